What follows belongs to an exercise in optimizing a design on an open flow for small area, a short achievable clock period and few clock cycles per item; a production flow would make more cautious choices. At most, simulation tests tie the RTL to the original design; equivalence was not proved. Runs are listed by start time; runs that overlapped did not see each other's results, and the first one shown may already differ from the original design. Not every run is shown, and edits may drop behaviour that the tests do not exercise. For runs 7, 8, 10, 12 to 17, 19 to 23, 26 and 29, only the layout was checked, not whether the RTL still works. Power figures rest on the tool's default switching activity, not on a simulated workload.

==> flow/design.v <==
module vec_normalize #(
  parameter int     QW    = 16,
  parameter longint SCALE = 100000000
) (
  input  logic               clk,
  input  logic               rst,
  input  logic               in_valid,
  output logic               in_ready,
  input  logic signed [27:0] real_1,
  input  logic signed [27:0] imag_1,
  input  logic signed [27:0] real_2,
  input  logic signed [27:0] imag_2,
  input  logic signed [55:0] norm_in,
  output logic               out_valid,
  input  logic               out_ready,
  output logic signed [27:0] q_real_1,
  output logic signed [27:0] q_imag_1,
  output logic signed [27:0] q_real_2,
  output logic signed [27:0] q_imag_2,
  output logic               div_zero,
  output logic               sat
);
  localparam int CW = $clog2(QW);
  localparam logic [CW-1:0] CNT_INIT = QW[CW-1:0] - 1'b1;
  typedef enum logic [2:0] {IDLE, LOAD, DIV, STORE, DONE} state_t;
  state_t             st_q, st_d;
  logic [1:0]         k_q, k_d;
  logic [CW-1:0]      cnt_q, cnt_d;
  logic [55:0]        rem_q, rem_d;
  logic [55+QW:0]     den_q, den_d;
  logic [QW-1:0]      quo_q, quo_d;
  logic signed [55:0] norm_q, norm_d;
  logic [3:0][27:0]   x_q, x_d;
  logic [3:0][27:0]   qo_q, qo_d;
  logic               dz_q, dz_d, sat_q, sat_d;
  logic signed [27:0] xk, mag, qv;
  logic [27:0]        ax;
  logic [55:0]        prod;
  logic               sat_k, ge, accept;
  assign accept    = in_valid & in_ready;
  assign in_ready  = (st_q == IDLE) & ~rst;
  assign out_valid = st_q == DONE;
  assign xk    = x_q[k_q];
  assign ax    = xk[27] ? 28'(-xk) : 28'(xk);
  assign prod  = 56'(ax) * 56'(SCALE);
  assign sat_k = {{QW{1'b0}}, prod} >= {norm_q, {QW{1'b0}}};
  assign ge    = {{QW{1'b0}}, rem_q} >= den_q;
  assign mag   = 28'(quo_q);
  assign qv    = xk[27] ? -mag : mag;
  assign q_real_1 = qo_q[0];
  assign q_imag_1 = qo_q[1];
  assign q_real_2 = qo_q[2];
  assign q_imag_2 = qo_q[3];
  assign div_zero = dz_q;
  assign sat      = sat_q;
  always_comb begin
    st_d   = st_q;
    k_d    = k_q;
    cnt_d  = cnt_q;
    rem_d  = rem_q;
    den_d  = den_q;
    quo_d  = quo_q;
    norm_d = norm_q;
    x_d    = x_q;
    qo_d   = qo_q;
    dz_d   = dz_q;
    sat_d  = sat_q;
    case (st_q)
      IDLE: if (accept) begin
        x_d[0] = real_1;
        x_d[1] = imag_1;
        x_d[2] = real_2;
        x_d[3] = imag_2;
        norm_d = norm_in;
        sat_d  = 1'b0;
        k_d    = 2'd0;
        dz_d   = norm_in[55] || norm_in == '0;
        st_d   = dz_d ? DONE : LOAD;
        if (dz_d) qo_d = '0;
      end
      LOAD: begin
        rem_d = prod;
        den_d = {{QW{1'b0}}, norm_q} << (QW - 1);
        cnt_d = CNT_INIT;
        quo_d = sat_k ? '1 : '0;
        sat_d = sat_q | sat_k;
        st_d  = sat_k ? STORE : DIV;
      end
      DIV: begin
        rem_d = ge ? rem_q - den_q[55:0] : rem_q;
        quo_d = {quo_q[QW-2:0], ge};
        den_d = den_q >> 1;
        cnt_d = cnt_q - 1'b1;
        st_d  = cnt_q == '0 ? STORE : DIV;
      end
      STORE: begin
        qo_d[k_q] = qv;
        k_d  = k_q + 2'd1;
        st_d = k_q == 2'd3 ? DONE : LOAD;
      end
      DONE: st_d = out_ready ? IDLE : DONE;
      default: st_d = IDLE;
    endcase
  end
  always_ff @(posedge clk) begin
    if (rst) begin
      st_q   <= IDLE;
      k_q    <= '0;
      cnt_q  <= '0;
      rem_q  <= '0;
      den_q  <= '0;
      quo_q  <= '0;
      norm_q <= '0;
      x_q    <= '0;
      qo_q   <= '0;
      dz_q   <= 1'b0;
      sat_q  <= 1'b0;
    end else begin
      st_q   <= st_d;
      k_q    <= k_d;
      cnt_q  <= cnt_d;
      rem_q  <= rem_d;
      den_q  <= den_d;
      quo_q  <= quo_d;
      norm_q <= norm_d;
      x_q    <= x_d;
      qo_q   <= qo_d;
      dz_q   <= dz_d;
      sat_q  <= sat_d;
    end
  end
endmodule
==> flow/run.sh <==
#!/bin/bash
# synth_recipe.tcl (not shown) runs the flow's synth.tcl, then flattens the netlist and writes it again
# the make line also repeats each setting of config.mk as NAME=value (left out here)
make -C /OpenROAD-flow-scripts/flow DESIGN_CONFIG=/design/flow/config.mk WORK_HOME=/design/flow/orfs CLKGATE_MAP_FILE= SYNTH_SCRIPT=/design/flow/synth_recipe.tcl finish
==> flow/config.mk <==
export PLATFORM = sky130hd
export DESIGN_NAME = vec_normalize
export DESIGN_NICKNAME = vec_normalize
export VERILOG_FILES = /design/flow/design.v
export SDC_FILE = /design/flow/constraint.sdc
export NUM_CORES = 4
export LEC_CHECK = 0
export CAP_MARGIN = 20
export CORE_MARGIN = 2
export CORE_UTILIZATION = 40
export SLEW_MARGIN = 20
==> flow/constraint.sdc <==
create_clock -name core_clock -period 11.0 [get_ports {clk}]
set_input_delay 2.2000 -clock core_clock [delete_from_list [all_inputs] [get_ports {clk}]]
set_output_delay 2.2000 -clock core_clock [all_outputs]
set_load 0.01 [all_outputs]
==> results of run 1 <==
[layer usage]
| layer | routed length, um | up-vias | share of wire [%] |
|---|---|---|---|
| met1 | 47400 | 13900 | 45 |
| met4 | 2770 | 6 | 2.7 |
| li1 | - | 14100 | - |
| met3 | 8040 | 130 | 7.7 |
| met2 | 46000 | 839 | 44 |
| met5 | 38 | - | 0.036 |
[synthesized netlist by cell type (all sizes together), types with 5 or more instances]
cell     count
a2111oi      8
a211oi      36
a21boi      10
a21o        62
a21oi      317
a221oi       9
a22oi      105
a311oi      12
a31oi       26
and2        18
and3        17
and4         5
buf         39
clkbuf     181
dfxtp      434
fa         227
ha         279
inv        509
mux2         5
mux2i       10
mux4        30
nand2      549
nand2b      12
nand3      190
nand4       38
nor2       313
nor2b       22
nor3        51
nor3b        7
nor4        35
o211a        5
o211ai      12
o21a        19
o21ai      134
o21bai      12
o22ai       42
o31ai       49
or2          8
or3          7
xnor2       95
xor2        69
[metrics by stage]
step	instance area (sq um)	instances	setup WS, ps	hold WS [ps]
floorplan	33300	4058	1030	431
global placement	37100	5251	332	439
detailed placement	37100	5251	175	445
CTS	38700	5339	135	454
global route	39000	5348	-29.6	474
finish	39000	5348	545	452
[worst max-delay path, delay by kind of cell, from the launching register on]
| kind | cells | cell delay, ps |
|---|---|---|
| muxes | 1 | 560 |
| adders and majority gates | 8 | 3760 |
| AOI/OAI and AO/OA | 14 | 2550 |
| and+or+nand+nor | 5 | 1170 |
| DFF | 1 | 440 |
| xor gates and xnor gates | 2 | 480 |
| buffers and inverters | 9 | 1270 |
[repair_timing]
item,CTS,global route
setup buffers,0,8
resized for setup,0,22
setup endpoints to repair,0,18
[layout make-up]
type,instances,area share (%)
repair buffers,351,8.65
clock buffers,72,3.68
clock inverters,16,0.600
diodes,1,0.00642
flip-flops and latches,434,22.3
inverters,509,4.91
multi-input cells,2895,56.4
well taps,1070,3.43
[flip-flops by register name (all words and copies together) (netlist names)]
register  cells
k_q           2
st_q          3
quo_q        16
dz_q          1
rem_q        56
sat_q         1
qo_q        112
x_q         112
norm_q       56
den_q        71
cnt_q         4
[cell families (layout without fill, tap and decap cells)]
group	count (synthesis)	after routing	synth area share, %
compound gates	893	893	17.1
xor+xnor	164	164	4.61
fa+ha+maj	506	506	24.2
buf+inv	729	948	8.42
flops	434	434	26.1
mux	45	45	2.50
other cells	0	1	0
simple gates	1287	1287	17.1
[how the worst max path moves through the flow]
stage / depth (start not counted) / endpoint / startpoint
floorplan: 43 / quo_q[10] / k_q[0]
global placement: 40 / st_q[0] / k_q[0]
global route: 40 / quo_q[11] / k_q[0]
detailed placement: 40 / quo_q[10] / k_q[0]
CTS: 40 / quo_q[12] / k_q[0]
finish: 39 / quo_q[11] / k_q[0]
==> impl_metrics.py, run 1 <==
metrics = {
    "clocking": {
        "clock_latency_ps": 610,
        "cts_tree": "done",
        "clkSinkCount": 434,
        "hold_buffers": 0,
        "cts_max_path_buffers": 3,
        "root_buffer": "clkbuf_16",
        "h-tree-depth": 2,
        "clkSlewWorstSetupHoldPaths_ps": 60,
        "cts_buffers": 49,
    },
    "timing": {
        "fmax_mhz": 95.6,
        "final-setup-viol-count": 0,
        "finalMaxSlewViolations": 0,
        "min_period_ps": 10460,
        "hold_viol": 0,
        "finClkSkew_ps": 23.4,
        "fin_crit_sh_pct": 95.0,
        "worst_slew_pin_slew_ps": 1090,
        "tns_ps": 0,
        "relSlewSlack_pct": 27.2,
    },
    "worst_setup_path": {
        "cp-end-kind": "register",
        "arrival_ps": 10890,
        "critPathMaxStageDelay_ps": 570,
        "reg2reg_depth": 39,
        "crit_fanout": 18,
        "timing.rr.start": "k_q[0]",
        "critPathRequiredTime_ps": 11440,
        "cp_slowest_cell": "fa_1",
        "path_class": "register to register",
        "worstReg2RegEnd": "quo_q[11]",
        "rrSetupSlack_ps": 540,
        "cp-start-kind": "register",
    },
    "grt": {
        "met1_usage_pct": 33.6,
        "grt_max_degree": 104,
        "globalRouteMet3Util_pct": 5.23,
        "busiest_layer": "met2",
        "overflow": 0,
        "gr-usage-met2_pct": 37.6,
        "grt_pass1_vias": 28200,
        "grt_pass1_wl_um": 162000,
        "antenna_found_initial": 5,
        "gr-usage-all-layers_pct": 24.1,
    },
    "layout": {
        "final_common_cell": "nand2_1",
        "fin_util_pct": 47.4,
        "drive_gt1_share_pct": 5.82,
        "final_nets": 4918,
        "multi_input_area_sq_um": 22000,
        "regArea_sq_um": 8700,
        "final_cell_mix": "nand2_1 (547), inv_1 (503), dfxtp_1 (432)",
        "fillers": 8125,
        "syn_to_final_growth_pct": 17.2,
    },
    "route": {
        "drc": 0,
        "wl_per_cell_um": 19.5,
        "drtIter0Drc": 2123,
        "totalWireLength_um": 104000,
        "vias": 29000,
        "vias_per_cell": 5.43,
        "drtAntennaViolNets": 0,
        "firstDrtPassIters": 5,
    },
    "synth": {
        "seq_area_frac_synth_pct": 26.1,
        "postSynthAreaPerCell_sq_um": 8.19,
        "yosys_warnings": 1,
        "synth-edff-count": 0,
        "ys.flop_type": "dfxtp_1",
        "syn_area_sq_um": 33300,
        "ys_ff_latch": 434,
        "synth_nets": 4736,
        "postSynthCellCount": 4058,
        "synthTopCellsByArea": "dfxtp_1 (26%), fa_1 (14%), ha_1 (10%)",
        "yosys.area.top_type": "dfxtp_1",
        "yosysUniqueCellTypes": 94,
        "synthDominantCellAreaShare_pct": 26.1,
        "synthArstFlopShare_pct": 0,
    },
    "die": {
        "dieArea_sq_um": 85400,
        "coreArea_sq_um": 82200,
        "fp.dieH_um": 292,
        "placement_rows": 105,
        "die_w_um": 292,
        "io_pins": 288,
        "start_util_pct": 40.4,
    },
    "min_path": {
        "holdPathStages": 2,
        "min_from": "x_q[104]",
        "worstHoldPathType": "register to register",
        "holdPathEnd": "x_q[104]",
    },
    "placed_design": {
        "routabilityCongestion": 0.919,
        "port_buffers": 287,
        "dpl.hpwl_um": 80900,
    },
    "status": {
        "run_status": "complete, no violations",
    },
    "flow_run": {
        "maxCapViolCount": 0,
    },
}
Testbench counts, summed over its fixed seeds: cycles 37,888, items 512.
Power of run 1 is not shown: default switching activity piles up to over one toggle a cycle in this logic, so the estimate is an artifact.
==> inputs of run 2 (changes only) <==
==> flow/design.v (replaced) <==
module vec_normalize (
  input  logic               clk,
  input  logic               rst,
  input  logic               in_valid,
  output logic               in_ready,
  input  logic signed [27:0] real_1,
  input  logic signed [27:0] imag_1,
  input  logic signed [27:0] real_2,
  input  logic signed [27:0] imag_2,
  input  logic signed [55:0] norm_in,
  output logic               out_valid,
  input  logic               out_ready,
  output logic signed [27:0] q_real_1,
  output logic signed [27:0] q_imag_1,
  output logic signed [27:0] q_real_2,
  output logic signed [27:0] q_imag_2,
  output logic               div_zero,
  output logic               sat
);
  logic [1:0]  sidx;       
  logic [1:0]  ycnt;       
  logic        acc;        
  logic [27:0] s_x;
  logic [36:0] y;          
  logic        y_sg;
  logic [27:0] xsel, a;
  logic [45:0] m;          
  logic        yok, load;
  always_comb begin
    case (sidx)
      2'd0: xsel = real_1;
      2'd1: xsel = imag_1;
      2'd2: xsel = real_2;
      default: xsel = imag_2;
    endcase
  end
  assign a = s_x ^ {28{s_x[27]}};
  assign m = {y, 9'd0} + {2'd0, y, 7'd0} - {5'd0, y, 4'd0} + {9'd0, y};
  assign in_ready = acc & ~rst;
  assign yok = in_valid & ~acc & ycnt[1];
  always_ff @(posedge clk) begin
    s_x  <= xsel;
    y    <= {a, 9'd0} + {a, 7'd0} - {a, 4'd0} + a + (s_x[27] ? 37'd625 : 37'd0);
    y_sg <= s_x[27];
    if (rst) begin
      sidx <= '0;
      ycnt <= '0;
      acc  <= 1'b0;
    end else begin
      if (acc) begin
        if (in_valid) begin
          acc  <= 1'b0;
          ycnt <= '0;
        end
      end else if (load) begin
        sidx <= sidx + 2'd1;
        ycnt <= '0;
        if (sidx == 2'd3) acc <= 1'b1;
      end else if (!in_valid) begin
        ycnt <= '0;
      end else if (!ycnt[1]) begin
        ycnt <= ycnt + 2'd1;
      end
    end
  end
  logic        run, fin;
  logic [4:0]  j;          
  logic [52:0] r;          
  logic [8:0]  l;          
  logic [15:0] qp, qn;     
  logic        nz, c_sg, c_sat;
  logic [53:0] nrm;
  logic        big, dz;
  logic [54:0] sm;         
  logic [53:0] t, d;
  logic        bw, ge, z3, z8, sk3, sk8, stp, last, satd, blocked, wr;
  logic [15:0] qp_n, qn_n;
  logic        nz_n;
  assign t = {r, l[8]};
  assign {bw, d} = {1'b0, t} - {1'b0, nrm};
  assign ge = ~bw & ~big;
  always_comb begin
    sm[54] = big;
    for (int i = 53; i >= 0; i--) sm[i] = sm[i+1] | nrm[i];
  end
  always_comb begin
    z3 = 1'b1;
    z8 = 1'b1;
    for (int i = 0; i < 53; i++) begin
      if (i + 4 <= 54) begin
        if (r[i] & ~sm[i+4]) z3 = 1'b0;
      end else if (r[i]) z3 = 1'b0;
      if (i + 9 <= 54) begin
        if (r[i] & ~sm[i+9]) z8 = 1'b0;
      end else if (r[i]) z8 = 1'b0;
    end
  end
  assign sk8  = (j >= 5'd7) & z8;
  assign sk3  = ~sk8 & (j >= 5'd2) & z3;
  assign stp  = ~sk8 & ~sk3;
  assign last = run & ((sk8 & j == 5'd7) | (sk3 & j == 5'd2) | (stp & j == 5'd0));
  assign satd = run & stp & (j == 5'd16) & ge;
  assign blocked = out_valid & ~out_ready;
  assign wr   = (last | fin) & ~blocked;
  assign load = yok & ((~run & ~fin) | wr);
  always_comb begin
    qp_n = qp;
    qn_n = qn;
    nz_n = nz;
    if (run) begin
      if (sk8) begin
        qp_n = {qp[7:0], 8'd0};
        qn_n = {qn[7:0], 8'd0};
      end else if (sk3) begin
        qp_n = {qp[12:0], 3'd0};
        qn_n = {qn[12:0], 3'd0};
      end else begin
        qp_n = {qp[14:0], ge};
        qn_n = ge ? {~qp[14:0], 1'b1} : {qn[14:0], 1'b0};
        nz_n = nz | ge;
      end
    end
  end
  always_ff @(posedge clk) begin
    if (run) begin
      if (sk8) begin
        r <= {r[44:0], l[8:1]};
        l <= {l[0], 8'd0};
        j <= j - 5'd8;
      end else if (sk3) begin
        r <= {r[49:0], l[8:6]};
        l <= {l[5:0], 3'd0};
        j <= j - 5'd3;
      end else begin
        r <= ge ? d[52:0] : t[52:0];
        l <= {l[7:0], 1'b0};
        j <= j - 5'd1;
      end
      qp <= qp_n;
      qn <= qn_n;
      nz <= nz_n;
    end
    if (satd) c_sat <= 1'b1;
    if (load) begin
      r     <= {7'd0, m[45:9]};
      l     <= m[8:0];
      j     <= 5'd16;
      nz    <= 1'b0;
      c_sg  <= y_sg;
      c_sat <= 1'b0;
      if (sidx == 2'd0) begin
        nrm <= norm_in[53:0];
        big <= norm_in[55] | norm_in[54] | (norm_in == '0);
        dz  <= norm_in[55] | (norm_in == '0);
      end
    end
    if (rst) begin
      run <= 1'b0;
      fin <= 1'b0;
    end else if (load) begin
      run <= 1'b1;
      fin <= 1'b0;
    end else begin
      if (run & (last | satd)) run <= 1'b0;
      fin <= (fin & blocked) | satd | (last & blocked);
    end
  end
  logic [3:0][16:0] ob;
  logic [1:0]       widx;
  logic             ov, osat, odz;
  logic [16:0]      wdat;
  always_comb begin
    if (c_sat) wdat = c_sg ? {1'b1, 16'h0001} : {1'b0, 16'hffff};
    else       wdat = c_sg ? {nz_n, qn_n} : {1'b0, qp_n};
  end
  always_ff @(posedge clk) begin
    if (wr) begin
      ob[widx] <= wdat;
      odz      <= dz;
      osat     <= (widx != 2'd0 & osat) | c_sat;
    end
    if (rst) begin
      widx <= '0;
      ov   <= 1'b0;
    end else begin
      if (wr) widx <= widx + 2'd1;
      ov <= (wr & widx == 2'd3) | blocked;
    end
  end
  assign out_valid = ov;
  assign q_real_1  = {{11{ob[0][16]}}, ob[0]};
  assign q_imag_1  = {{11{ob[1][16]}}, ob[1]};
  assign q_real_2  = {{11{ob[2][16]}}, ob[2]};
  assign q_imag_2  = {{11{ob[3][16]}}, ob[3]};
  assign div_zero  = odz;
  assign sat       = osat;
endmodule
==> run 2 against run 1 <==
  * Area after synthesis decreased by 20%
  * Cell count decreased by 26%
  * Global-route usage decreased by 2.1 points
  * Via count decreased by 22%
  * Clock skew increased by 17 ps
  * Fmax increased by 71%
  * Critical path type unchanged
  * Largest cell class unchanged
==> impl_metrics.py, run 2 <==
metrics = {
    "status": {
        "run_status": "complete, no violations",
    },
    "layout": {
        "fin_util_pct": 47.4,
        "antenna_cells": 0,
        "syn_to_final_growth_pct": 17.3,
        "largest_reg_flops": 68,
        "drive_gt1_share_pct": 4.95,
        "final_cell_mix": "inv_1 (388), clkdlybuf4s50_1 (287), a21oi_1 (221)",
        "final_common_cell": "inv_1",
        "top_regs": "ob x68, nrm x54, r x53",
        "final_nets": 3576,
        "largest_register": "ob",
    },
    "worst_setup_path": {
        "cp-end-kind": "register",
        "path_class": "register to register",
        "crit_fanout": 34,
        "cp-start-kind": "register",
        "critPathRequiredTime_ps": 11520,
        "arrival_ps": 6640,
    },
    "clocking": {
        "clkSinkCount": 304,
        "root_buffer": "clkbuf_16",
        "h-tree-depth": 2,
        "clock_latency_ps": 600,
        "postCtsSetupBuffers": 0,
        "cts_resized": 0,
        "cts_buffers": 40,
        "clkSlewWorstSetupHoldPaths_ps": 60,
        "cts_tree": "done",
        "cts_max_path_buffers": 3,
        "hold_buffers": 0,
    },
    "grt": {
        "gr-usage-all-layers_pct": 21.9,
        "overflow": 0,
        "grt_pass1_wl_um": 121000,
        "grt_pass1_vias": 22600,
        "antenna_found_initial": 0,
        "grt_max_degree": 72,
    },
    "synth": {
        "synth-edff-count": 205,
        "ys_ff_latch": 304,
        "synthTopCellsByCount": "inv_1 (388), a21oi_1 (221), ha_1 (218)",
        "synthMostInstantiatedCell": "inv_1",
        "ys.flop_type": "edfxtp_1",
        "synthTopCellsByArea": "edfxtp_1 (23%), ha_1 (10%), fa_1 (8.1%)",
        "yosys.area.top_type": "edfxtp_1",
        "syn_area_sq_um": 26500,
        "synth_nets": 3372,
        "seq_area_frac_synth_pct": 30.7,
        "yosysUniqueCellTypes": 100,
        "synthDominantCellAreaShare_pct": 23.2,
        "postSynthAreaPerCell_sq_um": 9.22,
        "postSynthCellCount": 2875,
        "yosys_warnings": 1,
        "synthArstFlopShare_pct": 0,
    },
    "route": {
        "drtAntennaViolNets": 0,
        "wl_per_cell_um": 19.3,
        "totalWireLength_um": 76800,
        "vias": 22600,
        "drtIter0Drc": 1612,
        "drc": 0,
        "firstDrtPassIters": 8,
        "vias_per_cell": 5.69,
    },
    "timing": {
        "min_period_ps": 6120,
        "finClkSkew_ps": 40.8,
        "finalMaxSlewViolations": 0,
        "relSlewSlack_pct": 28.3,
        "hold_viol": 0,
        "setup_ws_ps": 4880,
        "fin_crit_sh_pct": 55.6,
        "whs_ps": 404,
        "rsz0062_at_grt": "no",
        "fmax_mhz": 163,
        "final-setup-viol-count": 0,
        "worst_slew_pin_slew_ps": 1080,
        "tns_ps": 0,
    },
    "die": {
        "placement_rows": 94,
        "die_w_um": 261,
        "fp.dieH_um": 261,
        "coreArea_sq_um": 65600,
        "io_pins": 288,
        "start_util_pct": 40.4,
        "dieArea_sq_um": 68300,
    },
    "min_path": {
        "worstHoldPathType": "register to register",
    },
    "placed_design": {
        "place_ws_ps": 4910,
        "routabilityCongestion": 0.878,
        "port_buffers": 287,
        "dpl.hpwl_um": 59100,
    },
    "flow_run": {
        "maxCapViolCount": 0,
    },
}
## run 2: changes by cell type after synthesis, sizes merged, moves of 32 or more
| cell | delta |
|---|---|
| buf | +58 |
| clkbuf | -133 |
| nor2 | -168 |
| mux2i | +50 |
| o2bb2ai | +32 |
| nand2 | -401 |
| fa | -120 |
| inv | -119 |
| ha | -61 |
| edfxtp | +205 |
| a22oi | -92 |
| nand3 | -104 |
| a21oi | -94 |
| dfxtp | -335 |
## run 2: final timing paths
path           start    end  slack [ps]  depth (start not counted)
min             y_sg   c_sg         400                          0
max          s_x[27]  y[34]        4880                         19
min reg2reg     y_sg   c_sg         400                          0
max reg2reg  s_x[27]  y[34]        4880                         19
## run 2: area by class of cell
class	instances	area, sq um
Clock buffer	49	1050
Clock inverter	23	206
Fill cell	6240	34500
Inverter	392	1470
Multi-Input combinational cell	2034	16100
Sequential cell	304	8140
Tap cell	864	1080
Timing Repair Buffer	307	3020
## run 2: metrics by stage
| stage | instances | cell area (sq um) |
|---|---|---|
| 3_3_place_gp | 3901 | 29800 |
| 4_1_cts | 3973 | 31100 |
| 6_report | 3973 | 31100 |
| 2_1_floorplan | 2875 | 26500 |
| 3_5_place_dp | 3901 | 29800 |
| 5_1_grt | 3973 | 31100 |
## run 2: logic make-up after synthesis
family | after synthesis | synth area share, %
compound gates | 849 | 22.1
xor+xnor | 153 | 5.06
fa+ha+maj | 325 | 18.4
buf+inv | 537 | 8.66
flops | 304 | 30.7
mux | 88 | 3.46
simple gates | 619 | 11.6
## run 2: routing by layer
layer / part of all wire [%] / wire [um] / global-route usage (%) / vias up
met4: 2.4 / 1860 / 6.20 / 0
met3: 4.9 / 3730 / 3.03 / 130
met1: 42 / 32300 / 27.7 / 11100
met2: 51 / 38900 / 39.0 / 601
met5: 0 / 0 / 0 / -
li1: - / - / - / 10800
## run 2: critical path, cell delays in order, from the launching register on
cell and delay [ps]:
dfxtp_2 890, xor2_1 530, inv_1 120, fa_1 500, inv_1 50, fa_1 490, inv_1 40, ha_1 270
ha_1 360, a21o_1 200, a2111oi_0 760, nand3_1 210, o21ai_1 240, a31oi_1 190, o2111ai_1 290, a31oi_1 180
a221oi_1 260, nand2b_1 150, nor2b_1 170, xnor2_1 130
Testbench counts for the RTL of run 2, summed over its fixed seeds: cycles 17,328, items 512.
Power of run 2 is not shown: the default activity estimate is doubtful for this run.
==> inputs of run 3 (changes only) <==
--- a/flow/design.v
+++ b/flow/design.v
@@ -19,2 +19,20 @@
 );
+  function automatic logic [56:0] bk_add(input logic [55:0] a, input logic [55:0] b, input logic ci);
+    logic [56:0] g, p, c;
+    logic [55:0] s;
+    g = {a & b, ci};
+    p = {a ^ b, 1'b0};
+    for (int l = 0; l < 6; l++)
+      for (int i = 0; i <= 56; i++)
+        if (((i + 1) % (2 << l)) == 0 && i >= (1 << l)) begin
+          g[i] = g[i] | (p[i] & g[i - (1 << l)]);
+          p[i] = p[i] & p[i - (1 << l)];
+        end
+    for (int l = 5; l >= 0; l--)
+      for (int i = 0; i <= 56; i++)
+        if (((i + 1) % (2 << l)) == (1 << l) && i >= (2 << l))
+          g[i] = g[i] | (p[i] & g[i - (1 << l)]);
+    s = a ^ b ^ g[55:0];
+    bk_add = {g[56], s};
+  endfunction
   logic [1:0]  sidx;       
@@ -22,7 +40,10 @@
   logic        acc;        
-  logic [27:0] s_x;
-  logic [36:0] y;          
+  logic [26:0] s_a;        
+  logic        s_sg;
+  logic [45:0] ys, yc;     
   logic        y_sg;
-  logic [27:0] xsel, a;
-  logic [45:0] m;          
+  logic [27:0] xsel;
+  logic [55:0] c1s, c1c, c2s, c2c, c3s, c3c, c4s, c4c, c5s, c5c;
+  logic [55:0] op0, op1, op2, op3, op4, op5, op6;
+  logic [56:0] msum;       
   logic        yok, load;
@@ -36,10 +57,30 @@
   end
-  assign a = s_x ^ {28{s_x[27]}};
-  assign m = {y, 9'd0} + {2'd0, y, 7'd0} - {5'd0, y, 4'd0} + {9'd0, y};
-  assign in_ready = acc & ~rst;
+  always_comb begin
+    op0 = {29'd0, s_a} << 19;
+    op1 = ~({29'd0, s_a} << 17);
+    op2 = ~({29'd0, s_a} << 11);
+    op3 = ~({29'd0, s_a} << 9);
+    op4 = ~({29'd0, s_a} << 5);
+    op5 = {29'd0, s_a};
+    op6 = 56'd4 + (s_sg ? 56'd390625 : 56'd0);
+    c1s = op0 ^ op1 ^ op2;
+    c1c = ((op0 & op1) | (op0 & op2) | (op1 & op2)) << 1;
+    c2s = op3 ^ op4 ^ op5;
+    c2c = ((op3 & op4) | (op3 & op5) | (op4 & op5)) << 1;
+    c3s = c1s ^ c1c ^ c2s;
+    c3c = ((c1s & c1c) | (c1s & c2s) | (c1c & c2s)) << 1;
+    c4s = c2c ^ op6 ^ c3s;
+    c4c = ((c2c & op6) | (c2c & c3s) | (op6 & c3s)) << 1;
+    c5s = c3c ^ c4s ^ c4c;
+    c5c = ((c3c & c4s) | (c3c & c4c) | (c4s & c4c)) << 1;
+  end
+  assign msum = bk_add({10'd0, ys}, {10'd0, yc}, 1'b0);
+  assign in_ready = acc;
   assign yok = in_valid & ~acc & ycnt[1];
   always_ff @(posedge clk) begin
-    s_x  <= xsel;
-    y    <= {a, 9'd0} + {a, 7'd0} - {a, 4'd0} + a + (s_x[27] ? 37'd625 : 37'd0);
-    y_sg <= s_x[27];
+    s_a  <= xsel[26:0] ^ {27{xsel[27]}};
+    s_sg <= xsel[27];
+    ys   <= c5s[45:0];
+    yc   <= c5c[45:0];
+    y_sg <= s_sg;
     if (rst) begin
@@ -75,3 +116,4 @@
   logic [53:0] t, d;
-  logic        bw, ge, z3, z8, sk3, sk8, stp, last, satd, blocked, wr;
+  logic [56:0] dsum;
+  logic        ge, z3, z8, sk3, sk8, stp, last, satd, blocked, wr;
   logic [15:0] qp_n, qn_n;
@@ -79,7 +121,12 @@
   assign t = {r, l[8]};
-  assign {bw, d} = {1'b0, t} - {1'b0, nrm};
-  assign ge = ~bw & ~big;
-  always_comb begin
-    sm[54] = big;
-    for (int i = 53; i >= 0; i--) sm[i] = sm[i+1] | nrm[i];
+  assign dsum = bk_add({2'd0, t}, {2'b11, ~nrm}, 1'b1);
+  assign d = dsum[53:0];
+  assign ge = ~dsum[55] & ~big;    
+  always_comb begin
+    logic [54:0] v;
+    v = {big, nrm};
+    for (int l = 0; l < 6; l++)
+      for (int i = 0; i <= 54; i++)
+        if (((54 - i) >> l) % 2 == 1) v[i] = v[i] | v[54 - (((54 - i) >> l) << l) + 1];
+    sm = v;
   end
@@ -124,26 +171,24 @@
   always_ff @(posedge clk) begin
-    if (run) begin
-      if (sk8) begin
-        r <= {r[44:0], l[8:1]};
-        l <= {l[0], 8'd0};
-        j <= j - 5'd8;
-      end else if (sk3) begin
-        r <= {r[49:0], l[8:6]};
-        l <= {l[5:0], 3'd0};
-        j <= j - 5'd3;
-      end else begin
-        r <= ge ? d[52:0] : t[52:0];
-        l <= {l[7:0], 1'b0};
-        j <= j - 5'd1;
-      end
-      qp <= qp_n;
-      qn <= qn_n;
-      nz <= nz_n;
-    end
+    if (load) begin
+      r <= {7'd0, msum[45:9]};
+      l <= msum[8:0];
+      j <= 5'd16;
+    end else if (sk8) begin
+      r <= {r[44:0], l[8:1]};
+      l <= {l[0], 8'd0};
+      j <= j - 5'd8;
+    end else if (sk3) begin
+      r <= {r[49:0], l[8:6]};
+      l <= {l[5:0], 3'd0};
+      j <= j - 5'd3;
+    end else begin
+      r <= ge ? d[52:0] : t[52:0];
+      l <= {l[7:0], 1'b0};
+      j <= j - 5'd1;
+    end
+    qp <= qp_n;
+    qn <= qn_n;
+    nz <= load ? 1'b0 : nz_n;
     if (satd) c_sat <= 1'b1;
     if (load) begin
-      r     <= {7'd0, m[45:9]};
-      l     <= m[8:0];
-      j     <= 5'd16;
-      nz    <= 1'b0;
       c_sg  <= y_sg;
==> run 3 against run 2 <==
  * Still clean on timing, DRC and antenna
  * Hold slack improved by 0.99 ps
  * Sequential cell count increased by 53
  * Sequential share of layout area increased by 3.7 points
  * Critical path depth shrank 7
  * Cell area decreased by 9.3%
  * Via count fell by 19%
  * Cell count fell by 14%
  * First-iteration DRC count fell by 24%
  * Global-route usage increased by 0.092 points
  * Clock skew down 7.1 ps
  * Largest cell class unchanged
==> impl_metrics.py, run 3 <==
metrics = {
    "clocking": {
        "cts_tree": "done",
        "clkSinkCount": 357,
        "postCtsSetupBuffers": 0,
        "hold_buffers": 0,
        "cts_max_path_buffers": 3,
        "clkSlewWorstSetupHoldPaths_ps": 60,
        "h-tree-depth": 2,
        "cts_resized": 0,
        "cts_buffers": 41,
        "root_buffer": "clkbuf_16",
        "clock_latency_ps": 600,
    },
    "worst_setup_path": {
        "critPathMaxStageDelay_ps": 580,
        "cp-start-kind": "register",
        "crit_fanout": 56,
        "arrival_ps": 5610,
        "critPathRequiredTime_ps": 11210,
        "crit_chain": "or4_4 -> nor4_4 -> nand3_1 -> or3_4 -> a2111oi_4 -> or2_4 -> xnor2_2 -> a31oi_4 -> a221oi_4 -> buf_6 -> and2_2 -> buf_4",
        "cp-end-kind": "register",
        "path_class": "register to register",
        "cp_slowest_cell": "a221oi_4",
    },
    "synth": {
        "yosysUniqueCellTypes": 81,
        "yosys.area.top_type": "dfxtp_1",
        "synthMostInstantiatedCell": "inv_1",
        "synth_nets": 2935,
        "seq_area_frac_synth_pct": 35.6,
        "synthTopCellsByCount": "inv_1 (357), dfxtp_1 (230), a21oi_1 (192)",
        "postSynthCellCount": 2436,
        "synth-edff-count": 127,
        "synthTopCellsByArea": "dfxtp_1 (19%), edfxtp_1 (16%), fa_1 (13%)",
        "synthArstFlopShare_pct": 0,
        "postSynthAreaPerCell_sq_um": 9.69,
        "ys.flop_type": "dfxtp_1",
        "ys_ff_latch": 357,
        "synthDominantCellAreaShare_pct": 19.5,
        "syn_area_sq_um": 23600,
        "yosys_warnings": 1,
    },
    "timing": {
        "finalMaxSlewViolations": 0,
        "finClkSkew_ps": 33.7,
        "min_period_ps": 5400,
        "whs_ps": 405,
        "setup_ws_ps": 5600,
        "final-setup-viol-count": 0,
        "rsz0062_at_grt": "no",
        "hold_viol": 0,
        "fin_crit_sh_pct": 49.1,
        "tns_ps": 0,
        "fmax_mhz": 185,
        "worst_slew_pin_slew_ps": 1020,
        "relSlewSlack_pct": 31.8,
    },
    "route": {
        "totalWireLength_um": 67000,
        "drtAntennaViolNets": 0,
        "drc": 0,
        "firstDrtPassIters": 6,
        "vias": 18400,
        "vias_per_cell": 5.36,
        "wl_per_cell_um": 19.5,
        "drtIter0Drc": 1221,
    },
    "layout": {
        "fin_util_pct": 48.1,
        "largest_register": "ob",
        "syn_to_final_growth_pct": 19.4,
        "top_regs": "ob x68, nrm x54, r x53",
        "final_common_cell": "inv_1",
        "drive_gt1_share_pct": 4.96,
        "multi_input_area_sq_um": 13100,
        "regArea_sq_um": 8420,
        "largest_reg_flops": 68,
        "final_cell_mix": "inv_1 (356), clkdlybuf4s50_1 (287), dfxtp_1 (230)",
        "fillers": 5442,
        "final_nets": 3129,
        "antenna_cells": 0,
    },
    "die": {
        "io_pins": 288,
        "placement_rows": 89,
        "die_w_um": 247,
        "dieArea_sq_um": 61000,
        "coreArea_sq_um": 58700,
        "fp.dieH_um": 247,
        "start_util_pct": 40.2,
    },
    "grt": {
        "grt_pass1_vias": 18800,
        "grt_pass1_wl_um": 105000,
        "grt_max_degree": 95,
        "overflow": 0,
        "antenna_found_initial": 0,
        "gr-usage-all-layers_pct": 22.0,
    },
    "status": {
        "run_status": "complete, no violations",
    },
    "power": {
        "peakVddDrop_mv": 0.114,
        "p_per_area_nw_per_um2": 232,
        "p_leak_nw": 12.0,
    },
    "placed_design": {
        "dpl.hpwl_um": 52500,
        "port_buffers": 287,
        "routabilityCongestion": 0.947,
        "place_ws_ps": 5190,
    },
    "min_path": {
        "worstHoldPathType": "register to register",
    },
    "flow_run": {
        "maxCapViolCount": 0,
    },
}
run 3: layout make-up:
| type | count | share of cell area [%] |
|---|---|---|
| clock buffers | 51 | 3.92 |
| clock inverters | 25 | 0.958 |
| inverters | 357 | 4.75 |
| multi-input cells | 1571 | 46.5 |
| flip-flops and latches | 357 | 29.9 |
| well taps | 773 | 3.43 |
| repair buffers | 302 | 10.6 |
run 3: kinds of logic (layout without fill, tap and decap cells):
family | count (synthesis) | in the layout | share of synthesized area, %
DFF | 357 | 357 | 35.6
xor gates and xnor gates | 89 | 89 | 3.33
muxes | 43 | 43 | 1.87
AOI/OAI and AO/OA | 638 | 638 | 18.1
adders and majority gates | 327 | 327 | 22.3
and+or+nand+nor | 474 | 474 | 9.72
buffers and inverters | 508 | 735 | 9.00
run 3: path summary, 6_finish.rpt:
path              cells past startpoint  slack (ps)       to    start
setup / recovery                     12        5600  nrm[46]  nrm[51]
hold / removal                        0         410     c_sg     y_sg
setup reg to reg                     12        5600  nrm[46]  nrm[51]
hold reg to reg                       0         410     c_sg     y_sg
run 3: critical path: cells and delay by family (launching register included):
| family | cells | cell delay, ps |
|---|---|---|
| XOR/XNOR | 1 | 190 |
| flip-flops | 1 | 480 |
| buffers and inverters | 2 | 840 |
| AO/OA/AOI/OAI | 3 | 1170 |
| AND/OR/NAND/NOR | 6 | 2300 |
run 3: where the power goes:
group	internal [W]	switching [W]
clock network	0.000797	0.000597
logic	0.00135	0.00170
registers	0.00171	0.000405
total	0.00386	0.00270
run 3: layer usage:
layer / wire [um] / up-vias / global-route usage (%) / part of all wire, %
li1: - / 8848 / - / -
met1: 29100 / 8881 / 28.1 / 43
met2: 33000 / 583 / 38.6 / 49
met3: 3060 / 115 / 3.02 / 4.6
met4: 1870 / 0 / 6.72 / 2.8
met5: 0 / - / 0 / 0
run 3: metrics by stage:
step	area, sq um	instances	total power [W]
after global placement	26800	3359	0.00514
after global routing	28200	3436	0.00710
final	28200	3436	0.00656
after detailed placement	26800	3359	0.00520
after CTS	28200	3435	0.00662
after floorplan	23600	2436	0.00415
Testbench counts for the RTL of run 3, summed over its fixed seeds: cycles 17,328, items 512.
==> inputs of run 4 (changes only) <==
--- a/flow/config.mk
+++ b/flow/config.mk
@@ -9,3 +9,4 @@
 export CORE_MARGIN = 2
-export CORE_UTILIZATION = 40
+export CORE_UTILIZATION = 65
+export PLACE_DENSITY = 0.75
 export SLEW_MARGIN = 20
==> run 4 against run 3 <==
  * Cell count shrank 9.2%
  * Die area shrank 38%
  * Synthesized cell count is the same
  * Core utilization grew 30 points
  * Area after synthesis is the same
  * Register-to-register slack gained 90 ps
  * Global-route usage grew 12 points
  * Critical path depth is the same
  * Via count grew 3.7%
  * First-iteration DRC count grew 33%
  * Setup slack gained 86 ps
==> impl_metrics.py, run 4 <==
metrics = {
    "status": {
        "run_status": "complete, no violations",
    },
    "synth": {
        "synthTopCellsByCount": "inv_1 (357), dfxtp_1 (230), a21oi_1 (192)",
        "ys.flop_type": "dfxtp_1",
        "postSynthCellCount": 2436,
        "synthMostInstantiatedCell": "inv_1",
        "syn_area_sq_um": 23600,
        "synth_nets": 2935,
        "synthDominantCellAreaShare_pct": 19.5,
        "yosys.area.top_type": "dfxtp_1",
        "synth-edff-count": 127,
        "synthTopCellsByArea": "dfxtp_1 (19%), edfxtp_1 (16%), fa_1 (13%)",
        "yosysUniqueCellTypes": 81,
        "ys_ff_latch": 357,
        "yosys_warnings": 1,
        "seq_area_frac_synth_pct": 35.6,
        "postSynthAreaPerCell_sq_um": 9.69,
        "synthArstFlopShare_pct": 0,
    },
    "grt": {
        "antenna_found_initial": 0,
        "gr-usage-all-layers_pct": 33.9,
        "grt_max_degree": 97,
        "grt_pass1_vias": 19300,
        "overflow": 0,
        "grt_pass1_wl_um": 102000,
    },
    "die": {
        "io_pins": 288,
        "fp.dieH_um": 195,
        "die_w_um": 195,
        "dieArea_sq_um": 37900,
        "start_util_pct": 66.2,
        "coreArea_sq_um": 35700,
        "placement_rows": 69,
    },
    "layout": {
        "final_cell_mix": "inv_1 (357), clkdlybuf4s50_1 (287), dfxtp_1 (230)",
        "largest_register": "ob",
        "syn_to_final_growth_pct": 17.5,
        "top_regs": "ob x68, nrm x54, r x53",
        "final_common_cell": "inv_1",
        "regArea_sq_um": 8420,
        "final_nets": 3129,
        "fillers": 2358,
        "drive_gt1_share_pct": 4.85,
        "largest_reg_flops": 68,
        "multi_input_area_sq_um": 13100,
        "antenna_cells": 0,
    },
    "clocking": {
        "h-tree-depth": 2,
        "cts_max_path_buffers": 3,
        "root_buffer": "clkbuf_16",
        "cts_resized": 0,
        "clkSinkCount": 357,
        "cts_tree": "done",
        "clock_latency_ps": 560,
        "cts_buffers": 40,
        "postCtsSetupBuffers": 0,
        "clkSlewWorstSetupHoldPaths_ps": 60,
        "hold_buffers": 0,
    },
    "route": {
        "drc": 0,
        "totalWireLength_um": 64700,
        "wl_per_cell_um": 20.7,
        "vias": 19100,
        "drtAntennaViolNets": 0,
        "drtIter0Drc": 1625,
        "vias_per_cell": 6.13,
        "firstDrtPassIters": 8,
    },
    "power": {
        "peakVddDrop_mv": 0.265,
        "intPower_w": 0.00388,
        "p_leak_nw": 12.0,
        "p_comb_share_pct": 47.9,
        "power_frac_clock_pct": 20.2,
        "seqPwrFrac_pct": 31.9,
        "total_power_w": 0.00661,
        "switchingPower_w": 0.00273,
        "p_per_area_nw_per_um2": 238,
        "p_sw_share_pct": 41.3,
    },
    "timing": {
        "final-setup-viol-count": 0,
        "tns_ps": 0,
        "finalMaxSlewViolations": 0,
        "hold_viol": 0,
        "fin_crit_sh_pct": 48.3,
        "worst_slew_pin_slew_ps": 1160,
        "min_period_ps": 5310,
        "fmax_mhz": 188,
        "relSlewSlack_pct": 22.0,
        "finClkSkew_ps": 26.1,
        "rsz0062_at_grt": "no",
    },
    "placed_design": {
        "routabilityCongestion": 0.942,
        "port_buffers": 287,
        "dpl.hpwl_um": 49100,
    },
    "worst_setup_path": {
        "cp_common_cell": "buf_4",
        "reg2reg_depth": 12,
        "worstReg2RegEnd": "nrm[3]",
        "path_class": "register to register",
        "critPathMaxStageDelay_ps": 590,
        "rrSetupSlack_ps": 5690,
        "arrival_ps": 5480,
        "cp-start-kind": "register",
        "cp-end-kind": "register",
        "cp_slowest_cell": "buf_4",
        "crit_chain": "or4_4 -> nor4_4 -> nand3_1 -> or3_4 -> a21oi_1 -> or3_2 -> buf_4 -> a31oi_4 -> a221oi_4 -> buf_4 -> and2_2 -> buf_4",
        "timing.rr.start": "nrm[51]",
        "critPathRequiredTime_ps": 11170,
        "crit_fanout": 63,
    },
    "min_path": {
        "worstHoldPathType": "register to register",
        "holdPathStages": 0,
        "min_from": "y_sg",
        "holdPathEnd": "c_sg",
    },
    "flow_run": {
        "maxCapViolCount": 0,
    },
}
run 4: logic make-up after synthesis:
group / count (synthesis) / share of synthesized area (%)
XOR/XNOR: 89 / 3.33
flip-flops: 357 / 35.6
AND/OR/NAND/NOR: 474 / 9.72
buffers and inverters: 508 / 9.00
adder cells (fa/ha/maj): 327 / 22.3
multiplexers: 43 / 1.87
AO/OA/AOI/OAI: 638 / 18.1
run 4: cell type report:
| cell class | instances | area share [%] |
|---|---|---|
| multi-input combinational | 1571 | 47.2 |
| sequential | 357 | 30.3 |
| timing repair buffer | 303 | 10.8 |
| inverter | 357 | 4.83 |
| clock buffer | 59 | 4.32 |
| tap | 461 | 2.08 |
| clock inverter | 11 | 0.406 |
run 4: stage by stage:
stage,setup slack (ps),cells,hold slack [ps],cell area [sq um],util [%]
2_1_floorplan,4830,2436,386,23600,-
3_3_place_gp,5900,3049,386,26400,74.1
3_5_place_dp,5790,3049,405,26400,74.1
4_1_cts,5750,3119,420,27700,77.8
5_1_grt,5380,3119,418,27700,77.8
6_report,5690,3119,422,27700,77.8
run 4: how the worst max path moves through the flow:
stage | slack, ps | cells past startpoint | startpoint | to
floorplan | 4830 | 10 | nrm[51] | ob[0]
global placement | 5900 | 12 | nrm[51] | nrm[0]
detailed placement | 5790 | 12 | nrm[51] | nrm[0]
CTS | 5750 | 12 | nrm[51] | nrm[4]
global route | 5380 | 12 | nrm[51] | nrm[5]
finish | 5690 | 12 | nrm[51] | nrm[3]
run 4: power groups by stage:
stage               Combinational [W]  Clock [W]  Sequential (W)
floorplan                     0.00220          0         0.00195
global placement              0.00299          0         0.00211
detailed placement            0.00311          0         0.00212
CTS                           0.00316    0.00135         0.00210
global route                  0.00353    0.00140         0.00214
finish                        0.00317    0.00133         0.00211
run 4: worst max-delay path, delay by kind of cell (launching register included):
family,cells,cell delay [ps]
simple gates,6,2020
buf+inv,3,1660
compound gates,3,690
flops,1,480
run 4: metal layers:
layer  GRT usage [%]  wire (um)  vias up
met5               0          0        -
met4            16.2       3330        0
met3            4.41       3840      230
met2            61.0      33200      840
met1            40.2      24300     9170
li1                -          -     8866
==> inputs of run 5 (changes only) <==
==> flow/flow/run.sh (new file) <==
#!/bin/bash
# Standard flow, with timing repair aimed well below the clock period.
bash standard.sh SETUP_SLACK_MARGIN=7.5 TNS_END_PERCENT=100 finish > standard.log 2>&1
==> flow/standard.sh (new file) <==
#!/bin/bash
# synth_recipe.tcl (not shown) runs the flow's synth.tcl, then flattens the netlist and writes it again
# the make line also repeats each setting of config.mk as NAME=value (left out here)
make -C /OpenROAD-flow-scripts/flow DESIGN_CONFIG=/design/flow/config.mk WORK_HOME=/design/flow/orfs CLKGATE_MAP_FILE= SYNTH_SCRIPT=/design/flow/synth_recipe.tcl "${@:-finish}"
--- a/flow/config.mk
+++ b/flow/config.mk
@@ -9,4 +9,3 @@
 export CORE_MARGIN = 2
-export CORE_UTILIZATION = 65
-export PLACE_DENSITY = 0.75
+export CORE_UTILIZATION = 40
 export SLEW_MARGIN = 20
removed: flow/run.sh
==> run 5 against run 4 <==
  * Still clean on timing, DRC and antenna
  * Non-clock buffer count is 234 higher
  * Register-to-register slack better by 1500 ps
  * Die area grew 61%
  * Clock skew is 3.2 ps higher
  * First-iteration DRC count fell by 4.1%
  * Sequential cell count did not move
  * Fmax grew 39%
  * Total power grew 12%
  * Critical path depth increased by 3
  * Global-route usage fell by 8.9 points
  * Sequential power grew 2%
  * Critical endpoint is now l[3]
==> impl_metrics.py, run 5 <==
metrics = {
    "clocking": {
        "clock_latency_ps": 590,
        "clkSinkCount": 357,
        "cts_tree": "done",
        "hold_buffers": 0,
        "clkSlewWorstSetupHoldPaths_ps": 60,
        "root_buffer": "clkbuf_16",
        "h-tree-depth": 2,
        "cts_max_path_buffers": 3,
        "cts_buffers": 43,
    },
    "synth": {
        "yosys_warnings": 1,
        "postSynthCellCount": 2436,
        "synthTopCellsByCount": "inv_1 (357), dfxtp_1 (230), a21oi_1 (192)",
        "synth-simple-area-share_pct": 9.72,
        "ys.flop_type": "dfxtp_1",
        "synthMostInstantiatedCell": "inv_1",
        "synth_compound_area_share_pct": 18.1,
        "synthTopCellsByArea": "dfxtp_1 (19%), edfxtp_1 (16%), fa_1 (13%)",
        "seq_area_frac_synth_pct": 35.6,
        "synthArstFlopShare_pct": 0,
        "yosysUniqueCellTypes": 81,
        "synthAdderAreaFrac_pct": 22.3,
        "synth-xor-area-share_pct": 3.33,
        "synthDominantCellAreaShare_pct": 19.5,
        "ys_ff_latch": 357,
        "yosys.area.top_type": "dfxtp_1",
        "synth_nets": 2935,
        "synth_comb_area_leader": "adder cells",
        "synth-edff-count": 127,
        "synth.area.mux_share_pct": 1.87,
        "syn_area_sq_um": 23600,
        "postSynthAreaPerCell_sq_um": 9.69,
    },
    "die": {
        "dieArea_sq_um": 61000,
        "io_pins": 288,
        "fp.dieH_um": 247,
        "placement_rows": 89,
        "die_w_um": 247,
        "start_util_pct": 40.2,
        "coreArea_sq_um": 58700,
    },
    "layout": {
        "final_cell_mix": "inv_1 (347), dfxtp_1 (213), clkdlybuf4s50_1 (164)",
        "largest_register": "ob",
        "final_nets": 3381,
        "syn_to_final_growth_pct": 42.4,
        "largest_reg_flops": 68,
        "final_common_cell": "inv_1",
        "fin_util_pct": 57.3,
        "drive_gt1_share_pct": 25.3,
        "top_regs": "ob x68, nrm x54, r x53",
    },
    "worst_setup_path": {
        "crit_chain": "or4_4 -> nor3b_4 -> nand3_2 -> or3_4 -> a2111oi_4 -> or2_4 -> xnor2_4 -> a31oi_4 -> a221oi_4 -> buf_6 -> buf_16 -> buf_12 -> buf_16 -> a211o_1 -> o21ai_2",
        "critPathRequiredTime_ps": 11470,
        "arrival_ps": 4290,
        "cp-end-kind": "register",
        "critPathMaxStageDelay_ps": 630,
        "cp_common_cell": "buf_16",
        "path_class": "register to register",
        "crit_fanout": 8,
        "cp-start-kind": "register",
        "cp_slowest_cell": "or4_4",
        "rrSetupSlack_ps": 7180,
    },
    "grt": {
        "grt_pass1_vias": 20400,
        "grt_pass1_wl_um": 118000,
        "grt_max_degree": 57,
        "overflow": 0,
        "antenna_found_initial": 4,
        "gr-usage-all-layers_pct": 25.0,
    },
    "route": {
        "firstDrtPassIters": 5,
        "drc": 0,
        "vias": 20600,
        "vias_per_cell": 5.57,
        "drtIter0Drc": 1558,
        "drtAntennaViolNets": 0,
        "totalWireLength_um": 82400,
        "wl_per_cell_um": 22.3,
    },
    "timing": {
        "worst_slew_pin_slew_ps": 1350,
        "hold_viol": 0,
        "relSlewSlack_pct": 9.80,
        "whs_ps": 411,
        "finalMaxSlewViolations": 0,
        "final-setup-viol-count": 0,
        "min_period_ps": 3820,
        "finClkSkew_ps": 29.3,
        "fmax_mhz": 262,
        "fin_crit_sh_pct": 34.7,
        "rsz0062_at_grt": "yes",
        "setup_ws_ps": 7180,
        "tns_ps": 0,
    },
    "placed_design": {
        "routabilityCongestion": 0.930,
        "place_ws_ps": 5730,
        "port_buffers": 287,
        "dpl.hpwl_um": 52600,
    },
    "status": {
        "run_status": "complete, no violations",
    },
    "power": {
        "p_leak_nw": 14.4,
        "p_per_area_nw_per_um2": 219,
        "peakVddDrop_mv": 0.124,
    },
    "flow_run": {
        "maxCapViolCount": 0,
    },
    "min_path": {
        "worstHoldPathType": "register to register",
    },
}
run 5: cell counts after synthesis:
No cell type changed its count.
run 5: stage by stage:
stage	std cells	total power, W	cell area [sq um]
2_1_floorplan	2436	0.00416	23700
3_3_place_gp	3359	0.00501	26900
3_5_place_dp	3359	0.00507	26900
4_1_cts	3594	0.00683	31100
5_1_grt	3689	0.00789	33600
6_report	3692	0.00738	33600
run 5: where the power goes:
group / switching [W] / internal [W] / total, W
registers: 0.000443 / 0.00171 / 0.00216
logic: 0.00200 / 0.00175 / 0.00375
clock network: 0.000596 / 0.000876 / 0.00147
run 5: layout make-up:
cell class	instances	area [sq um]
Fill cell	4877	25100
Multi-Input combinational cell	1586	15100
Sequential cell	357	8440
Timing Repair Buffer	537	6270
Inverter	357	1340
Clock buffer	59	1260
Tap cell	773	967
Clock inverter	20	204
Antenna cell	3	7.51
run 5: worst paths after layout:
check                             to  cells past startpoint  startpoint
worst min register to register  c_sg                      0        y_sg
worst max-delay path            l[3]                     15     nrm[42]
worst min-delay path            c_sg                      0        y_sg
worst max register to register  l[3]                     15     nrm[42]
run 5: kinds of logic after synthesis:
family / count (synthesis)
compound gates: 638
xor+xnor: 89
fa+ha+maj: 327
buf+inv: 508
flops: 357
mux: 43
simple gates: 474
run 5: timing repair:
action,in CTS,in global routing
gates resized for setup,555,390
pin swaps,67,153
endpoints found under the setup margin,424,364
setup buffers,117,70
gates cloned,39,24
run 5: worst max-delay path: cells and delay by family, from the launching register on:
kind / cells / cell delay (ps)
buffers and inverters: 4 / 580
and+or+nand+nor: 5 / 1630
xor gates and xnor gates: 1 / 150
AOI/OAI and AO/OA: 5 / 880
DFF: 1 / 460
run 5: metal layers:
| layer | track usage, % | vias to the layer above | wire, um |
|---|---|---|---|
| li1 | - | 9407 | - |
| met1 | 29.7 | 9926 | 30600 |
| met2 | 45.0 | 962 | 41400 |
| met3 | 3.48 | 277 | 5650 |
| met4 | 10.9 | 4 | 4730 |
| met5 | 0 | - | 23 |
==> inputs of run 6 (changes only) <==
--- a/flow/design.v
+++ b/flow/design.v
@@ -78,3 +78,3 @@
   assign in_ready = acc;
-  assign yok = in_valid & ~acc & ycnt[1];
+  assign yok = ~acc & ycnt[1];    
   always_ff @(posedge clk) begin
@@ -113,2 +113,4 @@
   logic [53:0] nrm;
+  logic [5:0]  nmsb;       
+  logic [5:0]  nmsb_in;
   logic        big, dz;
@@ -125,8 +127,8 @@
   always_comb begin
-    logic [54:0] v;
-    v = {big, nrm};
-    for (int l = 0; l < 6; l++)
-      for (int i = 0; i <= 54; i++)
-        if (((54 - i) >> l) % 2 == 1) v[i] = v[i] | v[54 - (((54 - i) >> l) << l) + 1];
-    sm = v;
+    nmsb_in = '0;
+    for (int i = 0; i < 54; i++) if (norm_in[i]) nmsb_in = 6'(i);
+  end
+  always_comb begin
+    sm[54] = big;
+    for (int i = 0; i < 54; i++) sm[i] = big | (6'(i) <= nmsb);
   end
@@ -144,9 +146,9 @@
   end
-  assign sk8  = (j >= 5'd7) & z8;
-  assign sk3  = ~sk8 & (j >= 5'd2) & z3;
+  assign sk8  = (j >= 5'd8) & z8;
+  assign sk3  = ~sk8 & (j >= 5'd3) & z3;
   assign stp  = ~sk8 & ~sk3;
-  assign last = run & ((sk8 & j == 5'd7) | (sk3 & j == 5'd2) | (stp & j == 5'd0));
+  assign last = run & (j == 5'd0);
   assign satd = run & stp & (j == 5'd16) & ge;
   assign blocked = out_valid & ~out_ready;
-  assign wr   = (last | fin) & ~blocked;
+  assign wr   = (last | fin) & ~ov;
   assign load = yok & ((~run & ~fin) | wr);
@@ -197,2 +199,3 @@
         nrm <= norm_in[53:0];
+        nmsb <= nmsb_in;
         big <= norm_in[55] | norm_in[54] | (norm_in == '0);
@@ -209,3 +212,3 @@
       if (run & (last | satd)) run <= 1'b0;
-      fin <= (fin & blocked) | satd | (last & blocked);
+      fin <= satd | ((fin | last) & ov);
     end
==> flow/run.sh (new file) <==
#!/bin/bash
# synth_recipe.tcl (not shown) runs the flow's synth.tcl, then flattens the netlist and writes it again
# the make line also repeats each setting of config.mk as NAME=value (left out here)
make -C /OpenROAD-flow-scripts/flow DESIGN_CONFIG=/design/flow/config.mk WORK_HOME=/design/flow/orfs CLKGATE_MAP_FILE= SYNTH_SCRIPT=/design/flow/synth_recipe.tcl finish
removed: flow/flow/run.sh
removed: flow/standard.sh
==> run 6 against run 5 <==
  * Critical path depth is 4 lower
  * Wire length is 6.3% lower
  * First-iteration DRC count grew 7.4%
  * Clock-buffer cell count down 7
  * Hold slack worse by 7.2 ps
  * Area after synthesis up 5.3%
==> impl_metrics.py, run 6 <==
metrics = {
    "status": {
        "run_status": "complete, no violations",
    },
    "die": {
        "fp.dieH_um": 253,
        "io_pins": 288,
        "dieArea_sq_um": 64200,
        "coreArea_sq_um": 61600,
        "die_w_um": 253,
        "placement_rows": 91,
        "start_util_pct": 40.4,
    },
    "worst_setup_path": {
        "crit_family": "compound AO/OA/AOI/OAI gates",
        "cp_slowest_cell": "edfxtp_1",
        "arrival_ps": 5710,
        "critPathMaxStageDelay_ps": 910,
        "cp-end-kind": "register",
        "critPathRequiredTime_ps": 11280,
        "crit_fanout": 88,
        "worst-path-buf-inv": 2,
        "cp_common_cell": "buf_4",
        "cp-start-kind": "register",
        "crit_chain": "nor4bb_1 -> a221oi_1 -> a2111oi_1 -> nand3_1 -> nor4b_2 -> and2_2 -> buf_4 -> nor4_1 -> buf_4 -> o31ai_1 -> o22ai_1",
        "path_class": "register to register",
        "rrSetupSlack_ps": 5570,
    },
    "clocking": {
        "root_buffer": "clkbuf_16",
        "cts_resized": 0,
        "postCtsSetupBuffers": 0,
        "h-tree-depth": 2,
        "clkSlewWorstSetupHoldPaths_ps": 60,
        "clkSinkCount": 363,
        "cts_buffers": 42,
        "clock_latency_ps": 580,
        "cts_tree": "done",
        "hold_buffers": 0,
        "cts_max_path_buffers": 3,
    },
    "layout": {
        "final_nets": 3317,
        "largest_reg_flops": 68,
        "multi_input_area_sq_um": 14100,
        "final_cell_mix": "inv_1 (351), clkdlybuf4s50_1 (287), dfxtp_1 (230)",
        "drive_gt1_share_pct": 4.31,
        "largest_register": "ob",
        "fillers": 5828,
        "regArea_sq_um": 8600,
        "syn_to_final_growth_pct": 18.6,
        "final_common_cell": "inv_1",
        "top_regs": "ob x68, nrm x54, r x53",
    },
    "timing": {
        "rsz0062_at_grt": "no",
        "setup_ws_ps": 5570,
        "finClkSkew_ps": 19.0,
        "relSlewSlack_pct": 21.2,
        "hold_viol": 0,
        "min_period_ps": 5430,
        "fin_crit_sh_pct": 49.4,
        "worst_slew_pin_slew_ps": 1170,
        "tns_ps": 0,
        "fmax_mhz": 184,
        "finalMaxSlewViolations": 0,
        "final-setup-viol-count": 0,
    },
    "synth": {
        "synthArstFlopShare_pct": 0,
        "ys.flop_type": "dfxtp_1",
        "synth-edff-count": 133,
        "synthMostInstantiatedCell": "inv_1",
        "postSynthCellCount": 2634,
        "synthTopCellsByCount": "inv_1 (351), dfxtp_1 (230), nor2_1 (186)",
        "syn_area_sq_um": 24900,
        "synthTopCellsByArea": "dfxtp_1 (19%), edfxtp_1 (16%), fa_1 (12%)",
        "yosys.area.top_type": "dfxtp_1",
        "synthDominantCellAreaShare_pct": 18.5,
        "synth_nets": 3133,
        "ys_ff_latch": 363,
        "yosysUniqueCellTypes": 86,
        "postSynthAreaPerCell_sq_um": 9.44,
        "yosys_warnings": 1,
        "seq_area_frac_synth_pct": 34.6,
    },
    "route": {
        "drtAntennaViolNets": 0,
        "totalWireLength_um": 77200,
        "vias": 20600,
        "firstDrtPassIters": 8,
        "drtIter0Drc": 1674,
        "wl_per_cell_um": 20.9,
        "vias_per_cell": 5.59,
        "drc": 0,
    },
    "grt": {
        "antenna_found_initial": 0,
        "overflow": 0,
        "gr-usage-all-layers_pct": 23.8,
        "grt_pass1_vias": 20500,
        "grt_max_degree": 89,
        "grt_pass1_wl_um": 119000,
    },
    "flow_run": {
        "maxCapViolCount": 0,
    },
    "power": {
        "peakVddDrop_mv": 0.127,
        "p_leak_nw": 12.4,
        "p_per_area_nw_per_um2": 245,
    },
    "placed_design": {
        "port_buffers": 287,
        "place_ws_ps": 5760,
        "routabilityCongestion": 0.938,
        "dpl.hpwl_um": 59700,
    },
    "min_path": {
        "worstHoldPathType": "register to register",
    },
}
-- run 6: changes by cell type in the layout (fill, tap and decap cells not counted), sizes merged, moves of 19 or more --
| cell | change |
|---|---|
| nor2 | +37 |
| clkbuf | -24 |
| clkdlybuf4s15 | -38 |
| clkdlybuf4s50 | +123 |
| mux2i | -19 |
| buf | -257 |
| dlygate4sd2 | -29 |
| a211oi | +35 |
| o221ai | -28 |
| nand2 | +39 |
-- run 6: cell type report --
type | count | area share, %
diodes | 1 | 0.00849
repair buffers | 311 | 10.4
clock inverters | 26 | 0.679
multi-input cells | 1749 | 47.8
well taps | 837 | 3.55
flip-flops and latches | 363 | 29.2
inverters | 351 | 4.47
clock buffers | 52 | 3.98
-- run 6: through the flow --
stage	hold slack [ps]	instances	cell area, sq um	power [W]	util (%)
after global placement	393	3611	28100	0.00574	45.6
after detailed placement	392	3611	28100	0.00585	45.6
after CTS	406	3689	29500	0.00727	47.9
final	404	3690	29500	0.00723	47.9
after floorplan	386	2634	24900	0.00467	-
after global routing	421	3689	29500	0.00787	47.9
-- run 6: cells by family (layout without fill, tap and decap cells) --
group                    Yosys count  count (layout)  synth area share (%)
adder cells (fa/ha/maj)          329             329                  21.2
other                              0               1                     0
flip-flops                       363             363                  34.6
XOR/XNOR                          88              88                  3.10
AND/OR/NAND/NOR                  578             578                  11.1
multiplexers                      17              17                 0.689
buffers and inverters            522             740                  8.87
AO/OA/AOI/OAI                    737             737                  20.4
-- run 6: report_power, final --
group / internal [W] / switching, W
Combinational: 0.00157 / 0.00196
Clock: 0.000809 / 0.000587
Sequential: 0.00180 / 0.000498
Total: 0.00419 / 0.00305
-- run 6: per-layer routing --
metal	track usage [%]	routed length, um	vias up
met5	0	0	-
li1	-	-	9695
met1	30.3	32200	9983
met2	41.1	37800	800
met4	8.44	2710	0
met3	3.30	4450	162
-- run 6: worst paths after layout --
kind,from,to,cells after the start
worst min-delay path,y_sg,c_sg,0
worst max-delay path,nmsb[0],ob[33],11
worst max register to register,nmsb[0],ob[33],11
worst min register to register,y_sg,c_sg,0
Testbench counts for the RTL of run 6, summed over its fixed seeds: cycles 17,444, items 512.
==> inputs of run 7 (changes only) <==
--- a/flow/design.v
+++ b/flow/design.v
@@ -20,3 +20,3 @@
   function automatic logic [56:0] bk_add(input logic [55:0] a, input logic [55:0] b, input logic ci);
-    logic [56:0] g, p, c;
+    logic [56:0] g, p;
     logic [55:0] s;
@@ -106,8 +106,2 @@
   end
-  logic        run, fin;
-  logic [4:0]  j;          
-  logic [52:0] r;          
-  logic [8:0]  l;          
-  logic [15:0] qp, qn;     
-  logic        nz, c_sg, c_sat;
   logic [53:0] nrm;
@@ -117,11 +111,2 @@
   logic [54:0] sm;         
-  logic [53:0] t, d;
-  logic [56:0] dsum;
-  logic        ge, z3, z8, sk3, sk8, stp, last, satd, blocked, wr;
-  logic [15:0] qp_n, qn_n;
-  logic        nz_n;
-  assign t = {r, l[8]};
-  assign dsum = bk_add({2'd0, t}, {2'b11, ~nrm}, 1'b1);
-  assign d = dsum[53:0];
-  assign ge = ~dsum[55] & ~big;    
   always_comb begin
@@ -134,103 +119,137 @@
   end
-  always_comb begin
-    z3 = 1'b1;
-    z8 = 1'b1;
-    for (int i = 0; i < 53; i++) begin
-      if (i + 4 <= 54) begin
-        if (r[i] & ~sm[i+4]) z3 = 1'b0;
-      end else if (r[i]) z3 = 1'b0;
-      if (i + 9 <= 54) begin
-        if (r[i] & ~sm[i+9]) z8 = 1'b0;
-      end else if (r[i]) z8 = 1'b0;
-    end
-  end
-  assign sk8  = (j >= 5'd8) & z8;
-  assign sk3  = ~sk8 & (j >= 5'd3) & z3;
-  assign stp  = ~sk8 & ~sk3;
-  assign last = run & (j == 5'd0);
-  assign satd = run & stp & (j == 5'd16) & ge;
-  assign blocked = out_valid & ~out_ready;
-  assign wr   = (last | fin) & ~ov;
-  assign load = yok & ((~run & ~fin) | wr);
-  always_comb begin
-    qp_n = qp;
-    qn_n = qn;
-    nz_n = nz;
-    if (run) begin
-      if (sk8) begin
-        qp_n = {qp[7:0], 8'd0};
-        qn_n = {qn[7:0], 8'd0};
-      end else if (sk3) begin
-        qp_n = {qp[12:0], 3'd0};
-        qn_n = {qn[12:0], 3'd0};
+  logic [1:0]        run, fin, ld, free, wr, last, satd;
+  logic [1:0][4:0]   j;          
+  logic [1:0][52:0]  r;          
+  logic [1:0][8:0]   l;          
+  logic [1:0][15:0]  qp, qn;     
+  logic [1:0]        nz, c_sg, c_sat;
+  logic [1:0][1:0]   cidx;       
+  logic [1:0][53:0]  t, d;
+  logic [1:0]        ge, z3, z8, sk3, sk8;
+  logic [1:0][15:0]  qp_n, qn_n;
+  logic [1:0]        nz_n;
+  logic [1:0][16:0]  wdat;
+  logic              ov, vfree;
+  for (genvar u = 0; u < 2; u++) begin : g_div
+    logic [56:0] dsum;
+    assign t[u] = {r[u], l[u][8]};
+    assign dsum = bk_add({2'd0, t[u]}, {2'b11, ~nrm}, 1'b1);
+    assign d[u] = dsum[53:0];
+    assign ge[u] = ~dsum[55] & ~big;    
+    always_comb begin
+      z3[u] = 1'b1;
+      z8[u] = 1'b1;
+      for (int i = 0; i < 53; i++) begin
+        if (i + 4 <= 54) begin
+          if (r[u][i] & ~sm[i+4]) z3[u] = 1'b0;
+        end else if (r[u][i]) z3[u] = 1'b0;
+        if (i + 9 <= 54) begin
+          if (r[u][i] & ~sm[i+9]) z8[u] = 1'b0;
+        end else if (r[u][i]) z8[u] = 1'b0;
+      end
+    end
+    assign sk8[u]  = (j[u] >= 5'd8) & z8[u];
+    assign sk3[u]  = ~sk8[u] & (j[u] >= 5'd3) & z3[u];
+    assign last[u] = run[u] & (j[u] == 5'd0);
+    assign satd[u] = run[u] & ~sk8[u] & ~sk3[u] & (j[u] == 5'd16) & ge[u];
+    assign wr[u]   = (last[u] | fin[u]) & ~ov;
+    assign free[u] = (~run[u] & ~fin[u]) | wr[u];
+    always_comb begin
+      qp_n[u] = qp[u];
+      qn_n[u] = qn[u];
+      nz_n[u] = nz[u];
+      if (run[u]) begin
+        if (sk8[u]) begin
+          qp_n[u] = {qp[u][7:0], 8'd0};
+          qn_n[u] = {qn[u][7:0], 8'd0};
+        end else if (sk3[u]) begin
+          qp_n[u] = {qp[u][12:0], 3'd0};
+          qn_n[u] = {qn[u][12:0], 3'd0};
+        end else begin
+          qp_n[u] = {qp[u][14:0], ge[u]};
+          qn_n[u] = ge[u] ? {~qp[u][14:0], 1'b1} : {qn[u][14:0], 1'b0};
+          nz_n[u] = nz[u] | ge[u];
+        end
+      end
+    end
+    always_comb begin
+      if (c_sat[u]) wdat[u] = c_sg[u] ? {1'b1, 16'h0001} : {1'b0, 16'hffff};
+      else          wdat[u] = c_sg[u] ? {nz_n[u], qn_n[u]} : {1'b0, qp_n[u]};
+    end
+    always_ff @(posedge clk) begin
+      if (ld[u]) begin
+        r[u] <= {7'd0, msum[45:9]};
+        l[u] <= msum[8:0];
+        j[u] <= 5'd16;
+      end else if (sk8[u]) begin
+        r[u] <= {r[u][44:0], l[u][8:1]};
+        l[u] <= {l[u][0], 8'd0};
+        j[u] <= j[u] - 5'd8;
+      end else if (sk3[u]) begin
+        r[u] <= {r[u][49:0], l[u][8:6]};
+        l[u] <= {l[u][5:0], 3'd0};
+        j[u] <= j[u] - 5'd3;
       end else begin
-        qp_n = {qp[14:0], ge};
-        qn_n = ge ? {~qp[14:0], 1'b1} : {qn[14:0], 1'b0};
-        nz_n = nz | ge;
-      end
-    end
-  end
+        r[u] <= ge[u] ? d[u][52:0] : t[u][52:0];
+        l[u] <= {l[u][7:0], 1'b0};
+        j[u] <= j[u] - 5'd1;
+      end
+      qp[u] <= qp_n[u];
+      qn[u] <= qn_n[u];
+      nz[u] <= ld[u] ? 1'b0 : nz_n[u];
+      if (satd[u]) c_sat[u] <= 1'b1;
+      if (ld[u]) begin
+        c_sg[u]  <= y_sg;
+        c_sat[u] <= 1'b0;
+        cidx[u]  <= sidx;
+      end
+      if (rst) begin
+        run[u] <= 1'b0;
+        fin[u] <= 1'b0;
+      end else if (ld[u]) begin
+        run[u] <= 1'b1;
+        fin[u] <= 1'b0;
+      end else begin
+        if (run[u] & (last[u] | satd[u])) run[u] <= 1'b0;
+        fin[u] <= satd[u] | ((fin[u] | last[u]) & ov);
+      end
+    end
+  end
+  assign vfree = (sidx != 2'd0) | (free[0] & free[1]);
+  assign ld[0] = yok & vfree & free[0];
+  assign ld[1] = yok & vfree & ~free[0] & free[1];
+  assign load  = ld[0] | ld[1];
   always_ff @(posedge clk) begin
-    if (load) begin
-      r <= {7'd0, msum[45:9]};
-      l <= msum[8:0];
-      j <= 5'd16;
-    end else if (sk8) begin
-      r <= {r[44:0], l[8:1]};
-      l <= {l[0], 8'd0};
-      j <= j - 5'd8;
-    end else if (sk3) begin
-      r <= {r[49:0], l[8:6]};
-      l <= {l[5:0], 3'd0};
-      j <= j - 5'd3;
+    if (load & (sidx == 2'd0)) begin
+      nrm  <= norm_in[53:0];
+      nmsb <= nmsb_in;
+      big  <= norm_in[55] | norm_in[54] | (norm_in == '0);
+      dz   <= norm_in[55] | (norm_in == '0);
+    end
+  end
+  logic [3:0][16:0] ob;
+  logic [2:0]       wcnt;       
+  logic [2:0]       wcnt_n;
+  logic             osat, odz;
+  assign wcnt_n = wcnt + {2'd0, wr[0]} + {2'd0, wr[1]};
+  always_ff @(posedge clk) begin
+    for (int k = 0; k < 4; k++) begin
+      if (wr[0] & (cidx[0] == 2'(k)))      ob[k] <= wdat[0];
+      else if (wr[1] & (cidx[1] == 2'(k))) ob[k] <= wdat[1];
+    end
+    if (wr[0] | wr[1]) begin
+      odz  <= dz;
+      osat <= ((wcnt != 3'd0) & osat) | (wr[0] & c_sat[0]) | (wr[1] & c_sat[1]);
+    end
+    if (rst) begin
+      wcnt <= '0;
+      ov   <= 1'b0;
+    end else if (ov) begin
+      if (out_ready) begin
+        ov   <= 1'b0;
+        wcnt <= '0;
+      end
     end else begin
-      r <= ge ? d[52:0] : t[52:0];
-      l <= {l[7:0], 1'b0};
-      j <= j - 5'd1;
-    end
-    qp <= qp_n;
-    qn <= qn_n;
-    nz <= load ? 1'b0 : nz_n;
-    if (satd) c_sat <= 1'b1;
-    if (load) begin
-      c_sg  <= y_sg;
-      c_sat <= 1'b0;
-      if (sidx == 2'd0) begin
-        nrm <= norm_in[53:0];
-        nmsb <= nmsb_in;
-        big <= norm_in[55] | norm_in[54] | (norm_in == '0);
-        dz  <= norm_in[55] | (norm_in == '0);
-      end
-    end
-    if (rst) begin
-      run <= 1'b0;
-      fin <= 1'b0;
-    end else if (load) begin
-      run <= 1'b1;
-      fin <= 1'b0;
-    end else begin
-      if (run & (last | satd)) run <= 1'b0;
-      fin <= satd | ((fin | last) & ov);
-    end
-  end
-  logic [3:0][16:0] ob;
-  logic [1:0]       widx;
-  logic             ov, osat, odz;
-  logic [16:0]      wdat;
-  always_comb begin
-    if (c_sat) wdat = c_sg ? {1'b1, 16'h0001} : {1'b0, 16'hffff};
-    else       wdat = c_sg ? {nz_n, qn_n} : {1'b0, qp_n};
-  end
-  always_ff @(posedge clk) begin
-    if (wr) begin
-      ob[widx] <= wdat;
-      odz      <= dz;
-      osat     <= (widx != 2'd0 & osat) | c_sat;
-    end
-    if (rst) begin
-      widx <= '0;
-      ov   <= 1'b0;
-    end else begin
-      if (wr) widx <= widx + 2'd1;
-      ov <= (wr & widx == 2'd3) | blocked;
+      wcnt <= wcnt_n;
+      ov   <= wcnt_n[2];
     end
==> flow/flow/run.sh (new file) <==
#!/bin/bash
# Standard flow, with timing repair aimed well below the clock period.
bash standard.sh SETUP_SLACK_MARGIN=7.5 TNS_END_PERCENT=100 finish > standard.log 2>&1
==> flow/standard.sh (new file) <==
#!/bin/bash
# synth_recipe.tcl (not shown) runs the flow's synth.tcl, then flattens the netlist and writes it again
# the make line also repeats each setting of config.mk as NAME=value (left out here)
make -C /OpenROAD-flow-scripts/flow DESIGN_CONFIG=/design/flow/config.mk WORK_HOME=/design/flow/orfs CLKGATE_MAP_FILE= SYNTH_SCRIPT=/design/flow/synth_recipe.tcl "${@:-finish}"
removed: flow/run.sh
==> run 7 against run 6 <==
  * Die area increased by 34%
  * Area after synthesis increased by 34%
  * Combinational power increased by about 80%
  * Clock power increased by 41%
  * Largest cell class unchanged
  * Non-clock buffer count increased by 411
  * Via count increased by 61%
  * Core utilization increased by 9.7 points
  * Clock-buffer cell count increased by 24
==> impl_metrics.py, run 7 <==
metrics = {
    "min_path": {
        "holdPathStages": 0,
        "worstHoldPathType": "register to register",
    },
    "clocking": {
        "root_buffer": "clkbuf_16",
        "clkSlewWorstSetupHoldPaths_ps": 60,
        "cts_tree": "done",
        "clkSinkCount": 472,
        "cts_buffers": 57,
        "cts_max_path_buffers": 3,
        "clock_latency_ps": 660,
        "hold_buffers": 0,
        "h-tree-depth": 2,
    },
    "power": {
        "p_per_area_nw_per_um2": 246,
        "peakVddDrop_mv": 0.157,
        "total_power_w": 0.0117,
        "p_leak_nw": 19.6,
    },
    "synth": {
        "synth_nets": 4239,
        "ys.flop_type": "dfxtp_1",
        "postSynthCellCount": 3660,
        "synthDominantCellAreaShare_pct": 20.0,
        "postSynthAreaPerCell_sq_um": 9.13,
        "yosys.area.top_type": "dfxtp_1",
        "seq_area_frac_synth_pct": 32.4,
        "synthTopCellsByArea": "dfxtp_1 (20%), edfxtp_1 (12%), fa_1 (11%)",
        "yosysUniqueCellTypes": 89,
        "synthMostInstantiatedCell": "inv_1",
        "syn_area_sq_um": 33400,
        "synthArstFlopShare_pct": 0,
        "ys_ff_latch": 472,
        "synth-edff-count": 138,
        "synthTopCellsByCount": "inv_1 (375), dfxtp_1 (334), nor2_1 (276)",
        "yosys_warnings": 1,
    },
    "grt": {
        "grt_pass1_wl_um": 209000,
        "gr-usage-all-layers_pct": 32.4,
        "antenna_found_initial": 8,
        "grt_max_degree": 71,
        "grt_pass1_vias": 31900,
        "overflow": 0,
    },
    "timing": {
        "fmax_mhz": 234,
        "tns_ps": 0,
        "min_period_ps": 4280,
        "finalMaxSlewViolations": 0,
        "whs_ps": 436,
        "finClkSkew_ps": 43.8,
        "final-setup-viol-count": 0,
        "hold_viol": 0,
        "fin_crit_sh_pct": 38.9,
        "rsz0062_at_grt": "yes",
        "worst_slew_pin_slew_ps": 1220,
        "relSlewSlack_pct": 18.0,
    },
    "worst_setup_path": {
        "cp-start-kind": "register",
        "path_class": "register to register",
        "arrival_ps": 4690,
        "cp-end-kind": "register",
        "reg2reg_depth": 18,
        "critPathRequiredTime_ps": 11410,
        "crit_fanout": 10,
    },
    "layout": {
        "top_regs": "r x106, ob x68, nrm x54",
        "syn_to_final_growth_pct": 41.9,
        "finalNonFillerCells": 5323,
        "final_cell_mix": "inv_1 (353), dfxtp_1 (277), nor2_1 (227)",
        "fillers": 6966,
        "final_common_cell": "inv_1",
        "final_nets": 4783,
        "fin_util_pct": 57.5,
        "largest_reg_flops": 106,
        "drive_gt1_share_pct": 29.4,
        "largest_register": "r",
    },
    "route": {
        "wl_per_cell_um": 28.6,
        "drtIter0Drc": 3953,
        "firstDrtPassIters": 10,
        "vias_per_cell": 6.26,
        "drtAntennaViolNets": 0,
        "vias": 33300,
        "drc": 0,
        "totalWireLength_um": 152000,
    },
    "die": {
        "start_util_pct": 40.5,
        "fp.dieH_um": 293,
        "coreArea_sq_um": 82400,
        "io_pins": 288,
        "dieArea_sq_um": 85800,
        "die_w_um": 293,
        "placement_rows": 105,
    },
    "flow_run": {
        "maxCapViolCount": 0,
    },
    "placed_design": {
        "port_buffers": 287,
        "dpl.hpwl_um": 92100,
        "dp_cells": 4817,
        "routabilityCongestion": 1.06,
    },
    "status": {
        "run_status": "complete, no violations",
    },
}
==> run 7: per-stage QoR <==
| step | setup slack, ps | instance area, sq um |
|---|---|---|
| after floorplan | 7180 | 33600 |
| after global placement | 5300 | 37000 |
| after detailed placement | 5330 | 37000 |
| after CTS | 6850 | 44300 |
| after global routing | 6740 | 47400 |
| final | 6720 | 47400 |
==> run 7: cells by family after synthesis <==
kind of cell	synth area share [%]
buf+inv	7.60
compound gates	22.4
xor+xnor	3.12
fa+ha+maj	19.4
flops	32.4
simple gates	11.9
mux	3.26
==> run 7: where the power goes <==
part           internal, W  switching (W)
Clock              0.00115       0.000821
Sequential         0.00234       0.000976
Combinational      0.00285        0.00354
==> run 7: what timing repair did <==
action	CTS	global route
resized for setup	1059	448
setup endpoints to repair	475	406
pin swaps	221	280
cloned	45	23
setup buffers	207	123
==> run 7: layout make-up <==
cell class	count	area (sq um)	share of cell area, %
clock buffer	76	1620	3.42
antenna	1	2.50	0.00528
timing repair buffer	722	8330	17.6
inverter	376	1440	3.03
clock inverter	31	328	0.692
multi-input combinational	2575	23400	49.4
sequential	472	10900	23.0
tap	1070	1340	2.83
==> run 7: worst max-delay path, cell delays in order (launching register included) <==
cell and delay [ps]:
edfxtp_1 520, inv_2 130, buf_6 100, ha_4 190, buf_4 130, o21ai_1 170, o221ai_2 170, a21oi_2 240
o31ai_4 90, o211ai_1 520, nand2_1 210, clkinvlp_4 160, a21o_4 190, buf_16 170, buf_4 120, mux2i_1 170
o221ai_1 150, o221a_2 330, mux2_4 270
==> run 7: layer usage <==
| metal | GRT usage (%) | part of all wire (%) |
|---|---|---|
| met1 | 39.2 | 36 |
| met2 | 50.4 | 43 |
| met3 | 9.40 | 12 |
| met4 | 20.7 | 8.7 |
| met5 | 0.227 | 0.12 |
==> run 7: worst paths after layout <==
check / from / endpoint / slack, ps
setup / recovery: nrm[13] / ob[5] / 6720
hold / removal: dz / odz / 440
setup reg to reg: nrm[13] / ob[5] / 6720
hold reg to reg: dz / odz / 440
==> inputs of run 8 (changes only) <==
--- a/flow/design.v
+++ b/flow/design.v
@@ -119,3 +119,3 @@
   end
-  logic [1:0]        run, fin, ld, free, wr, last, satd;
+  logic [1:0]        run, fin, ld, free, xfer, last, satd;
   logic [1:0][4:0]   j;          
@@ -123,4 +123,4 @@
   logic [1:0][8:0]   l;          
-  logic [1:0][15:0]  qp, qn;     
-  logic [1:0]        nz, c_sg, c_sat;
+  logic [1:0][15:0]  qp;         
+  logic [1:0]        c_sg, c_sat;
   logic [1:0][1:0]   cidx;       
@@ -128,4 +128,6 @@
   logic [1:0]        ge, z3, z8, sk3, sk8;
-  logic [1:0][15:0]  qp_n, qn_n;
-  logic [1:0]        nz_n;
+  logic [1:0][15:0]  qp_n;
+  logic [1:0]        wv, wsg, wsat, wdz, wbw;
+  logic [1:0][15:0]  wq;
+  logic [1:0][1:0]   widx;
   logic [1:0][16:0]  wdat;
@@ -134,2 +136,3 @@
     logic [56:0] dsum;
+    logic [15:0] mag;
     assign t[u] = {r[u], l[u][8]};
@@ -154,26 +157,15 @@
     assign satd[u] = run[u] & ~sk8[u] & ~sk3[u] & (j[u] == 5'd16) & ge[u];
-    assign wr[u]   = (last[u] | fin[u]) & ~ov;
-    assign free[u] = (~run[u] & ~fin[u]) | wr[u];
+    assign wbw[u]  = wv[u] & ~ov;
+    assign xfer[u] = (last[u] | fin[u]) & (~wv[u] | wbw[u]);
+    assign free[u] = (~run[u] & ~fin[u]) | xfer[u];
     always_comb begin
       qp_n[u] = qp[u];
-      qn_n[u] = qn[u];
-      nz_n[u] = nz[u];
       if (run[u]) begin
-        if (sk8[u]) begin
-          qp_n[u] = {qp[u][7:0], 8'd0};
-          qn_n[u] = {qn[u][7:0], 8'd0};
-        end else if (sk3[u]) begin
-          qp_n[u] = {qp[u][12:0], 3'd0};
-          qn_n[u] = {qn[u][12:0], 3'd0};
-        end else begin
-          qp_n[u] = {qp[u][14:0], ge[u]};
-          qn_n[u] = ge[u] ? {~qp[u][14:0], 1'b1} : {qn[u][14:0], 1'b0};
-          nz_n[u] = nz[u] | ge[u];
-        end
-      end
-    end
-    always_comb begin
-      if (c_sat[u]) wdat[u] = c_sg[u] ? {1'b1, 16'h0001} : {1'b0, 16'hffff};
-      else          wdat[u] = c_sg[u] ? {nz_n[u], qn_n[u]} : {1'b0, qp_n[u]};
-    end
+        if (sk8[u])      qp_n[u] = {qp[u][7:0], 8'd0};
+        else if (sk3[u]) qp_n[u] = {qp[u][12:0], 3'd0};
+        else             qp_n[u] = {qp[u][14:0], ge[u]};
+      end
+    end
+    assign mag = wsat[u] ? 16'hffff : wq[u];
+    assign wdat[u] = wsg[u] ? 17'(-{1'b0, mag}) : {1'b0, mag};
     always_ff @(posedge clk) begin
@@ -197,4 +189,2 @@
       qp[u] <= qp_n[u];
-      qn[u] <= qn_n[u];
-      nz[u] <= ld[u] ? 1'b0 : nz_n[u];
       if (satd[u]) c_sat[u] <= 1'b1;
@@ -205,2 +195,9 @@
       end
+      if (xfer[u]) begin
+        wq[u]   <= qp_n[u];
+        wsg[u]  <= c_sg[u];
+        wsat[u] <= c_sat[u];
+        wdz[u]  <= dz;
+        widx[u] <= cidx[u];
+      end
       if (rst) begin
@@ -208,8 +205,12 @@
         fin[u] <= 1'b0;
-      end else if (ld[u]) begin
-        run[u] <= 1'b1;
-        fin[u] <= 1'b0;
+        wv[u]  <= 1'b0;
       end else begin
-        if (run[u] & (last[u] | satd[u])) run[u] <= 1'b0;
-        fin[u] <= satd[u] | ((fin[u] | last[u]) & ov);
+        wv[u] <= xfer[u] | (wv[u] & ~wbw[u]);
+        if (ld[u]) begin
+          run[u] <= 1'b1;
+          fin[u] <= 1'b0;
+        end else begin
+          if (run[u] & (last[u] | satd[u])) run[u] <= 1'b0;
+          fin[u] <= satd[u] | ((fin[u] | last[u]) & ~xfer[u]);
+        end
       end
@@ -233,11 +234,11 @@
   logic             osat, odz;
-  assign wcnt_n = wcnt + {2'd0, wr[0]} + {2'd0, wr[1]};
+  assign wcnt_n = wcnt + {2'd0, wbw[0]} + {2'd0, wbw[1]};
   always_ff @(posedge clk) begin
     for (int k = 0; k < 4; k++) begin
-      if (wr[0] & (cidx[0] == 2'(k)))      ob[k] <= wdat[0];
-      else if (wr[1] & (cidx[1] == 2'(k))) ob[k] <= wdat[1];
-    end
-    if (wr[0] | wr[1]) begin
-      odz  <= dz;
-      osat <= ((wcnt != 3'd0) & osat) | (wr[0] & c_sat[0]) | (wr[1] & c_sat[1]);
+      if (wbw[0] & (widx[0] == 2'(k)))      ob[k] <= wdat[0];
+      else if (wbw[1] & (widx[1] == 2'(k))) ob[k] <= wdat[1];
+    end
+    if (wbw[0] | wbw[1]) begin
+      odz  <= wbw[0] ? wdz[0] : wdz[1];
+      osat <= ((wcnt != 3'd0) & osat) | (wbw[0] & wsat[0]) | (wbw[1] & wsat[1]);
     end
==> flow/flow/run.sh (replaced) <==
#!/bin/bash
# The standard flow, with its timing repair aimed at a period well below the
# clock's and plain buffers on the ports; make's output goes to standard.log,
# each ORFS step's to its own log under orfs/logs.
bash standard.sh SETUP_SLACK_MARGIN=7.5 TNS_END_PERCENT=100 CORE_UTILIZATION=40 \
  "BUFFER_PORTS_ARGS=-buffer_cell sky130_fd_sc_hd__buf_2" finish > standard.log 2>&1
==> run 8 against run 7 <==
  * Still clean
  * Clock skew is 5.5 ps lower
  * Critical path depth is 2 lower
  * Fmax is 7.3% higher
  * Critical path type unchanged
  * Critical endpoint is now r[51]
  * Largest power group unchanged
==> impl_metrics.py, run 8 <==
metrics = {
    "status": {
        "run_status": "complete, no violations",
    },
    "route": {
        "highest_layer": "met5",
        "wl_met3_um": 12600,
        "totalWireLength_um": 128000,
        "vias": 29600,
        "firstDrtPassIters": 9,
        "vias_per_cell": 5.91,
        "drtIter0Drc": 3211,
        "drt-met1-wl_um": 48300,
        "wl_met2_um": 57300,
        "wl_per_cell_um": 25.5,
        "drtAntennaViolNets": 0,
        "drc": 0,
    },
    "placed_design": {
        "routabilityCongestion": 0.970,
        "port_buffers": 287,
        "place_area_sq_um": 35000,
        "dpl.hpwl_um": 81700,
    },
    "worst_setup_path": {
        "crit_fanout": 7,
        "timing.rr.start": "r[12]",
        "worstReg2RegEnd": "r[51]",
        "critPathRequiredTime_ps": 11560,
        "cp-start-kind": "register",
        "reg2reg_depth": 16,
        "cp-end-kind": "register",
        "rrSetupSlack_ps": 7010,
        "path_class": "register to register",
        "arrival_ps": 4550,
    },
    "die": {
        "placement_rows": 104,
        "io_pins": 288,
        "fp.dieH_um": 290,
        "dieArea_sq_um": 84000,
        "start_util_pct": 40.5,
        "coreArea_sq_um": 80700,
        "die_w_um": 290,
    },
    "synth": {
        "yosys.area.top_type": "dfxtp_1",
        "synthAdderAreaFrac_pct": 19.9,
        "synth.area.mux_share_pct": 4.80,
        "postSynthCellCount": 3455,
        "synthArstFlopShare_pct": 0,
        "synth-simple-area-share_pct": 11.6,
        "synthDominantCellAreaShare_pct": 18.5,
        "synthMostInstantiatedCell": "inv_1",
        "synth_nets": 4036,
        "synth_comb_area_leader": "adder cells",
        "ys.flop_type": "dfxtp_1",
        "synth-xor-area-share_pct": 3.51,
        "yosys_warnings": 1,
        "postSynthAreaPerCell_sq_um": 9.46,
        "synth_compound_area_share_pct": 18.0,
        "ys_ff_latch": 482,
        "synthTopCellsByArea": "dfxtp_1 (19%), edfxtp_1 (17%), fa_1 (11%)",
        "seq_area_frac_synth_pct": 35.0,
        "synthTopCellsByCount": "inv_1 (365), nor2_1 (340), dfxtp_1 (302)",
        "synth-edff-count": 180,
        "syn_area_sq_um": 32700,
        "yosysUniqueCellTypes": 82,
    },
    "layout": {
        "drive_gt1_share_pct": 29.9,
        "fillers": 6988,
        "final_nets": 4475,
        "top_regs": "r x106, ob x68, nrm x54",
        "final_common_cell": "inv_1",
        "syn_to_final_growth_pct": 33.3,
        "largest_reg_flops": 106,
        "largest_register": "r",
        "fin_util_pct": 54.0,
        "fin_area_sq_um": 43600,
        "final_cell_mix": "inv_1 (346), nor2_1 (308), dfxtp_1 (259)",
    },
    "min_path": {
        "holdPathStages": 0,
        "min_from": "cidx[0]",
        "holdPathEnd": "widx[0]",
        "worstHoldPathType": "register to register",
    },
    "clocking": {
        "cts_buffers": 55,
        "clkSinkCount": 482,
        "cts_tree": "done",
        "root_buffer": "clkbuf_16",
        "clkSlewWorstSetupHoldPaths_ps": 70,
        "cts_max_path_buffers": 3,
        "h-tree-depth": 2,
        "clock_latency_ps": 660,
    },
    "grt": {
        "overflow": 0,
        "grt_max_degree": 63,
        "grt_pass1_vias": 28900,
        "grt_pass1_wl_um": 184000,
        "gr-usage-all-layers_pct": 28.8,
        "antenna_found_initial": 4,
    },
    "timing": {
        "hold_viol": 0,
        "finalMaxSlewViolations": 0,
        "fmax_mhz": 251,
        "final-setup-viol-count": 0,
        "fin_crit_sh_pct": 36.3,
        "worst_slew_pin_slew_ps": 1090,
        "min_period_ps": 3990,
        "tns_ps": 0,
        "relSlewSlack_pct": 27.1,
        "finClkSkew_ps": 38.4,
        "rsz0062_at_grt": "yes",
    },
    "power": {
        "p_per_area_nw_per_um2": 251,
        "p_leak_nw": 18.5,
        "power_frac_clock_pct": 17.6,
        "p_comb_share_pct": 52.4,
        "intPower_w": 0.00612,
        "peakVddDrop_mv": 0.118,
        "seqPwrFrac_pct": 30.0,
        "switchingPower_w": 0.00483,
        "p_sw_share_pct": 44.2,
    },
    "flow_run": {
        "maxCapViolCount": 0,
    },
}
==> run 8: cell types whose count changed after synthesis, sizes merged, moves of 32 or more <==
cell    before  now
nor3        63   31
edfxtp     138  180
nor2       277  340
mux2        30   77
xnor2       38   70
dfxtp      334  302
nand2      226  193
a211oi     132   14
o211ai      82    8
==> run 8: per-layer routing <==
layer,vias up,global-route usage (%)
li1,13200,-
met2,1727,46.1
met1,14200,35.9
met3,508,6.07
met5,-,0
met4,6,16.7
==> run 8: worst max-delay path, stage by stage, from the launching register on <==
cell and delay [ps]:
dfxtp_1 470, ha_2 250, and2_4 150, a2111o_1 330, nor4_4 430, a211oi_4 120
buf_12 160, o31ai_4 310, o31ai_2 90, inv_1 110, o31a_1 180, o21ai_2 120
a211oi_2 270, fa_1 450, mux2i_2 220, o21ai_0 110, a21oi_1 150
==> run 8: kinds of logic (layout without fill, tap and decap cells) <==
family                     Yosys count  after routing
buffers and inverters              570           1052
other                                0              1
AOI/OAI and AO/OA                  883            885
adders and majority gates          410            410
muxes                              147            147
xor gates and xnor gates           131            131
DFF                                482            482
and+or+nand+nor                    832            834
==> run 8: worst max-delay path by stage <==
stage / from / to / slack, ps / depth (start not counted)
global route: nrm[14] / r[51] / 6900 / 17
detailed placement: nrm[1] / r[86] / 5910 / 13
floorplan: norm_in[6] / nmsb[1] / 7420 / 10
global placement: nrm[1] / r[78] / 5990 / 13
finish: r[12] / r[51] / 7010 / 16
CTS: nrm[14] / r[49] / 7060 / 17
==> run 8: stage by stage <==
stage / hold slack, ps / worst slack (ps) / cells / total power (W)
finish: 413 / 7010 / 5002 / 0.0110
global route: 426 / 6900 / 5001 / 0.0116
CTS: 412 / 7060 / 4916 / 0.0104
detailed placement: 405 / 5910 / 4641 / 0.00781
global placement: 402 / 5990 / 4641 / 0.00775
floorplan: 400 / 7420 / 3455 / 0.00610
==> run 8: power groups by stage <==
stage               logic [W]  registers [W]  clock network (W)
global route          0.00630        0.00328            0.00202
floorplan             0.00335        0.00275                  0
CTS                   0.00531        0.00319            0.00195
global placement      0.00457        0.00318                  0
detailed placement    0.00463        0.00318                  0
finish                0.00574        0.00329            0.00192
==> run 8: cell type report <==
cell class | count | area, sq um | area share, %
flip-flops and latches | 482 | 11500 | 26.5
clock buffers | 76 | 1570 | 3.60
well taps | 1060 | 1330 | 3.05
diodes | 1 | 2.50 | 0.00575
multi-input cells | 2407 | 21600 | 49.5
repair buffers | 581 | 5850 | 13.4
inverters | 367 | 1400 | 3.21
clock inverters | 28 | 309 | 0.710
==> run 8: repair_timing <==
item | in CTS | in global routing
setup buffers | 127 | 71
pin swaps | 175 | 142
gates cloned | 44 | 14
hold buffers | 0 | 0
endpoints found under the setup margin | 327 | 326
hold endpoints to repair | 0 | 0
resized for setup | 572 | 307
==> inputs of run 9 (changes only) <==
==> flow/design.v: back to that of run 6 <==
==> run 9 against run 8 <==
  * Die area is 24% lower
  * Largest power group unchanged
  * Register-to-register slack gained 220 ps
  * Largest cell class unchanged
  * Global-route usage fell by 3.3 points
  * Core utilization is 1.2 points lower
  * Combinational power fell by 24%
  * Non-clock buffer count fell by 121
  * Area after synthesis is 24% lower
  * Cell area is 25% lower
  * Fmax up 5.8%
  * Highest routed layer is now met4
  * Via count fell by 25%
  * Wire length shrank 33%
  * Clock power shrank 23%
==> impl_metrics.py, run 9 <==
metrics = {
    "synth": {
        "synthDominantCellAreaShare_pct": 18.5,
        "synthAdderAreaFrac_pct": 21.2,
        "synthMostInstantiatedCell": "inv_1",
        "syn_area_sq_um": 24900,
        "synthArstFlopShare_pct": 0,
        "synth.area.mux_share_pct": 0.689,
        "synth_compound_area_share_pct": 20.4,
        "ys_ff_latch": 363,
        "yosys_warnings": 1,
        "synth-edff-count": 133,
        "seq_area_frac_synth_pct": 34.6,
        "postSynthAreaPerCell_sq_um": 9.44,
        "synth_nets": 3133,
        "synth_comb_area_leader": "adder cells",
        "ys.flop_type": "dfxtp_1",
        "synthTopCellsByCount": "inv_1 (351), dfxtp_1 (230), nor2_1 (186)",
        "yosys.area.top_type": "dfxtp_1",
        "yosysUniqueCellTypes": 86,
        "synthTopCellsByArea": "dfxtp_1 (19%), edfxtp_1 (16%), fa_1 (12%)",
        "postSynthCellCount": 2634,
        "synth-simple-area-share_pct": 11.1,
        "synth-xor-area-share_pct": 3.10,
    },
    "layout": {
        "syn_to_final_growth_pct": 30.9,
        "antenna_cells": 0,
        "drive_gt1_share_pct": 30.7,
        "regArea_sq_um": 8690,
        "fin_util_pct": 52.8,
        "final_common_cell": "inv_1",
        "largest_register": "ob",
        "fin_area_sq_um": 32500,
        "fillers": 5451,
        "final_nets": 3469,
        "multi_input_area_sq_um": 16200,
        "final_cell_mix": "inv_1 (337), buf_2 (236), dfxtp_1 (182)",
        "largest_reg_flops": 68,
        "top_regs": "ob x68, nrm x54, r x53",
    },
    "worst_setup_path": {
        "critPathMaxStageDelay_ps": 450,
        "crit_chain": "inv_2 -> ha_4 -> nand4_1 -> nor4_4 -> nand4_1 -> a21oi_4 -> buf_6 -> o31ai_1 -> buf_4 -> buf_6 -> nand2_8 -> buf_12 -> and4_1 -> nor3_2 -> nor2_1 -> inv_1 -> a21o_1 -> a22o_1",
        "crit_family": "simple AND/OR/NAND/NOR gates",
        "critPathRequiredTime_ps": 11350,
        "path_class": "register to register",
        "arrival_ps": 4120,
        "crit_fanout": 6,
        "worst-path-buf-inv": 6,
        "cp-end-kind": "register",
        "cp-start-kind": "register",
        "cp_slowest_cell": "nor4_4",
    },
    "clocking": {
        "root_buffer": "clkbuf_16",
        "clkSlewWorstSetupHoldPaths_ps": 60,
        "clock_latency_ps": 610,
        "cts_tree": "done",
        "cts_max_path_buffers": 3,
        "h-tree-depth": 2,
        "clkSinkCount": 363,
        "cts_buffers": 43,
        "hold_buffers": 0,
    },
    "placed_design": {
        "place_area_sq_um": 26700,
        "dpl.hpwl_um": 57700,
        "port_buffers": 287,
        "routabilityCongestion": 0.910,
    },
    "timing": {
        "relSlewSlack_pct": 20.5,
        "fin_crit_sh_pct": 34.3,
        "whs_ps": 393,
        "finalMaxSlewViolations": 0,
        "hold_viol": 0,
        "finClkSkew_ps": 32.6,
        "rsz0062_at_grt": "yes",
        "final-setup-viol-count": 0,
        "min_period_ps": 3770,
        "tns_ps": 0,
        "worst_slew_pin_slew_ps": 1180,
        "fmax_mhz": 265,
    },
    "die": {
        "coreArea_sq_um": 61600,
        "io_pins": 288,
        "start_util_pct": 40.4,
        "placement_rows": 91,
        "dieArea_sq_um": 64200,
        "fp.dieH_um": 253,
        "die_w_um": 253,
    },
    "status": {
        "run_status": "complete, no violations",
    },
    "route": {
        "vias": 22100,
        "drtIter0Drc": 1822,
        "firstDrtPassIters": 6,
        "vias_per_cell": 5.74,
        "wl_per_cell_um": 22.3,
        "drtAntennaViolNets": 0,
        "drc": 0,
        "totalWireLength_um": 85600,
    },
    "power": {
        "p_leak_nw": 14.0,
        "p_per_area_nw_per_um2": 254,
        "peakVddDrop_mv": 0.144,
    },
    "flow_run": {
        "maxCapViolCount": 0,
    },
    "grt": {
        "gr-usage-all-layers_pct": 25.5,
        "grt_pass1_vias": 21900,
        "overflow": 0,
        "antenna_found_initial": 1,
        "grt_max_degree": 81,
        "grt_pass1_wl_um": 126000,
    },
    "min_path": {
        "worstHoldPathType": "register to register",
    },
}
## run 9: cells by family after synthesis
kind of cell               count (synthesis)
AOI/OAI and AO/OA                        737
and+or+nand+nor                          578
buffers and inverters                    522
DFF                                      363
adders and majority gates                329
xor gates and xnor gates                  88
muxes                                     17
## run 9: path summary, 6_finish.rpt
check | startpoint | endpoint | slack (ps) | cells after the start
worst min-delay path | dz | odz | 390 | 0
worst max-delay path | nrm[41] | ob[14] | 7230 | 18
worst min register to register | dz | odz | 390 | 0
worst max register to register | nrm[41] | ob[14] | 7230 | 18
## run 9: area by class of cell
type	instances	area share (%)
timing repair buffer	460	11.7
clock buffer	59	3.74
sequential	363	26.7
tap	837	3.22
timing repair inverter	1	0.0231
clock inverter	21	0.723
inverter	351	4.06
multi-input combinational	1750	49.8
## run 9: power by group
group / internal, W / total [W] / switching [W]
sequential: 0.00184 / 0.00241 / 0.000575
combinational: 0.00203 / 0.00436 / 0.00233
clock: 0.000856 / 0.00148 / 0.000621
## run 9: metrics by stage
stage	total power, W	setup WS, ps	instances
final	0.00825	7230	3842
after global routing	0.00889	7060	3842
after CTS	0.00778	7290	3792
after detailed placement	0.00584	5760	3606
after global placement	0.00575	5800	3606
after floorplan	0.00468	7340	2634
## run 9: timing repair
| item | 4_1_cts | 5_1_grt |
|---|---|---|
| gates resized for setup | 302 | 313 |
| pin swaps | 74 | 201 |
| setup endpoints to repair | 284 | 190 |
| cloned | 13 | 12 |
| setup buffers | 93 | 38 |
## run 9: per-layer routing
metal	GRT usage (%)	up-vias	wire length, um
li1	-	10000	-
met1	31.8	10800	34100
met2	43.2	960	41100
met3	4.02	255	5960
met4	11.5	0	4430
met5	0	-	0
Testbench counts for the RTL of run 9, summed over its fixed seeds: cycles 17,444, items 512.
==> inputs of run 10 (changes only) <==
==> flow/design.v (replaced) <==
module vec_normalize (
  input  logic               clk,
  input  logic               rst,
  input  logic               in_valid,
  output logic               in_ready,
  input  logic signed [27:0] real_1,
  input  logic signed [27:0] imag_1,
  input  logic signed [27:0] real_2,
  input  logic signed [27:0] imag_2,
  input  logic signed [55:0] norm_in,
  output logic               out_valid,
  input  logic               out_ready,
  output logic signed [27:0] q_real_1,
  output logic signed [27:0] q_imag_1,
  output logic signed [27:0] q_real_2,
  output logic signed [27:0] q_imag_2,
  output logic               div_zero,
  output logic               sat
);
  function automatic logic [56:0] bk_add(input logic [55:0] a, input logic [55:0] b, input logic ci);
    logic [56:0] g, p;
    logic [55:0] s;
    g = {a & b, ci};
    p = {a ^ b, 1'b0};
    for (int l = 0; l < 6; l++)
      for (int i = 0; i <= 56; i++)
        if (((i + 1) % (2 << l)) == 0 && i >= (1 << l)) begin
          g[i] = g[i] | (p[i] & g[i - (1 << l)]);
          p[i] = p[i] & p[i - (1 << l)];
        end
    for (int l = 5; l >= 0; l--)
      for (int i = 0; i <= 56; i++)
        if (((i + 1) % (2 << l)) == (1 << l) && i >= (2 << l))
          g[i] = g[i] | (p[i] & g[i - (1 << l)]);
    s = a ^ b ^ g[55:0];
    bk_add = {g[56], s};
  endfunction
  logic [1:0]  sidx;       
  logic [1:0]  ycnt;       
  logic        acc;        
  logic [26:0] s_a;        
  logic        s_sg;
  logic [45:0] ys, yc;     
  logic        y_sg;
  logic [27:0] xsel;
  logic [55:0] c1s, c1c, c2s, c2c, c3s, c3c, c4s, c4c, c5s, c5c;
  logic [55:0] op0, op1, op2, op3, op4, op5, op6;
  logic [56:0] msum;       
  logic        yok, load;
  logic        itag;       
  always_comb begin
    case (sidx)
      2'd0: xsel = real_1;
      2'd1: xsel = imag_1;
      2'd2: xsel = real_2;
      default: xsel = imag_2;
    endcase
  end
  always_comb begin
    op0 = {29'd0, s_a} << 19;
    op1 = ~({29'd0, s_a} << 17);
    op2 = ~({29'd0, s_a} << 11);
    op3 = ~({29'd0, s_a} << 9);
    op4 = ~({29'd0, s_a} << 5);
    op5 = {29'd0, s_a};
    op6 = 56'd4 + (s_sg ? 56'd390625 : 56'd0);
    c1s = op0 ^ op1 ^ op2;
    c1c = ((op0 & op1) | (op0 & op2) | (op1 & op2)) << 1;
    c2s = op3 ^ op4 ^ op5;
    c2c = ((op3 & op4) | (op3 & op5) | (op4 & op5)) << 1;
    c3s = c1s ^ c1c ^ c2s;
    c3c = ((c1s & c1c) | (c1s & c2s) | (c1c & c2s)) << 1;
    c4s = c2c ^ op6 ^ c3s;
    c4c = ((c2c & op6) | (c2c & c3s) | (op6 & c3s)) << 1;
    c5s = c3c ^ c4s ^ c4c;
    c5c = ((c3c & c4s) | (c3c & c4c) | (c4s & c4c)) << 1;
  end
  assign msum = bk_add({10'd0, ys}, {10'd0, yc}, 1'b0);
  assign in_ready = acc;
  assign yok = ~acc & ycnt[1];    
  always_ff @(posedge clk) begin
    s_a  <= xsel[26:0] ^ {27{xsel[27]}};
    s_sg <= xsel[27];
    ys   <= c5s[45:0];
    yc   <= c5c[45:0];
    y_sg <= s_sg;
    if (rst) begin
      sidx <= '0;
      ycnt <= '0;
      acc  <= 1'b0;
      itag <= 1'b0;
    end else begin
      if (acc) begin
        if (in_valid) begin
          acc  <= 1'b0;
          ycnt <= '0;
        end
      end else if (load) begin
        sidx <= sidx + 2'd1;
        ycnt <= '0;
        if (sidx == 2'd3) begin
          acc  <= 1'b1;
          itag <= ~itag;
        end
      end else if (!in_valid) begin
        ycnt <= '0;
      end else if (!ycnt[1]) begin
        ycnt <= ycnt + 2'd1;
      end
    end
  end
  logic [5:0]  nmsb_in;    
  logic        big_in, dz_in;
  always_comb begin
    nmsb_in = '0;
    for (int i = 0; i < 54; i++) if (norm_in[i]) nmsb_in = 6'(i);
  end
  assign dz_in  = norm_in[55] | (norm_in == '0);
  assign big_in = dz_in | norm_in[54];
  logic [1:0]        run, fin, ld, free, xfer, last, satd;
  logic [1:0][4:0]   j;          
  logic [1:0][52:0]  r;          
  logic [1:0][8:0]   l;          
  logic [1:0][15:0]  qp;         
  logic [1:0]        c_sg, c_sat;
  logic [1:0][1:0]   cidx;       
  logic [1:0][53:0]  t, d;
  logic [1:0]        ge, z3, z8, sk3, sk8;
  logic [1:0][15:0]  qp_n;
  logic [1:0][53:0]  nrm;        
  logic [1:0][5:0]   nmsb;       
  logic [1:0]        big, dz, ctag;
  logic [1:0][54:0]  sm;         
  logic [1:0]        wv, wsg, wsat, wdz, wbw, wtag;
  logic              otag;       
  logic [1:0][15:0]  wq;
  logic [1:0][1:0]   widx;
  logic [1:0][16:0]  wdat;
  logic              ov, vfree;
  for (genvar u = 0; u < 2; u++) begin : g_div
    logic [56:0] dsum;
    logic [15:0] mag;
    assign t[u] = {r[u], l[u][8]};
    assign dsum = {3'd0, t[u]} - {3'd0, nrm[u]};
    assign d[u] = dsum[53:0];
    assign ge[u] = ~dsum[55] & ~big[u];    
    always_comb begin
      sm[u][54] = big[u];
      for (int i = 0; i < 54; i++) sm[u][i] = big[u] | (6'(i) <= nmsb[u]);
    end
    always_comb begin
      z3[u] = 1'b1;
      z8[u] = 1'b1;
      for (int i = 0; i < 53; i++) begin
        if (i + 4 <= 54) begin
          if (r[u][i] & ~sm[u][i+4]) z3[u] = 1'b0;
        end else if (r[u][i]) z3[u] = 1'b0;
        if (i + 9 <= 54) begin
          if (r[u][i] & ~sm[u][i+9]) z8[u] = 1'b0;
        end else if (r[u][i]) z8[u] = 1'b0;
      end
    end
    assign sk8[u]  = (j[u] >= 5'd8) & z8[u];
    assign sk3[u]  = ~sk8[u] & (j[u] >= 5'd3) & z3[u];
    assign last[u] = run[u] & (j[u] == 5'd0);
    assign satd[u] = run[u] & ~sk8[u] & ~sk3[u] & (j[u] == 5'd16) & ge[u];
    assign wbw[u]  = wv[u] & ~ov & (wtag[u] == otag);
    assign xfer[u] = (last[u] | fin[u]) & (~wv[u] | wbw[u]);
    assign free[u] = (~run[u] & ~fin[u]) | xfer[u];
    always_comb begin
      qp_n[u] = qp[u];
      if (run[u]) begin
        if (sk8[u])      qp_n[u] = {qp[u][7:0], 8'd0};
        else if (sk3[u]) qp_n[u] = {qp[u][12:0], 3'd0};
        else             qp_n[u] = {qp[u][14:0], ge[u]};
      end
    end
    assign mag = wsat[u] ? 16'hffff : wq[u];
    assign wdat[u] = wsg[u] ? 17'(-{1'b0, mag}) : {1'b0, mag};
    always_ff @(posedge clk) begin
      if (ld[u]) begin
        r[u] <= {7'd0, msum[45:9]};
        l[u] <= msum[8:0];
        j[u] <= 5'd16;
      end else if (sk8[u]) begin
        r[u] <= {r[u][44:0], l[u][8:1]};
        l[u] <= {l[u][0], 8'd0};
        j[u] <= j[u] - 5'd8;
      end else if (sk3[u]) begin
        r[u] <= {r[u][49:0], l[u][8:6]};
        l[u] <= {l[u][5:0], 3'd0};
        j[u] <= j[u] - 5'd3;
      end else begin
        r[u] <= ge[u] ? d[u][52:0] : t[u][52:0];
        l[u] <= {l[u][7:0], 1'b0};
        j[u] <= j[u] - 5'd1;
      end
      qp[u] <= qp_n[u];
      if (satd[u]) c_sat[u] <= 1'b1;
      if (ld[u]) begin
        c_sg[u]  <= y_sg;
        c_sat[u] <= 1'b0;
        cidx[u]  <= sidx;
        ctag[u]  <= itag;
        nrm[u]   <= norm_in[53:0];
        nmsb[u]  <= nmsb_in;
        big[u]   <= big_in;
        dz[u]    <= dz_in;
      end
      if (xfer[u]) begin
        wq[u]   <= qp_n[u];
        wsg[u]  <= c_sg[u];
        wsat[u] <= c_sat[u];
        wdz[u]  <= dz[u];
        widx[u] <= cidx[u];
        wtag[u] <= ctag[u];
      end
      if (rst) begin
        run[u] <= 1'b0;
        fin[u] <= 1'b0;
        wv[u]  <= 1'b0;
      end else begin
        wv[u] <= xfer[u] | (wv[u] & ~wbw[u]);
        if (ld[u]) begin
          run[u] <= 1'b1;
          fin[u] <= 1'b0;
        end else begin
          if (run[u] & (last[u] | satd[u])) run[u] <= 1'b0;
          fin[u] <= satd[u] | ((fin[u] | last[u]) & ~xfer[u]);
        end
      end
    end
  end
  assign ld[0] = yok & free[0];
  assign ld[1] = yok & ~free[0] & free[1];
  assign load  = ld[0] | ld[1];
  logic [3:0][16:0] ob;
  logic [2:0]       wcnt;       
  logic [2:0]       wcnt_n;
  logic             osat, odz;
  assign wcnt_n = wcnt + {2'd0, wbw[0]} + {2'd0, wbw[1]};
  always_ff @(posedge clk) begin
    for (int k = 0; k < 4; k++) begin
      if (wbw[0] & (widx[0] == 2'(k)))      ob[k] <= wdat[0];
      else if (wbw[1] & (widx[1] == 2'(k))) ob[k] <= wdat[1];
    end
    if (wbw[0] | wbw[1]) begin
      odz  <= wbw[0] ? wdz[0] : wdz[1];
      osat <= ((wcnt != 3'd0) & osat) | (wbw[0] & wsat[0]) | (wbw[1] & wsat[1]);
    end
    if (rst) begin
      wcnt <= '0;
      ov   <= 1'b0;
      otag <= 1'b0;
    end else if (ov) begin
      if (out_ready) begin
        ov   <= 1'b0;
        wcnt <= '0;
        otag <= ~otag;
      end
    end else begin
      wcnt <= wcnt_n;
      ov   <= wcnt_n[2];
    end
  end
  assign out_valid = ov;
  assign q_real_1  = {{11{ob[0][16]}}, ob[0]};
  assign q_imag_1  = {{11{ob[1][16]}}, ob[1]};
  assign q_real_2  = {{11{ob[2][16]}}, ob[2]};
  assign q_imag_2  = {{11{ob[3][16]}}, ob[3]};
  assign div_zero  = odz;
  assign sat       = osat;
endmodule
==> run 10 against run 9 <==
  * Clock skew about the same
  * Sequential cell count rose by 187
  * Combinational power increased by 49%
  * Highest routed layer is now met5
  * Fmax fell by 4.5%
  * Sequential power up 48%
  * Hold slack better by 18 ps
  * Still clean
  * Wire length grew 53%
  * Via count is 48% higher
  * Largest power group unchanged
  * Largest cell class unchanged
  * Critical path depth fell by 5
  * Clock power grew 51%
  * Synthesized cell count up 49%
  * Setup slack worse by 180 ps
==> impl_metrics.py, run 10 <==
metrics = {
    "synth": {
        "postSynthCellCount": 3934,
        "yosysUniqueCellTypes": 101,
        "synthMostInstantiatedCell": "inv_1",
        "synth-edff-count": 246,
        "synthArstFlopShare_pct": 0,
        "ys_ff_latch": 550,
        "syn_area_sq_um": 36300,
        "synthTopCellsByCount": "inv_1 (374), a21oi_1 (347), nor2_1 (340)",
        "synthTopCellsByArea": "edfxtp_1 (20%), dfxtp_1 (17%), ha_1 (7.8%)",
        "ys.flop_type": "dfxtp_1",
        "yosys.area.top_type": "edfxtp_1",
        "yosys_warnings": 1,
        "synthDominantCellAreaShare_pct": 20.3,
        "postSynthAreaPerCell_sq_um": 9.23,
        "seq_area_frac_synth_pct": 37.1,
        "synth_nets": 4465,
    },
    "timing": {
        "fmax_mhz": 253,
        "setup_ws_ps": 7060,
        "fin_crit_sh_pct": 35.9,
        "relSlewSlack_pct": 30.7,
        "min_period_ps": 3950,
        "finClkSkew_ps": 32.4,
        "tns_ps": 0,
        "worst_slew_pin_slew_ps": 1040,
        "rsz0062_at_grt": "yes",
        "final-setup-viol-count": 0,
        "hold_viol": 0,
        "finalMaxSlewViolations": 0,
    },
    "layout": {
        "largest_reg_flops": 108,
        "final_cell_mix": "inv_1 (366), nor2_1 (306), a21oi_1 (306)",
        "final_nets": 4813,
        "top_regs": "nrm x108, r x106, ob x68",
        "largest_register": "nrm",
        "syn_to_final_growth_pct": 23.7,
        "fillers": 8321,
        "final_common_cell": "inv_1",
        "drive_gt1_share_pct": 23.6,
    },
    "worst_setup_path": {
        "path_class": "input port to register",
        "critPathRequiredTime_ps": 11330,
        "crit_start": "norm_in[3]",
        "cp-end-kind": "register",
        "crit_fanout": 4,
        "timing.rr.start": "r[71]",
        "cp-start-kind": "input port",
        "reg2reg_depth": 13,
        "arrival_ps": 4270,
        "rrSetupSlack_ps": 7250,
        "worstReg2RegEnd": "r[81]",
        "crit_path_end": "nmsb[7]",
    },
    "die": {
        "io_pins": 288,
        "coreArea_sq_um": 90000,
        "placement_rows": 110,
        "dieArea_sq_um": 93200,
        "start_util_pct": 40.3,
        "fp.dieH_um": 305,
        "die_w_um": 305,
    },
    "clocking": {
        "h-tree-depth": 3,
        "cts_buffers": 67,
        "clkSlewWorstSetupHoldPaths_ps": 60,
        "cts_max_path_buffers": 3,
        "clkSinkCount": 550,
        "cts_tree": "done",
        "clock_latency_ps": 610,
        "root_buffer": "clkbuf_16",
    },
    "route": {
        "vias": 32700,
        "totalWireLength_um": 131000,
        "drtAntennaViolNets": 0,
        "drtIter0Drc": 3394,
        "wl_per_cell_um": 23.8,
        "vias_per_cell": 5.93,
        "drc": 0,
        "firstDrtPassIters": 6,
    },
    "placed_design": {
        "dpl.hpwl_um": 92600,
        "place_ws_ps": 6030,
        "routabilityCongestion": 0.951,
        "port_buffers": 287,
    },
    "grt": {
        "grt_pass1_vias": 30400,
        "gr-usage-all-layers_pct": 26.1,
        "grt_pass1_wl_um": 188000,
        "overflow": 0,
        "grt_max_degree": 67,
        "antenna_found_initial": 7,
    },
    "power": {
        "p_leak_nw": 18.8,
        "switchingPower_w": 0.00549,
        "p_sw_share_pct": 44.6,
        "seqPwrFrac_pct": 29.0,
        "p_per_area_nw_per_um2": 274,
        "intPower_w": 0.00682,
        "peakVddDrop_mv": 0.198,
        "p_comb_share_pct": 52.8,
        "power_frac_clock_pct": 18.2,
    },
    "min_path": {
        "worstHoldPathType": "register to register",
    },
    "flow_run": {
        "maxCapViolCount": 0,
    },
    "status": {
        "run_status": "complete, no violations",
    },
}
-- run 10: per-layer routing --
metal,part of all wire [%],global-route usage (%)
met1,40,34.1
met2,44,41.3
met3,9.8,4.51
met4,6.4,13.6
met5,0.021,0
-- run 10: cell families after synthesis --
| logic type | count (synthesis) | share of synthesized area, % |
|---|---|---|
| multiplexers | 95 | 2.69 |
| XOR/XNOR | 162 | 3.91 |
| flip-flops | 550 | 37.1 |
| adder cells (fa/ha/maj) | 361 | 15.2 |
| AND/OR/NAND/NOR | 980 | 12.5 |
| AO/OA/AOI/OAI | 1182 | 21.5 |
| buffers and inverters | 604 | 7.18 |
-- run 10: power by group through the flow --
stage                     combinational (W)  sequential [W]  clock, W
final                               0.00650         0.00356   0.00224
after global routing                0.00704         0.00357   0.00235
after CTS                           0.00586         0.00345   0.00228
after detailed placement            0.00533         0.00346         0
after global placement              0.00530         0.00347         0
after floorplan                     0.00366         0.00305         0
-- run 10: timing repair --
item | CTS | global route
setup buffers | 78 | 77
pin swaps | 62 | 156
gates resized for setup | 244 | 382
cloned | 13 | 19
hold buffers | 0 | 0
endpoints found under the setup margin | 369 | 248
-- run 10: critical path: stages --
cell and delay [ps]:
buf_6 110, nor2_4 140, o31ai_4 70, a211oi_2 220, o31ai_2 110, a21boi_2 200
o31ai_2 100, a211oi_2 240, nor3_2 90, o311ai_1 250, a311oi_1 130, o31ai_1 270
a21boi_1 130
-- run 10: area by class of cell --
cell class | count | area [sq um] | area share, %
multi-input cells | 2787 | 22100 | 49.1
flip-flops and latches | 550 | 13600 | 30.2
repair buffers | 495 | 4110 | 9.15
clock buffers | 95 | 1910 | 4.26
inverters | 381 | 1470 | 3.28
well taps | 1176 | 1470 | 3.28
clock inverters | 26 | 297 | 0.660
diodes | 4 | 10.0 | 0.0223
-- run 10: worst min path at each step --
stage / depth (start not counted) / slack (ps) / from / end
after floorplan: 0 / 400 / dz[0] / wdz[0]
after global placement: 0 / 400 / ctag[1] / wtag[1]
after detailed placement: 0 / 410 / ctag[1] / wtag[1]
after CTS: 0 / 420 / dz[1] / wdz[1]
after global routing: 0 / 420 / dz[1] / wdz[1]
final: 0 / 410 / dz[1] / wdz[1]
-- run 10: metrics by stage --
step | area [sq um] | total power, W | instances | util, % | hold slack (ps)
floorplan | 36400 | 0.00671 | 3934 | - | 400
global placement | 38400 | 0.00876 | 5202 | 42.6 | 400
detailed placement | 38400 | 0.00879 | 5202 | 42.6 | 408
CTS | 42500 | 0.0116 | 5414 | 47.2 | 420
global route | 44900 | 0.0130 | 5510 | 49.9 | 421
finish | 44900 | 0.0123 | 5514 | 49.9 | 411
==> inputs of run 11 (changes only) <==
--- a/flow/design.v
+++ b/flow/design.v
@@ -143,3 +143,3 @@
     assign t[u] = {r[u], l[u][8]};
-    assign dsum = {3'd0, t[u]} - {3'd0, nrm[u]};
+    assign dsum = bk_add({2'd0, t[u]}, {2'b11, ~nrm[u]}, 1'b1);
     assign d[u] = dsum[53:0];
==> run 11 against run 10 <==
  * Critical path type is now register to register
  * Highest routed layer unchanged
  * Area after synthesis shrank 1.7%
  * Register-to-register slack is essentially flat
  * Core utilization increased by 1.2 points
  * Via count shrank 5.0%
  * Die area decreased by 1.7%
==> impl_metrics.py, run 11 <==
metrics = {
    "clocking": {
        "h-tree-depth": 3,
        "clkSinkCount": 550,
        "root_buffer": "clkbuf_16",
        "cts_max_path_buffers": 3,
        "clock_latency_ps": 620,
        "cts_tree": "done",
        "clkSlewWorstSetupHoldPaths_ps": 60,
        "cts_buffers": 66,
    },
    "grt": {
        "met1_usage_pct": 33.9,
        "antenna_found_initial": 23,
        "busiest_layer": "met2",
        "grt_max_degree": 75,
        "grt_pass1_wl_um": 184000,
        "grt_pass1_vias": 29600,
        "globalRouteMet3Util_pct": 5.79,
        "gr-usage-met2_pct": 41.9,
        "overflow": 0,
        "gr-usage-all-layers_pct": 26.6,
    },
    "timing": {
        "hold_viol": 0,
        "fin_crit_sh_pct": 34.1,
        "final-setup-viol-count": 0,
        "fmax_mhz": 266,
        "tns_ps": 0,
        "finalMaxSlewViolations": 0,
        "relSlewSlack_pct": 24.7,
        "whs_ps": 412,
        "min_period_ps": 3750,
        "rsz0062_at_grt": "yes",
        "finClkSkew_ps": 25.3,
        "worst_slew_pin_slew_ps": 1130,
    },
    "synth": {
        "yosys.area.top_type": "edfxtp_1",
        "synthDominantCellAreaShare_pct": 20.7,
        "synth_nets": 4276,
        "synthArstFlopShare_pct": 0,
        "yosysUniqueCellTypes": 93,
        "ys.flop_type": "dfxtp_1",
        "ys_ff_latch": 550,
        "postSynthCellCount": 3694,
        "syn_area_sq_um": 35700,
        "postSynthAreaPerCell_sq_um": 9.67,
        "synthTopCellsByArea": "edfxtp_1 (21%), dfxtp_1 (17%), fa_1 (10%)",
        "yosys_warnings": 1,
        "synthMostInstantiatedCell": "inv_1",
        "seq_area_frac_synth_pct": 37.7,
        "synthTopCellsByCount": "inv_1 (435), dfxtp_1 (304), nor2_1 (287)",
        "synth-edff-count": 246,
    },
    "layout": {
        "top_regs": "nrm x108, r x106, ob x68",
        "fillers": 7867,
        "fin_util_pct": 51.1,
        "largest_register": "nrm",
        "final_nets": 4660,
        "final_cell_mix": "inv_1 (430), nor2_1 (266), dfxtp_1 (255)",
        "final_common_cell": "inv_1",
        "drive_gt1_share_pct": 25.1,
        "largest_reg_flops": 108,
        "syn_to_final_growth_pct": 26.4,
    },
    "worst_setup_path": {
        "arrival_ps": 4250,
        "cp-end-kind": "register",
        "crit_fanout": 3,
        "crit_start": "nrm[37]",
        "critPathRequiredTime_ps": 11490,
        "path_class": "register to register",
        "cp-start-kind": "register",
        "timing.rr.start": "nrm[37]",
    },
    "route": {
        "totalWireLength_um": 127000,
        "firstDrtPassIters": 9,
        "drtIter0Drc": 3652,
        "drc": 0,
        "vias": 31100,
        "vias_per_cell": 5.86,
        "drtAntennaViolNets": 0,
        "wl_per_cell_um": 24.0,
    },
    "status": {
        "run_status": "complete, no violations",
    },
    "power": {
        "p_leak_nw": 18.8,
        "p_per_area_nw_per_um2": 268,
        "total_power_w": 0.0121,
        "peakVddDrop_mv": 0.154,
    },
    "die": {
        "die_w_um": 303,
        "placement_rows": 109,
        "dieArea_sq_um": 91700,
        "coreArea_sq_um": 88400,
        "fp.dieH_um": 303,
        "start_util_pct": 40.4,
        "io_pins": 288,
    },
    "placed_design": {
        "routabilityCongestion": 0.974,
        "dpl.hpwl_um": 88100,
        "port_buffers": 287,
    },
    "min_path": {
        "min_from": "cidx[3]",
        "worstHoldPathType": "register to register",
    },
    "flow_run": {
        "maxCapViolCount": 0,
    },
}
==> run 11: layout make-up <==
| cell class | count | area [sq um] | share of cell area (%) |
|---|---|---|---|
| timing repair buffer | 521 | 4590 | 10.2 |
| clock buffer | 94 | 1910 | 4.23 |
| clock inverter | 25 | 275 | 0.610 |
| multi-input combinational | 2500 | 21700 | 48.0 |
| sequential | 550 | 13600 | 30.0 |
| antenna | 10 | 25.0 | 0.0554 |
| tap | 1165 | 1460 | 3.23 |
| inverter | 439 | 1670 | 3.70 |
==> run 11: worst paths after layout <==
| check | cells after the start | slack (ps) | end |
|---|---|---|---|
| max | 15 | 7250 | r[51] |
| min reg2reg | 0 | 410 | widx[3] |
| min | 0 | 410 | widx[3] |
| max reg2reg | 15 | 7250 | r[51] |
==> run 11: timing repair <==
item                       CTS  global route
cloned                      20            12
gates resized for setup    367           245
hold buffers                 0             0
setup buffers              113            69
setup endpoints to repair  340           225
pin swaps                   93           127
==> run 11: where the power goes <==
part | switching (W) | total [W] | leakage [nW] | internal (W)
registers | 0.000815 | 0.00350 | 4.77 | 0.00268
logic | 0.00359 | 0.00637 | 13.0 | 0.00278
clock network | 0.000906 | 0.00222 | 1.06 | 0.00131
==> run 11: cell families (layout without fill, tap and decap cells) <==
family | Yosys count | after routing | synth area share (%)
AO/OA/AOI/OAI | 1004 | 1006 | 19.1
XOR/XNOR | 128 | 128 | 3.14
adder cells (fa/ha/maj) | 413 | 413 | 18.3
buffers and inverters | 650 | 1079 | 7.68
flip-flops | 550 | 550 | 37.7
multiplexers | 116 | 116 | 3.34
other | 0 | 10 | 0
AND/OR/NAND/NOR | 833 | 837 | 10.7
==> run 11: metrics by stage <==
step                      worst slack [ps]  area [sq um]  std cells
after global routing                  7150         45100       5295
after global placement                6090         37800       4961
after floorplan                       7360         35700       3694
after detailed placement              6030         37800       4961
after CTS                             7320         43200       5213
final                                 7250         45100       5304
==> run 11: routing by layer <==
layer  wire length [um]  up-vias  share of wire (%)
met3              12000      422                9.4
li1                   -    14000                  -
met1              50100    14900                 39
met4               8460       28                6.7
met2              56500     1738                 44
met5                205        -               0.16
==> run 11: critical path, stage by stage (launching register included) <==
cell and delay, ps:
edfxtp_1 390, inv_2 60, ha_4 270, nand4_1 220, nor4_4 410, buf_4 190, nand2_2 40, o211ai_1 300
nor3_4 120, or4_4 460, buf_4 150, nand2_1 50, a21oi_1 90, fa_2 530, a211oi_1 70, a221o_1 270
Testbench counts for the RTL of run 11, summed over its fixed seeds: cycles 9,678, items 512.
==> inputs of run 12 (changes only) <==
--- a/flow/design.v
+++ b/flow/design.v
@@ -45,4 +45,3 @@
   logic [27:0] xsel;
-  logic [55:0] c1s, c1c, c2s, c2c, c3s, c3c, c4s, c4c, c5s, c5c;
-  logic [55:0] op0, op1, op2, op3, op4, op5, op6;
+  logic [45:0] mys, myc;    
   logic [56:0] msum;       
@@ -58,21 +57,265 @@
   end
-  always_comb begin
-    op0 = {29'd0, s_a} << 19;
-    op1 = ~({29'd0, s_a} << 17);
-    op2 = ~({29'd0, s_a} << 11);
-    op3 = ~({29'd0, s_a} << 9);
-    op4 = ~({29'd0, s_a} << 5);
-    op5 = {29'd0, s_a};
-    op6 = 56'd4 + (s_sg ? 56'd390625 : 56'd0);
-    c1s = op0 ^ op1 ^ op2;
-    c1c = ((op0 & op1) | (op0 & op2) | (op1 & op2)) << 1;
-    c2s = op3 ^ op4 ^ op5;
-    c2c = ((op3 & op4) | (op3 & op5) | (op4 & op5)) << 1;
-    c3s = c1s ^ c1c ^ c2s;
-    c3c = ((c1s & c1c) | (c1s & c2s) | (c1c & c2s)) << 1;
-    c4s = c2c ^ op6 ^ c3s;
-    c4c = ((c2c & op6) | (c2c & c3s) | (op6 & c3s)) << 1;
-    c5s = c3c ^ c4s ^ c4c;
-    c5c = ((c3c & c4s) | (c3c & c4c) | (c4s & c4c)) << 1;
-  end
+  logic cs1, cs2, cs3, cs4, cs5, cs6, cs7, cs8, cs9, cs10, cs11, cs12, cs13, cs14, cs15, cs16, cs17, cs18, cs19, cs20, cs21, cs22, cs23, cs24, cs25, cs26, cs27, cs28, cs29, cs30, cs31, cs32, cs33, cs34, cs35, cs36, cs37, cs38, cs39, cs40, cs41, cs42, cs43, cs44, cs45, cs46, cs47, cs48, cs49, cs50, cs51, cs52, cs53, cs54, cs55, cs56, cs57, cs58, cs59, cs60, cs61, cs62, cs63, cs64, cs65, cs66, cs67, cs68, cs69, cs70, cs71, cs72, cs73, cs74, cs75, cs76, cs77, cs78, cs79, cs80, cs81, cs82, cs83, cs84, cs85, cs86, cs87, cs88, cs89, cs90, cs91, cs92, cs93, cs94, cs95, cs96, cs97, cs98, cs99, cs100, cs101, cs102, cs103, cs104, cs105, cs106, cs107, cs108, cs109, cs110, cs111, cs112, cs113, cs114, cs115, cs116, cs117, cs118, cs119, cs120, cs121, cs122, cs123, cs124, cs125, cs126, cs127, cs128, cs129, cs130, cs131, cs132, cs133, cs134, cs135, cs136, cs137, cs138, cs139, cs140, cs141, cs142, cs143, cs144, cs145, cs146, cs147, cs148, cs149, cs150, cs151, cs152, cs153, cs154, cs155, cs156, cs157, cs158, cs159, cs160, cs161, cs162, cs163, cs164, cs165, cs166, cs167, cs168, cs169, cs170, cs171, cs172, cs173, cs174, cs175, cs176, cs177, cs178, cs179, cs180, cs181, cs182, cs183, cs184, cs185, cs186, cs187, cs188, cs189, cs190, cs191, cs192, cs193, cs194, cs195, cs196, cs197, cs198, cs199, cs200, cs201, cs202, cs203, cs204, cs205, cs206, cs207, cs208, cs209, cs210, cs211, cs212, cs213, cs214, cs215, cs216, cs217, cs218, cs219, cs220, cs221, cs222, cs223, cs224, cs225, cs226, cs227, cs228, cs229, cs230, cs231, cs232, cs233, cs234, cs235, cs236, cs237, cs238, cs239, cs240, cs241, cs242, cs243, cs244, cs245, cs246, cs247, cs248, cs249, cs250, cs251, cs252, cs253, cs254, cs255, cs256, cs257, cs258, cs259, cs260;
+  assign cs1 = s_a[0] ^ s_a[19];
+  assign cs2 = s_a[0] & s_a[19];
+  assign cs3 = s_a[1] ^ s_a[20];
+  assign cs4 = s_a[1] & s_a[20];
+  assign cs5 = s_a[2] ^ s_a[21];
+  assign cs6 = s_a[2] & s_a[21];
+  assign cs7 = s_a[3] ^ s_a[22];
+  assign cs8 = s_a[3] & s_a[22];
+  assign cs9 = s_a[4] ^ s_a[23];
+  assign cs10 = s_a[4] & s_a[23];
+  assign cs11 = s_a[5] ^ s_a[24];
+  assign cs12 = s_a[5] & s_a[24];
+  assign cs13 = s_a[6] ^ s_a[25];
+  assign cs14 = s_a[6] & s_a[25];
+  assign cs15 = s_a[7] ^ s_a[26];
+  assign cs16 = s_a[7] & s_a[26];
+  assign cs17 = s_a[11] ^ ~s_a[0];
+  assign cs18 = s_a[11] & ~s_a[0];
+  assign cs19 = s_a[12] ^ ~s_a[1];
+  assign cs20 = s_a[12] & ~s_a[1];
+  assign cs21 = s_a[13] ^ ~s_a[2];
+  assign cs22 = s_a[13] & ~s_a[2];
+  assign cs23 = s_a[14] ^ ~s_a[3];
+  assign cs24 = s_a[14] & ~s_a[3];
+  assign cs25 = s_a[15] ^ ~s_a[4];
+  assign cs26 = s_a[15] & ~s_a[4];
+  assign cs27 = s_a[16] ^ ~s_a[5];
+  assign cs28 = s_a[16] & ~s_a[5];
+  assign cs29 = s_a[17] ^ ~s_a[0] ^ ~s_a[6];
+  assign cs30 = (s_a[17] & ~s_a[0]) | (s_a[17] & ~s_a[6]) | (~s_a[0] & ~s_a[6]);
+  assign cs31 = ~s_a[8] ^ ~s_a[12];
+  assign cs32 = ~s_a[8] & ~s_a[12];
+  assign cs33 = s_a[18] ^ ~s_a[1] ^ ~s_a[7];
+  assign cs34 = (s_a[18] & ~s_a[1]) | (s_a[18] & ~s_a[7]) | (~s_a[1] & ~s_a[7]);
+  assign cs35 = ~s_a[9] ^ ~s_a[13];
+  assign cs36 = ~s_a[9] & ~s_a[13];
+  assign cs37 = ~s_a[2] ^ ~s_a[8] ^ ~s_a[10];
+  assign cs38 = (~s_a[2] & ~s_a[8]) | (~s_a[2] & ~s_a[10]) | (~s_a[8] & ~s_a[10]);
+  assign cs39 = ~s_a[14] ^ s_sg ^ cs1;
+  assign cs40 = (~s_a[14] & s_sg) | (~s_a[14] & cs1) | (s_sg & cs1);
+  assign cs41 = ~s_a[3] ^ ~s_a[9] ^ ~s_a[11];
+  assign cs42 = (~s_a[3] & ~s_a[9]) | (~s_a[3] & ~s_a[11]) | (~s_a[9] & ~s_a[11]);
+  assign cs43 = ~s_a[15] ^ cs2 ^ cs3;
+  assign cs44 = (~s_a[15] & cs2) | (~s_a[15] & cs3) | (cs2 & cs3);
+  assign cs45 = ~s_a[4] ^ ~s_a[10] ^ ~s_a[12];
+  assign cs46 = (~s_a[4] & ~s_a[10]) | (~s_a[4] & ~s_a[12]) | (~s_a[10] & ~s_a[12]);
+  assign cs47 = ~s_a[16] ^ cs4 ^ cs5;
+  assign cs48 = (~s_a[16] & cs4) | (~s_a[16] & cs5) | (cs4 & cs5);
+  assign cs49 = ~s_a[5] ^ ~s_a[11] ^ ~s_a[13];
+  assign cs50 = (~s_a[5] & ~s_a[11]) | (~s_a[5] & ~s_a[13]) | (~s_a[11] & ~s_a[13]);
+  assign cs51 = ~s_a[17] ^ cs6 ^ cs7;
+  assign cs52 = (~s_a[17] & cs6) | (~s_a[17] & cs7) | (cs6 & cs7);
+  assign cs53 = ~s_a[6] ^ ~s_a[12] ^ ~s_a[14];
+  assign cs54 = (~s_a[6] & ~s_a[12]) | (~s_a[6] & ~s_a[14]) | (~s_a[12] & ~s_a[14]);
+  assign cs55 = ~s_a[18] ^ cs8 ^ cs9;
+  assign cs56 = (~s_a[18] & cs8) | (~s_a[18] & cs9) | (cs8 & cs9);
+  assign cs57 = ~s_a[7] ^ ~s_a[13] ^ ~s_a[15];
+  assign cs58 = (~s_a[7] & ~s_a[13]) | (~s_a[7] & ~s_a[15]) | (~s_a[13] & ~s_a[15]);
+  assign cs59 = ~s_a[19] ^ cs10 ^ cs11;
+  assign cs60 = (~s_a[19] & cs10) | (~s_a[19] & cs11) | (cs10 & cs11);
+  assign cs61 = ~s_a[8] ^ ~s_a[14] ^ ~s_a[16];
+  assign cs62 = (~s_a[8] & ~s_a[14]) | (~s_a[8] & ~s_a[16]) | (~s_a[14] & ~s_a[16]);
+  assign cs63 = ~s_a[20] ^ cs12 ^ cs13;
+  assign cs64 = (~s_a[20] & cs12) | (~s_a[20] & cs13) | (cs12 & cs13);
+  assign cs65 = ~s_a[9] ^ ~s_a[15] ^ ~s_a[17];
+  assign cs66 = (~s_a[9] & ~s_a[15]) | (~s_a[9] & ~s_a[17]) | (~s_a[15] & ~s_a[17]);
+  assign cs67 = ~s_a[21] ^ cs14 ^ cs15;
+  assign cs68 = (~s_a[21] & cs14) | (~s_a[21] & cs15) | (cs14 & cs15);
+  assign cs69 = s_a[8] ^ ~s_a[10] ^ ~s_a[16];
+  assign cs70 = (s_a[8] & ~s_a[10]) | (s_a[8] & ~s_a[16]) | (~s_a[10] & ~s_a[16]);
+  assign cs71 = ~s_a[18] ^ ~s_a[22] ^ cs16;
+  assign cs72 = (~s_a[18] & ~s_a[22]) | (~s_a[18] & cs16) | (~s_a[22] & cs16);
+  assign cs73 = s_a[9] ^ ~s_a[11] ^ ~s_a[17];
+  assign cs74 = (s_a[9] & ~s_a[11]) | (s_a[9] & ~s_a[17]) | (~s_a[11] & ~s_a[17]);
+  assign cs75 = ~s_a[19] ^ ~s_a[23];
+  assign cs76 = ~s_a[19] & ~s_a[23];
+  assign cs77 = s_a[10] ^ ~s_a[12] ^ ~s_a[18];
+  assign cs78 = (s_a[10] & ~s_a[12]) | (s_a[10] & ~s_a[18]) | (~s_a[12] & ~s_a[18]);
+  assign cs79 = ~s_a[20] ^ ~s_a[24];
+  assign cs80 = ~s_a[20] & ~s_a[24];
+  assign cs81 = s_a[11] ^ ~s_a[13] ^ ~s_a[19];
+  assign cs82 = (s_a[11] & ~s_a[13]) | (s_a[11] & ~s_a[19]) | (~s_a[13] & ~s_a[19]);
+  assign cs83 = ~s_a[21] ^ ~s_a[25];
+  assign cs84 = ~s_a[21] & ~s_a[25];
+  assign cs85 = s_a[12] ^ ~s_a[14] ^ ~s_a[20];
+  assign cs86 = (s_a[12] & ~s_a[14]) | (s_a[12] & ~s_a[20]) | (~s_a[14] & ~s_a[20]);
+  assign cs87 = ~s_a[22] ^ ~s_a[26];
+  assign cs88 = ~s_a[22] & ~s_a[26];
+  assign cs89 = s_a[13] ^ ~s_a[15] ^ ~s_a[21];
+  assign cs90 = (s_a[13] & ~s_a[15]) | (s_a[13] & ~s_a[21]) | (~s_a[15] & ~s_a[21]);
+  assign cs91 = ~s_a[23] ^ 1'b1;
+  assign cs92 = ~s_a[23] & 1'b1;
+  assign cs93 = s_a[14] ^ ~s_a[16] ^ ~s_a[22];
+  assign cs94 = (s_a[14] & ~s_a[16]) | (s_a[14] & ~s_a[22]) | (~s_a[16] & ~s_a[22]);
+  assign cs95 = ~s_a[24] ^ 1'b1;
+  assign cs96 = ~s_a[24] & 1'b1;
+  assign cs97 = s_a[15] ^ ~s_a[17] ^ ~s_a[23];
+  assign cs98 = (s_a[15] & ~s_a[17]) | (s_a[15] & ~s_a[23]) | (~s_a[17] & ~s_a[23]);
+  assign cs99 = ~s_a[25] ^ 1'b1;
+  assign cs100 = ~s_a[25] & 1'b1;
+  assign cs101 = s_a[16] ^ ~s_a[18] ^ ~s_a[24];
+  assign cs102 = (s_a[16] & ~s_a[18]) | (s_a[16] & ~s_a[24]) | (~s_a[18] & ~s_a[24]);
+  assign cs103 = ~s_a[26] ^ 1'b1;
+  assign cs104 = ~s_a[26] & 1'b1;
+  assign cs105 = s_a[17] ^ ~s_a[19];
+  assign cs106 = s_a[17] & ~s_a[19];
+  assign cs107 = s_a[18] ^ ~s_a[20];
+  assign cs108 = s_a[18] & ~s_a[20];
+  assign cs109 = s_a[9] ^ ~s_a[0];
+  assign cs110 = s_a[9] & ~s_a[0];
+  assign cs111 = s_a[10] ^ ~s_a[1];
+  assign cs112 = s_a[10] & ~s_a[1];
+  assign cs113 = ~s_a[2] ^ ~s_a[6] ^ ~s_sg;
+  assign cs114 = (~s_a[2] & ~s_a[6]) | (~s_a[2] & ~s_sg) | (~s_a[6] & ~s_sg);
+  assign cs115 = ~s_a[3] ^ ~s_a[7] ^ cs18;
+  assign cs116 = (~s_a[3] & ~s_a[7]) | (~s_a[3] & cs18) | (~s_a[7] & cs18);
+  assign cs117 = ~s_a[4] ^ ~s_a[8] ^ cs20;
+  assign cs118 = (~s_a[4] & ~s_a[8]) | (~s_a[4] & cs20) | (~s_a[8] & cs20);
+  assign cs119 = ~s_a[5] ^ ~s_a[9] ^ cs22;
+  assign cs120 = (~s_a[5] & ~s_a[9]) | (~s_a[5] & cs22) | (~s_a[9] & cs22);
+  assign cs121 = ~s_a[6] ^ ~s_a[10] ^ cs24;
+  assign cs122 = (~s_a[6] & ~s_a[10]) | (~s_a[6] & cs24) | (~s_a[10] & cs24);
+  assign cs123 = ~s_a[7] ^ ~s_a[11] ^ cs26;
+  assign cs124 = (~s_a[7] & ~s_a[11]) | (~s_a[7] & cs26) | (~s_a[11] & cs26);
+  assign cs125 = ~s_sg ^ cs28 ^ cs29;
+  assign cs126 = (~s_sg & cs28) | (~s_sg & cs29) | (cs28 & cs29);
+  assign cs127 = cs30 ^ cs32 ^ cs33;
+  assign cs128 = (cs30 & cs32) | (cs30 & cs33) | (cs32 & cs33);
+  assign cs129 = cs34 ^ cs36 ^ cs37;
+  assign cs130 = (cs34 & cs36) | (cs34 & cs37) | (cs36 & cs37);
+  assign cs131 = cs38 ^ cs40 ^ cs41;
+  assign cs132 = (cs38 & cs40) | (cs38 & cs41) | (cs40 & cs41);
+  assign cs133 = cs42 ^ cs44 ^ cs45;
+  assign cs134 = (cs42 & cs44) | (cs42 & cs45) | (cs44 & cs45);
+  assign cs135 = cs46 ^ cs48 ^ cs49;
+  assign cs136 = (cs46 & cs48) | (cs46 & cs49) | (cs48 & cs49);
+  assign cs137 = cs50 ^ cs52 ^ cs53;
+  assign cs138 = (cs50 & cs52) | (cs50 & cs53) | (cs52 & cs53);
+  assign cs139 = cs54 ^ cs56 ^ cs57;
+  assign cs140 = (cs54 & cs56) | (cs54 & cs57) | (cs56 & cs57);
+  assign cs141 = cs58 ^ cs60 ^ cs61;
+  assign cs142 = (cs58 & cs60) | (cs58 & cs61) | (cs60 & cs61);
+  assign cs143 = cs62 ^ cs64 ^ cs65;
+  assign cs144 = (cs62 & cs64) | (cs62 & cs65) | (cs64 & cs65);
+  assign cs145 = cs66 ^ cs68 ^ cs69;
+  assign cs146 = (cs66 & cs68) | (cs66 & cs69) | (cs68 & cs69);
+  assign cs147 = cs70 ^ cs72 ^ cs73;
+  assign cs148 = (cs70 & cs72) | (cs70 & cs73) | (cs72 & cs73);
+  assign cs149 = cs74 ^ cs76 ^ cs77;
+  assign cs150 = (cs74 & cs76) | (cs74 & cs77) | (cs76 & cs77);
+  assign cs151 = cs78 ^ cs80 ^ cs81;
+  assign cs152 = (cs78 & cs80) | (cs78 & cs81) | (cs80 & cs81);
+  assign cs153 = cs82 ^ cs84 ^ cs85;
+  assign cs154 = (cs82 & cs84) | (cs82 & cs85) | (cs84 & cs85);
+  assign cs155 = cs86 ^ cs88 ^ cs89;
+  assign cs156 = (cs86 & cs88) | (cs86 & cs89) | (cs88 & cs89);
+  assign cs157 = cs90 ^ cs92 ^ cs93;
+  assign cs158 = (cs90 & cs92) | (cs90 & cs93) | (cs92 & cs93);
+  assign cs159 = cs94 ^ cs96 ^ cs97;
+  assign cs160 = (cs94 & cs96) | (cs94 & cs97) | (cs96 & cs97);
+  assign cs161 = cs98 ^ cs100 ^ cs101;
+  assign cs162 = (cs98 & cs100) | (cs98 & cs101) | (cs100 & cs101);
+  assign cs163 = ~s_a[25] ^ cs102 ^ cs104;
+  assign cs164 = (~s_a[25] & cs102) | (~s_a[25] & cs104) | (cs102 & cs104);
+  assign cs165 = ~s_a[26] ^ 1'b1 ^ cs106;
+  assign cs166 = (~s_a[26] & 1'b1) | (~s_a[26] & cs106) | (1'b1 & cs106);
+  assign cs167 = s_a[19] ^ ~s_a[21];
+  assign cs168 = s_a[19] & ~s_a[21];
+  assign cs169 = s_a[20] ^ ~s_a[22];
+  assign cs170 = s_a[20] & ~s_a[22];
+  assign cs171 = s_a[21] ^ ~s_a[23];
+  assign cs172 = s_a[21] & ~s_a[23];
+  assign cs173 = s_a[22] ^ ~s_a[24];
+  assign cs174 = s_a[22] & ~s_a[24];
+  assign cs175 = s_a[23] ^ ~s_a[25];
+  assign cs176 = s_a[23] & ~s_a[25];
+  assign cs177 = s_a[24] ^ ~s_a[26];
+  assign cs178 = s_a[24] & ~s_a[26];
+  assign cs179 = s_a[5] ^ ~s_a[0];
+  assign cs180 = s_a[5] & ~s_a[0];
+  assign cs181 = s_a[6] ^ ~s_a[1];
+  assign cs182 = s_a[6] & ~s_a[1];
+  assign cs183 = s_a[7] ^ ~s_a[2];
+  assign cs184 = s_a[7] & ~s_a[2];
+  assign cs185 = s_a[8] ^ ~s_a[3];
+  assign cs186 = s_a[8] & ~s_a[3];
+  assign cs187 = ~s_a[4] ^ ~s_sg ^ cs109;
+  assign cs188 = (~s_a[4] & ~s_sg) | (~s_a[4] & cs109) | (~s_sg & cs109);
+  assign cs189 = ~s_a[5] ^ cs110 ^ cs111;
+  assign cs190 = (~s_a[5] & cs110) | (~s_a[5] & cs111) | (cs110 & cs111);
+  assign cs191 = cs17 ^ cs112 ^ cs113;
+  assign cs192 = (cs17 & cs112) | (cs17 & cs113) | (cs112 & cs113);
+  assign cs193 = cs19 ^ cs114 ^ cs115;
+  assign cs194 = (cs19 & cs114) | (cs19 & cs115) | (cs114 & cs115);
+  assign cs195 = cs21 ^ cs116 ^ cs117;
+  assign cs196 = (cs21 & cs116) | (cs21 & cs117) | (cs116 & cs117);
+  assign cs197 = cs23 ^ cs118 ^ cs119;
+  assign cs198 = (cs23 & cs118) | (cs23 & cs119) | (cs118 & cs119);
+  assign cs199 = cs25 ^ cs120 ^ cs121;
+  assign cs200 = (cs25 & cs120) | (cs25 & cs121) | (cs120 & cs121);
+  assign cs201 = cs27 ^ cs122 ^ cs123;
+  assign cs202 = (cs27 & cs122) | (cs27 & cs123) | (cs122 & cs123);
+  assign cs203 = cs31 ^ cs124 ^ cs125;
+  assign cs204 = (cs31 & cs124) | (cs31 & cs125) | (cs124 & cs125);
+  assign cs205 = cs35 ^ cs126 ^ cs127;
+  assign cs206 = (cs35 & cs126) | (cs35 & cs127) | (cs126 & cs127);
+  assign cs207 = cs39 ^ cs128 ^ cs129;
+  assign cs208 = (cs39 & cs128) | (cs39 & cs129) | (cs128 & cs129);
+  assign cs209 = cs43 ^ cs130 ^ cs131;
+  assign cs210 = (cs43 & cs130) | (cs43 & cs131) | (cs130 & cs131);
+  assign cs211 = cs47 ^ cs132 ^ cs133;
+  assign cs212 = (cs47 & cs132) | (cs47 & cs133) | (cs132 & cs133);
+  assign cs213 = cs51 ^ cs134 ^ cs135;
+  assign cs214 = (cs51 & cs134) | (cs51 & cs135) | (cs134 & cs135);
+  assign cs215 = cs55 ^ cs136 ^ cs137;
+  assign cs216 = (cs55 & cs136) | (cs55 & cs137) | (cs136 & cs137);
+  assign cs217 = cs59 ^ cs138 ^ cs139;
+  assign cs218 = (cs59 & cs138) | (cs59 & cs139) | (cs138 & cs139);
+  assign cs219 = cs63 ^ cs140 ^ cs141;
+  assign cs220 = (cs63 & cs140) | (cs63 & cs141) | (cs140 & cs141);
+  assign cs221 = cs67 ^ cs142 ^ cs143;
+  assign cs222 = (cs67 & cs142) | (cs67 & cs143) | (cs142 & cs143);
+  assign cs223 = cs71 ^ cs144 ^ cs145;
+  assign cs224 = (cs71 & cs144) | (cs71 & cs145) | (cs144 & cs145);
+  assign cs225 = cs75 ^ cs146 ^ cs147;
+  assign cs226 = (cs75 & cs146) | (cs75 & cs147) | (cs146 & cs147);
+  assign cs227 = cs79 ^ cs148 ^ cs149;
+  assign cs228 = (cs79 & cs148) | (cs79 & cs149) | (cs148 & cs149);
+  assign cs229 = cs83 ^ cs150 ^ cs151;
+  assign cs230 = (cs83 & cs150) | (cs83 & cs151) | (cs150 & cs151);
+  assign cs231 = cs87 ^ cs152 ^ cs153;
+  assign cs232 = (cs87 & cs152) | (cs87 & cs153) | (cs152 & cs153);
+  assign cs233 = cs91 ^ cs154 ^ cs155;
+  assign cs234 = (cs91 & cs154) | (cs91 & cs155) | (cs154 & cs155);
+  assign cs235 = cs95 ^ cs156 ^ cs157;
+  assign cs236 = (cs95 & cs156) | (cs95 & cs157) | (cs156 & cs157);
+  assign cs237 = cs99 ^ cs158 ^ cs159;
+  assign cs238 = (cs99 & cs158) | (cs99 & cs159) | (cs158 & cs159);
+  assign cs239 = cs103 ^ cs160 ^ cs161;
+  assign cs240 = (cs103 & cs160) | (cs103 & cs161) | (cs160 & cs161);
+  assign cs241 = cs105 ^ cs162 ^ cs163;
+  assign cs242 = (cs105 & cs162) | (cs105 & cs163) | (cs162 & cs163);
+  assign cs243 = cs107 ^ cs164 ^ cs165;
+  assign cs244 = (cs107 & cs164) | (cs107 & cs165) | (cs164 & cs165);
+  assign cs245 = cs108 ^ cs166 ^ cs167;
+  assign cs246 = (cs108 & cs166) | (cs108 & cs167) | (cs166 & cs167);
+  assign cs247 = 1'b1 ^ cs168 ^ cs169;
+  assign cs248 = (1'b1 & cs168) | (1'b1 & cs169) | (cs168 & cs169);
+  assign cs249 = 1'b1 ^ cs170 ^ cs171;
+  assign cs250 = (1'b1 & cs170) | (1'b1 & cs171) | (cs170 & cs171);
+  assign cs251 = 1'b1 ^ cs172 ^ cs173;
+  assign cs252 = (1'b1 & cs172) | (1'b1 & cs173) | (cs172 & cs173);
+  assign cs253 = 1'b1 ^ cs174 ^ cs175;
+  assign cs254 = (1'b1 & cs174) | (1'b1 & cs175) | (cs174 & cs175);
+  assign cs255 = 1'b1 ^ cs176 ^ cs177;
+  assign cs256 = (1'b1 & cs176) | (1'b1 & cs177) | (cs176 & cs177);
+  assign cs257 = s_a[25] ^ cs178;
+  assign cs258 = s_a[25] & cs178;
+  assign cs259 = s_a[26] ^ 1'b1;
+  assign cs260 = s_a[26] & 1'b1;
+  assign mys = {cs258, cs256, cs254, cs252, cs250, cs248, cs246, cs244, cs242, cs240, cs238, cs236, cs234, cs232, cs230, cs228, cs226, cs224, cs222, cs220, cs218, cs216, cs214, cs212, cs210, cs208, cs206, cs204, cs202, cs200, cs198, cs196, cs194, cs192, cs190, cs188, cs186, cs184, cs182, cs180, ~s_sg, s_a[4], s_a[3], s_a[2], s_a[1], s_a[0]};
+  assign myc = {cs259, cs257, cs255, cs253, cs251, cs249, cs247, cs245, cs243, cs241, cs239, cs237, cs235, cs233, cs231, cs229, cs227, cs225, cs223, cs221, cs219, cs217, cs215, cs213, cs211, cs209, cs207, cs205, cs203, cs201, cs199, cs197, cs195, cs193, cs191, cs189, cs187, cs185, cs183, cs181, cs179, 1'b0, 1'b0, 1'b0, 1'b0, s_sg};
   assign msum = bk_add({10'd0, ys}, {10'd0, yc}, 1'b0);
@@ -83,4 +326,4 @@
     s_sg <= xsel[27];
-    ys   <= c5s[45:0];
-    yc   <= c5c[45:0];
+    ys   <= mys;
+    yc   <= myc;
     y_sg <= s_sg;
==> run 12 against run 11 <==
  * Sequential share of layout area rose by 2.2 points
  * Clock skew increased by 11 ps
  * Largest power group unchanged
  * Total power decreased by 13%
  * Highest routed layer is now met4
  * Synthesized cell count decreased by 3.8%
  * Critical endpoint is now nmsb[7]
  * Via count is 5.8% lower
  * Hold slack improved by 6.8 ps
  * Largest cell class unchanged
  * Clock power is 5% lower
  * Still clean on timing, DRC and antenna
==> impl_metrics.py, run 12 <==
metrics = {
    "synth": {
        "syn_area_sq_um": 34600,
        "synth_nets": 4090,
        "synthTopCellsByArea": "edfxtp_1 (21%), dfxtp_1 (17%), fa_1 (9.1%)",
        "ys.flop_type": "dfxtp_1",
        "yosys_warnings": 1,
        "synthTopCellsByCount": "inv_1 (370), dfxtp_1 (301), nor2_1 (287)",
        "synthArstFlopShare_pct": 0,
        "synth-edff-count": 246,
        "seq_area_frac_synth_pct": 38.7,
        "synthMostInstantiatedCell": "inv_1",
        "ys_ff_latch": 547,
        "synthDominantCellAreaShare_pct": 21.3,
        "yosysUniqueCellTypes": 85,
        "postSynthAreaPerCell_sq_um": 9.74,
        "yosys.area.top_type": "edfxtp_1",
        "postSynthCellCount": 3553,
    },
    "die": {
        "fp.dieH_um": 298,
        "dieArea_sq_um": 88900,
        "placement_rows": 107,
        "die_w_um": 298,
        "coreArea_sq_um": 85400,
        "start_util_pct": 40.5,
        "io_pins": 288,
    },
    "grt": {
        "overflow": 0,
        "grt_max_degree": 73,
        "grt_pass1_vias": 28200,
        "grt_pass1_wl_um": 175000,
        "antenna_found_initial": 4,
        "gr-usage-all-layers_pct": 25.7,
    },
    "layout": {
        "final_common_cell": "inv_1",
        "top_regs": "nrm x108, r x106, ob x68",
        "largest_register": "nrm",
        "syn_to_final_growth_pct": 20.7,
        "largest_reg_flops": 108,
        "drive_gt1_share_pct": 21.0,
        "final_nets": 4390,
        "final_cell_mix": "inv_1 (364), nor2_1 (263), dfxtp_1 (260)",
        "fillers": 8005,
    },
    "clocking": {
        "clock_latency_ps": 630,
        "cts_max_path_buffers": 3,
        "hold_buffers": 0,
        "h-tree-depth": 3,
        "cts_buffers": 66,
        "clkSinkCount": 547,
        "cts_tree": "done",
        "clkSlewWorstSetupHoldPaths_ps": 60,
        "root_buffer": "clkbuf_16",
    },
    "flow_run": {
        "maxCapViolCount": 0,
    },
    "worst_setup_path": {
        "cp-end-kind": "register",
        "reg2reg_depth": 15,
        "crit_family": "compound AO/OA/AOI/OAI gates",
        "crit_start": "norm_in[4]",
        "timing.rr.start": "r[58]",
        "worstSetupPathDepth": 10,
        "critPathMaxStageDelay_ps": 310,
        "arrival_ps": 4250,
        "crit_fanout": 2,
        "rrSetupSlack_ps": 7280,
        "crit_path_end": "nmsb[7]",
        "cp-start-kind": "input port",
        "cp_slowest_cell": "o311ai_2",
        "worst-path-buf-inv": 1,
        "crit_chain": "buf_12 -> o31ai_4 -> a211oi_2 -> o31ai_1 -> a211oi_1 -> o31ai_1 -> a211oi_2 -> o311ai_2 -> nand4_1 -> a21oi_4",
        "critPathRequiredTime_ps": 11430,
        "path_class": "input port to register",
        "worstReg2RegEnd": "r[102]",
    },
    "min_path": {
        "worstHoldPathType": "register to register",
    },
    "route": {
        "drtIter0Drc": 3027,
        "totalWireLength_um": 119000,
        "drtAntennaViolNets": 0,
        "firstDrtPassIters": 9,
        "drc": 0,
        "vias": 29300,
        "wl_per_cell_um": 23.5,
        "vias_per_cell": 5.79,
    },
    "power": {
        "p_leak_nw": 17.3,
        "peakVddDrop_mv": 0.212,
        "total_power_w": 0.0106,
        "p_per_area_nw_per_um2": 252,
    },
    "timing": {
        "hold_viol": 0,
        "worst_slew_pin_slew_ps": 1110,
        "finClkSkew_ps": 36.4,
        "tns_ps": 0,
        "fin_crit_sh_pct": 34.7,
        "fmax_mhz": 262,
        "min_period_ps": 3820,
        "rsz0062_at_grt": "yes",
        "relSlewSlack_pct": 25.7,
        "whs_ps": 419,
        "finalMaxSlewViolations": 0,
        "final-setup-viol-count": 0,
    },
    "status": {
        "run_status": "complete, no violations",
    },
    "placed_design": {
        "routabilityCongestion": 0.934,
        "dpl.hpwl_um": 85200,
        "port_buffers": 287,
    },
}
==> run 12: cell types whose count changed in the layout (fill, tap and decap cells not counted), sizes merged, moves of 25 or more <==
cell,delta
a21oi,-41
buf,-75
fa,-25
inv,-63
mux2i,+40
nand2,-58
o211ai,+27
o21ai,-29
==> run 12: metal layers <==
layer	track usage, %	wire length (um)	vias to the layer above
li1	-	-	13400
met1	34.4	49100	14200
met2	39.9	53100	1446
met3	4.35	10000	268
met4	13.3	6600	0
met5	0	0	-
==> run 12: what timing repair did <==
action                     CTS  global route
cloned                       7             6
pin swaps                   65            73
setup endpoints to repair  331           202
setup buffers               63            50
gates resized for setup    246           165
==> run 12: worst min path at each step <==
stage               slack (ps)      end     from  cells past startpoint
floorplan                  350    ys[0]   s_a[0]                      0
global placement           400   wdz[0]    dz[0]                      0
detailed placement         410  wtag[1]  ctag[1]                      0
CTS                        420  wtag[1]  ctag[1]                      0
global route               430  wtag[1]  ctag[1]                      0
finish                     420  widx[1]  cidx[1]                      0
==> run 12: cell type report <==
cell class	instances	area [sq um]	area share (%)
inverter	375	1430	3.42
clock inverter	20	153	0.365
clock buffer	100	1920	4.60
sequential	547	13500	32.3
tap	1144	1430	3.43
antenna	1	2.50	0.00599
multi-input combinational	2418	20000	47.8
timing repair buffer	445	3410	8.17
==> run 12: cells by family (layout without fill, tap and decap cells) <==
| family | after synthesis | after routing | synth area share [%] |
|---|---|---|---|
| muxes | 159 | 159 | 4.70 |
| adders and majority gates | 370 | 370 | 16.7 |
| AOI/OAI and AO/OA | 950 | 950 | 18.4 |
| xor gates and xnor gates | 127 | 127 | 3.21 |
| other | 0 | 1 | 0 |
| and+or+nand+nor | 811 | 812 | 11.0 |
| DFF | 547 | 547 | 38.7 |
| buffers and inverters | 589 | 940 | 7.21 |
==> run 12: through the flow <==
step           cell area [sq um]  utilization [%]  cells  setup WS, ps
2_1_floorplan              34700                -   3553          7310
3_3_place_gp               36700             43.0   4803          6220
3_5_place_dp               36700             43.0   4803          6100
4_1_cts                    40600             47.5   4993          7310
5_1_grt                    41800             48.9   5050          7150
6_report                   41800             48.9   5050          7180
==> run 12: power by group <==
part | switching, W | total (W) | internal (W)
sequential | 0.000809 | 0.00343 | 0.00262
combinational | 0.00279 | 0.00500 | 0.00221
clock | 0.000904 | 0.00212 | 0.00122
total | 0.00450 | 0.0106 | 0.00605
==> run 12: worst reg2reg max path: stages, from the launching register on <==
cell       delay [ps]
dfxtp_1           440
ha_1              380
o21ai_0            80
nor2_1            160
o2111ai_2         150
buf_4             170
a211o_4           370
nand2_4           100
a31oi_4           110
o21a_1            260
nor2b_4           150
o21a_1            180
o21a_1            180
fa_2              520
a211oi_1           70
a221o_1           270
==> inputs of run 13 (changes only) <==
--- a/flow/flow/run.sh
+++ b/flow/flow/run.sh
@@ -4,3 +4,3 @@
 # each ORFS step's to its own log under orfs/logs.
-bash standard.sh SETUP_SLACK_MARGIN=7.5 TNS_END_PERCENT=100 CORE_UTILIZATION=40 \
+bash standard.sh SETUP_SLACK_MARGIN=6.5 TNS_END_PERCENT=100 CORE_UTILIZATION=40 \
   "BUFFER_PORTS_ARGS=-buffer_cell sky130_fd_sc_hd__buf_2" finish > standard.log 2>&1
==> run 13 against run 12 <==
  * Total power down 6.7%
  * Critical path depth up 2
  * Clock power down 2%
  * Fmax down 11%
  * Core utilization down 3.3 points
  * Clock skew down 14 ps
  * Critical path type is now register to register
  * Largest cell class unchanged
==> impl_metrics.py, run 13 <==
metrics = {
    "status": {
        "run_status": "complete, no violations",
    },
    "route": {
        "firstDrtPassIters": 9,
        "drtIter0Drc": 2851,
        "vias": 28100,
        "drtAntennaViolNets": 0,
        "wl_per_cell_um": 22.8,
        "drc": 0,
        "totalWireLength_um": 112000,
        "vias_per_cell": 5.71,
    },
    "grt": {
        "grt_pass1_vias": 27000,
        "grt_max_degree": 70,
        "antenna_found_initial": 2,
        "grt_pass1_wl_um": 169000,
        "overflow": 0,
        "gr-usage-all-layers_pct": 24.7,
    },
    "timing": {
        "finClkSkew_ps": 22.7,
        "fin_crit_sh_pct": 39.1,
        "rsz0062_at_grt": "yes",
        "min_period_ps": 4300,
        "relSlewSlack_pct": 27.0,
        "worst_slew_pin_slew_ps": 1090,
        "fmax_mhz": 232,
        "tns_ps": 0,
        "final-setup-viol-count": 0,
        "finalMaxSlewViolations": 0,
        "hold_viol": 0,
    },
    "power": {
        "p_per_area_nw_per_um2": 253,
        "peakVddDrop_mv": 0.189,
        "p_leak_nw": 16.2,
    },
    "placed_design": {
        "dp_cells": 4804,
        "dpl.hpwl_um": 85400,
        "routabilityCongestion": 0.981,
        "port_buffers": 287,
    },
    "min_path": {
        "worstHoldPathType": "register to register",
        "holdPathStages": 0,
        "min_from": "cidx[3]",
    },
    "worst_setup_path": {
        "crit_start": "r[29]",
        "cp_slowest_cell": "a211oi_1",
        "cp-start-kind": "register",
        "critPathMaxStageDelay_ps": 540,
        "timing.rr.start": "r[29]",
        "path_class": "register to register",
        "crit_chain": "ha_1 -> nand4_1 -> nor4_1 -> nand2_1 -> a211oi_1 -> nor4_2 -> o21ai_1 -> o21ba_2 -> buf_6 -> nand2b_2 -> o221ai_1 -> o21ai_0",
        "crit_fanout": 61,
        "cp-end-kind": "register",
        "reg2reg_depth": 12,
        "critPathRequiredTime_ps": 11560,
        "arrival_ps": 4860,
    },
    "clocking": {
        "cts_buffers": 61,
        "cts_max_path_buffers": 3,
        "hold_buffers": 0,
        "clock_latency_ps": 640,
        "clkSlewWorstSetupHoldPaths_ps": 60,
        "root_buffer": "clkbuf_16",
        "cts_tree": "done",
        "h-tree-depth": 2,
        "clkSinkCount": 547,
    },
    "die": {
        "coreArea_sq_um": 85400,
        "placement_rows": 107,
        "fp.dieH_um": 298,
        "dieArea_sq_um": 88900,
        "die_w_um": 298,
        "start_util_pct": 40.5,
        "io_pins": 288,
    },
    "synth": {
        "yosysUniqueCellTypes": 85,
        "ys_ff_latch": 547,
        "ys.flop_type": "dfxtp_1",
        "synthTopCellsByCount": "inv_1 (370), dfxtp_1 (301), nor2_1 (287)",
        "synthMostInstantiatedCell": "inv_1",
        "postSynthAreaPerCell_sq_um": 9.74,
        "synthAdderAreaFrac_pct": 16.7,
        "syn_area_sq_um": 34600,
        "synth-simple-area-share_pct": 11.0,
        "synth_compound_area_share_pct": 18.4,
        "synth-xor-area-share_pct": 3.21,
        "synth_comb_area_leader": "compound AO/OA/AOI/OAI gates",
        "synthArstFlopShare_pct": 0,
        "yosys_warnings": 1,
        "synth.area.mux_share_pct": 4.70,
        "synthTopCellsByArea": "edfxtp_1 (21%), dfxtp_1 (17%), fa_1 (9.1%)",
        "synth_nets": 4090,
        "seq_area_frac_synth_pct": 38.7,
        "synth-edff-count": 246,
        "synthDominantCellAreaShare_pct": 21.3,
        "yosys.area.top_type": "edfxtp_1",
        "postSynthCellCount": 3553,
    },
    "layout": {
        "fillers": 8229,
        "final_common_cell": "inv_1",
        "regArea_sq_um": 13400,
        "largest_reg_flops": 108,
        "drive_gt1_share_pct": 13.3,
        "top_regs": "nrm x108, r x106, ob x68",
        "final_cell_mix": "inv_1 (367), dfxtp_1 (300), buf_2 (287)",
        "antenna_cells": 0,
        "largest_register": "nrm",
        "finalNonFillerCells": 4929,
        "final_nets": 4271,
        "syn_to_final_growth_pct": 12.5,
        "multi_input_area_sq_um": 18800,
        "fin_util_pct": 45.6,
    },
    "flow_run": {
        "maxCapViolCount": 0,
    },
}
==> run 13: cell counts after synthesis <==
Identical to the previous run, type by type.
==> run 13: layer usage <==
metal | up-vias | track usage [%] | wire length, um
li1 | 13100 | - | -
met1 | 13500 | 33.2 | 47900
met2 | 1293 | 38.8 | 50200
met3 | 216 | 4.76 | 8880
met4 | 2 | 10.7 | 5310
met5 | - | 0 | 13
==> run 13: through the flow <==
stage	setup WS (ps)	cell area [sq um]	total power, W	hold slack, ps
final	6700	38900	0.00984	420
after detailed placement	6140	36700	0.00770	410
after global placement	6250	36700	0.00766	401
after global routing	6490	38900	0.0105	430
after CTS	6520	38800	0.00980	424
after floorplan	6870	34600	0.00594	355
==> run 13: worst max-delay path, delay by kind of cell (launching register included) <==
kind            cells  cell delay (ps)
flops               1              420
simple gates        5             1400
fa+ha+maj           1              410
compound gates      5             1530
buf+inv             1              460
==> run 13: path summary, 6_finish.rpt <==
| check | to | slack [ps] |
|---|---|---|
| hold reg to reg | widx[3] | 420 |
| hold / removal | widx[3] | 420 |
| setup / recovery | r[1] | 6700 |
| setup reg to reg | r[1] | 6700 |
==> run 13: power by group <==
part,internal (W),switching [W],leakage (nW)
clock network,0.00121,0.000868,0.986
registers,0.00260,0.000795,4.74
logic,0.00179,0.00258,10.5
==> run 13: cell type report <==
class	instances	area share (%)
inverters	375	3.65
clock inverters	34	0.816
flip-flops and latches	547	34.5
repair buffers	331	4.67
clock buffers	80	4.39
well taps	1144	3.68
multi-input cells	2418	48.3
==> run 13: kinds of logic (layout without fill, tap and decap cells) <==
kind of cell	after synthesis	count (layout)
muxes	159	159
DFF	547	547
AOI/OAI and AO/OA	950	950
and+or+nand+nor	811	812
adders and majority gates	370	370
xor gates and xnor gates	127	127
buffers and inverters	589	820
==> run 13: repair_timing <==
action                                  in CTS  in global routing
endpoints found under the setup margin      86                 84
gates resized for setup                      6                 16
pin swaps                                    0                  1
cloned                                       1                  0
setup buffers                                1                  9
==> inputs of run 14 (changes only) <==
--- a/flow/flow/run.sh
+++ b/flow/flow/run.sh
@@ -4,3 +4,3 @@
 # each ORFS step's to its own log under orfs/logs.
-bash standard.sh SETUP_SLACK_MARGIN=6.5 TNS_END_PERCENT=100 CORE_UTILIZATION=40 \
+bash standard.sh SETUP_SLACK_MARGIN=8.5 TNS_END_PERCENT=100 CORE_UTILIZATION=40 \
   "BUFFER_PORTS_ARGS=-buffer_cell sky130_fd_sc_hd__buf_2" finish > standard.log 2>&1
==> run 14 against run 13 <==
  * Cell count increased by 8.6%
  * Sequential power increased by 3%
  * Combinational power increased by 37%
  * Critical path type is now input port to register
  * Largest power group unchanged
==> impl_metrics.py, run 14 <==
metrics = {
    "worst_setup_path": {
        "reg2reg_depth": 17,
        "worstSetupPathDepth": 10,
        "crit_chain": "buf_6 -> o31ai_4 -> a211oi_2 -> o31ai_1 -> a211oi_1 -> o31ai_1 -> a211oi_2 -> o311ai_1 -> nand4_1 -> a21oi_2",
        "critPathRequiredTime_ps": 11470,
        "crit_family": "compound AO/OA/AOI/OAI gates",
        "crit_fanout": 5,
        "path_class": "input port to register",
        "cp-start-kind": "input port",
        "critPathMaxStageDelay_ps": 350,
        "arrival_ps": 4160,
        "cp-end-kind": "register",
        "worst-path-buf-inv": 1,
        "cp_slowest_cell": "o311ai_1",
    },
    "grt": {
        "gr-usage-all-layers_pct": 27.9,
        "grt_pass1_vias": 30800,
        "grt_max_degree": 60,
        "overflow": 0,
        "antenna_found_initial": 4,
        "met1_usage_pct": 35.8,
        "busiest_layer": "met2",
        "gr-usage-met2_pct": 44.1,
        "grt_pass1_wl_um": 190000,
        "globalRouteMet3Util_pct": 6.00,
    },
    "die": {
        "dieArea_sq_um": 88900,
        "start_util_pct": 40.5,
        "io_pins": 288,
        "die_w_um": 298,
        "placement_rows": 107,
        "fp.dieH_um": 298,
        "coreArea_sq_um": 85400,
    },
    "power": {
        "p_per_area_nw_per_um2": 241,
        "total_power_w": 0.0118,
        "peakVddDrop_mv": 0.252,
        "p_leak_nw": 20.0,
    },
    "timing": {
        "fmax_mhz": 271,
        "finClkSkew_ps": 38.7,
        "rsz0062_at_grt": "yes",
        "finalMaxSlewViolations": 0,
        "worst_slew_pin_slew_ps": 1190,
        "hold_viol": 0,
        "min_period_ps": 3700,
        "final-setup-viol-count": 0,
        "whs_ps": 420,
        "tns_ps": 0,
        "relSlewSlack_pct": 19.8,
        "fin_crit_sh_pct": 33.6,
    },
    "layout": {
        "syn_to_final_growth_pct": 41.0,
        "largest_reg_flops": 108,
        "top_regs": "nrm x108, r x106, ob x68",
        "drive_gt1_share_pct": 35.7,
        "fillers": 7100,
        "final_common_cell": "inv_1",
        "fin_util_pct": 57.1,
        "final_nets": 4689,
        "finalNonFillerCells": 5352,
        "largest_register": "nrm",
        "final_cell_mix": "inv_1 (347), edfxtp_1 (246), buf_4 (243)",
    },
    "synth": {
        "yosysUniqueCellTypes": 85,
        "yosys.area.top_type": "edfxtp_1",
        "yosys_warnings": 1,
        "synthDominantCellAreaShare_pct": 21.3,
        "seq_area_frac_synth_pct": 38.7,
        "synthMostInstantiatedCell": "inv_1",
        "synthTopCellsByCount": "inv_1 (370), dfxtp_1 (301), nor2_1 (287)",
        "synthTopCellsByArea": "edfxtp_1 (21%), dfxtp_1 (17%), fa_1 (9.1%)",
        "postSynthAreaPerCell_sq_um": 9.74,
        "synth-edff-count": 246,
        "synth_nets": 4090,
        "ys.flop_type": "dfxtp_1",
        "synthArstFlopShare_pct": 0,
        "syn_area_sq_um": 34600,
        "postSynthCellCount": 3553,
        "ys_ff_latch": 547,
    },
    "route": {
        "vias": 31300,
        "drtIter0Drc": 3322,
        "drc": 0,
        "wl_per_cell_um": 24.2,
        "vias_per_cell": 5.85,
        "totalWireLength_um": 129000,
        "firstDrtPassIters": 8,
        "drtAntennaViolNets": 0,
    },
    "min_path": {
        "holdPathStages": 0,
        "worstHoldPathType": "register to register",
    },
    "clocking": {
        "clkSlewWorstSetupHoldPaths_ps": 60,
        "h-tree-depth": 3,
        "cts_tree": "done",
        "cts_max_path_buffers": 3,
        "root_buffer": "clkbuf_16",
        "cts_buffers": 66,
        "clkSinkCount": 547,
        "clock_latency_ps": 620,
    },
    "placed_design": {
        "port_buffers": 287,
        "dp_cells": 4808,
        "dpl.hpwl_um": 84000,
        "routabilityCongestion": 0.969,
    },
    "status": {
        "run_status": "complete, no violations",
    },
    "flow_run": {
        "maxCapViolCount": 0,
    },
}
==> run 14: cell counts after synthesis <==
No cell type changed its count.
==> run 14: cells by family (layout without fill, tap and decap cells) <==
logic type	count (synthesis)	after routing	synth area share, %
AO/OA/AOI/OAI	950	953	18.4
XOR/XNOR	127	127	3.21
adder cells (fa/ha/maj)	370	370	16.7
buffers and inverters	589	1236	7.21
flip-flops	547	547	38.7
multiplexers	159	159	4.70
other	0	2	0
AND/OR/NAND/NOR	811	814	11.0
==> run 14: repair_timing <==
action                     4_1_cts  5_1_grt
hold endpoints to repair         0        0
gates cloned                    49       11
resized for setup              667      268
setup buffers                  293       67
setup endpoints to repair      592      516
pin swaps                      209      183
hold buffers                     0        0
==> run 14: layout make-up <==
type                            count  area, sq um  share of cell area, %
Clock inverter                     28          365                  0.749
Tap cell                         1144         1430                   2.93
Sequential cell                   547        13500                   27.7
Multi-Input combinational cell   2423        22600                   46.3
Timing Repair Buffer              735         7480                   15.3
Antenna cell                        2         5.00                 0.0103
Timing Repair inverter              4         50.0                  0.103
Inverter                          375         1470                   3.01
Clock buffer                       94         1890                   3.87
==> run 14: stage by stage <==
step,setup WS [ps],instance area (sq um)
finish,7300,48800
global route,7200,48800
CTS,7340,46900
detailed placement,5640,37900
global placement,5730,37900
floorplan,7320,36500
==> run 14: final timing paths <==
kind	from	endpoint	slack [ps]
worst max-delay path	norm_in[4]	nmsb[7]	7300
worst min register to register	cidx[0]	widx[0]	420
worst max register to register	yc[6]	r[13]	7380
worst min-delay path	cidx[0]	widx[0]	420
==> run 14: where the power goes <==
group / switching [W] / internal, W / leakage [nW]
sequential: 0.000883 / 0.00262 / 4.75
combinational: 0.00323 / 0.00275 / 14.2
clock: 0.000908 / 0.00137 / 1.10
total: 0.00503 / 0.00674 / 20.0
==> run 14: routing by layer <==
layer  up-vias  share of wire (%)
li1      14000                  -
met1     15200                 40
met2      1640                 45
met3       440                9.1
met4         2                6.0
met5         -              0.010
==> inputs of run 15 (changes only) <==
--- a/flow/design.v
+++ b/flow/design.v
@@ -38,2 +38,3 @@
   logic [1:0]  sidx;       
+  logic [1:0]  sidx_n;
   logic [1:0]  ycnt;       
@@ -49,4 +50,5 @@
   logic        itag;       
+  assign sidx_n = load ? sidx + 2'd1 : sidx;
   always_comb begin
-    case (sidx)
+    case (sidx_n)
       2'd0: xsel = real_1;
@@ -341,4 +343,4 @@
       end else if (load) begin
-        sidx <= sidx + 2'd1;
-        ycnt <= '0;
+        sidx <= sidx_n;
+        ycnt <= 2'd1;
         if (sidx == 2'd3) begin
@@ -356,5 +358,13 @@
   logic        big_in, dz_in;
+  logic [63:0]  lzv;
+  logic [383:0] lzi;
   always_comb begin
-    nmsb_in = '0;
-    for (int i = 0; i < 54; i++) if (norm_in[i]) nmsb_in = 6'(i);
+    lzv = {10'd0, norm_in[53:0]};
+    lzi = '0;
+    for (int lv = 0; lv < 6; lv++)
+      for (int i = 0; i < (64 >> (lv + 1)); i++) begin
+        lzi[6*i +: 6] = lzv[2*i+1] ? (lzi[6*(2*i+1) +: 6] | 6'(1 << lv)) : lzi[6*(2*i) +: 6];
+        lzv[i] = lzv[2*i+1] | lzv[2*i];
+      end
+    nmsb_in = lzi[5:0];
   end
--- a/flow/flow/run.sh
+++ b/flow/flow/run.sh
@@ -4,3 +4,3 @@
 # each ORFS step's to its own log under orfs/logs.
-bash standard.sh SETUP_SLACK_MARGIN=8.5 TNS_END_PERCENT=100 CORE_UTILIZATION=40 \
+bash standard.sh SETUP_SLACK_MARGIN=7.5 TNS_END_PERCENT=100 CORE_UTILIZATION=40 \
   "BUFFER_PORTS_ARGS=-buffer_cell sky130_fd_sc_hd__buf_2" finish > standard.log 2>&1
==> run 15 against run 14 <==
  * Critical endpoint is now r[49]
  * Non-clock buffer count shrank 245
  * Sequential share of layout area rose by 3.5 points
  * Critical path depth increased by 6
  * First-iteration DRC count down 5.4%
  * Global-route usage shrank 1.0 points
==> impl_metrics.py, run 15 <==
metrics = {
    "power": {
        "p_leak_nw": 18.3,
        "p_per_area_nw_per_um2": 263,
        "peakVddDrop_mv": 0.152,
        "total_power_w": 0.0114,
    },
    "synth": {
        "synthTopCellsByCount": "inv_1 (363), dfxtp_1 (301), nor2_1 (263)",
        "synthArstFlopShare_pct": 0,
        "synth_nets": 4099,
        "synthDominantCellAreaShare_pct": 21.2,
        "ys.flop_type": "dfxtp_1",
        "yosys.area.top_type": "edfxtp_1",
        "synthTopCellsByArea": "edfxtp_1 (21%), dfxtp_1 (17%), fa_1 (9.0%)",
        "postSynthAreaPerCell_sq_um": 9.78,
        "yosysUniqueCellTypes": 83,
        "ys_ff_latch": 547,
        "synthMostInstantiatedCell": "inv_1",
        "synth-edff-count": 246,
        "yosys_warnings": 1,
        "postSynthCellCount": 3566,
        "seq_area_frac_synth_pct": 38.4,
        "syn_area_sq_um": 34900,
    },
    "grt": {
        "grt_pass1_vias": 28900,
        "gr-usage-all-layers_pct": 26.9,
        "overflow": 0,
        "grt_pass1_wl_um": 183000,
        "antenna_found_initial": 13,
        "grt_max_degree": 80,
    },
    "clocking": {
        "clock_latency_ps": 660,
        "root_buffer": "clkbuf_16",
        "hold_buffers": 0,
        "h-tree-depth": 2,
        "cts_buffers": 61,
        "cts_tree": "done",
        "clkSlewWorstSetupHoldPaths_ps": 60,
        "cts_max_path_buffers": 3,
        "clkSinkCount": 547,
    },
    "die": {
        "die_w_um": 299,
        "coreArea_sq_um": 86600,
        "placement_rows": 108,
        "fp.dieH_um": 299,
        "io_pins": 288,
        "start_util_pct": 40.3,
        "dieArea_sq_um": 89600,
    },
    "worst_setup_path": {
        "crit_family": "compound AO/OA/AOI/OAI gates",
        "crit_fanout": 3,
        "crit_start": "nrm[10]",
        "critPathRequiredTime_ps": 11530,
        "critPathMaxStageDelay_ps": 540,
        "worst-path-buf-inv": 3,
        "arrival_ps": 4210,
        "cp_slowest_cell": "fa_2",
        "timing.rr.start": "nrm[10]",
        "path_class": "register to register",
        "cp-end-kind": "register",
        "reg2reg_depth": 16,
        "worstSetupPathDepth": 16,
        "crit_chain": "inv_1 -> ha_1 -> nand3_2 -> nor2_4 -> a211oi_4 -> buf_6 -> nor4_4 -> a32o_2 -> buf_6 -> nor2_4 -> o21ai_2 -> a21o_1 -> a21oi_2 -> fa_2 -> a311oi_2 -> a22o_1",
        "cp-start-kind": "register",
    },
    "status": {
        "run_status": "complete, no violations",
    },
    "route": {
        "firstDrtPassIters": 6,
        "drtIter0Drc": 3141,
        "drtAntennaViolNets": 0,
        "vias": 30200,
        "drc": 0,
        "wl_per_cell_um": 24.7,
        "totalWireLength_um": 126000,
        "vias_per_cell": 5.91,
    },
    "flow_run": {
        "maxCapViolCount": 0,
    },
    "timing": {
        "whs_ps": 417,
        "hold_viol": 0,
        "tns_ps": 0,
        "final-setup-viol-count": 0,
        "rsz0062_at_grt": "yes",
        "min_period_ps": 3670,
        "relSlewSlack_pct": 20.6,
        "fin_crit_sh_pct": 33.4,
        "finalMaxSlewViolations": 0,
        "finClkSkew_ps": 32.0,
        "fmax_mhz": 272,
        "worst_slew_pin_slew_ps": 1190,
    },
    "min_path": {
        "min_from": "ctag[1]",
        "holdPathStages": 0,
        "worstHoldPathType": "register to register",
    },
    "placed_design": {
        "routabilityCongestion": 0.971,
        "port_buffers": 287,
        "dpl.hpwl_um": 88000,
    },
    "layout": {
        "largest_reg_flops": 108,
        "drive_gt1_share_pct": 24.3,
        "top_regs": "nrm x108, r x106, ob x68",
        "final_common_cell": "inv_1",
        "final_cell_mix": "inv_1 (352), dfxtp_1 (266), edfxtp_1 (246)",
        "largest_register": "nrm",
        "final_nets": 4430,
        "syn_to_final_growth_pct": 23.8,
    },
}
[run 15: changes by cell type after synthesis, moves of 20 or more]
cell,delta
and3_1,+21
mux2i_1,-60
nand3_1,-35
nand2_1,+54
a222oi_1,-34
xor2_1,+37
mux4_2,+28
a21oi_1,+26
clkbuf_1,+28
nor2_1,-24
xnor2_1,-32
a221o_1,+20
o211ai_1,-27
o221ai_1,+28
[run 15: path summary, 6_finish.rpt]
kind | slack (ps) | to
hold / removal | 420 | wtag[1]
setup reg to reg | 7330 | r[49]
hold reg to reg | 420 | wtag[1]
setup / recovery | 7330 | r[49]
[run 15: per-layer routing]
| metal | global-route usage, % | wire length, um | up-vias |
|---|---|---|---|
| met3 | 5.36 | 11200 | 359 |
| met4 | 14.4 | 7480 | 8 |
| met5 | 0 | 48 | - |
| li1 | - | - | 13500 |
| met2 | 43.6 | 58500 | 1585 |
| met1 | 33.9 | 49200 | 14700 |
[run 15: cells by family after synthesis]
group	count (synthesis)	share of synthesized area (%)
adder cells (fa/ha/maj)	367	16.5
multiplexers	135	5.01
flip-flops	547	38.4
XOR/XNOR	132	3.31
AO/OA/AOI/OAI	990	19.1
AND/OR/NAND/NOR	805	10.6
buffers and inverters	590	7.05
[run 15: report_power, final]
group          switching, W  internal, W  total (W)
logic               0.00334      0.00251    0.00585
registers          0.000728      0.00261    0.00333
clock network      0.000919      0.00128    0.00220
total               0.00499      0.00639     0.0114
[run 15: what timing repair did]
action	in CTS	in global routing
setup endpoints to repair	341	215
resized for setup	250	255
pin swaps	63	115
cloned	18	8
setup buffers	91	54
[run 15: cell type report]
cell class,count,area [sq um]
Antenna cell,7,17.5
Clock buffer,81,1770
Clock inverter,35,405
Fill cell,7846,43400
Inverter,364,1390
Multi-Input combinational cell,2432,20600
Sequential cell,547,13500
Tap cell,1155,1450
Timing Repair Buffer,490,4110
Timing Repair inverter,1,7.51
[run 15: metrics by stage]
| step | instances | setup WS [ps] | utilization [%] | instance area [sq um] |
|---|---|---|---|---|
| after floorplan | 3566 | 7390 | - | 34900 |
| after CTS | 5042 | 7290 | 48.0 | 41600 |
| after global routing | 5106 | 7260 | 49.8 | 43200 |
| after global placement | 4817 | 6420 | 42.8 | 37100 |
| final | 5112 | 7330 | 49.9 | 43200 |
| after detailed placement | 4817 | 6330 | 42.8 | 37100 |
==> inputs of run 16 (changes only) <==
--- a/flow/design.v
+++ b/flow/design.v
@@ -1,2 +1,2 @@
-module vec_normalize (
+module vec_normalize #(parameter int NU = 3) (
   input  logic               clk,
@@ -372,23 +372,23 @@
   assign big_in = dz_in | norm_in[54];
-  logic [1:0]        run, fin, ld, free, xfer, last, satd;
-  logic [1:0][4:0]   j;          
-  logic [1:0][52:0]  r;          
-  logic [1:0][8:0]   l;          
-  logic [1:0][15:0]  qp;         
-  logic [1:0]        c_sg, c_sat;
-  logic [1:0][1:0]   cidx;       
-  logic [1:0][53:0]  t, d;
-  logic [1:0]        ge, z3, z8, sk3, sk8;
-  logic [1:0][15:0]  qp_n;
-  logic [1:0][53:0]  nrm;        
-  logic [1:0][5:0]   nmsb;       
-  logic [1:0]        big, dz, ctag;
-  logic [1:0][54:0]  sm;         
-  logic [1:0]        wv, wsg, wsat, wdz, wbw, wtag;
+  logic [NU-1:0]        run, fin, ld, free, xfer, last, satd;
+  logic [NU-1:0][4:0]   j;          
+  logic [NU-1:0][52:0]  r;          
+  logic [NU-1:0][8:0]   l;          
+  logic [NU-1:0][15:0]  qp;         
+  logic [NU-1:0]        c_sg, c_sat;
+  logic [NU-1:0][1:0]   cidx;       
+  logic [NU-1:0][53:0]  t, d;
+  logic [NU-1:0]        ge, z3, z8, sk3, sk8;
+  logic [NU-1:0][15:0]  qp_n;
+  logic [NU-1:0][53:0]  nrm;        
+  logic [NU-1:0][5:0]   nmsb;       
+  logic [NU-1:0]        big, dz, ctag;
+  logic [NU-1:0][54:0]  sm;         
+  logic [NU-1:0]        wv, wsg, wsat, wdz, wbw, wtag;
   logic              otag;       
-  logic [1:0][15:0]  wq;
-  logic [1:0][1:0]   widx;
-  logic [1:0][16:0]  wdat;
+  logic [NU-1:0][15:0]  wq;
+  logic [NU-1:0][1:0]   widx;
+  logic [NU-1:0][16:0]  wdat;
   logic              ov, vfree;
-  for (genvar u = 0; u < 2; u++) begin : g_div
+  for (genvar u = 0; u < NU; u++) begin : g_div
     logic [56:0] dsum;
@@ -486,5 +486,11 @@
   end
-  assign ld[0] = yok & free[0];
-  assign ld[1] = yok & ~free[0] & free[1];
-  assign load  = ld[0] | ld[1];
+  always_comb begin
+    logic taken;
+    taken = 1'b0;
+    for (int u = 0; u < NU; u++) begin
+      ld[u] = yok & free[u] & ~taken;
+      taken = taken | free[u];
+    end
+  end
+  assign load  = |ld;
   logic [3:0][16:0] ob;
@@ -493,11 +499,13 @@
   logic             osat, odz;
-  assign wcnt_n = wcnt + {2'd0, wbw[0]} + {2'd0, wbw[1]};
+  always_comb begin
+    wcnt_n = wcnt;
+    for (int u = 0; u < NU; u++) wcnt_n = wcnt_n + {2'd0, wbw[u]};
+  end
   always_ff @(posedge clk) begin
-    for (int k = 0; k < 4; k++) begin
-      if (wbw[0] & (widx[0] == 2'(k)))      ob[k] <= wdat[0];
-      else if (wbw[1] & (widx[1] == 2'(k))) ob[k] <= wdat[1];
-    end
-    if (wbw[0] | wbw[1]) begin
-      odz  <= wbw[0] ? wdz[0] : wdz[1];
-      osat <= ((wcnt != 3'd0) & osat) | (wbw[0] & wsat[0]) | (wbw[1] & wsat[1]);
+    for (int k = 0; k < 4; k++)
+      for (int u = 0; u < NU; u++)
+        if (wbw[u] & (widx[u] == 2'(k))) ob[k] <= wdat[u];
+    if (|wbw) begin
+      for (int u = 0; u < NU; u++) if (wbw[u]) odz <= wdz[u];
+      osat <= ((wcnt != 3'd0) & osat) | (|(wbw & wsat));
     end
==> run 16 against run 15 <==
  * Largest cell class unchanged
  * First-iteration DRC count grew 53%
  * Core utilization grew 0.54 points
  * Fmax fell by 6.3%
  * Setup slack got worse by 250 ps
  * Total power up 41%
  * Sequential share of layout area down 0.95 points
  * Die area up 35%
==> impl_metrics.py, run 16 <==
metrics = {
    "min_path": {
        "holdPathEnd": "wsg[1]",
        "min_from": "c_sg[1]",
        "worstHoldPathType": "register to register",
        "holdPathStages": 0,
    },
    "clocking": {
        "clkSinkCount": 722,
        "cts_max_path_buffers": 3,
        "h-tree-depth": 3,
        "clock_latency_ps": 680,
        "cts_buffers": 84,
        "root_buffer": "clkbuf_16",
        "clkSlewWorstSetupHoldPaths_ps": 70,
        "cts_tree": "done",
    },
    "layout": {
        "fin_area_sq_um": 59400,
        "final_common_cell": "inv_1",
        "final_cell_mix": "inv_1 (464), nor2_1 (369), edfxtp_1 (334)",
        "syn_to_final_growth_pct": 25.3,
        "fillers": 10500,
        "final_nets": 5979,
        "largest_register": "nrm",
        "drive_gt1_share_pct": 24.5,
        "largest_reg_flops": 162,
        "top_regs": "nrm x162, r x159, ob x68",
    },
    "route": {
        "vias_per_cell": 6.09,
        "totalWireLength_um": 183000,
        "drtIter0Drc": 4794,
        "vias": 42500,
        "drc": 0,
        "wl_per_cell_um": 26.3,
        "firstDrtPassIters": 6,
        "drtAntennaViolNets": 0,
    },
    "die": {
        "fp.dieH_um": 348,
        "io_pins": 288,
        "placement_rows": 126,
        "start_util_pct": 40.2,
        "die_w_um": 348,
        "coreArea_sq_um": 118000,
        "dieArea_sq_um": 121000,
    },
    "timing": {
        "worst_slew_pin_slew_ps": 1140,
        "rsz0062_at_grt": "yes",
        "hold_viol": 0,
        "relSlewSlack_pct": 23.7,
        "min_period_ps": 3920,
        "final-setup-viol-count": 0,
        "finalMaxSlewViolations": 0,
        "fin_crit_sh_pct": 35.6,
        "fmax_mhz": 255,
        "finClkSkew_ps": 39.8,
        "tns_ps": 0,
    },
    "grt": {
        "overflow": 0,
        "grt_pass1_vias": 40600,
        "grt_pass1_wl_um": 266000,
        "antenna_found_initial": 12,
        "gr-usage-all-layers_pct": 29.0,
        "grt_max_degree": 68,
    },
    "synth": {
        "syn_area_sq_um": 47400,
        "synthMostInstantiatedCell": "inv_1",
        "yosys_warnings": 1,
        "ys_ff_latch": 722,
        "yosysUniqueCellTypes": 103,
        "postSynthAreaPerCell_sq_um": 9.58,
        "synthTopCellsByCount": "inv_1 (486), nor2_1 (397), dfxtp_1 (388)",
        "ys.flop_type": "dfxtp_1",
        "synthArstFlopShare_pct": 0,
        "synth-edff-count": 334,
        "seq_area_frac_synth_pct": 37.6,
        "postSynthCellCount": 4945,
        "synth_nets": 5565,
        "yosys.area.top_type": "edfxtp_1",
        "synthDominantCellAreaShare_pct": 21.2,
        "synthTopCellsByArea": "edfxtp_1 (21%), dfxtp_1 (16%), fa_1 (7.8%)",
    },
    "worst_setup_path": {
        "cp-start-kind": "register",
        "path_class": "register to register",
        "timing.rr.start": "nrm[109]",
        "cp-end-kind": "register",
        "crit_fanout": 3,
        "worstReg2RegEnd": "r[156]",
        "reg2reg_depth": 18,
        "arrival_ps": 4480,
        "rrSetupSlack_ps": 7080,
        "critPathRequiredTime_ps": 11560,
    },
    "flow_run": {
        "maxCapViolCount": 0,
    },
    "placed_design": {
        "port_buffers": 287,
        "routabilityCongestion": 0.996,
        "dpl.hpwl_um": 125000,
        "place_area_sq_um": 50000,
    },
    "power": {
        "peakVddDrop_mv": 0.289,
        "p_per_area_nw_per_um2": 270,
        "p_leak_nw": 24.1,
    },
    "status": {
        "run_status": "complete, no violations",
    },
}
[run 16: layer usage]
metal | vias up | global-route usage [%] | wire length, um
li1 | 18900 | - | -
met1 | 20600 | 38.2 | 72800
met2 | 2474 | 44.3 | 79900
met3 | 553 | 4.92 | 17200
met4 | 8 | 17.8 | 13200
met5 | - | 0 | 56
[run 16: kinds of logic (layout without fill, tap and decap cells)]
| kind of cell | Yosys count | count (layout) | synth area share [%] |
|---|---|---|---|
| other cells | 0 | 7 | 0 |
| mux | 276 | 276 | 6.62 |
| buf+inv | 780 | 1261 | 6.87 |
| fa+ha+maj | 455 | 455 | 14.9 |
| simple gates | 1153 | 1153 | 11.2 |
| xor+xnor | 164 | 164 | 3.03 |
| compound gates | 1395 | 1398 | 19.8 |
| flops | 722 | 722 | 37.6 |
[run 16: critical path, stage by stage, from the launching register on]
cell	delay [ps]
edfxtp_1	440
inv_1	70
ha_1	270
nand2b_1	90
a21oi_2	170
o21ai_2	100
a311oi_4	290
o211ai_1	310
a211o_1	430
nand2_1	120
a31oi_2	110
o21bai_1	200
a21oi_2	90
fa_2	360
xnor2_2	170
nand2_1	70
a21oi_1	50
a2111oi_2	340
nor3_1	90
[run 16: how the worst max path moves through the flow]
stage	from	endpoint	cells after the start
global placement	norm_in[17]	nmsb[12]	6
finish	nrm[109]	r[156]	18
global route	nrm[109]	r[156]	18
CTS	nrm[109]	r[156]	18
floorplan	norm_in[45]	big[0]	5
detailed placement	otag	r[133]	10
[run 16: area by class of cell]
class                           instances  area [sq um]  area share, %
Clock buffer                          110          2350           3.95
Clock inverter                         46           519          0.875
Timing Repair inverter                  3          25.0         0.0422
Timing Repair Buffer                  613          5550           9.35
Tap cell                             1536          1920           3.24
Multi-Input combinational cell       3446         29100           49.1
Sequential cell                       722         17900           30.2
Inverter                              489          1910           3.22
Antenna cell                            7          17.5         0.0295
[run 16: report_power, final]
part / switching, W / internal (W)
combinational: 0.00473 / 0.00366
sequential: 0.00118 / 0.00350
clock: 0.00124 / 0.00171
[run 16: repair_timing]
action / in CTS / in global routing
gates resized for setup: 519 / 322
setup buffers: 159 / 75
pin swaps: 126 / 151
hold buffers: 0 / 0
gates cloned: 25 / 10
endpoints found under the setup margin: 548 / 387
[run 16: through the flow]
| stage | std cells | power (W) | worst slack, ps | util (%) | hold WS (ps) |
|---|---|---|---|---|---|
| floorplan | 4945 | 0.00813 | 7270 | - | 355 |
| global placement | 6539 | 0.0108 | 6060 | 42.4 | 401 |
| detailed placement | 6539 | 0.0109 | 6070 | 42.4 | 405 |
| CTS | 6879 | 0.0150 | 7190 | 48.5 | 418 |
| global route | 6967 | 0.0167 | 7000 | 50.4 | 423 |
| finish | 6972 | 0.0160 | 7080 | 50.4 | 416 |
==> inputs of run 17 (changes only) <==
==> flow/design.v: back to that of run 15 <==
--- a/flow/flow/run.sh
+++ b/flow/flow/run.sh
@@ -4,3 +4,3 @@
 # each ORFS step's to its own log under orfs/logs.
-bash standard.sh SETUP_SLACK_MARGIN=7.5 TNS_END_PERCENT=100 CORE_UTILIZATION=40 \
+bash standard.sh SETUP_SLACK_MARGIN=8.0 TNS_END_PERCENT=100 CORE_UTILIZATION=40 \
   "BUFFER_PORTS_ARGS=-buffer_cell sky130_fd_sc_hd__buf_2" finish > standard.log 2>&1
==> run 17 against run 16 <==
  * Synthesized cell count shrank 28%
  * Cell count shrank 23%
  * Area after synthesis shrank 26%
  * Critical endpoint is now r[49]
  * Register-to-register slack gained 280 ps
  * Sequential share of layout area shrank 2.3 points
  * Highest routed layer unchanged
  * Core utilization grew 5.5 points
  * Setup slack gained 280 ps
  * Still clean
==> impl_metrics.py, run 17 <==
metrics = {
    "status": {
        "run_status": "complete, no violations",
    },
    "layout": {
        "final_common_cell": "inv_1",
        "fillers": 7228,
        "fin_util_pct": 55.9,
        "largest_register": "nrm",
        "drive_gt1_share_pct": 35.2,
        "top_regs": "nrm x108, r x106, ob x68",
        "final_nets": 4658,
        "final_cell_mix": "inv_1 (344), dfxtp_1 (250), edfxtp_1 (246)",
        "syn_to_final_growth_pct": 38.7,
        "largest_reg_flops": 108,
    },
    "flow_run": {
        "maxCapViolCount": 0,
    },
    "synth": {
        "postSynthAreaPerCell_sq_um": 9.78,
        "synthArstFlopShare_pct": 0,
        "yosys.area.top_type": "edfxtp_1",
        "yosys_warnings": 1,
        "synth-edff-count": 246,
        "synthMostInstantiatedCell": "inv_1",
        "synthDominantCellAreaShare_pct": 21.2,
        "yosysUniqueCellTypes": 83,
        "ys_ff_latch": 547,
        "synthTopCellsByArea": "edfxtp_1 (21%), dfxtp_1 (17%), fa_1 (9.0%)",
        "synthTopCellsByCount": "inv_1 (363), dfxtp_1 (301), nor2_1 (263)",
        "postSynthCellCount": 3566,
        "syn_area_sq_um": 34900,
        "synth_nets": 4099,
        "seq_area_frac_synth_pct": 38.4,
        "ys.flop_type": "dfxtp_1",
    },
    "power": {
        "p_per_area_nw_per_um2": 257,
        "peakVddDrop_mv": 0.162,
        "p_leak_nw": 20.3,
    },
    "die": {
        "dieArea_sq_um": 89600,
        "coreArea_sq_um": 86600,
        "fp.dieH_um": 299,
        "placement_rows": 108,
        "io_pins": 288,
        "die_w_um": 299,
        "start_util_pct": 40.3,
    },
    "route": {
        "totalWireLength_um": 139000,
        "wl_per_cell_um": 26.1,
        "drc": 0,
        "drtAntennaViolNets": 0,
        "vias": 32400,
        "vias_per_cell": 6.05,
        "drtIter0Drc": 3775,
        "firstDrtPassIters": 7,
    },
    "worst_setup_path": {
        "cp-end-kind": "register",
        "critPathRequiredTime_ps": 11520,
        "arrival_ps": 4160,
        "crit_fanout": 6,
        "rrSetupSlack_ps": 7360,
        "path_class": "register to register",
        "cp-start-kind": "register",
    },
    "placed_design": {
        "dpl.hpwl_um": 88300,
        "routabilityCongestion": 0.946,
        "port_buffers": 287,
    },
    "clocking": {
        "clock_latency_ps": 640,
        "cts_max_path_buffers": 3,
        "clkSlewWorstSetupHoldPaths_ps": 70,
        "cts_buffers": 66,
        "cts_tree": "done",
        "clkSinkCount": 547,
        "h-tree-depth": 3,
        "root_buffer": "clkbuf_16",
    },
    "timing": {
        "worst_slew_pin_slew_ps": 1040,
        "fin_crit_sh_pct": 33.1,
        "finClkSkew_ps": 25.4,
        "relSlewSlack_pct": 30.7,
        "fmax_mhz": 275,
        "finalMaxSlewViolations": 0,
        "hold_viol": 0,
        "min_period_ps": 3640,
        "final-setup-viol-count": 0,
        "whs_ps": 416,
        "rsz0062_at_grt": "yes",
        "tns_ps": 0,
    },
    "grt": {
        "grt_pass1_vias": 31200,
        "gr-usage-all-layers_pct": 29.4,
        "antenna_found_initial": 23,
        "overflow": 0,
        "grt_max_degree": 76,
        "grt_pass1_wl_um": 198000,
    },
    "min_path": {
        "worstHoldPathType": "register to register",
    },
}
[run 17: cell count changes in the layout (fill, tap and decap cells not counted), moves of 67 or more]
cell	change
nor2_1	-183
mux2i_1	-145
inv_1	-120
nand2_1	-102
edfxtp_1	-88
a21oi_1	-78
o22ai_1	-78
buf_6	+72
o21ai_0	-67
[run 17: what timing repair did]
action                     4_1_cts  5_1_grt
pin swaps                      239      199
setup endpoints to repair      522      432
setup buffers                  256       75
hold buffers                     0        0
resized for setup              764      355
gates cloned                    51       11
[run 17: final timing paths]
check                 end  cells after the start     from
setup / recovery    r[49]                     14     r[4]
hold / removal    wtag[0]                      0  ctag[0]
setup reg to reg    r[49]                     14     r[4]
hold reg to reg   wtag[0]                      0  ctag[0]
[run 17: worst max-delay path, cell delays in order, from the launching register on]
cell and delay, ps:
dfxtp_1 560, ha_1 300, o21a_1 120, o21ai_2 170, a21oi_4 70, a211oi_4 250
buf_6 170, nor4_4 70, a32o_2 290, o21a_4 240, o31a_4 300, buf_12 160
buf_16 140, or4_1 460, a22o_1 200
[run 17: final cells by class]
cell class | count | area [sq um] | share of cell area [%]
Timing Repair inverter | 1 | 7.51 | 0.0155
Clock buffer | 96 | 1830 | 3.79
Sequential cell | 547 | 13500 | 27.9
Antenna cell | 12 | 30.0 | 0.0621
Timing Repair Buffer | 707 | 7190 | 14.9
Multi-Input combinational cell | 2438 | 22700 | 46.9
Clock inverter | 26 | 260 | 0.538
Tap cell | 1155 | 1450 | 2.99
Inverter | 364 | 1400 | 2.90
[run 17: kinds of logic after synthesis]
group / count (synthesis) / share of synthesized area [%]
fa+ha+maj: 367 / 16.5
compound gates: 990 / 19.1
xor+xnor: 132 / 3.31
buf+inv: 590 / 7.05
mux: 135 / 5.01
flops: 547 / 38.4
simple gates: 805 / 10.6
[run 17: power breakdown]
group	internal, W	switching (W)
clock	0.00123	0.000939
sequential	0.00261	0.000796
combinational	0.00305	0.00381
total	0.00689	0.00554
[run 17: metrics by stage]
stage | power (W) | instance area, sq um | cells | worst slack (ps)
3_3_place_gp | 0.00808 | 37400 | 4819 | 5770
5_1_grt | 0.0130 | 48400 | 5335 | 7290
4_1_cts | 0.0116 | 45900 | 5248 | 7410
2_1_floorplan | 0.00624 | 35300 | 3566 | 7400
3_5_place_dp | 0.00812 | 37400 | 4819 | 5740
6_report | 0.0124 | 48400 | 5346 | 7360
[run 17: per-layer routing]
| metal | global-route usage, % | vias up | share of wire (%) |
|---|---|---|---|
| li1 | - | 14000 | - |
| met4 | 17.9 | 24 | 7.6 |
| met5 | 0 | - | 0.10 |
| met3 | 8.03 | 593 | 11 |
| met1 | 35.2 | 15600 | 36 |
| met2 | 47.4 | 2146 | 45 |
==> inputs of run 18 (changes only) <==
--- a/flow/design.v
+++ b/flow/design.v
@@ -396,3 +396,3 @@
     assign t[u] = {r[u], l[u][8]};
-    assign dsum = bk_add({2'd0, t[u]}, {2'b11, ~nrm[u]}, 1'b1);
+    assign dsum = {3'd0, t[u]} - {3'd0, nrm[u]};
     assign d[u] = dsum[53:0];
--- a/flow/flow/run.sh
+++ b/flow/flow/run.sh
@@ -4,3 +4,3 @@
 # each ORFS step's to its own log under orfs/logs.
-bash standard.sh SETUP_SLACK_MARGIN=8.0 TNS_END_PERCENT=100 CORE_UTILIZATION=40 \
+bash standard.sh SETUP_SLACK_MARGIN=7.5 TNS_END_PERCENT=100 CORE_UTILIZATION=40 \
   "BUFFER_PORTS_ARGS=-buffer_cell sky130_fd_sc_hd__buf_2" finish > standard.log 2>&1
==> run 18 against run 17 <==
  * Wire length down 3.0%
  * Critical path depth down 12
  * Non-clock buffer count down 237
  * Cell area down 9.4%
  * Area after synthesis up 3.8%
  * Hold slack worse by 21 ps
  * Clock power about the same
  * Cell count up 1.4%
  * Clock-buffer cell count down 10
  * Sequential power up 1%
  * Sequential cell count unchanged
  * Fmax up 2.0%
==> impl_metrics.py, run 18 <==
metrics = {
    "status": {
        "run_status": "complete, no violations",
    },
    "die": {
        "die_w_um": 305,
        "fp.dieH_um": 305,
        "dieArea_sq_um": 93000,
        "placement_rows": 110,
        "io_pins": 288,
        "start_util_pct": 40.3,
        "coreArea_sq_um": 89900,
    },
    "worst_setup_path": {
        "cp-start-kind": "register",
        "worstReg2RegEnd": "j[9]",
        "crit_start": "ob[16]",
        "timing.rr.start": "nmsb[6]",
        "critPathRequiredTime_ps": 8800,
        "rrSetupSlack_ps": 7450,
        "arrival_ps": 1360,
        "reg2reg_depth": 14,
        "crit_fanout": 4,
        "cp-end-kind": "primary output",
        "path_class": "register to primary output",
    },
    "route": {
        "vias_per_cell": 6.02,
        "firstDrtPassIters": 7,
        "totalWireLength_um": 135000,
        "drtAntennaViolNets": 0,
        "drc": 0,
        "drtIter0Drc": 3752,
        "vias": 32600,
        "wl_per_cell_um": 24.9,
    },
    "synth": {
        "postSynthAreaPerCell_sq_um": 9.30,
        "postSynthCellCount": 3894,
        "yosysUniqueCellTypes": 104,
        "synthTopCellsByArea": "edfxtp_1 (20%), dfxtp_1 (17%), ha_1 (7.0%)",
        "synthArstFlopShare_pct": 0,
        "synth-simple-area-share_pct": 12.8,
        "syn_area_sq_um": 36200,
        "yosys_warnings": 1,
        "synthDominantCellAreaShare_pct": 20.4,
        "ys_ff_latch": 547,
        "synthTopCellsByCount": "inv_1 (336), nor2_1 (315), dfxtp_1 (301)",
        "synthMostInstantiatedCell": "inv_1",
        "synthAdderAreaFrac_pct": 13.0,
        "synth-edff-count": 246,
        "synth_comb_area_leader": "compound AO/OA/AOI/OAI gates",
        "synth.area.mux_share_pct": 4.50,
        "seq_area_frac_synth_pct": 37.0,
        "synth_nets": 4375,
        "synth_compound_area_share_pct": 21.7,
        "synth-xor-area-share_pct": 3.89,
        "ys.flop_type": "dfxtp_1",
        "yosys.area.top_type": "edfxtp_1",
    },
    "placed_design": {
        "dp_cells": 5147,
        "dpl.hpwl_um": 97700,
        "port_buffers": 287,
        "routabilityCongestion": 0.989,
    },
    "grt": {
        "overflow": 0,
        "grt_pass1_vias": 30800,
        "gr-usage-all-layers_pct": 27.5,
        "grt_max_degree": 75,
        "antenna_found_initial": 15,
        "grt_pass1_wl_um": 195000,
    },
    "clocking": {
        "h-tree-depth": 2,
        "root_buffer": "clkbuf_16",
        "clock_latency_ps": 640,
        "cts_buffers": 58,
        "cts_max_path_buffers": 3,
        "cts_tree": "done",
        "clkSinkCount": 547,
        "clkSlewWorstSetupHoldPaths_ps": 60,
    },
    "timing": {
        "hold_viol": 0,
        "relSlewSlack_pct": 31.9,
        "fmax_mhz": 281,
        "worst_slew_pin_slew_ps": 1020,
        "fin_crit_sh_pct": 32.4,
        "finalMaxSlewViolations": 0,
        "finClkSkew_ps": 20.4,
        "final-setup-viol-count": 0,
        "min_period_ps": 3560,
        "rsz0062_at_grt": "yes",
        "tns_ps": 0,
    },
    "layout": {
        "fillers": 8439,
        "drive_gt1_share_pct": 21.4,
        "final_cell_mix": "inv_1 (330), nor2_1 (305), nand2_1 (268)",
        "largest_reg_flops": 108,
        "fin_util_pct": 48.8,
        "top_regs": "nrm x108, r x106, ob x68",
        "final_nets": 4669,
        "final_common_cell": "inv_1",
        "finalNonFillerCells": 5421,
        "largest_register": "nrm",
        "syn_to_final_growth_pct": 21.0,
    },
    "flow_run": {
        "maxCapViolCount": 0,
    },
    "min_path": {
        "holdPathEnd": "ys[0]",
        "min_from": "s_a[0]",
        "holdPathStages": 0,
        "worstHoldPathType": "register to register",
    },
    "power": {
        "p_per_area_nw_per_um2": 271,
        "peakVddDrop_mv": 0.170,
        "p_leak_nw": 18.2,
    },
}
==> run 18: cells by family after synthesis <==
family	count (synthesis)
buffers and inverters	582
muxes	126
xor gates and xnor gates	161
and+or+nand+nor	988
DFF	547
AOI/OAI and AO/OA	1176
adders and majority gates	314
==> run 18: worst max-delay path, stage by stage (launching register included) <==
cell and delay, ps:
edfxtp_1 430, buf_4 170, buf_2 130
==> run 18: area by class of cell <==
class                      count  area, sq um  area share [%]
clock buffer                  86         1840            4.19
sequential                   547        13500            30.8
inverter                     339         1290            2.94
timing repair buffer         470         3840            8.77
multi-input combinational   2772        21600            49.3
clock inverter                24          302           0.688
antenna                        7         17.5          0.0400
tap                         1176         1470            3.36
==> run 18: per-stage QoR <==
step / hold slack, ps / worst slack (ps) / instance area, sq um / total power [W]
final: 395 / 7440 / 43800 / 0.0119
after global routing: 396 / 7370 / 43800 / 0.0125
after CTS: 391 / 7360 / 42200 / 0.0113
after detailed placement: 382 / 5820 / 38200 / 0.00877
after global placement: 398 / 5930 / 38200 / 0.00875
after floorplan: 355 / 7300 / 36300 / 0.00660
==> run 18: worst max-delay path by stage <==
| stage | depth (start not counted) | slack (ps) | to |
|---|---|---|---|
| 2_1_floorplan | 5 | 7300 | big[0] |
| 3_3_place_gp | 11 | 5930 | r[0] |
| 3_5_place_dp | 11 | 5820 | r[0] |
| 4_1_cts | 14 | 7360 | r[96] |
| 5_1_grt | 2 | 7370 | q_real_1[16] |
| 6_report | 2 | 7440 | q_real_1[16] |
==> run 18: power breakdown <==
part	internal (W)	leakage [nW]	switching, W
combinational	0.00255	12.4	0.00371
clock	0.00130	1.06	0.000870
sequential	0.00264	4.75	0.000818
total	0.00649	18.2	0.00540
==> run 18: repair_timing <==
item | CTS | global route
pin swaps | 59 | 66
setup buffers | 77 | 58
hold buffers | 0 | 0
gates resized for setup | 240 | 198
endpoints found under the setup margin | 401 | 262
cloned | 10 | 12
==> run 18: layer usage <==
metal  track usage, %  vias to the layer above  wire [um]
met5                0                        -        137
met4             17.2                       20       9360
met3             5.19                      406      12300
met2             43.6                     1750      60500
met1             34.5                    15700      52700
li1                 -                    14800          -
Testbench counts for the RTL of run 18, summed over its fixed seeds: cycles 9,352, items 512.
==> inputs of run 19 (changes only) <==
--- a/flow/design.v
+++ b/flow/design.v
@@ -382,3 +382,3 @@
   logic [1:0][15:0]  qp_n;
-  logic [1:0][53:0]  nrm;        
+  logic [1:0][53:0]  nrmn;       
   logic [1:0][5:0]   nmsb;       
@@ -396,3 +396,3 @@
     assign t[u] = {r[u], l[u][8]};
-    assign dsum = {3'd0, t[u]} - {3'd0, nrm[u]};
+    assign dsum = {3'd0, t[u]} + {3'b111, nrmn[u]} + 57'd1;    
     assign d[u] = dsum[53:0];
@@ -457,3 +457,3 @@
         ctag[u]  <= itag;
-        nrm[u]   <= norm_in[53:0];
+        nrmn[u]  <= ~norm_in[53:0];
         nmsb[u]  <= nmsb_in;
--- a/flow/flow/run.sh
+++ b/flow/flow/run.sh
@@ -5,2 +5,2 @@
 bash standard.sh SETUP_SLACK_MARGIN=7.5 TNS_END_PERCENT=100 CORE_UTILIZATION=40 \
-  "BUFFER_PORTS_ARGS=-buffer_cell sky130_fd_sc_hd__buf_2" finish > standard.log 2>&1
+  "BUFFER_PORTS_ARGS=-buffer_cell sky130_fd_sc_hd__buf_1" finish > standard.log 2>&1
==> run 19 against run 18 <==
  * Sequential power down 1%
  * Register-to-register slack worse by 380 ps
  * Sequential cell count unchanged
  * Critical path type is now register to register
  * Highest routed layer unchanged
  * Critical endpoint is now r[4]
  * Clock power down 4%
  * Hold slack better by 17 ps
  * Combinational power hardly changed
==> impl_metrics.py, run 19 <==
metrics = {
    "route": {
        "wl_met3_um": 13000,
        "drtAntennaViolNets": 0,
        "firstDrtPassIters": 8,
        "drtIter0Drc": 3774,
        "wl_met2_um": 60500,
        "highest_layer": "met5",
        "vias_per_cell": 6.08,
        "totalWireLength_um": 136000,
        "vias": 32900,
        "drc": 0,
        "wl_per_cell_um": 25.2,
        "drt-met1-wl_um": 52400,
    },
    "synth": {
        "yosys_warnings": 1,
        "ys_ff_latch": 547,
        "postSynthCellCount": 3841,
        "yosysUniqueCellTypes": 89,
        "synth_nets": 4324,
        "yosys.area.top_type": "edfxtp_1",
        "synthTopCellsByCount": "nand2_1 (354), a21oi_1 (328), nor2_1 (318)",
        "synthMostInstantiatedCell": "nand2_1",
        "synthDominantCellAreaShare_pct": 20.8,
        "postSynthAreaPerCell_sq_um": 9.25,
        "synthArstFlopShare_pct": 0,
        "seq_area_frac_synth_pct": 37.8,
        "synthTopCellsByArea": "edfxtp_1 (21%), dfxtp_1 (17%), ha_1 (7.2%)",
        "synth-edff-count": 246,
        "ys.flop_type": "dfxtp_1",
        "syn_area_sq_um": 35500,
    },
    "worst_setup_path": {
        "cp-end-kind": "register",
        "path_class": "register to register",
        "arrival_ps": 4520,
        "cp-start-kind": "register",
        "reg2reg_depth": 12,
        "crit_fanout": 5,
        "critPathRequiredTime_ps": 11590,
    },
    "grt": {
        "gr-usage-all-layers_pct": 28.3,
        "overflow": 0,
        "grt_pass1_vias": 31200,
        "grt_max_degree": 76,
        "grt_pass1_wl_um": 195000,
        "antenna_found_initial": 8,
    },
    "die": {
        "dieArea_sq_um": 91200,
        "start_util_pct": 40.3,
        "coreArea_sq_um": 88200,
        "fp.dieH_um": 302,
        "placement_rows": 109,
        "die_w_um": 302,
        "io_pins": 288,
    },
    "min_path": {
        "worstHoldPathType": "register to register",
        "holdPathStages": 0,
    },
    "layout": {
        "largest_register": "nrmn",
        "final_common_cell": "nand2_1",
        "regArea_sq_um": 13500,
        "final_cell_mix": "nand2_1 (324), a21oi_1 (299), nor2_1 (295)",
        "final_nets": 4673,
        "top_regs": "nrmn x108, r x106, ob x68",
        "fillers": 8187,
        "largest_reg_flops": 108,
        "syn_to_final_growth_pct": 23.1,
        "fin_area_sq_um": 43700,
        "multi_input_area_sq_um": 21800,
        "drive_gt1_share_pct": 18.4,
    },
    "flow_run": {
        "maxCapViolCount": 0,
    },
    "placed_design": {
        "port_buffers": 287,
        "routabilityCongestion": 0.975,
        "place_ws_ps": 5840,
        "place_area_sq_um": 37300,
        "dpl.hpwl_um": 94700,
    },
    "clocking": {
        "root_buffer": "clkbuf_16",
        "clock_latency_ps": 650,
        "clkSinkCount": 547,
        "cts_buffers": 61,
        "cts_max_path_buffers": 3,
        "cts_tree": "done",
        "h-tree-depth": 2,
        "clkSlewWorstSetupHoldPaths_ps": 70,
    },
    "timing": {
        "finalMaxSlewViolations": 0,
        "worst_slew_pin_slew_ps": 1090,
        "setup_ws_ps": 7070,
        "tns_ps": 0,
        "relSlewSlack_pct": 27.0,
        "fmax_mhz": 254,
        "min_period_ps": 3930,
        "rsz0062_at_grt": "yes",
        "final-setup-viol-count": 0,
        "finClkSkew_ps": 32.0,
        "fin_crit_sh_pct": 35.8,
        "hold_viol": 0,
        "whs_ps": 412,
    },
    "status": {
        "run_status": "complete, no violations",
    },
    "power": {
        "peakVddDrop_mv": 0.208,
        "total_power_w": 0.0117,
        "p_leak_nw": 17.8,
        "p_per_area_nw_per_um2": 269,
    },
}
-- run 19: per-stage QoR --
| step | std cells | util, % |
|---|---|---|
| finish | 5412 | 49.5 |
| global route | 5409 | 49.5 |
| CTS | 5339 | 47.5 |
| detailed placement | 5088 | 42.3 |
| global placement | 5088 | 42.3 |
| floorplan | 3841 | - |
-- run 19: path summary, 6_finish.rpt --
path | startpoint | end | slack (ps)
max | nrmn[3] | r[4] | 7070
min | s_a[0] | ys[0] | 410
max reg2reg | nrmn[3] | r[4] | 7070
min reg2reg | s_a[0] | ys[0] | 410
-- run 19: cell families (layout without fill, tap and decap cells) --
logic type	count (synthesis)	after routing	share of synthesized area (%)
AO/OA/AOI/OAI	1150	1153	21.2
AND/OR/NAND/NOR	1050	1054	13.6
buffers and inverters	505	898	5.93
flip-flops	547	547	37.8
multiplexers	106	107	4.01
adder cells (fa/ha/maj)	318	318	13.4
XOR/XNOR	165	166	4.07
other	0	4	0
-- run 19: repair_timing --
action / 4_1_cts / 5_1_grt
setup endpoints to repair: 380 / 251
hold buffers: 0 / 0
cloned: 21 / 14
pin swaps: 73 / 118
setup buffers: 114 / 55
gates resized for setup: 258 / 314
-- run 19: worst max-delay path: stages, from the launching register on --
cell and delay [ps]:
edfxtp_1 480, ha_4 330, o21a_1 180, o31ai_4 120, a211oi_2 270, or4b_4 570, a2111oi_4 540, nor4_4 100
or2_4 300, buf_12 150, or3_4 370, a311o_1 330, a21oi_2 130
-- run 19: power breakdown --
group | switching (W) | internal [W] | total (W)
logic | 0.00362 | 0.00262 | 0.00624
registers | 0.000814 | 0.00260 | 0.00342
clock network | 0.000904 | 0.00119 | 0.00209
total | 0.00534 | 0.00641 | 0.0117
-- run 19: final cells by class --
class | instances | area share (%)
clock buffers | 74 | 3.74
repair inverters | 1 | 0.0172
multi-input cells | 2798 | 49.9
repair buffers | 510 | 8.74
inverters | 271 | 2.38
diodes | 4 | 0.0229
well taps | 1165 | 3.33
clock inverters | 42 | 0.985
flip-flops and latches | 547 | 30.9
-- run 19: layer usage --
layer  track usage [%]  vias up
met1              36.1    15700
met2              45.3     1999
met4              17.0        8
li1                  -    14700
met5                 0        -
met3              4.71      473
==> inputs of run 20 (changes only) <==
--- a/flow/design.v
+++ b/flow/design.v
@@ -40,3 +40,3 @@
   logic [1:0]  ycnt;       
-  logic        acc;        
+  logic [1:0]  sidx_nx, ycnt_nx;
   logic [26:0] s_a;        
@@ -323,4 +323,11 @@
   assign msum = bk_add({10'd0, ys}, {10'd0, yc}, 1'b0);
-  assign in_ready = acc;
-  assign yok = ~acc & ycnt[1];    
+  assign yok = ycnt[1];    
+  always_comb begin
+    sidx_nx = sidx_n;
+    if (load & (sidx == 2'd3)) ycnt_nx = 2'd0;       
+    else if (load)             ycnt_nx = 2'd1;       
+    else if (!in_valid)        ycnt_nx = 2'd0;
+    else if (!ycnt[1])         ycnt_nx = ycnt + 2'd1;
+    else                       ycnt_nx = ycnt;
+  end
   always_ff @(posedge clk) begin
@@ -334,22 +341,7 @@
       ycnt <= '0;
-      acc  <= 1'b0;
       itag <= 1'b0;
     end else begin
-      if (acc) begin
-        if (in_valid) begin
-          acc  <= 1'b0;
-          ycnt <= '0;
-        end
-      end else if (load) begin
-        sidx <= sidx_n;
-        ycnt <= 2'd1;
-        if (sidx == 2'd3) begin
-          acc  <= 1'b1;
-          itag <= ~itag;
-        end
-      end else if (!in_valid) begin
-        ycnt <= '0;
-      end else if (!ycnt[1]) begin
-        ycnt <= ycnt + 2'd1;
-      end
+      sidx <= sidx_nx;
+      ycnt <= ycnt_nx;
+      if (load & (sidx == 2'd3)) itag <= ~itag;
     end
@@ -382,3 +374,3 @@
   logic [1:0][15:0]  qp_n;
-  logic [1:0][53:0]  nrmn;       
+  logic [1:0][53:0]  nrm;        
   logic [1:0][5:0]   nmsb;       
@@ -391,3 +383,5 @@
   logic [1:0][16:0]  wdat;
-  logic              ov, vfree;
+  logic              ov, ov_nx, otag_nx, irdy;
+  logic [1:0]        run_nx, fin_nx, wv_nx, wtag_nx, free_nx;
+  logic [1:0][4:0]   j_nx;
   for (genvar u = 0; u < 2; u++) begin : g_div
@@ -396,3 +390,3 @@
     assign t[u] = {r[u], l[u][8]};
-    assign dsum = {3'd0, t[u]} + {3'b111, nrmn[u]} + 57'd1;    
+    assign dsum = {3'd0, t[u]} - {3'd0, nrm[u]};
     assign d[u] = dsum[53:0];
@@ -432,3 +426,23 @@
     assign wdat[u] = wsg[u] ? 17'(-{1'b0, mag}) : {1'b0, mag};
+    always_comb begin
+      if (ld[u])       j_nx[u] = 5'd16;
+      else if (sk8[u]) j_nx[u] = j[u] - 5'd8;
+      else if (sk3[u]) j_nx[u] = j[u] - 5'd3;
+      else             j_nx[u] = j[u] - 5'd1;
+      if (rst) begin
+        run_nx[u] = 1'b0;
+        fin_nx[u] = 1'b0;
+        wv_nx[u]  = 1'b0;
+      end else begin
+        wv_nx[u]  = xfer[u] | (wv[u] & ~wbw[u]);
+        run_nx[u] = ld[u] | (run[u] & ~last[u] & ~satd[u]);
+        fin_nx[u] = ~ld[u] & (satd[u] | ((fin[u] | last[u]) & ~xfer[u]));
+      end
+      wtag_nx[u] = xfer[u] ? ctag[u] : wtag[u];
+      free_nx[u] = (~run_nx[u] & ~fin_nx[u]) |
+                   (((run_nx[u] & (j_nx[u] == 5'd0)) | fin_nx[u]) &
+                    (~wv_nx[u] | (~ov_nx & (wtag_nx[u] == otag_nx))));
+    end
     always_ff @(posedge clk) begin
+      j[u] <= j_nx[u];
       if (ld[u]) begin
@@ -436,3 +450,2 @@
         l[u] <= msum[8:0];
-        j[u] <= 5'd16;
       end else if (sk8[u]) begin
@@ -440,3 +453,2 @@
         l[u] <= {l[u][0], 8'd0};
-        j[u] <= j[u] - 5'd8;
       end else if (sk3[u]) begin
@@ -444,3 +456,2 @@
         l[u] <= {l[u][5:0], 3'd0};
-        j[u] <= j[u] - 5'd3;
       end else begin
@@ -448,3 +459,2 @@
         l[u] <= {l[u][7:0], 1'b0};
-        j[u] <= j[u] - 5'd1;
       end
@@ -457,3 +467,3 @@
         ctag[u]  <= itag;
-        nrmn[u]  <= ~norm_in[53:0];
+        nrm[u]   <= norm_in[53:0];
         nmsb[u]  <= nmsb_in;
@@ -468,18 +478,7 @@
         widx[u] <= cidx[u];
-        wtag[u] <= ctag[u];
-      end
-      if (rst) begin
-        run[u] <= 1'b0;
-        fin[u] <= 1'b0;
-        wv[u]  <= 1'b0;
-      end else begin
-        wv[u] <= xfer[u] | (wv[u] & ~wbw[u]);
-        if (ld[u]) begin
-          run[u] <= 1'b1;
-          fin[u] <= 1'b0;
-        end else begin
-          if (run[u] & (last[u] | satd[u])) run[u] <= 1'b0;
-          fin[u] <= satd[u] | ((fin[u] | last[u]) & ~xfer[u]);
-        end
       end
+      wtag[u] <= wtag_nx[u];
+      run[u]  <= run_nx[u];
+      fin[u]  <= fin_nx[u];
+      wv[u]   <= wv_nx[u];
     end
@@ -489,2 +488,5 @@
   assign load  = ld[0] | ld[1];
+  always_ff @(posedge clk)
+    irdy <= ~rst & (sidx_nx == 2'd3) & ycnt_nx[1] & (free_nx[0] | free_nx[1]);
+  assign in_ready = irdy;
   logic [3:0][16:0] ob;
@@ -505,13 +507,20 @@
       wcnt <= '0;
-      ov   <= 1'b0;
-      otag <= 1'b0;
     end else if (ov) begin
-      if (out_ready) begin
-        ov   <= 1'b0;
-        wcnt <= '0;
-        otag <= ~otag;
-      end
+      if (out_ready) wcnt <= '0;
     end else begin
       wcnt <= wcnt_n;
-      ov   <= wcnt_n[2];
+    end
+    ov   <= ov_nx;
+    otag <= otag_nx;
+  end
+  always_comb begin
+    if (rst) begin
+      ov_nx   = 1'b0;
+      otag_nx = 1'b0;
+    end else if (ov) begin
+      ov_nx   = ~out_ready;
+      otag_nx = otag ^ out_ready;
+    end else begin
+      ov_nx   = wcnt_n[2];
+      otag_nx = otag;
     end
--- a/flow/flow/run.sh
+++ b/flow/flow/run.sh
@@ -5,2 +5,2 @@
 bash standard.sh SETUP_SLACK_MARGIN=7.5 TNS_END_PERCENT=100 CORE_UTILIZATION=40 \
-  "BUFFER_PORTS_ARGS=-buffer_cell sky130_fd_sc_hd__buf_1" finish > standard.log 2>&1
+  "BUFFER_PORTS_ARGS=-buffer_cell sky130_fd_sc_hd__buf_2" finish > standard.log 2>&1
==> run 20 against run 19 <==
  * Clock-buffer cell count up 2
  * Still clean on timing, DRC and antenna
  * Core utilization up 1.5 points
  * Sequential power up 6.1%
  * Via count up 0.35%
  * Die area up 1.0%
==> impl_metrics.py, run 20 <==
metrics = {
    "grt": {
        "grt_pass1_wl_um": 196000,
        "gr-usage-all-layers_pct": 28.2,
        "grt_max_degree": 90,
        "grt_pass1_vias": 30900,
        "overflow": 0,
        "antenna_found_initial": 9,
    },
    "layout": {
        "regArea_sq_um": 13500,
        "fillers": 8110,
        "drive_gt1_share_pct": 25.2,
        "largest_reg_flops": 108,
        "syn_to_final_growth_pct": 26.2,
        "finalNonFillerCells": 5484,
        "final_common_cell": "nor2_1",
        "top_regs": "nrm x108, r x106, ob x68",
        "fin_area_sq_um": 45300,
        "final_cell_mix": "nor2_1 (328), inv_1 (312), a21oi_1 (293)",
        "largest_register": "nrm",
        "multi_input_area_sq_um": 22300,
        "final_nets": 4742,
    },
    "timing": {
        "fin_crit_sh_pct": 34.5,
        "finalMaxSlewViolations": 0,
        "hold_viol": 0,
        "final-setup-viol-count": 0,
        "fmax_mhz": 263,
        "finClkSkew_ps": 33.4,
        "rsz0062_at_grt": "yes",
        "min_period_ps": 3800,
        "worst_slew_pin_slew_ps": 973,
        "tns_ps": 0,
        "relSlewSlack_pct": 35.2,
    },
    "worst_setup_path": {
        "cp-start-kind": "register",
        "arrival_ps": 4380,
        "timing.rr.start": "nrm[54]",
        "rrSetupSlack_ps": 7200,
        "path_class": "register to register",
        "worstReg2RegEnd": "r[98]",
        "crit_fanout": 6,
        "critPathRequiredTime_ps": 11580,
        "cp-end-kind": "register",
        "reg2reg_depth": 16,
    },
    "clocking": {
        "cts_buffers": 60,
        "clkSlewWorstSetupHoldPaths_ps": 60,
        "cts_max_path_buffers": 3,
        "clock_latency_ps": 650,
        "clkSinkCount": 547,
        "hold_buffers": 0,
        "root_buffer": "clkbuf_16",
        "cts_tree": "done",
        "h-tree-depth": 2,
    },
    "synth": {
        "ys_ff_latch": 547,
        "synthArstFlopShare_pct": 0,
        "ys.flop_type": "dfxtp_1",
        "yosys_warnings": 1,
        "postSynthAreaPerCell_sq_um": 9.21,
        "syn_area_sq_um": 35900,
        "seq_area_frac_synth_pct": 37.3,
        "synth-edff-count": 244,
        "yosysUniqueCellTypes": 92,
        "yosys.area.top_type": "edfxtp_1",
        "synthMostInstantiatedCell": "nor2_1",
        "synthDominantCellAreaShare_pct": 20.4,
        "synthTopCellsByCount": "nor2_1 (349), inv_1 (322), a21oi_1 (321)",
        "postSynthCellCount": 3896,
        "synth_nets": 4379,
        "synthTopCellsByArea": "edfxtp_1 (20%), dfxtp_1 (17%), ha_1 (7.1%)",
    },
    "die": {
        "coreArea_sq_um": 88600,
        "placement_rows": 109,
        "dieArea_sq_um": 92100,
        "die_w_um": 304,
        "io_pins": 288,
        "fp.dieH_um": 304,
        "start_util_pct": 40.5,
    },
    "route": {
        "vias_per_cell": 6.02,
        "drtIter0Drc": 3485,
        "wl_per_cell_um": 25.1,
        "vias": 33000,
        "totalWireLength_um": 138000,
        "drtAntennaViolNets": 0,
        "firstDrtPassIters": 6,
        "drc": 0,
    },
    "placed_design": {
        "dp_cells": 5145,
        "place_area_sq_um": 38000,
        "dpl.hpwl_um": 95100,
        "routabilityCongestion": 0.945,
        "port_buffers": 287,
    },
    "power": {
        "p_leak_nw": 19.4,
        "p_per_area_nw_per_um2": 279,
        "peakVddDrop_mv": 0.177,
    },
    "min_path": {
        "holdPathEnd": "widx[0]",
        "min_from": "cidx[0]",
        "holdPathStages": 0,
        "worstHoldPathType": "register to register",
    },
    "flow_run": {
        "maxCapViolCount": 0,
    },
    "status": {
        "run_status": "complete, no violations",
    },
}
==> run 20: cell count changes after synthesis, sizes merged, moves of 13 or more <==
cell,previous run,this run
a311oi,34,21
mux2i,67,85
inv,269,326
o21ai,242,229
a21o,83,109
clkbuf,140,103
nand2,354,274
o211ai,37,55
nor2,318,349
buf,94,128
a222oi,15,2
a211oi,30,65
nor3,58,73
==> run 20: cell families after synthesis <==
family                   Yosys count  share of synthesized area (%)
AND/OR/NAND/NOR                 1047                           13.6
adder cells (fa/ha/maj)          315                           13.2
multiplexers                     136                           4.85
XOR/XNOR                         159                           3.88
flip-flops                       547                           37.3
AO/OA/AOI/OAI                   1135                           20.5
buffers and inverters            557                           6.58
==> run 20: worst max-delay path by stage <==
stage           startpoint  endpoint  slack (ps)  cells after the start
3_3_place_gp       nmsb[7]      irdy        6030                     11
2_1_floorplan  norm_in[49]   nmsb[0]        7390                      5
3_5_place_dp         r[78]      irdy        6040                     14
5_1_grt             nrm[0]     r[33]        7100                     17
4_1_cts            nmsb[8]      irdy        7330                     14
6_report           nrm[54]     r[98]        7200                     16
==> run 20: what timing repair did <==
item                                   4_1_cts  5_1_grt
gates cloned                                22       18
setup buffers                              114       63
setup endpoints to repair                  411      356
pin swaps                                   91      144
gates resized for setup                    370      320
endpoints found under the hold margin        0        0
==> run 20: stage by stage <==
stage          worst slack [ps]  hold WS [ps]  util [%]  power, W
2_1_floorplan              7390           355         -   0.00690
3_3_place_gp               6030           401      42.9   0.00913
3_5_place_dp               6040           405      42.9   0.00916
4_1_cts                    7330           418      48.6    0.0119
5_1_grt                    7100           425      51.1    0.0133
6_report                   7200           417      51.1    0.0126
==> run 20: layer usage <==
metal	GRT usage [%]	wire length, um	up-vias
li1	-	-	14900
met1	36.3	54000	15900
met2	45.1	60900	1883
met3	5.08	14100	418
met4	14.8	8810	2
met5	0	12	-
==> run 20: power by group <==
group          switching, W  internal (W)
registers          0.000945       0.00268
clock network      0.000889       0.00118
logic               0.00391       0.00302
total               0.00574       0.00688
==> run 20: area by class of cell <==
type                    instances  area share, %
flip-flops and latches        547           29.8
clock inverters                38          0.785
clock buffers                  76           3.70
multi-input cells            2799           49.3
diodes                          8         0.0442
repair buffers                525           10.5
well taps                    1165           3.22
inverters                     326           2.75
==> run 20: critical path, cell delays in order, from the launching register on <==
cell and delay, ps:
edfxtp_1 420, ha_4 200, fa_2 410, nor2b_2 140
o31a_1 220, o41ai_4 130, o21ai_4 210, a41oi_4 220
o211ai_2 230, o211a_4 230, or2_4 210, buf_4 130
buf_6 130, nor2_4 50, a2111oi_0 530, mux2i_1 170
nand2_1 120
==> inputs of run 21 (changes only) <==
--- a/flow/flow/run.sh
+++ b/flow/flow/run.sh
@@ -4,3 +4,3 @@
 # each ORFS step's to its own log under orfs/logs.
-bash standard.sh SETUP_SLACK_MARGIN=7.5 TNS_END_PERCENT=100 CORE_UTILIZATION=40 \
+bash standard.sh SETUP_SLACK_MARGIN=7.0 TNS_END_PERCENT=100 CORE_UTILIZATION=40 \
   "BUFFER_PORTS_ARGS=-buffer_cell sky130_fd_sc_hd__buf_2" finish > standard.log 2>&1
==> run 21 against run 20 <==
  * Still clean on timing, DRC and antenna
  * Cell area decreased by 8.2%
  * Sequential power decreased by 3%
  * Hold slack improved by 2.6 ps
  * Critical path depth decreased by 11
  * First-iteration DRC count decreased by 2.8%
  * Register-to-register slack got worse by 210 ps
  * Combinational power decreased by 14%
  * Wire length decreased by 7.3%
  * Non-clock buffer count decreased by 140
  * Sequential share of layout area increased by 2.5 points
  * Area after synthesis unchanged
  * Synthesized cell count unchanged
  * Largest power group unchanged
==> impl_metrics.py, run 21 <==
metrics = {
    "status": {
        "run_status": "complete, no violations",
    },
    "route": {
        "drc": 0,
        "vias": 31700,
        "vias_per_cell": 5.93,
        "drtIter0Drc": 3388,
        "wl_per_cell_um": 23.9,
        "totalWireLength_um": 128000,
        "drtAntennaViolNets": 0,
        "firstDrtPassIters": 7,
    },
    "die": {
        "fp.dieH_um": 304,
        "coreArea_sq_um": 88600,
        "dieArea_sq_um": 92100,
        "placement_rows": 109,
        "die_w_um": 304,
        "start_util_pct": 40.5,
        "io_pins": 288,
    },
    "synth": {
        "synth-xor-area-share_pct": 3.88,
        "synthTopCellsByArea": "edfxtp_1 (20%), dfxtp_1 (17%), ha_1 (7.1%)",
        "synthMostInstantiatedCell": "nor2_1",
        "postSynthAreaPerCell_sq_um": 9.21,
        "synthDominantCellAreaShare_pct": 20.4,
        "yosys_warnings": 1,
        "yosysUniqueCellTypes": 92,
        "synthArstFlopShare_pct": 0,
        "ys_ff_latch": 547,
        "postSynthCellCount": 3896,
        "synthTopCellsByCount": "nor2_1 (349), inv_1 (322), a21oi_1 (321)",
        "synth-simple-area-share_pct": 13.6,
        "seq_area_frac_synth_pct": 37.3,
        "syn_area_sq_um": 35900,
        "synth_compound_area_share_pct": 20.5,
        "synthAdderAreaFrac_pct": 13.2,
        "ys.flop_type": "dfxtp_1",
        "synth-edff-count": 244,
        "synth.area.mux_share_pct": 4.85,
        "synth_comb_area_leader": "compound AO/OA/AOI/OAI gates",
        "synth_nets": 4379,
        "yosys.area.top_type": "edfxtp_1",
    },
    "worst_setup_path": {
        "cp-start-kind": "input port",
        "crit_fanout": 6,
        "path_class": "input port to register",
        "arrival_ps": 4360,
        "cp-end-kind": "register",
        "critPathRequiredTime_ps": 11350,
        "rrSetupSlack_ps": 6990,
    },
    "grt": {
        "grt_max_degree": 95,
        "antenna_found_initial": 13,
        "gr-usage-all-layers_pct": 26.9,
        "grt_pass1_vias": 29600,
        "grt_pass1_wl_um": 187000,
        "overflow": 0,
    },
    "timing": {
        "finalMaxSlewViolations": 0,
        "final-setup-viol-count": 0,
        "worst_slew_pin_slew_ps": 1130,
        "finClkSkew_ps": 26.0,
        "relSlewSlack_pct": 24.5,
        "fmax_mhz": 249,
        "hold_viol": 0,
        "tns_ps": 0,
        "min_period_ps": 4010,
        "rsz0062_at_grt": "yes",
        "fin_crit_sh_pct": 36.4,
    },
    "layout": {
        "largest_reg_flops": 108,
        "fillers": 8488,
        "top_regs": "nrm x108, r x106, ob x68",
        "final_cell_mix": "nor2_1 (344), inv_1 (321), a21oi_1 (314)",
        "drive_gt1_share_pct": 16.4,
        "regArea_sq_um": 13400,
        "multi_input_area_sq_um": 20700,
        "final_common_cell": "nor2_1",
        "fin_util_pct": 46.9,
        "largest_register": "nrm",
        "syn_to_final_growth_pct": 15.9,
        "final_nets": 4608,
        "fin_area_sq_um": 41600,
    },
    "min_path": {
        "worstHoldPathType": "register to register",
    },
    "clocking": {
        "cts_buffers": 66,
        "h-tree-depth": 3,
        "clkSlewWorstSetupHoldPaths_ps": 60,
        "clkSinkCount": 547,
        "cts_max_path_buffers": 3,
        "root_buffer": "clkbuf_16",
        "clock_latency_ps": 620,
        "cts_tree": "done",
    },
    "power": {
        "p_per_area_nw_per_um2": 285,
        "p_comb_share_pct": 50.4,
        "p_leak_nw": 18.0,
        "seqPwrFrac_pct": 29.8,
        "power_frac_clock_pct": 19.8,
        "switchingPower_w": 0.00531,
        "p_sw_share_pct": 44.8,
        "intPower_w": 0.00654,
        "peakVddDrop_mv": 0.158,
    },
    "placed_design": {
        "dpl.hpwl_um": 94000,
        "port_buffers": 287,
        "routabilityCongestion": 0.953,
        "place_area_sq_um": 37900,
    },
    "flow_run": {
        "maxCapViolCount": 0,
    },
}
==> run 21: cells by family (layout without fill, tap and decap cells) <==
family / Yosys count / in the layout
AO/OA/AOI/OAI: 1135 / 1135
adder cells (fa/ha/maj): 315 / 315
other: 0 / 3
buffers and inverters: 557 / 831
XOR/XNOR: 159 / 159
flip-flops: 547 / 547
AND/OR/NAND/NOR: 1047 / 1053
multiplexers: 136 / 137
==> run 21: routing by layer <==
| metal | global-route usage (%) | vias to the layer above | share of wire (%) |
|---|---|---|---|
| met1 | 35.4 | 15200 | 41 |
| met2 | 43.1 | 1601 | 45 |
| li1 | - | 14600 | - |
| met5 | 0 | - | 0.081 |
| met4 | 13.3 | 14 | 5.4 |
| met3 | 4.30 | 299 | 8.2 |
==> run 21: critical path, stage by stage <==
cell and delay (ps):
buf_2 170, nor4_1 540, and3_1 500, o221ai_1 420, a32oi_1 520
==> run 21: per-stage QoR <==
step	worst slack (ps)	hold WS [ps]	power [W]	instances
after floorplan	7040	355	0.00690	3896
after global placement	6040	403	0.00906	5146
after detailed placement	5930	407	0.00910	5146
after CTS	6850	425	0.0116	5315
after global routing	6840	439	0.0126	5342
final	6990	420	0.0119	5345
==> run 21: what timing repair did <==
action                     4_1_cts  5_1_grt
setup buffers                   44       21
gates cloned                     5        6
setup endpoints to repair      233      163
pin swaps                        9       19
gates resized for setup         67       72
hold buffers                     0        0
==> run 21: area by class of cell <==
| cell class | instances | area share (%) |
|---|---|---|
| clock inverters | 35 | 1.09 |
| multi-input cells | 2799 | 49.8 |
| repair buffers | 385 | 5.83 |
| well taps | 1165 | 3.51 |
| diodes | 3 | 0.0181 |
| flip-flops and latches | 547 | 32.3 |
| clock buffers | 85 | 4.52 |
| inverters | 326 | 2.97 |
==> run 21: power groups by stage <==
stage	sequential, W	clock, W	combinational [W]
2_1_floorplan	0.00308	0	0.00381
3_3_place_gp	0.00353	0	0.00553
3_5_place_dp	0.00352	0	0.00558
4_1_cts	0.00348	0.00238	0.00577
5_1_grt	0.00356	0.00245	0.00655
6_report	0.00353	0.00235	0.00598
==> run 21: worst paths after layout <==
kind               start       to  cells after the start
min              cidx[2]  widx[2]                      0
min reg2reg      cidx[2]  widx[2]                      0
max          norm_in[21]  nmsb[6]                      5
max reg2reg      nmsb[1]     irdy                     11
==> inputs of run 22 (changes only) <==
--- a/flow/flow/run.sh
+++ b/flow/flow/run.sh
@@ -4,3 +4,3 @@
 # each ORFS step's to its own log under orfs/logs.
-bash standard.sh SETUP_SLACK_MARGIN=7.0 TNS_END_PERCENT=100 CORE_UTILIZATION=40 \
+bash standard.sh SETUP_SLACK_MARGIN=7.25 TNS_END_PERCENT=100 CORE_UTILIZATION=40 \
   "BUFFER_PORTS_ARGS=-buffer_cell sky130_fd_sc_hd__buf_2" finish > standard.log 2>&1
==> run 22 against run 21 <==
  * Hold slack got worse by 1.8 ps
  * Global-route usage barely moved
  * Core utilization is 1.4 points higher
  * Non-clock buffer count up 44
  * Cell area grew 3.0%
  * Sequential share of layout area shrank 0.81 points
  * Synthesized cell count unchanged
  * Clock-buffer cell count shrank 1
  * Critical path type is now register to register
  * Largest power group unchanged
==> impl_metrics.py, run 22 <==
metrics = {
    "status": {
        "run_status": "complete, no violations",
    },
    "synth": {
        "postSynthCellCount": 3896,
        "synth_nets": 4379,
        "synth_comb_area_leader": "compound AO/OA/AOI/OAI gates",
        "syn_area_sq_um": 35900,
        "seq_area_frac_synth_pct": 37.3,
        "yosysUniqueCellTypes": 92,
        "synthArstFlopShare_pct": 0,
        "synthTopCellsByCount": "nor2_1 (349), inv_1 (322), a21oi_1 (321)",
        "synth-xor-area-share_pct": 3.88,
        "ys.flop_type": "dfxtp_1",
        "ys_ff_latch": 547,
        "synthMostInstantiatedCell": "nor2_1",
        "synth_compound_area_share_pct": 20.5,
        "synthAdderAreaFrac_pct": 13.2,
        "synth.area.mux_share_pct": 4.85,
        "postSynthAreaPerCell_sq_um": 9.21,
        "yosys.area.top_type": "edfxtp_1",
        "synth-simple-area-share_pct": 13.6,
        "yosys_warnings": 1,
        "synth-edff-count": 244,
        "synthTopCellsByArea": "edfxtp_1 (20%), dfxtp_1 (17%), ha_1 (7.1%)",
        "synthDominantCellAreaShare_pct": 20.4,
    },
    "clocking": {
        "clkSinkCount": 547,
        "cts_tree": "done",
        "clkSlewWorstSetupHoldPaths_ps": 60,
        "clock_latency_ps": 650,
        "hold_buffers": 0,
        "h-tree-depth": 2,
        "cts_buffers": 61,
        "cts_max_path_buffers": 3,
        "root_buffer": "clkbuf_16",
    },
    "worst_setup_path": {
        "arrival_ps": 4400,
        "cp-end-kind": "register",
        "crit_fanout": 12,
        "cp-start-kind": "register",
        "path_class": "register to register",
        "critPathRequiredTime_ps": 11580,
    },
    "die": {
        "dieArea_sq_um": 92100,
        "placement_rows": 109,
        "io_pins": 288,
        "die_w_um": 304,
        "start_util_pct": 40.5,
        "fp.dieH_um": 304,
        "coreArea_sq_um": 88600,
    },
    "placed_design": {
        "dp_cells": 5151,
        "routabilityCongestion": 0.990,
        "dpl.hpwl_um": 94300,
        "port_buffers": 287,
    },
    "timing": {
        "tns_ps": 0,
        "finalMaxSlewViolations": 0,
        "fin_crit_sh_pct": 34.7,
        "relSlewSlack_pct": 15.0,
        "rsz0062_at_grt": "yes",
        "worst_slew_pin_slew_ps": 1260,
        "finClkSkew_ps": 27.8,
        "min_period_ps": 3820,
        "final-setup-viol-count": 0,
        "fmax_mhz": 262,
        "hold_viol": 0,
    },
    "flow_run": {
        "maxCapViolCount": 0,
    },
    "layout": {
        "final_nets": 4645,
        "finalNonFillerCells": 5385,
        "fillers": 8446,
        "drive_gt1_share_pct": 20.1,
        "top_regs": "nrm x108, r x106, ob x68",
        "final_common_cell": "nor2_1",
        "multi_input_area_sq_um": 21400,
        "regArea_sq_um": 13500,
        "final_cell_mix": "nor2_1 (336), inv_1 (314), a21oi_1 (310)",
        "largest_reg_flops": 108,
        "syn_to_final_growth_pct": 19.3,
        "largest_register": "nrm",
    },
    "grt": {
        "antenna_found_initial": 9,
        "grt_pass1_wl_um": 188000,
        "grt_pass1_vias": 30000,
        "grt_max_degree": 92,
        "overflow": 0,
        "gr-usage-all-layers_pct": 26.9,
    },
    "power": {
        "p_per_area_nw_per_um2": 283,
        "p_leak_nw": 18.4,
        "peakVddDrop_mv": 0.155,
    },
    "route": {
        "wl_per_cell_um": 24.1,
        "totalWireLength_um": 130000,
        "vias": 32000,
        "firstDrtPassIters": 8,
        "drtIter0Drc": 2947,
        "drtAntennaViolNets": 0,
        "drc": 0,
        "vias_per_cell": 5.94,
    },
    "min_path": {
        "worstHoldPathType": "register to register",
    },
}
-- run 22: area by class of cell --
cell class / instances / share of cell area, %
diodes: 5 / 0.0292
clock buffers: 84 / 4.23
clock inverters: 32 / 0.760
inverters: 326 / 2.90
multi-input cells: 2797 / 50.0
flip-flops and latches: 547 / 31.5
well taps: 1165 / 3.41
repair buffers: 429 / 7.26
-- run 22: worst paths after layout --
| check | start | to | slack, ps | cells past startpoint |
|---|---|---|---|---|
| min reg2reg | cidx[3] | widx[3] | 420 | 0 |
| max | nmsb[0] | irdy | 7180 | 13 |
| max reg2reg | nmsb[0] | irdy | 7180 | 13 |
| min | cidx[3] | widx[3] | 420 | 0 |
-- run 22: worst max-delay path, cell delays in order, from the launching register on --
cell and delay, ps:
edfxtp_1 470, buf_6 210, nand2_2 130, a222oi_1 360
o2bb2ai_1 150, a211oi_2 240, o211ai_1 180, or4b_4 600
or2_1 270, and3_1 190, o41ai_2 320, nor4b_4 360
a22oi_1 120, a31oi_1 170
-- run 22: cells by family (layout without fill, tap and decap cells) --
kind of cell | Yosys count | count (layout)
flops | 547 | 547
compound gates | 1135 | 1135
other cells | 0 | 5
fa+ha+maj | 315 | 315
simple gates | 1047 | 1051
xor+xnor | 159 | 159
mux | 136 | 137
buf+inv | 557 | 871
-- run 22: what timing repair did --
item,CTS,global route
setup buffers,58,36
cloned,11,8
setup endpoints to repair,312,202
gates resized for setup,175,174
pin swaps,34,57
-- run 22: stage by stage --
stage,util (%),hold slack [ps],setup slack [ps],power (W),cell area (sq um)
after floorplan,-,355,7310,0.00690,35900
after global placement,42.8,401,5970,0.00906,38000
after detailed placement,42.8,405,5990,0.00909,38000
after CTS,46.9,420,7030,0.0117,41600
after global routing,48.3,426,7090,0.0128,42800
final,48.3,418,7180,0.0121,42800
-- run 22: metal layers --
metal / global-route usage (%) / up-vias / share of wire [%]
met2: 43.3 / 1674 / 44
li1: - / 14600 / -
met5: 0 / - / 0.032
met4: 14.1 / 6 / 6.3
met3: 4.13 / 360 / 8.5
met1: 35.1 / 15300 / 41
-- run 22: power by group --
part,internal [W],switching [W]
Combinational,0.00272,0.00364
Sequential,0.00268,0.000919
Clock,0.00125,0.000897
Total,0.00665,0.00546
==> inputs of run 23 (changes only) <==
--- a/flow/flow/run.sh
+++ b/flow/flow/run.sh
@@ -4,3 +4,3 @@
 # each ORFS step's to its own log under orfs/logs.
-bash standard.sh SETUP_SLACK_MARGIN=7.25 TNS_END_PERCENT=100 CORE_UTILIZATION=40 \
+bash standard.sh SETUP_SLACK_MARGIN=7.75 TNS_END_PERCENT=100 CORE_UTILIZATION=40 \
   "BUFFER_PORTS_ARGS=-buffer_cell sky130_fd_sc_hd__buf_2" finish > standard.log 2>&1
==> run 23 against run 22 <==
  * Still clean on timing, DRC and antenna
  * Sequential cell count stayed put
  * Combinational power is 17% higher
  * Clock power about the same
  * Critical path type unchanged
==> impl_metrics.py, run 23 <==
metrics = {
    "status": {
        "run_status": "complete, no violations",
    },
    "timing": {
        "fmax_mhz": 262,
        "whs_ps": 417,
        "fin_crit_sh_pct": 34.6,
        "hold_viol": 0,
        "min_period_ps": 3810,
        "finalMaxSlewViolations": 0,
        "relSlewSlack_pct": 18.6,
        "worst_slew_pin_slew_ps": 1210,
        "finClkSkew_ps": 47.3,
        "final-setup-viol-count": 0,
        "rsz0062_at_grt": "yes",
        "tns_ps": 0,
    },
    "route": {
        "vias": 34200,
        "drc": 0,
        "vias_per_cell": 6.10,
        "drtAntennaViolNets": 0,
        "totalWireLength_um": 143000,
        "wl_per_cell_um": 25.5,
        "drtIter0Drc": 3904,
        "firstDrtPassIters": 9,
    },
    "power": {
        "p_per_area_nw_per_um2": 276,
        "intPower_w": 0.00723,
        "p_sw_share_pct": 45.3,
        "switchingPower_w": 0.00598,
        "p_comb_share_pct": 56.3,
        "power_frac_clock_pct": 16.3,
        "seqPwrFrac_pct": 27.5,
        "total_power_w": 0.0132,
        "peakVddDrop_mv": 0.187,
        "p_leak_nw": 20.5,
    },
    "clocking": {
        "clock_latency_ps": 660,
        "h-tree-depth": 2,
        "root_buffer": "clkbuf_16",
        "cts_buffers": 61,
        "cts_tree": "done",
        "clkSinkCount": 547,
        "cts_max_path_buffers": 3,
        "clkSlewWorstSetupHoldPaths_ps": 70,
    },
    "layout": {
        "largest_register": "nrm",
        "final_common_cell": "inv_1",
        "top_regs": "nrm x108, r x106, ob x68",
        "drive_gt1_share_pct": 29.7,
        "final_cell_mix": "inv_1 (313), nor2_1 (312), a21oi_1 (272)",
        "final_nets": 4864,
        "largest_reg_flops": 108,
        "fin_area_sq_um": 47800,
        "syn_to_final_growth_pct": 33.3,
    },
    "synth": {
        "synthDominantCellAreaShare_pct": 20.4,
        "synthTopCellsByCount": "nor2_1 (349), inv_1 (322), a21oi_1 (321)",
        "synth_nets": 4379,
        "postSynthAreaPerCell_sq_um": 9.21,
        "ys_ff_latch": 547,
        "synthTopCellsByArea": "edfxtp_1 (20%), dfxtp_1 (17%), ha_1 (7.1%)",
        "ys.flop_type": "dfxtp_1",
        "synthMostInstantiatedCell": "nor2_1",
        "seq_area_frac_synth_pct": 37.3,
        "syn_area_sq_um": 35900,
        "synthArstFlopShare_pct": 0,
        "yosysUniqueCellTypes": 92,
        "yosys.area.top_type": "edfxtp_1",
        "synth-edff-count": 244,
        "yosys_warnings": 1,
        "postSynthCellCount": 3896,
    },
    "die": {
        "die_w_um": 304,
        "start_util_pct": 40.5,
        "io_pins": 288,
        "placement_rows": 109,
        "dieArea_sq_um": 92100,
        "fp.dieH_um": 304,
        "coreArea_sq_um": 88600,
    },
    "placed_design": {
        "routabilityCongestion": 1.00,
        "port_buffers": 287,
        "dpl.hpwl_um": 94000,
        "place_area_sq_um": 38100,
    },
    "grt": {
        "gr-usage-all-layers_pct": 29.3,
        "grt_max_degree": 62,
        "antenna_found_initial": 8,
        "grt_pass1_vias": 32300,
        "grt_pass1_wl_um": 204000,
        "overflow": 0,
    },
    "flow_run": {
        "maxCapViolCount": 0,
    },
    "worst_setup_path": {
        "crit_fanout": 7,
        "crit_family": "compound AO/OA/AOI/OAI gates",
        "critPathRequiredTime_ps": 11530,
        "crit_chain": "ha_4 -> fa_2 -> nor2b_4 -> o31a_1 -> o41ai_4 -> buf_4 -> o21ai_4 -> a41oi_4 -> o211ai_4 -> o211a_4 -> buf_12 -> nor2_4 -> buf_12 -> buf_6 -> buf_16 -> or3_1 -> mux2i_1 -> nor2_1",
        "crit_start": "nrm[54]",
        "cp_common_cell": "buf_12",
        "cp-end-kind": "register",
        "worst-path-buf-inv": 5,
        "arrival_ps": 4340,
        "critPathMaxStageDelay_ps": 420,
        "cp_slowest_cell": "edfxtp_1",
        "path_class": "register to register",
        "cp-start-kind": "register",
        "timing.rr.start": "nrm[54]",
    },
    "min_path": {
        "min_from": "cidx[2]",
        "worstHoldPathType": "register to register",
    },
}
[run 23: cell counts after synthesis]
Identical to the previous run, type by type.
[run 23: through the flow]
step | util [%] | setup WS [ps] | std cells
global placement | 43.0 | 6090 | 5144
detailed placement | 43.0 | 6190 | 5144
floorplan | - | 7400 | 3896
CTS | 51.2 | 7320 | 5502
global route | 54.0 | 7120 | 5599
finish | 54.0 | 7190 | 5603
[run 23: metal layers]
layer	vias up	part of all wire (%)	GRT usage (%)
li1	15100	-	-
met1	16400	38	37.8
met2	2151	44	46.5
met3	494	11	5.89
met4	6	6.6	15.8
met5	-	0.026	0
[run 23: what timing repair did]
action                                  4_1_cts  5_1_grt
hold endpoints to repair                      0        0
hold buffers                                  0        0
gates cloned                                 42       13
setup buffers                               201       83
pin swaps                                   202      169
gates resized for setup                     608      359
endpoints found under the setup margin      512      445
[run 23: cell type report]
class | count | area (sq um)
fill | 7730 | 40800
inverter | 326 | 1270
multi-input combinational | 2803 | 23300
clock inverter | 27 | 319
clock buffer | 88 | 1790
sequential | 547 | 13500
antenna | 5 | 12.5
timing repair inverter | 1 | 11.3
tap | 1165 | 1460
timing repair buffer | 641 | 6250
[run 23: power by group through the flow]
| stage | combinational, W | sequential [W] | clock (W) |
|---|---|---|---|
| 2_1_floorplan | 0.00387 | 0.00309 | 0 |
| 3_3_place_gp | 0.00562 | 0.00352 | 0 |
| 3_5_place_dp | 0.00566 | 0.00352 | 0 |
| 4_1_cts | 0.00689 | 0.00352 | 0.00216 |
| 5_1_grt | 0.00795 | 0.00363 | 0.00224 |
| 6_report | 0.00743 | 0.00363 | 0.00215 |
[run 23: worst register-to-register path, stage by stage (launching register included)]
cell and delay [ps]:
edfxtp_1 420, ha_4 190, fa_2 420, nor2b_4 140
o31a_1 230, o41ai_4 70, buf_4 160, o21ai_4 180
a41oi_4 220, o211ai_4 280, o211a_4 250, buf_12 120
nor2_4 40, buf_12 150, buf_6 140, buf_16 140
or3_1 330, mux2i_1 150, nor2_1 60
[run 23: kinds of logic (layout without fill, tap and decap cells)]
kind of cell	after synthesis	count (layout)	synth area share, %
other	0	5	0
adder cells (fa/ha/maj)	315	315	13.2
XOR/XNOR	159	159	3.88
AND/OR/NAND/NOR	1047	1056	13.6
AO/OA/AOI/OAI	1135	1136	20.5
multiplexers	136	137	4.85
buffers and inverters	557	1083	6.58
flip-flops	547	547	37.3
[run 23: path summary, 6_finish.rpt]
| path | cells after the start | to | slack (ps) |
|---|---|---|---|
| max | 18 | r[100] | 7190 |
| min | 0 | widx[2] | 420 |
| max reg2reg | 18 | r[100] | 7190 |
| min reg2reg | 0 | widx[2] | 420 |
==> inputs of run 24 (changes only) <==
==> flow/design.v: back to that of run 18 <==
--- a/flow/flow/run.sh
+++ b/flow/flow/run.sh
@@ -4,3 +4,3 @@
 # each ORFS step's to its own log under orfs/logs.
-bash standard.sh SETUP_SLACK_MARGIN=7.75 TNS_END_PERCENT=100 CORE_UTILIZATION=40 \
+bash standard.sh SETUP_SLACK_MARGIN=7.5 TNS_END_PERCENT=100 CORE_UTILIZATION=55 \
   "BUFFER_PORTS_ARGS=-buffer_cell sky130_fd_sc_hd__buf_2" finish > standard.log 2>&1
==> run 24 against run 23 <==
  * Still clean
  * Wire length decreased by 1.8%
  * Hold slack got worse by 4.1 ps
  * Sequential power decreased by 5%
  * Clock power decreased by 4%
  * Clock skew increased by 19 ps
  * Clock-buffer cell count decreased by 13
  * Die area decreased by 26%
  * Combinational power decreased by 13%
  * Register-to-register slack improved by 250 ps
  * Non-clock buffer count decreased by 169
  * First-iteration DRC count increased by 13%
  * Critical path depth decreased by 16
  * Critical path type is now register to primary output
  * Largest cell class unchanged
  * Largest power group unchanged
  * Highest routed layer unchanged
==> impl_metrics.py, run 24 <==
metrics = {
    "status": {
        "run_status": "complete, no violations",
    },
    "route": {
        "drtIter0Drc": 4411,
        "highest_layer": "met5",
        "wl_met3_um": 14900,
        "drtAntennaViolNets": 0,
        "totalWireLength_um": 140000,
        "firstDrtPassIters": 6,
        "vias": 34000,
        "drt-met1-wl_um": 53600,
        "wl_per_cell_um": 27.5,
        "wl_met2_um": 62700,
        "vias_per_cell": 6.65,
        "drc": 0,
    },
    "placed_design": {
        "place_ws_ps": 5720,
        "dp_cells": 4833,
        "port_buffers": 287,
        "dpl.hpwl_um": 97600,
        "routabilityCongestion": 1.02,
    },
    "clocking": {
        "h-tree-depth": 2,
        "clkSlewWorstSetupHoldPaths_ps": 70,
        "cts_max_path_buffers": 3,
        "clock_latency_ps": 670,
        "cts_buffers": 60,
        "hold_buffers": 0,
        "cts_tree": "done",
        "root_buffer": "clkbuf_16",
        "clkSinkCount": 547,
    },
    "synth": {
        "yosys_warnings": 1,
        "synthTopCellsByArea": "edfxtp_1 (20%), dfxtp_1 (17%), ha_1 (7.0%)",
        "postSynthAreaPerCell_sq_um": 9.30,
        "yosys.area.top_type": "edfxtp_1",
        "yosysUniqueCellTypes": 104,
        "synth_nets": 4375,
        "synthMostInstantiatedCell": "inv_1",
        "syn_area_sq_um": 36200,
        "ys.flop_type": "dfxtp_1",
        "synthTopCellsByCount": "inv_1 (336), nor2_1 (315), dfxtp_1 (301)",
        "postSynthCellCount": 3894,
        "ys_ff_latch": 547,
        "synthDominantCellAreaShare_pct": 20.4,
        "seq_area_frac_synth_pct": 37.0,
        "synthArstFlopShare_pct": 0,
        "synth-edff-count": 246,
    },
    "grt": {
        "grt_max_degree": 70,
        "overflow": 0,
        "gr-usage-all-layers_pct": 39.3,
        "grt_pass1_wl_um": 201000,
        "antenna_found_initial": 10,
        "grt_pass1_vias": 32600,
    },
    "worst_setup_path": {
        "crit_start": "ob[16]",
        "path_class": "register to primary output",
        "reg2reg_depth": 14,
        "arrival_ps": 1370,
        "crit_path_end": "q_real_1[16]",
        "cp-end-kind": "primary output",
        "critPathRequiredTime_ps": 8800,
        "worstReg2RegEnd": "r[84]",
        "crit_fanout": 6,
        "cp-start-kind": "register",
        "timing.rr.start": "nrm[54]",
        "rrSetupSlack_ps": 7440,
    },
    "layout": {
        "largest_register": "nrm",
        "final_cell_mix": "inv_1 (328), nor2_1 (305), buf_2 (287)",
        "syn_to_final_growth_pct": 19.4,
        "final_nets": 4673,
        "finalNonFillerCells": 5115,
        "top_regs": "nrm x108, r x106, ob x68",
        "final_common_cell": "inv_1",
        "drive_gt1_share_pct": 21.4,
        "largest_reg_flops": 108,
        "fin_util_pct": 66.0,
        "fillers": 5259,
        "regArea_sq_um": 13500,
        "multi_input_area_sq_um": 21700,
    },
    "timing": {
        "setup_ws_ps": 7430,
        "min_period_ps": 3570,
        "final-setup-viol-count": 0,
        "hold_viol": 0,
        "fin_crit_sh_pct": 32.4,
        "finalMaxSlewViolations": 0,
        "relSlewSlack_pct": 26.3,
        "rsz0062_at_grt": "yes",
        "fmax_mhz": 280,
        "tns_ps": 0,
        "worst_slew_pin_slew_ps": 1100,
        "finClkSkew_ps": 66.0,
    },
    "die": {
        "coreArea_sq_um": 65500,
        "fp.dieH_um": 261,
        "die_w_um": 261,
        "placement_rows": 94,
        "start_util_pct": 55.3,
        "io_pins": 288,
        "dieArea_sq_um": 67900,
    },
    "power": {
        "p_leak_nw": 18.1,
        "total_power_w": 0.0120,
        "p_per_area_nw_per_um2": 277,
        "peakVddDrop_mv": 0.422,
    },
    "flow_run": {
        "maxCapViolCount": 0,
    },
    "min_path": {
        "worstHoldPathType": "register to register",
    },
}
## run 24: how the worst min path moves through the flow
stage	start	end	slack, ps	cells after the start
2_1_floorplan	s_a[0]	ys[0]	350	0
3_3_place_gp	ctag[0]	wtag[0]	400	0
3_5_place_dp	dz[0]	wdz[0]	400	0
4_1_cts	cidx[1]	widx[1]	410	0
5_1_grt	dz[0]	wdz[0]	430	0
6_report	cidx[0]	widx[0]	410	0
## run 24: metrics by stage
stage	cell area (sq um)	hold slack, ps
5_1_grt	43200	426
6_report	43200	413
2_1_floorplan	36300	355
4_1_cts	41600	414
3_5_place_dp	37800	405
3_3_place_gp	37800	405
## run 24: cell families after synthesis
group                    share of synthesized area [%]
AO/OA/AOI/OAI                                     21.7
AND/OR/NAND/NOR                                   12.8
buffers and inverters                             7.12
flip-flops                                        37.0
adder cells (fa/ha/maj)                           13.0
XOR/XNOR                                          3.89
multiplexers                                      4.50
## run 24: worst max-delay path, stage by stage (launching register included)
cell	delay [ps]
edfxtp_1	390
buf_4	170
buf_2	150
## run 24: report_power, final
part	internal, W	switching, W
logic	0.00263	0.00380
registers	0.00263	0.000828
clock network	0.00116	0.000910
## run 24: cell type report
cell class	count	share of cell area [%]
antenna	8	0.0463
clock buffer	75	3.79
tap	864	2.50
timing repair buffer	472	8.36
multi-input combinational	2772	50.3
inverter	339	3.00
sequential	547	31.1
clock inverter	38	0.894
## run 24: timing repair
item                       4_1_cts  5_1_grt
pin swaps                       34       70
gates cloned                    13       12
setup endpoints to repair      429      282
resized for setup              186      194
setup buffers                   79       57
## run 24: layer usage
metal	track usage, %	up-vias
li1	-	14800
met1	50.7	16500
met2	61.6	2242
met3	8.61	534
met4	21.5	4
met5	0	-
Testbench counts for the RTL of run 24, summed over its fixed seeds: cycles 9,352, items 512.
==> inputs of run 25 (changes only) <==
--- a/flow/design.v
+++ b/flow/design.v
@@ -358,2 +358,4 @@
   logic        big_in, dz_in;
+  logic [5:0]  nmsb_q;
+  logic        big_q, dz_q;
   logic [63:0]  lzv;
@@ -372,2 +374,7 @@
   assign big_in = dz_in | norm_in[54];
+  always_ff @(posedge clk) begin
+    nmsb_q <= nmsb_in;
+    big_q  <= big_in;
+    dz_q   <= dz_in;
+  end
   logic [1:0]        run, fin, ld, free, xfer, last, satd;
@@ -458,5 +465,5 @@
         nrm[u]   <= norm_in[53:0];
-        nmsb[u]  <= nmsb_in;
-        big[u]   <= big_in;
-        dz[u]    <= dz_in;
+        nmsb[u]  <= nmsb_q;
+        big[u]   <= big_q;
+        dz[u]    <= dz_q;
       end
--- a/flow/flow/run.sh
+++ b/flow/flow/run.sh
@@ -4,3 +4,3 @@
 # each ORFS step's to its own log under orfs/logs.
-bash standard.sh SETUP_SLACK_MARGIN=7.5 TNS_END_PERCENT=100 CORE_UTILIZATION=55 \
+bash standard.sh SETUP_SLACK_MARGIN=7.5 TNS_END_PERCENT=100 CORE_UTILIZATION=55 CTS_CLUSTER_SIZE=30 CTS_CLUSTER_DIAMETER=60 \
   "BUFFER_PORTS_ARGS=-buffer_cell sky130_fd_sc_hd__buf_2" finish > standard.log 2>&1
==> run 25 against run 24 <==
  * Still clean on timing, DRC and antenna
  * Area after synthesis decreased by 0.46%
  * Via count is 0.45% lower
  * Core utilization increased by 1.8 points
  * Register-to-register slack hardly changed
  * Synthesized cell count fell by 0.74%
  * Cell count is 0.98% lower
  * Combinational power is 4.5% lower
  * Critical path depth up 16
  * Sequential cell count increased by 8
  * Sequential share of layout area about the same
  * Die area decreased by 0.46%
  * Critical endpoint is now r[84]
  * Largest power group unchanged
  * Highest routed layer unchanged
==> impl_metrics.py, run 25 <==
metrics = {
    "layout": {
        "largest_register": "nrm",
        "drive_gt1_share_pct": 23.3,
        "final_nets": 4650,
        "fin_area_sq_um": 43800,
        "top_regs": "nrm x108, r x106, ob x68",
        "final_cell_mix": "inv_1 (315), a21oi_1 (293), nor2_1 (279)",
        "final_common_cell": "inv_1",
        "fillers": 4960,
        "largest_reg_flops": 108,
        "syn_to_final_growth_pct": 21.4,
    },
    "route": {
        "firstDrtPassIters": 8,
        "vias": 33800,
        "wl_per_cell_um": 27.6,
        "vias_per_cell": 6.68,
        "drtAntennaViolNets": 0,
        "drtIter0Drc": 4438,
        "drc": 0,
        "totalWireLength_um": 140000,
    },
    "synth": {
        "postSynthCellCount": 3865,
        "ys_ff_latch": 555,
        "yosys_warnings": 1,
        "synth_nets": 4348,
        "synthMostInstantiatedCell": "a21oi_1",
        "postSynthAreaPerCell_sq_um": 9.33,
        "yosys.area.top_type": "edfxtp_1",
        "yosysUniqueCellTypes": 99,
        "ys.flop_type": "dfxtp_1",
        "seq_area_frac_synth_pct": 37.6,
        "synthDominantCellAreaShare_pct": 20.5,
        "synthTopCellsByArea": "edfxtp_1 (20%), dfxtp_1 (17%), ha_1 (7.1%)",
        "synthTopCellsByCount": "a21oi_1 (340), inv_1 (327), dfxtp_1 (309)",
        "synthArstFlopShare_pct": 0,
        "syn_area_sq_um": 36100,
        "synth-edff-count": 246,
    },
    "power": {
        "p_leak_nw": 18.6,
        "peakVddDrop_mv": 0.284,
        "p_per_area_nw_per_um2": 262,
    },
    "grt": {
        "grt_pass1_wl_um": 198000,
        "grt_max_degree": 82,
        "overflow": 0,
        "grt_pass1_vias": 31500,
        "antenna_found_initial": 6,
        "gr-usage-all-layers_pct": 38.8,
    },
    "clocking": {
        "h-tree-depth": 2,
        "clkSlewWorstSetupHoldPaths_ps": 100,
        "clkSinkCount": 555,
        "cts_tree": "done",
        "cts_max_path_buffers": 3,
        "root_buffer": "clkbuf_16",
        "clock_latency_ps": 630,
        "cts_buffers": 46,
    },
    "worst_setup_path": {
        "cp-start-kind": "register",
        "rrSetupSlack_ps": 7430,
        "arrival_ps": 4150,
        "cp-end-kind": "register",
        "crit_fanout": 8,
        "path_class": "register to register",
        "critPathRequiredTime_ps": 11580,
    },
    "flow_run": {
        "maxCapViolCount": 0,
    },
    "die": {
        "placement_rows": 93,
        "coreArea_sq_um": 64600,
        "io_pins": 288,
        "die_w_um": 260,
        "dieArea_sq_um": 67600,
        "start_util_pct": 55.8,
        "fp.dieH_um": 260,
    },
    "timing": {
        "fmax_mhz": 280,
        "hold_viol": 0,
        "min_period_ps": 3570,
        "worst_slew_pin_slew_ps": 1070,
        "final-setup-viol-count": 0,
        "fin_crit_sh_pct": 32.5,
        "rsz0062_at_grt": "yes",
        "finClkSkew_ps": 41.8,
        "finalMaxSlewViolations": 0,
        "tns_ps": 0,
        "relSlewSlack_pct": 28.3,
    },
    "min_path": {
        "worstHoldPathType": "register to register",
    },
    "status": {
        "run_status": "complete, no violations",
    },
    "placed_design": {
        "place_area_sq_um": 37600,
        "routabilityCongestion": 0.979,
        "port_buffers": 287,
        "dpl.hpwl_um": 95300,
    },
}
[run 25: cells by family (layout without fill, tap and decap cells)]
| group | count (synthesis) | count (layout) | synth area share [%] |
|---|---|---|---|
| mux | 139 | 140 | 4.89 |
| xor+xnor | 160 | 161 | 3.91 |
| buf+inv | 572 | 905 | 6.95 |
| fa+ha+maj | 318 | 318 | 13.2 |
| other cells | 0 | 6 | 0 |
| simple gates | 940 | 940 | 12.2 |
| flops | 555 | 555 | 37.6 |
| compound gates | 1181 | 1185 | 21.1 |
[run 25: repair_timing]
action	4_1_cts	5_1_grt
setup buffers	73	75
gates cloned	17	20
hold buffers	0	0
resized for setup	219	345
pin swaps	43	119
hold endpoints to repair	0	0
setup endpoints to repair	390	233
[run 25: final timing paths]
path	from	to	cells after the start
max	nrm[54]	r[84]	18
min reg2reg	dz[0]	wdz[0]	0
min	dz[0]	wdz[0]	0
max reg2reg	nrm[54]	r[84]	18
[run 25: routing by layer]
layer  wire length, um  vias up  GRT usage (%)
li1                  -    14600              -
met1             53000    16300           50.5
met2             62200     2288           60.8
met3             15300      602           8.77
met4              9270        4           19.7
met5                27        -              0
[run 25: critical path: stages, from the launching register on]
cell,delay [ps]
edfxtp_1,440
ha_4,200
fa_2,360
nor2b_2,130
o31a_1,230
o2111ai_4,200
a2111oi_4,400
buf_4,190
o2111ai_4,150
a31oi_4,230
nor3_4,70
buf_6,150
buf_12,150
clkinv_16,70
buf_12,130
buf_6,100
nor2_1,30
a21oi_1,150
o21a_1,120
[run 25: where the power goes]
group,switching [W],leakage [nW],internal (W)
combinational,0.00361,12.9,0.00253
sequential,0.000851,4.84,0.00263
clock,0.000980,0.819,0.000872
total,0.00544,18.6,0.00604
[run 25: per-stage QoR]
stage | instances | hold WS (ps) | setup WS (ps) | total power, W | utilization (%)
global route | 5061 | 409 | 7320 | 0.0120 | 67.8
global placement | 4789 | 405 | 6010 | 0.00819 | 58.2
finish | 5065 | 416 | 7430 | 0.0115 | 67.8
detailed placement | 4789 | 405 | 5880 | 0.00830 | 58.2
floorplan | 3865 | 355 | 7410 | 0.00638 | -
CTS | 4964 | 401 | 7440 | 0.0106 | 63.9
[run 25: final cells by class]
cell class                      count  area, sq um  area share [%]
Multi-Input combinational cell   2744        22000            50.2
Timing Repair inverter              1         7.51          0.0171
Clock buffer                       48         1170            2.67
Timing Repair Buffer              486         4090            9.34
Antenna cell                        6         15.0          0.0343
Inverter                          333         1290            2.96
Tap cell                          855         1070            2.44
Sequential cell                   555        13600            31.1
Clock inverter                     37          531            1.21
Testbench counts for the RTL of run 25, summed over its fixed seeds: cycles 9,352, items 512.
==> inputs of run 26 (changes only) <==
--- a/flow/design.v
+++ b/flow/design.v
@@ -40,3 +40,3 @@
   logic [1:0]  ycnt;       
-  logic        acc;        
+  logic [1:0]  sidx_nx, ycnt_nx;
   logic [26:0] s_a;        
@@ -323,4 +323,11 @@
   assign msum = bk_add({10'd0, ys}, {10'd0, yc}, 1'b0);
-  assign in_ready = acc;
-  assign yok = ~acc & ycnt[1];    
+  assign yok = ycnt[1];    
+  always_comb begin
+    sidx_nx = sidx_n;
+    if (load & (sidx == 2'd3)) ycnt_nx = 2'd0;       
+    else if (load)             ycnt_nx = 2'd1;       
+    else if (!in_valid)        ycnt_nx = 2'd0;
+    else if (!ycnt[1])         ycnt_nx = ycnt + 2'd1;
+    else                       ycnt_nx = ycnt;
+  end
   always_ff @(posedge clk) begin
@@ -334,22 +341,7 @@
       ycnt <= '0;
-      acc  <= 1'b0;
       itag <= 1'b0;
     end else begin
-      if (acc) begin
-        if (in_valid) begin
-          acc  <= 1'b0;
-          ycnt <= '0;
-        end
-      end else if (load) begin
-        sidx <= sidx_n;
-        ycnt <= 2'd1;
-        if (sidx == 2'd3) begin
-          acc  <= 1'b1;
-          itag <= ~itag;
-        end
-      end else if (!in_valid) begin
-        ycnt <= '0;
-      end else if (!ycnt[1]) begin
-        ycnt <= ycnt + 2'd1;
-      end
+      sidx <= sidx_nx;
+      ycnt <= ycnt_nx;
+      if (load & (sidx == 2'd3)) itag <= ~itag;
     end
@@ -398,3 +390,5 @@
   logic [1:0][16:0]  wdat;
-  logic              ov, vfree;
+  logic              ov, ov_nx, otag_nx, irdy;
+  logic [1:0]        run_nx, fin_nx, wv_nx, wtag_nx, free_nx;
+  logic [1:0][4:0]   j_nx;
   for (genvar u = 0; u < 2; u++) begin : g_div
@@ -439,3 +433,23 @@
     assign wdat[u] = wsg[u] ? 17'(-{1'b0, mag}) : {1'b0, mag};
+    always_comb begin
+      if (ld[u])       j_nx[u] = 5'd16;
+      else if (sk8[u]) j_nx[u] = j[u] - 5'd8;
+      else if (sk3[u]) j_nx[u] = j[u] - 5'd3;
+      else             j_nx[u] = j[u] - 5'd1;
+      if (rst) begin
+        run_nx[u] = 1'b0;
+        fin_nx[u] = 1'b0;
+        wv_nx[u]  = 1'b0;
+      end else begin
+        wv_nx[u]  = xfer[u] | (wv[u] & ~wbw[u]);
+        run_nx[u] = ld[u] | (run[u] & ~last[u] & ~satd[u]);
+        fin_nx[u] = ~ld[u] & (satd[u] | ((fin[u] | last[u]) & ~xfer[u]));
+      end
+      wtag_nx[u] = xfer[u] ? ctag[u] : wtag[u];
+      free_nx[u] = (~run_nx[u] & ~fin_nx[u]) |
+                   (((run_nx[u] & (j_nx[u] == 5'd0)) | fin_nx[u]) &
+                    (~wv_nx[u] | (~ov_nx & (wtag_nx[u] == otag_nx))));
+    end
     always_ff @(posedge clk) begin
+      j[u] <= j_nx[u];
       if (ld[u]) begin
@@ -443,3 +457,2 @@
         l[u] <= msum[8:0];
-        j[u] <= 5'd16;
       end else if (sk8[u]) begin
@@ -447,3 +460,2 @@
         l[u] <= {l[u][0], 8'd0};
-        j[u] <= j[u] - 5'd8;
       end else if (sk3[u]) begin
@@ -451,3 +463,2 @@
         l[u] <= {l[u][5:0], 3'd0};
-        j[u] <= j[u] - 5'd3;
       end else begin
@@ -455,3 +466,2 @@
         l[u] <= {l[u][7:0], 1'b0};
-        j[u] <= j[u] - 5'd1;
       end
@@ -475,18 +485,7 @@
         widx[u] <= cidx[u];
-        wtag[u] <= ctag[u];
-      end
-      if (rst) begin
-        run[u] <= 1'b0;
-        fin[u] <= 1'b0;
-        wv[u]  <= 1'b0;
-      end else begin
-        wv[u] <= xfer[u] | (wv[u] & ~wbw[u]);
-        if (ld[u]) begin
-          run[u] <= 1'b1;
-          fin[u] <= 1'b0;
-        end else begin
-          if (run[u] & (last[u] | satd[u])) run[u] <= 1'b0;
-          fin[u] <= satd[u] | ((fin[u] | last[u]) & ~xfer[u]);
-        end
       end
+      wtag[u] <= wtag_nx[u];
+      run[u]  <= run_nx[u];
+      fin[u]  <= fin_nx[u];
+      wv[u]   <= wv_nx[u];
     end
@@ -496,2 +495,5 @@
   assign load  = ld[0] | ld[1];
+  always_ff @(posedge clk)
+    irdy <= ~rst & (sidx_nx == 2'd3) & ycnt_nx[1] & (free_nx[0] | free_nx[1]);
+  assign in_ready = irdy;
   logic [3:0][16:0] ob;
@@ -512,13 +514,20 @@
       wcnt <= '0;
-      ov   <= 1'b0;
-      otag <= 1'b0;
     end else if (ov) begin
-      if (out_ready) begin
-        ov   <= 1'b0;
-        wcnt <= '0;
-        otag <= ~otag;
-      end
+      if (out_ready) wcnt <= '0;
     end else begin
       wcnt <= wcnt_n;
-      ov   <= wcnt_n[2];
+    end
+    ov   <= ov_nx;
+    otag <= otag_nx;
+  end
+  always_comb begin
+    if (rst) begin
+      ov_nx   = 1'b0;
+      otag_nx = 1'b0;
+    end else if (ov) begin
+      ov_nx   = ~out_ready;
+      otag_nx = otag ^ out_ready;
+    end else begin
+      ov_nx   = wcnt_n[2];
+      otag_nx = otag;
     end
==> flow/flow/run.sh (replaced) <==
#!/bin/bash
# The standard flow, with its timing repair aimed at a period well below the
# clock's and plain buffers on the ports; make's output goes to standard.log,
# each ORFS step's to its own log under orfs/logs.
bash standard.sh SETUP_SLACK_MARGIN=7.25 TNS_END_PERCENT=100 CORE_UTILIZATION=55 CTS_CLUSTER_SIZE=30 CTS_CLUSTER_DIAMETER=60 \
  "BUFFER_PORTS_ARGS=-buffer_cell sky130_fd_sc_hd__buf_2" finish > standard.log 2>&1
==> run 26 against run 25 <==
  * Area after synthesis up 0.65%
  * Core utilization shrank 3.7 points
  * Cell area shrank 4.1%
  * Via count is 1.5% lower
  * Clock skew decreased by 11 ps
  * Largest power group unchanged
  * Highest routed layer unchanged
==> impl_metrics.py, run 26 <==
metrics = {
    "timing": {
        "setup_ws_ps": 7140,
        "relSlewSlack_pct": 22.4,
        "min_period_ps": 3860,
        "finClkSkew_ps": 30.6,
        "hold_viol": 0,
        "worst_slew_pin_slew_ps": 1150,
        "rsz0062_at_grt": "yes",
        "finalMaxSlewViolations": 0,
        "final-setup-viol-count": 0,
        "fin_crit_sh_pct": 35.1,
        "tns_ps": 0,
        "fmax_mhz": 259,
    },
    "placed_design": {
        "port_buffers": 287,
        "place_ws_ps": 5890,
        "dpl.hpwl_um": 95900,
        "routabilityCongestion": 1.05,
    },
    "synth": {
        "syn_area_sq_um": 36300,
        "synth_nets": 4464,
        "ys.flop_type": "dfxtp_1",
        "yosysUniqueCellTypes": 90,
        "synthMostInstantiatedCell": "nand2_1",
        "seq_area_frac_synth_pct": 37.4,
        "postSynthAreaPerCell_sq_um": 9.11,
        "yosys_warnings": 1,
        "synthTopCellsByCount": "nand2_1 (372), nor2_1 (329), inv_1 (325)",
        "synth-edff-count": 244,
        "synthArstFlopShare_pct": 0,
        "yosys.area.top_type": "edfxtp_1",
        "ys_ff_latch": 555,
        "postSynthCellCount": 3981,
        "synthDominantCellAreaShare_pct": 20.2,
        "synthTopCellsByArea": "edfxtp_1 (20%), dfxtp_1 (17%), ha_1 (7.0%)",
    },
    "die": {
        "fp.dieH_um": 261,
        "die_w_um": 261,
        "coreArea_sq_um": 65500,
        "dieArea_sq_um": 68000,
        "start_util_pct": 55.4,
        "placement_rows": 94,
        "io_pins": 288,
    },
    "worst_setup_path": {
        "cp-end-kind": "register",
        "crit_fanout": 23,
        "arrival_ps": 4410,
        "path_class": "register to register",
        "cp-start-kind": "register",
        "critPathRequiredTime_ps": 11560,
    },
    "clocking": {
        "cts_max_path_buffers": 3,
        "clkSlewWorstSetupHoldPaths_ps": 80,
        "clock_latency_ps": 640,
        "clkSinkCount": 555,
        "root_buffer": "clkbuf_16",
        "hold_buffers": 0,
        "cts_buffers": 49,
        "h-tree-depth": 2,
        "cts_tree": "done",
    },
    "layout": {
        "top_regs": "nrm x108, r x106, ob x68",
        "final_common_cell": "nand2_1",
        "final_nets": 4714,
        "fillers": 5528,
        "final_cell_mix": "nand2_1 (364), inv_1 (322), nor2_1 (316)",
        "syn_to_final_growth_pct": 15.7,
        "drive_gt1_share_pct": 17.6,
        "largest_register": "nrm",
        "largest_reg_flops": 108,
    },
    "power": {
        "p_sw_share_pct": 47.4,
        "p_comb_share_pct": 53.8,
        "peakVddDrop_mv": 0.265,
        "seqPwrFrac_pct": 30.0,
        "power_frac_clock_pct": 16.2,
        "p_leak_nw": 18.2,
        "intPower_w": 0.00630,
        "switchingPower_w": 0.00568,
        "p_per_area_nw_per_um2": 285,
    },
    "grt": {
        "grt_pass1_wl_um": 193000,
        "grt_pass1_vias": 30600,
        "overflow": 0,
        "grt_max_degree": 91,
        "gr-usage-all-layers_pct": 37.9,
        "antenna_found_initial": 5,
    },
    "route": {
        "drc": 0,
        "totalWireLength_um": 134000,
        "firstDrtPassIters": 12,
        "drtIter0Drc": 4815,
        "vias_per_cell": 6.48,
        "drtAntennaViolNets": 0,
        "vias": 33300,
        "wl_per_cell_um": 26.1,
    },
    "status": {
        "run_status": "complete, no violations",
    },
    "min_path": {
        "worstHoldPathType": "register to register",
    },
    "flow_run": {
        "maxCapViolCount": 0,
    },
}
[run 26: changes by cell type after synthesis, moves of 33 or more]
cell and change:
o211ai_1 -34, a311o_1 +35, clkbuf_1 +41, buf_2 -33, nand2_1 +115, a21oi_1 -53
nand3_1 +45
[run 26: stage by stage]
step | area, sq um | total power, W | hold WS [ps] | utilization (%) | cells
2_1_floorplan | 36300 | 0.00708 | 355 | - | 3981
3_3_place_gp | 38000 | 0.00930 | 402 | 58.0 | 4921
3_5_place_dp | 38000 | 0.00932 | 408 | 58.0 | 4921
4_1_cts | 41000 | 0.0116 | 426 | 62.6 | 5086
5_1_grt | 42000 | 0.0126 | 430 | 64.1 | 5137
6_report | 42000 | 0.0120 | 424 | 64.1 | 5142
[run 26: power by group through the flow]
stage	Sequential [W]	Clock, W	Combinational, W
6_report	0.00360	0.00194	0.00644
5_1_grt	0.00359	0.00203	0.00701
4_1_cts	0.00351	0.00195	0.00611
3_5_place_dp	0.00356	0	0.00577
3_3_place_gp	0.00357	0	0.00574
2_1_floorplan	0.00314	0	0.00394
[run 26: repair_timing]
action                                  in CTS  in global routing
cloned                                      10                  9
gates resized for setup                    124                111
endpoints found under the setup margin     368                224
setup buffers                               63                 41
pin swaps                                   25                 25
[run 26: cell families (layout without fill, tap and decap cells)]
kind of cell,Yosys count,in the layout,share of synthesized area [%]
AND/OR/NAND/NOR,1143,1147,14.5
buffers and inverters,571,855,6.64
other,0,6,0
XOR/XNOR,159,159,3.84
multiplexers,122,123,4.43
AO/OA/AOI/OAI,1120,1122,20.3
adder cells (fa/ha/maj),311,311,12.9
flip-flops,555,555,37.4
[run 26: worst paths after layout]
kind            from  endpoint  slack (ps)  depth (start not counted)
max          nmsb[4]      irdy        7140                         14
min          cidx[0]   widx[0]         420                          0
max reg2reg  nmsb[4]      irdy        7140                         14
min reg2reg  cidx[0]   widx[0]         420                          0
[run 26: final cells by class]
class	instances	area (sq um)	share of cell area, %
well taps	864	1080	2.58
repair inverters	1	11.3	0.0268
clock inverters	39	534	1.27
flip-flops and latches	555	13600	32.4
diodes	6	15.0	0.0358
repair buffers	435	3070	7.32
multi-input cells	2862	21100	50.3
inverters	327	1260	3.00
clock buffers	53	1280	3.06
[run 26: worst max-delay path: stages, from the launching register on]
cell	delay (ps)
edfxtp_1	500
buf_4	190
buf_4	190
o21ai_0	110
a221oi_1	260
o21ai_0	130
nor4_1	370
nand4_1	360
nor2_4	250
buf_12	230
xnor2_1	110
or3_1	430
a21boi_1	240
a31oi_2	190
a31oi_1	220
[run 26: per-layer routing]
layer	vias to the layer above	routed length [um]	track usage, %	share of wire [%]
li1	14900	-	-	-
met1	15900	54900	53.1	41
met2	2045	56800	56.0	42
met3	487	15300	8.31	11
met4	4	7330	17.0	5.5
met5	-	23	0	0.017
==> inputs of run 27 (changes only) <==
==> flow/design.v: back to that of run 18 <==
==> flow/flow/run.sh (replaced) <==
#!/bin/bash
# The standard flow, with its timing repair aimed at a period well below the
# clock's and plain buffers on the ports; make's output goes to standard.log,
# each ORFS step's to its own log under orfs/logs.
bash standard.sh SETUP_SLACK_MARGIN=7.5 TNS_END_PERCENT=100 CORE_UTILIZATION=40 CTS_CLUSTER_SIZE=30 CTS_CLUSTER_DIAMETER=60 \
  "BUFFER_PORTS_ARGS=-buffer_cell sky130_fd_sc_hd__buf_2" finish > standard.log 2>&1
==> run 27 against run 26 <==
  * Still clean on timing, DRC and antenna
  * Fmax is 7.9% higher
  * Clock-buffer cell count is 7 lower
  * Global-route usage is 10 points lower
  * Wire length is 0.45% lower
  * Non-clock buffer count is 29 higher
  * Combinational power is 4.8% lower
  * Cell count is 4.7% higher
  * Synthesized cell count is 2.2% lower
  * Cell area is 2.2% higher
  * Clock skew is 5.9 ps higher
  * Critical endpoint is now nmsb[8]
==> impl_metrics.py, run 27 <==
metrics = {
    "power": {
        "peakVddDrop_mv": 0.159,
        "p_leak_nw": 17.8,
        "p_per_area_nw_per_um2": 263,
    },
    "synth": {
        "synthArstFlopShare_pct": 0,
        "yosysUniqueCellTypes": 104,
        "ys_ff_latch": 547,
        "yosys.area.top_type": "edfxtp_1",
        "synth-edff-count": 246,
        "postSynthAreaPerCell_sq_um": 9.30,
        "seq_area_frac_synth_pct": 37.0,
        "synthMostInstantiatedCell": "inv_1",
        "syn_area_sq_um": 36200,
        "yosys_warnings": 1,
        "synthTopCellsByArea": "edfxtp_1 (20%), dfxtp_1 (17%), ha_1 (7.0%)",
        "ys.flop_type": "dfxtp_1",
        "synth_nets": 4375,
        "synthTopCellsByCount": "inv_1 (336), nor2_1 (315), dfxtp_1 (301)",
        "synthDominantCellAreaShare_pct": 20.4,
        "postSynthCellCount": 3894,
    },
    "die": {
        "io_pins": 288,
        "start_util_pct": 40.3,
        "placement_rows": 110,
        "die_w_um": 305,
        "dieArea_sq_um": 93000,
        "coreArea_sq_um": 89900,
        "fp.dieH_um": 305,
    },
    "timing": {
        "worst_slew_pin_slew_ps": 1030,
        "finClkSkew_ps": 36.5,
        "min_period_ps": 3580,
        "relSlewSlack_pct": 31.2,
        "setup_ws_ps": 7420,
        "final-setup-viol-count": 0,
        "finalMaxSlewViolations": 0,
        "fin_crit_sh_pct": 32.5,
        "fmax_mhz": 280,
        "tns_ps": 0,
        "rsz0062_at_grt": "yes",
        "hold_viol": 0,
    },
    "layout": {
        "final_nets": 4647,
        "multi_input_area_sq_um": 21500,
        "fin_util_pct": 47.8,
        "largest_register": "nrm",
        "final_common_cell": "inv_1",
        "syn_to_final_growth_pct": 18.5,
        "top_regs": "nrm x108, r x106, ob x68",
        "drive_gt1_share_pct": 20.5,
        "final_cell_mix": "inv_1 (329), nor2_1 (304), nand2_1 (277)",
        "regArea_sq_um": 13500,
        "largest_reg_flops": 108,
        "fillers": 8542,
    },
    "route": {
        "drtIter0Drc": 3486,
        "totalWireLength_um": 134000,
        "drc": 0,
        "vias": 32300,
        "firstDrtPassIters": 6,
        "vias_per_cell": 5.99,
        "drtAntennaViolNets": 0,
        "wl_per_cell_um": 24.9,
    },
    "placed_design": {
        "place_ws_ps": 5820,
        "dpl.hpwl_um": 97700,
        "port_buffers": 287,
        "routabilityCongestion": 0.989,
    },
    "clocking": {
        "cts_tree": "done",
        "clkSinkCount": 547,
        "clkSlewWorstSetupHoldPaths_ps": 90,
        "root_buffer": "clkbuf_16",
        "h-tree-depth": 2,
        "clock_latency_ps": 610,
        "cts_max_path_buffers": 3,
        "cts_buffers": 42,
    },
    "worst_setup_path": {
        "crit_fanout": 4,
        "critPathRequiredTime_ps": 11410,
        "cp-end-kind": "register",
        "arrival_ps": 3990,
        "reg2reg_depth": 12,
        "path_class": "input port to register",
        "cp-start-kind": "input port",
    },
    "grt": {
        "grt_pass1_wl_um": 194000,
        "antenna_found_initial": 14,
        "overflow": 0,
        "grt_pass1_vias": 30500,
        "gr-usage-all-layers_pct": 27.4,
        "grt_max_degree": 75,
    },
    "min_path": {
        "holdPathStages": 0,
        "worstHoldPathType": "register to register",
    },
    "flow_run": {
        "maxCapViolCount": 0,
    },
    "status": {
        "run_status": "complete, no violations",
    },
}
run 27: cell count changes in the layout (fill, tap and decap cells not counted), sizes merged, moves of 28 or more:
cell,previous run,this run
o22ai,34,82
a221oi,13,61
nand2,375,284
buf,427,455
a311o,36,3
nand3,109,78
run 27: layout make-up:
cell class / instances / share of cell area [%]
Multi-Input combinational cell: 2772 / 50.0
Sequential cell: 547 / 31.4
Timing Repair Buffer: 464 / 8.54
Tap cell: 1176 / 3.43
Inverter: 339 / 3.01
Clock buffer: 46 / 2.63
Clock inverter: 32 / 0.950
Antenna cell: 6 / 0.0350
run 27: report_power, final:
group          switching [W]  internal [W]  total (W)
registers           0.000803       0.00264    0.00345
logic                0.00367       0.00245    0.00613
clock network       0.000898      0.000836    0.00173
total                0.00538       0.00593     0.0113
run 27: critical path: stages:
cell and delay [ps]:
buf_2 190, or4_4 580, nor2_1 120, o21ai_1 80, a21oi_1 220, nor2_2 110, o21bai_1 160, a31oi_1 110
o21ai_2 210
run 27: routing by layer:
layer / global-route usage (%) / part of all wire [%] / wire length, um / up-vias
met5: 0 / 0.074 / 99 / -
met1: 34.4 / 39 / 52400 / 15400
li1: - / - / - / 14700
met2: 43.8 / 45 / 60100 / 1698
met4: 16.4 / 7.1 / 9490 / 16
met3: 5.24 / 8.7 / 11600 / 396
run 27: repair_timing:
| action | 4_1_cts | 5_1_grt |
|---|---|---|
| endpoints found under the setup margin | 402 | 276 |
| pin swaps | 34 | 61 |
| gates cloned | 12 | 7 |
| hold buffers | 0 | 0 |
| gates resized for setup | 183 | 223 |
| setup buffers | 74 | 58 |
run 27: cell families (layout without fill, tap and decap cells):
| logic type | Yosys count | in the layout | synth area share (%) |
|---|---|---|---|
| and+or+nand+nor | 988 | 992 | 12.8 |
| other | 0 | 6 | 0 |
| muxes | 126 | 127 | 4.50 |
| buffers and inverters | 582 | 881 | 7.12 |
| adders and majority gates | 314 | 314 | 13.0 |
| AOI/OAI and AO/OA | 1176 | 1177 | 21.7 |
| DFF | 547 | 547 | 37.0 |
| xor gates and xnor gates | 161 | 162 | 3.89 |
run 27: final timing paths:
check / from / endpoint / slack, ps
max reg2reg: nmsb[4] / r[27] / 7550
max: norm_in[9] / nmsb[8] / 7420
min: s_a[0] / ys[0] / 390
min reg2reg: s_a[0] / ys[0] / 390
run 27: stage by stage:
step                cell area, sq um  power [W]  hold slack (ps)  std cells
finish                         42900     0.0113              393       5382
global route                   42900     0.0119              392       5376
CTS                            41300     0.0109              388       5311
detailed placement             38200    0.00877              382       5147
global placement               38200    0.00875              398       5147
floorplan                      36300    0.00660              355       3894
Testbench counts for the RTL of run 27, summed over its fixed seeds: cycles 9,352, items 512.
==> inputs of run 28 (changes only) <==
==> flow/flow/run.sh (replaced) <==
#!/bin/bash
# The standard flow, with its timing repair aimed at a period well below the
# clock's and plain buffers on the ports; make's output goes to standard.log,
# each ORFS step's to its own log under orfs/logs.
bash standard.sh SETUP_SLACK_MARGIN=7.25 TNS_END_PERCENT=100 CORE_UTILIZATION=40 CTS_CLUSTER_SIZE=30 CTS_CLUSTER_DIAMETER=60 \
  "BUFFER_PORTS_ARGS=-buffer_cell sky130_fd_sc_hd__buf_2" finish > standard.log 2>&1
==> run 28 against run 27 <==
  * Clock skew down 9.5 ps
  * Synthesized cell count unchanged
  * Sequential cell count unchanged
  * Die area unchanged
  * Cell area down 1.8%
  * Sequential power about the same
  * Still clean
  * Largest power group unchanged
  * Largest cell class unchanged
==> impl_metrics.py, run 28 <==
metrics = {
    "power": {
        "peakVddDrop_mv": 0.153,
        "p_per_area_nw_per_um2": 275,
        "switchingPower_w": 0.00553,
        "p_comb_share_pct": 50.2,
        "p_sw_share_pct": 47.7,
        "power_frac_clock_pct": 20.1,
        "total_power_w": 0.0116,
        "seqPwrFrac_pct": 29.7,
        "p_leak_nw": 17.6,
        "intPower_w": 0.00607,
    },
    "synth": {
        "synthTopCellsByArea": "edfxtp_1 (20%), dfxtp_1 (17%), ha_1 (7.0%)",
        "yosys.area.top_type": "edfxtp_1",
        "seq_area_frac_synth_pct": 37.0,
        "synthTopCellsByCount": "inv_1 (336), nor2_1 (315), dfxtp_1 (301)",
        "yosysUniqueCellTypes": 104,
        "synth_nets": 4375,
        "yosys_warnings": 1,
        "syn_area_sq_um": 36200,
        "synthDominantCellAreaShare_pct": 20.4,
        "postSynthAreaPerCell_sq_um": 9.30,
        "synth-edff-count": 246,
        "postSynthCellCount": 3894,
        "synthMostInstantiatedCell": "inv_1",
        "synthArstFlopShare_pct": 0,
        "ys.flop_type": "dfxtp_1",
        "ys_ff_latch": 547,
    },
    "timing": {
        "final-setup-viol-count": 0,
        "fmax_mhz": 258,
        "min_period_ps": 3880,
        "tns_ps": 0,
        "finalMaxSlewViolations": 0,
        "finClkSkew_ps": 27.0,
        "relSlewSlack_pct": 29.3,
        "hold_viol": 0,
        "whs_ps": 423,
        "rsz0062_at_grt": "yes",
        "worst_slew_pin_slew_ps": 1060,
        "fin_crit_sh_pct": 35.3,
    },
    "clocking": {
        "cts_max_path_buffers": 3,
        "h-tree-depth": 2,
        "clkSlewWorstSetupHoldPaths_ps": 90,
        "clkSinkCount": 547,
        "root_buffer": "clkbuf_16",
        "cts_tree": "done",
        "clock_latency_ps": 660,
        "cts_buffers": 58,
    },
    "layout": {
        "fin_util_pct": 46.9,
        "largest_register": "nrm",
        "largest_reg_flops": 108,
        "final_cell_mix": "inv_1 (334), nor2_1 (308), buf_2 (288)",
        "fin_area_sq_um": 42100,
        "syn_to_final_growth_pct": 16.3,
        "drive_gt1_share_pct": 17.7,
        "final_nets": 4604,
        "top_regs": "nrm x108, r x106, ob x68",
        "fillers": 8623,
        "final_common_cell": "inv_1",
    },
    "grt": {
        "gr-usage-all-layers_pct": 28.3,
        "grt_pass1_vias": 30600,
        "grt_max_degree": 74,
        "grt_pass1_wl_um": 200000,
        "overflow": 0,
        "antenna_found_initial": 9,
    },
    "worst_setup_path": {
        "arrival_ps": 4290,
        "cp_slowest_cell": "or4_1",
        "crit_family": "simple AND/OR/NAND/NOR gates",
        "worst-path-buf-inv": 2,
        "critPathMaxStageDelay_ps": 580,
        "critPathRequiredTime_ps": 11410,
        "crit_chain": "buf_2 -> or4_1 -> nor3_2 -> and3_4 -> inv_1 -> o21ai_0",
        "cp-end-kind": "register",
        "crit_fanout": 4,
        "path_class": "input port to register",
        "cp-start-kind": "input port",
    },
    "die": {
        "placement_rows": 110,
        "die_w_um": 305,
        "io_pins": 288,
        "start_util_pct": 40.3,
        "fp.dieH_um": 305,
        "coreArea_sq_um": 89900,
        "dieArea_sq_um": 93000,
    },
    "route": {
        "firstDrtPassIters": 8,
        "totalWireLength_um": 137000,
        "drc": 0,
        "vias_per_cell": 5.99,
        "drtIter0Drc": 3526,
        "wl_per_cell_um": 25.6,
        "vias": 32100,
        "drtAntennaViolNets": 0,
    },
    "flow_run": {
        "maxCapViolCount": 0,
    },
    "min_path": {
        "worstHoldPathType": "register to register",
    },
    "placed_design": {
        "place_area_sq_um": 38100,
        "port_buffers": 287,
        "routabilityCongestion": 0.977,
        "dpl.hpwl_um": 100000,
    },
    "status": {
        "run_status": "complete, no violations",
    },
}
run 28: layout make-up:
| type | count | area, sq um | share of cell area [%] |
|---|---|---|---|
| clock buffers | 62 | 1530 | 3.63 |
| well taps | 1176 | 1470 | 3.49 |
| diodes | 3 | 7.51 | 0.0178 |
| multi-input cells | 2775 | 21000 | 49.8 |
| clock inverters | 47 | 818 | 1.94 |
| repair buffers | 402 | 2590 | 6.16 |
| inverters | 339 | 1280 | 3.05 |
| flip-flops and latches | 547 | 13500 | 31.9 |
run 28: logic make-up after synthesis:
kind of cell,count (synthesis),synth area share (%)
and+or+nand+nor,988,12.8
muxes,126,4.50
buffers and inverters,582,7.12
adders and majority gates,314,13.0
DFF,547,37.0
AOI/OAI and AO/OA,1176,21.7
xor gates and xnor gates,161,3.89
run 28: layer usage:
metal / vias up / wire, um / GRT usage, %
met5: - / 53 / 0
met4: 10 / 8740 / 15.8
met3: 359 / 11900 / 4.92
met2: 1682 / 60000 / 43.9
met1: 15400 / 56100 / 37.5
li1: 14600 / - / -
run 28: per-stage QoR:
stage / worst slack (ps) / std cells
final: 7120 / 5351
after global routing: 7130 / 5348
after global placement: 5740 / 5147
after detailed placement: 5650 / 5147
after floorplan: 7260 / 3894
after CTS: 7190 / 5314
run 28: what timing repair did:
item / CTS / global route
pin swaps: 17 / 23
hold buffers: 0 / 0
setup buffers: 49 / 28
setup endpoints to repair: 335 / 164
gates resized for setup: 98 / 94
gates cloned: 9 / 6
run 28: path summary, 6_finish.rpt:
| path | start | to | slack, ps | depth (start not counted) |
|---|---|---|---|---|
| max | norm_in[48] | nmsb[4] | 7120 | 6 |
| min | cidx[3] | widx[3] | 420 | 0 |
| max reg2reg | nmsb[5] | r[33] | 7290 | 11 |
| min reg2reg | cidx[3] | widx[3] | 420 | 0 |
run 28: worst register-to-register path: cells and delay by family (launching register included):
kind                   cells  cell delay (ps)
buffers and inverters      2              530
and+or+nand+nor            4             1180
AOI/OAI and AO/OA          5             1480
DFF                        1              370
run 28: power groups by stage:
stage,logic [W],registers [W],clock network (W)
floorplan,0.00356,0.00303,0
global placement,0.00534,0.00343,0
detailed placement,0.00537,0.00343,0
CTS,0.00558,0.00338,0.00235
global route,0.00632,0.00346,0.00243
finish,0.00583,0.00345,0.00233
==> inputs of run 29 (changes only) <==
--- a/flow/design.v
+++ b/flow/design.v
@@ -43,3 +43,3 @@
   logic        s_sg;
-  logic [45:0] ys, yc;     
+  logic [45:0] y;          
   logic        y_sg;
@@ -47,3 +47,3 @@
   logic [45:0] mys, myc;    
-  logic [56:0] msum;       
+  logic [56:0] msum;
   logic        yok, load;
@@ -322,3 +322,3 @@
   assign myc = {cs259, cs257, cs255, cs253, cs251, cs249, cs247, cs245, cs243, cs241, cs239, cs237, cs235, cs233, cs231, cs229, cs227, cs225, cs223, cs221, cs219, cs217, cs215, cs213, cs211, cs209, cs207, cs205, cs203, cs201, cs199, cs197, cs195, cs193, cs191, cs189, cs187, cs185, cs183, cs181, cs179, 1'b0, 1'b0, 1'b0, 1'b0, s_sg};
-  assign msum = bk_add({10'd0, ys}, {10'd0, yc}, 1'b0);
+  assign msum = {11'd0, mys} + {11'd0, myc};
   assign in_ready = acc;
@@ -328,4 +328,3 @@
     s_sg <= xsel[27];
-    ys   <= mys;
-    yc   <= myc;
+    y    <= msum[45:0];
     y_sg <= s_sg;
@@ -434,4 +433,4 @@
       if (ld[u]) begin
-        r[u] <= {7'd0, msum[45:9]};
-        l[u] <= msum[8:0];
+        r[u] <= {7'd0, y[45:9]};
+        l[u] <= y[8:0];
         j[u] <= 5'd16;
==> flow/flow/run.sh (replaced) <==
#!/bin/bash
# The standard flow, with its timing repair aimed at a period well below the
# clock's and plain buffers on the ports; make's output goes to standard.log,
# each ORFS step's to its own log under orfs/logs.
bash standard.sh SETUP_SLACK_MARGIN=7.5 TNS_END_PERCENT=100 CORE_UTILIZATION=40 CTS_CLUSTER_SIZE=30 CTS_CLUSTER_DIAMETER=60 \
  "BUFFER_PORTS_ARGS=-buffer_cell sky130_fd_sc_hd__buf_2" finish > standard.log 2>&1
==> run 29 against run 28 <==
  * Still clean
  * Combinational power grew 71%
  * Cell count grew 2.9%
  * Fmax shrank 15%
  * Highest routed layer unchanged
  * Total power grew 33%
  * Setup slack lost 680 ps
==> impl_metrics.py, run 29 <==
metrics = {
    "worst_setup_path": {
        "cp-start-kind": "register",
        "path_class": "register to register",
        "worstReg2RegEnd": "y[43]",
        "crit_fanout": 2,
        "critPathRequiredTime_ps": 11530,
        "timing.rr.start": "s_a[21]",
        "cp-end-kind": "register",
        "rrSetupSlack_ps": 6440,
        "arrival_ps": 5100,
        "reg2reg_depth": 19,
    },
    "placed_design": {
        "routabilityCongestion": 1.00,
        "dp_cells": 5123,
        "dpl.hpwl_um": 91900,
        "port_buffers": 287,
    },
    "route": {
        "drtAntennaViolNets": 0,
        "wl_per_cell_um": 24.6,
        "firstDrtPassIters": 6,
        "drc": 0,
        "drtIter0Drc": 3504,
        "totalWireLength_um": 135000,
        "vias_per_cell": 5.99,
        "vias": 33000,
    },
    "min_path": {
        "min_from": "c_sg[1]",
        "holdPathStages": 0,
        "worstHoldPathType": "register to register",
        "holdPathEnd": "wsg[1]",
    },
    "synth": {
        "yosys_warnings": 1,
        "synthTopCellsByArea": "edfxtp_1 (21%), dfxtp_1 (15%), ha_1 (7.4%)",
        "seq_area_frac_synth_pct": 36.5,
        "synthDominantCellAreaShare_pct": 21.4,
        "synth_nets": 4357,
        "synthArstFlopShare_pct": 0,
        "synthTopCellsByCount": "a21oi_1 (366), nor2_1 (349), nand2_1 (347)",
        "ys.flop_type": "dfxtp_1",
        "yosys.area.top_type": "edfxtp_1",
        "ys_ff_latch": 506,
        "postSynthCellCount": 3895,
        "synth-edff-count": 246,
        "syn_area_sq_um": 34500,
        "postSynthAreaPerCell_sq_um": 8.85,
        "synthMostInstantiatedCell": "a21oi_1",
        "yosysUniqueCellTypes": 91,
    },
    "layout": {
        "final_cell_mix": "nor2_1 (323), a21oi_1 (312), nand2_1 (294)",
        "final_common_cell": "nor2_1",
        "largest_register": "nrm",
        "drive_gt1_share_pct": 28.2,
        "largest_reg_flops": 108,
        "fillers": 7651,
        "final_nets": 4784,
        "syn_to_final_growth_pct": 30.7,
        "finalNonFillerCells": 5508,
        "top_regs": "nrm x108, r x106, ob x68",
    },
    "grt": {
        "grt_pass1_vias": 30800,
        "antenna_found_initial": 7,
        "gr-usage-all-layers_pct": 28.1,
        "grt_pass1_wl_um": 192000,
        "overflow": 0,
        "grt_max_degree": 75,
    },
    "power": {
        "p_comb_share_pct": 64.5,
        "peakVddDrop_mv": 0.353,
        "intPower_w": 0.00841,
        "p_leak_nw": 18.9,
        "p_sw_share_pct": 45.5,
        "total_power_w": 0.0154,
        "seqPwrFrac_pct": 22.8,
        "p_per_area_nw_per_um2": 343,
        "switchingPower_w": 0.00702,
        "power_frac_clock_pct": 12.7,
    },
    "die": {
        "placement_rows": 107,
        "start_util_pct": 40.4,
        "die_w_um": 298,
        "coreArea_sq_um": 85300,
        "dieArea_sq_um": 88500,
        "fp.dieH_um": 298,
        "io_pins": 288,
    },
    "clocking": {
        "cts_buffers": 49,
        "root_buffer": "clkbuf_16",
        "cts_tree": "done",
        "h-tree-depth": 2,
        "clkSlewWorstSetupHoldPaths_ps": 80,
        "clkSinkCount": 506,
        "cts_max_path_buffers": 3,
        "clock_latency_ps": 640,
    },
    "timing": {
        "min_period_ps": 4560,
        "finClkSkew_ps": 34.5,
        "hold_viol": 0,
        "rsz0062_at_grt": "yes",
        "fin_crit_sh_pct": 41.5,
        "finalMaxSlewViolations": 0,
        "fmax_mhz": 219,
        "tns_ps": 0,
        "worst_slew_pin_slew_ps": 1140,
        "relSlewSlack_pct": 23.6,
        "final-setup-viol-count": 0,
    },
    "flow_run": {
        "maxCapViolCount": 0,
    },
    "status": {
        "run_status": "complete, no violations",
    },
}
==> run 29: cell count changes after synthesis, sizes merged, moves of 22 or more <==
cell    change
xnor2      +38
dfxtp      -41
buf        -51
o21ai      +76
a21oi      +78
nor2       +33
inv        -28
nand2      +63
o22ai      -25
clkbuf     +37
nand3      -22
==> run 29: cell families after synthesis <==
family,Yosys count,share of synthesized area (%)
AOI/OAI and AO/OA,1251,22.9
xor gates and xnor gates,185,4.70
adders and majority gates,293,12.5
buffers and inverters,540,6.58
and+or+nand+nor,1021,13.3
DFF,506,36.5
muxes,99,3.42
==> run 29: how the worst max path moves through the flow <==
stage | startpoint | end | slack [ps] | depth (start not counted)
finish | s_a[21] | y[43] | 6440 | 19
global route | s_a[21] | y[43] | 6320 | 19
CTS | s_a[2] | y[43] | 6420 | 19
detailed placement | run[0] | s_a[25] | 5710 | 10
global placement | run[0] | s_a[18] | 5780 | 10
floorplan | s_a[2] | y[43] | 6520 | 19
==> run 29: power groups by stage <==
stage	registers (W)	clock network, W	logic, W
6_report	0.00352	0.00196	0.00995
3_5_place_dp	0.00339	0	0.00721
5_1_grt	0.00349	0.00205	0.0108
3_3_place_gp	0.00341	0	0.00716
4_1_cts	0.00338	0.00197	0.00873
2_1_floorplan	0.00285	0	0.00580
==> run 29: metal layers <==
layer / share of wire [%] / vias up / global-route usage [%]
li1: - / 15000 / -
met1: 39 / 15600 / 36.6
met2: 44 / 1926 / 43.7
met3: 9.1 / 486 / 3.90
met4: 7.5 / 8 / 18.3
met5: 0.038 / - / 0
==> run 29: final cells by class <==
cell class / count / area (sq um) / share of cell area, %
multi-input cells: 2857 / 22100 / 49.1
flip-flops and latches: 506 / 12800 / 28.4
repair buffers: 596 / 5600 / 12.4
well taps: 1144 / 1430 / 3.18
clock buffers: 51 / 1250 / 2.79
inverters: 311 / 1220 / 2.71
clock inverters: 40 / 631 / 1.40
repair inverters: 1 / 7.51 / 0.0167
diodes: 2 / 5.00 / 0.0111
==> run 29: stage by stage <==
step	util, %	setup WS, ps	cell area, sq um	hold slack, ps
global route	52.8	6320	45000	431
detailed placement	43.0	5710	36700	408
finish	52.8	6440	45000	415
CTS	49.4	6420	42100	418
floorplan	-	6520	34700	400
global placement	43.0	5780	36700	402
==> run 29: worst max-delay path, stage by stage (launching register included) <==
cell     delay, ps
dfxtp_4        380
ha_4           260
inv_2           30
fa_2           330
inv_2           60
fa_1           420
fa_1           550
ha_4           220
a21o_1         170
a21o_1         170
a21o_1         170
a41oi_2        200
a31oi_4         70
a31oi_4        210
o221a_4        230
o21ai_2         70
or4_4          440
a31o_4         230
a21oi_2        120
xnor2_1        140
==> run 29: timing repair <==
item | in CTS | in global routing
hold endpoints to repair | 0 | 0
setup buffers | 148 | 93
gates resized for setup | 433 | 451
pin swaps | 157 | 179
hold buffers | 0 | 0
cloned | 31 | 20
endpoints found under the setup margin | 424 | 389
==> inputs of run 30 (changes only) <==
--- a/flow/design.v
+++ b/flow/design.v
@@ -43,3 +43,3 @@
   logic        s_sg;
-  logic [45:0] y;          
+  logic [45:0] ys, yc;     
   logic        y_sg;
@@ -47,3 +47,3 @@
   logic [45:0] mys, myc;    
-  logic [56:0] msum;
+  logic [56:0] msum;       
   logic        yok, load;
@@ -322,3 +322,3 @@
   assign myc = {cs259, cs257, cs255, cs253, cs251, cs249, cs247, cs245, cs243, cs241, cs239, cs237, cs235, cs233, cs231, cs229, cs227, cs225, cs223, cs221, cs219, cs217, cs215, cs213, cs211, cs209, cs207, cs205, cs203, cs201, cs199, cs197, cs195, cs193, cs191, cs189, cs187, cs185, cs183, cs181, cs179, 1'b0, 1'b0, 1'b0, 1'b0, s_sg};
-  assign msum = {11'd0, mys} + {11'd0, myc};
+  assign msum = bk_add({10'd0, ys}, {10'd0, yc}, 1'b0);
   assign in_ready = acc;
@@ -328,3 +328,4 @@
     s_sg <= xsel[27];
-    y    <= msum[45:0];
+    ys   <= mys;
+    yc   <= myc;
     y_sg <= s_sg;
@@ -357,2 +358,4 @@
   logic        big_in, dz_in;
+  logic [5:0]  nmsb_q;
+  logic        big_q, dz_q;
   logic [63:0]  lzv;
@@ -371,2 +374,7 @@
   assign big_in = dz_in | norm_in[54];
+  always_ff @(posedge clk) begin
+    nmsb_q <= nmsb_in;
+    big_q  <= big_in;
+    dz_q   <= dz_in;
+  end
   logic [1:0]        run, fin, ld, free, xfer, last, satd;
@@ -433,4 +441,4 @@
       if (ld[u]) begin
-        r[u] <= {7'd0, y[45:9]};
-        l[u] <= y[8:0];
+        r[u] <= {7'd0, msum[45:9]};
+        l[u] <= msum[8:0];
         j[u] <= 5'd16;
@@ -457,5 +465,5 @@
         nrm[u]   <= norm_in[53:0];
-        nmsb[u]  <= nmsb_in;
-        big[u]   <= big_in;
-        dz[u]    <= dz_in;
+        nmsb[u]  <= nmsb_q;
+        big[u]   <= big_q;
+        dz[u]    <= dz_q;
       end
==> run 30 against run 29 <==
  * Clock skew decreased by 9.4 ps
  * Global-route usage decreased by 0.89 points
  * Sequential cell count increased by 49
  * Core utilization decreased by 4.8 points
  * Total power decreased by 27%
  * Setup slack improved by 1000 ps
  * Register-to-register slack improved by 1000 ps
  * Fmax increased by 28%
  * Critical path type is now register to primary output
  * Critical endpoint is now q_real_1[21]
  * Highest routed layer unchanged
==> impl_metrics.py, run 30 <==
metrics = {
    "status": {
        "run_status": "complete, no violations",
    },
    "timing": {
        "finClkSkew_ps": 25.0,
        "finalMaxSlewViolations": 0,
        "fmax_mhz": 281,
        "tns_ps": 0,
        "rsz0062_at_grt": "yes",
        "min_period_ps": 3550,
        "worst_slew_pin_slew_ps": 1160,
        "hold_viol": 0,
        "final-setup-viol-count": 0,
        "whs_ps": 422,
        "relSlewSlack_pct": 22.0,
        "fin_crit_sh_pct": 32.3,
        "setup_ws_ps": 7450,
    },
    "synth": {
        "synth.area.mux_share_pct": 4.89,
        "synthAdderAreaFrac_pct": 13.2,
        "synth-xor-area-share_pct": 3.91,
        "synth_compound_area_share_pct": 21.1,
        "yosys_warnings": 1,
        "ys.flop_type": "dfxtp_1",
        "synthTopCellsByArea": "edfxtp_1 (20%), dfxtp_1 (17%), ha_1 (7.1%)",
        "synthTopCellsByCount": "a21oi_1 (340), inv_1 (327), dfxtp_1 (309)",
        "synth_comb_area_leader": "compound AO/OA/AOI/OAI gates",
        "synthDominantCellAreaShare_pct": 20.5,
        "yosys.area.top_type": "edfxtp_1",
        "synth-edff-count": 246,
        "yosysUniqueCellTypes": 99,
        "postSynthAreaPerCell_sq_um": 9.33,
        "postSynthCellCount": 3865,
        "ys_ff_latch": 555,
        "synthMostInstantiatedCell": "a21oi_1",
        "seq_area_frac_synth_pct": 37.6,
        "syn_area_sq_um": 36100,
        "synth-simple-area-share_pct": 12.2,
        "synthArstFlopShare_pct": 0,
        "synth_nets": 4348,
    },
    "die": {
        "dieArea_sq_um": 92500,
        "io_pins": 288,
        "start_util_pct": 40.2,
        "fp.dieH_um": 304,
        "die_w_um": 304,
        "coreArea_sq_um": 89700,
        "placement_rows": 110,
    },
    "clocking": {
        "cts_tree": "done",
        "cts_max_path_buffers": 3,
        "clkSinkCount": 555,
        "cts_buffers": 51,
        "h-tree-depth": 2,
        "clkSlewWorstSetupHoldPaths_ps": 80,
        "clock_latency_ps": 640,
        "root_buffer": "clkbuf_16",
    },
    "route": {
        "wl_per_cell_um": 24.7,
        "firstDrtPassIters": 8,
        "vias_per_cell": 5.95,
        "drtIter0Drc": 3285,
        "drtAntennaViolNets": 0,
        "totalWireLength_um": 132000,
        "vias": 31900,
        "drc": 0,
    },
    "power": {
        "peakVddDrop_mv": 0.182,
        "p_per_area_nw_per_um2": 260,
        "seqPwrFrac_pct": 30.6,
        "power_frac_clock_pct": 17.8,
        "switchingPower_w": 0.00515,
        "p_sw_share_pct": 46.0,
        "p_leak_nw": 18.2,
        "p_comb_share_pct": 51.6,
        "intPower_w": 0.00605,
    },
    "placed_design": {
        "dpl.hpwl_um": 95100,
        "routabilityCongestion": 1.01,
        "place_ws_ps": 5890,
        "port_buffers": 287,
    },
    "layout": {
        "top_regs": "nrm x108, r x106, ob x68",
        "final_common_cell": "inv_1",
        "drive_gt1_share_pct": 20.6,
        "final_cell_mix": "inv_1 (322), a21oi_1 (314), nor2_1 (293)",
        "largest_reg_flops": 108,
        "fillers": 8417,
        "syn_to_final_growth_pct": 19.5,
        "fin_util_pct": 48.0,
        "final_nets": 4618,
        "largest_register": "nrm",
    },
    "grt": {
        "grt_pass1_vias": 30400,
        "grt_max_degree": 76,
        "overflow": 0,
        "gr-usage-all-layers_pct": 27.2,
        "antenna_found_initial": 10,
        "grt_pass1_wl_um": 193000,
    },
    "worst_setup_path": {
        "crit_fanout": 6,
        "cp-start-kind": "register",
        "reg2reg_depth": 13,
        "critPathRequiredTime_ps": 8800,
        "cp-end-kind": "primary output",
        "timing.rr.start": "nmsb[9]",
        "worstReg2RegEnd": "r[103]",
        "arrival_ps": 1350,
        "path_class": "register to primary output",
        "rrSetupSlack_ps": 7460,
    },
    "flow_run": {
        "maxCapViolCount": 0,
    },
    "min_path": {
        "holdPathEnd": "wdz[0]",
        "worstHoldPathType": "register to register",
        "holdPathStages": 0,
        "min_from": "dz[0]",
    },
}
[run 30: worst max-delay path by stage]
stage / cells past startpoint / start / end
floorplan: 5 / norm_in[45] / big_q
global placement: 11 / run[1] / s_a[10]
detailed placement: 11 / run[1] / s_a[10]
CTS: 13 / r[1] / r[3]
global route: 2 / ob[16] / q_real_1[16]
finish: 2 / ob[16] / q_real_1[21]
[run 30: layout make-up]
type                            instances  area, sq um  share of cell area (%)
Clock buffer                           60         1410                    3.26
Multi-Input combinational cell       2745        21300                    49.5
Inverter                              333         1290                    2.99
Antenna cell                            6         15.0                  0.0348
Sequential cell                       555        13700                    31.7
Tap cell                             1176         1470                    3.41
Clock inverter                         35          463                    1.07
Timing Repair Buffer                  449         3460                    8.04
[run 30: kinds of logic (layout without fill, tap and decap cells)]
group	count (synthesis)	count (layout)
AOI/OAI and AO/OA	1181	1186
xor gates and xnor gates	160	161
adders and majority gates	318	318
buffers and inverters	572	877
DFF	555	555
muxes	139	140
other	0	6
and+or+nand+nor	940	940
[run 30: repair_timing]
action,4_1_cts,5_1_grt
resized for setup,227,183
gates cloned,13,5
setup buffers,76,46
pin swaps,27,59
hold buffers,0,0
setup endpoints to repair,385,262
[run 30: stage by stage]
stage	cell area, sq um	total power (W)	instances
2_1_floorplan	36100	0.00638	3865
4_1_cts	41900	0.0107	5302
5_1_grt	43100	0.0118	5353
3_5_place_dp	38100	0.00838	5118
3_3_place_gp	38100	0.00835	5118
6_report	43100	0.0112	5359
[run 30: metal layers]
metal,up-vias,global-route usage (%),share of wire [%]
li1,14600,-,-
met1,15300,34.6,40
met2,1624,44.0,45
met3,373,4.81,8.5
met4,6,14.9,6.5
met5,-,0,0.033
[run 30: power by group through the flow]
stage / logic (W) / clock network (W) / registers [W]
final: 0.00577 / 0.00200 / 0.00343
after global routing: 0.00624 / 0.00210 / 0.00345
after CTS: 0.00532 / 0.00202 / 0.00335
after detailed placement: 0.00499 / 0 / 0.00338
after global placement: 0.00496 / 0 / 0.00339
after floorplan: 0.00336 / 0 / 0.00302
[run 30: critical path, cell delays in order, from the launching register on]
cell and delay, ps:
edfxtp_1 430, buf_6 170, buf_6 120
Testbench counts for the RTL of run 30, summed over its fixed seeds: cycles 9,352, items 512.
==> inputs of run 31 (changes only) <==
==> flow/flow/run.sh (replaced) <==
#!/bin/bash
# The standard flow, with its timing repair aimed at a period well below the
# clock's and plain buffers on the ports; make's output goes to standard.log,
# each ORFS step's to its own log under orfs/logs.
bash standard.sh SETUP_SLACK_MARGIN=7.5 TNS_END_PERCENT=0 CORE_UTILIZATION=40 CTS_CLUSTER_SIZE=30 CTS_CLUSTER_DIAMETER=60 \
  "BUFFER_PORTS_ARGS=-buffer_cell sky130_fd_sc_hd__buf_2" finish > standard.log 2>&1
==> run 31 against run 30 <==
  * Sequential cell count is the same
  * Clock power is 3% lower
  * Synthesized cell count did not move
  * Fmax fell by 2.0%
  * Critical path type is now register to register
  * Critical endpoint is now r[0]
  * Largest cell class unchanged
==> impl_metrics.py, run 31 <==
metrics = {
    "min_path": {
        "worstHoldPathType": "register to register",
        "min_from": "s_a[0]",
        "holdPathEnd": "ys[0]",
        "holdPathStages": 0,
    },
    "route": {
        "drc": 0,
        "totalWireLength_um": 127000,
        "drtAntennaViolNets": 0,
        "wl_per_cell_um": 23.9,
        "vias_per_cell": 5.93,
        "vias": 31400,
        "drtIter0Drc": 3240,
        "firstDrtPassIters": 6,
    },
    "synth": {
        "synthMostInstantiatedCell": "a21oi_1",
        "syn_area_sq_um": 36100,
        "yosys.area.top_type": "edfxtp_1",
        "seq_area_frac_synth_pct": 37.6,
        "postSynthAreaPerCell_sq_um": 9.33,
        "synth_nets": 4348,
        "synthDominantCellAreaShare_pct": 20.5,
        "synthArstFlopShare_pct": 0,
        "synthTopCellsByCount": "a21oi_1 (340), inv_1 (327), dfxtp_1 (309)",
        "synthTopCellsByArea": "edfxtp_1 (20%), dfxtp_1 (17%), ha_1 (7.1%)",
        "synth-edff-count": 246,
        "postSynthCellCount": 3865,
        "ys_ff_latch": 555,
        "ys.flop_type": "dfxtp_1",
        "yosys_warnings": 1,
        "yosysUniqueCellTypes": 99,
    },
    "worst_setup_path": {
        "cp_slowest_cell": "a211oi_1",
        "path_class": "register to register",
        "crit_chain": "buf_6 -> nor2_1 -> a211oi_1 -> o221ai_1 -> a221oi_1 -> o2111a_1 -> o2111ai_4 -> buf_4 -> and2_2 -> a222oi_1 -> a21oi_1",
        "arrival_ps": 4120,
        "critPathRequiredTime_ps": 11490,
        "reg2reg_depth": 11,
        "crit_fanout": 32,
        "cp-end-kind": "register",
        "worstReg2RegEnd": "r[0]",
        "rrSetupSlack_ps": 7380,
        "cp-start-kind": "register",
        "timing.rr.start": "nmsb[2]",
        "critPathMaxStageDelay_ps": 450,
    },
    "clocking": {
        "hold_buffers": 0,
        "clock_latency_ps": 650,
        "clkSlewWorstSetupHoldPaths_ps": 100,
        "h-tree-depth": 2,
        "clkSinkCount": 555,
        "cts_tree": "done",
        "cts_buffers": 46,
        "cts_max_path_buffers": 3,
        "root_buffer": "clkbuf_16",
    },
    "timing": {
        "tns_ps": 0,
        "relSlewSlack_pct": 22.1,
        "finClkSkew_ps": 41.3,
        "finalMaxSlewViolations": 0,
        "final-setup-viol-count": 0,
        "fmax_mhz": 276,
        "fin_crit_sh_pct": 33.0,
        "worst_slew_pin_slew_ps": 1160,
        "min_period_ps": 3620,
        "hold_viol": 0,
        "rsz0062_at_grt": "yes",
    },
    "die": {
        "coreArea_sq_um": 89700,
        "fp.dieH_um": 304,
        "dieArea_sq_um": 92500,
        "placement_rows": 110,
        "io_pins": 288,
        "start_util_pct": 40.2,
        "die_w_um": 304,
    },
    "grt": {
        "overflow": 0,
        "grt_max_degree": 87,
        "gr-usage-all-layers_pct": 26.3,
        "grt_pass1_wl_um": 186000,
        "grt_pass1_vias": 29700,
        "antenna_found_initial": 11,
    },
    "layout": {
        "final_common_cell": "a21oi_1",
        "regArea_sq_um": 13600,
        "top_regs": "nrm x108, r x106, ob x68",
        "syn_to_final_growth_pct": 15.7,
        "largest_register": "nrm",
        "drive_gt1_share_pct": 17.5,
        "multi_input_area_sq_um": 20900,
        "largest_reg_flops": 108,
        "fillers": 8626,
        "final_nets": 4560,
        "final_cell_mix": "a21oi_1 (325), inv_1 (322), nor2_1 (300)",
    },
    "placed_design": {
        "dpl.hpwl_um": 94800,
        "routabilityCongestion": 0.976,
        "port_buffers": 287,
    },
    "power": {
        "p_leak_nw": 17.7,
        "peakVddDrop_mv": 0.150,
        "total_power_w": 0.0109,
        "p_per_area_nw_per_um2": 261,
    },
    "flow_run": {
        "maxCapViolCount": 0,
    },
    "status": {
        "run_status": "complete, no violations",
    },
}
==> run 31: changes by cell type in the layout (fill, tap and decap cells not counted), moves of 6 or more <==
cell     change
a21oi_1     +11
a21oi_2     -12
buf_2       +49
buf_4       -34
buf_6       -57
dfxtp_1     +20
dfxtp_2     -16
ha_1        +14
ha_2         -6
ha_4         -8
nor2_1       +7
nor2_2       -6
o21ai_1      +6
==> run 31: critical path, delay by kind of cell, from the launching register on <==
kind	cells	cell delay, ps
AOI/OAI and AO/OA	7	1990
buffers and inverters	2	570
and+or+nand+nor	2	530
DFF	1	350
==> run 31: worst max path at each step <==
| stage | from | endpoint | slack [ps] | cells past startpoint |
|---|---|---|---|---|
| 2_1_floorplan | j[5] | big[1] | 7120 | 12 |
| 3_3_place_gp | nmsb[8] | wq[16] | 6470 | 10 |
| 3_5_place_dp | run[1] | s_a[7] | 6480 | 10 |
| 4_1_cts | norm_in[45] | big_q | 7390 | 6 |
| 5_1_grt | r[38] | r[0] | 7340 | 13 |
| 6_report | nmsb[2] | r[0] | 7380 | 11 |
==> run 31: kinds of logic after synthesis <==
| group | share of synthesized area [%] |
|---|---|
| adder cells (fa/ha/maj) | 13.2 |
| buffers and inverters | 6.95 |
| AND/OR/NAND/NOR | 12.2 |
| multiplexers | 4.89 |
| XOR/XNOR | 3.91 |
| AO/OA/AOI/OAI | 21.1 |
| flip-flops | 37.6 |
==> run 31: where the power goes <==
group	total (W)	internal [W]	leakage (nW)	switching (W)
Sequential	0.00343	0.00263	4.84	0.000799
Clock	0.00195	0.000966	0.880	0.000988
Combinational	0.00552	0.00220	12.0	0.00332
Total	0.0109	0.00579	17.7	0.00511
==> run 31: metal layers <==
| metal | vias up | track usage (%) | share of wire (%) | wire length (um) |
|---|---|---|---|---|
| met5 | - | 0 | 0.069 | 87 |
| met4 | 12 | 15.7 | 6.8 | 8630 |
| met3 | 375 | 4.19 | 8.6 | 10900 |
| met2 | 1679 | 41.4 | 44 | 56300 |
| met1 | 14900 | 34.2 | 40 | 50800 |
| li1 | 14400 | - | - | - |
==> run 31: repair_timing <==
| item | in CTS | in global routing |
|---|---|---|
| gates resized for setup | 108 | 124 |
| pin swaps | 12 | 26 |
| setup endpoints to repair | 387 | 354 |
| setup buffers | 52 | 24 |
| gates cloned | 5 | 7 |
==> run 31: stage by stage <==
step	util [%]	area, sq um	instances	hold WS [ps]	setup WS, ps
floorplan	-	36100	3865	355	7120
global placement	42.4	38000	5117	392	6470
detailed placement	42.4	38000	5117	385	6480
CTS	45.6	40900	5260	397	7390
global route	46.5	41700	5292	409	7340
finish	46.5	41700	5296	399	7380
==> run 31: cell type report <==
| type | instances | share of cell area (%) |
|---|---|---|
| tap | 1176 | 3.53 |
| sequential | 555 | 32.7 |
| multi-input combinational | 2742 | 50.0 |
| antenna | 5 | 0.0300 |
| timing repair buffer | 399 | 6.30 |
| inverter | 333 | 3.04 |
| clock inverter | 36 | 1.42 |
| clock buffer | 50 | 3.00 |
==> inputs of run 32 (changes only) <==
==> flow/flow/run.sh (replaced) <==
#!/bin/bash
# The standard flow, with its timing repair aimed at a period well below the
# clock's and plain buffers on the ports; make's output goes to standard.log,
# each ORFS step's to its own log under orfs/logs.
bash standard.sh SETUP_SLACK_MARGIN=7.5 TNS_END_PERCENT=20 CORE_UTILIZATION=40 CTS_CLUSTER_SIZE=30 CTS_CLUSTER_DIAMETER=60 \
  "BUFFER_PORTS_ARGS=-buffer_cell sky130_fd_sc_hd__buf_2" finish > standard.log 2>&1
==> run 32 against run 31 <==
  * Clock-buffer cell count grew 5
  * Largest power group unchanged
  * Synthesized cell count is the same
  * Critical endpoint is now q_imag_1[23]
  * Via count grew 1.5%
  * Total power grew 2.4%
==> impl_metrics.py, run 32 <==
metrics = {
    "min_path": {
        "worstHoldPathType": "register to register",
    },
    "layout": {
        "fin_area_sq_um": 42500,
        "largest_register": "nrm",
        "syn_to_final_growth_pct": 18.0,
        "final_nets": 4587,
        "largest_reg_flops": 108,
        "top_regs": "nrm x108, r x106, ob x68",
        "final_common_cell": "a21oi_1",
        "fillers": 8482,
        "final_cell_mix": "a21oi_1 (321), inv_1 (319), nor2_1 (299)",
        "fin_util_pct": 47.4,
        "drive_gt1_share_pct": 19.4,
    },
    "synth": {
        "synth-edff-count": 246,
        "syn_area_sq_um": 36100,
        "yosysUniqueCellTypes": 99,
        "yosys_warnings": 1,
        "ys.flop_type": "dfxtp_1",
        "synthTopCellsByArea": "edfxtp_1 (20%), dfxtp_1 (17%), ha_1 (7.1%)",
        "yosys.area.top_type": "edfxtp_1",
        "postSynthAreaPerCell_sq_um": 9.33,
        "synth_nets": 4348,
        "postSynthCellCount": 3865,
        "synthTopCellsByCount": "a21oi_1 (340), inv_1 (327), dfxtp_1 (309)",
        "synthMostInstantiatedCell": "a21oi_1",
        "seq_area_frac_synth_pct": 37.6,
        "ys_ff_latch": 555,
        "synthArstFlopShare_pct": 0,
        "synthDominantCellAreaShare_pct": 20.5,
    },
    "clocking": {
        "root_buffer": "clkbuf_16",
        "clkSlewWorstSetupHoldPaths_ps": 80,
        "cts_max_path_buffers": 3,
        "clock_latency_ps": 660,
        "cts_buffers": 53,
        "clkSinkCount": 555,
        "h-tree-depth": 2,
        "hold_buffers": 0,
        "cts_tree": "done",
    },
    "worst_setup_path": {
        "cp_slowest_cell": "edfxtp_1",
        "path_class": "register to primary output",
        "cp-end-kind": "primary output",
        "worst-path-buf-inv": 1,
        "arrival_ps": 1390,
        "crit_fanout": 12,
        "critPathRequiredTime_ps": 8800,
        "critPathMaxStageDelay_ps": 530,
        "cp-start-kind": "register",
        "crit_chain": "buf_2",
        "crit_family": "flip-flops",
    },
    "status": {
        "run_status": "complete, no violations",
    },
    "route": {
        "drtAntennaViolNets": 0,
        "wl_per_cell_um": 24.6,
        "vias": 31900,
        "drc": 0,
        "firstDrtPassIters": 9,
        "drtIter0Drc": 3004,
        "totalWireLength_um": 131000,
        "vias_per_cell": 5.99,
    },
    "timing": {
        "relSlewSlack_pct": 27.8,
        "finClkSkew_ps": 50.5,
        "rsz0062_at_grt": "yes",
        "hold_viol": 0,
        "min_period_ps": 3590,
        "finalMaxSlewViolations": 0,
        "tns_ps": 0,
        "fmax_mhz": 279,
        "final-setup-viol-count": 0,
        "fin_crit_sh_pct": 32.6,
        "worst_slew_pin_slew_ps": 1080,
    },
    "die": {
        "coreArea_sq_um": 89700,
        "dieArea_sq_um": 92500,
        "fp.dieH_um": 304,
        "placement_rows": 110,
        "die_w_um": 304,
        "start_util_pct": 40.2,
        "io_pins": 288,
    },
    "flow_run": {
        "maxCapViolCount": 0,
    },
    "grt": {
        "antenna_found_initial": 6,
        "grt_pass1_wl_um": 190000,
        "gr-usage-all-layers_pct": 26.9,
        "grt_max_degree": 92,
        "grt_pass1_vias": 30000,
        "overflow": 0,
    },
    "power": {
        "p_per_area_nw_per_um2": 262,
        "total_power_w": 0.0112,
        "peakVddDrop_mv": 0.173,
        "p_leak_nw": 18.0,
    },
    "placed_design": {
        "dpl.hpwl_um": 95400,
        "routabilityCongestion": 0.956,
        "port_buffers": 287,
        "place_area_sq_um": 38000,
    },
}
[run 32: cell types whose count changed in the layout (fill, tap and decap cells not counted), moves of 4 or more]
cell | before | now
inv_12 | 5 | 14
buf_12 | 12 | 17
clkbuf_16 | 55 | 62
a211oi_2 | 1 | 5
clkinv_8 | 10 | 6
inv_6 | 3 | 7
dfxtp_2 | 27 | 38
ha_4 | 2 | 6
a21oi_1 | 325 | 321
o21ai_1 | 45 | 40
buf_4 | 76 | 84
ha_1 | 199 | 191
dfxtp_1 | 277 | 266
ha_2 | 3 | 7
[run 32: what timing repair did]
| item | in CTS | in global routing |
|---|---|---|
| endpoints found under the setup margin | 385 | 278 |
| hold endpoints to repair | 0 | 0 |
| setup buffers | 47 | 40 |
| pin swaps | 11 | 35 |
| gates resized for setup | 120 | 211 |
| cloned | 10 | 9 |
[run 32: area by class of cell]
| cell class | instances | area [sq um] | area share (%) |
|---|---|---|---|
| Antenna cell | 4 | 10.0 | 0.0235 |
| Clock buffer | 55 | 1380 | 3.23 |
| Clock inverter | 45 | 631 | 1.48 |
| Inverter | 333 | 1300 | 3.06 |
| Multi-Input combinational cell | 2745 | 21200 | 49.8 |
| Sequential cell | 555 | 13600 | 32.1 |
| Tap cell | 1176 | 1470 | 3.46 |
| Timing Repair Buffer | 415 | 2900 | 6.82 |
| Timing Repair inverter | 1 | 7.51 | 0.0176 |
[run 32: stage by stage]
step / setup slack [ps] / std cells / hold slack, ps
finish: 7410 / 5329 / 408
global route: 7270 / 5325 / 419
CTS: 7330 / 5276 / 406
detailed placement: 6040 / 5119 / 405
global placement: 6040 / 5119 / 402
floorplan: 7270 / 3865 / 355
[run 32: logic make-up after synthesis]
| logic type | Yosys count | synth area share, % |
|---|---|---|
| compound gates | 1181 | 21.1 |
| xor+xnor | 160 | 3.91 |
| fa+ha+maj | 318 | 13.2 |
| buf+inv | 572 | 6.95 |
| flops | 555 | 37.6 |
| mux | 139 | 4.89 |
| simple gates | 940 | 12.2 |
[run 32: worst reg2reg max path, stage by stage, from the launching register on]
cell and delay, ps:
dfxtp_1 410, ha_1 500, nand4_1 160, nor2_1 270
nand4_1 170, a211oi_2 350, o31ai_2 140, buf_4 180
o311ai_2 380, nand2_1 180, o31ai_1 340, xnor2_1 120
o21a_1 170, nor3_1 150
[run 32: worst paths after layout]
path	startpoint	to	slack (ps)	depth (start not counted)
min reg2reg	nmsb_q[0]	nmsb[6]	410	0
max reg2reg	r[23]	r[49]	7420	13
min	nmsb_q[0]	nmsb[6]	410	0
max	ob[33]	q_imag_1[23]	7410	1
[run 32: metal layers]
layer | routed length (um) | global-route usage, %
met1 | 52900 | 34.7
met2 | 59300 | 43.5
met3 | 10300 | 3.19
met4 | 8820 | 15.7
met5 | 26 | 0
[run 32: power by group]
part	switching, W	internal (W)
Combinational	0.00339	0.00228
Sequential	0.000762	0.00263
Clock	0.00104	0.00106
Total	0.00519	0.00596
==> inputs of run 33 (changes only) <==
==> flow/flow/run.sh (replaced) <==
#!/bin/bash
# The standard flow, with its timing repair aimed at a period well below the
# clock's and plain buffers on the ports; make's output goes to standard.log,
# each ORFS step's to its own log under orfs/logs.
bash standard.sh SETUP_SLACK_MARGIN=8.0 TNS_END_PERCENT=0 CORE_UTILIZATION=40 CTS_CLUSTER_SIZE=30 CTS_CLUSTER_DIAMETER=60 \
  "BUFFER_PORTS_ARGS=-buffer_cell sky130_fd_sc_hd__buf_2" finish > standard.log 2>&1
==> run 33 against run 32 <==
  * Still clean on timing, DRC and antenna
  * Cell area decreased by 0.34%
  * Total power shrank 1.2%
  * Sequential cell count did not move
  * Clock skew decreased by 3.4 ps
  * Critical path type is now register to register
  * Highest routed layer unchanged
==> impl_metrics.py, run 33 <==
metrics = {
    "worst_setup_path": {
        "worstReg2RegEnd": "r[105]",
        "cp_slowest_cell": "a221o_1",
        "reg2reg_depth": 17,
        "crit_fanout": 8,
        "cp-end-kind": "register",
        "cp-start-kind": "register",
        "arrival_ps": 4160,
        "path_class": "register to register",
        "crit_start": "nrm[65]",
        "timing.rr.start": "nrm[65]",
        "crit_chain": "inv_1 -> ha_4 -> and3_4 -> a221o_1 -> a21oi_4 -> a2111oi_4 -> buf_4 -> o2111ai_4 -> a31oi_4 -> nor3_4 -> buf_6 -> buf_12 -> clkinv_16 -> buf_8 -> and3_1 -> mux2_2 -> nor2_1",
        "rrSetupSlack_ps": 7420,
        "critPathRequiredTime_ps": 11580,
        "critPathMaxStageDelay_ps": 400,
    },
    "timing": {
        "fmax_mhz": 279,
        "rsz0062_at_grt": "yes",
        "final-setup-viol-count": 0,
        "finClkSkew_ps": 47.0,
        "fin_crit_sh_pct": 32.5,
        "worst_slew_pin_slew_ps": 1000,
        "min_period_ps": 3580,
        "tns_ps": 0,
        "relSlewSlack_pct": 32.5,
        "hold_viol": 0,
        "finalMaxSlewViolations": 0,
        "setup_ws_ps": 7420,
    },
    "layout": {
        "largest_register": "nrm",
        "final_common_cell": "a21oi_1",
        "final_nets": 4592,
        "final_cell_mix": "a21oi_1 (327), inv_1 (320), nor2_1 (294)",
        "top_regs": "nrm x108, r x106, ob x68",
        "syn_to_final_growth_pct": 17.6,
        "largest_reg_flops": 108,
        "finalNonFillerCells": 5337,
        "drive_gt1_share_pct": 19.1,
        "fin_area_sq_um": 42400,
    },
    "route": {
        "vias": 31700,
        "totalWireLength_um": 132000,
        "wl_per_cell_um": 24.6,
        "vias_per_cell": 5.94,
        "drc": 0,
        "firstDrtPassIters": 8,
        "drtIter0Drc": 2983,
        "drtAntennaViolNets": 0,
    },
    "placed_design": {
        "port_buffers": 287,
        "dpl.hpwl_um": 95600,
        "place_area_sq_um": 38100,
        "dp_cells": 5120,
        "routabilityCongestion": 0.984,
        "place_ws_ps": 6270,
    },
    "synth": {
        "synthDominantCellAreaShare_pct": 20.5,
        "synthTopCellsByCount": "a21oi_1 (340), inv_1 (327), dfxtp_1 (309)",
        "synthArstFlopShare_pct": 0,
        "postSynthAreaPerCell_sq_um": 9.33,
        "synth_nets": 4348,
        "syn_area_sq_um": 36100,
        "synth-edff-count": 246,
        "ys.flop_type": "dfxtp_1",
        "synthTopCellsByArea": "edfxtp_1 (20%), dfxtp_1 (17%), ha_1 (7.1%)",
        "yosysUniqueCellTypes": 99,
        "seq_area_frac_synth_pct": 37.6,
        "yosys.area.top_type": "edfxtp_1",
        "ys_ff_latch": 555,
        "postSynthCellCount": 3865,
        "yosys_warnings": 1,
        "synthMostInstantiatedCell": "a21oi_1",
    },
    "die": {
        "die_w_um": 304,
        "placement_rows": 110,
        "start_util_pct": 40.2,
        "io_pins": 288,
        "fp.dieH_um": 304,
        "coreArea_sq_um": 89700,
        "dieArea_sq_um": 92500,
    },
    "power": {
        "total_power_w": 0.0110,
        "p_leak_nw": 18.0,
        "p_per_area_nw_per_um2": 260,
        "peakVddDrop_mv": 0.146,
    },
    "status": {
        "run_status": "complete, no violations",
    },
    "grt": {
        "gr-usage-all-layers_pct": 27.2,
        "antenna_found_initial": 7,
        "grt_max_degree": 68,
        "grt_pass1_vias": 30000,
        "grt_pass1_wl_um": 192000,
        "overflow": 0,
    },
    "clocking": {
        "clkSlewWorstSetupHoldPaths_ps": 90,
        "h-tree-depth": 2,
        "clock_latency_ps": 660,
        "clkSinkCount": 555,
        "hold_buffers": 0,
        "cts_tree": "done",
        "root_buffer": "clkbuf_16",
        "cts_buffers": 55,
        "cts_max_path_buffers": 3,
    },
    "min_path": {
        "holdPathStages": 0,
        "holdPathEnd": "ys[0]",
        "min_from": "s_a[0]",
        "worstHoldPathType": "register to register",
    },
    "flow_run": {
        "maxCapViolCount": 0,
    },
}
[run 33: cell types whose count changed in the layout (fill, tap and decap cells not counted), moves of 4 or more]
cell,delta
inv_4,-4
buf_2,+4
inv_8,+9
a21oi_4,-4
dfxtp_1,+4
buf_12,-5
xor2_1,+4
a21oi_1,+6
clkbuf_16,-5
o21ai_2,-4
nor2_1,-5
buf_4,+6
[run 33: layout make-up]
class / count / area (sq um)
fillers: 8575 / 47300
multi-input cells: 2743 / 21000
flip-flops and latches: 555 / 13600
repair buffers: 420 / 2860
well taps: 1176 / 1470
clock buffers: 55 / 1380
inverters: 333 / 1320
clock inverters: 48 / 706
diodes: 6 / 15.0
repair inverters: 1 / 5.00
[run 33: power by group]
group / switching (W) / total, W / internal (W)
Clock: 0.00110 / 0.00214 / 0.00104
Combinational: 0.00328 / 0.00549 / 0.00221
Sequential: 0.000766 / 0.00340 / 0.00263
[run 33: per-layer routing]
layer	vias up	share of wire (%)	GRT usage [%]
met1	15300	41	35.4
met4	2	5.3	13.1
met2	1595	46	44.5
met5	-	0.0099	0
li1	14500	-	-
met3	315	8.0	3.79
[run 33: critical path: cells and delay by family, from the launching register on]
| family | cells | cell delay (ps) |
|---|---|---|
| buffers and inverters | 6 | 830 |
| DFF | 1 | 380 |
| AOI/OAI and AO/OA | 5 | 1110 |
| muxes | 1 | 250 |
| and+or+nand+nor | 4 | 720 |
| adders and majority gates | 1 | 230 |
[run 33: kinds of logic (layout without fill, tap and decap cells)]
kind of cell / count (synthesis) / in the layout / share of synthesized area [%]
AO/OA/AOI/OAI: 1181 / 1184 / 21.1
XOR/XNOR: 160 / 161 / 3.91
adder cells (fa/ha/maj): 318 / 318 / 13.2
buffers and inverters: 572 / 857 / 6.95
flip-flops: 555 / 555 / 37.6
multiplexers: 139 / 140 / 4.89
other: 0 / 6 / 0
AND/OR/NAND/NOR: 940 / 940 / 12.2
[run 33: through the flow]
step / hold slack, ps / util [%]
floorplan: 355 / -
global placement: 402 / 42.4
detailed placement: 405 / 42.4
CTS: 411 / 46.3
global route: 421 / 47.2
finish: 419 / 47.2
[run 33: worst max-delay path by stage]
| stage | endpoint | cells after the start |
|---|---|---|
| detailed placement | wq[16] | 10 |
| global route | r[105] | 17 |
| global placement | wq[16] | 10 |
| CTS | q_imag_2[23] | 2 |
| floorplan | big_q | 5 |
| finish | r[105] | 17 |
[run 33: repair_timing]
item,in CTS,in global routing
endpoints found under the setup margin,501,466
cloned,11,3
setup buffers,60,34
gates resized for setup,148,136
pin swaps,24,42
==> inputs of run 34 (changes only) <==
==> flow/flow/run.sh (replaced) <==
#!/bin/bash
# The standard flow, with its timing repair aimed at a period well below the
# clock's and plain buffers on the ports; make's output goes to standard.log,
# each ORFS step's to its own log under orfs/logs.
bash standard.sh SETUP_SLACK_MARGIN=8.5 TNS_END_PERCENT=0 CORE_UTILIZATION=40 CTS_CLUSTER_SIZE=30 CTS_CLUSTER_DIAMETER=60 \
  "BUFFER_PORTS_ARGS=-buffer_cell sky130_fd_sc_hd__buf_2" finish > standard.log 2>&1
==> run 34 against run 33 <==
  * Area after synthesis is the same
  * Total power unchanged
  * Synthesized cell count unchanged
  * Non-clock buffer count is the same
  * Die area did not move
  * Clock power is essentially flat
  * Sequential share of layout area unchanged
  * Global-route usage unchanged
  * Combinational power about the same
  * Register-to-register slack about the same
  * Via count is the same
  * Largest cell class unchanged
  * Largest power group unchanged
==> impl_metrics.py, run 34 <==
metrics = {
    "clocking": {
        "clock_latency_ps": 660,
        "clkSinkCount": 555,
        "clkSlewWorstSetupHoldPaths_ps": 90,
        "cts_max_path_buffers": 3,
        "h-tree-depth": 2,
        "root_buffer": "clkbuf_16",
        "hold_buffers": 0,
        "cts_tree": "done",
        "cts_buffers": 55,
    },
    "synth": {
        "synthArstFlopShare_pct": 0,
        "ys_ff_latch": 555,
        "seq_area_frac_synth_pct": 37.6,
        "synthTopCellsByArea": "edfxtp_1 (20%), dfxtp_1 (17%), ha_1 (7.1%)",
        "synthDominantCellAreaShare_pct": 20.5,
        "ys.flop_type": "dfxtp_1",
        "synth-edff-count": 246,
        "yosys.area.top_type": "edfxtp_1",
        "synthMostInstantiatedCell": "a21oi_1",
        "syn_area_sq_um": 36100,
        "postSynthCellCount": 3865,
        "synthTopCellsByCount": "a21oi_1 (340), inv_1 (327), dfxtp_1 (309)",
        "postSynthAreaPerCell_sq_um": 9.33,
        "synth_nets": 4348,
        "yosys_warnings": 1,
        "yosysUniqueCellTypes": 99,
    },
    "timing": {
        "hold_viol": 0,
        "fin_crit_sh_pct": 32.5,
        "relSlewSlack_pct": 32.5,
        "fmax_mhz": 279,
        "finalMaxSlewViolations": 0,
        "rsz0062_at_grt": "yes",
        "min_period_ps": 3580,
        "worst_slew_pin_slew_ps": 1000,
        "tns_ps": 0,
        "final-setup-viol-count": 0,
        "whs_ps": 419,
        "finClkSkew_ps": 47.0,
    },
    "worst_setup_path": {
        "critPathRequiredTime_ps": 11580,
        "cp-start-kind": "register",
        "critPathMaxStageDelay_ps": 400,
        "path_class": "register to register",
        "crit_family": "compound AO/OA/AOI/OAI gates",
        "crit_fanout": 8,
        "cp-end-kind": "register",
        "cp_slowest_cell": "a221o_1",
        "crit_chain": "inv_1 -> ha_4 -> and3_4 -> a221o_1 -> a21oi_4 -> a2111oi_4 -> buf_4 -> o2111ai_4 -> a31oi_4 -> nor3_4 -> buf_6 -> buf_12 -> clkinv_16 -> buf_8 -> and3_1 -> mux2_2 -> nor2_1",
        "worst-path-buf-inv": 6,
        "arrival_ps": 4160,
    },
    "route": {
        "totalWireLength_um": 132000,
        "wl_per_cell_um": 24.6,
        "vias_per_cell": 5.94,
        "drtAntennaViolNets": 0,
        "drc": 0,
        "vias": 31700,
        "drtIter0Drc": 2983,
        "firstDrtPassIters": 8,
    },
    "power": {
        "p_leak_nw": 18.0,
        "peakVddDrop_mv": 0.146,
        "total_power_w": 0.0110,
        "p_per_area_nw_per_um2": 260,
    },
    "layout": {
        "largest_register": "nrm",
        "final_common_cell": "a21oi_1",
        "top_regs": "nrm x108, r x106, ob x68",
        "final_cell_mix": "a21oi_1 (327), inv_1 (320), nor2_1 (294)",
        "final_nets": 4592,
        "syn_to_final_growth_pct": 17.6,
        "largest_reg_flops": 108,
        "drive_gt1_share_pct": 19.1,
        "fin_util_pct": 47.2,
    },
    "flow_run": {
        "maxCapViolCount": 0,
    },
    "grt": {
        "grt_pass1_wl_um": 192000,
        "grt_pass1_vias": 30000,
        "antenna_found_initial": 7,
        "overflow": 0,
        "gr-usage-all-layers_pct": 27.2,
        "grt_max_degree": 68,
    },
    "status": {
        "run_status": "complete, no violations",
    },
    "die": {
        "die_w_um": 304,
        "start_util_pct": 40.2,
        "fp.dieH_um": 304,
        "io_pins": 288,
        "coreArea_sq_um": 89700,
        "placement_rows": 110,
        "dieArea_sq_um": 92500,
    },
    "placed_design": {
        "dpl.hpwl_um": 95600,
        "routabilityCongestion": 0.984,
        "port_buffers": 287,
    },
    "min_path": {
        "worstHoldPathType": "register to register",
    },
}
==> run 34: repair_timing <==
action / 4_1_cts / 5_1_grt
endpoints found under the setup margin: 546 / 571
setup buffers: 60 / 34
endpoints found under the hold margin: 0 / 0
resized for setup: 148 / 136
cloned: 11 / 3
pin swaps: 24 / 42
==> run 34: final timing paths <==
check | start | to | slack, ps | cells after the start
max | nrm[65] | r[105] | 7420 | 17
min | s_a[0] | ys[0] | 420 | 0
max reg2reg | nrm[65] | r[105] | 7420 | 17
min reg2reg | s_a[0] | ys[0] | 420 | 0
==> run 34: through the flow <==
| stage | cell area (sq um) | cells | worst slack, ps |
|---|---|---|---|
| global placement | 38100 | 5120 | 6070 |
| global route | 42400 | 5332 | 7360 |
| CTS | 41600 | 5294 | 7440 |
| floorplan | 36100 | 3865 | 7410 |
| finish | 42400 | 5337 | 7420 |
| detailed placement | 38100 | 5120 | 6270 |
==> run 34: where the power goes <==
group,internal [W],switching [W]
registers,0.00263,0.000766
clock network,0.00104,0.00110
logic,0.00221,0.00328
==> run 34: metal layers <==
metal / track usage (%) / part of all wire, % / routed length [um] / up-vias
li1: - / - / - / 14500
met1: 35.4 / 41 / 53700 / 15300
met2: 44.5 / 46 / 60400 / 1595
met3: 3.79 / 8.0 / 10500 / 315
met4: 13.1 / 5.3 / 6990 / 2
met5: 0 / 0.0099 / 13 / -
==> run 34: logic make-up after synthesis <==
group                      after synthesis  share of synthesized area [%]
buffers and inverters                  572                           6.95
AOI/OAI and AO/OA                     1181                           21.1
adders and majority gates              318                           13.2
muxes                                  139                           4.89
and+or+nand+nor                        940                           12.2
DFF                                    555                           37.6
xor gates and xnor gates               160                           3.91
==> run 34: final cells by class <==
type / instances / area (sq um)
antenna: 6 / 15.0
fill: 8575 / 47300
clock buffer: 55 / 1380
sequential: 555 / 13600
tap: 1176 / 1470
timing repair buffer: 420 / 2860
clock inverter: 48 / 706
multi-input combinational: 2743 / 21000
timing repair inverter: 1 / 5.00
inverter: 333 / 1320

-- what the ideal ports hide --
How much do the figures lean on ideal ports? The routed layouts below were timed once more, with nothing changed but the port constraints. Step 1, drivers: a clkbuf_16 drives clk and a buf_2 each remaining input, both assumed. Step 2 times the ports against the registers' clock, not the clock port: input delays grow and output delays shrink by t, the midpoint of the rising clock arrivals with the driver on. a / b / c = no drivers / after step 1 / after step 2; a / b = the first two.
run	t (ns)	setup WS [ns]	slew at the worst register clock pin (ns)	worst data-port slew with drivers (ns)	cell pins on the clock port's net
run 1	0.669	0.545 / 0.545 / 0.545	0.07 / 0.07	0.11	1
run 2	0.641	4.880 / 4.880 / 4.880	0.06 / 0.06	0.06	1
run 3	0.641	5.599 / 5.599 / 5.599	0.06 / 0.06	0.06	1
run 4	0.592	5.685 / 5.685 / 5.685	0.06 / 0.06	0.05	1
run 5	0.633	7.179 / 7.166 / 6.737	0.06 / 0.06	0.10	1
run 6	0.635	5.568 / 5.568 / 5.568	0.07 / 0.07	0.11	1
run 7	0.710	6.719 / 6.719 / 6.492	0.07 / 0.07	0.07	1
run 8	0.707	7.011 / 7.011 / 6.685	0.07 / 0.07	0.09	1
run 9	0.651	7.231 / 7.231 / 6.659	0.07 / 0.07	0.06	1
run 10	0.667	7.055 / 7.025 / 6.358	0.07 / 0.07	0.13	1
run 11	0.677	7.248 / 7.248 / 6.609	0.06 / 0.06	0.14	1
run 12	0.674	7.182 / 7.193 / 6.519	0.07 / 0.07	0.08	1
run 13	0.702	6.697 / 6.697 / 6.104	0.07 / 0.07	0.08	1
run 14	0.669	7.305 / 7.275 / 6.606	0.06 / 0.06	0.16	1
run 15	0.708	7.329 / 7.329 / 6.806	0.07 / 0.07	0.17	1
run 16	0.734	7.084 / 7.084 / 6.647	0.07 / 0.07	0.10	1
run 17	0.699	7.363 / 7.363 / 6.787	0.07 / 0.07	0.16	1
run 18	0.692	7.436 / 7.370 / 6.791	0.07 / 0.07	0.11	1
run 19	0.708	7.067 / 7.067 / 6.786	0.07 / 0.07	0.20	1
run 20	0.702	7.202 / 7.202 / 6.829	0.07 / 0.07	0.15	1
run 21	0.676	6.991 / 6.994 / 6.356	0.07 / 0.07	0.13	1
run 22	0.714	7.183 / 7.183 / 6.535	0.07 / 0.07	0.13	1
run 23	0.705	7.189 / 7.189 / 6.949	0.07 / 0.07	0.13	1
run 24	0.704	7.431 / 7.361 / 6.864	0.07 / 0.07	0.14	1
run 25	0.677	7.429 / 7.395 / 6.939	0.11 / 0.11	0.09	1
run 26	0.694	7.142 / 7.142 / 6.578	0.10 / 0.10	0.15	1
run 27	0.660	7.423 / 7.390 / 6.774	0.10 / 0.10	0.12	1
run 28	0.721	7.119 / 7.172 / 6.451	0.09 / 0.09	0.07	1
run 29	0.692	6.436 / 6.436 / 6.436	0.10 / 0.10	0.13	1
run 30	0.695	7.447 / 7.380 / 6.896	0.08 / 0.08	0.17	1
run 31	0.692	7.375 / 7.375 / 6.855	0.11 / 0.11	0.11	1
run 32	0.705	7.412 / 7.344 / 6.744	0.09 / 0.09	0.14	1
run 33	0.705	7.422 / 7.401 / 6.849	0.10 / 0.10	0.11	1
run 34	0.705	7.422 / 7.401 / 6.849	0.10 / 0.10	0.11	1
After both steps every run listed still meets setup and hold. The setup slack of run 14, which loses most, moves by -0.030 ns with the drivers and by -0.699 ns with both steps.
